From an optimization exercise on the open Yosys and OpenROAD flow, aimed at small area, a short achievable clock period and few clock cycles per item; shortcuts taken in it are not production practice.
Where RTL was checked, it was by simulation tests only, not by an equivalence proof against the original.
Order is by start time. A run may have started before the one above it ended, and the first run may already hold edits.
Some runs may be left out. An edit can pass the tests and still lose a function that they never use.
For runs 3, 5, 6, 11 to 13, 20, 22, 23 and 25, only the layout was checked, not whether the RTL still works.
Power is estimated from default activity; no workload was simulated.

`design.v`:
```
package wdd_pkg;
  localparam int ValueW           = 32;
  localparam int WindowKW         = 5;
  localparam int DefaultMaxWindow = 16;
  typedef struct packed {
    logic signed [ValueW-1:0] value;
    logic                     last_item;
  } wdd_in_t;
  typedef struct packed {
    logic match_now;
    logic found_so_far;
    logic array_done;
  } wdd_out_t;
  typedef struct packed {
    logic shift;    
    logic clear;    
  } wdd_cell_ctrl_t;
endpackage
module wdd_cell
#(
  parameter int CellIdx = 0
) (
  input  logic                     clk_i,
  input  logic                     rst_ni,
  input  wdd_pkg::wdd_cell_ctrl_t           ctrl_i,
  input  logic [wdd_pkg::WindowKW-1:0]      window_k_i,
  input  logic signed [wdd_pkg::ValueW-1:0] probe_i,
  input  logic signed [wdd_pkg::ValueW-1:0] prev_value_i,
  input  logic                     prev_valid_i,
  output logic signed [wdd_pkg::ValueW-1:0] value_o,
  output logic                     valid_o,
  output logic                     hit_o
);
  logic signed [wdd_pkg::ValueW-1:0] value_q;
  logic                     valid_q;
  logic                     in_window;
  assign in_window = (32'(CellIdx) < 32'(window_k_i));
  assign hit_o     = valid_q && in_window && (value_q == probe_i);
  assign value_o   = value_q;
  assign valid_o   = valid_q;
  always_ff @(posedge clk_i or negedge rst_ni) begin
    if (!rst_ni) begin
      valid_q <= 1'b0;
    end else if (ctrl_i.shift) begin
      valid_q <= ctrl_i.clear ? 1'b0 : prev_valid_i;
    end
  end
  always_ff @(posedge clk_i) begin
    if (ctrl_i.shift && !ctrl_i.clear) begin
      value_q <= prev_value_i;
    end
  end
endmodule
module windowed_duplicate_detector
#(
  parameter int MAX_WINDOW = wdd_pkg::DefaultMaxWindow
) (
  input  logic                clk_i,
  input  logic                rst_ni,
  input  logic                in_valid_i,
  output logic                in_stall_o,
  input  wdd_pkg::wdd_in_t             in_data_i,
  output logic                out_valid_o,
  input  logic                out_stall_i,
  output wdd_pkg::wdd_out_t            out_data_o,
  input  logic                cfg_we_i,
  input  logic [wdd_pkg::WindowKW-1:0] cfg_wdata_i
);
  logic [wdd_pkg::WindowKW-1:0]      window_k_q;
  logic [wdd_pkg::WindowKW-1:0]      window_k_d;
  logic                     seen_q;
  logic                     seen_d;
  logic                     out_valid_q;
  wdd_pkg::wdd_out_t                 out_q;
  wdd_pkg::wdd_out_t                 out_d;
  logic                     in_xfer;
  logic                     hit_any;
  wdd_pkg::wdd_cell_ctrl_t           cell_ctrl;
  logic signed [wdd_pkg::ValueW-1:0] chain_value [MAX_WINDOW];
  logic [MAX_WINDOW-1:0]    chain_valid;
  logic [MAX_WINDOW-1:0]    hit_vec;
  logic [MAX_WINDOW-1:0]    valid_inc;
  assign in_stall_o = out_valid_q && out_stall_i;
  assign in_xfer    = in_valid_i && !in_stall_o;
  assign cell_ctrl.shift = in_xfer;
  assign cell_ctrl.clear = in_data_i.last_item;
  for (genvar gi = 0; gi < MAX_WINDOW; gi++) begin : g_cell
    logic signed [wdd_pkg::ValueW-1:0] prev_value;
    logic                     prev_valid;
    if (gi == 0) begin : g_head
      assign prev_value = in_data_i.value;
      assign prev_valid = 1'b1;
    end else begin : g_body
      assign prev_value = chain_value[gi-1];
      assign prev_valid = chain_valid[gi-1];
    end
    wdd_cell #(
      .CellIdx(gi)
    ) u_cell (
      .clk_i       (clk_i),
      .rst_ni      (rst_ni),
      .ctrl_i      (cell_ctrl),
      .window_k_i  (window_k_q),
      .probe_i     (in_data_i.value),
      .prev_value_i(prev_value),
      .prev_valid_i(prev_valid),
      .value_o     (chain_value[gi]),
      .valid_o     (chain_valid[gi]),
      .hit_o       (hit_vec[gi])
    );
  end
  assign hit_any = |hit_vec;
  always_comb begin
    out_d.match_now    = hit_any;
    out_d.found_so_far = seen_q || hit_any;
    out_d.array_done   = in_data_i.last_item;
    seen_d             = in_data_i.last_item ? 1'b0 : (seen_q || hit_any);
  end
  always_comb begin
    if (32'(cfg_wdata_i) > MAX_WINDOW) begin
      window_k_d = wdd_pkg::WindowKW'(MAX_WINDOW);
    end else begin
      window_k_d = cfg_wdata_i;
    end
  end
  always_ff @(posedge clk_i or negedge rst_ni) begin
    if (!rst_ni) begin
      window_k_q <= '0;
    end else if (cfg_we_i) begin
      window_k_q <= window_k_d;
    end
  end
  always_ff @(posedge clk_i or negedge rst_ni) begin
    if (!rst_ni) begin
      seen_q <= 1'b0;
    end else if (in_xfer) begin
      seen_q <= seen_d;
    end
  end
  always_ff @(posedge clk_i or negedge rst_ni) begin
    if (!rst_ni) begin
      out_valid_q <= 1'b0;
    end else if (in_xfer) begin
      out_valid_q <= 1'b1;
    end else if (!out_stall_i) begin
      out_valid_q <= 1'b0;
    end
  end
  always_ff @(posedge clk_i) begin
    if (in_xfer) begin
      out_q <= out_d;
    end
  end
  assign out_valid_o = out_valid_q;
  assign out_data_o  = out_q;
  assign valid_inc = chain_valid + MAX_WINDOW'(1);
endmodule
module wdd_top (
  input  logic        clk_i,
  input  logic        rst_ni,
  input  logic        in_valid_i,
  output logic        in_stall_o,
  input  logic [31:0] in_value_i,
  input  logic        in_last_i,
  output logic        out_valid_o,
  input  logic        out_stall_i,
  output logic        out_match_now_o,
  output logic        out_found_so_far_o,
  output logic        out_array_done_o,
  input  logic        cfg_we_i,
  input  logic [4:0]  cfg_wdata_i
);
  wdd_pkg::wdd_in_t  in_data;
  wdd_pkg::wdd_out_t out_data;
  assign in_data.value     = in_value_i;
  assign in_data.last_item = in_last_i;
  windowed_duplicate_detector u_wdd (
    .clk_i(clk_i), .rst_ni(rst_ni),
    .in_valid_i(in_valid_i), .in_stall_o(in_stall_o), .in_data_i(in_data),
    .out_valid_o(out_valid_o), .out_stall_i(out_stall_i), .out_data_o(out_data),
    .cfg_we_i(cfg_we_i), .cfg_wdata_i(cfg_wdata_i)
  );
  assign out_match_now_o    = out_data.match_now;
  assign out_found_so_far_o = out_data.found_so_far;
  assign out_array_done_o   = out_data.array_done;
endmodule
```
`run.sh`:
```
#!/bin/bash
# synth_recipe.tcl (not shown) runs the flow's synth.tcl, then flattens the netlist and writes it again
# the make line also repeats each setting of config.mk as NAME=value (left out here)
make -C /OpenROAD-flow-scripts/flow DESIGN_CONFIG=/design/flow/config.mk WORK_HOME=/design/flow/orfs CLKGATE_MAP_FILE= SYNTH_SCRIPT=/design/flow/synth_recipe.tcl finish
```
`config.mk`:
```
export PLATFORM = sky130hd
export DESIGN_NAME = wdd_top
export DESIGN_NICKNAME = wdd_top
export VERILOG_FILES = /design/flow/design.v
export SDC_FILE = /design/flow/constraint.sdc
export NUM_CORES = 4
export LEC_CHECK = 0
export CAP_MARGIN = 20
export CORE_MARGIN = 2
export CORE_UTILIZATION = 40
export SETUP_SLACK_MARGIN = 2.0
export SLEW_MARGIN = 20
```
`constraint.sdc`:
```
create_clock -name core_clock -period 4.0 [get_ports {clk_i}]
set_input_delay 0.8000 -clock core_clock [delete_from_list [all_inputs] [get_ports {clk_i}]]
set_output_delay 0.8000 -clock core_clock [all_outputs]
set_load 0.01 [all_outputs]
```
==> qor.txt, run 1 <==
Clock skew: 0.0156 ns
H-tree depth: 2
Pwr Density: 442 nW/µm²
Most used DFF post-synth: edfxtp_1
Antenna violations before repair: 1
Die width: 244 µm
Status: timing/DRC/antenna clean
Max-slew violations: 0
Min-delay worst type: reg -> reg
DPL Wire Length: 46,200 µm
Synth top area cells: edfxtp_1 (67%), xnor2_1 (14%), xor2_1 (5.4%), nand4_1 (2.8%), dfrtp_1 (2.5%)
Final Non-Filler Cells: 2,496
TritonCTS Sinks: 538
Asr flop ratio synth: 0.0428
Post-synth EDFFs: 515
Routability cong.: 0.940
Clock share of power: 0.385
Hold depth: 0
WHS Endpoint: u_wdd.g_cell[4].u_cell.value_q[28]
Comb power frac: 0.107
P_sw: 0.00307 W
First-pass GRT wire length: 95,400 µm
Synth Instances: 1,466
Gr ovfl total: 0
Synth area leader: edfxtp_1
Io pins: 48
Skew-Pair Late Insertion Delay: 0.60 ns
Reg2reg path depth: 6
TritonCTS clock tree: done
Cell with the most instances after synthesis: edfxtp_1
Nets: 1,738
Pre-antenna DRT Iters: 5
Leakage: 9.65 nW
Critical Path AT: 2.71 ns
Initial detailed-routing violation count: 1,291
Net Count, Synth: 1,509
Dpl cells: 2,274
Slew @ Worst Pin: 0.669 ns
Via Count: 13,072
Final min period: 2.36 ns
DRT Wirelength: 68,900 µm
Startpoint Class: register
Largest net degree at the start of global routing: 95
Switching part of the total: 0.239
Clock tree buffer depth: 3
Unique masters post-synth: 41
# port buffers: 47
Root buf cell: clkbuf_16
Post-CTS Hold Fix Bufs: 0
Warnings, synthesis: 18
WS Path Type: reg -> reg
Finish-stage setup viols: 0
Flop pwr share: 0.508
FP Rows: 87
CTS Buf Count: 56
Setup_tns: 0 ns
Final Hold Vio Count: 0
Yosys top cell area share: 0.672
Int Pwr: 0.00979 W
Worst reg2reg setup slack: 1.64 ns
Clock transition at the registers of the reported paths: 0.06 ns
Die Ht: 244 µm
Share of the yosys chip area belonging to registers: 0.697
N_diodes: 0
Syn_area_per_cell: 15.7 µm²
Antenna viol nets, final: 0
DRC violations left: 0
Worst r2r dst: u_wdd.out_q[2]
Worst-path fanout max: 6
Cell area after synthesis: 23,000 µm²
Final period util: 0.591
Area Growth Syn to Fin: 26.2%
Fmax: 0.423 GHz
Initial Utilization: 0.407
Avg Vias per Cell: 5.24
Rel. slew slack: 0.551
Share of cells above drive strength 1: 0.243
WL/cell: 27.6 µm
Peak supply drop: 0.000347 V
Yosys reg bits: 538
Crit path required time: 4.34 ns
Die area: 59,500 µm²
Core Area: 56,600 µm²
Gr usage total: 0.233
Unrepaired setup endpoints after global routing: yes
Number of global-route vias before repair: 13,346
Synth cell count leaders: edfxtp_1 (515), xnor2_1 (370), xor2_1 (142)
Max_cap viols: 0
R2R Path Start: u_wdd.window_k_q[2]
Setup crit end kind: register
Hold_sp: u_wdd.g_cell[3].u_cell.value_q[28]
==> final cells by class <==
type	count	area, µm²
Fill cell	4720	27500
Sequential cell	538	16000
Multi-Input combinational cell	848	7370
Timing Repair Buffer	244	2970
Clock buffer	67	1460
Tap cell	756	946
Clock inverter	36	243
Inverter	7	26.3
==> power by group through the flow <==
stage	Combinational [W]	Sequential [W]	Clock, W
after floorplan	0.000662	0.00665	0
after global placement	0.00103	0.00663	0
after detailed placement	0.00103	0.00664	0
after CTS	0.00136	0.00653	0.00502
after global routing	0.00144	0.00655	0.00521
final	0.00137	0.00654	0.00495
==> sequential cells by signal (all words and copies together), names as in the netlist <==
register,cells
u_wdd.g_cell.u_cell.valid_q,16
u_wdd.g_cell.u_cell.value_q,512
u_wdd.out_q,3
u_wdd.out_valid_q,1
u_wdd.seen_q,1
u_wdd.window_k_q,5
==> what timing repair did <==
action                     4_1_cts  5_1_grt
gates cloned                    26        0
gates resized for setup        336       26
pin swaps                       50        8
setup buffers                   89        4
setup endpoints to repair      486       67
==> layout by cell type, fill, tap and decap left out, types with 25 or more instances in the layout <==
| cell | netlist | layout |
|---|---|---|
| bufbuf_16 | 0 | 25 |
| buf_4 | 52 | 128 |
| xor2_2 | 0 | 28 |
| buf_12 | 0 | 33 |
| nor4_1 | 45 | 32 |
| xor2_1 | 142 | 111 |
| edfxtp_1 | 515 | 515 |
| xnor2_1 | 370 | 338 |
| nand4_1 | 104 | 104 |
| clkbuf_16 | 0 | 57 |
| xnor2_2 | 0 | 27 |
| nand2_1 | 40 | 36 |
==> per-stage QoR <==
step / instance area (µm²) / util / setup slack [ns] / hold slack, ns / power [W]
2_1_floorplan: 23400 / - / -5.02 / 0.447 / 0.00731
3_3_place_gp: 24700 / 0.437 / 0.366 / 0.450 / 0.00766
3_5_place_dp: 24700 / 0.437 / 0.364 / 0.454 / 0.00768
4_1_cts: 28900 / 0.510 / 1.74 / 0.466 / 0.0129
5_1_grt: 29100 / 0.513 / 1.65 / 0.477 / 0.0132
6_report: 29100 / 0.513 / 1.64 / 0.465 / 0.0129
==> worst max path at each step <==
stage	from	to	slack, ns	cells after the start
after floorplan	out_stall_i	u_wdd.g_cell[0].u_cell.value_q[0]	-5.02	4
after global placement	in_value_i[13]	u_wdd.seen_q	0.37	9
after CTS	u_wdd.g_cell[10].u_cell.value_q[23]	u_wdd.out_q[2]	1.74	7
after global routing	u_wdd.window_k_q[4]	u_wdd.out_q[2]	1.65	8
after detailed placement	in_value_i[13]	u_wdd.seen_q	0.36	9
final	u_wdd.window_k_q[2]	u_wdd.out_q[2]	1.64	6
==> critical path, stage by stage, from the launching register on <==
cell and delay [ns]:
dfrtp_2 0.48, buf_4 0.18, a41oi_2 0.39, nor3_1 0.12
nand4_1 0.22, o2111ai_2 0.17, or4_1 0.55
==> routing by layer <==
metal  global-route usage  vias to the layer above  part of all wire
met3               0.0370                      143             0.055
met2                0.369                      453              0.46
met4                0.121                        0             0.057
met5                    0                        -                 0
met1                0.309                     6656              0.42
li1                     -                     5820                 -
==> logic make-up (layout without fill, tap and decap cells) <==
kind of cell | after synthesis | count (layout) | synth area share
flops | 538 | 538 | 0.697
xor+xnor | 512 | 512 | 0.195
simple gates | 293 | 293 | 0.0715
buf+inv | 80 | 354 | 0.0245
compound gates | 42 | 42 | 0.0122
mux | 1 | 1 | 0.000489
Testbench counts, summed over its fixed seeds: cycles 16,658, items 16,384.
==> run 2: changes to the inputs <==
==> design.v (replaced) <==
package wdd_pkg;
  localparam int ValueW           = 32;
  localparam int WindowKW         = 5;
  localparam int DefaultMaxWindow = 16;
  typedef struct packed {
    logic signed [ValueW-1:0] value;
    logic                     last_item;
  } wdd_in_t;
  typedef struct packed {
    logic match_now;
    logic found_so_far;
    logic array_done;
  } wdd_out_t;
endpackage
module wdd_cell (
  input  logic                              in_window_i,
  input  logic signed [wdd_pkg::ValueW-1:0] probe_i,
  input  logic signed [wdd_pkg::ValueW-1:0] value_i,
  output logic                              hit_o
);
  assign hit_o = in_window_i && (value_i == probe_i);
endmodule
module windowed_duplicate_detector
#(
  parameter int MAX_WINDOW = wdd_pkg::DefaultMaxWindow
) (
  input  logic                clk_i,
  input  logic                rst_ni,
  input  logic                in_valid_i,
  output logic                in_stall_o,
  input  wdd_pkg::wdd_in_t             in_data_i,
  output logic                out_valid_o,
  input  logic                out_stall_i,
  output wdd_pkg::wdd_out_t            out_data_o,
  input  logic                cfg_we_i,
  input  logic [wdd_pkg::WindowKW-1:0] cfg_wdata_i
);
  localparam int N     = MAX_WINDOW;
  localparam int PhW   = (N > 16) ? 5 : (N > 8) ? 4 : (N > 4) ? 3 : (N > 2) ? 2 : 1;
  localparam int CntW  = (N > 15) ? 5 : (N > 7) ? 4 : (N > 3) ? 3 : (N > 1) ? 2 : 1;
  localparam int NGrp  = (N % 4 == 0) ? 4 : 1;
  localparam int GrpSz = N / NGrp;
  localparam int QD    = 3;
  logic [N-1:0][wdd_pkg::ValueW-1:0] ring_q;
  logic [CntW-1:0]              fill_q, fill_d;
  logic [PhW-1:0]               phase_q, phase_d;
  logic [wdd_pkg::WindowKW-1:0] window_k_q, window_k_d;
  logic                         stall_q, stall_d;
  logic                         in_xfer;
  logic [N-1:0]                 in_window;
  logic [N-1:0]                 hit_vec;
  logic [NGrp-1:0]              grp_hit;
  logic [NGrp-1:0]              hit_q;
  logic                         hlast_q;
  logic                         hvalid_q;
  logic                         seen_q;
  wdd_pkg::wdd_out_t            res;
  logic [QD-1:0][2:0]           q_data, q_data_d;
  logic [QD-1:0]                q_valid, q_valid_d;
  logic                         pop;
  assign in_stall_o = stall_q;
  assign in_xfer    = in_valid_i && !stall_q;
  always_ff @(posedge clk_i) begin
    ring_q[0] <= in_xfer ? in_data_i.value : ring_q[N-1];
    for (int j = 1; j < N; j++) begin
      ring_q[j] <= ring_q[j-1];
    end
  end
  for (genvar gi = 0; gi < N; gi++) begin : g_cell
    assign in_window[gi] = (CntW'(gi) < fill_q) && (32'(gi) < 32'(window_k_q));
    wdd_cell u_cell (
      .in_window_i(in_window[gi]),
      .probe_i    (in_data_i.value),
      .value_i    (ring_q[gi]),
      .hit_o      (hit_vec[gi])
    );
  end
  for (genvar gg = 0; gg < NGrp; gg++) begin : g_grp
    assign grp_hit[gg] = |hit_vec[gg*GrpSz +: GrpSz];
  end
  always_comb begin
    fill_d  = fill_q;
    phase_d = (phase_q == PhW'(N - 1)) ? '0 : phase_q + PhW'(1);
    if (in_xfer) begin
      phase_d = '0;
      if (in_data_i.last_item) begin
        fill_d = '0;
      end else if (fill_q != CntW'(N)) begin
        fill_d = fill_q + CntW'(1);
      end
    end
  end
  always_comb begin
    if (32'(cfg_wdata_i) > N) begin
      window_k_d = wdd_pkg::WindowKW'(N);
    end else begin
      window_k_d = cfg_wdata_i;
    end
  end
  always_ff @(posedge clk_i or negedge rst_ni) begin
    if (!rst_ni) begin
      window_k_q <= '0;
    end else if (cfg_we_i) begin
      window_k_q <= window_k_d;
    end
  end
  always_ff @(posedge clk_i or negedge rst_ni) begin
    if (!rst_ni) begin
      fill_q   <= '0;
      phase_q  <= '0;
      hvalid_q <= 1'b0;
    end else begin
      fill_q   <= fill_d;
      phase_q  <= phase_d;
      hvalid_q <= in_xfer;
    end
  end
  always_ff @(posedge clk_i) begin
    hit_q   <= grp_hit;
    hlast_q <= in_data_i.last_item;
  end
  always_comb begin
    res.match_now    = |hit_q;
    res.found_so_far = seen_q || res.match_now;
    res.array_done   = hlast_q;
  end
  always_ff @(posedge clk_i or negedge rst_ni) begin
    if (!rst_ni) begin
      seen_q <= 1'b0;
    end else if (hvalid_q) begin
      seen_q <= hlast_q ? 1'b0 : res.found_so_far;
    end
  end
  assign pop = q_valid[0] && !out_stall_i;
  always_comb begin
    logic [QD-1:0] v_after;
    logic          placed;
    v_after = pop ? (q_valid >> 1) : q_valid;
    placed  = 1'b0;
    q_valid_d = v_after;
    for (int e = 0; e < QD; e++) begin
      q_data_d[e] = (pop && e < QD - 1) ? q_data[(e < QD - 1) ? e + 1 : e] : q_data[e];
      if (hvalid_q && !placed && !v_after[e]) begin
        q_data_d[e]  = res;
        q_valid_d[e] = 1'b1;
        placed       = 1'b1;
      end
    end
  end
  always_ff @(posedge clk_i or negedge rst_ni) begin
    if (!rst_ni) begin
      q_valid <= '0;
    end else begin
      q_valid <= q_valid_d;
    end
  end
  always_ff @(posedge clk_i) begin
    for (int e = 0; e < QD; e++) begin
      q_data[e] <= q_data_d[e];
    end
  end
  assign stall_d = q_valid_d[QD-1] || (q_valid_d[QD-2] && in_xfer) ||
                   ((fill_d != '0) && (phase_d != '0));
  always_ff @(posedge clk_i or negedge rst_ni) begin
    if (!rst_ni) begin
      stall_q <= 1'b0;
    end else begin
      stall_q <= stall_d;
    end
  end
  assign out_valid_o = q_valid[0];
  assign out_data_o  = q_data[0];
endmodule
module wdd_top (
  input  logic        clk_i,
  input  logic        rst_ni,
  input  logic        in_valid_i,
  output logic        in_stall_o,
  input  logic [31:0] in_value_i,
  input  logic        in_last_i,
  output logic        out_valid_o,
  input  logic        out_stall_i,
  output logic        out_match_now_o,
  output logic        out_found_so_far_o,
  output logic        out_array_done_o,
  input  logic        cfg_we_i,
  input  logic [4:0]  cfg_wdata_i
);
  wdd_pkg::wdd_in_t  in_data;
  wdd_pkg::wdd_out_t out_data;
  assign in_data.value     = in_value_i;
  assign in_data.last_item = in_last_i;
  windowed_duplicate_detector u_wdd (
    .clk_i(clk_i), .rst_ni(rst_ni),
    .in_valid_i(in_valid_i), .in_stall_o(in_stall_o), .in_data_i(in_data),
    .out_valid_o(out_valid_o), .out_stall_i(out_stall_i), .out_data_o(out_data),
    .cfg_we_i(cfg_we_i), .cfg_wdata_i(cfg_wdata_i)
  );
  assign out_match_now_o    = out_data.match_now;
  assign out_found_so_far_o = out_data.found_so_far;
  assign out_array_done_o   = out_data.array_done;
endmodule
==> run 2 against run 1 <==
Compared with the run above:
- sequential share of layout area down 6.4 points
- flip-flop and latch count grew 8
- utilization down 2.1 points
- die area fell by 19%
- fmax is 16% higher
- non-clock buffer count shrank 93
- critical path type is now in -> reg
- highest routed layer unchanged
==> qor.txt, run 2 <==
Status: timing/DRC/antenna clean (unchanged)
Critical path's largest stage delay: 0.47 ns (was 0.55 ns)
Avg Vias per Cell: 5.06 (was 5.24)
Nets: 1,717 (was 1,738)
DPL Wire Length: 42,600 µm (was 46,200 µm)
WHS Endpoint: u_wdd.ring_q[374] (was u_wdd.g_cell[4].u_cell.value_q[28])
Area Growth Syn to Fin: 22.2% (was 26.2%)
Max reg flops: 512 (unchanged)
Post-synth EDFFs: 9 (was 515)
Core Area: 46,300 µm² (was 56,600 µm²)
Antenna viol nets, final: 0 (unchanged)
Warnings, synthesis: 1 (was 18)
TritonCTS Sinks: 546 (was 538)
Worst reg2reg setup slack: 1.99 ns (was 1.64 ns)
Max-slew violations: 0 (unchanged)
Pwr Total: 0.0178 W (was 0.0129 W)
Startpoint Class: primary input (was register)
Hold_sp: u_wdd.ring_q[342] (was u_wdd.g_cell[3].u_cell.value_q[28])
Root buf cell: clkbuf_16 (unchanged)
Pre-antenna DRT Iters: 5 (unchanged)
WS Path Type: in -> reg (was reg -> reg)
Worst-path fanout max: 7 (was 6)
Rel. slew slack: 0.388 (was 0.551)
Most frequent cells in the layout: dfxtp_1 (517), xor2_1 (345), xnor2_1 (150) (was edfxtp_1 (515), xnor2_1 (338), buf_4 (128))
Synth Instances: 1,546 (was 1,466)
Final min period: 2.04 ns (was 2.36 ns)
Slowest cell on the critical path: or4_1 (unchanged)
Syn_area_per_cell: 12.1 µm² (was 15.7 µm²)
Most used DFF post-synth: dfxtp_1 (was edfxtp_1)
Pwr Density: 779 nW/µm² (was 442 nW/µm²)
Fmax: 0.490 GHz (was 0.423 GHz)
Skew-Pair Late Insertion Delay: 0.60 ns (about the same)
Cell with the most instances after synthesis: dfxtp_1 (was edfxtp_1)
Slew @ Worst Pin: 0.915 ns (was 0.669 ns)
Clock skew: 0.0129 ns (was 0.0156 ns)
Clock tree buffer depth: 3 (unchanged)
Setup_tns: 0 ns (unchanged)
Gr ovfl total: 0 (unchanged)
Crit path required time: 4.46 ns (was 4.34 ns)
Unique masters post-synth: 52 (was 41)
Cell area after synthesis: 18,600 µm² (was 23,000 µm²)
Post-CTS Hold Fix Bufs: 0 (unchanged)
Top Registers: u_wdd.ring_q: 512 flops, u_wdd.q_data: 9 flops (was u_wdd.g_cell.u_cell.value_q: 512 flops, u_wdd.g_cell.u_cell.valid_q: 16 flops, u_wdd.window_k_q: 5 flops)
First-pass GRT wire length: 85,600 µm (was 95,400 µm)
Synth cell count leaders: dfxtp_1 (517), xor2_1 (364), xnor2_1 (150) (was edfxtp_1 (515), xnor2_1 (370), xor2_1 (142))
Gr usage total: 0.254 (was 0.233)
Share of cells above drive strength 1: 0.180 (was 0.243)
Die area: 48,300 µm² (was 59,500 µm²)
DR WL met2: 28,900 µm (was 31,900 µm)
Largest net degree at the start of global routing: 34 (was 95)
Io pins: 48 (unchanged)
Final period util: 0.510 (was 0.591)
Worst r2r dst: u_wdd.hit_q[2] (was u_wdd.out_q[2])
Max_cap viols: 0 (unchanged)
Number of global-route vias before repair: 11,898 (was 13,346)
Highest routed layer: met4 (unchanged)
Die width: 220 µm (was 244 µm)
Reg with most FFs: u_wdd.ring_q (was u_wdd.g_cell.u_cell.value_q)
Final Hold Vio Count: 0 (unchanged)
Antenna violations before repair: 0 (was 1)
Reg2reg path depth: 5 (was 6)
Filler cells: 4,067 (was 4,720)
DRT Wirelength: 61,500 µm (was 68,900 µm)
Sequential cell area: 11,100 µm² (was 16,000 µm²)
R2R Path Start: u_wdd.fill_q[3] (was u_wdd.window_k_q[2])
Min-delay worst type: reg -> reg (unchanged)
FP Rows: 79 (was 87)
Unrepaired setup endpoints after global routing: no (was yes)
Synth area leader: dfxtp_1 (was edfxtp_1)
Buf+Inv Stages, Crit Path: 2 (was 1)
Asr flop ratio synth: 0.0366 (was 0.0428)
Synth top area cells: dfxtp_1 (56%), xor2_1 (17%), xnor2_1 (7.0%), nor4_1 (3.3%), dfrtp_1 (2.7%) (was edfxtp_1 (67%), xnor2_1 (14%), xor2_1 (5.4%), nand4_1 (2.8%), dfrtp_1 (2.5%))
Setup crit end kind: register (unchanged)
Initial Utilization: 0.403 (was 0.407)
Die Ht: 220 µm (was 244 µm)
Routed wl met3: 3800 µm (unchanged)
Final Non-Filler Cells: 2,321 (was 2,496)
Dpl ws: 0.659 ns (was 0.364 ns)
Dpl cells: 2,177 (was 2,274)
Yosys top cell area share: 0.555 (was 0.672)
Leakage: 9.36 nW (was 9.65 nW)
Clock transition at the registers of the reported paths: 0.06 ns (about the same)
Share of the yosys chip area belonging to registers: 0.597 (was 0.697)
Finish-stage setup viols: 0 (unchanged)
Initial detailed-routing violation count: 1,074 (was 1,291)
DRC violations left: 0 (unchanged)
Peak supply drop: 0.000475 V (was 0.000347 V)
CP delay by family, top: simple AND/OR/NAND/NOR gates (unchanged)
N_diodes: 0 (unchanged)
# port buffers: 47 (unchanged)
Routed met1 length: 26,100 µm (was 29,200 µm)
CP Cell Sequence: clkdlybuf4s15_1, bufbuf_16, xor2_1, nor4_2, nand2_1, nor4_4, or4_1 (was buf_4, a41oi_2, nor3_1, nand4_1, o2111ai_2, or4_1)
Via Count: 11,745 (was 13,072)
Routability cong.: 0.926 (was 0.940)
Yosys reg bits: 546 (was 538)
Worst setup margin: 1.96 ns (was 1.64 ns)
H-tree depth: 2 (unchanged)
Multi-input gate area: 7260 µm² (was 7370 µm²)
WL/cell: 26.5 µm (was 27.6 µm)
TritonCTS clock tree: done (unchanged)
Most common cell after layout, fill and taps aside: dfxtp_1 (was edfxtp_1)
Critical Path AT: 2.50 ns (was 2.71 ns)
Net Count, Synth: 1,592 (was 1,509)
Hold depth: 0 (unchanged)
CTS Buf Count: 53 (was 56)
==> run 2: cell types whose count changed in the layout (fill, tap and decap cells not counted), sizes merged, moves of 12 or more <==
cell    change
nand2      +76
nor4       +52
clkbuf     +20
nand2b     -12
bufbuf     -17
edfxtp    -506
xnor2     -220
buf        -95
dfxtp     +517
clkinv     -22
nand4      -48
nor2       -12
xor2      +222
==> run 2: how the worst max path moves through the flow <==
stage | endpoint | cells past startpoint | startpoint
finish | u_wdd.hit_q[3] | 7 | in_value_i[28]
global route | u_wdd.hit_q[1] | 7 | in_value_i[19]
CTS | u_wdd.stall_q | 7 | in_valid_i
detailed placement | u_wdd.hit_q[2] | 7 | in_value_i[6]
global placement | u_wdd.hit_q[2] | 7 | in_value_i[6]
floorplan | u_wdd.hit_q[2] | 7 | in_value_i[21]
==> run 2: timing repair <==
item	4_1_cts	5_1_grt
gates resized for setup	207	70
setup buffers	34	3
endpoints found under the hold margin	0	0
endpoints found under the setup margin	33	5
gates cloned	8	1
pin swaps	19	20
==> run 2: layout make-up <==
type                    count  share of cell area
clock buffers              82              0.0691
flip-flops and latches    546               0.489
inverters                  10             0.00192
well taps                 607              0.0333
clock inverters            16             0.00939
multi-input cells         909               0.319
repair buffers            151              0.0788
==> run 2: logic make-up (layout without fill, tap and decap cells) <==
kind of cell / count (synthesis) / count (layout) / synth area share
DFF: 546 / 546 / 0.597
muxes: 9 / 9 / 0.00537
buffers and inverters: 91 / 259 / 0.0410
adders and majority gates: 3 / 3 / 0.00201
and+or+nand+nor: 337 / 337 / 0.0957
xor gates and xnor gates: 514 / 514 / 0.242
AOI/OAI and AO/OA: 46 / 46 / 0.0176
==> run 2: per-layer routing <==
metal / vias to the layer above / global-route usage
li1: 5356 / -
met1: 5834 / 0.327
met2: 435 / 0.418
met3: 120 / 0.0476
met4: 0 / 0.105
met5: - / 0
==> run 2: metrics by stage <==
step / cell area [µm²] / hold slack, ns / utilization
5_1_grt: 22800 / 0.363 / 0.493
3_3_place_gp: 19600 / 0.350 / 0.424
2_1_floorplan: 18800 / 0.349 / -
6_report: 22800 / 0.359 / 0.493
4_1_cts: 22500 / 0.354 / 0.487
3_5_place_dp: 19600 / 0.354 / 0.424
==> run 2: power breakdown <==
group	internal (W)	switching [W]	total [W]	leakage, nW
Clock	0.00303	0.00212	0.00515	0.887
Combinational	0.00152	0.00173	0.00325	3.83
Sequential	0.00751	0.00185	0.00936	4.64
Total	0.0121	0.00571	0.0178	9.36
Testbench counts for the RTL of run 2, summed over its fixed seeds: cycles 16,795, items 16,384.
==> run 3: changes to the inputs <==
--- a/design.v
+++ b/design.v
@@ -37,19 +37,18 @@
 );
   localparam int N     = MAX_WINDOW;
-  localparam int PhW   = (N > 16) ? 5 : (N > 8) ? 4 : (N > 4) ? 3 : (N > 2) ? 2 : 1;
   localparam int CntW  = (N > 15) ? 5 : (N > 7) ? 4 : (N > 3) ? 3 : (N > 1) ? 2 : 1;
-  localparam int NGrp  = (N % 4 == 0) ? 4 : 1;
-  localparam int GrpSz = N / NGrp;
-  localparam int QD    = 3;
-  logic [N-1:0][wdd_pkg::ValueW-1:0] ring_q;
+  localparam int QD    = 4;
+  logic [N:0][wdd_pkg::ValueW-1:0] ring_q;
   logic [CntW-1:0]              fill_q, fill_d;
-  logic [PhW-1:0]               phase_q, phase_d;
+  logic [CntW-1:0]              phase_q, phase_d;
   logic [wdd_pkg::WindowKW-1:0] window_k_q, window_k_d;
   logic                         stall_q, stall_d;
   logic                         in_xfer;
+  logic                         pvalid_q;
+  logic                         plast_q;
+  logic [CntW-1:0]              span_q, span_d;
   logic [N-1:0]                 in_window;
   logic [N-1:0]                 hit_vec;
-  logic [NGrp-1:0]              grp_hit;
-  logic [NGrp-1:0]              hit_q;
+  logic [N-1:0]                 hit_q;
   logic                         hlast_q;
   logic                         hvalid_q;
@@ -62,24 +61,12 @@
   assign in_xfer    = in_valid_i && !stall_q;
   always_ff @(posedge clk_i) begin
-    ring_q[0] <= in_xfer ? in_data_i.value : ring_q[N-1];
-    for (int j = 1; j < N; j++) begin
+    ring_q[0] <= in_xfer ? in_data_i.value : ring_q[N];
+    for (int j = 1; j <= N; j++) begin
       ring_q[j] <= ring_q[j-1];
     end
   end
-  for (genvar gi = 0; gi < N; gi++) begin : g_cell
-    assign in_window[gi] = (CntW'(gi) < fill_q) && (32'(gi) < 32'(window_k_q));
-    wdd_cell u_cell (
-      .in_window_i(in_window[gi]),
-      .probe_i    (in_data_i.value),
-      .value_i    (ring_q[gi]),
-      .hit_o      (hit_vec[gi])
-    );
-  end
-  for (genvar gg = 0; gg < NGrp; gg++) begin : g_grp
-    assign grp_hit[gg] = |hit_vec[gg*GrpSz +: GrpSz];
-  end
   always_comb begin
     fill_d  = fill_q;
-    phase_d = (phase_q == PhW'(N - 1)) ? '0 : phase_q + PhW'(1);
+    phase_d = (phase_q == CntW'(N)) ? '0 : phase_q + CntW'(1);
     if (in_xfer) begin
       phase_d = '0;
@@ -91,4 +78,5 @@
     end
   end
+  assign span_d = (32'(fill_q) < 32'(window_k_q)) ? fill_q : CntW'(window_k_q);
   always_comb begin
     if (32'(cfg_wdata_i) > N) begin
@@ -109,14 +97,27 @@
       fill_q   <= '0;
       phase_q  <= '0;
+      pvalid_q <= 1'b0;
       hvalid_q <= 1'b0;
     end else begin
       fill_q   <= fill_d;
       phase_q  <= phase_d;
-      hvalid_q <= in_xfer;
+      pvalid_q <= in_xfer;
+      hvalid_q <= pvalid_q;
     end
   end
   always_ff @(posedge clk_i) begin
-    hit_q   <= grp_hit;
-    hlast_q <= in_data_i.last_item;
+    span_q  <= span_d;
+    plast_q <= in_data_i.last_item;
+    hit_q   <= hit_vec;
+    hlast_q <= plast_q;
+  end
+  for (genvar gi = 0; gi < N; gi++) begin : g_cell
+    assign in_window[gi] = (CntW'(gi) < span_q);
+    wdd_cell u_cell (
+      .in_window_i(in_window[gi]),
+      .probe_i    (ring_q[0]),
+      .value_i    (ring_q[gi+1]),
+      .hit_o      (hit_vec[gi])
+    );
   end
   always_comb begin
@@ -160,5 +161,7 @@
     end
   end
-  assign stall_d = q_valid_d[QD-1] || (q_valid_d[QD-2] && in_xfer) ||
+  assign stall_d = q_valid_d[QD-1] ||
+                   (q_valid_d[QD-2] && (in_xfer || pvalid_q)) ||
+                   (q_valid_d[QD-3] && in_xfer && pvalid_q) ||
                    ((fill_d != '0) && (phase_d != '0));
   always_ff @(posedge clk_i or negedge rst_ni) begin
==> run 3 against run 2 <==
Compared with the run above:
- die area rose by 6.2%
- flip-flop and latch count rose by 56
- clock skew rose by 0.014 ns
- largest power group unchanged
==> qor.txt, run 3 <==
Status: timing/DRC/antenna clean (unchanged)
WS Path Type: reg -> reg (was in -> reg)
Worst setup margin: 2.03 ns (was 1.96 ns)
Gr usage total: 0.186 (was 0.254)
Share of cells above drive strength 1: 0.120 (was 0.180)
P_sw: 0.00461 W (was 0.00571 W)
Warnings, synthesis: 1 (unchanged)
DPL Wire Length: 36,600 µm (was 42,600 µm)
Die area: 51,300 µm² (was 48,300 µm²)
Yosys top cell area share: 0.573 (was 0.555)
Via Count: 11,321 (was 11,745)
DRT Wirelength: 47,400 µm (was 61,500 µm)
FP Rows: 81 (was 79)
Unrepaired setup endpoints after global routing: yes (was no)
Finish-stage setup viols: 0 (unchanged)
# port buffers: 47 (unchanged)
Unique masters post-synth: 51 (was 52)
Nets: 1,775 (was 1,717)
Synth top area cells: dfxtp_1 (57%), xor2_1 (14%), xnor2_1 (9.2%), dfrtp_1 (2.9%), nor4_1 (2.8%) (was dfxtp_1 (56%), xor2_1 (17%), xnor2_1 (7.0%), nor4_1 (3.3%), dfrtp_1 (2.7%))
Final period util: 0.494 (was 0.510)
TritonCTS Sinks: 602 (was 546)
Skew-Pair Late Insertion Delay: 0.62 ns (was 0.60 ns)
Crit path required time: 4.52 ns (was 4.46 ns)
Worst r2r dst: u_wdd.hit_q[8] (was u_wdd.hit_q[2])
Die Ht: 227 µm (was 220 µm)
Antenna viol nets, final: 0 (unchanged)
Max-slew violations: 0 (unchanged)
Synth Instances: 1,659 (was 1,546)
Initial detailed-routing violation count: 602 (was 1,074)
Setup_tns: 0 ns (unchanged)
Max_cap viols: 0 (unchanged)
Pre-antenna DRT Iters: 5 (unchanged)
Reg with most FFs: u_wdd.ring_q (unchanged)
Startpoint Class: register (was primary input)
Syn_area_per_cell: 11.9 µm² (was 12.1 µm²)
TritonCTS clock tree: done (unchanged)
Clock skew: 0.0264 ns (was 0.0129 ns)
Fmax: 0.506 GHz (was 0.490 GHz)
H-tree depth: 2 (unchanged)
Initial Utilization: 0.405 (was 0.403)
Largest net degree at the start of global routing: 38 (was 34)
Critical Path AT: 2.49 ns (was 2.50 ns)
Area Growth Syn to Fin: 18.1% (was 22.2%)
Routability cong.: 0.896 (was 0.926)
N_diodes: 0 (unchanged)
Switching part of the total: 0.282 (was 0.321)
Min-delay worst type: in -> async (was reg -> reg)
Setup crit start: u_wdd.ring_q[6] (was in_value_i[28])
Dpl ws: 1.25 ns (was 0.659 ns)
Most common cell after layout, fill and taps aside: dfxtp_1 (unchanged)
Max reg flops: 544 (was 512)
Clock share of power: 0.359 (was 0.290)
Avg Vias per Cell: 4.65 (was 5.06)
Flop pwr share: 0.467 (was 0.527)
Slew @ Worst Pin: 0.656 ns (was 0.915 ns)
Leakage: 10.5 nW (was 9.36 nW)
Share of the yosys chip area belonging to registers: 0.620 (was 0.597)
Reg2reg path depth: 5 (unchanged)
CTS Buf Count: 58 (was 53)
Comb power frac: 0.174 (was 0.183)
Die width: 227 µm (was 220 µm)
Antenna violations before repair: 2 (was 0)
Most frequent cells in the layout: dfxtp_1 (538), xor2_1 (305), xnor2_1 (207) (was dfxtp_1 (517), xor2_1 (345), xnor2_1 (150))
Root buf cell: clkbuf_16 (unchanged)
WL/cell: 19.4 µm (was 26.5 µm)
Net Count, Synth: 1,710 (was 1,592)
Setup crit end kind: register (unchanged)
Worst-path fanout max: 11 (was 7)
Cell area after synthesis: 19,800 µm² (was 18,600 µm²)
Synth cell count leaders: dfxtp_1 (567), xor2_1 (306), xnor2_1 (209) (was dfxtp_1 (517), xor2_1 (364), xnor2_1 (150))
Crit path capture: u_wdd.hit_q[8] (was u_wdd.hit_q[3])
Yosys reg bits: 602 (was 546)
Final min period: 1.97 ns (was 2.04 ns)
Core Area: 49,000 µm² (was 46,300 µm²)
DRC violations left: 0 (unchanged)
Worst reg2reg setup slack: 2.03 ns (was 1.99 ns)
Peak supply drop: 0.000481 V (was 0.000475 V)
Rel. slew slack: 0.561 (was 0.388)
Io pins: 48 (unchanged)
Cell with the most instances after synthesis: dfxtp_1 (unchanged)
Pwr Density: 698 nW/µm² (was 779 nW/µm²)
Most used DFF post-synth: dfxtp_1 (unchanged)
R2R Path Start: u_wdd.ring_q[6] (was u_wdd.fill_q[3])
Number of global-route vias before repair: 11,637 (was 11,898)
Top Registers: u_wdd.ring_q: 544 flops, u_wdd.hit_q: 16 flops, u_wdd.q_data: 12 flops (was u_wdd.ring_q: 512 flops, u_wdd.q_data: 9 flops)
First-pass GRT wire length: 69,800 µm (was 85,600 µm)
Min Hold Slack: 0.162 ns (was 0.359 ns)
Post-synth EDFFs: 12 (was 9)
Synth area leader: dfxtp_1 (unchanged)
Final Hold Vio Count: 0 (unchanged)
Clock tree buffer depth: 3 (unchanged)
Asr flop ratio synth: 0.0382 (was 0.0366)
Int Pwr: 0.0117 W (was 0.0121 W)
Clock transition at the registers of the reported paths: 0.06 ns (about the same)
Gr ovfl total: 0 (unchanged)
==> run 3: cell count changes in the layout (fill, tap and decap cells not counted), sizes merged, moves of 15 or more <==
cell / previous run / this run
xnor2: 150 / 209
nand3: 15 / 30
xor2: 364 / 306
buf: 105 / 51
clkdlybuf4s50: 8 / 40
dfxtp: 517 / 567
==> run 3: final cells by class <==
cell class	instances	area (µm²)
clock buffers	88	1790
repair buffers	92	828
clock inverters	21	309
flip-flops and latches	602	12400
multi-input cells	954	7210
inverters	16	60.1
well taps	664	831
fillers	4395	25600
==> run 3: cells by family (layout without fill, tap and decap cells) <==
family / Yosys count / in the layout / share of synthesized area
AO/OA/AOI/OAI: 67 / 67 / 0.0224
XOR/XNOR: 515 / 515 / 0.228
adder cells (fa/ha/maj): 8 / 8 / 0.00505
buffers and inverters: 103 / 217 / 0.0240
flip-flops: 602 / 602 / 0.620
multiplexers: 11 / 11 / 0.00619
AND/OR/NAND/NOR: 353 / 353 / 0.0943
==> run 3: power groups by stage <==
stage	sequential (W)	combinational [W]	clock (W)
6_report	0.00763	0.00283	0.00586
5_1_grt	0.00773	0.00305	0.00618
4_1_cts	0.00762	0.00278	0.00594
3_5_place_dp	0.00774	0.00265	0
3_3_place_gp	0.00772	0.00263	0
2_1_floorplan	0.00743	0.00186	0
==> run 3: stage by stage <==
step	total power [W]	instance area, µm²	cells	utilization
floorplan	0.00929	19800	1659	-
global placement	0.0103	21000	2324	0.429
detailed placement	0.0104	21000	2324	0.429
CTS	0.0163	23200	2437	0.474
global route	0.0170	23400	2437	0.478
finish	0.0163	23400	2437	0.478
==> run 3: worst min path at each step <==
stage | from | endpoint | slack, ns
floorplan | u_wdd.plast_q | u_wdd.hlast_q | 0.31
global placement | u_wdd.ring_q[42] | u_wdd.ring_q[74] | 0.35
detailed placement | u_wdd.plast_q | u_wdd.hlast_q | 0.34
CTS | u_wdd.ring_q[193] | u_wdd.ring_q[225] | 0.34
global route | rst_ni | u_wdd.phase_q[4] | 0.19
finish | rst_ni | u_wdd.phase_q[4] | 0.16
==> run 3: repair_timing <==
action / CTS / global route
setup buffers: 4 / 0
pin swaps: 4 / 2
resized for setup: 62 / 49
endpoints found under the setup margin: 29 / 24
hold buffers: 0 / 0
==> run 3: per-layer routing <==
layer / GRT usage / share of wire / vias up
li1: - / - / 5638
met1: 0.227 / 0.44 / 5364
met2: 0.324 / 0.49 / 226
met3: 0.0248 / 0.034 / 93
met4: 0.0855 / 0.042 / 0
met5: 0 / 0 / -
==> run 3: worst max-delay path: stages (launching register included) <==
cell and delay [ns]:
dfxtp_2 0.42, xnor2_1 0.49, nand4_1 0.24, nor4_1 0.34, nand2_1 0.10, nor4_1 0.30
==> run 4: changes to the inputs <==
==> design.v: back to that of run 2 <==
--- a/config.mk
+++ b/config.mk
@@ -9,4 +9,4 @@
 export CORE_MARGIN = 2
 export CORE_UTILIZATION = 40
-export SETUP_SLACK_MARGIN = 2.0
+export SETUP_SLACK_MARGIN = 2.5
 export SLEW_MARGIN = 20
==> run 4 against run 3 <==
Compared with the run above:
- global-route usage grew 6.9 points
- count of clock-buffer cells in the layout shrank 10
- cell count shrank 3.7%
- power grew 13%
- via count grew 5.0%
- worst hold slack gained 0.18 ns
- fmax shrank 1.0%
- sequential share of layout area shrank 6.6 points
==> qor.txt, run 4 <==
Status: timing/DRC/antenna clean (unchanged)
Area Growth Syn to Fin: 29.0% (was 18.1%)
Root buf cell: clkbuf_16 (unchanged)
Top Registers: u_wdd.ring_q: 512 flops, u_wdd.q_data: 9 flops (was u_wdd.ring_q: 544 flops, u_wdd.hit_q: 16 flops, u_wdd.q_data: 12 flops)
Clock tree buffer depth: 3 (unchanged)
Gr ovfl total: 0 (unchanged)
Flop pwr share: 0.509 (was 0.467)
Comb power frac: 0.221 (was 0.174)
Avg Vias per Cell: 5.06 (was 4.65)
WL/cell: 26.2 µm (was 19.4 µm)
Warnings, synthesis: 1 (unchanged)
Clock transition at the registers of the reported paths: 0.06 ns (about the same)
Number of global-route vias before repair: 12,139 (was 11,637)
Min-delay worst type: in -> async (unchanged)
Synth top area cells: dfxtp_1 (56%), xor2_1 (17%), xnor2_1 (7.0%), nor4_1 (3.3%), dfrtp_1 (2.7%) (was dfxtp_1 (57%), xor2_1 (14%), xnor2_1 (9.2%), dfrtp_1 (2.9%), nor4_1 (2.8%))
Pwr Density: 768 nW/µm² (was 698 nW/µm²)
WS Path Type: reg -> out (was reg -> reg)
CP delay by family, top: flip-flops (was simple AND/OR/NAND/NOR gates)
N_diodes: 0 (unchanged)
Worst-path fanout max: 1 (was 11)
Synth Instances: 1,546 (was 1,659)
Reg with most FFs: u_wdd.ring_q (unchanged)
Slew @ Worst Pin: 0.913 ns (was 0.656 ns)
Max-slew violations: 0 (unchanged)
DPL Wire Length: 43,200 µm (was 36,600 µm)
Max reg flops: 512 (was 544)
Setup_tns: 0 ns (unchanged)
Slowest cell on the critical path: edfxtp_1 (was xnor2_1)
Post-synth EDFFs: 9 (was 12)
Asr flop ratio synth: 0.0366 (was 0.0382)
# port buffers: 47 (unchanged)
Pre-antenna DRT Iters: 5 (unchanged)
Final Hold Vio Count: 0 (unchanged)
Nets: 1,747 (was 1,775)
DRT Wirelength: 61,400 µm (was 47,400 µm)
Buf+Inv Stages, Crit Path: 1 (was 0)
Initial detailed-routing violation count: 901 (was 602)
Clock skew: 0.0263 ns (was 0.0264 ns)
Max_cap viols: 0 (unchanged)
TritonCTS clock tree: done (unchanged)
Final Non-Filler Cells: 2,347 (was 2,437)
Initial Utilization: 0.403 (was 0.405)
Syn_area_per_cell: 12.1 µm² (was 11.9 µm²)
Antenna viol nets, final: 0 (unchanged)
Die Ht: 220 µm (was 227 µm)
Most common cell after layout, fill and taps aside: dfxtp_1 (unchanged)
Int Pwr: 0.0123 W (was 0.0117 W)
Largest net degree at the start of global routing: 33 (was 38)
Peak supply drop: 0.000474 V (was 0.000481 V)
P_sw: 0.00618 W (was 0.00461 W)
TritonCTS Sinks: 546 (was 602)
Cell with the most instances after synthesis: dfxtp_1 (unchanged)
Yosys reg bits: 546 (was 602)
Share of cells above drive strength 1: 0.264 (was 0.120)
First-pass GRT wire length: 85,600 µm (was 69,800 µm)
Dpl cells: 2,177 (was 2,324)
CTS Buf Count: 53 (was 58)
Rel. slew slack: 0.390 (was 0.561)
Most frequent cells in the layout: dfxtp_1 (515), xor2_1 (313), xnor2_1 (117) (was dfxtp_1 (538), xor2_1 (305), xnor2_1 (207))
Crit path required time: 3.20 ns (was 4.52 ns)
Yosys top cell area share: 0.555 (was 0.573)
Placed standard-cell area: 19,700 µm² (was 21,000 µm²)
Setup crit end kind: output pin (was register)
Final min period: 2.00 ns (was 1.97 ns)
Critical path's largest stage delay: 0.44 ns (was 0.49 ns)
DRC violations left: 0 (unchanged)
Core Area: 46,300 µm² (was 49,000 µm²)
Die area: 48,300 µm² (was 51,300 µm²)
Critical Path AT: 1.20 ns (was 2.49 ns)
Skew-Pair Late Insertion Delay: 0.61 ns (was 0.62 ns)
Final period util: 0.499 (was 0.494)
Leakage: 9.80 nW (was 10.5 nW)
Finish-stage setup viols: 0 (unchanged)
Synth cell count leaders: dfxtp_1 (517), xor2_1 (364), xnor2_1 (150) (was dfxtp_1 (567), xor2_1 (306), xnor2_1 (209))
H-tree depth: 2 (unchanged)
Clock share of power: 0.270 (was 0.359)
Via Count: 11,883 (was 11,321)
Cell area after synthesis: 18,600 µm² (was 19,800 µm²)
Startpoint Class: register (unchanged)
Unique masters post-synth: 52 (was 51)
Routability cong.: 0.958 (was 0.896)
Antenna violations before repair: 1 (was 2)
Most used DFF post-synth: dfxtp_1 (unchanged)
Share of the yosys chip area belonging to registers: 0.597 (was 0.620)
Switching part of the total: 0.335 (was 0.282)
Die width: 220 µm (was 227 µm)
Gr usage total: 0.254 (was 0.186)
FP Rows: 79 (was 81)
Io pins: 48 (unchanged)
CP Cell Sequence: buf_2 (was xnor2_1, nand4_1, nor4_1, nand2_1, nor4_1)
Fin area: 24,000 µm² (was 23,400 µm²)
Synth area leader: dfxtp_1 (unchanged)
Net Count, Synth: 1,592 (was 1,710)
Fmax: 0.501 GHz (was 0.506 GHz)
Unrepaired setup endpoints after global routing: yes (unchanged)
run 4: cell count changes after synthesis, moves of 27 or more:
cell and delta:
buf_2 -27, buf_6 +30, clkbuf_1 -33, dfxtp_1 -50, xnor2_1 -59, xor2_1 +58
run 4: timing repair:
item,4_1_cts,5_1_grt
gates resized for setup,464,71
setup endpoints to repair,65,32
hold endpoints to repair,0,0
setup buffers,56,11
pin swaps,79,35
cloned,9,0
hold buffers,0,0
run 4: layer usage:
metal / part of all wire / global-route usage / up-vias / wire length (µm)
li1: - / - / 5385 / -
met1: 0.41 / 0.323 / 5908 / 25200
met2: 0.47 / 0.415 / 452 / 28700
met3: 0.057 / 0.0366 / 138 / 3530
met4: 0.064 / 0.144 / 0 / 3930
met5: 0 / 0 / - / 0
run 4: power by group through the flow:
stage | sequential, W | combinational [W] | clock [W]
global placement | 0.00927 | 0.00313 | 0
detailed placement | 0.00929 | 0.00311 | 0
finish | 0.00939 | 0.00408 | 0.00498
global route | 0.00955 | 0.00428 | 0.00524
CTS | 0.00931 | 0.00384 | 0.00502
floorplan | 0.00858 | 0.00216 | 0
run 4: stage by stage:
step / hold slack [ns] / power, W / utilization / worst slack (ns)
after floorplan: 0.349 / 0.0107 / - / 2.01
after global placement: 0.349 / 0.0124 / 0.425 / 0.688
after detailed placement: 0.353 / 0.0124 / 0.425 / 0.663
after CTS: 0.355 / 0.0182 / 0.511 / 2.01
after global routing: 0.365 / 0.0191 / 0.520 / 2.00
final: 0.338 / 0.0185 / 0.520 / 2.00
run 4: layout make-up:
cell class | instances | area, µm²
Sequential cell | 546 | 11100
Inverter | 10 | 42.5
Clock inverter | 16 | 143
Tap cell | 607 | 759
Timing Repair Buffer | 181 | 2080
Fill cell | 3898 | 22200
Multi-Input combinational cell | 909 | 8280
Clock buffer | 78 | 1590
run 4: cells by family (layout without fill, tap and decap cells):
kind of cell	Yosys count	in the layout	synth area share
compound gates	46	46	0.0176
xor+xnor	514	514	0.242
fa+ha+maj	3	3	0.00201
buf+inv	91	285	0.0410
flops	546	546	0.597
mux	9	9	0.00537
simple gates	337	337	0.0957
run 4: path summary, 6_finish.rpt:
kind                                   from                  end  slack (ns)  depth (start not counted)
max                         u_wdd.q_data[0]     out_array_done_o        2.00                          1
min                                  rst_ni  u_wdd.window_k_q[1]        0.34                          1
max reg2reg                 u_wdd.fill_q[3]       u_wdd.hit_q[1]        2.18                          5
min reg2reg                u_wdd.ring_q[36]     u_wdd.ring_q[68]        0.36                          0
max in group asynchronous            rst_ni      u_wdd.fill_q[3]        3.00                          1
min in group core_clock    u_wdd.ring_q[36]     u_wdd.ring_q[68]        0.36                          0
Testbench counts for the RTL of run 4, summed over its fixed seeds: cycles 16,795, items 16,384.
==> run 5: changes to the inputs <==
==> design.v: back to that of run 3 <==
==> run 5 against run 4 <==
Compared with the run above:
- combinational power is 8.8% lower
- largest power group unchanged
- sequential power decreased by 19%
- critical path depth stayed put
- area after synthesis rose by 6.3%
- sequential share of layout area increased by 2.6 points
- clock skew down 0.00090 ns
- utilization shrank 0.19 points
==> qor.txt, run 5 <==
Status: timing/DRC/antenna clean (unchanged)
Area Growth Syn to Fin: 27.9% (was 29.0%)
H-tree depth: 2 (unchanged)
Nets: 1,889 (was 1,747)
Number of global-route vias before repair: 12,296 (was 12,139)
Synth top area cells: dfxtp_1 (57%), xor2_1 (14%), xnor2_1 (9.2%), dfrtp_1 (2.9%), nor4_1 (2.8%) (was dfxtp_1 (56%), xor2_1 (17%), xnor2_1 (7.0%), nor4_1 (3.3%), dfrtp_1 (2.7%))
Most frequent cells in the layout: dfxtp_1 (533), xor2_1 (298), xnor2_1 (167) (was dfxtp_1 (515), xor2_1 (313), xnor2_1 (117))
# port buffers: 47 (unchanged)
Final period util: 0.489 (was 0.499)
Routed met1 length: 22,500 µm (was 25,200 µm)
Pre-antenna DRT Iters: 5 (unchanged)
Share of cells above drive strength 1: 0.234 (was 0.264)
Unrepaired setup endpoints after global routing: yes (unchanged)
DR WL met2: 25,200 µm (was 28,700 µm)
Yosys top cell area share: 0.573 (was 0.555)
Synth Instances: 1,659 (was 1,546)
Share of the yosys chip area belonging to registers: 0.620 (was 0.597)
Largest net degree at the start of global routing: 46 (was 33)
Clock skew: 0.0254 ns (was 0.0263 ns)
Peak supply drop: 0.000330 V (was 0.000474 V)
Top Registers: u_wdd.ring_q: 544 flops, u_wdd.hit_q: 16 flops, u_wdd.q_data: 12 flops (was u_wdd.ring_q: 512 flops, u_wdd.q_data: 9 flops)
Setup_tns: 0 ns (unchanged)
Core Area: 49,000 µm² (was 46,300 µm²)
Asr flop ratio synth: 0.0382 (was 0.0366)
Critical path's largest stage delay: 0.42 ns (was 0.44 ns)
Rel. slew slack: 0.513 (was 0.390)
Worst-path fanout max: 3 (was 1)
Warnings, synthesis: 1 (unchanged)
Skew-Pair Late Insertion Delay: 0.62 ns (was 0.61 ns)
Finish-stage setup viols: 0 (unchanged)
Gr ovfl total: 0 (unchanged)
Antenna violations before repair: 0 (was 1)
CP Cell Sequence: buf_6 (was buf_2)
CP delay by family, top: flip-flops (unchanged)
Antenna viol nets, final: 0 (unchanged)
Initial detailed-routing violation count: 576 (was 901)
Pwr Total: 0.0166 W (was 0.0185 W)
Max-slew violations: 0 (unchanged)
Max reg flops: 544 (was 512)
Most used DFF post-synth: dfxtp_1 (unchanged)
Synth cell count leaders: dfxtp_1 (567), xor2_1 (306), xnor2_1 (209) (was dfxtp_1 (517), xor2_1 (364), xnor2_1 (150))
Cell with the most instances after synthesis: dfxtp_1 (unchanged)
Filler cells: 4,213 (was 3,898)
DRC violations left: 0 (unchanged)
Worst r2r dst: u_wdd.hit_q[7] (was u_wdd.hit_q[1])
Reg2reg path depth: 6 (was 5)
Clock transition at the registers of the reported paths: 0.06 ns (about the same)
Dpl ws: 1.36 ns (was 0.663 ns)
Worst reg2reg setup slack: 2.13 ns (was 2.18 ns)
TritonCTS clock tree: done (unchanged)
Via Count: 11,948 (was 11,883)
Yosys reg bits: 602 (was 546)
Io pins: 48 (unchanged)
Reg with most FFs: u_wdd.ring_q (unchanged)
Die area: 51,300 µm² (was 48,300 µm²)
First-pass GRT wire length: 74,900 µm (was 85,600 µm)
Syn_area_per_cell: 11.9 µm² (was 12.1 µm²)
Initial Utilization: 0.405 (was 0.403)
Worst setup margin: 2.04 ns (was 2.00 ns)
WS Path Type: reg -> out (unchanged)
CTS Buf Count: 58 (was 53)
Min Hold Slack: 0.179 ns (was 0.338 ns)
Startpoint Class: register (unchanged)
Net Count, Synth: 1,710 (was 1,592)
N_diodes: 0 (unchanged)
Unique masters post-synth: 51 (was 52)
Fmax: 0.511 GHz (was 0.501 GHz)
FP Rows: 81 (was 79)
Synth area leader: dfxtp_1 (unchanged)
Most common cell after layout, fill and taps aside: dfxtp_1 (unchanged)
Cell area after synthesis: 19,800 µm² (was 18,600 µm²)
Fin area: 25,300 µm² (was 24,000 µm²)
Setup crit end kind: output pin (unchanged)
Final min period: 1.96 ns (was 2.00 ns)
Routed wl met3: 1890 µm (was 3530 µm)
Max_cap viols: 0 (unchanged)
Highest routed layer: met4 (unchanged)
WL/cell: 20.2 µm (was 26.2 µm)
Clock tree buffer depth: 3 (unchanged)
Routability cong.: 0.919 (was 0.958)
Min-delay worst type: in -> async (unchanged)
Placed standard-cell area: 21,000 µm² (was 19,700 µm²)
Post-CTS Hold Fix Bufs: 0 (unchanged)
TritonCTS Sinks: 602 (was 546)
Slowest cell on the critical path: dfrtp_2 (was edfxtp_1)
Crit path required time: 3.20 ns (about the same)
Slew @ Worst Pin: 0.728 ns (was 0.913 ns)
Root buf cell: clkbuf_16 (unchanged)
Critical Path AT: 1.16 ns (was 1.20 ns)
R2R Path Start: u_wdd.ring_q[26] (was u_wdd.fill_q[3])
DPL Wire Length: 36,600 µm (was 43,200 µm)
Pwr Density: 657 nW/µm² (was 768 nW/µm²)
Buf+Inv Stages, Crit Path: 1 (unchanged)
Die Ht: 227 µm (was 220 µm)
DRT Wirelength: 51,500 µm (was 61,400 µm)
Avg Vias per Cell: 4.70 (was 5.06)
Leakage: 11.3 nW (was 9.80 nW)
Die width: 227 µm (was 220 µm)
Gr usage total: 0.200 (was 0.254)
Final Hold Vio Count: 0 (unchanged)
Post-synth EDFFs: 12 (was 9)
run 5: cell count changes after synthesis, sizes merged, moves of 13 or more:
| cell | previous run | this run |
|---|---|---|
| buf | 74 | 47 |
| clkbuf | 7 | 40 |
| dfxtp | 517 | 567 |
| nand3 | 15 | 30 |
| nand4 | 56 | 69 |
| xnor2 | 150 | 209 |
| xor2 | 364 | 306 |
run 5: cell type report:
cell class / instances / area (µm²) / area share
repair buffers: 203 / 2100 / 0.0828
multi-input cells: 957 / 8110 / 0.320
clock buffers: 84 / 1690 / 0.0667
inverters: 16 / 60.1 / 0.00237
flip-flops and latches: 602 / 12400 / 0.490
clock inverters: 18 / 145 / 0.00573
well taps: 664 / 831 / 0.0328
run 5: power breakdown:
group / total [W] / internal [W] / switching, W
Clock: 0.00528 / 0.00299 / 0.00229
Combinational: 0.00372 / 0.00183 / 0.00188
Sequential: 0.00764 / 0.00690 / 0.000744
run 5: worst max path at each step:
stage	startpoint	end	depth (start not counted)
5_1_grt	u_wdd.stall_q	in_stall_o	1
4_1_cts	u_wdd.stall_q	in_stall_o	1
3_5_place_dp	out_stall_i	u_wdd.q_data[6]	5
2_1_floorplan	out_stall_i	u_wdd.q_data[6]	4
3_3_place_gp	u_wdd.ring_q[18]	u_wdd.hit_q[0]	5
6_report	u_wdd.stall_q	in_stall_o	1
run 5: cells by family (layout without fill, tap and decap cells):
group	Yosys count	after routing	synth area share
XOR/XNOR	515	515	0.228
AND/OR/NAND/NOR	353	355	0.0943
flip-flops	602	602	0.620
buffers and inverters	103	321	0.0240
multiplexers	11	11	0.00619
AO/OA/AOI/OAI	67	68	0.0224
adder cells (fa/ha/maj)	8	8	0.00505
run 5: metrics by stage:
step / util / instances
floorplan: - / 1659
global placement: 0.430 / 2323
detailed placement: 0.430 / 2323
CTS: 0.501 / 2503
global route: 0.518 / 2544
finish: 0.518 / 2544
run 5: routing by layer:
layer / vias to the layer above / global-route usage
met4: 0 / 0.0804
met5: - / 0
li1: 5856 / -
met1: 5760 / 0.250
met2: 236 / 0.345
met3: 96 / 0.0320
run 5: timing repair:
action | 4_1_cts | 5_1_grt
endpoints found under the setup margin | 106 | 80
setup buffers | 76 | 39
cloned | 2 | 2
pin swaps | 78 | 46
resized for setup | 250 | 83
==> run 6: changes to the inputs <==
--- a/config.mk
+++ b/config.mk
@@ -8,5 +8,6 @@
 export CAP_MARGIN = 20
 export CORE_MARGIN = 2
-export CORE_UTILIZATION = 40
-export SETUP_SLACK_MARGIN = 2.5
+export CORE_UTILIZATION = 65
+export PLACE_DENSITY = 0.75
+export SETUP_SLACK_MARGIN = 2.0
 export SLEW_MARGIN = 20
==> run 6 against run 5 <==
Compared with the run above:
- critical path type is now reg -> reg
- combinational power down 24%
- fmax decreased by 2.0%
- register-to-register slack worse by 0.13 ns
- routed wire length fell by 13%
- first-iteration DRC count grew 45%
- worst hold slack better by 0.036 ns
==> qor.txt, run 6 <==
Setup_tns: 0 ns (unchanged)
Final Hold Vio Count: 0 (unchanged)
Die Ht: 179 µm (was 227 µm)
Max reg flops: 544 (unchanged)
Gr ovfl total: 0 (unchanged)
Share of the yosys chip area belonging to registers: 0.620 (unchanged)
Syn_area_per_cell: 11.9 µm² (unchanged)
N_diodes: 0 (unchanged)
Cell with the most instances after synthesis: dfxtp_1 (unchanged)
Critical path's largest stage delay: 0.51 ns (was 0.42 ns)
Slowest cell on the critical path: or4_4 (was dfrtp_2)
Min Hold Slack: 0.215 ns (was 0.179 ns)
Clock tree buffer depth: 3 (unchanged)
Routed wl met3: 1670 µm (was 1890 µm)
H-tree depth: 2 (unchanged)
Pre-antenna DRT Iters: 8 (was 5)
Post-synth EDFFs: 12 (unchanged)
CP Cell Sequence: buf_12, xor2_4, nor4_4, nand4_1, or4_4, nor4_4 (was buf_6)
Setup crit end kind: register (was output pin)
Critical Path AT: 2.48 ns (was 1.16 ns)
Worst-path fanout max: 9 (was 3)
Most common cell after layout, fill and taps aside: dfxtp_1 (unchanged)
Warnings, synthesis: 1 (unchanged)
Area Growth Syn to Fin: 14.9% (was 27.9%)
Dpl ws: 1.37 ns (was 1.36 ns)
Via Count: 11,602 (was 11,948)
Dpl cells: 2,046 (was 2,323)
TritonCTS Sinks: 602 (unchanged)
Avg Vias per Cell: 5.35 (was 4.70)
Number of global-route vias before repair: 11,792 (was 12,296)
CP delay by family, top: simple AND/OR/NAND/NOR gates (was flip-flops)
Post-CTS Hold Fix Bufs: 0 (unchanged)
Routability cong.: 0.979 (was 0.919)
Slew @ Worst Pin: 1.14 ns (was 0.728 ns)
Peak supply drop: 0.000485 V (was 0.000330 V)
DRT Wirelength: 44,800 µm (was 51,500 µm)
Antenna viol nets, final: 0 (unchanged)
Finish-stage setup viols: 0 (unchanged)
Synth Instances: 1,659 (unchanged)
Status: timing/DRC/antenna clean (unchanged)
Die area: 31,900 µm² (was 51,300 µm²)
Fmax: 0.501 GHz (was 0.511 GHz)
Max_cap viols: 0 (unchanged)
Most used DFF post-synth: dfxtp_1 (unchanged)
DRC violations left: 0 (unchanged)
Core Area: 29,800 µm² (was 49,000 µm²)
Rel. slew slack: 0.233 (was 0.513)
Net Count, Synth: 1,710 (unchanged)
Nets: 1,783 (was 1,889)
Synth area leader: dfxtp_1 (unchanged)
Unique masters post-synth: 51 (unchanged)
Antenna violations before repair: 1 (was 0)
Final min period: 2.00 ns (was 1.96 ns)
Min-delay worst type: in -> async (unchanged)
Gr usage total: 0.285 (was 0.200)
Initial Utilization: 0.665 (was 0.405)
Unrepaired setup endpoints after global routing: yes (unchanged)
Reg with most FFs: u_wdd.ring_q (unchanged)
Final period util: 0.499 (was 0.489)
Synth top area cells: dfxtp_1 (57%), xor2_1 (14%), xnor2_1 (9.2%), dfrtp_1 (2.9%), nor4_1 (2.8%) (unchanged)
Routed met1 length: 17,900 µm (was 22,500 µm)
CTS Buf Count: 56 (was 58)
Startpoint Class: register (unchanged)
Initial detailed-routing violation count: 836 (was 576)
Setup crit start: u_wdd.ring_q[11] (was u_wdd.stall_q)
Pwr Total: 0.0155 W (was 0.0166 W)
TritonCTS clock tree: done (unchanged)
DPL Wire Length: 33,700 µm (was 36,600 µm)
Crit path required time: 4.48 ns (was 3.20 ns)
# port buffers: 47 (unchanged)
Leakage: 10.3 nW (was 11.3 nW)
CP most frequent cell: nor4_4
DR WL met2: 22,100 µm (was 25,200 µm)
Cell area after synthesis: 19,800 µm² (unchanged)
FP Rows: 63 (was 81)
Clock skew: 0.0102 ns (was 0.0254 ns)
Max-slew violations: 0 (unchanged)
Largest net degree at the start of global routing: 38 (was 46)
Yosys reg bits: 602 (unchanged)
Share of cells above drive strength 1: 0.116 (was 0.234)
First-pass GRT wire length: 66,100 µm (was 74,900 µm)
Asr flop ratio synth: 0.0382 (unchanged)
Filler cells: 1,932 (was 4,213)
Clock transition at the registers of the reported paths: 0.06 ns (about the same)
Root buf cell: clkbuf_16 (unchanged)
Io pins: 48 (unchanged)
WL/cell: 20.6 µm (was 20.2 µm)
WS Path Type: reg -> reg (was reg -> out)
Pwr Density: 680 nW/µm² (was 657 nW/µm²)
Top Registers: u_wdd.ring_q: 544 flops, u_wdd.hit_q: 16 flops, u_wdd.q_data: 12 flops (unchanged)
Final Non-Filler Cells: 2,169 (was 2,544)
Skew-Pair Late Insertion Delay: 0.57 ns (was 0.62 ns)
Buf+Inv Stages, Crit Path: 1 (unchanged)
Synth cell count leaders: dfxtp_1 (567), xor2_1 (306), xnor2_1 (209) (unchanged)
Highest routed layer: met4 (unchanged)
Most frequent cells in the layout: dfxtp_1 (539), xor2_1 (304), xnor2_1 (207) (was dfxtp_1 (533), xor2_1 (298), xnor2_1 (167))
Worst setup margin: 2.00 ns (was 2.04 ns)
Yosys top cell area share: 0.573 (unchanged)
R2R Path Start: u_wdd.ring_q[11] (was u_wdd.ring_q[26])
Die width: 179 µm (was 227 µm)
run 6: cell counts after synthesis:
Identical to the previous run, type by type.
run 6: worst paths after layout:
kind / to / slack [ns] / depth (start not counted)
max reg2reg: u_wdd.hit_q[7] / 2.00 / 6
min reg2reg: u_wdd.hlast_q / 0.35 / 0
max in group asynchronous: u_wdd.q_valid[0] / 3.38 / 1
min in group core_clock: u_wdd.hlast_q / 0.35 / 0
min: u_wdd.window_k_q[1] / 0.22 / 1
max: u_wdd.hit_q[7] / 2.00 / 6
run 6: power by group:
part | internal (W) | switching [W] | total (W)
clock network | 0.00284 | 0.00219 | 0.00502
logic | 0.00127 | 0.00154 | 0.00281
registers | 0.00689 | 0.000743 | 0.00764
total | 0.0110 | 0.00447 | 0.0155
run 6: metrics by stage:
| stage | utilization | instance area (µm²) |
|---|---|---|
| CTS | 0.756 | 22500 |
| finish | 0.764 | 22800 |
| floorplan | - | 19800 |
| global placement | 0.693 | 20600 |
| global route | 0.764 | 22800 |
| detailed placement | 0.693 | 20600 |
run 6: repair_timing:
item,in CTS,in global routing
endpoints found under the setup margin,28,19
gates resized for setup,52,43
setup buffers,3,15
gates cloned,0,0
pin swaps,3,8
run 6: per-layer routing:
layer	GRT usage	vias up
met5	0	-
met2	0.498	320
met3	0.0405	135
met4	0.191	0
li1	-	5665
met1	0.322	5482
run 6: cells by family after synthesis:
logic type / count (synthesis) / synth area share
AOI/OAI and AO/OA: 67 / 0.0224
adders and majority gates: 8 / 0.00505
xor gates and xnor gates: 515 / 0.228
DFF: 602 / 0.620
buffers and inverters: 103 / 0.0240
muxes: 11 / 0.00619
and+or+nand+nor: 353 / 0.0943
run 6: cell type report:
type,instances,area [µm²],share of cell area
timing repair buffer,102,912,0.0401
clock inverter,22,160,0.00704
sequential,602,12400,0.543
multi-input combinational,954,7180,0.316
tap,390,488,0.0214
inverter,16,60.1,0.00264
clock buffer,83,1600,0.0701
==> run 7: changes to the inputs <==
==> design.v: back to that of run 2 <==
==> run 7 against run 6 <==
Compared with the run above:
- via count rose by 7.4%
- utilization increased by 3.6 points
- sequential power up 23%
- routed wire length increased by 35%
- combinational power is about 20% higher
- clock skew grew 0.0083 ns
- cell count shrank 3.7%
- clock power decreased by 3%
- flip-flop and latch count down 56
- largest cell class unchanged
==> qor.txt, run 7 <==
Slowest cell on the critical path: dfrtp_2 (was or4_4)
Synth cell count leaders: dfxtp_1 (517), xor2_1 (364), xnor2_1 (150) (was dfxtp_1 (567), xor2_1 (306), xnor2_1 (209))
R2R Path Start: u_wdd.fill_q[0] (was u_wdd.ring_q[11])
Min-delay worst type: reg -> reg (was in -> async)
Clock tree buffer depth: 3 (unchanged)
WS Path Type: reg -> reg (unchanged)
Most frequent cells in the layout: dfxtp_1 (517), xor2_1 (349), xnor2_1 (147) (was dfxtp_1 (539), xor2_1 (304), xnor2_1 (207))
DPL Wire Length: 38,800 µm (was 33,700 µm)
Gr ovfl total: 0 (unchanged)
TritonCTS clock tree: done (unchanged)
Reg2reg path depth: 7 (was 6)
Max-slew violations: 0 (unchanged)
Setup_tns: 0 ns (unchanged)
# port buffers: 47 (unchanged)
Worst reg2reg setup slack: 1.93 ns (was 2.00 ns)
Post-synth EDFFs: 9 (was 12)
DRT Wirelength: 60,300 µm (was 44,800 µm)
Placed standard-cell area: 19,200 µm² (was 20,600 µm²)
Asr flop ratio synth: 0.0366 (was 0.0382)
TritonCTS Sinks: 546 (was 602)
Clock skew: 0.0185 ns (was 0.0102 ns)
Peak supply drop: 0.000572 V (was 0.000485 V)
Max reg flops: 512 (was 544)
Hold_sp: u_wdd.ring_q[235]
Die width: 173 µm (was 179 µm)
Number of global-route vias before repair: 12,560 (was 11,792)
Leakage: 9.33 nW (was 10.3 nW)
Worst r2r dst: u_wdd.stall_q (was u_wdd.hit_q[7])
Antenna violations before repair: 0 (was 1)
Final min period: 2.07 ns (was 2.00 ns)
Status: timing/DRC/antenna clean (unchanged)
Slew @ Worst Pin: 0.865 ns (was 1.14 ns)
Cell area after synthesis: 18,600 µm² (was 19,800 µm²)
Final period util: 0.518 (was 0.499)
Skew-Pair Late Insertion Delay: 0.57 ns (about the same)
Setup crit start: u_wdd.fill_q[0] (was u_wdd.ring_q[11])
Top Registers: u_wdd.ring_q: 512 flops, u_wdd.q_data: 9 flops (was u_wdd.ring_q: 544 flops, u_wdd.hit_q: 16 flops, u_wdd.q_data: 12 flops)
WL/cell: 28.9 µm (was 20.6 µm)
Setup crit end kind: register (unchanged)
Startpoint Class: register (unchanged)
Via Count: 12,462 (was 11,602)
Routability cong.: 0.968 (was 0.979)
Io pins: 48 (unchanged)
Pre-antenna DRT Iters: 5 (was 8)
Clock transition at the registers of the reported paths: 0.06 ns (about the same)
Core Area: 28,000 µm² (was 29,800 µm²)
Yosys reg bits: 546 (was 602)
Gr usage total: 0.389 (was 0.285)
First-pass GRT wire length: 83,500 µm (was 66,100 µm)
Die area: 30,000 µm² (was 31,900 µm²)
Synth area leader: dfxtp_1 (unchanged)
FP Rows: 61 (was 63)
Worst-path fanout max: 3 (was 9)
Reg with most FFs: u_wdd.ring_q (unchanged)
Pwr Density: 787 nW/µm² (was 680 nW/µm²)
Final Hold Vio Count: 0 (unchanged)
Largest net degree at the start of global routing: 33 (was 38)
Rel. slew slack: 0.421 (was 0.233)
Initial Utilization: 0.665 (about the same)
Synth top area cells: dfxtp_1 (56%), xor2_1 (17%), xnor2_1 (7.0%), nor4_1 (3.3%), dfrtp_1 (2.7%) (was dfxtp_1 (57%), xor2_1 (14%), xnor2_1 (9.2%), dfrtp_1 (2.9%), nor4_1 (2.8%))
Nets: 1,717 (was 1,783)
Net Count, Synth: 1,592 (was 1,710)
Crit path capture: u_wdd.stall_q (was u_wdd.hit_q[7])
Unique masters post-synth: 52 (was 51)
Fin area: 22,400 µm² (was 22,800 µm²)
Avg Vias per Cell: 5.97 (was 5.35)
Fmax: 0.482 GHz (was 0.501 GHz)
Finish-stage setup viols: 0 (unchanged)
Unrepaired setup endpoints after global routing: yes (unchanged)
Crit path required time: 4.41 ns (was 4.48 ns)
Yosys top cell area share: 0.555 (was 0.573)
DRC violations left: 0 (unchanged)
Die Ht: 173 µm (was 179 µm)
Antenna viol nets, final: 0 (unchanged)
Share of the yosys chip area belonging to registers: 0.597 (was 0.620)
Initial detailed-routing violation count: 1,562 (was 836)
Root buf cell: clkbuf_16 (unchanged)
Cell with the most instances after synthesis: dfxtp_1 (unchanged)
CTS Buf Count: 51 (was 56)
Critical Path AT: 2.48 ns (about the same)
Synth Instances: 1,546 (was 1,659)
Share of cells above drive strength 1: 0.184 (was 0.116)
Area Growth Syn to Fin: 20.3% (was 14.9%)
H-tree depth: 2 (unchanged)
Max_cap viols: 0 (unchanged)
Warnings, synthesis: 1 (unchanged)
Critical path's largest stage delay: 0.42 ns (was 0.51 ns)
CP Cell Sequence: clkinvlp_4, ha_1, nor4bb_4, a21oi_1, mux2i_1, nor4_2, o221ai_1 (was buf_12, xor2_4, nor4_4, nand4_1, or4_4, nor4_4)
Most used DFF post-synth: dfxtp_1 (unchanged)
Most common cell after layout, fill and taps aside: dfxtp_1 (unchanged)
Syn_area_per_cell: 12.1 µm² (was 11.9 µm²)
## run 7: cell types whose count changed after synthesis, sizes merged, moves of 9 or more
cell	before	now
xnor2	209	150
dfxtp	567	517
nand4	69	56
xor2	306	364
nand3	30	15
buf	47	74
clkbuf	40	7
o21ai	19	10
## run 7: kinds of logic (layout without fill, tap and decap cells)
group,count (synthesis),after routing,synth area share
and+or+nand+nor,337,337,0.0957
AOI/OAI and AO/OA,46,46,0.0176
buffers and inverters,91,255,0.0410
adders and majority gates,3,3,0.00201
xor gates and xnor gates,514,514,0.242
muxes,9,9,0.00537
DFF,546,546,0.597
other,0,1,0
## run 7: power breakdown
group	switching, W	internal (W)
clock network	0.00205	0.00284
logic	0.00183	0.00154
registers	0.00187	0.00751
total	0.00575	0.0119
## run 7: final cells by class
class	instances	area, µm²
sequential	546	11100
multi-input combinational	909	7310
fill	1683	5590
timing repair buffer	153	1760
clock buffer	70	1480
tap	378	473
clock inverter	22	213
inverter	10	45.0
antenna	1	2.50
## run 7: worst min-delay path by stage
stage	slack [ns]	end	depth (start not counted)
2_1_floorplan	0.35	u_wdd.ring_q[132]	0
3_3_place_gp	0.35	u_wdd.ring_q[325]	0
3_5_place_dp	0.35	u_wdd.ring_q[303]	0
4_1_cts	0.35	u_wdd.ring_q[191]	0
5_1_grt	0.36	u_wdd.ring_q[151]	0
6_report	0.35	u_wdd.ring_q[267]	0
## run 7: per-stage QoR
step	total power [W]	hold WS, ns	utilization	setup WS, ns	std cells
CTS	0.0172	0.354	0.788	1.98	2070
global placement	0.0120	0.351	0.686	0.652	1937
floorplan	0.0107	0.349	-	2.00	1546
detailed placement	0.0121	0.354	0.686	0.651	1937
finish	0.0176	0.352	0.800	1.93	2089
global route	0.0182	0.365	0.800	1.90	2088
## run 7: metal layers
layer,wire (µm),GRT usage,up-vias,share of wire
li1,-,-,5355,-
met1,23100,0.482,6092,0.38
met2,26200,0.589,769,0.43
met3,6120,0.109,246,0.10
met4,4870,0.269,0,0.081
met5,0,0,-,0
## run 7: what timing repair did
item                                    in CTS  in global routing
endpoints found under the setup margin      11                  6
cloned                                      10                  2
setup buffers                               31                 16
pin swaps                                   10                 19
resized for setup                          198                 91
hold buffers                                 0                  0
## run 7: worst max-delay path: cells and delay by family, from the launching register on
| kind | cells | cell delay [ns] |
|---|---|---|
| and+or+nand+nor | 2 | 0.51 |
| AOI/OAI and AO/OA | 2 | 0.49 |
| DFF | 1 | 0.42 |
| adders and majority gates | 1 | 0.22 |
| muxes | 1 | 0.17 |
| buffers and inverters | 1 | 0.12 |
Testbench counts for the RTL of run 7, summed over its fixed seeds: cycles 16,795, items 16,384.
==> run 8: changes to the inputs <==
--- a/design.v
+++ b/design.v
@@ -39,5 +39,5 @@
   localparam int PhW   = (N > 16) ? 5 : (N > 8) ? 4 : (N > 4) ? 3 : (N > 2) ? 2 : 1;
   localparam int CntW  = (N > 15) ? 5 : (N > 7) ? 4 : (N > 3) ? 3 : (N > 1) ? 2 : 1;
-  localparam int NGrp  = (N % 4 == 0) ? 4 : 1;
+  localparam int NGrp  = N;
   localparam int GrpSz = N / NGrp;
   localparam int QD    = 3;
--- a/config.mk
+++ b/config.mk
@@ -8,6 +8,7 @@
 export CAP_MARGIN = 20
 export CORE_MARGIN = 2
-export CORE_UTILIZATION = 65
-export PLACE_DENSITY = 0.75
+export CORE_UTILIZATION = 40
+export CTS_CLUSTER_DIAMETER = 80
+export CTS_CLUSTER_SIZE = 25
 export SETUP_SLACK_MARGIN = 2.0
 export SLEW_MARGIN = 20
==> run 8 against run 7 <==
Compared with the run above:
- combinational power shrank 15%
- synthesized cell count up 1.1%
- sequential power shrank 4.5%
- utilization down 33 points
- still clean on timing, DRC and antenna
- critical path type unchanged
- sequential share of layout area is 3.1 points higher
- highest routed layer unchanged
- via count shrank 5.7%
- register-to-register slack barely moved
- worst hold slack improved by 0.0054 ns
- area after synthesis down 0.71%
- non-clock buffer count down 2
- clock power down 31%
==> qor.txt, run 8 <==
Synth top area cells: dfxtp_1 (57%), xor2_1 (17%), xnor2_1 (7.3%), nor4_1 (3.5%), dfrtp_1 (2.7%) (was dfxtp_1 (56%), xor2_1 (17%), xnor2_1 (7.0%), nor4_1 (3.3%), dfrtp_1 (2.7%))
Unique masters post-synth: 49 (was 52)
Status: timing/DRC/antenna clean (unchanged)
Worst reg2reg setup slack: 1.91 ns (was 1.93 ns)
Share of cells above drive strength 1: 0.139 (was 0.184)
Final min period: 2.09 ns (was 2.07 ns)
Met2 Use GR: 0.400 (was 0.589)
Number of global-route vias before repair: 11,950 (was 12,560)
Setup crit end kind: register (unchanged)
Yosys top cell area share: 0.572 (was 0.555)
Antenna violations before repair: 1 (was 0)
Core Area: 45,500 µm² (was 28,000 µm²)
Nets: 1,710 (was 1,717)
Die Ht: 219 µm (was 173 µm)
Net Count, Synth: 1,609 (was 1,592)
Pre-antenna DRT Iters: 8 (was 5)
Fmax: 0.479 GHz (was 0.482 GHz)
Antenna viol nets, final: 0 (unchanged)
Die area: 48,000 µm² (was 30,000 µm²)
WS Path Type: reg -> reg (unchanged)
DRT Wirelength: 60,700 µm (was 60,300 µm)
Clock skew: 0.0361 ns (was 0.0185 ns)
Root buf cell: clkbuf_16 (unchanged)
Clock tree buffer depth: 3 (unchanged)
Routability cong.: 0.922 (was 0.968)
Leakage: 8.74 nW (was 9.33 nW)
Via Count: 11,748 (was 12,462)
DRC violations left: 0 (unchanged)
Setup_tns: 0 ns (unchanged)
Most frequent cells in the layout: dfxtp_1 (528), xor2_1 (357), xnor2_1 (153) (was dfxtp_1 (517), xor2_1 (349), xnor2_1 (147))
Gr ovfl total: 0 (unchanged)
WHS Endpoint: u_wdd.ring_q[420] (was u_wdd.ring_q[267])
Final Non-Filler Cells: 2,279 (was 2,089)
H-tree depth: 1 (was 2)
Finish-stage setup viols: 0 (unchanged)
Final period util: 0.522 (was 0.518)
Startpoint Class: register (unchanged)
Largest net degree at the start of global routing: 35 (was 33)
Share of the yosys chip area belonging to registers: 0.614 (was 0.597)
Syn_area_per_cell: 11.8 µm² (was 12.1 µm²)
Slew @ Worst Pin: 1.08 ns (was 0.865 ns)
Top Registers: u_wdd.ring_q: 512 flops, u_wdd.hit_q: 16 flops, u_wdd.q_data: 9 flops (was u_wdd.ring_q: 512 flops, u_wdd.q_data: 9 flops)
Skew-Pair Late Insertion Delay: 0.61 ns (was 0.57 ns)
Peak supply drop: 0.000320 V (was 0.000572 V)
Dpl ws: 0.781 ns (was 0.651 ns)
Pwr Density: 703 nW/µm² (was 787 nW/µm²)
Initial detailed-routing violation count: 1,212 (was 1,562)
Cell area after synthesis: 18,500 µm² (was 18,600 µm²)
Max-slew violations: 0 (unchanged)
Reg2reg path depth: 7 (unchanged)
Initial Utilization: 0.407 (was 0.665)
Final Hold Vio Count: 0 (unchanged)
Met3 Usage GRT: 0.0513 (was 0.109)
Worst setup margin: 1.91 ns (was 1.93 ns)
Synth cell count leaders: dfxtp_1 (529), xor2_1 (360), xnor2_1 (154) (was dfxtp_1 (517), xor2_1 (364), xnor2_1 (150))
Sequential cell area: 11,400 µm² (was 11,100 µm²)
CTS Buf Count: 28 (was 51)
FP Rows: 78 (was 61)
Filler cells: 4,202 (was 1,683)
Min-delay worst type: reg -> reg (unchanged)
Worst-path fanout max: 3 (unchanged)
Max reg flops: 512 (unchanged)
Yosys reg bits: 558 (was 546)
# port buffers: 47 (unchanged)
Post-CTS Hold Fix Bufs: 0 (unchanged)
GR peak layer: met2 (unchanged)
Die width: 219 µm (was 173 µm)
Gr usage total: 0.251 (was 0.389)
Area Growth Syn to Fin: 16.4% (was 20.3%)
WL/cell: 26.7 µm (was 28.9 µm)
Most used DFF post-synth: dfxtp_1 (unchanged)
Pwr Total: 0.0152 W (was 0.0176 W)
Synth area leader: dfxtp_1 (unchanged)
Avg Vias per Cell: 5.15 (was 5.97)
Synth Instances: 1,563 (was 1,546)
Max_cap viols: 0 (unchanged)
Critical Path AT: 2.56 ns (was 2.48 ns)
Worst r2r dst: u_wdd.stall_q (unchanged)
Hold_sp: u_wdd.ring_q[388] (was u_wdd.ring_q[235])
R2R Path Start: u_wdd.fill_q[0] (unchanged)
Rel. slew slack: 0.277 (was 0.421)
DPL Wire Length: 43,700 µm (was 38,800 µm)
Crit path required time: 4.47 ns (was 4.41 ns)
Hold depth: 0 (unchanged)
Unrepaired setup endpoints after global routing: yes (unchanged)
Warnings, synthesis: 1 (unchanged)
Cell with the most instances after synthesis: dfxtp_1 (unchanged)
Asr flop ratio synth: 0.0358 (was 0.0366)
Io pins: 48 (unchanged)
Clock transition at the registers of the reported paths: 0.10 ns (was 0.06 ns)
Dpl cells: 2,184 (was 1,937)
Multi-input gate area: 7060 µm² (was 7310 µm²)
TritonCTS Sinks: 558 (was 546)
First-pass GRT wire length: 84,800 µm (was 83,500 µm)
Reg with most FFs: u_wdd.ring_q (unchanged)
Post-synth EDFFs: 9 (unchanged)
N_diodes: 0 (was 1)
Met1 Use GR: 0.334 (was 0.482)
Most common cell after layout, fill and taps aside: dfxtp_1 (unchanged)
TritonCTS clock tree: done (unchanged)
==> run 8: cell count changes after synthesis, moves of 12 or more <==
cell and delta:
buf_6 -35, buf_2 +28, clkbuf_1 +28, buf_4 -26
buf_1 +12, dfxtp_1 +12
==> run 8: per-stage QoR <==
step | instance area (µm²) | hold WS, ns | utilization
global placement | 19800 | 0.352 | 0.436
CTS | 21300 | 0.338 | 0.468
global route | 21500 | 0.355 | 0.474
finish | 21500 | 0.357 | 0.474
floorplan | 18700 | 0.349 | -
detailed placement | 19800 | 0.354 | 0.436
==> run 8: how the worst max path moves through the flow <==
stage                                from               to  depth (start not counted)
after floorplan            in_value_i[20]  u_wdd.hit_q[15]                          6
after global placement     in_value_i[24]   u_wdd.hit_q[7]                          7
after detailed placement   in_value_i[31]  u_wdd.hit_q[15]                          6
after CTS                 u_wdd.fill_q[0]    u_wdd.stall_q                          7
after global routing      u_wdd.fill_q[0]    u_wdd.stall_q                          7
final                     u_wdd.fill_q[0]    u_wdd.stall_q                          7
==> run 8: critical path: stages (launching register included) <==
cell and delay [ns]:
dfrtp_2 0.43, inv_2 0.09, ha_4 0.14, and4bb_1 0.24
nor4_1 0.06, a221o_1 0.29, or4_4 0.42, a221o_1 0.31
==> run 8: report_power, final <==
group	internal, W	leakage (nW)	total (W)	switching [W]
combinational	0.00133	3.60	0.00285	0.00152
sequential	0.00732	4.70	0.00896	0.00164
clock	0.00150	0.437	0.00335	0.00185
==> run 8: repair_timing <==
item / 4_1_cts / 5_1_grt
setup buffers: 28 / 18
gates resized for setup: 141 / 54
cloned: 3 / 1
pin swaps: 9 / 12
endpoints found under the setup margin: 34 / 17
==> run 8: cell type report <==
cell class | count | share of cell area
flip-flops and latches | 558 | 0.528
multi-input cells | 913 | 0.328
well taps | 600 | 0.0348
repair buffers | 151 | 0.0659
inverters | 12 | 0.00221
clock inverters | 12 | 0.00668
clock buffers | 33 | 0.0348
==> run 8: routing by layer <==
layer | vias to the layer above | part of all wire | wire length [µm]
li1 | 5351 | - | -
met1 | 5753 | 0.43 | 26200
met2 | 512 | 0.45 | 27300
met3 | 132 | 0.073 | 4420
met4 | 0 | 0.046 | 2770
met5 | - | 0 | 0
==> run 8: logic make-up (layout without fill, tap and decap cells) <==
logic type,Yosys count,count (layout),synth area share
compound gates,55,55,0.0191
xor+xnor,514,514,0.243
fa+ha+maj,3,3,0.00203
buf+inv,95,208,0.0215
flops,558,558,0.614
mux,8,8,0.00480
simple gates,330,333,0.0953
Testbench counts for the RTL of run 8, summed over its fixed seeds: cycles 16,795, items 16,384.
==> run 9: changes to the inputs <==
--- a/config.mk
+++ b/config.mk
@@ -9,6 +9,6 @@
 export CORE_MARGIN = 2
 export CORE_UTILIZATION = 40
-export CTS_CLUSTER_DIAMETER = 80
-export CTS_CLUSTER_SIZE = 25
+export CTS_CLUSTER_DIAMETER = 90
+export CTS_CLUSTER_SIZE = 30
 export SETUP_SLACK_MARGIN = 2.0
 export SLEW_MARGIN = 20
==> run 9 against run 8 <==
Compared with the run above:
- utilization shrank 0.35 points
- clock power shrank 12%
- critical endpoint unchanged
- register-to-register slack is essentially flat
- combinational power is essentially flat
- largest cell class unchanged
- routed wire length shrank 0.39%
- count of clock-buffer cells in the layout shrank 8
- largest power group unchanged
- flip-flop and latch count is the same
- first-iteration DRC count shrank 0.50%
- synthesized cell count is the same
- cell count shrank 0.35%
- worst hold slack is essentially flat
==> qor.txt, run 9 <==
Worst setup margin: 1.92 ns (was 1.91 ns)
Reg with most FFs: u_wdd.ring_q (unchanged)
Skew-Pair Late Insertion Delay: 0.61 ns (about the same)
Asr flop ratio synth: 0.0358 (unchanged)
Setup crit end kind: register (unchanged)
Unrepaired setup endpoints after global routing: yes (unchanged)
Max_cap viols: 0 (unchanged)
Worst r2r dst: u_wdd.stall_q (unchanged)
Most common cell after layout, fill and taps aside: dfxtp_1 (unchanged)
Post-synth EDFFs: 9 (unchanged)
Synth cell count leaders: dfxtp_1 (529), xor2_1 (360), xnor2_1 (154) (unchanged)
Final min period: 2.08 ns (was 2.09 ns)
Post-CTS Hold Fix Bufs: 0 (unchanged)
Via Count: 11,667 (was 11,748)
Die width: 219 µm (unchanged)
Cell area after synthesis: 18,500 µm² (unchanged)
FP Rows: 78 (unchanged)
Finish-stage setup viols: 0 (unchanged)
Fmax: 0.480 GHz (was 0.479 GHz)
First-pass GRT wire length: 84,700 µm (was 84,800 µm)
Share of the yosys chip area belonging to registers: 0.614 (unchanged)
CP Cell Sequence: inv_2, ha_4, and4bb_1, nor4_1, a221o_1, or4_4, a221o_1 (unchanged)
Number of global-route vias before repair: 11,948 (was 11,950)
Net Count, Synth: 1,609 (unchanged)
Clock transition at the registers of the reported paths: 0.11 ns (was 0.10 ns)
# port buffers: 47 (unchanged)
Final period util: 0.521 (was 0.522)
Critical path's largest stage delay: 0.44 ns (was 0.43 ns)
Synth Instances: 1,563 (unchanged)
WL/cell: 26.6 µm (was 26.7 µm)
Met1 Use GR: 0.330 (was 0.334)
Hold_sp: u_wdd.ring_q[103] (was u_wdd.ring_q[388])
Peak supply drop: 0.000330 V (was 0.000320 V)
Warnings, synthesis: 1 (unchanged)
Dpl ws: 0.781 ns (unchanged)
DRC violations left: 0 (unchanged)
Unique masters post-synth: 49 (unchanged)
TritonCTS clock tree: done (unchanged)
Buf+Inv Stages, Crit Path: 1 (unchanged)
Routability cong.: 0.922 (unchanged)
Startpoint Class: register (unchanged)
Synth top area cells: dfxtp_1 (57%), xor2_1 (17%), xnor2_1 (7.3%), nor4_1 (3.5%), dfrtp_1 (2.7%) (unchanged)
Core Area: 45,500 µm² (unchanged)
Pwr Total: 0.0147 W (was 0.0152 W)
Slowest cell on the critical path: dfrtp_2 (unchanged)
Gr usage total: 0.251 (about the same)
Clock tree buffer depth: 3 (unchanged)
Leakage: 8.67 nW (was 8.74 nW)
Root buf cell: clkbuf_16 (unchanged)
Clock skew: 0.0362 ns (was 0.0361 ns)
Setup crit start: u_wdd.fill_q[0] (unchanged)
Final Hold Vio Count: 0 (unchanged)
CP delay by family, top: simple AND/OR/NAND/NOR gates (unchanged)
WS Path Type: reg -> reg (unchanged)
Worst reg2reg setup slack: 1.92 ns (was 1.91 ns)
Max reg flops: 512 (unchanged)
Comb power frac: 0.193 (was 0.188)
Initial detailed-routing violation count: 1,206 (was 1,212)
Cell with the most instances after synthesis: dfxtp_1 (unchanged)
DRT Wirelength: 60,500 µm (was 60,700 µm)
GR peak layer: met2 (unchanged)
Io pins: 48 (unchanged)
Met2 Use GR: 0.393 (was 0.400)
Fin area: 21,400 µm² (was 21,500 µm²)
Critical Path AT: 2.54 ns (was 2.56 ns)
H-tree depth: 1 (unchanged)
Min-delay worst type: reg -> reg (unchanged)
Met3 Usage GRT: 0.0563 (was 0.0513)
Max-slew violations: 0 (unchanged)
Setup_tns: 0 ns (unchanged)
Top Registers: u_wdd.ring_q: 512 flops, u_wdd.hit_q: 16 flops, u_wdd.q_data: 9 flops (unchanged)
Avg Vias per Cell: 5.14 (was 5.15)
Gr ovfl total: 0 (unchanged)
Worst-path fanout max: 3 (unchanged)
Min Hold Slack: 0.358 ns (was 0.357 ns)
Clock share of power: 0.199 (was 0.221)
Share of cells above drive strength 1: 0.135 (was 0.139)
Antenna violations before repair: 1 (unchanged)
Nets: 1,710 (unchanged)
Pwr Density: 689 nW/µm² (was 703 nW/µm²)
Switching part of the total: 0.334 (was 0.331)
DPL Wire Length: 43,700 µm (unchanged)
Slew @ Worst Pin: 1.03 ns (was 1.08 ns)
Synth area leader: dfxtp_1 (unchanged)
Most frequent cells in the layout: dfxtp_1 (529), xor2_1 (358), xnor2_1 (153) (was dfxtp_1 (528), xor2_1 (357), xnor2_1 (153))
Status: timing/DRC/antenna clean (unchanged)
Pre-antenna DRT Iters: 6 (was 8)
Yosys reg bits: 558 (unchanged)
Yosys top cell area share: 0.572 (unchanged)
CTS Buf Count: 23 (was 28)
Rel. slew slack: 0.309 (was 0.277)
Largest net degree at the start of global routing: 35 (unchanged)
Flop pwr share: 0.607 (was 0.591)
Die Ht: 219 µm (unchanged)
WP depth: 7 (unchanged)
Placed standard-cell area: 19,800 µm² (unchanged)
TritonCTS Sinks: 558 (unchanged)
Syn_area_per_cell: 11.8 µm² (unchanged)
Most used DFF post-synth: dfxtp_1 (unchanged)
CP most frequent cell: a221o_1 (unchanged)
P_sw: 0.00492 W (was 0.00501 W)
R2R Path Start: u_wdd.fill_q[0] (unchanged)
Antenna viol nets, final: 0 (unchanged)
Crit path required time: 4.46 ns (was 4.47 ns)
Int Pwr: 0.00982 W (was 0.0101 W)
Area Growth Syn to Fin: 15.6% (was 16.4%)
Crit path capture: u_wdd.stall_q (unchanged)
Die area: 48,000 µm² (unchanged)
Reg2reg path depth: 7 (unchanged)
Initial Utilization: 0.407 (unchanged)
-- run 9: power by group through the flow --
| stage | clock, W | combinational [W] | sequential (W) |
|---|---|---|---|
| floorplan | 0 | 0.00186 | 0.00827 |
| global placement | 0 | 0.00248 | 0.00903 |
| detailed placement | 0 | 0.00248 | 0.00903 |
| CTS | 0.00296 | 0.00274 | 0.00890 |
| global route | 0.00316 | 0.00308 | 0.00906 |
| finish | 0.00294 | 0.00285 | 0.00895 |
-- run 9: layout make-up --
type / count / area (µm²)
flip-flops and latches: 558 / 11400
clock buffers: 25 / 593
inverters: 12 / 47.5
clock inverters: 6 / 98.8
fillers: 4210 / 24100
well taps: 600 / 751
multi-input cells: 913 / 7050
repair buffers: 156 / 1470
diodes: 1 / 2.50
-- run 9: worst reg2reg max path: stages (launching register included) --
cell and delay (ns):
dfrtp_2 0.44, inv_2 0.09, ha_4 0.14, and4bb_1 0.24, nor4_1 0.06, a221o_1 0.29
or4_4 0.42, a221o_1 0.31
-- run 9: cell families (layout without fill, tap and decap cells) --
logic type,Yosys count,count (layout),share of synthesized area
flops,558,558,0.614
other cells,0,1,0
simple gates,330,333,0.0953
buf+inv,95,199,0.0215
mux,8,8,0.00480
fa+ha+maj,3,3,0.00203
compound gates,55,55,0.0191
xor+xnor,514,514,0.243
-- run 9: metrics by stage --
| step | std cells | utilization |
|---|---|---|
| finish | 2271 | 0.470 |
| global route | 2270 | 0.470 |
| CTS | 2247 | 0.464 |
| detailed placement | 2184 | 0.436 |
| global placement | 2184 | 0.436 |
| floorplan | 1563 | - |
-- run 9: what timing repair did --
item	in CTS	in global routing
pin swaps	9	6
gates cloned	4	0
setup endpoints to repair	41	20
setup buffers	28	23
resized for setup	136	55
-- run 9: routing by layer --
layer | up-vias | routed length [µm]
met5 | - | 0
met4 | 0 | 3260
met3 | 150 | 4740
met2 | 500 | 26900
met1 | 5682 | 25600
li1 | 5335 | -
-- run 9: worst min-delay path by stage --
stage               depth (start not counted)                end  slack [ns]
floorplan                                   0  u_wdd.ring_q[101]        0.35
global placement                            0  u_wdd.ring_q[141]        0.35
detailed placement                          0  u_wdd.ring_q[403]        0.35
CTS                                         0  u_wdd.ring_q[135]        0.36
global route                                0   u_wdd.ring_q[39]        0.37
finish                                      0  u_wdd.ring_q[135]        0.36
==> run 10: changes to the inputs <==
--- a/config.mk
+++ b/config.mk
@@ -6,4 +6,5 @@
 export NUM_CORES = 4
 export LEC_CHECK = 0
+export ABC_CLOCK_PERIOD_IN_PS = 1200
 export CAP_MARGIN = 20
 export CORE_MARGIN = 2
==> run 10 against run 9 <==
Compared with the run above:
- synthesized cell count unchanged
- routed wire length unchanged
- die area unchanged
- clock power barely moved
- area after synthesis unchanged
- highest routed layer unchanged
- design area is the same
- still clean
- fmax is the same
- largest power group unchanged
- critical path type unchanged
- flip-flop and latch count did not move
==> qor.txt, run 10 <==
Slowest cell on the critical path: dfrtp_2 (unchanged)
Filler cells: 4,210 (unchanged)
WS Path Type: reg -> reg (unchanged)
P_sw: 0.00492 W (unchanged)
Max reg flops: 512 (unchanged)
Critical path's largest stage delay: 0.44 ns (about the same)
Initial Utilization: 0.407 (unchanged)
Yosys reg bits: 558 (unchanged)
CP delay by family, top: simple AND/OR/NAND/NOR gates (unchanged)
Net Count, Synth: 1,609 (unchanged)
Reg with most FFs: u_wdd.ring_q (unchanged)
Cell with the most instances after synthesis: dfxtp_1 (unchanged)
DPL Wire Length: 43,700 µm (unchanged)
Most used DFF post-synth: dfxtp_1 (unchanged)
# port buffers: 47 (unchanged)
Peak supply drop: 0.000330 V (unchanged)
Synth top area cells: dfxtp_1 (57%), xor2_1 (17%), xnor2_1 (7.3%), nor4_1 (3.5%), dfrtp_1 (2.7%) (unchanged)
CP Cell Sequence: inv_2, ha_4, and4bb_1, nor4_1, a221o_1, or4_4, a221o_1 (unchanged)
Pre-antenna DRT Iters: 6 (unchanged)
DRT Wirelength: 60,500 µm (unchanged)
Cell area after synthesis: 18,500 µm² (unchanged)
Final Hold Vio Count: 0 (unchanged)
Yosys top cell area share: 0.572 (unchanged)
Gr ovfl total: 0 (unchanged)
Clock share of power: 0.199 (about the same)
Via Count: 11,667 (unchanged)
Synth Instances: 1,563 (unchanged)
Flop pwr share: 0.607 (about the same)
Root buf cell: clkbuf_16 (unchanged)
Int Pwr: 0.00982 W (unchanged)
Synth cell count leaders: dfxtp_1 (529), xor2_1 (360), xnor2_1 (154) (unchanged)
Startpoint Class: register (unchanged)
Initial detailed-routing violation count: 1,206 (unchanged)
Pwr Density: 689 nW/µm² (unchanged)
Min-delay worst type: reg -> reg (unchanged)
Synth area leader: dfxtp_1 (unchanged)
Syn_area_per_cell: 11.8 µm² (unchanged)
Largest net degree at the start of global routing: 35 (unchanged)
Worst-path fanout max: 3 (unchanged)
Rel. slew slack: 0.309 (unchanged)
FP Rows: 78 (unchanged)
Max-slew violations: 0 (unchanged)
Die Ht: 219 µm (unchanged)
Die width: 219 µm (unchanged)
TritonCTS Sinks: 558 (unchanged)
Warnings, synthesis: 1 (unchanged)
Switching part of the total: 0.334 (unchanged)
Max_cap viols: 0 (unchanged)
Fin area: 21,400 µm² (unchanged)
Top Registers: u_wdd.ring_q: 512 flops, u_wdd.hit_q: 16 flops, u_wdd.q_data: 9 flops (unchanged)
Final period util: 0.521 (unchanged)
Setup_tns: 0 ns (unchanged)
Nets: 1,710 (unchanged)
Avg Vias per Cell: 5.14 (unchanged)
Antenna viol nets, final: 0 (unchanged)
Min Hold Slack: 0.358 ns (unchanged)
Routability cong.: 0.922 (unchanged)
Die area: 48,000 µm² (unchanged)
Clock tree buffer depth: 3 (unchanged)
Fmax: 0.480 GHz (unchanged)
Placed standard-cell area: 19,800 µm² (unchanged)
First-pass GRT wire length: 84,700 µm (unchanged)
Share of cells above drive strength 1: 0.135 (unchanged)
Crit path required time: 4.46 ns (about the same)
Setup crit end kind: register (unchanged)
Buf+Inv Stages, Crit Path: 1 (unchanged)
Asr flop ratio synth: 0.0358 (unchanged)
CP most frequent cell: a221o_1 (unchanged)
Unrepaired setup endpoints after global routing: yes (unchanged)
Area Growth Syn to Fin: 15.6% (unchanged)
Antenna violations before repair: 1 (unchanged)
Status: timing/DRC/antenna clean (unchanged)
Gr usage total: 0.251 (unchanged)
Critical Path AT: 2.54 ns (about the same)
Most common cell after layout, fill and taps aside: dfxtp_1 (unchanged)
Unique masters post-synth: 49 (unchanged)
Share of the yosys chip area belonging to registers: 0.614 (unchanged)
CTS Buf Count: 23 (unchanged)
Post-synth EDFFs: 9 (unchanged)
Finish-stage setup viols: 0 (unchanged)
Clock skew: 0.0362 ns (unchanged)
Final core utilization: 0.470 (unchanged)
Most frequent cells in the layout: dfxtp_1 (529), xor2_1 (358), xnor2_1 (153) (unchanged)
DRC violations left: 0 (unchanged)
Slew @ Worst Pin: 1.03 ns (unchanged)
Core Area: 45,500 µm² (unchanged)
WL/cell: 26.6 µm (unchanged)
Io pins: 48 (unchanged)
Final min period: 2.08 ns (unchanged)
Leakage: 8.67 nW (unchanged)
Number of global-route vias before repair: 11,948 (unchanged)
Skew-Pair Late Insertion Delay: 0.61 ns (about the same)
Comb power frac: 0.193 (about the same)
Clock transition at the registers of the reported paths: 0.11 ns (about the same)
H-tree depth: 1 (unchanged)
TritonCTS clock tree: done (unchanged)
-- run 10: per-stage QoR --
| step | power (W) | setup WS (ns) | instances |
|---|---|---|---|
| after global placement | 0.0115 | 0.803 | 2184 |
| after CTS | 0.0146 | 1.90 | 2247 |
| final | 0.0147 | 1.92 | 2271 |
| after global routing | 0.0153 | 1.85 | 2270 |
| after detailed placement | 0.0115 | 0.781 | 2184 |
| after floorplan | 0.0101 | 1.81 | 1563 |
-- run 10: what timing repair did --
action	CTS	global route
gates cloned	4	0
hold buffers	0	0
setup endpoints to repair	41	20
setup buffers	28	23
resized for setup	136	55
pin swaps	9	6
-- run 10: per-layer routing --
| layer | vias to the layer above | part of all wire | GRT usage | wire length [µm] |
|---|---|---|---|---|
| li1 | 5335 | - | - | - |
| met3 | 150 | 0.078 | 0.0563 | 4740 |
| met2 | 500 | 0.44 | 0.393 | 26900 |
| met1 | 5682 | 0.42 | 0.330 | 25600 |
| met4 | 0 | 0.054 | 0.118 | 3260 |
| met5 | - | 0 | 0 | 0 |
-- run 10: area by class of cell --
type,count,area (µm²),share of cell area
Timing Repair Buffer,156,1470,0.0688
Antenna cell,1,2.50,0.000117
Clock inverter,6,98.8,0.00462
Tap cell,600,751,0.0351
Inverter,12,47.5,0.00222
Multi-Input combinational cell,913,7050,0.330
Sequential cell,558,11400,0.532
Clock buffer,25,593,0.0277
-- run 10: path summary, 6_finish.rpt --
path | start | end | slack [ns] | cells after the start
worst max-delay path | u_wdd.fill_q[0] | u_wdd.stall_q | 1.92 | 7
worst min-delay path | u_wdd.ring_q[103] | u_wdd.ring_q[135] | 0.36 | 0
worst max register to register | u_wdd.fill_q[0] | u_wdd.stall_q | 1.92 | 7
worst min register to register | u_wdd.ring_q[103] | u_wdd.ring_q[135] | 0.36 | 0
max in group asynchronous | rst_ni | u_wdd.fill_q[4] | 2.65 | 1
min in group asynchronous | rst_ni | u_wdd.window_k_q[3] | 0.71 | 1
-- run 10: cell families after synthesis --
| group | Yosys count | share of synthesized area |
|---|---|---|
| DFF | 558 | 0.614 |
| buffers and inverters | 95 | 0.0215 |
| AOI/OAI and AO/OA | 55 | 0.0191 |
| adders and majority gates | 3 | 0.00203 |
| xor gates and xnor gates | 514 | 0.243 |
| and+or+nand+nor | 330 | 0.0953 |
| muxes | 8 | 0.00480 |
-- run 10: power groups by stage --
stage          Combinational, W  Sequential (W)  Clock (W)
3_5_place_dp            0.00248         0.00903          0
2_1_floorplan           0.00186         0.00827          0
5_1_grt                 0.00308         0.00906    0.00316
4_1_cts                 0.00274         0.00890    0.00296
3_3_place_gp            0.00248         0.00903          0
6_report                0.00285         0.00895    0.00294
==> run 11: changes to the inputs <==
--- a/design.v
+++ b/design.v
@@ -48,5 +48,6 @@
   logic                         stall_q, stall_d;
   logic                         in_xfer;
-  logic [N-1:0]                 in_window;
+  logic [N-1:0]                 in_window, in_window_d;
+  logic [wdd_pkg::WindowKW-1:0] window_next;
   logic [N-1:0]                 hit_vec;
   logic [NGrp-1:0]              grp_hit;
@@ -67,6 +68,7 @@
     end
   end
+  assign window_next = cfg_we_i ? window_k_d : window_k_q;
   for (genvar gi = 0; gi < N; gi++) begin : g_cell
-    assign in_window[gi] = (CntW'(gi) < fill_q) && (32'(gi) < 32'(window_k_q));
+    assign in_window_d[gi] = (CntW'(gi) < fill_d) && (32'(gi) < 32'(window_next));
     wdd_cell u_cell (
       .in_window_i(in_window[gi]),
@@ -114,4 +116,11 @@
       phase_q  <= phase_d;
       hvalid_q <= in_xfer;
+    end
+  end
+  always_ff @(posedge clk_i or negedge rst_ni) begin
+    if (!rst_ni) begin
+      in_window <= '0;
+    end else begin
+      in_window <= in_window_d;
     end
   end
--- a/config.mk
+++ b/config.mk
@@ -6,5 +6,4 @@
 export NUM_CORES = 4
 export LEC_CHECK = 0
-export ABC_CLOCK_PERIOD_IN_PS = 1200
 export CAP_MARGIN = 20
 export CORE_MARGIN = 2
==> run 11 against run 10 <==
Compared with the run above:
- combinational power up 24%
- first-iteration DRC count up 3.1%
- critical endpoint is now u_wdd.hit_q[3]
- cell count up 5.5%
- largest cell class unchanged
- synthesized cell count up 1.0%
==> qor.txt, run 11 <==
Status: timing/DRC/antenna clean (unchanged)
Critical Path AT: 2.47 ns (was 2.54 ns)
Crit path required time: 4.49 ns (was 4.46 ns)
CP most frequent cell: nand4_1 (was a221o_1)
Dpl ws: 0.564 ns (was 0.781 ns)
Synth top area cells: dfxtp_1 (56%), xnor2_1 (21%), dfrtp_1 (4.7%), nand4_1 (3.7%), xor2_1 (2.9%) (was dfxtp_1 (57%), xor2_1 (17%), xnor2_1 (7.3%), nor4_1 (3.5%), dfrtp_1 (2.7%))
DRT Wirelength: 62,500 µm (was 60,500 µm)
TritonCTS clock tree: done (unchanged)
Min-delay worst type: in -> async (was reg -> reg)
Unique masters post-synth: 51 (was 49)
Number of global-route vias before repair: 12,139 (was 11,948)
TritonCTS Sinks: 574 (was 558)
Final core utilization: 0.489 (was 0.470)
Share of cells above drive strength 1: 0.187 (was 0.135)
Gr usage total: 0.240 (was 0.251)
Clock skew: 0.0329 ns (was 0.0362 ns)
Critical path's largest stage delay: 0.34 ns (was 0.44 ns)
Switching part of the total: 0.327 (was 0.334)
Area Growth Syn to Fin: 21.7% (was 15.6%)
Gr ovfl total: 0 (unchanged)
Clock share of power: 0.189 (was 0.199)
Synth cell count leaders: dfxtp_1 (529), xnor2_1 (450), nand4_1 (114) (was dfxtp_1 (529), xor2_1 (360), xnor2_1 (154))
Pre-antenna DRT Iters: 5 (was 6)
Yosys reg bits: 574 (was 558)
Rel. slew slack: 0.471 (was 0.309)
Post-synth EDFFs: 9 (unchanged)
Max reg flops: 512 (unchanged)
Top Registers: u_wdd.ring_q: 512 flops, u_wdd.hit_q: 16 flops, u_wdd.in_window: 16 flops (was u_wdd.ring_q: 512 flops, u_wdd.hit_q: 16 flops, u_wdd.q_data: 9 flops)
WL/cell: 26.1 µm (was 26.6 µm)
Unrepaired setup endpoints after global routing: yes (unchanged)
Asr flop ratio synth: 0.0627 (was 0.0358)
Setup crit end kind: register (unchanged)
Peak supply drop: 0.000310 V (was 0.000330 V)
Root buf cell: clkbuf_16 (unchanged)
Share of the yosys chip area belonging to registers: 0.616 (was 0.614)
Min Hold Slack: 0.278 ns (was 0.358 ns)
Max-slew violations: 0 (unchanged)
Die Ht: 222 µm (was 219 µm)
Yosys top cell area share: 0.555 (was 0.572)
Clock transition at the registers of the reported paths: 0.12 ns (was 0.11 ns)
Filler cells: 4,148 (was 4,210)
Max_cap viols: 0 (unchanged)
Finish-stage setup viols: 0 (unchanged)
H-tree depth: 1 (unchanged)
Worst-path fanout max: 10 (was 3)
FP Rows: 80 (was 78)
Skew-Pair Late Insertion Delay: 0.60 ns (was 0.61 ns)
Reg with most FFs: u_wdd.ring_q (unchanged)
Slowest cell on the critical path: buf_2 (was dfrtp_2)
Buf+Inv Stages, Crit Path: 2 (was 1)
# port buffers: 47 (unchanged)
Final Hold Vio Count: 0 (unchanged)
Fmax: 0.504 GHz (was 0.480 GHz)
Synth area leader: dfxtp_1 (unchanged)
CP delay by family, top: simple AND/OR/NAND/NOR gates (unchanged)
Antenna violations before repair: 2 (was 1)
First-pass GRT wire length: 85,100 µm (was 84,700 µm)
DPL Wire Length: 38,900 µm (was 43,700 µm)
Most common cell after layout, fill and taps aside: dfxtp_1 (unchanged)
Net Count, Synth: 1,625 (was 1,609)
P_sw: 0.00526 W (was 0.00492 W)
CP Cell Sequence: buf_2, buf_12, xnor2_1, nand4_1, nor4_4, nand4_1, nor4_1 (was inv_2, ha_4, and4bb_1, nor4_1, a221o_1, or4_4, a221o_1)
Clock tree buffer depth: 3 (unchanged)
Pwr Density: 694 nW/µm² (was 689 nW/µm²)
DRC violations left: 0 (unchanged)
Startpoint Class: primary input (was register)
Most used DFF post-synth: dfxtp_1 (unchanged)
Final period util: 0.496 (was 0.521)
Cell area after synthesis: 19,100 µm² (was 18,500 µm²)
Avg Vias per Cell: 5.12 (was 5.14)
Core Area: 47,400 µm² (was 45,500 µm²)
CTS Buf Count: 24 (was 23)
Nets: 1,819 (was 1,710)
Int Pwr: 0.0108 W (was 0.00982 W)
Slew @ Worst Pin: 0.794 ns (was 1.03 ns)
Setup_tns: 0 ns (unchanged)
Most frequent cells in the layout: dfxtp_1 (529), xnor2_1 (444), buf_4 (136) (was dfxtp_1 (529), xor2_1 (358), xnor2_1 (153))
Initial Utilization: 0.402 (was 0.407)
Flop pwr share: 0.592 (was 0.607)
Worst setup margin: 2.02 ns (was 1.92 ns)
WS Path Type: in -> reg (was reg -> reg)
Antenna viol nets, final: 0 (unchanged)
Routability cong.: 0.891 (was 0.922)
Io pins: 48 (unchanged)
Post-CTS Hold Fix Bufs: 0 (unchanged)
Leakage: 8.74 nW (was 8.67 nW)
N_diodes: 0 (was 1)
Die width: 222 µm (was 219 µm)
Initial detailed-routing violation count: 1,243 (was 1,206)
Cell with the most instances after synthesis: dfxtp_1 (unchanged)
Via Count: 12,272 (was 11,667)
Die area: 49,500 µm² (was 48,000 µm²)
Final min period: 1.98 ns (was 2.08 ns)
Comb power frac: 0.219 (was 0.193)
Warnings, synthesis: 1 (unchanged)
Largest net degree at the start of global routing: 40 (was 35)
Synth Instances: 1,579 (was 1,563)
Syn_area_per_cell: 12.1 µm² (was 11.8 µm²)
==> run 11: cell count changes after synthesis, moves of 15 or more <==
| cell | change |
|---|---|
| buf_1 | -15 |
| buf_4 | +17 |
| clkbuf_1 | -27 |
| dfrtp_1 | +16 |
| nand4_1 | +57 |
| nor4_1 | -51 |
| xnor2_1 | +296 |
| xor2_1 | -296 |
==> run 11: path summary, 6_finish.rpt <==
| kind | from | end | slack, ns | cells after the start |
|---|---|---|---|---|
| hold reg to reg | u_wdd.ring_q[108] | u_wdd.ring_q[140] | 0.35 | 0 |
| hold / removal | rst_ni | u_wdd.q_valid[0] | 0.28 | 1 |
| setup / recovery | in_value_i[10] | u_wdd.hit_q[3] | 2.02 | 7 |
| max in group asynchronous | rst_ni | u_wdd.fill_q[0] | 3.14 | 1 |
| min in group core_clock | u_wdd.ring_q[108] | u_wdd.ring_q[140] | 0.35 | 0 |
| setup reg to reg | u_wdd.fill_q[1] | u_wdd.in_window[10] | 2.04 | 8 |
==> run 11: power groups by stage <==
stage / clock [W] / combinational, W / sequential [W]
floorplan: 0 / 0.00233 / 0.00880
global placement: 0 / 0.00293 / 0.00956
detailed placement: 0 / 0.00293 / 0.00954
CTS: 0.00305 / 0.00326 / 0.00945
global route: 0.00326 / 0.00379 / 0.00966
finish: 0.00304 / 0.00353 / 0.00953
==> run 11: timing repair <==
action                     4_1_cts  5_1_grt
cloned                           9        7
pin swaps                       31       35
setup endpoints to repair       46       31
gates resized for setup        172       69
setup buffers                   94       47
==> run 11: cell families after synthesis <==
group | count (synthesis) | share of synthesized area
flip-flops | 574 | 0.616
XOR/XNOR | 514 | 0.236
buffers and inverters | 93 | 0.0276
adder cells (fa/ha/maj) | 3 | 0.00197
multiplexers | 9 | 0.00518
AND/OR/NAND/NOR | 336 | 0.0948
AO/OA/AOI/OAI | 50 | 0.0180
==> run 11: per-layer routing <==
metal | global-route usage | vias to the layer above | wire (µm)
li1 | - | 5580 | -
met1 | 0.324 | 6022 | 26900
met2 | 0.370 | 551 | 27000
met3 | 0.0581 | 119 | 5760
met4 | 0.100 | 0 | 2850
met5 | 0 | - | 0
==> run 11: cell type report <==
cell class | count | area [µm²] | area share
Inverter | 17 | 63.8 | 0.00275
Clock buffer | 26 | 618 | 0.0266
Multi-Input combinational cell | 916 | 7300 | 0.315
Clock inverter | 8 | 109 | 0.00469
Tap cell | 615 | 769 | 0.0332
Timing Repair Buffer | 240 | 2580 | 0.111
Sequential cell | 574 | 11800 | 0.507
==> run 11: stage by stage <==
step,area [µm²],std cells,total power (W)
2_1_floorplan,19200,1579,0.0111
3_3_place_gp,20200,2205,0.0125
3_5_place_dp,20200,2205,0.0125
4_1_cts,22400,2342,0.0158
5_1_grt,23200,2396,0.0167
6_report,23200,2396,0.0161
==> run 12: changes to the inputs <==
==> flow/run.sh (new file) <==
#!/bin/bash
# The standard layout (standard.sh, unchanged synthesis, floorplan,
# power grid and tap cells), with two placement/repair settings changed:
#  - the port buffers are plain buf_2 cells instead of the delay-buffer cell
#    buffer_ports picks by default (every port still gets its own buffer);
#  - gate sizing may swap a cell for one with a different footprint.
# The full output of the run goes to standard.log in this folder.
set -o pipefail
bash standard.sh \
  BUFFER_PORTS_ARGS="-buffer_cell sky130_fd_sc_hd__buf_2" \
  MATCH_CELL_FOOTPRINT=0 \
  finish > standard.log 2>&1
==> standard.sh (new file) <==
#!/bin/bash
# synth_recipe.tcl (not shown) runs the flow's synth.tcl, then flattens the netlist and writes it again
# the make line also repeats each setting of config.mk as NAME=value (left out here)
make -C /OpenROAD-flow-scripts/flow DESIGN_CONFIG=/design/flow/config.mk WORK_HOME=/design/flow/orfs CLKGATE_MAP_FILE= SYNTH_SCRIPT=/design/flow/synth_recipe.tcl "${@:-finish}"
removed: run.sh
==> run 12 against run 11 <==
Compared with the run above:
- design area down 9.4%
- count of clock-buffer cells in the layout is 1 higher
- register-to-register slack got worse by 0.07 ns
- routed wire length fell by 10%
- critical path type is now reg -> reg
- critical endpoint is now u_wdd.in_window[1]
- highest routed layer unchanged
==> qor.txt, run 12 <==
Flop pwr share: 0.603 (was 0.592)
Nets: 1,667 (was 1,819)
Warnings, synthesis: 1 (unchanged)
Die width: 222 µm (unchanged)
Unrepaired setup endpoints after global routing: yes (unchanged)
Most frequent cells in the layout: dfxtp_1 (529), xnor2_1 (448), nand4_1 (114) (was dfxtp_1 (529), xnor2_1 (444), buf_4 (136))
Yosys top cell area share: 0.555 (unchanged)
Share of the yosys chip area belonging to registers: 0.616 (unchanged)
Root buf cell: clkbuf_16 (unchanged)
Final Non-Filler Cells: 2,246 (was 2,396)
Top Registers: u_wdd.ring_q: 512 flops, u_wdd.hit_q: 16 flops, u_wdd.in_window: 16 flops (unchanged)
Yosys reg bits: 574 (unchanged)
WL/cell: 25.0 µm (was 26.1 µm)
FP Rows: 80 (unchanged)
Comb power frac: 0.202 (was 0.219)
Number of global-route vias before repair: 11,510 (was 12,139)
CP delay by family, top: simple AND/OR/NAND/NOR gates (unchanged)
Share of cells above drive strength 1: 0.105 (was 0.187)
Rel. slew slack: 0.466 (was 0.471)
Net Count, Synth: 1,625 (unchanged)
Multi-input gate area: 7020 µm² (was 7300 µm²)
Final period util: 0.509 (was 0.496)
Setup_tns: 0 ns (unchanged)
Slew @ Worst Pin: 0.801 ns (was 0.794 ns)
Initial detailed-routing violation count: 1,022 (was 1,243)
Max reg flops: 512 (unchanged)
Post-synth EDFFs: 9 (unchanged)
Worst-path fanout max: 6 (was 10)
Final Hold Vio Count: 0 (unchanged)
CP most frequent cell: buf_6 (was nand4_1)
Avg Vias per Cell: 5.07 (was 5.12)
Clock transition at the registers of the reported paths: 0.12 ns (about the same)
Most common cell after layout, fill and taps aside: dfxtp_1 (unchanged)
CP Cell Sequence: buf_6, ha_4, nand2b_1, or4_4, nand2_8, buf_6, nor3_4, a22oi_1 (was buf_2, buf_12, xnor2_1, nand4_1, nor4_4, nand4_1, nor4_1)
DRT Wirelength: 56,100 µm (was 62,500 µm)
Syn_area_per_cell: 12.1 µm² (unchanged)
Antenna viol nets, final: 0 (unchanged)
Pwr Total: 0.0158 W (was 0.0161 W)
Final min period: 2.03 ns (was 1.98 ns)
Leakage: 7.61 nW (was 8.74 nW)
Dpl ws: 1.09 ns (was 0.564 ns)
DRC violations left: 0 (unchanged)
Max-slew violations: 0 (unchanged)
Area Growth Syn to Fin: 10.2% (was 21.7%)
Routability cong.: 0.881 (was 0.891)
DPL Wire Length: 40,100 µm (was 38,900 µm)
Status: timing/DRC/antenna clean (unchanged)
Fin area: 21,000 µm² (was 23,200 µm²)
Gr ovfl total: 0 (unchanged)
P_sw: 0.00514 W (was 0.00526 W)
Cell area after synthesis: 19,100 µm² (unchanged)
Post-CTS Hold Fix Bufs: 0 (unchanged)
TritonCTS clock tree: done (unchanged)
Most used DFF post-synth: dfxtp_1 (unchanged)
Reg with most FFs: u_wdd.ring_q (unchanged)
Synth area leader: dfxtp_1 (unchanged)
Critical Path AT: 2.50 ns (was 2.47 ns)
Clock tree buffer depth: 3 (unchanged)
Skew-Pair Late Insertion Delay: 0.59 ns (was 0.60 ns)
Buf+Inv Stages, Crit Path: 2 (unchanged)
Max_cap viols: 0 (unchanged)
Peak supply drop: 0.000320 V (was 0.000310 V)
Sequential cell area: 11,800 µm² (about the same)
Unique masters post-synth: 51 (unchanged)
Switching part of the total: 0.326 (was 0.327)
Via Count: 11,393 (was 12,272)
Int Pwr: 0.0106 W (was 0.0108 W)
CTS Buf Count: 25 (was 24)
Min-delay worst type: in -> async (unchanged)
Worst reg2reg setup slack: 1.97 ns (was 2.04 ns)
TritonCTS Sinks: 574 (unchanged)
Pwr Density: 750 nW/µm² (was 694 nW/µm²)
Core Area: 47,400 µm² (unchanged)
Setup crit end kind: register (unchanged)
Worst setup margin: 1.97 ns (was 2.02 ns)
Fmax: 0.491 GHz (was 0.504 GHz)
Finish-stage setup viols: 0 (unchanged)
Gr usage total: 0.224 (was 0.240)
Dpl cells: 2,187 (was 2,205)
Die area: 49,500 µm² (unchanged)
Crit path required time: 4.47 ns (was 4.49 ns)
Filler cells: 4,398 (was 4,148)
Io pins: 48 (unchanged)
Asr flop ratio synth: 0.0627 (unchanged)
Pre-antenna DRT Iters: 5 (unchanged)
Placed standard-cell area: 19,800 µm² (was 20,200 µm²)
Startpoint Class: register (was primary input)
Antenna violations before repair: 0 (was 2)
WS Path Type: reg -> reg (was in -> reg)
Cell with the most instances after synthesis: dfxtp_1 (unchanged)
Die Ht: 222 µm (unchanged)
Clock share of power: 0.195 (was 0.189)
# port buffers: 47 (unchanged)
Synth cell count leaders: dfxtp_1 (529), xnor2_1 (450), nand4_1 (114) (unchanged)
Slowest cell on the critical path: or4_4 (was buf_2)
Synth Instances: 1,579 (unchanged)
Critical path's largest stage delay: 0.61 ns (was 0.34 ns)
H-tree depth: 1 (unchanged)
Initial Utilization: 0.402 (unchanged)
N_diodes: 0 (unchanged)
Largest net degree at the start of global routing: 42 (was 40)
Synth top area cells: dfxtp_1 (56%), xnor2_1 (21%), dfrtp_1 (4.7%), nand4_1 (3.7%), xor2_1 (2.9%) (unchanged)
First-pass GRT wire length: 80,400 µm (was 85,100 µm)
Clock skew: 0.0299 ns (was 0.0329 ns)
[run 12: changes by cell type in the layout (fill, tap and decap cells not counted), moves of 6 or more]
cell and delta:
bufbuf_16 -7, nor4_2 -22, clkdlybuf4s50_1 -8, dlygate4sd2_1 -10, clkdlybuf4s15_2 -7, clkbuf_4 +29, buf_4 -98, clkbuf_2 -8
buf_2 +9, buf_12 -33, nor4_1 +24, dlymetal6s2s_1 -7, buf_6 -6
[run 12: worst paths after layout]
kind                                   from            endpoint  cells after the start
setup / recovery            u_wdd.fill_q[0]  u_wdd.in_window[1]                      8
hold / removal                       rst_ni    u_wdd.q_valid[0]                      1
setup reg to reg            u_wdd.fill_q[0]  u_wdd.in_window[1]                      8
hold reg to reg            u_wdd.ring_q[35]    u_wdd.ring_q[67]                      0
max in group asynchronous            rst_ni       u_wdd.stall_q                      1
min in group core_clock    u_wdd.ring_q[35]    u_wdd.ring_q[67]                      0
[run 12: repair_timing]
action / CTS / global route
setup endpoints to repair: 29 / 31
cloned: 2 / 1
endpoints found under the hold margin: 0 / 0
setup buffers: 11 / 8
gates resized for setup: 25 / 50
pin swaps: 5 / 12
[run 12: kinds of logic after synthesis]
kind of cell	after synthesis	share of synthesized area
xor+xnor	514	0.236
simple gates	336	0.0948
flops	574	0.616
buf+inv	93	0.0276
fa+ha+maj	3	0.00197
mux	9	0.00518
compound gates	50	0.0180
[run 12: power groups by stage]
stage / registers [W] / logic [W] / clock network (W)
global route: 0.00964 / 0.00345 / 0.00332
detailed placement: 0.00955 / 0.00290 / 0
floorplan: 0.00880 / 0.00233 / 0
finish: 0.00950 / 0.00319 / 0.00307
CTS: 0.00945 / 0.00303 / 0.00311
global placement: 0.00956 / 0.00291 / 0
[run 12: stage by stage]
step | util | hold slack [ns]
after detailed placement | 0.417 | 0.354
after floorplan | - | 0.349
after global routing | 0.443 | 0.356
after global placement | 0.417 | 0.353
after CTS | 0.437 | 0.299
final | 0.443 | 0.291
[run 12: layout make-up]
type                    count  share of cell area
clock inverters            10             0.00530
repair buffers             88              0.0304
clock buffers              27              0.0306
multi-input cells         915               0.334
flip-flops and latches    574               0.560
well taps                 615              0.0366
inverters                  17             0.00363
[run 12: routing by layer]
layer	routed length (µm)	vias up	GRT usage
met1	25700	5656	0.318
met2	25700	392	0.362
met3	3090	82	0.0229
li1	-	5263	-
met5	0	-	0
met4	1650	0	0.0660
==> run 13: changes to the inputs <==
--- a/config.mk
+++ b/config.mk
@@ -11,4 +11,4 @@
 export CTS_CLUSTER_DIAMETER = 90
 export CTS_CLUSTER_SIZE = 30
-export SETUP_SLACK_MARGIN = 2.0
+export SETUP_SLACK_MARGIN = 2.1
 export SLEW_MARGIN = 20
==> run 13 against run 12 <==
Compared with the run above:
- clock skew grew 0.0059 ns
- critical path depth shrank 1
- sequential power is essentially flat
- register-to-register slack is essentially flat
- area after synthesis is the same
- highest routed layer is now met5
- combinational power is essentially flat
- synthesized cell count is the same
- largest power group unchanged
- routed wire length shrank 0.32%
==> qor.txt, run 13 <==
N_diodes: 0 (unchanged)
Clock skew: 0.0358 ns (was 0.0299 ns)
Met1 Use GR: 0.308 (was 0.318)
Fin area: 21,100 µm² (was 21,000 µm²)
Skew-Pair Late Insertion Delay: 0.58 ns (was 0.59 ns)
Setup_tns: 0 ns (unchanged)
Synth area leader: dfxtp_1 (unchanged)
Largest family of logic cells by synthesized area: XOR/XNOR gates (unchanged)
Synth cell count leaders: dfxtp_1 (529), xnor2_1 (450), nand4_1 (114) (unchanged)
Compound-Gate Fraction of Synth Area: 0.0180 (unchanged)
Syn_area_per_cell: 12.1 µm² (unchanged)
Initial Utilization: 0.402 (unchanged)
Critical Path AT: 2.47 ns (was 2.50 ns)
Most used DFF post-synth: dfxtp_1 (unchanged)
Top Registers: u_wdd.ring_q: 512 flops, u_wdd.hit_q: 16 flops, u_wdd.in_window: 16 flops (unchanged)
CP delay by family, top: simple AND/OR/NAND/NOR gates (unchanged)
Xor-xnor portion of the synthesized cell area: 0.236 (unchanged)
Cell area after synthesis: 19,100 µm² (unchanged)
TritonCTS Sinks: 574 (unchanged)
Initial detailed-routing violation count: 915 (was 1,022)
DRT Wirelength: 56,000 µm (was 56,100 µm)
Asr flop ratio synth: 0.0627 (unchanged)
Die Ht: 222 µm (unchanged)
Most common cell after layout, fill and taps aside: dfxtp_1 (unchanged)
Peak supply drop: 0.000393 V (was 0.000320 V)
Leakage: 7.61 nW (about the same)
Buf+Inv Stages, Crit Path: 1 (was 2)
Critical path's largest stage delay: 0.53 ns (was 0.61 ns)
Io pins: 48 (unchanged)
Pre-antenna DRT Iters: 7 (was 5)
First-pass GRT wire length: 80,800 µm (was 80,400 µm)
Gr usage total: 0.224 (about the same)
Final Hold Vio Count: 0 (unchanged)
Yosys top cell area share: 0.555 (unchanged)
Most frequent cells in the layout: dfxtp_1 (529), xnor2_1 (448), nand4_1 (114) (unchanged)
Max_cap viols: 0 (unchanged)
Status: timing/DRC/antenna clean (unchanged)
Max reg flops: 512 (unchanged)
Worst r2r dst: u_wdd.in_window[10] (was u_wdd.in_window[1])
Worst setup margin: 1.98 ns (was 1.97 ns)
Final min period: 2.02 ns (was 2.03 ns)
WS Path Type: reg -> reg (unchanged)
Routability cong.: 0.880 (was 0.881)
Root buf cell: clkbuf_16 (unchanged)
Rel. slew slack: 0.448 (was 0.466)
# port buffers: 47 (unchanged)
Gr ovfl total: 0 (unchanged)
Setup crit end kind: register (unchanged)
H-tree depth: 1 (unchanged)
Post-synth EDFFs: 9 (unchanged)
Dpl ws: 1.18 ns (was 1.09 ns)
TritonCTS clock tree: done (unchanged)
Via Count: 11,311 (was 11,393)
Core Area: 47,400 µm² (unchanged)
Clock tree buffer depth: 3 (unchanged)
Worst-path fanout max: 4 (was 6)
Unrepaired setup endpoints after global routing: yes (unchanged)
FP Rows: 80 (unchanged)
Finish-stage setup viols: 0 (unchanged)
Startpoint Class: register (unchanged)
Reg2reg path depth: 7 (was 8)
R2R Path Start: u_wdd.fill_q[0] (unchanged)
Min-delay worst type: in -> async (unchanged)
Pwr Density: 736 nW/µm² (was 750 nW/µm²)
Final core utilization: 0.445 (was 0.443)
Crit path required time: 4.45 ns (was 4.47 ns)
CP Cell Sequence: inv_2, ha_4, and3b_1, or4_4, a32oi_2, o2bb2ai_2, a221oi_2 (was buf_6, ha_4, nand2b_1, or4_4, nand2_8, buf_6, nor3_4, a22oi_1)
Warnings, synthesis: 1 (unchanged)
Area Growth Syn to Fin: 10.6% (was 10.2%)
Slowest cell on the critical path: or4_4 (unchanged)
CTS Buf Count: 23 (was 25)
Number of global-route vias before repair: 11,826 (was 11,510)
Nets: 1,676 (was 1,667)
Slew @ Worst Pin: 0.828 ns (was 0.801 ns)
Avg Vias per Cell: 5.03 (was 5.07)
DPL Wire Length: 40,900 µm (was 40,100 µm)
GR peak layer: met2 (unchanged)
Yosys reg bits: 574 (unchanged)
Synth top area cells: dfxtp_1 (56%), xnor2_1 (21%), dfrtp_1 (4.7%), nand4_1 (3.7%), xor2_1 (2.9%) (unchanged)
Die area: 49,500 µm² (unchanged)
Unique masters post-synth: 51 (unchanged)
Max-slew violations: 0 (unchanged)
Placed standard-cell area: 19,900 µm² (was 19,800 µm²)
Final period util: 0.505 (was 0.509)
Largest net degree at the start of global routing: 37 (was 42)
Antenna violations before repair: 2 (was 0)
Net Count, Synth: 1,625 (unchanged)
Antenna viol nets, final: 0 (unchanged)
Met2 Use GR: 0.371 (was 0.362)
Met3 Usage GRT: 0.0316 (was 0.0229)
Simple-gate share of the synthesized area: 0.0948 (unchanged)
Adder-cell share of the synthesized area: 0.00197 (unchanged)
Worst reg2reg setup slack: 1.98 ns (was 1.97 ns)
Synth Instances: 1,579 (unchanged)
Die width: 222 µm (unchanged)
DRC violations left: 0 (unchanged)
Post-CTS Hold Fix Bufs: 0 (unchanged)
WL/cell: 24.9 µm (was 25.0 µm)
Share of cells above drive strength 1: 0.116 (was 0.105)
Share of the yosys chip area belonging to registers: 0.616 (unchanged)
Cell with the most instances after synthesis: dfxtp_1 (unchanged)
Mux share of post-synthesis cell area: 0.00518 (unchanged)
Reg with most FFs: u_wdd.ring_q (unchanged)
Fmax: 0.495 GHz (was 0.491 GHz)
Clock transition at the registers of the reported paths: 0.11 ns (was 0.12 ns)
-- run 13: logic make-up after synthesis --
| group | count (synthesis) |
|---|---|
| adder cells (fa/ha/maj) | 3 |
| XOR/XNOR | 514 |
| flip-flops | 574 |
| buffers and inverters | 93 |
| AND/OR/NAND/NOR | 336 |
| AO/OA/AOI/OAI | 50 |
| multiplexers | 9 |
-- run 13: final cells by class --
| class | count | area [µm²] |
|---|---|---|
| multi-input combinational | 914 | 7080 |
| timing repair buffer | 100 | 778 |
| tap | 615 | 769 |
| inverter | 17 | 63.8 |
| clock buffer | 26 | 597 |
| clock inverter | 3 | 41.3 |
| sequential | 574 | 11800 |
| fill | 4448 | 26300 |
-- run 13: how the worst max path moves through the flow --
stage / startpoint / to / cells past startpoint
4_1_cts: u_wdd.fill_q[1] / u_wdd.stall_q / 8
6_report: u_wdd.fill_q[0] / u_wdd.in_window[10] / 7
3_5_place_dp: in_valid_i / u_wdd.stall_q / 6
5_1_grt: u_wdd.fill_q[0] / u_wdd.stall_q / 8
2_1_floorplan: in_value_i[19] / u_wdd.hit_q[15] / 7
3_3_place_gp: in_valid_i / u_wdd.stall_q / 6
-- run 13: per-stage QoR --
stage	std cells	power, W	hold WS, ns
after floorplan	1579	0.0111	0.349
after global placement	2193	0.0125	0.352
after detailed placement	2193	0.0125	0.353
after CTS	2240	0.0154	0.336
after global routing	2249	0.0162	0.360
final	2249	0.0155	0.328
-- run 13: worst register-to-register path, cell delays in order, from the launching register on --
cell	delay [ns]
dfrtp_2	0.44
inv_2	0.08
ha_4	0.16
and3b_1	0.17
or4_4	0.53
a32oi_2	0.23
o2bb2ai_2	0.09
a221oi_2	0.22
-- run 13: report_power, final --
group	internal [W]	switching, W
Combinational	0.00170	0.00151
Clock	0.00109	0.00172
Sequential	0.00773	0.00177
-- run 13: repair_timing --
item / CTS / global route
gates resized for setup: 48 / 48
cloned: 2 / 0
setup buffers: 16 / 9
pin swaps: 8 / 7
endpoints found under the setup margin: 39 / 36
-- run 13: metal layers --
metal,part of all wire,vias up
met3,0.053,71
met2,0.46,344
met5,0.00048,-
li1,-,5274
met4,0.026,4
met1,0.46,5618
==> run 14: changes to the inputs <==
--- a/design.v
+++ b/design.v
@@ -48,6 +48,5 @@
   logic                         stall_q, stall_d;
   logic                         in_xfer;
-  logic [N-1:0]                 in_window, in_window_d;
-  logic [wdd_pkg::WindowKW-1:0] window_next;
+  logic [N-1:0]                 in_window;
   logic [N-1:0]                 hit_vec;
   logic [NGrp-1:0]              grp_hit;
@@ -68,7 +67,6 @@
     end
   end
-  assign window_next = cfg_we_i ? window_k_d : window_k_q;
   for (genvar gi = 0; gi < N; gi++) begin : g_cell
-    assign in_window_d[gi] = (CntW'(gi) < fill_d) && (32'(gi) < 32'(window_next));
+    assign in_window[gi] = (CntW'(gi) < fill_q) && (32'(gi) < 32'(window_k_q));
     wdd_cell u_cell (
       .in_window_i(in_window[gi]),
@@ -116,11 +114,4 @@
       phase_q  <= phase_d;
       hvalid_q <= in_xfer;
-    end
-  end
-  always_ff @(posedge clk_i or negedge rst_ni) begin
-    if (!rst_ni) begin
-      in_window <= '0;
-    end else begin
-      in_window <= in_window_d;
     end
   end
--- a/config.mk
+++ b/config.mk
@@ -11,4 +11,4 @@
 export CTS_CLUSTER_DIAMETER = 90
 export CTS_CLUSTER_SIZE = 30
-export SETUP_SLACK_MARGIN = 2.1
+export SETUP_SLACK_MARGIN = 2.0
 export SLEW_MARGIN = 20
==> run 14 against run 13 <==
Compared with the run above:
- still clean on timing, DRC and antenna
- via count fell by 0.96%
- sequential power fell by 6.1%
- worst hold slack worse by 0.17 ns
- global-route usage grew 1.2 points
- routed wire length is 1.5% higher
- fmax down 1.6%
- combinational power shrank 18%
- sequential share of layout area is essentially flat
==> qor.txt, run 14 <==
Status: timing/DRC/antenna clean (unchanged)
Post-synth EDFFs: 9 (unchanged)
Critical Path AT: 2.52 ns (was 2.47 ns)
Synth area leader: dfxtp_1 (unchanged)
Peak supply drop: 0.000404 V (was 0.000393 V)
Initial Utilization: 0.407 (was 0.402)
Adder-cell share of the synthesized area: 0.00203 (was 0.00197)
Unique masters post-synth: 49 (was 51)
DPL Wire Length: 40,600 µm (was 40,900 µm)
Startpoint Class: register (unchanged)
Gr ovfl total: 0 (unchanged)
Cell area after synthesis: 18,500 µm² (was 19,100 µm²)
Worst-path fanout max: 2 (was 4)
N_diodes: 0 (unchanged)
WS Path Type: reg -> reg (unchanged)
Clock tree buffer depth: 3 (unchanged)
CP Cell Sequence: inv_2, ha_4, and4bb_1, nor4_1, a221o_1, or4_1, a221o_1 (was inv_2, ha_4, and3b_1, or4_4, a32oi_2, o2bb2ai_2, a221oi_2)
Gr usage total: 0.236 (was 0.224)
Nets: 1,644 (was 1,676)
First-pass GRT wire length: 80,200 µm (was 80,800 µm)
Final min period: 2.05 ns (was 2.02 ns)
Fmax: 0.487 GHz (was 0.495 GHz)
Min Hold Slack: 0.153 ns (was 0.328 ns)
Final period util: 0.514 (was 0.505)
CTS Buf Count: 23 (unchanged)
Die area: 48,000 µm² (was 49,500 µm²)
Area Growth Syn to Fin: 10.2% (was 10.6%)
Top Registers: u_wdd.ring_q: 512 flops, u_wdd.hit_q: 16 flops, u_wdd.q_data: 9 flops (was u_wdd.ring_q: 512 flops, u_wdd.hit_q: 16 flops, u_wdd.in_window: 16 flops)
Finish-stage setup viols: 0 (unchanged)
Simple-gate share of the synthesized area: 0.0953 (was 0.0948)
Rel. slew slack: 0.491 (was 0.448)
Highest routed layer: met4 (was met5)
Share of the yosys chip area belonging to registers: 0.614 (was 0.616)
Most frequent cells in the layout: dfxtp_1 (529), xor2_1 (360), xnor2_1 (154) (was dfxtp_1 (529), xnor2_1 (448), nand4_1 (114))
Reg with most FFs: u_wdd.ring_q (unchanged)
Antenna viol nets, final: 0 (unchanged)
Avg Vias per Cell: 5.08 (was 5.03)
Max reg flops: 512 (unchanged)
Yosys reg bits: 558 (was 574)
Routed met1 length: 25,900 µm (was 25,600 µm)
Unrepaired setup endpoints after global routing: yes (unchanged)
Cell with the most instances after synthesis: dfxtp_1 (unchanged)
Number of global-route vias before repair: 11,543 (was 11,826)
Slowest cell on the critical path: dfrtp_2 (was or4_4)
Share of cells above drive strength 1: 0.0986 (was 0.116)
Crit path required time: 4.47 ns (was 4.45 ns)
Largest family of logic cells by synthesized area: XOR/XNOR gates (unchanged)
Pwr Density: 710 nW/µm² (was 736 nW/µm²)
H-tree depth: 1 (unchanged)
Critical path's largest stage delay: 0.44 ns (was 0.53 ns)
Synth Instances: 1,563 (was 1,579)
Largest net degree at the start of global routing: 42 (was 37)
Yosys top cell area share: 0.572 (was 0.555)
Xor-xnor portion of the synthesized cell area: 0.243 (was 0.236)
Skew-Pair Late Insertion Delay: 0.59 ns (was 0.58 ns)
Clock skew: 0.0395 ns (was 0.0358 ns)
Leakage: 8.21 nW (was 7.61 nW)
Synth top area cells: dfxtp_1 (57%), xor2_1 (17%), xnor2_1 (7.3%), nor4_1 (3.5%), dfrtp_1 (2.7%) (was dfxtp_1 (56%), xnor2_1 (21%), dfrtp_1 (4.7%), nand4_1 (3.7%), xor2_1 (2.9%))
Max-slew violations: 0 (unchanged)
Final Non-Filler Cells: 2,203 (was 2,249)
TritonCTS clock tree: done (unchanged)
Slew @ Worst Pin: 0.758 ns (was 0.828 ns)
Via Count: 11,202 (was 11,311)
Initial detailed-routing violation count: 1,041 (was 915)
Max_cap viols: 0 (unchanged)
Core Area: 45,500 µm² (was 47,400 µm²)
Die Ht: 219 µm (was 222 µm)
Antenna violations before repair: 1 (was 2)
Routability cong.: 0.907 (was 0.880)
Clock transition at the registers of the reported paths: 0.12 ns (was 0.11 ns)
Most used DFF post-synth: dfxtp_1 (unchanged)
TritonCTS Sinks: 558 (was 574)
Setup crit end kind: register (unchanged)
Net Count, Synth: 1,609 (was 1,625)
Pre-antenna DRT Iters: 5 (was 7)
Mux share of post-synthesis cell area: 0.00480 (was 0.00518)
DRT Wirelength: 56,800 µm (was 56,000 µm)
Filler cells: 4,309 (was 4,448)
DRC violations left: 0 (unchanged)
Synth cell count leaders: dfxtp_1 (529), xor2_1 (360), xnor2_1 (154) (was dfxtp_1 (529), xnor2_1 (450), nand4_1 (114))
CP most frequent cell: a221o_1
Most common cell after layout, fill and taps aside: dfxtp_1 (unchanged)
Final Hold Vio Count: 0 (unchanged)
DR WL met2: 25,800 µm (was 25,900 µm)
# port buffers: 47 (unchanged)
Routed wl met3: 3170 µm (was 2970 µm)
Die width: 219 µm (was 222 µm)
CP delay by family, top: simple AND/OR/NAND/NOR gates (unchanged)
Buf+Inv Stages, Crit Path: 1 (unchanged)
Compound-Gate Fraction of Synth Area: 0.0191 (was 0.0180)
Warnings, synthesis: 1 (unchanged)
Io pins: 48 (unchanged)
Asr flop ratio synth: 0.0358 (was 0.0627)
Syn_area_per_cell: 11.8 µm² (was 12.1 µm²)
Root buf cell: clkbuf_16 (unchanged)
Setup_tns: 0 ns (unchanged)
FP Rows: 78 (was 80)
Min-delay worst type: in -> async (unchanged)
Dpl cells: 2,151 (was 2,193)
WL/cell: 25.8 µm (was 24.9 µm)
-- run 14: final timing paths --
check	slack, ns	to	cells after the start	from
max in group asynchronous	3.49	u_wdd.fill_q[2]	1	rst_ni
setup / recovery	1.95	u_wdd.stall_q	7	u_wdd.fill_q[0]
min in group core_clock	0.36	u_wdd.ring_q[264]	0	u_wdd.ring_q[232]
setup reg to reg	1.95	u_wdd.stall_q	7	u_wdd.fill_q[0]
hold reg to reg	0.36	u_wdd.ring_q[264]	0	u_wdd.ring_q[232]
hold / removal	0.15	u_wdd.window_k_q[2]	1	rst_ni
-- run 14: power breakdown --
group	total [W]	internal [W]	leakage [nW]	switching, W
clock network	0.00292	0.00116	0.332	0.00176
logic	0.00264	0.00124	3.18	0.00139
registers	0.00892	0.00732	4.70	0.00160
-- run 14: layout make-up --
type	instances	area, µm²	share of cell area
flip-flops and latches	558	11400	0.558
multi-input cells	912	6860	0.336
well taps	600	751	0.0368
repair buffers	91	684	0.0336
clock buffers	25	583	0.0286
clock inverters	5	92.6	0.00454
inverters	12	47.5	0.00233
-- run 14: per-layer routing --
metal	track usage	up-vias
li1	-	5195
met1	0.325	5544
met2	0.383	379
met3	0.0344	84
met4	0.0761	0
met5	0	-
-- run 14: cell families after synthesis --
group	count (synthesis)
DFF	558
xor gates and xnor gates	514
and+or+nand+nor	330
buffers and inverters	95
AOI/OAI and AO/OA	55
muxes	8
adders and majority gates	3
-- run 14: through the flow --
| step | instance area, µm² | total power, W | utilization | worst slack (ns) |
|---|---|---|---|---|
| 6_report | 20400 | 0.0145 | 0.448 | 1.95 |
| 5_1_grt | 20400 | 0.0150 | 0.448 | 1.87 |
| 4_1_cts | 20300 | 0.0144 | 0.447 | 1.98 |
| 3_5_place_dp | 19300 | 0.0114 | 0.425 | 1.18 |
| 3_3_place_gp | 19300 | 0.0114 | 0.425 | 1.25 |
| 2_1_floorplan | 18700 | 0.0101 | - | 1.84 |
-- run 14: timing repair --
item                                    in CTS  in global routing
hold buffers                                 0                  0
endpoints found under the setup margin      17                 13
setup buffers                               18                  2
pin swaps                                    3                  2
cloned                                       2                  0
resized for setup                           44                 30
-- run 14: worst register-to-register path, delay by kind of cell, from the launching register on --
kind / cells / cell delay, ns
AOI/OAI and AO/OA: 2 / 0.60
adders and majority gates: 1 / 0.13
buffers and inverters: 1 / 0.08
DFF: 1 / 0.44
and+or+nand+nor: 3 / 0.69
Testbench counts for the RTL of run 14, summed over its fixed seeds: cycles 16,795, items 16,384.
==> run 15: changes to the inputs <==
--- a/design.v
+++ b/design.v
@@ -161,5 +161,5 @@
   end
   assign stall_d = q_valid_d[QD-1] || (q_valid_d[QD-2] && in_xfer) ||
-                   ((fill_d != '0) && (phase_d != '0));
+                   (!in_xfer && (fill_q != '0) && (phase_q != PhW'(N - 1)));
   always_ff @(posedge clk_i or negedge rst_ni) begin
     if (!rst_ni) begin
==> run 15 against run 14 <==
Compared with the run above:
- clock skew decreased by 0.0056 ns
- worst hold slack got worse by 0.0076 ns
- fmax decreased by 0.99%
- area after synthesis increased by 2.3%
- synthesized cell count about the same
- largest cell class unchanged
- utilization is 2.0 points lower
- global-route usage is 2.2 points lower
- count of clock-buffer cells in the layout is 1 higher
- highest routed layer is now met5
- via count decreased by 3.8%
- register-to-register slack barely moved
- largest power group unchanged
==> qor.txt, run 15 <==
Met2 Use GR: 0.368 (was 0.383)
TritonCTS clock tree: done (unchanged)
GR peak layer: met2 (unchanged)
R2R Path Start: u_wdd.fill_q[3] (was u_wdd.fill_q[0])
Die Ht: 222 µm (was 219 µm)
Net Count, Synth: 1,608 (was 1,609)
Synth area leader: dfxtp_1 (unchanged)
Met3 Usage GRT: 0.0409 (was 0.0344)
Pre-antenna DRT Iters: 16 (was 5)
Final min period: 2.08 ns (was 2.05 ns)
Root buf cell: clkbuf_16 (unchanged)
Io pins: 48 (unchanged)
Avg Vias per Cell: 4.94 (was 5.08)
Met1 Use GR: 0.249 (was 0.325)
Final period util: 0.519 (was 0.514)
FP Rows: 79 (was 78)
Leakage: 8.29 nW (was 8.21 nW)
Reg2reg path depth: 4 (was 7)
Nets: 1,613 (was 1,644)
Core Area: 46,700 µm² (was 45,500 µm²)
Worst r2r dst: u_wdd.hit_q[0] (was u_wdd.stall_q)
Unique masters post-synth: 47 (was 49)
WL/cell: 24.6 µm (was 25.8 µm)
First-pass GRT wire length: 75,000 µm (was 80,200 µm)
Most common cell after layout, fill and taps aside: dfxtp_1 (unchanged)
Post-CTS Hold Fix Bufs: 0 (unchanged)
# port buffers: 47 (unchanged)
Synth Instances: 1,562 (was 1,563)
Yosys top cell area share: 0.560 (was 0.572)
Worst-path fanout max: 17 (was 2)
Reg with most FFs: u_wdd.ring_q (unchanged)
H-tree depth: 1 (unchanged)
Startpoint Class: primary input (was register)
Syn_area_per_cell: 12.1 µm² (was 11.8 µm²)
Post-synth EDFFs: 9 (unchanged)
CTS Buf Count: 23 (unchanged)
Final core utilization: 0.428 (was 0.448)
Cell with the most instances after synthesis: dfxtp_1 (unchanged)
Status: timing/DRC/antenna clean (unchanged)
Slew @ Worst Pin: 1.15 ns (was 0.758 ns)
Via Count: 10,776 (was 11,202)
Fin area: 20,000 µm² (was 20,400 µm²)
Warnings, synthesis: 1 (unchanged)
Share of cells above drive strength 1: 0.0707 (was 0.0986)
Initial detailed-routing violation count: 918 (was 1,041)
Antenna viol nets, final: 0 (unchanged)
Area Growth Syn to Fin: 5.54% (was 10.2%)
Clock skew: 0.0338 ns (was 0.0395 ns)
Synth top area cells: dfxtp_1 (56%), xor2_1 (19%), xnor2_1 (4.4%), nor4_1 (3.7%), buf_6 (3.2%) (was dfxtp_1 (57%), xor2_1 (17%), xnor2_1 (7.3%), nor4_1 (3.5%), dfrtp_1 (2.7%))
Die area: 49,100 µm² (was 48,000 µm²)
Skew-Pair Late Insertion Delay: 0.60 ns (was 0.59 ns)
Final Hold Vio Count: 0 (unchanged)
Peak supply drop: 0.000428 V (was 0.000404 V)
Clock transition at the registers of the reported paths: 0.11 ns (was 0.12 ns)
Initial Utilization: 0.406 (was 0.407)
Most frequent cells in the layout: dfxtp_1 (529), xor2_1 (418), nand2_1 (116) (was dfxtp_1 (529), xor2_1 (360), xnor2_1 (154))
Max_cap viols: 0 (unchanged)
Unrepaired setup endpoints after global routing: yes (unchanged)
Setup_tns: 0 ns (unchanged)
Yosys reg bits: 558 (unchanged)
Cell area after synthesis: 18,900 µm² (was 18,500 µm²)
Clock tree buffer depth: 3 (unchanged)
DRT Wirelength: 53,600 µm (was 56,800 µm)
Routability cong.: 1.01 (was 0.907)
DRC violations left: 0 (unchanged)
Top Registers: u_wdd.ring_q: 512 flops, u_wdd.hit_q: 16 flops, u_wdd.q_data: 9 flops (unchanged)
Placed standard-cell area: 19,200 µm² (was 19,300 µm²)
Die width: 222 µm (was 219 µm)
Rel. slew slack: 0.229 (was 0.491)
Finish-stage setup viols: 0 (unchanged)
Min-delay worst type: in -> async (unchanged)
Critical Path AT: 2.58 ns (was 2.52 ns)
Antenna violations before repair: 5 (was 1)
Gr ovfl total: 0 (unchanged)
Setup crit end kind: register (unchanged)
WS Path Type: in -> reg (was reg -> reg)
TritonCTS Sinks: 558 (unchanged)
Asr flop ratio synth: 0.0358 (unchanged)
Share of the yosys chip area belonging to registers: 0.600 (was 0.614)
Pwr Density: 656 nW/µm² (was 710 nW/µm²)
Fmax: 0.482 GHz (was 0.487 GHz)
Worst reg2reg setup slack: 1.95 ns (about the same)
Most used DFF post-synth: dfxtp_1 (unchanged)
Largest net degree at the start of global routing: 39 (was 42)
DPL Wire Length: 42,400 µm (was 40,600 µm)
Number of global-route vias before repair: 11,013 (was 11,543)
Crit path required time: 4.51 ns (was 4.47 ns)
Synth cell count leaders: dfxtp_1 (529), xor2_1 (418), nand2_1 (116) (was dfxtp_1 (529), xor2_1 (360), xnor2_1 (154))
Gr usage total: 0.215 (was 0.236)
Max-slew violations: 0 (unchanged)
Max reg flops: 512 (unchanged)
==> run 15: kinds of logic (layout without fill, tap and decap cells) <==
| kind of cell | count (synthesis) | after routing | synth area share |
|---|---|---|---|
| xor+xnor | 514 | 514 | 0.238 |
| compound gates | 42 | 42 | 0.0140 |
| mux | 8 | 8 | 0.00469 |
| simple gates | 344 | 344 | 0.0960 |
| fa+ha+maj | 3 | 3 | 0.00198 |
| buf+inv | 93 | 102 | 0.0451 |
| flops | 558 | 558 | 0.600 |
| other cells | 0 | 3 | 0 |
==> run 15: routing by layer <==
metal | vias to the layer above | wire length, µm
met4 | 2 | 3720
met1 | 5209 | 21200
met3 | 117 | 2910
met2 | 328 | 25700
li1 | 5120 | -
met5 | - | 11
==> run 15: layout make-up <==
| class | instances | area (µm²) |
|---|---|---|
| flip-flops and latches | 558 | 11400 |
| diodes | 3 | 7.51 |
| repair buffers | 61 | 343 |
| clock inverters | 3 | 66.3 |
| clock buffers | 26 | 607 |
| fillers | 4391 | 26700 |
| inverters | 12 | 45.0 |
| well taps | 607 | 759 |
| multi-input cells | 911 | 6780 |
==> run 15: critical path: stages <==
cell and delay [ns]:
buf_2 0.41, xor2_1 0.29, nor4_1 0.72, nand4_1 0.17, nor4_1 0.19
==> run 15: stage by stage <==
step	total power, W	setup slack [ns]	std cells	hold slack, ns
after floorplan	0.00916	2.09	1562	0.349
after global routing	0.0136	1.90	2178	0.177
after global placement	0.0103	1.16	2146	0.350
after detailed placement	0.0103	1.09	2146	0.353
final	0.0131	1.92	2181	0.146
after CTS	0.0131	1.90	2178	0.148
==> run 15: power by group <==
group          switching (W)  total [W]  internal, W
Sequential           0.00102    0.00794      0.00692
Clock                0.00175    0.00288      0.00113
Combinational        0.00143    0.00229     0.000858
Total                0.00420     0.0131      0.00890
==> run 15: worst max-delay path by stage <==
| stage | from | endpoint | slack [ns] |
|---|---|---|---|
| floorplan | out_stall_i | u_wdd.q_data[3] | 2.09 |
| global placement | in_value_i[21] | u_wdd.hit_q[1] | 1.16 |
| detailed placement | in_value_i[30] | u_wdd.hit_q[10] | 1.09 |
| CTS | u_wdd.window_k_q[4] | u_wdd.hit_q[0] | 1.90 |
| global route | u_wdd.fill_q[3] | u_wdd.hit_q[0] | 1.90 |
| finish | in_value_i[12] | u_wdd.hit_q[0] | 1.92 |
==> run 15: what timing repair did <==
item	4_1_cts	5_1_grt
hold endpoints to repair	0	0
resized for setup	9	5
setup buffers	3	0
pin swaps	1	0
endpoints found under the setup margin	13	6
Testbench counts for the RTL of run 15, summed over its fixed seeds: cycles 16,795, items 16,384.
==> run 16: changes to the inputs <==
--- a/config.mk
+++ b/config.mk
@@ -8,7 +8,8 @@
 export CAP_MARGIN = 20
 export CORE_MARGIN = 2
-export CORE_UTILIZATION = 40
+export CORE_UTILIZATION = 55
 export CTS_CLUSTER_DIAMETER = 90
 export CTS_CLUSTER_SIZE = 30
+export PLACE_DENSITY = 0.7
 export SETUP_SLACK_MARGIN = 2.0
 export SLEW_MARGIN = 20
==> run 16 against run 15 <==
Compared with the run above:
- still clean
- design area down 1.7%
- setup slack better by 0.089 ns
- non-clock buffer count down 7
- utilization up 15 points
- synthesized cell count unchanged
- flip-flop and latch count unchanged
- clock power down 6%
- register-to-register slack better by 0.07 ns
- critical endpoint is now u_wdd.hit_q[10]
- largest power group unchanged
- highest routed layer unchanged
==> qor.txt, run 16 <==
Avg Vias per Cell: 5.33 (was 4.94)
Yosys top cell area share: 0.560 (unchanged)
Min-delay worst type: in -> async (unchanged)
Most used DFF post-synth: dfxtp_1 (unchanged)
Peak supply drop: 0.000397 V (was 0.000428 V)
CP Cell Sequence: buf_2, xor2_1, nor4_1, nand4_1, nor4_1 (unchanged)
Rel. slew slack: 0.335 (was 0.229)
Cell area after synthesis: 18,900 µm² (unchanged)
Gr ovfl total: 0 (unchanged)
DPL Wire Length: 39,800 µm (was 42,400 µm)
CTS Buf Count: 22 (was 23)
Most common cell after layout, fill and taps aside: dfxtp_1 (unchanged)
Pre-antenna DRT Iters: 5 (was 16)
Startpoint Class: primary input (unchanged)
Share of cells above drive strength 1: 0.0647 (was 0.0707)
Most frequent cells in the layout: dfxtp_1 (529), xor2_1 (418), nand2_1 (116) (unchanged)
Final Hold Vio Count: 0 (unchanged)
Asr flop ratio synth: 0.0358 (unchanged)
Routability cong.: 0.990 (was 1.01)
Die area: 35,900 µm² (was 49,100 µm²)
Min Hold Slack: 0.166 ns (was 0.146 ns)
Synth area leader: dfxtp_1 (unchanged)
Worst reg2reg setup slack: 2.02 ns (was 1.95 ns)
Synth Instances: 1,562 (unchanged)
Max reg flops: 512 (unchanged)
Synth top area cells: dfxtp_1 (56%), xor2_1 (19%), xnor2_1 (4.4%), nor4_1 (3.7%), buf_6 (3.2%) (unchanged)
Buf+Inv Stages, Crit Path: 1 (unchanged)
Nets: 1,605 (was 1,613)
Clock skew: 0.0206 ns (was 0.0338 ns)
Slew @ Worst Pin: 0.990 ns (was 1.15 ns)
R2R Path Start: u_wdd.hit_q[4] (was u_wdd.fill_q[3])
FP Rows: 67 (was 79)
Post-synth EDFFs: 9 (unchanged)
Unique masters post-synth: 47 (unchanged)
H-tree depth: 1 (unchanged)
WS Path Type: in -> reg (unchanged)
Reg2reg path depth: 5 (was 4)
Antenna viol nets, final: 0 (unchanged)
WL/cell: 25.1 µm (was 24.6 µm)
TritonCTS clock tree: done (unchanged)
Top Registers: u_wdd.ring_q: 512 flops, u_wdd.hit_q: 16 flops, u_wdd.q_data: 9 flops (unchanged)
# port buffers: 47 (unchanged)
Pwr Density: 656 nW/µm² (about the same)
Area Growth Syn to Fin: 3.78% (was 5.54%)
CP most frequent cell: nor4_1 (unchanged)
Final min period: 1.99 ns (was 2.08 ns)
Final period util: 0.497 (was 0.519)
Yosys reg bits: 558 (unchanged)
Warnings, synthesis: 1 (unchanged)
Via Count: 10,726 (was 10,776)
Net Count, Synth: 1,608 (unchanged)
Initial Utilization: 0.562 (was 0.406)
Antenna violations before repair: 2 (was 5)
Gr usage total: 0.280 (was 0.215)
Io pins: 48 (unchanged)
Die Ht: 189 µm (was 222 µm)
Max-slew violations: 0 (unchanged)
Slowest cell on the critical path: nor4_1 (unchanged)
Die width: 189 µm (was 222 µm)
Cell with the most instances after synthesis: dfxtp_1 (unchanged)
CP delay by family, top: simple AND/OR/NAND/NOR gates (unchanged)
Max_cap viols: 0 (unchanged)
Worst-path fanout max: 17 (unchanged)
Finish-stage setup viols: 0 (unchanged)
Unrepaired setup endpoints after global routing: yes (unchanged)
Setup crit end kind: register (unchanged)
Core Area: 33,700 µm² (was 46,700 µm²)
Initial detailed-routing violation count: 943 (was 918)
Setup crit start: in_value_i[16] (was in_value_i[12])
Critical Path AT: 2.43 ns (was 2.58 ns)
Root buf cell: clkbuf_16 (unchanged)
Status: timing/DRC/antenna clean (unchanged)
Skew-Pair Late Insertion Delay: 0.57 ns (was 0.60 ns)
Reg with most FFs: u_wdd.ring_q (unchanged)
Syn_area_per_cell: 12.1 µm² (unchanged)
Setup_tns: 0 ns (unchanged)
Critical path's largest stage delay: 0.57 ns (was 0.72 ns)
DRC violations left: 0 (unchanged)
Clock tree buffer depth: 3 (unchanged)
Share of the yosys chip area belonging to registers: 0.600 (unchanged)
First-pass GRT wire length: 71,300 µm (was 75,000 µm)
Clock transition at the registers of the reported paths: 0.11 ns (about the same)
Dpl cells: 1,980 (was 2,146)
Largest net degree at the start of global routing: 39 (unchanged)
Leakage: 8.22 nW (was 8.29 nW)
Worst r2r dst: u_wdd.q_data[1] (was u_wdd.hit_q[0])
Synth cell count leaders: dfxtp_1 (529), xor2_1 (418), nand2_1 (116) (unchanged)
Crit path required time: 4.44 ns (was 4.51 ns)
Fmax: 0.503 GHz (was 0.482 GHz)
Final Non-Filler Cells: 2,011 (was 2,181)
Number of global-route vias before repair: 10,731 (was 11,013)
TritonCTS Sinks: 558 (unchanged)
DRT Wirelength: 50,400 µm (was 53,600 µm)
[run 16: cell types whose count changed in the layout (fill, tap and decap cells not counted), moves of 2 or more]
cell	previous run	this run
diode_2	3	1
clkbuf_1	1	3
clkbuf_8	2	0
buf_4	14	7
[run 16: cell families (layout without fill, tap and decap cells)]
| family | after synthesis | after routing | share of synthesized area |
|---|---|---|---|
| flip-flops | 558 | 558 | 0.600 |
| XOR/XNOR | 514 | 514 | 0.238 |
| AND/OR/NAND/NOR | 344 | 344 | 0.0960 |
| buffers and inverters | 93 | 93 | 0.0451 |
| AO/OA/AOI/OAI | 42 | 42 | 0.0140 |
| multiplexers | 8 | 8 | 0.00469 |
| adder cells (fa/ha/maj) | 3 | 3 | 0.00198 |
| other | 0 | 1 | 0 |
[run 16: report_power, final]
group | total, W | leakage [nW] | internal [W] | switching [W]
clock | 0.00271 | 0.294 | 0.00106 | 0.00165
combinational | 0.00223 | 3.28 | 0.000854 | 0.00137
sequential | 0.00794 | 4.64 | 0.00692 | 0.00102
total | 0.0129 | 8.22 | 0.00883 | 0.00405
[run 16: worst reg2reg max path: cells and delay by family (launching register included)]
family	cells	cell delay, ns
flip-flops	1	0.33
AND/OR/NAND/NOR	3	0.94
multiplexers	1	0.26
buffers and inverters	1	0.20
[run 16: how the worst max path moves through the flow]
stage	slack [ns]	cells after the start	end
final	2.01	5	u_wdd.hit_q[10]
after global routing	1.97	4	u_wdd.hit_q[6]
after CTS	2.00	1	out_valid_o
after detailed placement	1.20	5	u_wdd.hit_q[11]
after global placement	1.25	5	u_wdd.hit_q[11]
after floorplan	2.09	4	u_wdd.q_data[3]
[run 16: routing by layer]
metal,GRT usage,part of all wire,up-vias
met1,0.349,0.41,5161
met4,0.155,0.069,2
met5,0,0.00020,-
met2,0.478,0.48,342
met3,0.0293,0.047,125
li1,-,-,5096
[run 16: per-stage QoR]
stage / total power (W) / setup WS [ns] / cell area, µm² / util
2_1_floorplan: 0.00916 / 2.09 / 18900 / -
3_3_place_gp: 0.0102 / 1.25 / 18900 / 0.562
3_5_place_dp: 0.0102 / 1.20 / 18900 / 0.562
4_1_cts: 0.0129 / 2.00 / 19600 / 0.582
5_1_grt: 0.0133 / 1.97 / 19600 / 0.583
6_report: 0.0129 / 2.01 / 19600 / 0.583
[run 16: timing repair]
action	in CTS	in global routing
pin swaps	1	0
setup buffers	2	1
resized for setup	10	4
setup endpoints to repair	10	5
cloned	0	0
hold buffers	0	0
endpoints found under the hold margin	0	0
[run 16: final cells by class]
class / instances / area (µm²)
diodes: 1 / 2.50
clock buffers: 26 / 587
clock inverters: 1 / 16.3
fillers: 2887 / 14100
inverters: 12 / 45.0
multi-input cells: 911 / 6770
flip-flops and latches: 558 / 11400
well taps: 448 / 561
repair buffers: 54 / 290
==> run 17: changes to the inputs <==
==> flow/run.sh (replaced) <==
#!/bin/bash
# The standard layout (standard.sh, unchanged synthesis, floorplan,
# power grid and tap cells), with two placement/repair settings changed:
#  - the port buffers are plain buf_4 cells instead of the delay-buffer cell
#    buffer_ports picks by default (every port still gets its own buffer);
#  - gate sizing may swap a cell for one with a different footprint.
# The full output of the run goes to standard.log in this folder.
set -o pipefail
bash standard.sh \
  BUFFER_PORTS_ARGS="-buffer_cell sky130_fd_sc_hd__buf_4" \
  MATCH_CELL_FOOTPRINT=0 \
  finish > standard.log 2>&1
--- a/config.mk
+++ b/config.mk
@@ -8,8 +8,7 @@
 export CAP_MARGIN = 20
 export CORE_MARGIN = 2
-export CORE_UTILIZATION = 55
+export CORE_UTILIZATION = 40
 export CTS_CLUSTER_DIAMETER = 90
 export CTS_CLUSTER_SIZE = 30
-export PLACE_DENSITY = 0.7
 export SETUP_SLACK_MARGIN = 2.0
 export SLEW_MARGIN = 20
==> run 17 against run 16 <==
Compared with the run above:
- still clean on timing, DRC and antenna
- power up 2.3%
- sequential power about the same
- routed wire length up 6.7%
- flip-flop and latch count unchanged
- non-clock buffer count down 1
- cell count up 8.0%
- worst hold slack worse by 0.089 ns
- count of clock-buffer cells in the layout down 1
==> qor.txt, run 17 <==
# port buffers: 47 (unchanged)
Startpoint Class: register (was primary input)
Initial Utilization: 0.406 (was 0.562)
Die Ht: 222 µm (was 189 µm)
Max reg flops: 512 (unchanged)
Clock transition at the registers of the reported paths: 0.12 ns (was 0.11 ns)
Clock tree buffer depth: 3 (unchanged)
R2R Path Start: u_wdd.window_k_q[4] (was u_wdd.hit_q[4])
CP delay by family, top: simple AND/OR/NAND/NOR gates (unchanged)
Warnings, synthesis: 1 (unchanged)
Top Registers: u_wdd.ring_q: 512 flops, u_wdd.hit_q: 16 flops, u_wdd.q_data: 9 flops (unchanged)
Unrepaired setup endpoints after global routing: no (was yes)
Fmax: 0.509 GHz (was 0.503 GHz)
Max_cap viols: 0 (unchanged)
FP Rows: 79 (was 67)
Critical Path AT: 2.46 ns (was 2.43 ns)
N_diodes: 0 (was 1)
Antenna violations before repair: 1 (was 2)
Min-delay worst type: in -> async (unchanged)
Peak supply drop: 0.000391 V (was 0.000397 V)
Yosys top cell area share: 0.560 (unchanged)
Largest net degree at the start of global routing: 39 (unchanged)
Clock skew: 0.0481 ns (was 0.0206 ns)
Unique masters post-synth: 47 (unchanged)
Most common cell after layout, fill and taps aside: dfxtp_1 (unchanged)
Rel. slew slack: 0.300 (was 0.335)
Dpl cells: 2,138 (was 1,980)
GR peak layer: met2 (unchanged)
Gr ovfl total: 0 (unchanged)
Area Growth Syn to Fin: 5.72% (was 3.78%)
Final min period: 1.96 ns (was 1.99 ns)
Share of cells above drive strength 1: 0.0645 (was 0.0647)
WS Path Type: reg -> reg (was in -> reg)
H-tree depth: 1 (unchanged)
Met1 Use GR: 0.259 (was 0.349)
Via Count: 10,535 (was 10,726)
DPL Wire Length: 42,600 µm (was 39,800 µm)
Slew @ Worst Pin: 1.04 ns (was 0.990 ns)
DRT Wirelength: 53,700 µm (was 50,400 µm)
Yosys reg bits: 558 (unchanged)
Syn_area_per_cell: 12.1 µm² (unchanged)
Setup crit end kind: register (unchanged)
Final Hold Vio Count: 0 (unchanged)
Nets: 1,606 (was 1,605)
Most used DFF post-synth: dfxtp_1 (unchanged)
Net Count, Synth: 1,608 (unchanged)
Setup_tns: 0 ns (unchanged)
Routability cong.: 0.999 (was 0.990)
Share of the yosys chip area belonging to registers: 0.600 (unchanged)
DRC violations left: 0 (unchanged)
Antenna viol nets, final: 0 (unchanged)
WL/cell: 24.7 µm (was 25.1 µm)
Synth area leader: dfxtp_1 (unchanged)
Cell with the most instances after synthesis: dfxtp_1 (unchanged)
Avg Vias per Cell: 4.85 (was 5.33)
Critical path's largest stage delay: 0.52 ns (was 0.57 ns)
Synth top area cells: dfxtp_1 (56%), xor2_1 (19%), xnor2_1 (4.4%), nor4_1 (3.7%), buf_6 (3.2%) (unchanged)
Buf+Inv Stages, Crit Path: 0 (was 1)
TritonCTS Sinks: 558 (unchanged)
Worst r2r dst: u_wdd.hit_q[0] (was u_wdd.q_data[1])
Cell area after synthesis: 18,900 µm² (unchanged)
Max-slew violations: 0 (unchanged)
Post-CTS Hold Fix Bufs: 0 (unchanged)
Worst reg2reg setup slack: 2.04 ns (was 2.02 ns)
Skew-Pair Late Insertion Delay: 0.61 ns (was 0.57 ns)
Pwr Density: 658 nW/µm² (was 656 nW/µm²)
Final period util: 0.491 (was 0.497)
Number of global-route vias before repair: 10,892 (was 10,731)
CP Cell Sequence: nor2_2, nand2_1, o22ai_2, nor4_1 (was buf_2, xor2_1, nor4_1, nand4_1, nor4_1)
Synth cell count leaders: dfxtp_1 (529), xor2_1 (418), nand2_1 (116) (unchanged)
Die width: 222 µm (was 189 µm)
Leakage: 8.30 nW (was 8.22 nW)
Reg with most FFs: u_wdd.ring_q (unchanged)
Crit path required time: 4.49 ns (was 4.44 ns)
Slowest cell on the critical path: dfrtp_1 (was nor4_1)
Die area: 49,100 µm² (was 35,900 µm²)
Reg2reg path depth: 4 (was 5)
Worst-path fanout max: 10 (was 17)
First-pass GRT wire length: 75,300 µm (was 71,300 µm)
Finish-stage setup viols: 0 (unchanged)
Io pins: 48 (unchanged)
Met3 Usage GRT: 0.0307 (was 0.0293)
Synth Instances: 1,562 (unchanged)
TritonCTS clock tree: done (unchanged)
Pre-antenna DRT Iters: 16 (was 5)
Final Non-Filler Cells: 2,172 (was 2,011)
Post-synth EDFFs: 9 (unchanged)
Met2 Use GR: 0.387 (was 0.478)
Root buf cell: clkbuf_16 (unchanged)
Gr usage total: 0.217 (was 0.280)
Initial detailed-routing violation count: 805 (was 943)
CTS Buf Count: 24 (was 22)
Asr flop ratio synth: 0.0358 (unchanged)
Status: timing/DRC/antenna clean (unchanged)
Most frequent cells in the layout: dfxtp_1 (529), xor2_1 (418), nand2_1 (116) (unchanged)
Core Area: 46,700 µm² (was 33,700 µm²)
[run 17: layout make-up]
type / instances / area, µm²
Timing Repair Buffer: 53 / 398
Inverter: 12 / 45.0
Tap cell: 607 / 759
Clock inverter: 6 / 97.6
Sequential cell: 558 / 11400
Fill cell: 4423 / 26600
Multi-Input combinational cell: 911 / 6740
Clock buffer: 25 / 604
[run 17: how the worst max path moves through the flow]
| stage | from | end | slack [ns] | cells after the start |
|---|---|---|---|---|
| after CTS | u_wdd.fill_q[2] | u_wdd.stall_q | 2.00 | 3 |
| after global routing | u_wdd.window_k_q[4] | u_wdd.hit_q[0] | 2.01 | 4 |
| after floorplan | out_stall_i | u_wdd.q_data[3] | 2.09 | 4 |
| after detailed placement | in_value_i[30] | u_wdd.hit_q[10] | 1.44 | 5 |
| final | u_wdd.window_k_q[4] | u_wdd.hit_q[0] | 2.04 | 4 |
| after global placement | in_value_i[30] | u_wdd.hit_q[10] | 1.49 | 5 |
[run 17: kinds of logic (layout without fill, tap and decap cells)]
family / after synthesis / in the layout / synth area share
compound gates: 42 / 42 / 0.0140
flops: 558 / 558 / 0.600
mux: 8 / 8 / 0.00469
buf+inv: 93 / 96 / 0.0451
fa+ha+maj: 3 / 3 / 0.00198
simple gates: 344 / 344 / 0.0960
xor+xnor: 514 / 514 / 0.238
[run 17: per-stage QoR]
stage | hold slack [ns] | total power (W) | utilization | cell area (µm²) | worst slack [ns]
finish | 0.0765 | 0.0132 | 0.429 | 20000 | 2.04
global route | 0.0770 | 0.0137 | 0.429 | 20000 | 2.01
CTS | 0.0637 | 0.0132 | 0.429 | 20000 | 2.00
detailed placement | 0.353 | 0.0103 | 0.413 | 19200 | 1.44
global placement | 0.351 | 0.0103 | 0.413 | 19200 | 1.49
floorplan | 0.349 | 0.00916 | - | 18900 | 2.09
[run 17: metal layers]
layer  wire (µm)  up-vias
li1            -     5106
met1       22300     5083
met2       26600      259
met3        2110       87
met4        2780        0
met5           0        -
[run 17: power by group]
group          leakage [nW]  internal [W]  switching (W)
combinational          3.31      0.000869        0.00142
clock                 0.342       0.00114        0.00180
sequential             4.65       0.00692        0.00101
total                  8.30       0.00893        0.00424
[run 17: what timing repair did]
item,4_1_cts,5_1_grt
cloned,0,0
setup buffers,3,0
endpoints found under the setup margin,9,2
pin swaps,1,0
gates resized for setup,5,2
==> run 18: changes to the inputs <==
==> flow/run.sh (replaced) <==
#!/bin/bash
# The standard layout (standard.sh, unchanged synthesis, floorplan,
# power grid and tap cells), with two placement/repair settings changed:
#  - the port buffers are plain buf_8 cells instead of the delay-buffer cell
#    buffer_ports picks by default (every port still gets its own buffer);
#  - gate sizing may swap a cell for one with a different footprint.
# The full output of the run goes to standard.log in this folder.
set -o pipefail
bash standard.sh \
  BUFFER_PORTS_ARGS="-buffer_cell sky130_fd_sc_hd__buf_8" \
  MATCH_CELL_FOOTPRINT=0 \
  finish > standard.log 2>&1
==> run 18 against run 17 <==
Compared with the run above:
- highest routed layer unchanged
- clock power decreased by 2%
- routed wire length up 1.7%
- sequential power is essentially flat
==> qor.txt, run 18 <==
Status: timing/DRC/antenna clean (unchanged)
Largest net degree at the start of global routing: 39 (unchanged)
Critical path's largest stage delay: 0.91 ns (was 0.52 ns)
Share of the yosys chip area belonging to registers: 0.600 (unchanged)
WL/cell: 25.1 µm (was 24.7 µm)
Cell with the most instances after synthesis: dfxtp_1 (unchanged)
Top Registers: u_wdd.ring_q: 512 flops, u_wdd.hit_q: 16 flops, u_wdd.q_data: 9 flops (unchanged)
Max reg flops: 512 (unchanged)
P_sw: 0.00423 W (was 0.00424 W)
Synth cell count leaders: dfxtp_1 (529), xor2_1 (418), nand2_1 (116) (unchanged)
Switching part of the total: 0.321 (was 0.322)
Yosys reg bits: 558 (unchanged)
Min-delay worst type: in -> async (unchanged)
CP delay by family, top: simple AND/OR/NAND/NOR gates (unchanged)
Leakage: 8.41 nW (was 8.30 nW)
First-pass GRT wire length: 76,900 µm (was 75,300 µm)
Area Growth Syn to Fin: 7.54% (was 5.72%)
CP Cell Sequence: nor3_1, a221o_1, nor3_1 (was nor2_2, nand2_1, o22ai_2, nor4_1)
WP depth: 3 (was 4)
Antenna violations before repair: 0 (was 1)
Clock share of power: 0.220 (was 0.224)
Post-CTS Hold Fix Bufs: 0 (unchanged)
Core Area: 46,700 µm² (unchanged)
Worst setup margin: 2.02 ns (was 2.04 ns)
TritonCTS clock tree: done (unchanged)
Gr ovfl total: 0 (unchanged)
DRC violations left: 0 (unchanged)
Synth area leader: dfxtp_1 (unchanged)
Placed standard-cell area: 19,600 µm² (was 19,200 µm²)
Worst reg2reg setup slack: 2.02 ns (was 2.04 ns)
Gr usage total: 0.221 (was 0.217)
Die area: 49,100 µm² (unchanged)
Setup crit end kind: register (unchanged)
Via Count: 10,506 (was 10,535)
Comb power frac: 0.178 (was 0.174)
Cell area after synthesis: 18,900 µm² (unchanged)
WS Path Type: reg -> reg (unchanged)
Fmax: 0.506 GHz (was 0.509 GHz)
Most used DFF post-synth: dfxtp_1 (unchanged)
Asr flop ratio synth: 0.0358 (unchanged)
Synth Instances: 1,562 (unchanged)
Die width: 222 µm (unchanged)
Pwr Density: 649 nW/µm² (was 658 nW/µm²)
Most common cell after layout, fill and taps aside: dfxtp_1 (unchanged)
R2R Path Start: u_wdd.window_k_q[4] (unchanged)
DPL Wire Length: 43,000 µm (was 42,600 µm)
Worst-path fanout max: 10 (unchanged)
Yosys top cell area share: 0.560 (unchanged)
Clock tree buffer depth: 3 (unchanged)
Synth top area cells: dfxtp_1 (56%), xor2_1 (19%), xnor2_1 (4.4%), nor4_1 (3.7%), buf_6 (3.2%) (unchanged)
Critical Path AT: 2.47 ns (was 2.46 ns)
Clock skew: 0.0483 ns (was 0.0481 ns)
Syn_area_per_cell: 12.1 µm² (unchanged)
H-tree depth: 1 (unchanged)
Slowest cell on the critical path: nor3_1 (was dfrtp_1)
CP most frequent cell: nor3_1
Skew-Pair Late Insertion Delay: 0.60 ns (was 0.61 ns)
Initial detailed-routing violation count: 757 (was 805)
Peak supply drop: 0.000318 V (was 0.000391 V)
TritonCTS Sinks: 558 (unchanged)
Max-slew violations: 0 (unchanged)
FP Rows: 79 (unchanged)
Final period util: 0.494 (was 0.491)
Post-synth EDFFs: 9 (unchanged)
Unrepaired setup endpoints after global routing: no (unchanged)
CTS Buf Count: 23 (was 24)
Root buf cell: clkbuf_16 (unchanged)
Startpoint Class: register (unchanged)
Max_cap viols: 0 (unchanged)
Rel. slew slack: 0.288 (was 0.300)
Setup crit start: u_wdd.window_k_q[4] (unchanged)
Filler cells: 4,431 (was 4,423)
Share of cells above drive strength 1: 0.0639 (was 0.0645)
# port buffers: 47 (unchanged)
Crit path capture: u_wdd.hit_q[2] (was u_wdd.hit_q[0])
Routability cong.: 0.980 (was 0.999)
Nets: 1,604 (was 1,606)
Net Count, Synth: 1,608 (unchanged)
Final min period: 1.98 ns (was 1.96 ns)
Antenna viol nets, final: 0 (unchanged)
Initial Utilization: 0.406 (unchanged)
Dpl ws: 1.36 ns (was 1.44 ns)
Clock transition at the registers of the reported paths: 0.11 ns (was 0.12 ns)
Die Ht: 222 µm (unchanged)
DRT Wirelength: 54,600 µm (was 53,700 µm)
Final Hold Vio Count: 0 (unchanged)
Fin area: 20,300 µm² (was 20,000 µm²)
Finish-stage setup viols: 0 (unchanged)
Reg with most FFs: u_wdd.ring_q (unchanged)
Crit path required time: 4.50 ns (was 4.49 ns)
Flop pwr share: 0.603 (was 0.602)
Number of global-route vias before repair: 10,941 (was 10,892)
Setup_tns: 0 ns (unchanged)
Unique masters post-synth: 47 (unchanged)
Pre-antenna DRT Iters: 16 (unchanged)
Buf+Inv Stages, Crit Path: 0 (unchanged)
Worst r2r dst: u_wdd.hit_q[2] (was u_wdd.hit_q[0])
Io pins: 48 (unchanged)
Int Pwr: 0.00897 W (was 0.00893 W)
Most frequent cells in the layout: dfxtp_1 (529), xor2_1 (418), nand2_1 (116) (unchanged)
Slew @ Worst Pin: 1.06 ns (was 1.04 ns)
Reg2reg path depth: 3 (was 4)
Warnings, synthesis: 1 (unchanged)
Avg Vias per Cell: 4.83 (was 4.85)
-- run 18: worst min path at each step --
| stage | startpoint | to | slack, ns |
|---|---|---|---|
| 6_report | rst_ni | u_wdd.fill_q[0] | 0.02 |
| 5_1_grt | rst_ni | u_wdd.q_valid[2] | 0.01 |
| 4_1_cts | rst_ni | u_wdd.q_valid[0] | 0.01 |
| 3_5_place_dp | u_wdd.ring_q[73] | u_wdd.ring_q[105] | 0.35 |
| 3_3_place_gp | u_wdd.ring_q[410] | u_wdd.ring_q[442] | 0.35 |
| 2_1_floorplan | u_wdd.ring_q[69] | u_wdd.ring_q[101] | 0.35 |
-- run 18: kinds of logic after synthesis --
logic type / share of synthesized area
and+or+nand+nor: 0.0960
xor gates and xnor gates: 0.238
adders and majority gates: 0.00198
muxes: 0.00469
AOI/OAI and AO/OA: 0.0140
DFF: 0.600
buffers and inverters: 0.0451
-- run 18: repair_timing --
item,in CTS,in global routing
gates resized for setup,8,2
endpoints found under the setup margin,12,3
setup buffers,3,0
pin swaps,1,0
gates cloned,0,0
-- run 18: metrics by stage --
step / power [W] / std cells / utilization / hold WS, ns
2_1_floorplan: 0.00916 / 1562 / - / 0.349
3_3_place_gp: 0.0104 / 2137 / 0.420 / 0.350
3_5_place_dp: 0.0104 / 2137 / 0.420 / 0.353
4_1_cts: 0.0133 / 2172 / 0.436 / 0.0145
5_1_grt: 0.0137 / 2172 / 0.436 / 0.0118
6_report: 0.0132 / 2173 / 0.436 / 0.0200
-- run 18: cell type report --
class | count | area (µm²) | share of cell area
Antenna cell | 1 | 2.50 | 0.000123
Clock buffer | 28 | 616 | 0.0303
Clock inverter | 4 | 61.3 | 0.00301
Inverter | 12 | 45.0 | 0.00221
Multi-Input combinational cell | 911 | 6760 | 0.332
Sequential cell | 558 | 11400 | 0.558
Tap cell | 607 | 759 | 0.0373
Timing Repair Buffer | 52 | 743 | 0.0365
-- run 18: routing by layer --
metal / GRT usage / share of wire / up-vias
li1: - / - / 5095
met1: 0.265 / 0.42 / 5069
met2: 0.385 / 0.49 / 242
met3: 0.0265 / 0.029 / 100
met4: 0.122 / 0.065 / 0
met5: 0 / 0 / -
-- run 18: power groups by stage --
stage / Clock [W] / Sequential [W] / Combinational (W)
after floorplan: 0 / 0.00768 / 0.00148
after global placement: 0 / 0.00804 / 0.00237
after detailed placement: 0 / 0.00805 / 0.00235
after CTS: 0.00293 / 0.00794 / 0.00238
after global routing: 0.00313 / 0.00810 / 0.00249
final: 0.00290 / 0.00796 / 0.00235
==> run 19: changes to the inputs <==
==> flow/run.sh (replaced) <==
#!/bin/bash
# The standard layout (standard.sh, unchanged synthesis, floorplan,
# power grid and tap cells), with two placement/repair settings changed:
#  - the port buffers are plain buf_4 cells instead of the delay-buffer cell
#    buffer_ports picks by default (every port still gets its own buffer);
#  - gate sizing may swap a cell for one with a different footprint.
# The full output of the run goes to standard.log in this folder.
set -o pipefail
bash standard.sh \
  BUFFER_PORTS_ARGS="-buffer_cell sky130_fd_sc_hd__buf_4" \
  MATCH_CELL_FOOTPRINT=0 \
  finish > standard.log 2>&1
--- a/config.mk
+++ b/config.mk
@@ -9,6 +9,6 @@
 export CORE_MARGIN = 2
 export CORE_UTILIZATION = 40
-export CTS_CLUSTER_DIAMETER = 90
-export CTS_CLUSTER_SIZE = 30
+export CTS_CLUSTER_DIAMETER = 80
+export CTS_CLUSTER_SIZE = 25
 export SETUP_SLACK_MARGIN = 2.0
 export SLEW_MARGIN = 20
==> run 19 against run 18 <==
Compared with the run above:
- critical path type unchanged
- highest routed layer unchanged
- still clean on timing, DRC and antenna
- worst hold slack gained 0.055 ns
- routed wire length shrank 1.4%
- cell count grew 0.37%
- die area is the same
- via count grew 1.2%
==> qor.txt, run 19 <==
DRT Wirelength: 53,900 µm (was 54,600 µm)
Peak supply drop: 0.000415 V (was 0.000318 V)
DRC violations left: 0 (unchanged)
Critical Path AT: 2.52 ns (was 2.47 ns)
Post-synth EDFFs: 9 (unchanged)
WL/cell: 24.7 µm (was 25.1 µm)
Fmax: 0.495 GHz (was 0.506 GHz)
Gr usage total: 0.217 (was 0.221)
First-pass GRT wire length: 75,200 µm (was 76,900 µm)
Finish-stage setup viols: 0 (unchanged)
Io pins: 48 (unchanged)
Worst reg2reg setup slack: 1.98 ns (was 2.02 ns)
Crit path required time: 4.51 ns (was 4.50 ns)
Warnings, synthesis: 1 (unchanged)
Clock tree buffer depth: 3 (unchanged)
Skew-Pair Late Insertion Delay: 0.63 ns (was 0.60 ns)
Yosys reg bits: 558 (unchanged)
Synth area leader: dfxtp_1 (unchanged)
Final min period: 2.02 ns (was 1.98 ns)
R2R Path Start: u_wdd.window_k_q[4] (unchanged)
Simple-gate share of the synthesized area: 0.0960 (unchanged)
Routability cong.: 0.999 (was 0.980)
Most frequent cells in the layout: dfxtp_1 (529), xor2_1 (418), nand2_1 (116) (unchanged)
Synth top area cells: dfxtp_1 (56%), xor2_1 (19%), xnor2_1 (4.4%), nor4_1 (3.7%), buf_6 (3.2%) (unchanged)
Asr flop ratio synth: 0.0358 (unchanged)
Xor-xnor portion of the synthesized cell area: 0.238 (unchanged)
Via Count: 10,634 (was 10,506)
Worst-path fanout max: 10 (unchanged)
Placed standard-cell area: 19,200 µm² (was 19,600 µm²)
Net Count, Synth: 1,608 (unchanged)
H-tree depth: 1 (unchanged)
Die area: 49,100 µm² (unchanged)
Cell area after synthesis: 18,900 µm² (unchanged)
TritonCTS Sinks: 558 (unchanged)
N_diodes: 0 (was 1)
Share of cells above drive strength 1: 0.0705 (was 0.0639)
Most common cell after layout, fill and taps aside: dfxtp_1 (unchanged)
Max-slew violations: 0 (unchanged)
Nets: 1,611 (was 1,604)
Synth cell count leaders: dfxtp_1 (529), xor2_1 (418), nand2_1 (116) (unchanged)
Pre-antenna DRT Iters: 18 (was 16)
Root buf cell: clkbuf_16 (unchanged)
Clock transition at the registers of the reported paths: 0.10 ns (was 0.11 ns)
Pwr Density: 669 nW/µm² (was 649 nW/µm²)
Area Growth Syn to Fin: 6.57% (was 7.54%)
Clock skew: 0.0447 ns (was 0.0483 ns)
Unrepaired setup endpoints after global routing: no (unchanged)
Core Area: 46,700 µm² (unchanged)
DPL Wire Length: 42,600 µm (was 43,000 µm)
Yosys top cell area share: 0.560 (unchanged)
Post-CTS Hold Fix Bufs: 0 (unchanged)
Number of global-route vias before repair: 10,949 (was 10,941)
Cell with the most instances after synthesis: dfxtp_1 (unchanged)
Setup crit end kind: register (unchanged)
Antenna violations before repair: 1 (was 0)
Final Hold Vio Count: 0 (unchanged)
Synth Instances: 1,562 (unchanged)
Initial detailed-routing violation count: 814 (was 757)
Largest family of logic cells by synthesized area: XOR/XNOR gates (unchanged)
Die Ht: 222 µm (unchanged)
Max_cap viols: 0 (unchanged)
Share of the yosys chip area belonging to registers: 0.600 (unchanged)
Max reg flops: 512 (unchanged)
Startpoint Class: register (unchanged)
Antenna viol nets, final: 0 (unchanged)
Adder-cell share of the synthesized area: 0.00198 (unchanged)
Mux share of post-synthesis cell area: 0.00469 (unchanged)
Min-delay worst type: in -> async (unchanged)
Top Registers: u_wdd.ring_q: 512 flops, u_wdd.hit_q: 16 flops, u_wdd.q_data: 9 flops (unchanged)
Setup_tns: 0 ns (unchanged)
Largest net degree at the start of global routing: 39 (unchanged)
Unique masters post-synth: 47 (unchanged)
Status: timing/DRC/antenna clean (unchanged)
Worst r2r dst: u_wdd.hit_q[0] (was u_wdd.hit_q[2])
Slew @ Worst Pin: 0.924 ns (was 1.06 ns)
WS Path Type: reg -> reg (unchanged)
Syn_area_per_cell: 12.1 µm² (unchanged)
Final period util: 0.505 (was 0.494)
Rel. slew slack: 0.379 (was 0.288)
Most used DFF post-synth: dfxtp_1 (unchanged)
CTS Buf Count: 29 (was 23)
FP Rows: 79 (unchanged)
Die width: 222 µm (unchanged)
Initial Utilization: 0.406 (unchanged)
Leakage: 8.38 nW (was 8.41 nW)
Compound-Gate Fraction of Synth Area: 0.0140 (unchanged)
Reg2reg path depth: 4 (was 3)
Fin area: 20,200 µm² (was 20,300 µm²)
Reg with most FFs: u_wdd.ring_q (unchanged)
# port buffers: 47 (unchanged)
Gr ovfl total: 0 (unchanged)
TritonCTS clock tree: done (unchanged)
Avg Vias per Cell: 4.88 (was 4.83)
[run 19: area by class of cell]
class                           instances  area, µm²
Clock inverter                         11        138
Fill cell                            4407      26500
Timing Repair Buffer                   53        398
Clock buffer                           29        726
Multi-Input combinational cell        911       6740
Tap cell                              607        759
Inverter                               12       45.0
Sequential cell                       558      11400
[run 19: timing repair]
action | CTS | global route
endpoints found under the setup margin | 9 | 2
pin swaps | 1 | 0
setup buffers | 3 | 0
endpoints found under the hold margin | 0 | 0
resized for setup | 5 | 2
[run 19: worst max-delay path: stages, from the launching register on]
cell,delay (ns)
dfrtp_1,0.52
nor2_2,0.41
nand2_1,0.38
o22ai_2,0.50
nor4_1,0.11
[run 19: through the flow]
stage / cells / hold slack [ns] / power, W / util / setup slack [ns]
after detailed placement: 2138 / 0.353 / 0.0103 / 0.413 / 1.44
after global routing: 2181 / 0.0776 / 0.0140 / 0.432 / 2.03
final: 2181 / 0.0748 / 0.0135 / 0.432 / 1.98
after global placement: 2138 / 0.351 / 0.0103 / 0.413 / 1.49
after CTS: 2181 / 0.0618 / 0.0135 / 0.432 / 2.00
after floorplan: 1562 / 0.349 / 0.00916 / - / 2.09
[run 19: worst max-delay path by stage]
stage                              from              end  depth (start not counted)  slack, ns
floorplan                   out_stall_i  u_wdd.q_data[3]                          4       2.09
global placement         in_value_i[30]  u_wdd.hit_q[10]                          5       1.49
detailed placement       in_value_i[30]  u_wdd.hit_q[10]                          5       1.44
CTS                     u_wdd.fill_q[2]    u_wdd.stall_q                          3       2.00
global route             u_wdd.hit_q[4]  u_wdd.q_data[1]                          5       2.03
finish              u_wdd.window_k_q[4]   u_wdd.hit_q[0]                          4       1.98
[run 19: cells by family (layout without fill, tap and decap cells)]
logic type | after synthesis | in the layout
fa+ha+maj | 3 | 3
mux | 8 | 8
buf+inv | 93 | 105
simple gates | 344 | 344
flops | 558 | 558
compound gates | 42 | 42
xor+xnor | 514 | 514
[run 19: metal layers]
layer	wire (µm)	track usage	vias to the layer above
met1	21900	0.254	5135
met2	26300	0.381	276
li1	-	-	5117
met3	2460	0.0370	106
met4	3230	0.115	0
met5	0	0	-
[run 19: power by group]
part	switching (W)	total (W)	internal [W]
sequential	0.00101	0.00793	0.00692
clock	0.00188	0.00326	0.00138
combinational	0.00142	0.00229	0.000869
==> run 20: changes to the inputs <==
--- a/design.v
+++ b/design.v
@@ -39,5 +39,5 @@
   localparam int PhW   = (N > 16) ? 5 : (N > 8) ? 4 : (N > 4) ? 3 : (N > 2) ? 2 : 1;
   localparam int CntW  = (N > 15) ? 5 : (N > 7) ? 4 : (N > 3) ? 3 : (N > 1) ? 2 : 1;
-  localparam int NGrp  = N;
+  localparam int NGrp  = (N % 2 == 0) ? N / 2 : N;
   localparam int GrpSz = N / NGrp;
   localparam int QD    = 3;
==> run 20 against run 19 <==
Compared with the run above:
- critical path depth rose by 1
- global-route usage rose by 2.1 points
- clock skew fell by 0.016 ns
- sequential power rose by 2%
- register-to-register slack improved by 0.04 ns
- utilization rose by 1.2 points
- first-iteration DRC count rose by 25%
- synthesized cell count fell by 1.2%
- count of clock-buffer cells in the layout rose by 5
- largest power group unchanged
==> qor.txt, run 20 <==
Worst-path fanout max: 2 (was 10)
Synth Instances: 1,543 (was 1,562)
DPL Wire Length: 44,500 µm (was 42,600 µm)
Max reg flops: 512 (unchanged)
Fmax: 0.505 GHz (was 0.495 GHz)
WL/cell: 26.1 µm (was 24.7 µm)
Area Growth Syn to Fin: 9.72% (was 6.57%)
TritonCTS clock tree: done (unchanged)
Yosys reg bits: 550 (was 558)
CP Cell Sequence: xor2_1, nor4_1, nand4_1, or4_1, o41ai_2 (was nor2_2, nand2_1, o22ai_2, nor4_1)
Filler cells: 4,252 (was 4,407)
Top Registers: u_wdd.ring_q: 512 flops, u_wdd.q_data: 9 flops, u_wdd.hit_q: 8 flops (was u_wdd.ring_q: 512 flops, u_wdd.hit_q: 16 flops, u_wdd.q_data: 9 flops)
Core Area: 45,300 µm² (was 46,700 µm²)
DRC violations left: 0 (unchanged)
Startpoint Class: register (unchanged)
Setup_tns: 0 ns (unchanged)
Unrepaired setup endpoints after global routing: yes (was no)
Min-delay worst type: in -> async (unchanged)
TritonCTS Sinks: 550 (was 558)
Antenna violations before repair: 0 (was 1)
Max-slew violations: 0 (unchanged)
Gr ovfl total: 0 (unchanged)
Leakage: 7.60 nW (was 8.38 nW)
Final min period: 1.98 ns (was 2.02 ns)
Initial Utilization: 0.405 (was 0.406)
Initial detailed-routing violation count: 1,020 (was 814)
Die Ht: 218 µm (was 222 µm)
Most frequent cells in the layout: dfxtp_1 (520), xnor2_1 (293), xor2_1 (220) (was dfxtp_1 (529), xor2_1 (418), nand2_1 (116))
Pwr Total: 0.0142 W (was 0.0135 W)
Synth area leader: dfxtp_1 (unchanged)
Setup crit end kind: register (unchanged)
Final period util: 0.495 (was 0.505)
WS Path Type: reg -> reg (unchanged)
Gr usage total: 0.237 (was 0.217)
Critical path's largest stage delay: 0.52 ns (about the same)
Asr flop ratio synth: 0.0364 (was 0.0358)
Share of cells above drive strength 1: 0.0787 (was 0.0705)
Antenna viol nets, final: 0 (unchanged)
Post-synth EDFFs: 9 (unchanged)
Number of global-route vias before repair: 10,956 (was 10,949)
Peak supply drop: 0.000331 V (was 0.000415 V)
Synth cell count leaders: dfxtp_1 (521), xnor2_1 (295), xor2_1 (220) (was dfxtp_1 (529), xor2_1 (418), nand2_1 (116))
Crit path required time: 4.50 ns (was 4.51 ns)
Clock transition at the registers of the reported paths: 0.09 ns (was 0.10 ns)
Unique masters post-synth: 48 (was 47)
Buf+Inv Stages, Crit Path: 0 (unchanged)
Yosys top cell area share: 0.569 (was 0.560)
Max_cap viols: 0 (unchanged)
Status: timing/DRC/antenna clean (unchanged)
Nets: 1,591 (was 1,611)
Die width: 218 µm (was 222 µm)
Reg with most FFs: u_wdd.ring_q (unchanged)
Net Count, Synth: 1,589 (was 1,608)
Cell with the most instances after synthesis: dfxtp_1 (unchanged)
Pre-antenna DRT Iters: 6 (was 18)
Share of the yosys chip area belonging to registers: 0.611 (was 0.600)
Largest net degree at the start of global routing: 38 (was 39)
Die area: 47,500 µm² (was 49,100 µm²)
Pwr Density: 706 nW/µm² (was 669 nW/µm²)
Via Count: 10,801 (was 10,634)
Syn_area_per_cell: 11.9 µm² (was 12.1 µm²)
Most common cell after layout, fill and taps aside: dfxtp_1 (unchanged)
Io pins: 48 (unchanged)
CP delay by family, top: simple AND/OR/NAND/NOR gates (unchanged)
FP Rows: 78 (was 79)
H-tree depth: 1 (unchanged)
DRT Wirelength: 56,400 µm (was 53,900 µm)
Root buf cell: clkbuf_16 (unchanged)
# port buffers: 47 (unchanged)
Avg Vias per Cell: 4.99 (was 4.88)
Clock tree buffer depth: 3 (unchanged)
Routability cong.: 1.03 (was 0.999)
Skew-Pair Late Insertion Delay: 0.61 ns (was 0.63 ns)
CTS Buf Count: 29 (unchanged)
Clock skew: 0.0288 ns (was 0.0447 ns)
Final Hold Vio Count: 0 (unchanged)
First-pass GRT wire length: 78,300 µm (was 75,200 µm)
Most used DFF post-synth: dfxtp_1 (unchanged)
Synth top area cells: dfxtp_1 (57%), xnor2_1 (14%), xor2_1 (11%), nand4_1 (3.0%), dfrtp_1 (2.7%) (was dfxtp_1 (56%), xor2_1 (19%), xnor2_1 (4.4%), nor4_1 (3.7%), buf_6 (3.2%))
Warnings, synthesis: 1 (unchanged)
Cell area after synthesis: 18,300 µm² (was 18,900 µm²)
Rel. slew slack: 0.424 (was 0.379)
Slowest cell on the critical path: dfxtp_1 (was dfrtp_1)
Slew @ Worst Pin: 0.857 ns (was 0.924 ns)
Finish-stage setup viols: 0 (unchanged)
Critical Path AT: 2.48 ns (was 2.52 ns)
==> run 20: cell types whose count changed in the layout (fill, tap and decap cells not counted), moves of 6 or more <==
| cell | before | now |
|---|---|---|
| o21ai_0 | 14 | 8 |
| nand3_1 | 19 | 13 |
| nand4_1 | 43 | 87 |
| buf_4 | 53 | 43 |
| xor2_1 | 418 | 220 |
| buf_6 | 0 | 8 |
| nor3_1 | 16 | 10 |
| dfxtp_1 | 529 | 520 |
| xnor2_1 | 96 | 293 |
| nor4_1 | 110 | 63 |
==> run 20: through the flow <==
step | hold WS (ns) | worst slack [ns] | utilization | std cells | instance area [µm²]
6_report | 0.0690 | 2.02 | 0.444 | 2164 | 20100
5_1_grt | 0.0586 | 2.00 | 0.444 | 2163 | 20100
4_1_cts | 0.0556 | 1.91 | 0.442 | 2163 | 20000
3_5_place_dp | 0.353 | 1.14 | 0.420 | 2113 | 19000
3_3_place_gp | 0.350 | 1.12 | 0.420 | 2113 | 19000
2_1_floorplan | 0.349 | 1.80 | - | 1543 | 18400
==> run 20: repair_timing <==
| action | in CTS | in global routing |
|---|---|---|
| resized for setup | 8 | 20 |
| hold buffers | 0 | 0 |
| pin swaps | 0 | 1 |
| cloned | 0 | 0 |
| setup buffers | 1 | 0 |
| setup endpoints to repair | 9 | 9 |
==> run 20: final timing paths <==
path	end	from	slack [ns]	depth (start not counted)
max in group asynchronous	u_wdd.fill_q[3]	rst_ni	3.69	1
setup / recovery	u_wdd.hit_q[7]	u_wdd.ring_q[495]	2.02	5
setup reg to reg	u_wdd.hit_q[7]	u_wdd.ring_q[495]	2.02	5
min in group core_clock	u_wdd.ring_q[199]	u_wdd.ring_q[167]	0.36	0
hold / removal	u_wdd.fill_q[4]	rst_ni	0.07	1
hold reg to reg	u_wdd.ring_q[199]	u_wdd.ring_q[167]	0.36	0
==> run 20: cell type report <==
type / count / area, µm² / share of cell area
repair buffers: 51 / 413 / 0.0205
clock buffers: 34 / 754 / 0.0375
well taps: 600 / 751 / 0.0373
inverters: 10 / 37.5 / 0.00187
flip-flops and latches: 550 / 11200 / 0.557
multi-input cells: 903 / 6780 / 0.337
clock inverters: 15 / 161 / 0.00803
diodes: 1 / 2.50 / 0.000124
==> run 20: cells by family after synthesis <==
logic type | after synthesis | synth area share
compound gates | 51 | 0.0186
xor+xnor | 515 | 0.246
fa+ha+maj | 3 | 0.00205
buf+inv | 90 | 0.0247
flops | 550 | 0.611
mux | 7 | 0.00430
simple gates | 327 | 0.0929
==> run 20: power by group <==
group / internal, W / switching [W] / leakage [nW]
registers: 0.00696 / 0.00115 / 4.59
clock network: 0.00147 / 0.00188 / 0.454
logic: 0.00109 / 0.00164 / 2.56
total: 0.00952 / 0.00467 / 7.60
==> run 20: metal layers <==
layer	vias to the layer above	global-route usage	share of wire
met1	5219	0.303	0.42
met2	380	0.385	0.46
li1	5068	-	-
met4	0	0.125	0.062
met5	-	0	0
met3	134	0.0409	0.060
==> run 21: changes to the inputs <==
--- a/design.v
+++ b/design.v
@@ -39,5 +39,5 @@
   localparam int PhW   = (N > 16) ? 5 : (N > 8) ? 4 : (N > 4) ? 3 : (N > 2) ? 2 : 1;
   localparam int CntW  = (N > 15) ? 5 : (N > 7) ? 4 : (N > 3) ? 3 : (N > 1) ? 2 : 1;
-  localparam int NGrp  = (N % 2 == 0) ? N / 2 : N;
+  localparam int NGrp  = N;
   localparam int GrpSz = N / NGrp;
   localparam int QD    = 3;
--- a/config.mk
+++ b/config.mk
@@ -11,4 +11,4 @@
 export CTS_CLUSTER_DIAMETER = 80
 export CTS_CLUSTER_SIZE = 25
-export SETUP_SLACK_MARGIN = 2.0
+export SETUP_SLACK_MARGIN = 2.1
 export SLEW_MARGIN = 20
==> run 21 against run 20 <==
Compared with the run above:
- utilization shrank 0.97 points
- global-route usage down 1.7 points
- area after synthesis up 3.3%
- cell count increased by 0.83%
- critical path depth fell by 4
- setup slack gained 0.032 ns
- routed wire length is 3.2% lower
- critical endpoint is now out_valid_o
- clock skew rose by 0.012 ns
==> qor.txt, run 21 <==
Status: timing/DRC/antenna clean (unchanged)
Sequential cell area: 11,400 µm² (was 11,200 µm²)
DPL Wire Length: 43,000 µm (was 44,500 µm)
Fin area: 20,300 µm² (was 20,100 µm²)
Asr flop ratio synth: 0.0358 (was 0.0364)
Max-slew violations: 0 (unchanged)
Final Non-Filler Cells: 2,182 (was 2,164)
Rel. slew slack: 0.230 (was 0.424)
TritonCTS clock tree: done (unchanged)
FP Rows: 79 (was 78)
Critical path's largest stage delay: 0.42 ns (was 0.52 ns)
Comb power frac: 0.170 (was 0.193)
Cell area after synthesis: 18,900 µm² (was 18,300 µm²)
Io pins: 48 (unchanged)
Dpl cells: 2,137 (was 2,113)
Highest routed layer: met4 (unchanged)
Mux share of post-synthesis cell area: 0.00469 (was 0.00430)
Leakage: 8.40 nW (was 7.60 nW)
Unique masters post-synth: 47 (was 48)
Yosys top cell area share: 0.560 (was 0.569)
CP delay by family, top: flip-flops (was simple AND/OR/NAND/NOR gates)
Max_cap viols: 0 (unchanged)
Filler cells: 4,409 (was 4,252)
Switching part of the total: 0.320 (was 0.329)
Core Area: 46,700 µm² (was 45,300 µm²)
Clock tree buffer depth: 3 (unchanged)
Int Pwr: 0.00928 W (was 0.00952 W)
First-pass GRT wire length: 76,900 µm (was 78,300 µm)
Setup_tns: 0 ns (unchanged)
Net Count, Synth: 1,608 (was 1,589)
Antenna violations before repair: 0 (unchanged)
DRT Wirelength: 54,600 µm (was 56,400 µm)
Initial Utilization: 0.406 (was 0.405)
Setup crit start: u_wdd.q_valid[0] (was u_wdd.ring_q[495])
Fmax: 0.513 GHz (was 0.505 GHz)
Final period util: 0.487 (was 0.495)
Clock share of power: 0.248 (was 0.236)
Slew @ Worst Pin: 1.15 ns (was 0.857 ns)
Compound-Gate Fraction of Synth Area: 0.0140 (was 0.0186)
Initial detailed-routing violation count: 819 (was 1,020)
DR WL met2: 26,800 µm (was 26,000 µm)
Min-delay worst type: in -> async (unchanged)
P_sw: 0.00436 W (was 0.00467 W)
Final min period: 1.95 ns (was 1.98 ns)
Adder-cell share of the synthesized area: 0.00198 (was 0.00205)
Flop pwr share: 0.582 (was 0.571)
Routability cong.: 0.954 (was 1.03)
Skew-Pair Late Insertion Delay: 0.64 ns (was 0.61 ns)
Routed wl met3: 2030 µm (was 3370 µm)
Reg2reg path depth: 3 (was 5)
Synth cell count leaders: dfxtp_1 (529), xor2_1 (418), nand2_1 (116) (was dfxtp_1 (521), xnor2_1 (295), xor2_1 (220))
DRC violations left: 0 (unchanged)
Die area: 49,100 µm² (was 47,500 µm²)
Crit path capture: out_valid_o (was u_wdd.hit_q[7])
Warnings, synthesis: 1 (unchanged)
Finish-stage setup viols: 0 (unchanged)
Peak supply drop: 0.000476 V (was 0.000331 V)
Largest family of logic cells by synthesized area: XOR/XNOR gates (unchanged)
Slowest cell on the critical path: dfrtp_2 (was dfxtp_1)
CTS Buf Count: 29 (unchanged)
Pwr Density: 673 nW/µm² (was 706 nW/µm²)
Synth area leader: dfxtp_1 (unchanged)
WS Path Type: reg -> out (was reg -> reg)
TritonCTS Sinks: 558 (was 550)
Largest net degree at the start of global routing: 39 (was 38)
Final core utilization: 0.434 (was 0.444)
Placed standard-cell area: 19,200 µm² (was 19,000 µm²)
Gr usage total: 0.221 (was 0.237)
Number of global-route vias before repair: 11,072 (was 10,956)
Pre-antenna DRT Iters: 16 (was 6)
Cell with the most instances after synthesis: dfxtp_1 (unchanged)
WL/cell: 25.0 µm (was 26.1 µm)
Crit path required time: 3.20 ns (was 4.50 ns)
Synth Instances: 1,562 (was 1,543)
Most used DFF post-synth: dfxtp_1 (unchanged)
Post-CTS Hold Fix Bufs: 0 (unchanged)
Top Registers: u_wdd.ring_q: 512 flops, u_wdd.hit_q: 16 flops, u_wdd.q_data: 9 flops (was u_wdd.ring_q: 512 flops, u_wdd.q_data: 9 flops, u_wdd.hit_q: 8 flops)
Simple-gate share of the synthesized area: 0.0960 (was 0.0929)
Clock skew: 0.0409 ns (was 0.0288 ns)
Worst setup margin: 2.05 ns (was 2.02 ns)
Die width: 222 µm (was 218 µm)
H-tree depth: 1 (unchanged)
Via Count: 10,708 (was 10,801)
Worst reg2reg setup slack: 2.08 ns (was 2.02 ns)
Max reg flops: 512 (unchanged)
# port buffers: 47 (unchanged)
WP depth: 1 (was 5)
Antenna viol nets, final: 0 (unchanged)
Buf+Inv Stages, Crit Path: 1 (was 0)
Clock transition at the registers of the reported paths: 0.10 ns (was 0.09 ns)
Share of cells above drive strength 1: 0.0718 (was 0.0787)
Post-synth EDFFs: 9 (unchanged)
Die Ht: 222 µm (was 218 µm)
Area Growth Syn to Fin: 7.06% (was 9.72%)
Gr ovfl total: 0 (unchanged)
Most frequent cells in the layout: dfxtp_1 (529), xor2_1 (418), nand2_1 (116) (was dfxtp_1 (520), xnor2_1 (293), xor2_1 (220))
Setup crit end kind: output pin (was register)
Final Hold Vio Count: 0 (unchanged)
Reg with most FFs: u_wdd.ring_q (unchanged)
Startpoint Class: register (unchanged)
Yosys reg bits: 558 (was 550)
Critical Path AT: 1.15 ns (was 2.48 ns)
Worst-path fanout max: 2 (unchanged)
Most common cell after layout, fill and taps aside: dfxtp_1 (unchanged)
Unrepaired setup endpoints after global routing: yes (unchanged)
Root buf cell: clkbuf_16 (unchanged)
Syn_area_per_cell: 12.1 µm² (was 11.9 µm²)
Avg Vias per Cell: 4.91 (was 4.99)
Multi-input gate area: 6780 µm² (unchanged)
Nets: 1,609 (was 1,591)
Dpl ws: 1.41 ns (was 1.14 ns)
Synth top area cells: dfxtp_1 (56%), xor2_1 (19%), xnor2_1 (4.4%), nor4_1 (3.7%), buf_6 (3.2%) (was dfxtp_1 (57%), xnor2_1 (14%), xor2_1 (11%), nand4_1 (3.0%), dfrtp_1 (2.7%))
Worst r2r dst: u_wdd.hit_q[2] (was u_wdd.hit_q[7])
Share of the yosys chip area belonging to registers: 0.600 (was 0.611)
Xor-xnor portion of the synthesized cell area: 0.238 (was 0.246)
Routed met1 length: 22,600 µm (was 23,600 µm)
R2R Path Start: u_wdd.window_k_q[4] (was u_wdd.ring_q[495])
CP Cell Sequence: buf_6 (was xor2_1, nor4_1, nand4_1, or4_1, o41ai_2)
[run 21: changes by cell type after synthesis, moves of 8 or more]
cell,change
xnor2_1,-199
xor2_1,+198
buf_6,+46
nand4_1,-44
nor4_1,+41
buf_2,-30
clkbuf_1,-24
dfxtp_1,+8
[run 21: final cells by class]
class / count / share of cell area
Antenna cell: 1 / 0.000124
Clock buffer: 32 / 0.0374
Clock inverter: 10 / 0.00778
Inverter: 12 / 0.00222
Multi-Input combinational cell: 911 / 0.335
Sequential cell: 558 / 0.561
Tap cell: 607 / 0.0375
Timing Repair Buffer: 51 / 0.0196
[run 21: worst min-delay path by stage]
| stage | startpoint | end | cells after the start |
|---|---|---|---|
| 3_5_place_dp | u_wdd.ring_q[191] | u_wdd.ring_q[223] | 0 |
| 6_report | rst_ni | u_wdd.window_k_q[0] | 1 |
| 3_3_place_gp | u_wdd.ring_q[85] | u_wdd.ring_q[117] | 0 |
| 4_1_cts | rst_ni | u_wdd.q_valid[0] | 1 |
| 2_1_floorplan | u_wdd.ring_q[69] | u_wdd.ring_q[101] | 0 |
| 5_1_grt | rst_ni | u_wdd.window_k_q[2] | 1 |
[run 21: kinds of logic (layout without fill, tap and decap cells)]
kind of cell,after synthesis,in the layout
flops,558,558
xor+xnor,514,514
simple gates,344,344
buf+inv,93,105
compound gates,42,42
mux,8,8
fa+ha+maj,3,3
other cells,0,1
[run 21: power by group through the flow]
stage          Combinational [W]  Sequential (W)  Clock, W
2_1_floorplan            0.00148         0.00768         0
3_3_place_gp             0.00232         0.00800         0
3_5_place_dp             0.00230         0.00804         0
4_1_cts                  0.00234         0.00792   0.00343
5_1_grt                  0.00245         0.00808   0.00363
6_report                 0.00232         0.00794   0.00338
[run 21: what timing repair did]
action	in CTS	in global routing
setup buffers	2	0
cloned	0	0
endpoints found under the setup margin	18	8
pin swaps	1	0
resized for setup	14	2
[run 21: per-stage QoR]
step	hold WS, ns	total power (W)
after floorplan	0.349	0.00916
after global placement	0.351	0.0103
after CTS	0.0369	0.0137
after global routing	0.0522	0.0142
after detailed placement	0.353	0.0103
final	0.0524	0.0136
[run 21: routing by layer]
layer / track usage / up-vias
met1: 0.266 / 5183
met3: 0.0249 / 105
met5: 0 / -
li1: - / 5118
met4: 0.114 / 0
met2: 0.390 / 302
Testbench counts for the RTL of run 21, summed over its fixed seeds: cycles 16,795, items 16,384.
==> run 22: changes to the inputs <==
--- a/design.v
+++ b/design.v
@@ -39,5 +39,5 @@
   localparam int PhW   = (N > 16) ? 5 : (N > 8) ? 4 : (N > 4) ? 3 : (N > 2) ? 2 : 1;
   localparam int CntW  = (N > 15) ? 5 : (N > 7) ? 4 : (N > 3) ? 3 : (N > 1) ? 2 : 1;
-  localparam int NGrp  = N;
+  localparam int NGrp  = (N % 2 == 0) ? N / 2 : N;
   localparam int GrpSz = N / NGrp;
   localparam int QD    = 3;
==> run 22 against run 21 <==
Compared with the run above:
- register-to-register slack got worse by 0.07 ns
- combinational power increased by 16%
- critical path depth increased by 3
- still clean
- setup slack got worse by 0.040 ns
- synthesized cell count decreased by 1.2%
- first-iteration DRC count increased by 26%
- die area decreased by 3.1%
- fmax decreased by 2.0%
- design area decreased by 0.59%
- power increased by 4.5%
- clock skew about the same
==> qor.txt, run 22 <==
Status: timing/DRC/antenna clean (unchanged)
Switching part of the total: 0.329 (was 0.320)
Net Count, Synth: 1,589 (was 1,608)
Peak supply drop: 0.000299 V (was 0.000476 V)
Crit path required time: 4.49 ns (was 3.20 ns)
P_sw: 0.00469 W (was 0.00436 W)
TritonCTS Sinks: 550 (was 558)
Final Non-Filler Cells: 2,163 (was 2,182)
Most used DFF post-synth: dfxtp_1 (unchanged)
Syn_area_per_cell: 11.9 µm² (was 12.1 µm²)
Post-synth EDFFs: 9 (unchanged)
Max-slew violations: 0 (unchanged)
GR peak layer: met2 (unchanged)
Final min period: 1.99 ns (was 1.95 ns)
Nets: 1,595 (was 1,609)
Avg Vias per Cell: 5.01 (was 4.91)
Io pins: 48 (unchanged)
WL/cell: 26.1 µm (was 25.0 µm)
H-tree depth: 1 (unchanged)
Unique masters post-synth: 48 (was 47)
Final period util: 0.497 (was 0.487)
Via Count: 10,833 (was 10,708)
Yosys top cell area share: 0.569 (was 0.560)
DRC violations left: 0 (unchanged)
Dpl cells: 2,112 (was 2,137)
Yosys reg bits: 550 (was 558)
Filler cells: 4,230 (was 4,409)
Most frequent cells in the layout: dfxtp_1 (521), xnor2_1 (293), xor2_1 (220) (was dfxtp_1 (529), xor2_1 (418), nand2_1 (116))
Flop pwr share: 0.574 (was 0.582)
WS Path Type: reg -> reg (was reg -> out)
Gr ovfl total: 0 (unchanged)
Worst-path fanout max: 9 (was 2)
Largest net degree at the start of global routing: 38 (was 39)
Critical Path AT: 2.48 ns (was 1.15 ns)
Skew-Pair Late Insertion Delay: 0.62 ns (was 0.64 ns)
Buf+Inv Stages, Crit Path: 0 (was 1)
Number of global-route vias before repair: 11,101 (was 11,072)
N_diodes: 0 (was 1)
Min-delay worst type: in -> async (unchanged)
Cell area after synthesis: 18,300 µm² (was 18,900 µm²)
Critical path's largest stage delay: 0.58 ns (was 0.42 ns)
Routability cong.: 1.06 (was 0.954)
Slowest cell on the critical path: dfrtp_1 (was dfrtp_2)
Root buf cell: clkbuf_16 (unchanged)
CP Cell Sequence: o22ai_1, nor4_2, nand4_1, o31ai_1 (was buf_6)
Die area: 47,500 µm² (was 49,100 µm²)
Finish-stage setup viols: 0 (unchanged)
Final Hold Vio Count: 0 (unchanged)
Fmax: 0.503 GHz (was 0.513 GHz)
First-pass GRT wire length: 78,600 µm (was 76,900 µm)
Placed standard-cell area: 19,000 µm² (was 19,200 µm²)
FP Rows: 78 (was 79)
Max reg flops: 512 (unchanged)
CTS Buf Count: 29 (unchanged)
Antenna viol nets, final: 0 (unchanged)
DRT Wirelength: 56,400 µm (was 54,600 µm)
Most common cell after layout, fill and taps aside: dfxtp_1 (unchanged)
Pre-antenna DRT Iters: 6 (was 16)
# port buffers: 47 (unchanged)
R2R Path Start: u_wdd.window_k_q[4] (unchanged)
Clock transition at the registers of the reported paths: 0.09 ns (was 0.10 ns)
Reg with most FFs: u_wdd.ring_q (unchanged)
Area Growth Syn to Fin: 9.92% (was 7.06%)
Worst reg2reg setup slack: 2.01 ns (was 2.08 ns)
Antenna violations before repair: 2 (was 0)
Core Area: 45,300 µm² (was 46,700 µm²)
Synth top area cells: dfxtp_1 (57%), xnor2_1 (14%), xor2_1 (11%), nand4_1 (3.0%), dfrtp_1 (2.7%) (was dfxtp_1 (56%), xor2_1 (19%), xnor2_1 (4.4%), nor4_1 (3.7%), buf_6 (3.2%))
Rel. slew slack: 0.425 (was 0.230)
Die Ht: 218 µm (was 222 µm)
Max_cap viols: 0 (unchanged)
Initial Utilization: 0.405 (was 0.406)
Pwr Density: 708 nW/µm² (was 673 nW/µm²)
Unrepaired setup endpoints after global routing: yes (unchanged)
Met2 Use GR: 0.383 (was 0.390)
Int Pwr: 0.00956 W (was 0.00928 W)
Reg2reg path depth: 4 (was 3)
Met3 Usage GRT: 0.0481 (was 0.0249)
Setup_tns: 0 ns (unchanged)
Slew @ Worst Pin: 0.862 ns (was 1.15 ns)
CP delay by family, top: compound AO/OA/AOI/OAI gates (was flip-flops)
Min Hold Slack: 0.0741 ns (was 0.0524 ns)
Setup crit end kind: register (was output pin)
TritonCTS clock tree: done (unchanged)
Clock skew: 0.0406 ns (was 0.0409 ns)
Comb power frac: 0.189 (was 0.170)
Clock tree buffer depth: 3 (unchanged)
Pwr Total: 0.0143 W (was 0.0136 W)
Share of the yosys chip area belonging to registers: 0.611 (was 0.600)
Synth area leader: dfxtp_1 (unchanged)
Top Registers: u_wdd.ring_q: 512 flops, u_wdd.q_data: 9 flops, u_wdd.hit_q: 8 flops (was u_wdd.ring_q: 512 flops, u_wdd.hit_q: 16 flops, u_wdd.q_data: 9 flops)
Leakage: 7.60 nW (was 8.40 nW)
Initial detailed-routing violation count: 1,034 (was 819)
Setup crit start: u_wdd.window_k_q[4] (was u_wdd.q_valid[0])
Share of cells above drive strength 1: 0.0825 (was 0.0718)
Met1 Use GR: 0.291 (was 0.266)
Worst r2r dst: u_wdd.hit_q[6] (was u_wdd.hit_q[2])
Startpoint Class: register (unchanged)
Cell with the most instances after synthesis: dfxtp_1 (unchanged)
Clock share of power: 0.237 (was 0.248)
Gr usage total: 0.237 (was 0.221)
Synth cell count leaders: dfxtp_1 (521), xnor2_1 (295), xor2_1 (220) (was dfxtp_1 (529), xor2_1 (418), nand2_1 (116))
Warnings, synthesis: 1 (unchanged)
Synth Instances: 1,543 (was 1,562)
DPL Wire Length: 43,900 µm (was 43,000 µm)
Fin area: 20,100 µm² (was 20,300 µm²)
Die width: 218 µm (was 222 µm)
Asr flop ratio synth: 0.0364 (was 0.0358)
-- run 22: worst max path at each step --
| stage | end | slack, ns | cells past startpoint |
|---|---|---|---|
| 2_1_floorplan | u_wdd.hit_q[7] | 1.80 | 6 |
| 3_3_place_gp | u_wdd.hit_q[7] | 1.23 | 6 |
| 3_5_place_dp | u_wdd.hit_q[1] | 1.20 | 5 |
| 4_1_cts | u_wdd.hit_q[7] | 1.94 | 6 |
| 5_1_grt | u_wdd.hit_q[7] | 2.01 | 6 |
| 6_report | u_wdd.hit_q[6] | 2.01 | 4 |
-- run 22: what timing repair did --
| action | in CTS | in global routing |
|---|---|---|
| hold buffers | 0 | 0 |
| pin swaps | 0 | 3 |
| endpoints found under the setup margin | 16 | 14 |
| resized for setup | 14 | 17 |
| setup buffers | 1 | 5 |
-- run 22: metal layers --
layer	share of wire	vias up
met5	0	-
met4	0.070	0
met3	0.063	120
met2	0.46	415
met1	0.41	5227
li1	-	5071
-- run 22: cell families after synthesis --
logic type,after synthesis,synth area share
xor gates and xnor gates,515,0.246
muxes,7,0.00430
adders and majority gates,3,0.00205
and+or+nand+nor,327,0.0929
AOI/OAI and AO/OA,51,0.0186
DFF,550,0.611
buffers and inverters,90,0.0247
-- run 22: final cells by class --
| cell class | instances | area [µm²] | share of cell area |
|---|---|---|---|
| sequential | 550 | 11200 | 0.557 |
| multi-input combinational | 903 | 6770 | 0.336 |
| clock buffer | 32 | 767 | 0.0381 |
| tap | 600 | 751 | 0.0373 |
| timing repair buffer | 55 | 447 | 0.0222 |
| clock inverter | 13 | 160 | 0.00795 |
| inverter | 10 | 37.5 | 0.00186 |
-- run 22: through the flow --
stage,utilization,setup WS [ns]
finish,0.445,2.01
global route,0.445,2.01
CTS,0.442,1.94
detailed placement,0.420,1.20
global placement,0.420,1.23
floorplan,-,1.80
-- run 22: power groups by stage --
stage          registers (W)  clock network [W]  logic, W
2_1_floorplan        0.00777                  0   0.00169
3_3_place_gp         0.00824                  0   0.00260
3_5_place_dp         0.00825                  0   0.00258
4_1_cts              0.00815            0.00341   0.00264
5_1_grt              0.00832            0.00362   0.00282
6_report             0.00818            0.00338   0.00269
==> run 23: changes to the inputs <==
--- a/design.v
+++ b/design.v
@@ -49,4 +49,6 @@
   logic                         in_xfer;
   logic [N-1:0]                 in_window;
+  logic [wdd_pkg::WindowKW-1:0] window_next;
+  logic [CntW-1:0]              span_q, span_d;
   logic [N-1:0]                 hit_vec;
   logic [NGrp-1:0]              grp_hit;
@@ -67,6 +69,15 @@
     end
   end
+  assign window_next = cfg_we_i ? window_k_d : window_k_q;
+  assign span_d = (32'(fill_d) < 32'(window_next)) ? fill_d : CntW'(window_next);
+  always_ff @(posedge clk_i or negedge rst_ni) begin
+    if (!rst_ni) begin
+      span_q <= '0;
+    end else begin
+      span_q <= span_d;
+    end
+  end
   for (genvar gi = 0; gi < N; gi++) begin : g_cell
-    assign in_window[gi] = (CntW'(gi) < fill_q) && (32'(gi) < 32'(window_k_q));
+    assign in_window[gi] = (CntW'(gi) < span_q);
     wdd_cell u_cell (
       .in_window_i(in_window[gi]),
==> run 23 against run 22 <==
Compared with the run above:
- synthesized cell count rose by 0.13%
- critical endpoint is now u_wdd.span_q[2]
- global-route usage fell by 1.9 points
- fmax fell by 21%
- still clean
- non-clock buffer count rose by 5
- via count fell by 1.9%
- clock power fell by 12%
- register-to-register slack got worse by 0.53 ns
- routed wire length fell by 8.2%
- worst hold slack improved by 0.022 ns
- critical path depth rose by 8
- flip-flop and latch count rose by 5
==> qor.txt, run 23 <==
Post-synth EDFFs: 9 (unchanged)
Clock tree buffer depth: 3 (unchanged)
Critical Path AT: 2.99 ns (was 2.48 ns)
Rel. slew slack: 0.590 (was 0.425)
H-tree depth: 1 (unchanged)
Gr ovfl total: 0 (unchanged)
Clock transition at the registers of the reported paths: 0.10 ns (was 0.09 ns)
Cell with the most instances after synthesis: dfxtp_1 (unchanged)
Sequential cell area: 11,300 µm² (was 11,200 µm²)
Cell area after synthesis: 18,600 µm² (was 18,300 µm²)
Setup crit end kind: register (unchanged)
Setup_tns: 0 ns (unchanged)
Filler cells: 4,194 (was 4,230)
Asr flop ratio synth: 0.0450 (was 0.0364)
Unrepaired setup endpoints after global routing: yes (unchanged)
Reg2reg path depth: 12 (was 4)
WL/cell: 23.9 µm (was 26.1 µm)
DPL Wire Length: 36,000 µm (was 43,900 µm)
Worst-path fanout max: 5 (was 9)
R2R Path Start: u_wdd.fill_q[0] (was u_wdd.window_k_q[4])
Max-slew violations: 0 (unchanged)
Synth area leader: dfxtp_1 (unchanged)
Io pins: 48 (unchanged)
FP Rows: 78 (unchanged)
Yosys top cell area share: 0.562 (was 0.569)
Max reg flops: 512 (unchanged)
Top Registers: u_wdd.ring_q: 512 flops, u_wdd.q_data: 9 flops, u_wdd.hit_q: 8 flops (unchanged)
Skew-Pair Late Insertion Delay: 0.59 ns (was 0.62 ns)
Die width: 219 µm (was 218 µm)
Crit path capture: u_wdd.span_q[2] (was u_wdd.hit_q[6])
Most frequent cells in the layout: dfxtp_1 (521), xnor2_1 (285), xor2_1 (230) (was dfxtp_1 (521), xnor2_1 (293), xor2_1 (220))
Initial detailed-routing violation count: 860 (was 1,034)
Via Count: 10,623 (was 10,833)
Setup crit start: u_wdd.fill_q[0] (was u_wdd.window_k_q[4])
First-pass GRT wire length: 75,300 µm (was 78,600 µm)
Peak supply drop: 0.000433 V (was 0.000299 V)
Area Growth Syn to Fin: 9.09% (was 9.92%)
Die Ht: 219 µm (was 218 µm)
Pwr Density: 732 nW/µm² (was 708 nW/µm²)
Unique masters post-synth: 49 (was 48)
Dpl cells: 2,121 (was 2,112)
Pre-antenna DRT Iters: 5 (was 6)
Synth Instances: 1,545 (was 1,543)
Number of global-route vias before repair: 11,035 (was 11,101)
Most used DFF post-synth: dfxtp_1 (unchanged)
Root buf cell: clkbuf_16 (unchanged)
Final period util: 0.629 (was 0.497)
Worst r2r dst: u_wdd.span_q[2] (was u_wdd.hit_q[6])
Synth top area cells: dfxtp_1 (56%), xnor2_1 (13%), xor2_1 (11%), dfrtp_1 (3.4%), nand4_1 (2.7%) (was dfxtp_1 (57%), xnor2_1 (14%), xor2_1 (11%), nand4_1 (3.0%), dfrtp_1 (2.7%))
TritonCTS clock tree: done (unchanged)
Worst reg2reg setup slack: 1.49 ns (was 2.01 ns)
CTS Buf Count: 26 (was 29)
N_diodes: 0 (unchanged)
Startpoint Class: register (unchanged)
Final min period: 2.51 ns (was 1.99 ns)
Core Area: 45,600 µm² (was 45,300 µm²)
Gr usage total: 0.218 (was 0.237)
DRT Wirelength: 51,800 µm (was 56,400 µm)
Nets: 1,609 (was 1,595)
Multi-input gate area: 6860 µm² (was 6770 µm²)
Fmax: 0.398 GHz (was 0.503 GHz)
Final Non-Filler Cells: 2,166 (was 2,163)
Share of cells above drive strength 1: 0.0837 (was 0.0825)
Finish-stage setup viols: 0 (unchanged)
Final Hold Vio Count: 0 (unchanged)
Final core utilization: 0.444 (was 0.445)
Most common cell after layout, fill and taps aside: dfxtp_1 (unchanged)
Max_cap viols: 0 (unchanged)
Die area: 48,100 µm² (was 47,500 µm²)
WS Path Type: reg -> reg (unchanged)
# port buffers: 47 (unchanged)
TritonCTS Sinks: 555 (was 550)
Clock skew: 0.0208 ns (was 0.0406 ns)
Status: timing/DRC/antenna clean (unchanged)
Antenna viol nets, final: 0 (unchanged)
Min-delay worst type: in -> async (unchanged)
Crit path required time: 4.48 ns (was 4.49 ns)
Antenna violations before repair: 0 (was 2)
Reg with most FFs: u_wdd.ring_q (unchanged)
Routability cong.: 0.858 (was 1.06)
Avg Vias per Cell: 4.90 (was 5.01)
Syn_area_per_cell: 12.0 µm² (was 11.9 µm²)
Net Count, Synth: 1,595 (was 1,589)
Slew @ Worst Pin: 0.613 ns (was 0.862 ns)
Largest net degree at the start of global routing: 36 (was 38)
Leakage: 7.76 nW (was 7.60 nW)
Yosys reg bits: 555 (was 550)
DRC violations left: 0 (unchanged)
Post-CTS Hold Fix Bufs: 0 (unchanged)
Share of the yosys chip area belonging to registers: 0.610 (was 0.611)
Warnings, synthesis: 1 (unchanged)
Initial Utilization: 0.407 (was 0.405)
Synth cell count leaders: dfxtp_1 (521), xnor2_1 (285), xor2_1 (230) (was dfxtp_1 (521), xnor2_1 (295), xor2_1 (220))
-- run 23: area by class of cell --
| class | count | area share |
|---|---|---|
| Inverter | 12 | 0.00222 |
| Sequential cell | 555 | 0.560 |
| Clock inverter | 2 | 0.000927 |
| Timing Repair Buffer | 60 | 0.0261 |
| Tap cell | 600 | 0.0371 |
| Multi-Input combinational cell | 904 | 0.339 |
| Clock buffer | 33 | 0.0355 |
-- run 23: worst min path at each step --
stage	from	end	slack [ns]
floorplan	u_wdd.ring_q[96]	u_wdd.ring_q[128]	0.35
global placement	u_wdd.ring_q[104]	u_wdd.ring_q[136]	0.35
detailed placement	u_wdd.ring_q[316]	u_wdd.ring_q[348]	0.35
CTS	rst_ni	u_wdd.window_k_q[2]	0.08
global route	rst_ni	u_wdd.fill_q[1]	0.09
finish	rst_ni	u_wdd.fill_q[1]	0.1
-- run 23: cell families after synthesis --
kind of cell / after synthesis / share of synthesized area
flops: 555 / 0.610
xor+xnor: 515 / 0.243
simple gates: 321 / 0.0909
buf+inv: 88 / 0.0266
compound gates: 46 / 0.0170
mux: 13 / 0.00782
fa+ha+maj: 7 / 0.00472
-- run 23: metrics by stage --
step,area [µm²],power (W),hold WS [ns],worst slack (ns)
4_1_cts,20200,0.0148,0.0755,1.52
6_report,20300,0.0148,0.0961,1.49
2_1_floorplan,18700,0.0105,0.349,1.53
3_5_place_dp,19300,0.0118,0.354,1.03
5_1_grt,20300,0.0155,0.0948,1.37
3_3_place_gp,19300,0.0118,0.353,1.06
-- run 23: metal layers --
metal | track usage | up-vias | part of all wire
met5 | 0 | - | 0
met4 | 0.0768 | 0 | 0.035
met3 | 0.0279 | 85 | 0.051
met2 | 0.351 | 332 | 0.45
met1 | 0.302 | 5141 | 0.46
li1 | - | 5065 | -
-- run 23: timing repair --
item,CTS,global route
pin swaps,5,5
endpoints found under the setup margin,17,18
setup buffers,5,3
resized for setup,22,19
gates cloned,2,0
-- run 23: worst max-delay path, stage by stage (launching register included) --
cell	delay, ns
dfrtp_2	0.43
inv_2	0.07
ha_4	0.12
nor4bb_4	0.27
nor3_2	0.08
nand2_1	0.09
o21ai_2	0.06
ha_1	0.33
a21o_1	0.17
a21o_1	0.18
a21oi_2	0.17
o21ai_4	0.11
mux2_1	0.32
-- run 23: power breakdown --
group          switching (W)  internal [W]  leakage [nW]
Clock                0.00170       0.00127         0.358
Combinational        0.00134       0.00141          2.70
Sequential           0.00165       0.00744          4.70
==> run 24: changes to the inputs <==
--- a/design.v
+++ b/design.v
@@ -49,5 +49,4 @@
   logic                         in_xfer;
   logic [N-1:0]                 in_window;
-  logic [wdd_pkg::WindowKW-1:0] window_next;
   logic [CntW-1:0]              span_q, span_d;
   logic [N-1:0]                 hit_vec;
@@ -69,6 +68,16 @@
     end
   end
-  assign window_next = cfg_we_i ? window_k_d : window_k_q;
-  assign span_d = (32'(fill_d) < 32'(window_next)) ? fill_d : CntW'(window_next);
+  always_comb begin
+    span_d = span_q;
+    if (cfg_we_i) begin
+      span_d = (32'(fill_q) < 32'(window_k_d)) ? fill_q : CntW'(window_k_d);
+    end else if (in_xfer) begin
+      if (in_data_i.last_item) begin
+        span_d = '0;
+      end else if (32'(span_q) != 32'(window_k_q)) begin
+        span_d = span_q + CntW'(1);
+      end
+    end
+  end
   always_ff @(posedge clk_i or negedge rst_ni) begin
     if (!rst_ni) begin
==> run 24 against run 23 <==
Compared with the run above:
- worst hold slack worse by 0.0027 ns
- count of clock-buffer cells in the layout increased by 1
- clock skew hardly changed
- routed wire length grew 3.7%
- design area increased by 2.5%
- flip-flop and latch count stayed put
- area after synthesis grew 2.4%
- register-to-register slack better by 0.67 ns
- non-clock buffer count up 4
==> qor.txt, run 24 <==
Status: timing/DRC/antenna clean (unchanged)
GR peak layer: met2 (unchanged)
Reg with most FFs: u_wdd.ring_q (unchanged)
Most used DFF post-synth: dfxtp_1 (unchanged)
WL/cell: 24.3 µm (was 23.9 µm)
Dpl ws: 1.34 ns (was 1.03 ns)
Met2 Use GR: 0.355 (was 0.351)
Clock tree buffer depth: 3 (unchanged)
Critical path's largest stage delay: 0.43 ns (about the same)
Area Growth Syn to Fin: 9.15% (was 9.09%)
Warnings, synthesis: 1 (unchanged)
Share of cells above drive strength 1: 0.0986 (was 0.0837)
Leakage: 8.05 nW (was 7.76 nW)
Unrepaired setup endpoints after global routing: yes (unchanged)
Final Non-Filler Cells: 2,211 (was 2,166)
Pwr Total: 0.0145 W (was 0.0148 W)
Largest net degree at the start of global routing: 46 (was 36)
Clock transition at the registers of the reported paths: 0.10 ns (about the same)
Comb power frac: 0.184 (was 0.186)
Synth cell count leaders: dfxtp_1 (521), xnor2_1 (263), xor2_1 (254) (was dfxtp_1 (521), xnor2_1 (285), xor2_1 (230))
Max-slew violations: 0 (unchanged)
Initial detailed-routing violation count: 768 (was 860)
Via Count: 10,920 (was 10,623)
Startpoint Class: register (unchanged)
P_sw: 0.00463 W (was 0.00470 W)
Post-CTS Hold Fix Bufs: 0 (unchanged)
TritonCTS clock tree: done (unchanged)
Clock skew: 0.0205 ns (was 0.0208 ns)
Asr flop ratio synth: 0.0450 (unchanged)
TritonCTS Sinks: 555 (unchanged)
H-tree depth: 1 (unchanged)
CTS Buf Count: 28 (was 26)
Setup crit end kind: output pin (was register)
Pre-antenna DRT Iters: 5 (unchanged)
Met3 Usage GRT: 0.0213 (was 0.0279)
Die width: 222 µm (was 219 µm)
Yosys reg bits: 555 (unchanged)
Top Registers: u_wdd.ring_q: 512 flops, u_wdd.q_data: 9 flops, u_wdd.hit_q: 8 flops (unchanged)
Slew @ Worst Pin: 0.597 ns (was 0.613 ns)
Most frequent cells in the layout: dfxtp_1 (521), xnor2_1 (261), xor2_1 (254) (was dfxtp_1 (521), xnor2_1 (285), xor2_1 (230))
Nets: 1,641 (was 1,609)
Skew-Pair Late Insertion Delay: 0.60 ns (was 0.59 ns)
Setup_tns: 0 ns (unchanged)
Cell area after synthesis: 19,000 µm² (was 18,600 µm²)
Worst reg2reg setup slack: 2.16 ns (was 1.49 ns)
Finish-stage setup viols: 0 (unchanged)
Peak supply drop: 0.000422 V (was 0.000433 V)
Core Area: 46,800 µm² (was 45,600 µm²)
Synth area leader: dfxtp_1 (unchanged)
First-pass GRT wire length: 76,900 µm (was 75,300 µm)
Gr usage total: 0.216 (was 0.218)
Synth Instances: 1,578 (was 1,545)
Antenna viol nets, final: 0 (unchanged)
Synth top area cells: dfxtp_1 (55%), xnor2_1 (12%), xor2_1 (12%), dfrtp_1 (3.3%), nand4_1 (2.5%) (was dfxtp_1 (56%), xnor2_1 (13%), xor2_1 (11%), dfrtp_1 (3.4%), nand4_1 (2.7%))
Rel. slew slack: 0.601 (was 0.590)
Antenna violations before repair: 0 (unchanged)
Max_cap viols: 0 (unchanged)
# port buffers: 47 (unchanged)
Yosys top cell area share: 0.549 (was 0.562)
Avg Vias per Cell: 4.94 (was 4.90)
DRC violations left: 0 (unchanged)
Io pins: 48 (unchanged)
Die Ht: 222 µm (was 219 µm)
Int Pwr: 0.00992 W (was 0.0101 W)
Routability cong.: 0.909 (was 0.858)
Worst-path fanout max: 2 (was 5)
Final min period: 1.94 ns (was 2.51 ns)
Most common cell after layout, fill and taps aside: dfxtp_1 (unchanged)
Worst setup margin: 2.06 ns (was 1.49 ns)
Initial Utilization: 0.407 (about the same)
Switching part of the total: 0.318 (was 0.317)
Buf+Inv Stages, Crit Path: 1 (unchanged)
Gr ovfl total: 0 (unchanged)
CP delay by family, top: flip-flops (was compound AO/OA/AOI/OAI gates)
Unique masters post-synth: 50 (was 49)
Final period util: 0.486 (was 0.629)
Post-synth EDFFs: 9 (unchanged)
Crit path required time: 3.20 ns (was 4.48 ns)
Share of the yosys chip area belonging to registers: 0.596 (was 0.610)
Max reg flops: 512 (unchanged)
CP Cell Sequence: buf_6 (was inv_2, ha_4, nor4bb_4, nor3_2, nand2_1, o21ai_2, ha_1, a21o_1, a21o_1, a21oi_2, o21ai_4, mux2_1)
Die area: 49,300 µm² (was 48,100 µm²)
Clock share of power: 0.229 (was 0.200)
Slowest cell on the critical path: dfrtp_2 (unchanged)
Fmax: 0.514 GHz (was 0.398 GHz)
Flop pwr share: 0.587 (was 0.614)
WS Path Type: reg -> out (was reg -> reg)
Net Count, Synth: 1,629 (was 1,595)
DRT Wirelength: 53,700 µm (was 51,800 µm)
Pwr Density: 701 nW/µm² (was 732 nW/µm²)
FP Rows: 79 (was 78)
Number of global-route vias before repair: 11,192 (was 11,035)
Final Hold Vio Count: 0 (unchanged)
Min-delay worst type: in -> async (unchanged)
DPL Wire Length: 39,000 µm (was 36,000 µm)
Cell with the most instances after synthesis: dfxtp_1 (unchanged)
Met1 Use GR: 0.283 (was 0.302)
Critical Path AT: 1.14 ns (was 2.99 ns)
Root buf cell: clkbuf_16 (unchanged)
Dpl cells: 2,154 (was 2,121)
Syn_area_per_cell: 12.0 µm² (about the same)
## run 24: cell types whose count changed in the layout (fill, tap and decap cells not counted), sizes merged, moves of 5 or more
cell   change
nor4       +7
nor2b      +6
o21ai      -5
xnor2     -19
xor2      +24
mux2i     +11
## run 24: path summary, 6_finish.rpt
kind                                   start                end  depth (start not counted)
max                         u_wdd.q_valid[0]        out_valid_o                          1
min                                   rst_ni      u_wdd.stall_q                          1
max reg2reg                  u_wdd.fill_q[4]    u_wdd.span_q[2]                          6
min reg2reg                u_wdd.ring_q[363]  u_wdd.ring_q[395]                          0
max in group asynchronous             rst_ni    u_wdd.span_q[1]                          1
min in group core_clock    u_wdd.ring_q[363]  u_wdd.ring_q[395]                          0
## run 24: timing repair
item | 4_1_cts | 5_1_grt
gates cloned | 0 | 0
gates resized for setup | 14 | 30
setup buffers | 1 | 12
endpoints found under the setup margin | 18 | 22
pin swaps | 0 | 2
## run 24: cell type report
| cell class | instances | area, µm² |
|---|---|---|
| Sequential cell | 555 | 11300 |
| Inverter | 7 | 28.8 |
| Clock buffer | 34 | 764 |
| Fill cell | 4326 | 26000 |
| Antenna cell | 1 | 2.50 |
| Multi-Input combinational cell | 934 | 7210 |
| Clock inverter | 9 | 130 |
| Timing Repair Buffer | 64 | 514 |
| Tap cell | 607 | 759 |
## run 24: worst register-to-register path, delay by kind of cell (launching register included)
kind,cells,cell delay [ns]
multiplexers,1,0.21
adder cells (fa/ha/maj),1,0.33
flip-flops,1,0.49
AND/OR/NAND/NOR,1,0.11
AO/OA/AOI/OAI,3,0.62
## run 24: per-stage QoR
step | hold slack [ns] | instance area (µm²) | utilization
final | 0.0934 | 20700 | 0.444
after global routing | 0.0912 | 20700 | 0.444
after CTS | 0.0783 | 20500 | 0.439
after detailed placement | 0.353 | 19600 | 0.419
after global placement | 0.352 | 19600 | 0.419
after floorplan | 0.349 | 19100 | -
## run 24: logic make-up after synthesis
| family | after synthesis | share of synthesized area |
|---|---|---|
| buffers and inverters | 89 | 0.0340 |
| xor gates and xnor gates | 520 | 0.241 |
| adders and majority gates | 8 | 0.00527 |
| muxes | 23 | 0.0128 |
| and+or+nand+nor | 332 | 0.0906 |
| AOI/OAI and AO/OA | 51 | 0.0208 |
| DFF | 555 | 0.596 |
## run 24: power by group through the flow
stage	combinational (W)	sequential, W	clock [W]
6_report	0.00267	0.00855	0.00333
5_1_grt	0.00288	0.00868	0.00359
4_1_cts	0.00257	0.00853	0.00338
3_5_place_dp	0.00253	0.00862	0
3_3_place_gp	0.00253	0.00863	0
2_1_floorplan	0.00189	0.00803	0
## run 24: routing by layer
layer	wire [µm]	up-vias
met5	0	-
met4	2670	0
met3	1920	75
met2	25100	271
met1	24100	5371
li1	-	5203
Testbench counts for the RTL of run 24, summed over its fixed seeds: cycles 16,795, items 16,384.
==> run 25: changes to the inputs <==
--- a/design.v
+++ b/design.v
@@ -49,5 +49,4 @@
   logic                         in_xfer;
   logic [N-1:0]                 in_window;
-  logic [CntW-1:0]              span_q, span_d;
   logic [N-1:0]                 hit_vec;
   logic [NGrp-1:0]              grp_hit;
@@ -68,25 +67,6 @@
     end
   end
-  always_comb begin
-    span_d = span_q;
-    if (cfg_we_i) begin
-      span_d = (32'(fill_q) < 32'(window_k_d)) ? fill_q : CntW'(window_k_d);
-    end else if (in_xfer) begin
-      if (in_data_i.last_item) begin
-        span_d = '0;
-      end else if (32'(span_q) != 32'(window_k_q)) begin
-        span_d = span_q + CntW'(1);
-      end
-    end
-  end
-  always_ff @(posedge clk_i or negedge rst_ni) begin
-    if (!rst_ni) begin
-      span_q <= '0;
-    end else begin
-      span_q <= span_d;
-    end
-  end
   for (genvar gi = 0; gi < N; gi++) begin : g_cell
-    assign in_window[gi] = (CntW'(gi) < span_q);
+    assign in_window[gi] = (CntW'(gi) < fill_q) && (32'(gi) < 32'(window_k_q));
     wdd_cell u_cell (
       .in_window_i(in_window[gi]),
--- a/config.mk
+++ b/config.mk
@@ -6,4 +6,5 @@
 export NUM_CORES = 4
 export LEC_CHECK = 0
+export ABC_AREA = 1
 export CAP_MARGIN = 20
 export CORE_MARGIN = 2
@@ -11,4 +12,4 @@
 export CTS_CLUSTER_DIAMETER = 80
 export CTS_CLUSTER_SIZE = 25
-export SETUP_SLACK_MARGIN = 2.1
+export SETUP_SLACK_MARGIN = 2.0
 export SLEW_MARGIN = 20
==> run 25 against run 24 <==
Compared with the run above:
- sequential share of layout area fell by 4.2 points
- count of clock-buffer cells in the layout is 3 higher
- clock power up 6.0%
- design area rose by 6.9%
- critical path type is now in -> reg
- area after synthesis rose by 9.0%
- highest routed layer is now met5
- cell count grew 43%
==> qor.txt, run 25 <==
CP most frequent cell: nand2_1
Top Registers: u_wdd.ring_q: 512 flops, u_wdd.q_data: 9 flops, u_wdd.hit_q: 8 flops (unchanged)
Die width: 232 µm (was 222 µm)
Area Growth Syn to Fin: 6.97% (was 9.15%)
WS Path Type: in -> reg (was reg -> out)
Initial detailed-routing violation count: 1,522 (was 768)
Synth cell count leaders: nand2_1 (819), dfxtp_1 (521), inv_1 (290) (was dfxtp_1 (521), xnor2_1 (263), xor2_1 (254))
Net Count, Synth: 2,500 (was 1,629)
Int Pwr: 0.0114 W (was 0.00992 W)
Die area: 53,700 µm² (was 49,300 µm²)
Leakage: 10.2 nW (was 8.05 nW)
Antenna violations before repair: 3 (was 0)
R2R Path Start: u_wdd.fill_q[4] (unchanged)
Io pins: 48 (unchanged)
Nets: 2,508 (was 1,641)
Largest net degree at the start of global routing: 52 (was 46)
Asr flop ratio synth: 0.0364 (was 0.0450)
Finish-stage setup viols: 0 (unchanged)
Filler cells: 5,216 (was 4,326)
First-pass GRT wire length: 103,000 µm (was 76,900 µm)
Most used DFF post-synth: dfxtp_1 (unchanged)
Final min period: 1.96 ns (was 1.94 ns)
Switching part of the total: 0.398 (was 0.318)
Share of the yosys chip area belonging to registers: 0.540 (was 0.596)
Final Hold Vio Count: 0 (unchanged)
DRC violations left: 0 (unchanged)
Min-delay worst type: in -> async (unchanged)
Slew @ Worst Pin: 1.04 ns (was 0.597 ns)
DRT Wirelength: 74,500 µm (was 53,700 µm)
Core Area: 51,300 µm² (was 46,800 µm²)
Post-synth EDFFs: 9 (unchanged)
Antenna viol nets, final: 0 (unchanged)
Initial Utilization: 0.404 (was 0.407)
Routability cong.: 1.06 (was 0.909)
Gr usage total: 0.277 (was 0.216)
Met2 Use GR: 0.422 (was 0.355)
Final period util: 0.489 (was 0.486)
Clock skew: 0.0248 ns (was 0.0205 ns)
Unique masters post-synth: 31 (was 50)
Rel. slew slack: 0.305 (was 0.601)
Yosys top cell area share: 0.503 (was 0.549)
Critical path's largest stage delay: 0.46 ns (was 0.43 ns)
Syn_area_per_cell: 8.45 µm² (was 12.0 µm²)
Critical Path AT: 2.51 ns (was 1.14 ns)
P_sw: 0.00756 W (was 0.00463 W)
Flop pwr share: 0.527 (was 0.587)
Setup crit start: in_value_i[12] (was u_wdd.q_valid[0])
Yosys reg bits: 550 (was 555)
Clock tree buffer depth: 3 (unchanged)
Worst reg2reg setup slack: 2.06 ns (was 2.16 ns)
Pwr Total: 0.0190 W (was 0.0145 W)
Pwr Density: 856 nW/µm² (was 701 nW/µm²)
Share of cells above drive strength 1: 0.0472 (was 0.0986)
Most common cell after layout, fill and taps aside: nand2_1 (was dfxtp_1)
Setup crit end kind: register (was output pin)
Met1 Use GR: 0.380 (was 0.283)
Worst-path fanout max: 17 (was 2)
Clock transition at the registers of the reported paths: 0.10 ns (about the same)
Synth area leader: dfxtp_1 (unchanged)
Worst r2r dst: u_wdd.hit_q[6] (was u_wdd.span_q[2])
Multi-input gate area: 7620 µm² (was 7210 µm²)
Post-CTS Hold Fix Bufs: 0 (unchanged)
Warnings, synthesis: 1 (unchanged)
Reg2reg path depth: 8 (was 6)
# port buffers: 47 (unchanged)
Max_cap viols: 0 (unchanged)
Most frequent cells in the layout: nand2_1 (819), dfxtp_1 (521), inv_1 (290) (was dfxtp_1 (521), xnor2_1 (261), xor2_1 (254))
CTS Buf Count: 31 (was 28)
Max-slew violations: 0 (unchanged)
Synth Instances: 2,454 (was 1,578)
Avg Vias per Cell: 4.75 (was 4.94)
Die Ht: 232 µm (was 222 µm)
Synth top area cells: dfxtp_1 (50%), nand2_1 (15%), xnor2_1 (12%), inv_1 (5.3%), nor2_1 (4.0%) (was dfxtp_1 (55%), xnor2_1 (12%), xor2_1 (12%), dfrtp_1 (3.3%), nand4_1 (2.5%))
Crit path capture: u_wdd.hit_q[7] (was out_valid_o)
Crit path required time: 4.55 ns (was 3.20 ns)
Cell with the most instances after synthesis: nand2_1 (was dfxtp_1)
TritonCTS Sinks: 550 (was 555)
TritonCTS clock tree: done (unchanged)
Max reg flops: 512 (unchanged)
Root buf cell: clkbuf_16 (unchanged)
Status: timing/DRC/antenna clean (unchanged)
Via Count: 15,022 (was 10,920)
Peak supply drop: 0.000388 V (was 0.000422 V)
Setup_tns: 0 ns (unchanged)
Gr ovfl total: 0 (unchanged)
FP Rows: 83 (was 79)
Startpoint Class: primary input (was register)
Reg with most FFs: u_wdd.ring_q (unchanged)
Skew-Pair Late Insertion Delay: 0.62 ns (was 0.60 ns)
Unrepaired setup endpoints after global routing: no (was yes)
Slowest cell on the critical path: nor2_1 (was dfrtp_2)
Fmax: 0.511 GHz (was 0.514 GHz)
Comb power frac: 0.287 (was 0.184)
Sequential cell area: 11,200 µm² (was 11,300 µm²)
H-tree depth: 1 (unchanged)
Cell area after synthesis: 20,700 µm² (was 19,000 µm²)
Pre-antenna DRT Iters: 5 (unchanged)
Number of global-route vias before repair: 14,291 (was 11,192)
WL/cell: 23.6 µm (was 24.3 µm)
Met3 Usage GRT: 0.0439 (was 0.0213)
Clock share of power: 0.186 (was 0.229)
DPL Wire Length: 60,300 µm (was 39,000 µm)
CP Cell Sequence: buf_4, inv_1, nand2_1, nand2_1, nand2_1, nor2_1, nand2_1, nor2_1, nand3_1, nand2_1 (was buf_6)
GR peak layer: met2 (unchanged)
[run 25: metrics by stage]
step	util	setup slack, ns	instances	hold WS, ns	cell area (µm²)
2_1_floorplan	-	2.26	2454	0.331	20700
4_1_cts	0.432	2.01	3159	0.0435	22200
5_1_grt	0.432	2.01	3160	0.0483	22200
3_5_place_dp	0.413	1.53	3107	0.342	21200
6_report	0.432	2.04	3161	0.0500	22200
3_3_place_gp	0.413	1.47	3107	0.338	21200
[run 25: layer usage]
| layer | wire (µm) | share of wire |
|---|---|---|
| met3 | 5380 | 0.072 |
| met4 | 4360 | 0.058 |
| met1 | 33000 | 0.44 |
| met2 | 31800 | 0.43 |
| met5 | 13 | 0.00017 |
[run 25: repair_timing]
| action | in CTS | in global routing |
|---|---|---|
| gates resized for setup | 0 | 1 |
| setup buffers | 1 | 1 |
| setup endpoints to repair | 1 | 3 |
| gates cloned | 0 | 0 |
[run 25: worst max-delay path, delay by kind of cell]
| family | cells | cell delay [ns] |
|---|---|---|
| buffers and inverters | 2 | 0.45 |
| and+or+nand+nor | 8 | 1.26 |
[run 25: worst min-delay path by stage]
stage | slack (ns) | depth (start not counted) | end
global route | 0.05 | 1 | u_wdd.seen_q
floorplan | 0.33 | 0 | u_wdd.ring_q[138]
finish | 0.05 | 1 | u_wdd.seen_q
CTS | 0.04 | 1 | u_wdd.q_valid[2]
detailed placement | 0.34 | 0 | u_wdd.ring_q[154]
global placement | 0.34 | 0 | u_wdd.ring_q[446]
[run 25: layout make-up]
type / count / share of cell area
clock buffer: 37 / 0.0369
antenna: 1 / 0.000113
timing repair buffer: 50 / 0.0171
sequential: 550 / 0.505
tap: 680 / 0.0384
clock inverter: 14 / 0.00767
inverter: 301 / 0.0511
multi-input combinational: 1528 / 0.344
[run 25: logic make-up after synthesis]
logic type,Yosys count,share of synthesized area
xor gates and xnor gates,309,0.131
and+or+nand+nor,1125,0.211
adders and majority gates,3,0.00181
buffers and inverters,376,0.0923
AOI/OAI and AO/OA,91,0.0235
DFF,550,0.540
[run 25: power groups by stage]
stage / clock (W) / sequential [W] / combinational (W)
finish: 0.00353 / 0.0100 / 0.00545
global route: 0.00377 / 0.0102 / 0.00581
CTS: 0.00357 / 0.00996 / 0.00533
detailed placement: 0 / 0.0100 / 0.00528
global placement: 0 / 0.00998 / 0.00532
floorplan: 0 / 0.00931 / 0.00327
==> run 26: changes to the inputs <==
--- a/design.v
+++ b/design.v
@@ -49,4 +49,5 @@
   logic                         in_xfer;
   logic [N-1:0]                 in_window;
+  logic [CntW-1:0]              span_q, span_d;
   logic [N-1:0]                 hit_vec;
   logic [NGrp-1:0]              grp_hit;
@@ -67,6 +68,25 @@
     end
   end
+  always_comb begin
+    span_d = span_q;
+    if (cfg_we_i) begin
+      span_d = (32'(fill_q) < 32'(window_k_d)) ? fill_q : CntW'(window_k_d);
+    end else if (in_xfer) begin
+      if (in_data_i.last_item) begin
+        span_d = '0;
+      end else if (32'(span_q) != 32'(window_k_q)) begin
+        span_d = span_q + CntW'(1);
+      end
+    end
+  end
+  always_ff @(posedge clk_i or negedge rst_ni) begin
+    if (!rst_ni) begin
+      span_q <= '0;
+    end else begin
+      span_q <= span_d;
+    end
+  end
   for (genvar gi = 0; gi < N; gi++) begin : g_cell
-    assign in_window[gi] = (CntW'(gi) < fill_q) && (32'(gi) < 32'(window_k_q));
+    assign in_window[gi] = (CntW'(gi) < span_q);
     wdd_cell u_cell (
       .in_window_i(in_window[gi]),
--- a/config.mk
+++ b/config.mk
@@ -6,5 +6,4 @@
 export NUM_CORES = 4
 export LEC_CHECK = 0
-export ABC_AREA = 1
 export CAP_MARGIN = 20
 export CORE_MARGIN = 2
==> run 26 against run 25 <==
Compared with the run above:
- still clean
- worst hold slack gained 0.053 ns
- register-to-register slack gained 0.02 ns
- clock power shrank 12%
- routed wire length shrank 29%
- via count shrank 27%
- sequential share of layout area grew 5.1 points
- global-route usage shrank 6.6 points
- highest routed layer is now met4
==> qor.txt, run 26 <==
H-tree depth: 1 (unchanged)
Synth area leader: dfxtp_1 (unchanged)
Syn_area_per_cell: 12.0 µm² (was 8.45 µm²)
Finish-stage setup viols: 0 (unchanged)
Rel. slew slack: 0.547 (was 0.305)
Worst reg2reg setup slack: 2.08 ns (was 2.06 ns)
DRT Wirelength: 52,600 µm (was 74,500 µm)
Nets: 1,628 (was 2,508)
Warnings, synthesis: 1 (unchanged)
# port buffers: 47 (unchanged)
Peak supply drop: 0.000392 V (was 0.000388 V)
Post-CTS Hold Fix Bufs: 0 (unchanged)
Cell area after synthesis: 19,000 µm² (was 20,700 µm²)
WS Path Type: in -> reg (unchanged)
Unrepaired setup endpoints after global routing: no (unchanged)
Most common cell after layout, fill and taps aside: dfxtp_1 (was nand2_1)
WL/cell: 24.0 µm (was 23.6 µm)
FP Rows: 79 (was 83)
Worst r2r dst: u_wdd.hit_q[1] (was u_wdd.hit_q[6])
Setup crit end kind: register (unchanged)
Reg with most FFs: u_wdd.ring_q (unchanged)
Core Area: 46,800 µm² (was 51,300 µm²)
Skew-Pair Late Insertion Delay: 0.61 ns (was 0.62 ns)
Fin area: 20,400 µm² (was 22,200 µm²)
Crit path capture: u_wdd.hit_q[6] (was u_wdd.hit_q[7])
Initial detailed-routing violation count: 868 (was 1,522)
Antenna violations before repair: 0 (was 3)
Area Growth Syn to Fin: 7.21% (was 6.97%)
Yosys reg bits: 555 (was 550)
Reg2reg path depth: 5 (was 8)
Yosys top cell area share: 0.549 (was 0.503)
Final min period: 1.94 ns (was 1.96 ns)
Status: timing/DRC/antenna clean (unchanged)
Final period util: 0.486 (was 0.489)
Synth cell count leaders: dfxtp_1 (521), xnor2_1 (263), xor2_1 (254) (was nand2_1 (819), dfxtp_1 (521), inv_1 (290))
Net Count, Synth: 1,629 (was 2,500)
Final Hold Vio Count: 0 (unchanged)
R2R Path Start: u_wdd.span_q[2] (was u_wdd.fill_q[4])
Die Ht: 222 µm (was 232 µm)
Gr usage total: 0.211 (was 0.277)
DPL Wire Length: 37,000 µm (was 60,300 µm)
Die area: 49,300 µm² (was 53,700 µm²)
Initial Utilization: 0.407 (was 0.404)
Startpoint Class: primary input (unchanged)
Worst-path fanout max: 17 (unchanged)
Post-synth EDFFs: 9 (unchanged)
Share of cells above drive strength 1: 0.0783 (was 0.0472)
Cell with the most instances after synthesis: dfxtp_1 (was nand2_1)
Root buf cell: clkbuf_16 (unchanged)
Final core utilization: 0.436 (was 0.432)
Number of global-route vias before repair: 11,199 (was 14,291)
N_diodes: 0 (was 1)
Clock skew: 0.0400 ns (was 0.0248 ns)
Pre-antenna DRT Iters: 5 (unchanged)
Critical Path AT: 2.48 ns (was 2.51 ns)
Routability cong.: 0.865 (was 1.06)
Antenna viol nets, final: 0 (unchanged)
Max_cap viols: 0 (unchanged)
CTS Buf Count: 27 (was 31)
Largest net degree at the start of global routing: 46 (was 52)
Filler cells: 4,313 (was 5,216)
Setup crit start: in_value_i[30] (was in_value_i[12])
First-pass GRT wire length: 75,600 µm (was 103,000 µm)
Synth Instances: 1,578 (was 2,454)
Min-delay worst type: in -> async (unchanged)
Clock tree buffer depth: 3 (unchanged)
Crit path required time: 4.53 ns (was 4.55 ns)
Top Registers: u_wdd.ring_q: 512 flops, u_wdd.q_data: 9 flops, u_wdd.hit_q: 8 flops (unchanged)
Most used DFF post-synth: dfxtp_1 (unchanged)
Clock transition at the registers of the reported paths: 0.10 ns (about the same)
TritonCTS clock tree: done (unchanged)
DRC violations left: 0 (unchanged)
Slew @ Worst Pin: 0.678 ns (was 1.04 ns)
Io pins: 48 (unchanged)
Avg Vias per Cell: 4.98 (was 4.75)
Die width: 222 µm (was 232 µm)
Most frequent cells in the layout: dfxtp_1 (521), xnor2_1 (263), xor2_1 (254) (was nand2_1 (819), dfxtp_1 (521), inv_1 (290))
Share of the yosys chip area belonging to registers: 0.596 (was 0.540)
Pwr Density: 691 nW/µm² (was 856 nW/µm²)
Gr ovfl total: 0 (unchanged)
Max reg flops: 512 (unchanged)
Via Count: 10,911 (was 15,022)
Fmax: 0.514 GHz (was 0.511 GHz)
Placed standard-cell area: 19,600 µm² (was 21,200 µm²)
Max-slew violations: 0 (unchanged)
TritonCTS Sinks: 555 (was 550)
Synth top area cells: dfxtp_1 (55%), xnor2_1 (12%), xor2_1 (12%), dfrtp_1 (3.3%), nand4_1 (2.5%) (was dfxtp_1 (50%), nand2_1 (15%), xnor2_1 (12%), inv_1 (5.3%), nor2_1 (4.0%))
Leakage: 7.91 nW (was 10.2 nW)
Setup_tns: 0 ns (unchanged)
Asr flop ratio synth: 0.0450 (was 0.0364)
Unique masters post-synth: 50 (was 31)
## run 26: cell types whose count changed after synthesis, sizes merged, moves of 24 or more
| cell | delta |
|---|---|
| nand4 | +48 |
| nor2 | -207 |
| xor2 | +227 |
| nand2 | -710 |
| nor4 | +73 |
| o21ai | -63 |
| nand3 | -24 |
| inv | -294 |
## run 26: kinds of logic after synthesis
family	Yosys count	synth area share
flip-flops	555	0.596
XOR/XNOR	520	0.241
AND/OR/NAND/NOR	332	0.0906
buffers and inverters	89	0.0340
AO/OA/AOI/OAI	51	0.0208
multiplexers	23	0.0128
adder cells (fa/ha/maj)	8	0.00527
## run 26: where the power goes
group	leakage, nW	switching (W)	internal (W)
clock network	0.388	0.00179	0.00132
logic	2.88	0.00119	0.00119
registers	4.65	0.00146	0.00714
## run 26: routing by layer
layer | track usage | vias up | part of all wire
met4 | 0.0739 | 0 | 0.038
li1 | - | 5161 | -
met5 | 0 | - | 0
met3 | 0.0305 | 97 | 0.056
met1 | 0.283 | 5298 | 0.45
met2 | 0.348 | 355 | 0.46
## run 26: critical path: stages
cell	delay (ns)
buf_4	0.39
xor2_1	0.13
nor4_1	0.51
nand4_1	0.18
nor4_1	0.31
a41o_1	0.13
## run 26: worst min-delay path by stage
| stage | from | endpoint | slack, ns | cells past startpoint |
|---|---|---|---|---|
| 3_5_place_dp | u_wdd.ring_q[355] | u_wdd.ring_q[387] | 0.35 | 0 |
| 3_3_place_gp | u_wdd.ring_q[163] | u_wdd.ring_q[195] | 0.35 | 0 |
| 2_1_floorplan | u_wdd.ring_q[71] | u_wdd.ring_q[103] | 0.35 | 0 |
| 5_1_grt | rst_ni | u_wdd.fill_q[1] | 0.11 | 1 |
| 4_1_cts | rst_ni | u_wdd.fill_q[3] | 0.09 | 1 |
| 6_report | rst_ni | u_wdd.phase_q[3] | 0.10 | 1 |
## run 26: what timing repair did
item,CTS,global route
gates cloned,0,0
hold endpoints to repair,0,0
setup endpoints to repair,9,1
setup buffers,1,0
resized for setup,7,3
## run 26: through the flow
step	hold WS, ns	cells	setup WS (ns)	power, W
floorplan	0.349	1578	1.90	0.00991
global placement	0.351	2154	1.56	0.0110
detailed placement	0.354	2154	1.54	0.0110
CTS	0.0879	2191	1.95	0.0141
global route	0.109	2191	2.03	0.0147
finish	0.103	2191	2.06	0.0141
## run 26: cell type report
class,count,area [µm²],area share
flip-flops and latches,555,11300,0.556
multi-input cells,934,7090,0.348
well taps,607,759,0.0373
clock buffers,27,676,0.0331
repair buffers,52,390,0.0192
clock inverters,9,104,0.00510
inverters,7,26.3,0.00129
Testbench counts for the RTL of run 26, summed over its fixed seeds: cycles 16,795, items 16,384.
==> run 27: changes to the inputs <==
--- a/config.mk
+++ b/config.mk
@@ -8,7 +8,8 @@
 export CAP_MARGIN = 20
 export CORE_MARGIN = 2
-export CORE_UTILIZATION = 40
+export CORE_UTILIZATION = 55
 export CTS_CLUSTER_DIAMETER = 80
 export CTS_CLUSTER_SIZE = 25
-export SETUP_SLACK_MARGIN = 2.0
+export PLACE_DENSITY = 0.7
+export SETUP_SLACK_MARGIN = 2.1
 export SLEW_MARGIN = 20
==> run 27 against run 26 <==
Compared with the run above:
- power decreased by 0.58%
- still clean
- critical endpoint is now out_valid_o
- sequential power about the same
- critical path type is now reg -> out
- flip-flop and latch count unchanged
- largest cell class unchanged
- count of clock-buffer cells in the layout increased by 6
==> qor.txt, run 27 <==
Routability cong.: 0.954 (was 0.865)
# port buffers: 47 (unchanged)
P_sw: 0.00439 W (was 0.00444 W)
DPL Wire Length: 36,600 µm (was 37,000 µm)
Yosys top cell area share: 0.549 (unchanged)
Nets: 1,629 (was 1,628)
Core Area: 34,300 µm² (was 46,800 µm²)
Share of cells above drive strength 1: 0.0821 (was 0.0783)
Slew @ Worst Pin: 0.781 ns (was 0.678 ns)
Max reg flops: 512 (unchanged)
Worst-path fanout max: 2 (was 17)
DRC violations left: 0 (unchanged)
Most common cell after layout, fill and taps aside: dfxtp_1 (unchanged)
Initial Utilization: 0.554 (was 0.407)
Via Count: 11,217 (was 10,911)
Area Growth Syn to Fin: 6.54% (was 7.21%)
Filler cells: 2,797 (was 4,313)
DRT Wirelength: 50,600 µm (was 52,600 µm)
Max-slew violations: 0 (unchanged)
Most frequent cells in the layout: dfxtp_1 (521), xnor2_1 (263), xor2_1 (254) (unchanged)
Die width: 190 µm (was 222 µm)
Net Count, Synth: 1,629 (unchanged)
Antenna viol nets, final: 0 (unchanged)
Io pins: 48 (unchanged)
Asr flop ratio synth: 0.0450 (unchanged)
Max_cap viols: 0 (unchanged)
Final period util: 0.476 (was 0.486)
Final min period: 1.90 ns (was 1.94 ns)
Multi-input gate area: 7140 µm² (was 7090 µm²)
Yosys reg bits: 555 (unchanged)
Cell with the most instances after synthesis: dfxtp_1 (unchanged)
Pre-antenna DRT Iters: 5 (unchanged)
Cell area after synthesis: 19,000 µm² (unchanged)
Sequential cell area: 11,300 µm² (about the same)
Top Registers: u_wdd.ring_q: 512 flops, u_wdd.q_data: 9 flops, u_wdd.hit_q: 8 flops (unchanged)
Dpl ws: 1.48 ns (was 1.54 ns)
Share of the yosys chip area belonging to registers: 0.596 (unchanged)
Synth top area cells: dfxtp_1 (55%), xnor2_1 (12%), xor2_1 (12%), dfrtp_1 (3.3%), nand4_1 (2.5%) (unchanged)
Crit path required time: 3.20 ns (was 4.53 ns)
Gr usage total: 0.283 (was 0.211)
Warnings, synthesis: 1 (unchanged)
Synth cell count leaders: dfxtp_1 (521), xnor2_1 (263), xor2_1 (254) (unchanged)
Slowest cell on the critical path: dfrtp_2 (was nor4_1)
Initial detailed-routing violation count: 935 (was 868)
CTS Buf Count: 26 (was 27)
CP Cell Sequence: buf_6 (was buf_4, xor2_1, nor4_1, nand4_1, nor4_1, a41o_1)
Skew-Pair Late Insertion Delay: 0.57 ns (was 0.61 ns)
Die area: 36,100 µm² (was 49,300 µm²)
H-tree depth: 1 (unchanged)
Setup_tns: 0 ns (unchanged)
Clock tree buffer depth: 3 (unchanged)
First-pass GRT wire length: 73,800 µm (was 75,600 µm)
Clock transition at the registers of the reported paths: 0.10 ns (about the same)
WS Path Type: reg -> out (was in -> reg)
Synth Instances: 1,578 (unchanged)
TritonCTS clock tree: done (unchanged)
Synth area leader: dfxtp_1 (unchanged)
Comb power frac: 0.179 (was 0.169)
Min-delay worst type: in -> async (unchanged)
Leakage: 7.91 nW (about the same)
CP delay by family, top: flip-flops (was simple AND/OR/NAND/NOR gates)
Most used DFF post-synth: dfxtp_1 (unchanged)
Unrepaired setup endpoints after global routing: yes (was no)
Post-synth EDFFs: 9 (unchanged)
Clock skew: 0.0225 ns (was 0.0400 ns)
Die Ht: 190 µm (was 222 µm)
Avg Vias per Cell: 5.50 (was 4.98)
Flop pwr share: 0.613 (was 0.610)
Largest net degree at the start of global routing: 46 (unchanged)
Status: timing/DRC/antenna clean (unchanged)
WL/cell: 24.8 µm (was 24.0 µm)
Syn_area_per_cell: 12.0 µm² (unchanged)
Setup crit end kind: output pin (was register)
Unique masters post-synth: 50 (unchanged)
Finish-stage setup viols: 0 (unchanged)
Critical Path AT: 1.10 ns (was 2.48 ns)
Switching part of the total: 0.314 (was 0.315)
Fmax: 0.525 GHz (was 0.514 GHz)
Buf+Inv Stages, Crit Path: 1 (unchanged)
Gr ovfl total: 0 (unchanged)
Antenna violations before repair: 1 (was 0)
Worst setup margin: 2.10 ns (was 2.06 ns)
Int Pwr: 0.00961 W (was 0.00965 W)
Rel. slew slack: 0.475 (was 0.547)
Peak supply drop: 0.000464 V (was 0.000392 V)
Root buf cell: clkbuf_16 (unchanged)
Reg with most FFs: u_wdd.ring_q (unchanged)
Number of global-route vias before repair: 11,223 (was 11,199)
Clock share of power: 0.208 (was 0.220)
Startpoint Class: register (was primary input)
Pwr Density: 691 nW/µm² (about the same)
FP Rows: 68 (was 79)
TritonCTS Sinks: 555 (unchanged)
Critical path's largest stage delay: 0.42 ns (was 0.51 ns)
Final Hold Vio Count: 0 (unchanged)
==> run 27: cell counts after synthesis <==
No cell type changed its count.
==> run 27: area by class of cell <==
class                           instances  area share
Antenna cell                            1    0.000124
Clock buffer                           33      0.0350
Clock inverter                          1    0.000988
Inverter                                7     0.00136
Multi-Input combinational cell        934       0.353
Sequential cell                       555       0.560
Tap cell                              455      0.0281
Timing Repair Buffer                   54      0.0221
==> run 27: worst paths after layout <==
kind | from | end | slack [ns] | cells past startpoint
worst max-delay path | u_wdd.q_valid[0] | out_valid_o | 2.10 | 1
worst min-delay path | rst_ni | u_wdd.q_valid[0] | 0.12 | 1
worst max register to register | u_wdd.fill_q[4] | u_wdd.span_q[0] | 2.11 | 7
worst min register to register | u_wdd.ring_q[186] | u_wdd.ring_q[218] | 0.35 | 0
max in group asynchronous | rst_ni | u_wdd.span_q[2] | 3.60 | 1
min in group core_clock | u_wdd.ring_q[186] | u_wdd.ring_q[218] | 0.35 | 0
==> run 27: logic make-up (layout without fill, tap and decap cells) <==
| group | after synthesis | in the layout | share of synthesized area |
|---|---|---|---|
| multiplexers | 23 | 23 | 0.0128 |
| flip-flops | 555 | 555 | 0.596 |
| buffers and inverters | 89 | 95 | 0.0340 |
| other | 0 | 1 | 0 |
| AND/OR/NAND/NOR | 332 | 332 | 0.0906 |
| AO/OA/AOI/OAI | 51 | 51 | 0.0208 |
| XOR/XNOR | 520 | 520 | 0.241 |
| adder cells (fa/ha/maj) | 8 | 8 | 0.00527 |
==> run 27: power groups by stage <==
stage                     logic (W)  clock network (W)  registers [W]
after floorplan             0.00189                  0        0.00803
after global placement      0.00241                  0        0.00861
after detailed placement    0.00244                  0        0.00862
after CTS                   0.00249            0.00295        0.00853
after global routing        0.00270            0.00315        0.00871
final                       0.00250            0.00292        0.00858
==> run 27: through the flow <==
stage,instance area (µm²),hold slack [ns],total power [W],util,std cells
2_1_floorplan,19100,0.349,0.00992,-,1578
3_3_place_gp,19400,0.352,0.0110,0.565,2000
3_5_place_dp,19400,0.353,0.0111,0.565,2000
4_1_cts,20200,0.114,0.0140,0.588,2037
5_1_grt,20300,0.124,0.0146,0.591,2039
6_report,20300,0.117,0.0140,0.591,2040
==> run 27: routing by layer <==
layer,vias up,wire length (µm),global-route usage
met1,5488,21900,0.380
met5,-,0,0
met3,115,3080,0.0350
met2,440,22800,0.452
li1,5174,-,-
met4,0,2910,0.146
==> run 27: repair_timing <==
item,CTS,global route
setup endpoints to repair,17,15
resized for setup,14,18
setup buffers,3,2
hold endpoints to repair,0,0
hold buffers,0,0
pin swaps,1,3
==> run 28: changes to the inputs <==
--- a/config.mk
+++ b/config.mk
@@ -8,8 +8,8 @@
 export CAP_MARGIN = 20
 export CORE_MARGIN = 2
-export CORE_UTILIZATION = 55
+export CORE_UTILIZATION = 60
 export CTS_CLUSTER_DIAMETER = 80
 export CTS_CLUSTER_SIZE = 25
-export PLACE_DENSITY = 0.7
+export PLACE_DENSITY = 0.75
 export SETUP_SLACK_MARGIN = 2.1
 export SLEW_MARGIN = 20
==> run 28 against run 27 <==
Compared with the run above:
- still clean on timing, DRC and antenna
- area after synthesis stayed put
- sequential share of layout area up 0.39 points
- clock skew down 0.0024 ns
- non-clock buffer count decreased by 3
- flip-flop and latch count is the same
- highest routed layer unchanged
==> qor.txt, run 28 <==
Status: timing/DRC/antenna clean (unchanged)
Most frequent cells in the layout: dfxtp_1 (521), xnor2_1 (263), xor2_1 (254) (unchanged)
Flop pwr share: 0.614 (was 0.613)
Root buf cell: clkbuf_16 (unchanged)
Gr usage total: 0.300 (was 0.283)
Synth area leader: dfxtp_1 (unchanged)
DRT Wirelength: 49,600 µm (was 50,600 µm)
Clock share of power: 0.208 (about the same)
Syn_area_per_cell: 12.0 µm² (unchanged)
Final core utilization: 0.640 (was 0.591)
Skew-Pair Late Insertion Delay: 0.59 ns (was 0.57 ns)
Max-slew violations: 0 (unchanged)
Die Ht: 182 µm (was 190 µm)
Crit path required time: 3.20 ns (about the same)
Min Hold Slack: 0.106 ns (was 0.117 ns)
Post-CTS Hold Fix Bufs: 0 (unchanged)
Yosys reg bits: 555 (unchanged)
Final period util: 0.480 (was 0.476)
Largest net degree at the start of global routing: 46 (unchanged)
Routability cong.: 0.945 (was 0.954)
Unrepaired setup endpoints after global routing: yes (unchanged)
Initial detailed-routing violation count: 974 (was 935)
Routed wl met3: 3500 µm (was 3080 µm)
N_diodes: 0 (was 1)
Clock skew: 0.0201 ns (was 0.0225 ns)
CTS Buf Count: 26 (unchanged)
Die area: 33,100 µm² (was 36,100 µm²)
Highest routed layer: met4 (unchanged)
Fin area: 20,100 µm² (was 20,300 µm²)
Antenna violations before repair: 0 (was 1)
Reg with most FFs: u_wdd.ring_q (unchanged)
Pre-antenna DRT Iters: 5 (unchanged)
Min-delay worst type: in -> async (unchanged)
Rel. slew slack: 0.540 (was 0.475)
# port buffers: 47 (unchanged)
Number of global-route vias before repair: 11,258 (was 11,223)
TritonCTS clock tree: done (unchanged)
Placed standard-cell area: 19,300 µm² (was 19,400 µm²)
FP Rows: 65 (was 68)
Asr flop ratio synth: 0.0450 (unchanged)
Core Area: 31,400 µm² (was 34,300 µm²)
Initial Utilization: 0.606 (was 0.554)
Clock tree buffer depth: 3 (unchanged)
Worst-path fanout max: 2 (unchanged)
Buf+Inv Stages, Crit Path: 1 (unchanged)
Slew @ Worst Pin: 0.684 ns (was 0.781 ns)
CP delay by family, top: flip-flops (unchanged)
Die width: 182 µm (was 190 µm)
Peak supply drop: 0.000464 V (about the same)
Critical Path AT: 1.12 ns (was 1.10 ns)
DPL Wire Length: 35,300 µm (was 36,600 µm)
Share of the yosys chip area belonging to registers: 0.596 (unchanged)
Max_cap viols: 0 (unchanged)
Cell area after synthesis: 19,000 µm² (unchanged)
Fmax: 0.521 GHz (was 0.525 GHz)
Clock transition at the registers of the reported paths: 0.10 ns (about the same)
Final Hold Vio Count: 0 (unchanged)
Synth Instances: 1,578 (unchanged)
Final min period: 1.92 ns (was 1.90 ns)
WS Path Type: reg -> out (unchanged)
Routed met1 length: 21,200 µm (was 21,900 µm)
Post-synth EDFFs: 9 (unchanged)
First-pass GRT wire length: 72,300 µm (was 73,800 µm)
DR WL met2: 22,000 µm (was 22,800 µm)
CP Cell Sequence: buf_6 (unchanged)
Slowest cell on the critical path: dfrtp_2 (unchanged)
TritonCTS Sinks: 555 (unchanged)
Gr ovfl total: 0 (unchanged)
DRC violations left: 0 (unchanged)
Top Registers: u_wdd.ring_q: 512 flops, u_wdd.q_data: 9 flops, u_wdd.hit_q: 8 flops (unchanged)
Unique masters post-synth: 50 (unchanged)
Setup crit end kind: output pin (unchanged)
Finish-stage setup viols: 0 (unchanged)
Critical path's largest stage delay: 0.42 ns (about the same)
Dpl cells: 1,947 (was 2,000)
Int Pwr: 0.00954 W (was 0.00961 W)
Switching part of the total: 0.316 (was 0.314)
Cell with the most instances after synthesis: dfxtp_1 (unchanged)
Share of cells above drive strength 1: 0.0765 (was 0.0821)
Nets: 1,626 (was 1,629)
Via Count: 11,179 (was 11,217)
Avg Vias per Cell: 5.64 (was 5.50)
Antenna viol nets, final: 0 (unchanged)
Net Count, Synth: 1,629 (unchanged)
Io pins: 48 (unchanged)
Final Non-Filler Cells: 1,983 (was 2,040)
Warnings, synthesis: 1 (unchanged)
Leakage: 7.88 nW (was 7.91 nW)
Yosys top cell area share: 0.549 (unchanged)
Max reg flops: 512 (unchanged)
Comb power frac: 0.178 (was 0.179)
Pwr Density: 693 nW/µm² (was 691 nW/µm²)
Most used DFF post-synth: dfxtp_1 (unchanged)
H-tree depth: 1 (unchanged)
Setup_tns: 0 ns (unchanged)
Most common cell after layout, fill and taps aside: dfxtp_1 (unchanged)
WL/cell: 25.0 µm (was 24.8 µm)
Area Growth Syn to Fin: 5.77% (was 6.54%)
Synth top area cells: dfxtp_1 (55%), xnor2_1 (12%), xor2_1 (12%), dfrtp_1 (3.3%), nand4_1 (2.5%) (unchanged)
Startpoint Class: register (unchanged)
P_sw: 0.00440 W (was 0.00439 W)
Synth cell count leaders: dfxtp_1 (521), xnor2_1 (263), xor2_1 (254) (unchanged)
## run 28: timing repair
item | 4_1_cts | 5_1_grt
setup endpoints to repair | 14 | 14
hold endpoints to repair | 0 | 0
pin swaps | 1 | 3
setup buffers | 1 | 1
gates resized for setup | 13 | 10
## run 28: final cells by class
type / instances / area (µm²)
Sequential cell: 555 / 11300
Clock buffer: 31 / 669
Inverter: 7 / 27.5
Clock inverter: 3 / 41.3
Fill cell: 2460 / 11300
Multi-Input combinational cell: 934 / 7120
Timing Repair Buffer: 51 / 413
Tap cell: 402 / 503
## run 28: cells by family (layout without fill, tap and decap cells)
logic type / after synthesis / after routing / synth area share
flip-flops: 555 / 555 / 0.596
AND/OR/NAND/NOR: 332 / 332 / 0.0906
buffers and inverters: 89 / 92 / 0.0340
AO/OA/AOI/OAI: 51 / 51 / 0.0208
XOR/XNOR: 520 / 520 / 0.241
multiplexers: 23 / 23 / 0.0128
adder cells (fa/ha/maj): 8 / 8 / 0.00527
## run 28: worst paths after layout
check	start	to	slack (ns)	cells past startpoint
min reg2reg	u_wdd.ring_q[172]	u_wdd.ring_q[204]	0.35	0
max	u_wdd.q_valid[0]	out_valid_o	2.08	1
min in group core_clock	u_wdd.ring_q[172]	u_wdd.ring_q[204]	0.35	0
max reg2reg	u_wdd.span_q[4]	u_wdd.hit_q[2]	2.11	5
min	rst_ni	u_wdd.fill_q[4]	0.11	1
max in group asynchronous	rst_ni	u_wdd.span_q[2]	3.61	1
## run 28: per-layer routing
| metal | vias up | GRT usage |
|---|---|---|
| met4 | 0 | 0.150 |
| met3 | 131 | 0.0417 |
| met1 | 5429 | 0.406 |
| met2 | 466 | 0.474 |
| li1 | 5153 | - |
| met5 | - | 0 |
## run 28: through the flow
stage | total power, W | setup slack [ns]
after floorplan | 0.00992 | 1.90
after global placement | 0.0110 | 1.49
after detailed placement | 0.0110 | 1.38
after CTS | 0.0139 | 2.03
after global routing | 0.0145 | 2.03
final | 0.0139 | 2.08
## run 28: power groups by stage
stage | Sequential, W | Clock, W | Combinational (W)
after detailed placement | 0.00859 | 0 | 0.00241
after CTS | 0.00850 | 0.00291 | 0.00246
after global routing | 0.00868 | 0.00312 | 0.00266
after global placement | 0.00858 | 0 | 0.00238
after floorplan | 0.00803 | 0 | 0.00189
final | 0.00856 | 0.00290 | 0.00248
==> run 29: changes to the inputs <==
--- a/config.mk
+++ b/config.mk
@@ -11,4 +11,5 @@
 export CTS_CLUSTER_DIAMETER = 80
 export CTS_CLUSTER_SIZE = 25
+export GPL_TIMING_DRIVEN = 0
 export PLACE_DENSITY = 0.75
 export SETUP_SLACK_MARGIN = 2.1
==> run 29 against run 28 <==
Compared with the run above:
- still clean on timing, DRC and antenna
- design area grew 3.0%
- die area is the same
- global-route usage grew 2.1 points
- synthesized cell count is the same
- critical path depth grew 6
- combinational power grew 19%
- setup slack lost 0.051 ns
- clock skew grew 0.0041 ns
- count of clock-buffer cells in the layout grew 1
- sequential share of layout area shrank 1.7 points
- routed wire length grew 6.2%
- utilization grew 1.9 points
- critical path type is now in -> reg
- highest routed layer unchanged
==> qor.txt, run 29 <==
Die area: 33,100 µm² (unchanged)
Synth Instances: 1,578 (unchanged)
N_diodes: 0 (unchanged)
Final min period: 1.97 ns (was 1.92 ns)
Synth top area cells: dfxtp_1 (55%), xnor2_1 (12%), xor2_1 (12%), dfrtp_1 (3.3%), nand4_1 (2.5%) (unchanged)
Antenna violations before repair: 0 (unchanged)
WL/cell: 25.9 µm (was 25.0 µm)
First-pass GRT wire length: 74,800 µm (was 72,300 µm)
Largest net degree at the start of global routing: 27 (was 46)
Clock tree buffer depth: 3 (unchanged)
Root buf cell: clkbuf_16 (unchanged)
Max_cap viols: 0 (unchanged)
Startpoint Class: primary input (was register)
WS Path Type: in -> reg (was reg -> out)
Slew @ Worst Pin: 0.705 ns (was 0.684 ns)
Status: timing/DRC/antenna clean (unchanged)
Setup_tns: 0 ns (unchanged)
Reg with most FFs: u_wdd.ring_q (unchanged)
Critical Path AT: 2.46 ns (was 1.12 ns)
Switching part of the total: 0.319 (was 0.316)
Syn_area_per_cell: 12.0 µm² (unchanged)
Initial detailed-routing violation count: 1,082 (was 974)
DRC violations left: 0 (unchanged)
Worst reg2reg setup slack: 2.17 ns (was 2.11 ns)
Routability cong.: 0.954 (was 0.945)
Yosys top cell area share: 0.549 (unchanged)
Int Pwr: 0.00966 W (was 0.00954 W)
Cell area after synthesis: 19,000 µm² (unchanged)
Clock transition at the registers of the reported paths: 0.10 ns (about the same)
Most common cell after layout, fill and taps aside: dfxtp_1 (unchanged)
Core Area: 31,400 µm² (unchanged)
H-tree depth: 1 (unchanged)
Synth cell count leaders: dfxtp_1 (521), xnor2_1 (263), xor2_1 (254) (unchanged)
Comb power frac: 0.207 (was 0.178)
DPL Wire Length: 42,500 µm (was 35,300 µm)
Net Count, Synth: 1,629 (unchanged)
Final Hold Vio Count: 0 (unchanged)
Die width: 182 µm (unchanged)
Nets: 1,678 (was 1,626)
Leakage: 8.21 nW (was 7.88 nW)
Final period util: 0.493 (was 0.480)
Number of global-route vias before repair: 11,321 (was 11,258)
# port buffers: 15 (was 47)
Unique masters post-synth: 50 (unchanged)
Via Count: 11,371 (was 11,179)
Fmax: 0.507 GHz (was 0.521 GHz)
DRT Wirelength: 52,700 µm (was 49,600 µm)
Synth area leader: dfxtp_1 (unchanged)
Worst-path fanout max: 10 (was 2)
Post-synth EDFFs: 9 (unchanged)
Avg Vias per Cell: 5.59 (was 5.64)
Pre-antenna DRT Iters: 5 (unchanged)
Crit path required time: 4.49 ns (was 3.20 ns)
Asr flop ratio synth: 0.0450 (unchanged)
Rel. slew slack: 0.525 (was 0.540)
Area Growth Syn to Fin: 8.95% (was 5.77%)
Cell with the most instances after synthesis: dfxtp_1 (unchanged)
Sequential cell area: 11,300 µm² (about the same)
Filler cells: 2,455 (was 2,460)
TritonCTS clock tree: done (unchanged)
Pwr Density: 685 nW/µm² (was 693 nW/µm²)
Io pins: 48 (unchanged)
Most used DFF post-synth: dfxtp_1 (unchanged)
Gr ovfl total: 0 (unchanged)
Worst r2r dst: u_wdd.hit_q[1] (was u_wdd.hit_q[2])
TritonCTS Sinks: 555 (unchanged)
Top Registers: u_wdd.ring_q: 512 flops, u_wdd.q_data: 9 flops, u_wdd.hit_q: 8 flops (unchanged)
Warnings, synthesis: 1 (unchanged)
Yosys reg bits: 555 (unchanged)
Multi-input gate area: 7220 µm² (was 7120 µm²)
Setup crit end kind: register (was output pin)
Min-delay worst type: in -> async (unchanged)
Antenna viol nets, final: 0 (unchanged)
Max reg flops: 512 (unchanged)
P_sw: 0.00453 W (was 0.00440 W)
Peak supply drop: 0.000525 V (was 0.000464 V)
Skew-Pair Late Insertion Delay: 0.58 ns (was 0.59 ns)
CTS Buf Count: 26 (unchanged)
R2R Path Start: u_wdd.span_q[4] (unchanged)
Die Ht: 182 µm (unchanged)
Max-slew violations: 0 (unchanged)
Share of the yosys chip area belonging to registers: 0.596 (unchanged)
Post-CTS Hold Fix Bufs: 0 (unchanged)
Clock share of power: 0.207 (was 0.208)
Clock skew: 0.0242 ns (was 0.0201 ns)
Initial Utilization: 0.606 (unchanged)
Most frequent cells in the layout: dfxtp_1 (521), xnor2_1 (258), xor2_1 (254) (was dfxtp_1 (521), xnor2_1 (263), xor2_1 (254))
Pwr Total: 0.0142 W (was 0.0139 W)
FP Rows: 65 (unchanged)
Share of cells above drive strength 1: 0.108 (was 0.0765)
Flop pwr share: 0.586 (was 0.614)
Finish-stage setup viols: 0 (unchanged)
Gr usage total: 0.321 (was 0.300)
Reg2reg path depth: 5 (unchanged)
Unrepaired setup endpoints after global routing: yes (unchanged)
run 29: cell counts after synthesis:
No cell type changed its count.
run 29: final cells by class:
| type | instances | area share |
|---|---|---|
| multi-input combinational | 934 | 0.349 |
| clock buffer | 32 | 0.0335 |
| timing repair buffer | 21 | 0.00852 |
| sequential | 555 | 0.547 |
| tap | 402 | 0.0243 |
| clock inverter | 2 | 0.00115 |
| buffer | 82 | 0.0355 |
| inverter | 7 | 0.00127 |
run 29: worst max path at each step:
stage                 endpoint             start  depth (start not counted)
6_report        u_wdd.hit_q[7]    in_value_i[28]                          7
5_1_grt            out_valid_o  u_wdd.q_valid[0]                          1
2_1_floorplan  u_wdd.span_q[4]    cfg_wdata_i[2]                          9
3_3_place_gp    u_wdd.hit_q[7]     in_value_i[9]                          7
4_1_cts         u_wdd.hit_q[7]     in_value_i[9]                          7
3_5_place_dp    u_wdd.hit_q[7]     in_value_i[9]                          7
run 29: routing by layer:
| metal | vias to the layer above | wire length [µm] | global-route usage | share of wire |
|---|---|---|---|---|
| li1 | 5282 | - | - | - |
| met1 | 5540 | 22800 | 0.440 | 0.43 |
| met2 | 428 | 23400 | 0.504 | 0.44 |
| met3 | 121 | 3150 | 0.0329 | 0.060 |
| met4 | 0 | 3290 | 0.176 | 0.062 |
| met5 | - | 0 | 0 | 0 |
run 29: cells by family (layout without fill, tap and decap cells):
logic type / after synthesis / after routing / synth area share
compound gates: 51 / 51 / 0.0208
xor+xnor: 520 / 520 / 0.241
fa+ha+maj: 8 / 8 / 0.00527
buf+inv: 89 / 144 / 0.0340
flops: 555 / 555 / 0.596
mux: 23 / 23 / 0.0128
simple gates: 332 / 332 / 0.0906
run 29: worst max-delay path: stages:
cell and delay, ns:
buf_6 0.15, buf_2 0.40, xnor2_1 0.18, nand4_1 0.20
nor4_4 0.33, nand4_1 0.26, o41ai_2 0.12
run 29: timing repair:
action	4_1_cts	5_1_grt
setup buffers	1	5
pin swaps	3	1
setup endpoints to repair	43	47
gates resized for setup	24	20
run 29: metrics by stage:
step           instances  hold slack, ns  instance area [µm²]  setup WS [ns]  utilization
2_1_floorplan       1578           0.349                19100           1.90            -
3_3_place_gp        1995           0.350                19800           1.06        0.630
3_5_place_dp        1995           0.354                19800           1.08        0.630
4_1_cts             2030           0.112                20600           2.01        0.657
5_1_grt             2035           0.118                20700           2.03        0.660
6_report            2035           0.109                20700           2.03        0.660
run 29: power groups by stage:
stage	clock network (W)	logic [W]	registers, W
floorplan	0	0.00189	0.00803
global placement	0	0.00280	0.00833
detailed placement	0	0.00283	0.00838
CTS	0.00293	0.00290	0.00827
global route	0.00315	0.00309	0.00847
finish	0.00294	0.00294	0.00831
==> run 30: changes to the inputs <==
==> config.mk (replaced) <==
export PLATFORM = sky130hd
export DESIGN_NAME = wdd_top
export DESIGN_NICKNAME = wdd_top
export VERILOG_FILES = /design/flow/design.v
export SDC_FILE = /design/flow/constraint.sdc
export NUM_CORES = 4
export LEC_CHECK = 0
export CAP_MARGIN = 10
export CORE_MARGIN = 2
export CORE_UTILIZATION = 55
export CTS_CLUSTER_DIAMETER = 80
export CTS_CLUSTER_SIZE = 25
export PLACE_DENSITY = 0.7
export SETUP_SLACK_MARGIN = 2.1
export SLEW_MARGIN = 10
==> run 30 against run 29 <==
Compared with the run above:
- still clean
- setup slack improved by 0.068 ns
- non-clock buffer count decreased by 49
- clock power about the same
- die area increased by 8.9%
- combinational power decreased by 15%
- synthesized cell count unchanged
- fmax increased by 3.6%
- largest power group unchanged
==> qor.txt, run 30 <==
Yosys top cell area share: 0.549 (unchanged)
DRC violations left: 0 (unchanged)
Skew-Pair Late Insertion Delay: 0.57 ns (was 0.58 ns)
Worst reg2reg setup slack: 2.11 ns (was 2.17 ns)
Synth top area cells: dfxtp_1 (55%), xnor2_1 (12%), xor2_1 (12%), dfrtp_1 (3.3%), nand4_1 (2.5%) (unchanged)
Clock skew: 0.0225 ns (was 0.0242 ns)
Die area: 36,100 µm² (was 33,100 µm²)
Nets: 1,629 (was 1,678)
Final min period: 1.90 ns (was 1.97 ns)
Max_cap viols: 0 (unchanged)
Slew @ Worst Pin: 0.781 ns (was 0.705 ns)
Cell with the most instances after synthesis: dfxtp_1 (unchanged)
Clock transition at the registers of the reported paths: 0.10 ns (about the same)
Leakage: 7.91 nW (was 8.21 nW)
Final period util: 0.476 (was 0.493)
Pre-antenna DRT Iters: 5 (unchanged)
Critical path's largest stage delay: 0.42 ns (was 0.40 ns)
Number of global-route vias before repair: 11,223 (was 11,321)
Crit path required time: 3.20 ns (was 4.49 ns)
First-pass GRT wire length: 73,800 µm (was 74,800 µm)
Rel. slew slack: 0.475 (was 0.525)
CP delay by family, top: flip-flops (was simple AND/OR/NAND/NOR gates)
Die Ht: 190 µm (was 182 µm)
Share of the yosys chip area belonging to registers: 0.596 (unchanged)
Buf+Inv Stages, Crit Path: 1 (was 2)
Unique masters post-synth: 50 (unchanged)
Finish-stage setup viols: 0 (unchanged)
Antenna violations before repair: 1 (was 0)
CTS Buf Count: 26 (unchanged)
Synth area leader: dfxtp_1 (unchanged)
Worst-path fanout max: 2 (was 10)
Peak supply drop: 0.000464 V (was 0.000525 V)
Status: timing/DRC/antenna clean (unchanged)
Most used DFF post-synth: dfxtp_1 (unchanged)
Gr ovfl total: 0 (unchanged)
Syn_area_per_cell: 12.0 µm² (unchanged)
Largest net degree at the start of global routing: 46 (was 27)
Top Registers: u_wdd.ring_q: 512 flops, u_wdd.q_data: 9 flops, u_wdd.hit_q: 8 flops (unchanged)
Clock tree buffer depth: 3 (unchanged)
Post-synth EDFFs: 9 (unchanged)
Setup_tns: 0 ns (unchanged)
Initial Utilization: 0.554 (was 0.606)
WL/cell: 24.8 µm (was 25.9 µm)
Most frequent cells in the layout: dfxtp_1 (521), xnor2_1 (263), xor2_1 (254) (was dfxtp_1 (521), xnor2_1 (258), xor2_1 (254))
Yosys reg bits: 555 (unchanged)
CP Cell Sequence: buf_6 (was buf_6, buf_2, xnor2_1, nand4_1, nor4_4, nand4_1, o41ai_2)
Io pins: 48 (unchanged)
DRT Wirelength: 50,600 µm (was 52,700 µm)
Dpl cells: 2,000 (was 1,995)
Final Non-Filler Cells: 2,040 (was 2,035)
Max reg flops: 512 (unchanged)
R2R Path Start: u_wdd.fill_q[4] (was u_wdd.span_q[4])
Asr flop ratio synth: 0.0450 (unchanged)
TritonCTS clock tree: done (unchanged)
Slowest cell on the critical path: dfrtp_2 (was buf_2)
TritonCTS Sinks: 555 (unchanged)
Reg with most FFs: u_wdd.ring_q (unchanged)
DPL Wire Length: 36,600 µm (was 42,500 µm)
Synth Instances: 1,578 (unchanged)
Initial detailed-routing violation count: 935 (was 1,082)
Filler cells: 2,797 (was 2,455)
Setup crit start: u_wdd.q_valid[0] (was in_value_i[28])
Via Count: 11,217 (was 11,371)
Final Hold Vio Count: 0 (unchanged)
Cell area after synthesis: 19,000 µm² (unchanged)
Synth cell count leaders: dfxtp_1 (521), xnor2_1 (263), xor2_1 (254) (unchanged)
Net Count, Synth: 1,629 (unchanged)
Startpoint Class: register (was primary input)
Die width: 190 µm (was 182 µm)
Setup crit end kind: output pin (was register)
Max-slew violations: 0 (unchanged)
Antenna viol nets, final: 0 (unchanged)
Root buf cell: clkbuf_16 (unchanged)
Fmax: 0.525 GHz (was 0.507 GHz)
Area Growth Syn to Fin: 6.54% (was 8.95%)
Unrepaired setup endpoints after global routing: yes (unchanged)
Core Area: 34,300 µm² (was 31,400 µm²)
Avg Vias per Cell: 5.50 (was 5.59)
Final core utilization: 0.591 (was 0.660)
Most common cell after layout, fill and taps aside: dfxtp_1 (unchanged)
Pwr Density: 691 nW/µm² (was 685 nW/µm²)
FP Rows: 68 (was 65)
Share of cells above drive strength 1: 0.0821 (was 0.108)
Min-delay worst type: in -> async (unchanged)
# port buffers: 47 (was 15)
Post-CTS Hold Fix Bufs: 0 (unchanged)
Routability cong.: 0.954 (about the same)
Warnings, synthesis: 1 (unchanged)
Gr usage total: 0.283 (was 0.321)
WS Path Type: reg -> out (was in -> reg)
H-tree depth: 1 (unchanged)
Critical Path AT: 1.10 ns (was 2.46 ns)
[run 30: routing by layer]
layer  vias to the layer above  track usage  wire [µm]
met5                         -            0          0
li1                       5174            -          -
met3                       115       0.0350       3080
met2                       440        0.452      22800
met4                         0        0.146       2910
met1                      5488        0.380      21900
[run 30: kinds of logic (layout without fill, tap and decap cells)]
group	Yosys count	count (layout)	synth area share
AOI/OAI and AO/OA	51	51	0.0208
xor gates and xnor gates	520	520	0.241
adders and majority gates	8	8	0.00527
buffers and inverters	89	95	0.0340
DFF	555	555	0.596
muxes	23	23	0.0128
other	0	1	0
and+or+nand+nor	332	332	0.0906
[run 30: where the power goes]
group,internal [W],leakage (nW),switching [W]
Combinational,0.00121,2.90,0.00129
Clock,0.00126,0.356,0.00166
Sequential,0.00714,4.65,0.00144
Total,0.00961,7.91,0.00439
[run 30: worst paths after layout]
check,endpoint,depth (start not counted)
worst min-delay path,u_wdd.q_valid[0],1
max in group asynchronous,u_wdd.span_q[2],1
worst max-delay path,out_valid_o,1
worst max register to register,u_wdd.span_q[0],7
min in group core_clock,u_wdd.ring_q[218],0
worst min register to register,u_wdd.ring_q[218],0
[run 30: area by class of cell]
class / count / area (µm²) / share of cell area
Sequential cell: 555 / 11300 / 0.560
Clock inverter: 1 / 20.0 / 0.000988
Multi-Input combinational cell: 934 / 7140 / 0.353
Inverter: 7 / 27.5 / 0.00136
Timing Repair Buffer: 54 / 447 / 0.0221
Tap cell: 455 / 569 / 0.0281
Clock buffer: 33 / 708 / 0.0350
Antenna cell: 1 / 2.50 / 0.000124
[run 30: timing repair]
action,4_1_cts,5_1_grt
setup endpoints to repair,17,15
pin swaps,1,3
gates resized for setup,14,18
setup buffers,3,2
[run 30: through the flow]
step	setup slack (ns)	hold WS, ns	power, W	instance area (µm²)
3_5_place_dp	1.48	0.353	0.0111	19400
6_report	2.10	0.117	0.0140	20300
4_1_cts	2.08	0.114	0.0140	20200
3_3_place_gp	1.49	0.352	0.0110	19400
2_1_floorplan	1.90	0.349	0.00992	19100
5_1_grt	2.02	0.124	0.0146	20300
==> run 31: changes to the inputs <==
--- a/config.mk
+++ b/config.mk
@@ -6,5 +6,5 @@
 export NUM_CORES = 4
 export LEC_CHECK = 0
-export CAP_MARGIN = 10
+export CAP_MARGIN = 5
 export CORE_MARGIN = 2
 export CORE_UTILIZATION = 55
@@ -13,3 +13,3 @@
 export PLACE_DENSITY = 0.7
 export SETUP_SLACK_MARGIN = 2.1
-export SLEW_MARGIN = 10
+export SLEW_MARGIN = 5
==> run 31 against run 30 <==
Compared with the run above:
- count of clock-buffer cells in the layout unchanged
- synthesized cell count unchanged
- cell count unchanged
- first-iteration DRC count unchanged
- design area unchanged
- global-route usage unchanged
- clock power about the same
- via count unchanged
- largest cell class unchanged
==> qor.txt, run 31 <==
Fmax: 0.525 GHz (unchanged)
Critical Path AT: 1.10 ns (about the same)
Warnings, synthesis: 1 (unchanged)
DRT Wirelength: 50,600 µm (unchanged)
Antenna viol nets, final: 0 (unchanged)
Adder-cell share of the synthesized area: 0.00527 (unchanged)
Via Count: 11,217 (unchanged)
Max reg flops: 512 (unchanged)
Clock share of power: 0.208 (about the same)
Max-slew violations: 0 (unchanged)
Dpl ws: 1.48 ns (unchanged)
Most common cell after layout, fill and taps aside: dfxtp_1 (unchanged)
Synth Instances: 1,578 (unchanged)
Most frequent cells in the layout: dfxtp_1 (521), xnor2_1 (263), xor2_1 (254) (unchanged)
Max_cap viols: 0 (unchanged)
Initial Utilization: 0.554 (unchanged)
Comb power frac: 0.179 (about the same)
Gr usage total: 0.283 (unchanged)
Antenna violations before repair: 1 (unchanged)
Simple-gate share of the synthesized area: 0.0906 (unchanged)
Net Count, Synth: 1,629 (unchanged)
Die area: 36,100 µm² (unchanged)
Slowest cell on the critical path: dfrtp_2 (unchanged)
Setup_tns: 0 ns (unchanged)
WL/cell: 24.8 µm (unchanged)
Leakage: 7.91 nW (unchanged)
Gr ovfl total: 0 (unchanged)
Flop pwr share: 0.613 (about the same)
CP delay by family, top: flip-flops (unchanged)
Top Registers: u_wdd.ring_q: 512 flops, u_wdd.q_data: 9 flops, u_wdd.hit_q: 8 flops (unchanged)
Slew @ Worst Pin: 0.781 ns (unchanged)
Clock transition at the registers of the reported paths: 0.10 ns (about the same)
Unrepaired setup endpoints after global routing: yes (unchanged)
Status: timing/DRC/antenna clean (unchanged)
Unique masters post-synth: 50 (unchanged)
Min-delay worst type: in -> async (unchanged)
Buf+Inv Stages, Crit Path: 1 (unchanged)
Xor-xnor portion of the synthesized cell area: 0.241 (unchanged)
Pwr Density: 691 nW/µm² (unchanged)
WS Path Type: reg -> out (unchanged)
FP Rows: 68 (unchanged)
Core Area: 34,300 µm² (unchanged)
Synth area leader: dfxtp_1 (unchanged)
First-pass GRT wire length: 73,800 µm (unchanged)
Rel. slew slack: 0.475 (unchanged)
Root buf cell: clkbuf_16 (unchanged)
Mux share of post-synthesis cell area: 0.0128 (unchanged)
Asr flop ratio synth: 0.0450 (unchanged)
Clock tree buffer depth: 3 (unchanged)
P_sw: 0.00439 W (unchanged)
Worst setup margin: 2.10 ns (unchanged)
Synth top area cells: dfxtp_1 (55%), xnor2_1 (12%), xor2_1 (12%), dfrtp_1 (3.3%), nand4_1 (2.5%) (unchanged)
Io pins: 48 (unchanged)
Cell area after synthesis: 19,000 µm² (unchanged)
Int Pwr: 0.00961 W (unchanged)
Compound-Gate Fraction of Synth Area: 0.0208 (unchanged)
H-tree depth: 1 (unchanged)
Skew-Pair Late Insertion Delay: 0.57 ns (about the same)
Clock skew: 0.0225 ns (unchanged)
Final period util: 0.476 (unchanged)
Routability cong.: 0.954 (unchanged)
TritonCTS Sinks: 555 (unchanged)
# port buffers: 47 (unchanged)
Pre-antenna DRT Iters: 5 (unchanged)
Worst-path fanout max: 2 (unchanged)
Cell with the most instances after synthesis: dfxtp_1 (unchanged)
DRC violations left: 0 (unchanged)
Setup crit end kind: output pin (unchanged)
Initial detailed-routing violation count: 935 (unchanged)
Most used DFF post-synth: dfxtp_1 (unchanged)
Avg Vias per Cell: 5.50 (unchanged)
Peak supply drop: 0.000464 V (unchanged)
CTS Buf Count: 26 (unchanged)
Yosys reg bits: 555 (unchanged)
Reg with most FFs: u_wdd.ring_q (unchanged)
Die Ht: 190 µm (unchanged)
Finish-stage setup viols: 0 (unchanged)
Final core utilization: 0.591 (unchanged)
Area Growth Syn to Fin: 6.54% (unchanged)
Share of the yosys chip area belonging to registers: 0.596 (unchanged)
Nets: 1,629 (unchanged)
Die width: 190 µm (unchanged)
CP Cell Sequence: buf_6 (unchanged)
TritonCTS clock tree: done (unchanged)
Largest family of logic cells by synthesized area: XOR/XNOR gates (unchanged)
Crit path required time: 3.20 ns (about the same)
Yosys top cell area share: 0.549 (unchanged)
Startpoint Class: register (unchanged)
Post-synth EDFFs: 9 (unchanged)
Synth cell count leaders: dfxtp_1 (521), xnor2_1 (263), xor2_1 (254) (unchanged)
Final min period: 1.90 ns (unchanged)
Syn_area_per_cell: 12.0 µm² (unchanged)
DPL Wire Length: 36,600 µm (unchanged)
Critical path's largest stage delay: 0.42 ns (about the same)
Final Hold Vio Count: 0 (unchanged)
Largest net degree at the start of global routing: 46 (unchanged)
Share of cells above drive strength 1: 0.0821 (unchanged)
Switching part of the total: 0.314 (unchanged)
Number of global-route vias before repair: 11,223 (unchanged)
==> run 31: cell counts in the layout (fill, tap and decap cells not counted) <==
Identical to the previous run, type by type.
==> run 31: power by group through the flow <==
stage | logic (W) | registers (W) | clock network [W]
floorplan | 0.00189 | 0.00803 | 0
global placement | 0.00241 | 0.00861 | 0
detailed placement | 0.00244 | 0.00862 | 0
CTS | 0.00249 | 0.00853 | 0.00295
global route | 0.00270 | 0.00871 | 0.00315
finish | 0.00250 | 0.00858 | 0.00292
==> run 31: timing repair <==
action,CTS,global route
setup buffers,3,2
hold buffers,0,0
endpoints found under the setup margin,17,15
pin swaps,1,3
resized for setup,14,18
hold endpoints to repair,0,0
==> run 31: area by class of cell <==
| cell class | count | area [µm²] |
|---|---|---|
| inverter | 7 | 27.5 |
| clock buffer | 33 | 708 |
| multi-input combinational | 934 | 7140 |
| fill | 2797 | 14000 |
| tap | 455 | 569 |
| clock inverter | 1 | 20.0 |
| antenna | 1 | 2.50 |
| sequential | 555 | 11300 |
| timing repair buffer | 54 | 447 |
==> run 31: logic make-up (layout without fill, tap and decap cells) <==
logic type | count (synthesis) | count (layout)
multiplexers | 23 | 23
flip-flops | 555 | 555
buffers and inverters | 89 | 95
other | 0 | 1
AND/OR/NAND/NOR | 332 | 332
adder cells (fa/ha/maj) | 8 | 8
AO/OA/AOI/OAI | 51 | 51
XOR/XNOR | 520 | 520
==> run 31: metal layers <==
layer	track usage	vias to the layer above	wire (µm)	share of wire
li1	-	5174	-	-
met1	0.380	5488	21900	0.43
met2	0.452	440	22800	0.45
met3	0.0350	115	3080	0.061
met4	0.146	0	2910	0.057
met5	0	-	0	0
==> run 31: final timing paths <==
| check | start | end | slack [ns] | cells past startpoint |
|---|---|---|---|---|
| setup / recovery | u_wdd.q_valid[0] | out_valid_o | 2.10 | 1 |
| setup reg to reg | u_wdd.fill_q[4] | u_wdd.span_q[0] | 2.11 | 7 |
| hold reg to reg | u_wdd.ring_q[186] | u_wdd.ring_q[218] | 0.35 | 0 |
| max in group asynchronous | rst_ni | u_wdd.span_q[2] | 3.60 | 1 |
| hold / removal | rst_ni | u_wdd.q_valid[0] | 0.12 | 1 |
| min in group core_clock | u_wdd.ring_q[186] | u_wdd.ring_q[218] | 0.35 | 0 |
==> run 31: metrics by stage <==
step	power, W	cells	hold slack, ns	instance area, µm²
after floorplan	0.00992	1578	0.349	19100
after global placement	0.0110	2000	0.352	19400
after detailed placement	0.0111	2000	0.353	19400
after CTS	0.0140	2037	0.114	20200
after global routing	0.0146	2039	0.124	20300
final	0.0140	2040	0.117	20300
==> run 32: changes to the inputs <==
--- a/config.mk
+++ b/config.mk
@@ -6,5 +6,5 @@
 export NUM_CORES = 4
 export LEC_CHECK = 0
-export CAP_MARGIN = 5
+export CAP_MARGIN = 20
 export CORE_MARGIN = 2
 export CORE_UTILIZATION = 55
@@ -12,4 +12,4 @@
 export CTS_CLUSTER_SIZE = 25
 export PLACE_DENSITY = 0.7
-export SETUP_SLACK_MARGIN = 2.1
-export SLEW_MARGIN = 5
+export SETUP_SLACK_MARGIN = 2.2
+export SLEW_MARGIN = 20
==> run 32 against run 31 <==
Compared with the run above:
- combinational power is 2% higher
- largest cell class unchanged
- flip-flop and latch count is the same
- via count is essentially flat
- utilization rose by 1.1 points
- still clean
- sequential power increased by 0.6%
- register-to-register slack better by 0.11 ns
==> qor.txt, run 32 <==
Pwr Density: 689 nW/µm² (was 691 nW/µm²)
Initial detailed-routing violation count: 925 (was 935)
Critical Path AT: 1.12 ns (was 1.10 ns)
Clock share of power: 0.213 (was 0.208)
CTS Buf Count: 26 (unchanged)
First-pass GRT wire length: 75,100 µm (was 73,800 µm)
Area Growth Syn to Fin: 8.59% (was 6.54%)
FP Rows: 68 (unchanged)
Comb power frac: 0.180 (was 0.179)
Cell with the most instances after synthesis: dfxtp_1 (unchanged)
DRC violations left: 0 (unchanged)
# port buffers: 47 (unchanged)
Min-delay worst type: in -> async (unchanged)
DPL Wire Length: 35,400 µm (was 36,600 µm)
Max reg flops: 512 (unchanged)
Worst r2r dst: u_wdd.q_data[2] (was u_wdd.span_q[0])
Share of the yosys chip area belonging to registers: 0.596 (unchanged)
Switching part of the total: 0.313 (was 0.314)
Root buf cell: clkbuf_16 (unchanged)
Slowest cell on the critical path: dfrtp_2 (unchanged)
Synth cell count leaders: dfxtp_1 (521), xnor2_1 (263), xor2_1 (254) (unchanged)
Yosys top cell area share: 0.549 (unchanged)
Synth top area cells: dfxtp_1 (55%), xnor2_1 (12%), xor2_1 (12%), dfrtp_1 (3.3%), nand4_1 (2.5%) (unchanged)
Antenna violations before repair: 1 (unchanged)
Synth Instances: 1,578 (unchanged)
Finish-stage setup viols: 0 (unchanged)
Final min period: 1.92 ns (was 1.90 ns)
Synth area leader: dfxtp_1 (unchanged)
Buf+Inv Stages, Crit Path: 1 (unchanged)
Final period util: 0.479 (was 0.476)
Io pins: 48 (unchanged)
Clock transition at the registers of the reported paths: 0.10 ns (about the same)
Clock skew: 0.0190 ns (was 0.0225 ns)
Via Count: 11,214 (was 11,217)
N_diodes: 0 (was 1)
Syn_area_per_cell: 12.0 µm² (unchanged)
Critical path's largest stage delay: 0.43 ns (was 0.42 ns)
WL/cell: 25.2 µm (was 24.8 µm)
Worst reg2reg setup slack: 2.22 ns (was 2.11 ns)
Reg with most FFs: u_wdd.ring_q (unchanged)
Net Count, Synth: 1,629 (unchanged)
Skew-Pair Late Insertion Delay: 0.57 ns (about the same)
Top Registers: u_wdd.ring_q: 512 flops, u_wdd.q_data: 9 flops, u_wdd.hit_q: 8 flops (unchanged)
Min Hold Slack: 0.120 ns (was 0.117 ns)
WS Path Type: reg -> out (unchanged)
Antenna viol nets, final: 0 (unchanged)
Most common cell after layout, fill and taps aside: dfxtp_1 (unchanged)
Setup_tns: 0 ns (unchanged)
Max_cap viols: 0 (unchanged)
Routability cong.: 0.855 (was 0.954)
Peak supply drop: 0.000472 V (was 0.000464 V)
Largest net degree at the start of global routing: 46 (unchanged)
Warnings, synthesis: 1 (unchanged)
Startpoint Class: register (unchanged)
Pre-antenna DRT Iters: 5 (unchanged)
Flop pwr share: 0.607 (was 0.613)
Int Pwr: 0.00976 W (was 0.00961 W)
Compound-Gate Fraction of Synth Area: 0.0208 (unchanged)
Mux share of post-synthesis cell area: 0.0128 (unchanged)
DRT Wirelength: 51,800 µm (was 50,600 µm)
CP Cell Sequence: buf_6 (unchanged)
Rel. slew slack: 0.672 (was 0.475)
Clock tree buffer depth: 3 (unchanged)
Fmax: 0.522 GHz (was 0.525 GHz)
Die width: 190 µm (unchanged)
Worst-path fanout max: 2 (unchanged)
Die area: 36,100 µm² (unchanged)
Max-slew violations: 0 (unchanged)
Status: timing/DRC/antenna clean (unchanged)
CP delay by family, top: flip-flops (unchanged)
Initial Utilization: 0.554 (unchanged)
Number of global-route vias before repair: 11,480 (was 11,223)
TritonCTS Sinks: 555 (unchanged)
Crit path required time: 3.20 ns (about the same)
H-tree depth: 1 (unchanged)
Xor-xnor portion of the synthesized cell area: 0.241 (unchanged)
Setup crit end kind: output pin (unchanged)
Yosys reg bits: 555 (unchanged)
Pwr Total: 0.0142 W (was 0.0140 W)
Avg Vias per Cell: 5.46 (was 5.50)
Asr flop ratio synth: 0.0450 (unchanged)
Final Hold Vio Count: 0 (unchanged)
Core Area: 34,300 µm² (unchanged)
P_sw: 0.00446 W (was 0.00439 W)
Gr usage total: 0.288 (was 0.283)
Cell area after synthesis: 19,000 µm² (unchanged)
Nets: 1,644 (was 1,629)
Most frequent cells in the layout: dfxtp_1 (521), xor2_1 (254), xnor2_1 (243) (was dfxtp_1 (521), xnor2_1 (263), xor2_1 (254))
Share of cells above drive strength 1: 0.108 (was 0.0821)
Setup crit start: u_wdd.q_valid[0] (unchanged)
Leakage: 8.13 nW (was 7.91 nW)
Reg2reg path depth: 5 (was 7)
Unrepaired setup endpoints after global routing: yes (unchanged)
R2R Path Start: u_wdd.hit_q[2] (was u_wdd.fill_q[4])
Post-synth EDFFs: 9 (unchanged)
Adder-cell share of the synthesized area: 0.00527 (unchanged)
Most used DFF post-synth: dfxtp_1 (unchanged)
Die Ht: 190 µm (unchanged)
Unique masters post-synth: 50 (unchanged)
Slew @ Worst Pin: 0.493 ns (was 0.781 ns)
Largest family of logic cells by synthesized area: XOR/XNOR gates (unchanged)
Gr ovfl total: 0 (unchanged)
Simple-gate share of the synthesized area: 0.0906 (unchanged)
TritonCTS clock tree: done (unchanged)
-- run 32: cell counts after synthesis --
Identical to the previous run, type by type.
-- run 32: area by class of cell --
type,count,area (µm²)
Clock buffer,32,694
Tap cell,455,569
Timing Repair Buffer,69,628
Clock inverter,3,50.0
Fill cell,2813,13600
Sequential cell,555,11300
Multi-Input combinational cell,934,7330
Inverter,7,28.8
-- run 32: stage by stage --
stage                     worst slack [ns]  std cells  utilization  cell area (µm²)
after floorplan                       1.90       1578            -            19600
after global placement                1.50       2000        0.569            19500
after detailed placement              1.49       2000        0.569            19500
after CTS                             2.07       2040        0.594            20400
after global routing                  2.06       2055        0.602            20600
final                                 2.08       2055        0.602            20600
-- run 32: timing repair --
| item | CTS | global route |
|---|---|---|
| hold buffers | 0 | 0 |
| hold endpoints to repair | 0 | 0 |
| setup buffers | 5 | 15 |
| pin swaps | 2 | 8 |
| cloned | 0 | 0 |
| endpoints found under the setup margin | 21 | 21 |
| gates resized for setup | 22 | 37 |
-- run 32: worst max-delay path by stage --
stage,end,slack (ns),depth (start not counted)
after CTS,out_valid_o,2.07,1
final,out_valid_o,2.08,1
after detailed placement,u_wdd.hit_q[3],1.49,6
after global placement,u_wdd.hit_q[3],1.50,6
after floorplan,u_wdd.span_q[4],1.90,9
after global routing,out_valid_o,2.06,1
-- run 32: cells by family (layout without fill, tap and decap cells) --
group                    Yosys count  after routing
AO/OA/AOI/OAI                     51             51
XOR/XNOR                         520            520
adder cells (fa/ha/maj)            8              8
buffers and inverters             89            111
flip-flops                       555            555
multiplexers                      23             23
AND/OR/NAND/NOR                  332            332
-- run 32: per-layer routing --
| metal | GRT usage | vias up | share of wire |
|---|---|---|---|
| li1 | - | 5202 | - |
| met1 | 0.401 | 5462 | 0.44 |
| met2 | 0.463 | 444 | 0.45 |
| met4 | 0.102 | 0 | 0.041 |
| met5 | 0 | - | 0 |
| met3 | 0.0367 | 106 | 0.066 |
-- run 32: power by group through the flow --
| stage | clock (W) | combinational [W] | sequential [W] |
|---|---|---|---|
| 2_1_floorplan | 0 | 0.00197 | 0.00805 |
| 3_3_place_gp | 0 | 0.00235 | 0.00868 |
| 3_5_place_dp | 0 | 0.00236 | 0.00868 |
| 4_1_cts | 0.00302 | 0.00244 | 0.00859 |
| 5_1_grt | 0.00322 | 0.00280 | 0.00874 |
| 6_report | 0.00302 | 0.00256 | 0.00863 |
==> run 33: changes to the inputs <==
--- a/config.mk
+++ b/config.mk
@@ -12,4 +12,4 @@
 export CTS_CLUSTER_SIZE = 25
 export PLACE_DENSITY = 0.7
-export SETUP_SLACK_MARGIN = 2.2
+export SETUP_SLACK_MARGIN = 2.15
 export SLEW_MARGIN = 20
==> run 33 against run 32 <==
Compared with the run above:
- still clean on timing, DRC and antenna
- worst hold slack gained 0.0058 ns
- routed wire length is 1.8% lower
- fmax grew 0.97%
- sequential power hardly changed
- synthesized cell count unchanged
- largest power group unchanged
==> qor.txt, run 33 <==
Clock share of power: 0.208 (was 0.213)
Gr usage total: 0.284 (was 0.288)
Synth cell count leaders: dfxtp_1 (521), xnor2_1 (263), xor2_1 (254) (unchanged)
Critical Path AT: 1.10 ns (was 1.12 ns)
Net Count, Synth: 1,629 (unchanged)
Share of the yosys chip area belonging to registers: 0.596 (unchanged)
First-pass GRT wire length: 73,900 µm (was 75,100 µm)
Final period util: 0.475 (was 0.479)
WS Path Type: reg -> out (unchanged)
Crit path required time: 3.20 ns (about the same)
Die width: 190 µm (unchanged)
Warnings, synthesis: 1 (unchanged)
Synth area leader: dfxtp_1 (unchanged)
Area Growth Syn to Fin: 7.22% (was 8.59%)
GR peak layer: met2 (unchanged)
Unrepaired setup endpoints after global routing: yes (unchanged)
Buf+Inv Stages, Crit Path: 1 (unchanged)
Finish-stage setup viols: 0 (unchanged)
Number of global-route vias before repair: 11,276 (was 11,480)
Met2 Use GR: 0.448 (was 0.463)
Flop pwr share: 0.617 (was 0.607)
Max_cap viols: 0 (unchanged)
Unique masters post-synth: 50 (unchanged)
CP Cell Sequence: buf_6 (unchanged)
Critical path's largest stage delay: 0.41 ns (was 0.43 ns)
Fin area: 20,400 µm² (was 20,600 µm²)
Dpl cells: 2,000 (unchanged)
Via Count: 11,089 (was 11,214)
Die Ht: 190 µm (unchanged)
CTS Buf Count: 26 (unchanged)
Asr flop ratio synth: 0.0450 (unchanged)
CP delay by family, top: flip-flops (unchanged)
Reg with most FFs: u_wdd.ring_q (unchanged)
Skew-Pair Late Insertion Delay: 0.57 ns (about the same)
TritonCTS Sinks: 555 (unchanged)
Comb power frac: 0.175 (was 0.180)
Share of cells above drive strength 1: 0.0895 (was 0.108)
Clock tree buffer depth: 3 (unchanged)
Final Non-Filler Cells: 2,041 (was 2,055)
Top Registers: u_wdd.ring_q: 512 flops, u_wdd.q_data: 9 flops, u_wdd.hit_q: 8 flops (unchanged)
Slowest cell on the critical path: dfrtp_1 (was dfrtp_2)
WL/cell: 24.9 µm (was 25.2 µm)
DRT Wirelength: 50,900 µm (was 51,800 µm)
Core Area: 34,300 µm² (unchanged)
Largest net degree at the start of global routing: 46 (unchanged)
Cell area after synthesis: 19,000 µm² (unchanged)
Clock skew: 0.0218 ns (was 0.0190 ns)
Final min period: 1.90 ns (was 1.92 ns)
Setup crit end kind: output pin (unchanged)
Met3 Usage GRT: 0.0587 (was 0.0367)
Most common cell after layout, fill and taps aside: dfxtp_1 (unchanged)
Min Hold Slack: 0.126 ns (was 0.120 ns)
H-tree depth: 1 (unchanged)
Clock transition at the registers of the reported paths: 0.09 ns (was 0.10 ns)
Most frequent cells in the layout: dfxtp_1 (521), xor2_1 (254), xnor2_1 (252) (was dfxtp_1 (521), xor2_1 (254), xnor2_1 (243))
Met1 Use GR: 0.382 (was 0.401)
Io pins: 48 (unchanged)
TritonCTS clock tree: done (unchanged)
Yosys reg bits: 555 (unchanged)
Cell with the most instances after synthesis: dfxtp_1 (unchanged)
Most used DFF post-synth: dfxtp_1 (unchanged)
# port buffers: 47 (unchanged)
Status: timing/DRC/antenna clean (unchanged)
Initial Utilization: 0.554 (unchanged)
Max reg flops: 512 (unchanged)
Setup_tns: 0 ns (unchanged)
Avg Vias per Cell: 5.43 (was 5.46)
Worst-path fanout max: 2 (unchanged)
Startpoint Class: register (unchanged)
FP Rows: 68 (unchanged)
Pwr Density: 686 nW/µm² (was 689 nW/µm²)
Peak supply drop: 0.000426 V (was 0.000472 V)
Yosys top cell area share: 0.549 (unchanged)
DRC violations left: 0 (unchanged)
Gr ovfl total: 0 (unchanged)
Max-slew violations: 0 (unchanged)
Initial detailed-routing violation count: 873 (was 925)
DPL Wire Length: 35,100 µm (was 35,400 µm)
Leakage: 7.99 nW (was 8.13 nW)
Pre-antenna DRT Iters: 5 (unchanged)
Fmax: 0.527 GHz (was 0.522 GHz)
Rel. slew slack: 0.651 (was 0.672)
Syn_area_per_cell: 12.0 µm² (unchanged)
Die area: 36,100 µm² (unchanged)
Antenna violations before repair: 1 (unchanged)
Synth top area cells: dfxtp_1 (55%), xnor2_1 (12%), xor2_1 (12%), dfrtp_1 (3.3%), nand4_1 (2.5%) (unchanged)
Root buf cell: clkbuf_16 (unchanged)
Antenna viol nets, final: 0 (unchanged)
Post-synth EDFFs: 9 (unchanged)
Synth Instances: 1,578 (unchanged)
Switching part of the total: 0.311 (was 0.313)
Nets: 1,633 (was 1,644)
Routability cong.: 0.894 (was 0.855)
Final Hold Vio Count: 0 (unchanged)
Int Pwr: 0.00963 W (was 0.00976 W)
N_diodes: 0 (unchanged)
Placed standard-cell area: 19,500 µm² (about the same)
Slew @ Worst Pin: 0.519 ns (was 0.493 ns)
P_sw: 0.00435 W (was 0.00446 W)
Min-delay worst type: in -> async (unchanged)
run 33: cell counts after synthesis:
No cell type changed its count.
run 33: path summary, 6_finish.rpt:
check | startpoint | to | slack [ns] | depth (start not counted)
max | u_wdd.stall_q | in_stall_o | 2.10 | 1
min | rst_ni | u_wdd.q_valid[0] | 0.13 | 1
max reg2reg | u_wdd.hit_q[5] | u_wdd.q_data[4] | 2.16 | 4
min reg2reg | u_wdd.ring_q[18] | u_wdd.ring_q[50] | 0.36 | 0
max in group asynchronous | rst_ni | u_wdd.span_q[3] | 3.59 | 1
min in group core_clock | u_wdd.ring_q[18] | u_wdd.ring_q[50] | 0.36 | 0
run 33: final cells by class:
cell class	instances	area, µm²
clock buffers	31	691
clock inverters	1	20.0
fillers	2771	13900
inverters	7	27.5
multi-input cells	934	7230
flip-flops and latches	555	11300
well taps	455	569
repair buffers	58	507
run 33: cell families after synthesis:
kind of cell / Yosys count / synth area share
flip-flops: 555 / 0.596
XOR/XNOR: 520 / 0.241
AND/OR/NAND/NOR: 332 / 0.0906
buffers and inverters: 89 / 0.0340
AO/OA/AOI/OAI: 51 / 0.0208
multiplexers: 23 / 0.0128
adder cells (fa/ha/maj): 8 / 0.00527
run 33: stage by stage:
stage               worst slack [ns]  power [W]   util
finish                          2.10     0.0140  0.594
detailed placement              1.52     0.0110  0.567
floorplan                       1.90    0.00998      -
global route                    2.06     0.0145  0.594
CTS                             2.07     0.0139  0.590
global placement                1.56     0.0110  0.567
run 33: power by group through the flow:
| stage | Clock (W) | Sequential (W) | Combinational, W |
|---|---|---|---|
| floorplan | 0 | 0.00804 | 0.00194 |
| global placement | 0 | 0.00868 | 0.00231 |
| detailed placement | 0 | 0.00867 | 0.00233 |
| CTS | 0.00294 | 0.00858 | 0.00238 |
| global route | 0.00313 | 0.00873 | 0.00268 |
| finish | 0.00291 | 0.00862 | 0.00245 |
run 33: what timing repair did:
item / 4_1_cts / 5_1_grt
pin swaps: 0 / 4
gates resized for setup: 15 / 26
gates cloned: 0 / 0
setup endpoints to repair: 20 / 16
hold endpoints to repair: 0 / 0
setup buffers: 1 / 8
hold buffers: 0 / 0
run 33: routing by layer:
metal | wire length (µm) | vias up
met5 | 0 | -
met4 | 2240 | 0
met3 | 3450 | 115
met2 | 22800 | 386
met1 | 22400 | 5393
li1 | - | 5195
==> run 34: changes to the inputs <==
--- a/config.mk
+++ b/config.mk
@@ -8,8 +8,8 @@
 export CAP_MARGIN = 20
 export CORE_MARGIN = 2
-export CORE_UTILIZATION = 55
+export CORE_UTILIZATION = 60
 export CTS_CLUSTER_DIAMETER = 80
 export CTS_CLUSTER_SIZE = 25
-export PLACE_DENSITY = 0.7
+export PLACE_DENSITY = 0.75
 export SETUP_SLACK_MARGIN = 2.15
 export SLEW_MARGIN = 20
==> run 34 against run 33 <==
Compared with the run above:
- die area fell by 8.2%
- design area fell by 0.37%
- worst hold slack got worse by 0.021 ns
- critical endpoint is now out_valid_o
- power rose by 0.11%
- clock power barely moved
- largest cell class unchanged
==> qor.txt, run 34 <==
Switching part of the total: 0.312 (was 0.311)
Die width: 182 µm (was 190 µm)
Synth area leader: dfxtp_1 (unchanged)
Cell with the most instances after synthesis: dfxtp_1 (unchanged)
Avg Vias per Cell: 5.71 (was 5.43)
Buf+Inv Stages, Crit Path: 1 (unchanged)
Antenna viol nets, final: 0 (unchanged)
Yosys reg bits: 555 (unchanged)
Critical path's largest stage delay: 0.43 ns (was 0.41 ns)
Cell area after synthesis: 19,000 µm² (unchanged)
TritonCTS clock tree: done (unchanged)
# port buffers: 47 (unchanged)
Critical Path AT: 1.13 ns (was 1.10 ns)
Clock transition at the registers of the reported paths: 0.11 ns (was 0.09 ns)
Pwr Density: 689 nW/µm² (was 686 nW/µm²)
TritonCTS Sinks: 555 (unchanged)
Area Growth Syn to Fin: 6.82% (was 7.22%)
Slowest cell on the critical path: dfrtp_2 (was dfrtp_1)
Fmax: 0.518 GHz (was 0.527 GHz)
Worst setup margin: 2.07 ns (was 2.10 ns)
CTS Buf Count: 26 (unchanged)
Net Count, Synth: 1,629 (unchanged)
Yosys top cell area share: 0.549 (unchanged)
Flop pwr share: 0.616 (was 0.617)
DRT Wirelength: 50,500 µm (was 50,900 µm)
Gr ovfl total: 0 (unchanged)
Die Ht: 182 µm (was 190 µm)
WL/cell: 25.4 µm (was 24.9 µm)
Post-synth EDFFs: 9 (unchanged)
Die area: 33,100 µm² (was 36,100 µm²)
Top Registers: u_wdd.ring_q: 512 flops, u_wdd.q_data: 9 flops, u_wdd.hit_q: 8 flops (unchanged)
Most frequent cells in the layout: dfxtp_1 (521), xor2_1 (254), xnor2_1 (252) (unchanged)
Routability cong.: 0.889 (was 0.894)
Int Pwr: 0.00963 W (about the same)
Syn_area_per_cell: 12.0 µm² (unchanged)
Final Hold Vio Count: 0 (unchanged)
DRC violations left: 0 (unchanged)
Core Area: 31,400 µm² (was 34,300 µm²)
Skew-Pair Late Insertion Delay: 0.57 ns (about the same)
CP delay by family, top: flip-flops (unchanged)
Max_cap viols: 0 (unchanged)
Io pins: 48 (unchanged)
Worst-path fanout max: 2 (unchanged)
Initial Utilization: 0.606 (was 0.554)
FP Rows: 65 (was 68)
Peak supply drop: 0.000389 V (was 0.000426 V)
Pwr Total: 0.0140 W (about the same)
Unique masters post-synth: 50 (unchanged)
Min-delay worst type: in -> async (unchanged)
P_sw: 0.00436 W (was 0.00435 W)
Rel. slew slack: 0.636 (was 0.651)
Number of global-route vias before repair: 11,374 (was 11,276)
First-pass GRT wire length: 73,400 µm (was 73,900 µm)
Pre-antenna DRT Iters: 5 (unchanged)
Via Count: 11,357 (was 11,089)
Asr flop ratio synth: 0.0450 (unchanged)
DPL Wire Length: 34,600 µm (was 35,100 µm)
WS Path Type: reg -> out (unchanged)
Unrepaired setup endpoints after global routing: yes (unchanged)
Warnings, synthesis: 1 (unchanged)
Startpoint Class: register (unchanged)
Nets: 1,633 (unchanged)
Clock skew: 0.0290 ns (was 0.0218 ns)
Share of cells above drive strength 1: 0.0907 (was 0.0895)
Initial detailed-routing violation count: 1,298 (was 873)
Most common cell after layout, fill and taps aside: dfxtp_1 (unchanged)
Dpl ws: 1.53 ns (was 1.52 ns)
Synth Instances: 1,578 (unchanged)
Setup_tns: 0 ns (unchanged)
Fin area: 20,300 µm² (was 20,400 µm²)
Max reg flops: 512 (unchanged)
Gr usage total: 0.304 (was 0.284)
Antenna violations before repair: 1 (unchanged)
Final min period: 1.93 ns (was 1.90 ns)
Share of the yosys chip area belonging to registers: 0.596 (unchanged)
Placed standard-cell area: 19,400 µm² (was 19,500 µm²)
Max-slew violations: 0 (unchanged)
Comb power frac: 0.176 (was 0.175)
Largest net degree at the start of global routing: 47 (was 46)
Crit path required time: 3.20 ns (about the same)
Min Hold Slack: 0.106 ns (was 0.126 ns)
Setup crit end kind: output pin (unchanged)
Finish-stage setup viols: 0 (unchanged)
Clock share of power: 0.208 (about the same)
H-tree depth: 1 (unchanged)
CP Cell Sequence: buf_6 (unchanged)
Leakage: 7.99 nW (about the same)
Synth top area cells: dfxtp_1 (55%), xnor2_1 (12%), xor2_1 (12%), dfrtp_1 (3.3%), nand4_1 (2.5%) (unchanged)
Slew @ Worst Pin: 0.541 ns (was 0.519 ns)
Most used DFF post-synth: dfxtp_1 (unchanged)
Clock tree buffer depth: 3 (unchanged)
Synth cell count leaders: dfxtp_1 (521), xnor2_1 (263), xor2_1 (254) (unchanged)
Status: timing/DRC/antenna clean (unchanged)
Root buf cell: clkbuf_16 (unchanged)
Reg with most FFs: u_wdd.ring_q (unchanged)
Final period util: 0.483 (was 0.475)
## run 34: path summary, 6_finish.rpt
kind,start,end,slack [ns],cells after the start
max,u_wdd.q_valid[0],out_valid_o,2.07,1
min,rst_ni,u_wdd.stall_q,0.11,1
max reg2reg,u_wdd.span_q[2],u_wdd.span_q[3],2.15,6
min reg2reg,u_wdd.ring_q[158],u_wdd.ring_q[190],0.34,0
max in group asynchronous,rst_ni,u_wdd.span_q[4],3.61,1
min in group core_clock,u_wdd.ring_q[158],u_wdd.ring_q[190],0.34,0
## run 34: power by group through the flow
stage,sequential (W),combinational [W],clock [W]
after CTS,0.00858,0.00236,0.00291
after detailed placement,0.00867,0.00232,0
after global placement,0.00867,0.00228,0
after global routing,0.00874,0.00267,0.00313
final,0.00863,0.00246,0.00291
after floorplan,0.00804,0.00194,0
## run 34: per-stage QoR
step,std cells,util
6_report,1990,0.647
5_1_grt,1989,0.647
4_1_cts,1980,0.642
3_5_place_dp,1946,0.617
3_3_place_gp,1946,0.617
2_1_floorplan,1578,-
## run 34: timing repair
action                     in CTS  in global routing
hold buffers                    0                  0
gates resized for setup        20                 22
setup buffers                   1                  9
setup endpoints to repair      23                 18
pin swaps                       0                  2
## run 34: per-layer routing
layer  vias up  track usage  part of all wire
li1       5192            -                 -
met1      5500        0.421              0.42
met2       544        0.468              0.44
met3       119       0.0590             0.091
met4         2        0.129             0.041
met5         -            0           0.00014
## run 34: layout make-up
type	count	area, µm²
multi-input combinational	934	7220
clock inverter	1	20.0
antenna	1	2.50
clock buffer	32	694
timing repair buffer	58	488
fill	2407	11100
tap	402	503
inverter	7	33.8
sequential	555	11300
## run 34: cell families after synthesis
| logic type | share of synthesized area |
|---|---|
| multiplexers | 0.0128 |
| AND/OR/NAND/NOR | 0.0906 |
| XOR/XNOR | 0.241 |
| flip-flops | 0.596 |
| AO/OA/AOI/OAI | 0.0208 |
| buffers and inverters | 0.0340 |
| adder cells (fa/ha/maj) | 0.00527 |
## run 34: worst reg2reg max path, stage by stage (launching register included)
cell and delay (ns):
dfrtp_4 0.59, buf_4 0.20, xor2_1 0.17, nor4_2 0.24, nand2_1 0.21, mux2i_1 0.22, a22oi_1 0.09
==> run 35: changes to the inputs <==
--- a/config.mk
+++ b/config.mk
@@ -8,8 +8,8 @@
 export CAP_MARGIN = 20
 export CORE_MARGIN = 2
-export CORE_UTILIZATION = 60
-export CTS_CLUSTER_DIAMETER = 80
-export CTS_CLUSTER_SIZE = 25
-export PLACE_DENSITY = 0.75
+export CORE_UTILIZATION = 55
+export CTS_CLUSTER_DIAMETER = 60
+export CTS_CLUSTER_SIZE = 20
+export PLACE_DENSITY = 0.7
 export SETUP_SLACK_MARGIN = 2.15
 export SLEW_MARGIN = 20
==> run 35 against run 34 <==
Compared with the run above:
- combinational power hardly changed
- die area is 8.9% higher
- sequential power hardly changed
- fmax is 3.0% higher
- clock power is 24% higher
- design area is 2.4% higher
- cell count is 3.6% higher
- synthesized cell count stayed put
- register-to-register slack hardly changed
- area after synthesis stayed put
- count of clock-buffer cells in the layout is 9 higher
- still clean on timing, DRC and antenna
- critical path depth stayed put
==> qor.txt, run 35 <==
Multi-input gate area: 7250 µm² (was 7220 µm²)
Worst reg2reg setup slack: 2.15 ns (about the same)
Warnings, synthesis: 1 (unchanged)
Critical path's largest stage delay: 0.41 ns (was 0.43 ns)
WS Path Type: reg -> out (unchanged)
FP Rows: 68 (was 65)
Peak supply drop: 0.000424 V (was 0.000389 V)
Top Registers: u_wdd.ring_q: 512 flops, u_wdd.q_data: 9 flops, u_wdd.hit_q: 8 flops (unchanged)
Unrepaired setup endpoints after global routing: yes (unchanged)
CP Cell Sequence: buf_6 (unchanged)
Nets: 1,644 (was 1,633)
Max-slew violations: 0 (unchanged)
Share of the yosys chip area belonging to registers: 0.596 (unchanged)
WL/cell: 25.0 µm (was 25.4 µm)
# port buffers: 47 (unchanged)
Io pins: 48 (unchanged)
Max reg flops: 512 (unchanged)
Antenna viol nets, final: 0 (unchanged)
Synth cell count leaders: dfxtp_1 (521), xnor2_1 (263), xor2_1 (254) (unchanged)
Dpl ws: 1.52 ns (was 1.53 ns)
Die Ht: 190 µm (was 182 µm)
Leakage: 8.19 nW (was 7.99 nW)
Final min period: 1.87 ns (was 1.93 ns)
Final Non-Filler Cells: 2,062 (was 1,990)
Root buf cell: clkbuf_16 (unchanged)
Initial detailed-routing violation count: 985 (was 1,298)
Startpoint Class: register (unchanged)
Syn_area_per_cell: 12.0 µm² (unchanged)
Slowest cell on the critical path: dfrtp_1 (was dfrtp_2)
Final Hold Vio Count: 0 (unchanged)
Synth top area cells: dfxtp_1 (55%), xnor2_1 (12%), xor2_1 (12%), dfrtp_1 (3.3%), nand4_1 (2.5%) (unchanged)
Net Count, Synth: 1,629 (unchanged)
Sequential cell area: 11,300 µm² (about the same)
Clock skew: 0.0196 ns (was 0.0290 ns)
Most used DFF post-synth: dfxtp_1 (unchanged)
Reg with most FFs: u_wdd.ring_q (unchanged)
Status: timing/DRC/antenna clean (unchanged)
Dpl cells: 2,000 (was 1,946)
Gr usage total: 0.288 (was 0.304)
Reg2reg path depth: 6 (unchanged)
Die area: 36,100 µm² (was 33,100 µm²)
Skew-Pair Late Insertion Delay: 0.54 ns (was 0.57 ns)
Largest net degree at the start of global routing: 46 (was 47)
Most common cell after layout, fill and taps aside: dfxtp_1 (unchanged)
Clock tree buffer depth: 3 (unchanged)
Asr flop ratio synth: 0.0450 (unchanged)
Synth area leader: dfxtp_1 (unchanged)
Crit path required time: 3.20 ns (about the same)
Filler cells: 2,715 (was 2,407)
Cell with the most instances after synthesis: dfxtp_1 (unchanged)
Finish-stage setup viols: 0 (unchanged)
CTS Buf Count: 35 (was 26)
Setup crit end kind: output pin (unchanged)
TritonCTS Sinks: 555 (unchanged)
Unique masters post-synth: 50 (unchanged)
Worst-path fanout max: 2 (unchanged)
Pwr Density: 708 nW/µm² (was 689 nW/µm²)
Share of cells above drive strength 1: 0.103 (was 0.0907)
Worst r2r dst: u_wdd.hit_q[2] (was u_wdd.span_q[3])
Synth Instances: 1,578 (unchanged)
Antenna violations before repair: 1 (unchanged)
R2R Path Start: u_wdd.span_q[3] (was u_wdd.span_q[2])
Area Growth Syn to Fin: 9.41% (was 6.82%)
Yosys top cell area share: 0.549 (unchanged)
Post-synth EDFFs: 9 (unchanged)
CP delay by family, top: flip-flops (unchanged)
DRC violations left: 0 (unchanged)
Core Area: 34,300 µm² (was 31,400 µm²)
Pre-antenna DRT Iters: 5 (unchanged)
H-tree depth: 2 (was 1)
Cell area after synthesis: 19,000 µm² (unchanged)
Slew @ Worst Pin: 0.514 ns (was 0.541 ns)
Initial Utilization: 0.554 (was 0.606)
Avg Vias per Cell: 5.45 (was 5.71)
Gr ovfl total: 0 (unchanged)
First-pass GRT wire length: 74,600 µm (was 73,400 µm)
Via Count: 11,231 (was 11,357)
Setup_tns: 0 ns (unchanged)
Critical Path AT: 1.07 ns (was 1.13 ns)
Rel. slew slack: 0.654 (was 0.636)
Yosys reg bits: 555 (unchanged)
Number of global-route vias before repair: 11,447 (was 11,374)
DRT Wirelength: 51,500 µm (was 50,500 µm)
Max_cap viols: 0 (unchanged)
Clock transition at the registers of the reported paths: 0.08 ns (was 0.11 ns)
Final period util: 0.469 (was 0.483)
Worst setup margin: 2.13 ns (was 2.07 ns)
TritonCTS clock tree: done (unchanged)
DPL Wire Length: 35,100 µm (was 34,600 µm)
Most frequent cells in the layout: dfxtp_1 (521), xor2_1 (254), xnor2_1 (252) (unchanged)
Fmax: 0.533 GHz (was 0.518 GHz)
Buf+Inv Stages, Crit Path: 1 (unchanged)
Min-delay worst type: in -> async (unchanged)
Die width: 190 µm (was 182 µm)
Routability cong.: 0.894 (was 0.889)
-- run 35: cell counts after synthesis --
Identical to the previous run, type by type.
-- run 35: cell families (layout without fill, tap and decap cells) --
group	after synthesis	count (layout)	synth area share
AO/OA/AOI/OAI	51	51	0.0208
XOR/XNOR	520	520	0.241
adder cells (fa/ha/maj)	8	8	0.00527
buffers and inverters	89	117	0.0340
flip-flops	555	555	0.596
multiplexers	23	23	0.0128
other	0	1	0
AND/OR/NAND/NOR	332	332	0.0906
-- run 35: final cells by class --
cell class	instances	share of cell area
clock buffers	41	0.0452
diodes	1	0.000120
repair buffers	60	0.0271
well taps	455	0.0274
inverters	7	0.00132
flip-flops and latches	555	0.545
multi-input cells	934	0.348
clock inverters	9	0.00523
-- run 35: worst max-delay path by stage --
stage	from	endpoint	slack [ns]	depth (start not counted)
3_3_place_gp	in_value_i[30]	u_wdd.hit_q[3]	1.56	6
2_1_floorplan	cfg_wdata_i[2]	u_wdd.span_q[4]	1.90	9
4_1_cts	u_wdd.stall_q	in_stall_o	2.10	1
5_1_grt	u_wdd.span_q[3]	u_wdd.span_q[4]	2.08	5
6_report	u_wdd.stall_q	in_stall_o	2.13	1
3_5_place_dp	in_value_i[5]	u_wdd.hit_q[3]	1.52	6
-- run 35: metal layers --
layer / vias to the layer above / global-route usage / routed length (µm)
met1: 5419 / 0.382 / 22100
met2: 463 / 0.451 / 23100
li1: 5219 / - / -
met3: 130 / 0.0624 / 3810
met5: - / 0 / 0
met4: 0 / 0.134 / 2400
-- run 35: power breakdown --
group	internal, W	switching (W)	total [W]
Sequential	0.00715	0.00148	0.00863
Clock	0.00176	0.00185	0.00361
Combinational	0.00127	0.00122	0.00249
-- run 35: repair_timing --
item / in CTS / in global routing
pin swaps: 0 / 5
setup buffers: 1 / 10
hold buffers: 0 / 0
hold endpoints to repair: 0 / 0
setup endpoints to repair: 19 / 19
gates resized for setup: 16 / 36
-- run 35: per-stage QoR --
step	hold slack (ns)	cell area [µm²]	total power [W]	util
CTS	0.153	20600	0.0146	0.600
global placement	0.351	19500	0.0110	0.567
floorplan	0.349	19500	0.00998	-
global route	0.164	20800	0.0153	0.607
detailed placement	0.353	19500	0.0110	0.567
finish	0.158	20800	0.0147	0.607

## port drivers added, routing unchanged
In the flow no input, the clock included, has a driving cell. The finished layouts below were timed again as built, in two steps.
Step 1 sets driving cells, clkbuf_16 on the clock port and buf_2 on the other inputs (assumed; they add their load-dependent delay and slew).
Step 2 times the ports against the registers' clock, not the clock port: input delays grow and output delays shrink by t, the midpoint of the rising clock arrivals with the driver on.
Slacks: ideal / step 1 / step 2; pairs: ideal / step 1.
run | t (ns) | setup WS [ns] | hold WS [ns] | worst setup path after step 2 | worst slew at a driven data input, ns
run 1 | 0.653 | 1.637 / 1.637 / 1.040 | 0.465 / 0.465 / 0.465 | input to register | 0.04
run 2 | 0.651 | 1.958 / 1.973 / 1.341 | 0.359 / 0.359 / 0.359 | input to register | 0.04
run 3 | 0.661 | 2.026 / 1.992 / 1.521 | 0.162 / 0.129 / 0.348 | input to register | 0.04
run 4 | 0.654 | 2.005 / 1.947 / 1.567 | 0.338 / 0.301 / 0.355 | input to register | 0.05
run 5 | 0.662 | 2.043 / 1.988 / 1.617 | 0.179 / 0.146 / 0.328 | input to register | 0.04
run 6 | 0.616 | 2.003 / 2.003 / 1.540 | 0.215 / 0.188 / 0.349 | input to register | 0.03
run 7 | 0.611 | 1.926 / 1.926 / 1.371 | 0.352 / 0.352 / 0.352 | input to register | 0.04
run 8 | 0.653 | 1.913 / 1.913 / 1.370 | 0.357 / 0.357 / 0.357 | input to register | 0.04
run 9 | 0.646 | 1.917 / 1.918 / 1.323 | 0.358 / 0.358 / 0.358 | input to register | 0.04
run 10 | 0.646 | 1.917 / 1.918 / 1.323 | 0.358 / 0.358 / 0.358 | input to register | 0.04
run 11 | 0.635 | 2.017 / 2.003 / 1.404 | 0.278 / 0.251 / 0.355 | input to register | 0.05
run 12 | 0.627 | 1.965 / 1.965 / 1.439 | 0.291 / 0.264 / 0.350 | input to register | 0.05
run 13 | 0.611 | 1.978 / 1.978 / 1.490 | 0.328 / 0.298 / 0.347 | input to register | 0.07
run 14 | 0.635 | 1.945 / 1.945 / 1.396 | 0.153 / 0.130 / 0.359 | input to register | 0.04
run 15 | 0.637 | 1.925 / 1.949 / 1.312 | 0.146 / 0.121 / 0.331 | input to register | 0.05
run 16 | 0.612 | 2.013 / 1.992 / 1.427 | 0.166 / 0.140 / 0.356 | input to register | 0.05
run 17 | 0.641 | 2.037 / 2.005 / 1.505 | 0.077 / 0.046 / 0.351 | input to register | 0.06
run 18 | 0.634 | 2.024 / 2.016 / 1.505 | 0.020 / 0.020 / 0.361 | input to register | 0.07
run 19 | 0.661 | 1.980 / 1.980 / 1.451 | 0.075 / 0.044 / 0.353 | input to register | 0.06
run 20 | 0.645 | 2.021 / 2.009 / 1.420 | 0.069 / 0.042 / 0.356 | input to register | 0.06
run 21 | 0.669 | 2.052 / 1.998 / 1.491 | 0.052 / 0.028 / 0.342 | input to register | 0.06
run 22 | 0.652 | 2.012 / 2.012 / 1.426 | 0.074 / 0.044 / 0.349 | input to register | 0.05
run 23 | 0.627 | 1.486 / 1.486 / 1.140 | 0.096 / 0.069 / 0.350 | input to register | 0.06
run 24 | 0.635 | 2.055 / 2.006 / 1.543 | 0.093 / 0.067 / 0.355 | input to register | 0.06
run 25 | 0.659 | 2.042 / 1.995 / 1.412 | 0.050 / 0.020 / 0.345 | input to register | 0.05
run 26 | 0.647 | 2.055 / 2.027 / 1.437 | 0.103 / 0.076 / 0.349 | input to register | 0.05
run 27 | 0.611 | 2.096 / 2.043 / 1.523 | 0.117 / 0.087 / 0.349 | input to register | 0.05
run 28 | 0.631 | 2.079 / 2.027 / 1.541 | 0.106 / 0.078 / 0.354 | input to register | 0.04
run 29 | 0.623 | 2.028 / 2.006 / 1.423 | 0.109 / 0.077 / 0.348 | input to register | 0.05
run 30 | 0.611 | 2.096 / 2.043 / 1.523 | 0.117 / 0.087 / 0.349 | input to register | 0.05
run 31 | 0.611 | 2.096 / 2.043 / 1.523 | 0.117 / 0.087 / 0.349 | input to register | 0.05
run 32 | 0.616 | 2.083 / 2.030 / 1.630 | 0.120 / 0.093 / 0.360 | input to register | 0.05
run 33 | 0.608 | 2.101 / 2.049 / 1.605 | 0.126 / 0.099 / 0.356 | input to register | 0.05
run 34 | 0.614 | 2.070 / 2.019 / 1.523 | 0.106 / 0.078 / 0.341 | input to register | 0.05
run 35 | 0.585 | 2.125 / 2.071 / 1.613 | 0.158 / 0.128 / 0.351 | input to register | 0.05
After both steps setup and hold are still met in every run listed. The setup slack of run 25, which loses most, moves by -0.047 ns with the drivers and by -0.630 ns with both steps.
